Background: an optimization exercise with open tools, aiming at small area, a short achievable clock period and few clock cycles per item. Do not read the settings as production practice. Where RTL was checked, it was by simulation tests only, not by an equivalence proof against the original. Runs are listed by start time; runs that overlapped did not see each other's results, and the first one shown may already differ from the original design. The series may have gaps, and a smaller design here may also do less where the tests do not look. The RTL of runs 7 to 16, 21 to 24, 26, 29 to 34 and 36 was laid out without a check of its function.

## design/flow/design.v

```verilog
`default_nettype none
package colourPkg;
	localparam int AddrWidth = 18;
	localparam int DataWidth = 16;
	localparam int MemReadLatency = 2;      
	typedef logic [7:0] sample_t;
	typedef logic [AddrWidth-1:0] addr_t;
	typedef logic [DataWidth-1:0] word_t;
	localparam logic [8:0] CoefNear = 9'd159;
	localparam logic [8:0] CoefMid = 9'd52;
	localparam logic [8:0] CoefFar = 9'd21;
	localparam logic [17:0] CscY = 18'd76284;
	localparam logic [17:0] CscRv = 18'd104595;
	localparam logic [17:0] CscGu = 18'd25624;
	localparam logic [17:0] CscGv = 18'd53281;
	localparam logic [17:0] CscBu = 18'd132251;
	localparam sample_t LumaOffset = 8'd16;
	localparam sample_t ChromaOffset = 8'd128;
	localparam logic [3:0] RegCtrl = 4'h0;
	localparam logic [3:0] RegStatus = 4'h4;
	localparam logic [3:0] RegRows = 4'h8;
	function automatic sample_t clipSample(input logic signed [31:0] value);
		if (value < 0)
			clipSample = 8'd0;
		else if (value > 255)
			clipSample = 8'd255;
		else
			clipSample = value[7:0];
	endfunction
endpackage
`default_nettype wire
`timescale 1ns/1ps
`default_nettype none
module apbRegs (
	input logic CLOCK_50_I,
	input logic resetn,
	input logic [3:0] paddr,
	input logic psel,
	input logic penable,
	input logic pwrite,
	input logic [31:0] pwdata,
	output logic [31:0] prdata,
	output logic pready,
	output logic pslverr,
	output logic start,
	input logic frameDone,
	input logic rowDone,
	output logic busy
);
	logic done;
	logic [15:0] rowCnt;
	logic access;
	logic mapped;
	assign access = psel & penable;    
	assign mapped = (paddr == colourPkg::RegCtrl) | (paddr == colourPkg::RegStatus) | (paddr == colourPkg::RegRows);
	assign pready = 1'b1;
	assign pslverr = access & ~mapped;
	assign start = access & pwrite & (paddr == colourPkg::RegCtrl) & pwdata[0] & ~busy;
	always_comb begin
		case (paddr)
			colourPkg::RegStatus: prdata = {30'd0, done, busy};
			colourPkg::RegRows: prdata = {16'd0, rowCnt};
			default: prdata = 32'd0;
		endcase
	end
	always_ff @(posedge CLOCK_50_I or negedge resetn) begin
		if (!resetn) begin
			busy <= 1'b0;
			done <= 1'b0;
			rowCnt <= 16'd0;
		end else if (start) begin
			busy <= 1'b1;
			done <= 1'b0;
			rowCnt <= 16'd0;
		end else begin
			if (rowDone)
				rowCnt <= rowCnt + 16'd1;
			if (frameDone) begin
				busy <= 1'b0;
				done <= 1'b1;      
			end
		end
	end
endmodule
`default_nettype wire
`timescale 1ns/1ps
`default_nettype none
module frameSequencer #(
	parameter int ImageWidth = 16,
	parameter int ImageHeight = 4,
	parameter int UBase = 32,
	parameter int VBase = 48
) (
	input logic CLOCK_50_I,
	input logic resetn,
	input logic start,
	output logic memRdEn,
	output colourPkg::addr_t memRdAddr,
	input colourPkg::word_t memRdData,
	output logic uLoad,
	output logic vLoad,
	output logic shift,
	output logic pairValid,
	output logic pairRowLast,
	output colourPkg::sample_t [1:0] pairY
);
	localparam int PairsPerRow = ImageWidth / 2;
	localparam int ChromaWords = ImageWidth / 4;
	localparam int PrefetchWords = (ChromaWords < 3) ? ChromaWords : 3;
	localparam int PairW = $clog2(PairsPerRow);
	localparam int WordW = $clog2(ChromaWords + 1);
	localparam int RowW = $clog2(ImageHeight + 1);
	localparam logic [1:0] SIdle = 2'd0;
	localparam logic [1:0] SPrefetch = 2'd1;
	localparam logic [1:0] SPairs = 2'd2;
	localparam logic [1:0] TagNone = 2'd0;
	localparam logic [1:0] TagY = 2'd1;
	localparam logic [1:0] TagU = 2'd2;
	localparam logic [1:0] TagV = 2'd3;
	logic [1:0] state;
	logic [1:0] phase;                  
	logic [PairW-1:0] pairCnt;
	logic [RowW-1:0] rowCnt;
	logic [2:0] pfStep;
	logic [WordW-1:0] wordCnt;          
	colourPkg::addr_t yAddr, uAddr, vAddr;
	logic [1:0] issueTag;
	logic [2:0] issue;
	logic [2:0] tagPipe [colourPkg::MemReadLatency];
	logic [2:0] tagOut;
	logic lastPair;
	logic needWord;
	assign lastPair = pairCnt == PairW'(PairsPerRow - 1);
	assign needWord = pairCnt[0] && (wordCnt < WordW'(ChromaWords));
	always_comb begin
		issueTag = TagNone;
		memRdAddr = yAddr;
		if (state == SPrefetch) begin
			if (pfStep[0]) begin
				issueTag = TagV;
				memRdAddr = vAddr;
			end else begin
				issueTag = TagU;
				memRdAddr = uAddr;
			end
		end else if (state == SPairs) begin
			case (phase)
				2'd0: issueTag = TagY;
				2'd1: begin
					if (needWord) begin
						issueTag = TagU;
						memRdAddr = uAddr;
					end
				end
				2'd2: begin
					if (needWord) begin
						issueTag = TagV;
						memRdAddr = vAddr;
					end
				end
				default: issueTag = TagNone;
			endcase
		end
	end
	assign memRdEn = issueTag != TagNone;
	assign issue = {lastPair, issueTag};
	always_ff @(posedge CLOCK_50_I or negedge resetn) begin
		if (!resetn) begin
			state <= SIdle;
			phase <= 2'd0;
			pairCnt <= '0;
			rowCnt <= '0;
			pfStep <= 3'd0;
			wordCnt <= '0;
			yAddr <= '0;
			uAddr <= '0;
			vAddr <= '0;
		end else begin
			if (issueTag == TagY)
				yAddr <= yAddr + 1'b1;
			if (issueTag == TagU)
				uAddr <= uAddr + 1'b1;
			if (issueTag == TagV) begin
				vAddr <= vAddr + 1'b1;
				wordCnt <= wordCnt + 1'b1;
			end
			case (state)
				SIdle: begin
					if (start) begin
						state <= SPrefetch;
						yAddr <= '0;
						uAddr <= colourPkg::addr_t'(UBase);
						vAddr <= colourPkg::addr_t'(VBase);
						rowCnt <= '0;
						pfStep <= 3'd0;
						wordCnt <= '0;
					end
				end
				SPrefetch: begin
					pfStep <= pfStep + 3'd1;
					if (pfStep == 3'(2 * PrefetchWords - 1)) begin
						state <= SPairs;
						phase <= 2'd0;
						pairCnt <= '0;
					end
				end
				SPairs: begin
					phase <= phase + 2'd1;
					if (phase == 2'd3) begin
						pairCnt <= pairCnt + 1'b1;
						if (lastPair) begin
							pairCnt <= '0;
							pfStep <= 3'd0;
							wordCnt <= '0;
							rowCnt <= rowCnt + 1'b1;
							state <= (rowCnt == RowW'(ImageHeight - 1)) ? SIdle : SPrefetch;
						end
					end
				end
				default: state <= SIdle;
			endcase
		end
	end
	always_ff @(posedge CLOCK_50_I or negedge resetn) begin
		if (!resetn) begin
			for (int i = 0; i < colourPkg::MemReadLatency; i++)
				tagPipe[i] <= {1'b0, TagNone};
		end else begin
			tagPipe[0] <= issue;
			for (int i = 1; i < colourPkg::MemReadLatency; i++)
				tagPipe[i] <= tagPipe[i-1];
		end
	end
	assign tagOut = tagPipe[colourPkg::MemReadLatency-1];
	assign shift = tagOut[1:0] == TagY;
	assign uLoad = tagOut[1:0] == TagU;
	assign vLoad = tagOut[1:0] == TagV;
	always_ff @(posedge CLOCK_50_I or negedge resetn) begin
		if (!resetn) begin
			pairValid <= 1'b0;
			pairRowLast <= 1'b0;
		end else begin
			pairValid <= shift;
			pairRowLast <= shift & tagOut[2];
		end
	end
	always_ff @(posedge CLOCK_50_I) begin
		if (shift)
			pairY <= {memRdData[7:0], memRdData[15:8]};    
	end
endmodule
`default_nettype wire
`timescale 1ns/1ps
`default_nettype none
module chromaUpsampler (
	input logic CLOCK_50_I,
	input logic resetn,
	input logic load,
	input colourPkg::word_t word,
	input logic shift,
	input logic rowStart,
	output colourPkg::sample_t outEven,
	output colourPkg::sample_t outOdd
);
	colourPkg::sample_t win [6];           
	colourPkg::word_t holdWord;            
	logic [1:0] holdCnt;
	logic [1:0] fillCnt;        
	colourPkg::sample_t nextIn;
	colourPkg::sample_t evenReg;
	logic [17:0] posSum;
	logic [17:0] negSum;
	logic signed [18:0] acc;
	logic signed [31:0] rounded;
	always_comb begin
		case (holdCnt)
			2'd2: nextIn = holdWord[15:8];
			2'd1: nextIn = holdWord[7:0];
			default: nextIn = win[5];
		endcase
	end
	assign posSum = 18'(colourPkg::CoefFar) * (18'(win[0]) + 18'(win[5]))
		+ 18'(colourPkg::CoefNear) * (18'(win[2]) + 18'(win[3]));
	assign negSum = 18'(colourPkg::CoefMid) * (18'(win[1]) + 18'(win[4]));
	always_ff @(posedge CLOCK_50_I or negedge resetn) begin
		if (!resetn) begin
			fillCnt <= 2'd0;
			holdCnt <= 2'd0;
		end else if (rowStart) begin
			fillCnt <= 2'd0;
			holdCnt <= 2'd0;
		end else begin
			if (load && fillCnt != 2'd2)
				fillCnt <= fillCnt + 2'd1;
			if (load && fillCnt == 2'd2)
				holdCnt <= 2'd2;
			else if (shift && holdCnt != 2'd0)
				holdCnt <= holdCnt - 2'd1;
		end
	end
	always_ff @(posedge CLOCK_50_I) begin
		if (load && fillCnt == 2'd0) begin
			win[0] <= word[15:8];
			win[1] <= word[15:8];
			win[2] <= word[15:8];
			win[3] <= word[7:0];
			win[4] <= word[7:0];
			win[5] <= word[7:0];
		end else if (load && fillCnt == 2'd1) begin
			win[4] <= word[15:8];
			win[5] <= word[7:0];
		end else if (load) begin
			holdWord <= word;
		end
		if (shift) begin
			for (int i = 0; i < 5; i++)
				win[i] <= win[i+1];
			win[5] <= nextIn;
			acc <= $signed({1'b0, posSum}) - $signed({1'b0, negSum});
			evenReg <= win[2];
		end
	end
	assign rounded = (acc + 32'sd128) >>> 8;
	assign outEven = evenReg;
	assign outOdd = colourPkg::clipSample(rounded);
endmodule
`default_nettype wire
`timescale 1ns/1ps
`default_nettype none
module colourConverter (
	input logic CLOCK_50_I,
	input logic resetn,
	input logic yuvValid,
	input logic yuvRowLast,
	input colourPkg::sample_t [1:0] yuvY,
	input colourPkg::sample_t uEven,
	input colourPkg::sample_t uOdd,
	input colourPkg::sample_t vEven,
	input colourPkg::sample_t vOdd,
	output logic rgbValid,
	output logic rgbRowLast,
	output colourPkg::sample_t [1:0] rgbR,
	output colourPkg::sample_t [1:0] rgbG,
	output colourPkg::sample_t [1:0] rgbB
);
	logic signed [8:0] yOff [2];
	logic signed [8:0] uOff [2];
	logic signed [8:0] vOff [2];
	logic signed [31:0] yProd [2];
	logic signed [31:0] rvProd [2];
	logic signed [31:0] guProd [2];
	logic signed [31:0] gvProd [2];
	logic signed [31:0] buProd [2];
	logic signed [31:0] rSum [2];
	logic signed [31:0] gSum [2];
	logic signed [31:0] bSum [2];
	logic s1Valid, s2Valid;
	logic s1Last, s2Last;
	always_ff @(posedge CLOCK_50_I or negedge resetn) begin
		if (!resetn) begin
			s1Valid <= 1'b0;
			s2Valid <= 1'b0;
			rgbValid <= 1'b0;
			s1Last <= 1'b0;
			s2Last <= 1'b0;
			rgbRowLast <= 1'b0;
		end else begin
			s1Valid <= yuvValid;
			s2Valid <= s1Valid;
			rgbValid <= s2Valid;
			s1Last <= yuvValid & yuvRowLast;
			s2Last <= s1Last;
			rgbRowLast <= s2Last;
		end
	end
	always_ff @(posedge CLOCK_50_I) begin
		yOff[0] <= $signed({1'b0, yuvY[0]}) - $signed({1'b0, colourPkg::LumaOffset});
		yOff[1] <= $signed({1'b0, yuvY[1]}) - $signed({1'b0, colourPkg::LumaOffset});
		uOff[0] <= $signed({1'b0, uEven}) - $signed({1'b0, colourPkg::ChromaOffset});
		uOff[1] <= $signed({1'b0, uOdd}) - $signed({1'b0, colourPkg::ChromaOffset});
		vOff[0] <= $signed({1'b0, vEven}) - $signed({1'b0, colourPkg::ChromaOffset});
		vOff[1] <= $signed({1'b0, vOdd}) - $signed({1'b0, colourPkg::ChromaOffset});
		for (int i = 0; i < 2; i++) begin
			yProd[i] <= $signed({1'b0, colourPkg::CscY}) * yOff[i];
			rvProd[i] <= $signed({1'b0, colourPkg::CscRv}) * vOff[i];
			guProd[i] <= $signed({1'b0, colourPkg::CscGu}) * uOff[i];
			gvProd[i] <= $signed({1'b0, colourPkg::CscGv}) * vOff[i];
			buProd[i] <= $signed({1'b0, colourPkg::CscBu}) * uOff[i];
			rgbR[i] <= colourPkg::clipSample(rSum[i] >>> 16);
			rgbG[i] <= colourPkg::clipSample(gSum[i] >>> 16);
			rgbB[i] <= colourPkg::clipSample(bSum[i] >>> 16);
		end
	end
	always_comb begin
		for (int i = 0; i < 2; i++) begin
			rSum[i] = yProd[i] + rvProd[i];
			gSum[i] = yProd[i] - guProd[i] - gvProd[i];
			bSum[i] = yProd[i] + buProd[i];
		end
	end
endmodule
`default_nettype wire
`timescale 1ns/1ps
`default_nettype none
module rgbWriter #(
	parameter int RgbBase = 96,
	parameter int ImageHeight = 4
) (
	input logic CLOCK_50_I,
	input logic resetn,
	input logic start,
	input logic rgbValid,
	input logic rgbRowLast,
	input colourPkg::sample_t [1:0] rgbR,
	input colourPkg::sample_t [1:0] rgbG,
	input colourPkg::sample_t [1:0] rgbB,
	output logic memWrEn,
	output colourPkg::addr_t memWrAddr,
	output colourPkg::word_t memWrData,
	output logic rowDone,
	output logic frameDone
);
	localparam int RowW = $clog2(ImageHeight + 1);
	colourPkg::sample_t [1:0] rHeld, gHeld, bHeld;
	logic heldLast;
	logic [1:0] phase;              
	logic [RowW-1:0] rowCnt;
	assign memWrEn = phase != 2'd0;
	always_comb begin
		case (phase)
			2'd1: memWrData = {rHeld[0], gHeld[0]};
			2'd2: memWrData = {bHeld[0], rHeld[1]};
			default: memWrData = {gHeld[1], bHeld[1]};
		endcase
	end
	always_ff @(posedge CLOCK_50_I) begin
		if (rgbValid) begin
			rHeld <= rgbR;
			gHeld <= rgbG;
			bHeld <= rgbB;
			heldLast <= rgbRowLast;
		end
	end
	always_ff @(posedge CLOCK_50_I or negedge resetn) begin
		if (!resetn) begin
			phase <= 2'd0;
			memWrAddr <= colourPkg::addr_t'(RgbBase);
			rowCnt <= '0;
			rowDone <= 1'b0;
			frameDone <= 1'b0;
		end else begin
			rowDone <= 1'b0;
			frameDone <= 1'b0;
			if (rgbValid)
				phase <= 2'd1;
			else if (phase != 2'd0)
				phase <= phase + 2'd1;      
			if (memWrEn)
				memWrAddr <= memWrAddr + 1'b1;
			if (phase == 2'd3 && heldLast) begin
				rowDone <= 1'b1;
				if (rowCnt == RowW'(ImageHeight - 1)) begin
					frameDone <= 1'b1;
					rowCnt <= '0;
				end else begin
					rowCnt <= rowCnt + 1'b1;
				end
			end
			if (start) begin
				memWrAddr <= colourPkg::addr_t'(RgbBase);
				rowCnt <= '0;
			end
		end
	end
endmodule
`default_nettype wire
`timescale 1ns/1ps
`default_nettype none
module colourTop #(
	parameter int ImageWidth = 320,     
	parameter int ImageHeight = 240
) (
	input logic CLOCK_50_I,
	input logic resetn,
	input logic [3:0] paddr,
	input logic psel,
	input logic penable,
	input logic pwrite,
	input logic [31:0] pwdata,
	output logic [31:0] prdata,
	output logic pready,
	output logic pslverr,
	output logic memRdEn,
	output colourPkg::addr_t memRdAddr,
	input colourPkg::word_t memRdData,
	output logic memWrEn,
	output colourPkg::addr_t memWrAddr,
	output colourPkg::word_t memWrData
);
	localparam int PixelCount = ImageWidth * ImageHeight;
	localparam int UBase = PixelCount / 2;
	localparam int VBase = UBase + PixelCount / 4;
	localparam int RgbBase = VBase + PixelCount / 4;
	logic start;
	logic busy;
	logic rowDone;
	logic frameDone;
	logic uLoad;
	logic vLoad;
	logic shift;
	logic yuvValid;
	logic yuvRowLast;
	colourPkg::sample_t [1:0] yuvY;
	colourPkg::sample_t uEven, uOdd;
	colourPkg::sample_t vEven, vOdd;
	logic rgbValid;
	logic rgbRowLast;
	colourPkg::sample_t [1:0] rgbR, rgbG, rgbB;
	apbRegs regs (
		.CLOCK_50_I(CLOCK_50_I),
		.resetn(resetn),
		.paddr(paddr),
		.psel(psel),
		.penable(penable),
		.pwrite(pwrite),
		.pwdata(pwdata),
		.prdata(prdata),
		.pready(pready),
		.pslverr(pslverr),
		.start(start),
		.frameDone(frameDone),
		.rowDone(rowDone),
		.busy(busy)
	);
	frameSequencer #(
		.ImageWidth(ImageWidth),
		.ImageHeight(ImageHeight),
		.UBase(UBase),
		.VBase(VBase)
	) seq (
		.CLOCK_50_I(CLOCK_50_I),
		.resetn(resetn),
		.start(start),
		.memRdEn(memRdEn),
		.memRdAddr(memRdAddr),
		.memRdData(memRdData),
		.uLoad(uLoad),
		.vLoad(vLoad),
		.shift(shift),
		.pairValid(yuvValid),
		.pairRowLast(yuvRowLast),
		.pairY(yuvY)
	);
	chromaUpsampler uUps (
		.CLOCK_50_I(CLOCK_50_I),
		.resetn(resetn),
		.load(uLoad),
		.word(memRdData),
		.shift(shift),
		.rowStart(yuvValid & yuvRowLast),
		.outEven(uEven),
		.outOdd(uOdd)
	);
	chromaUpsampler vUps (
		.CLOCK_50_I(CLOCK_50_I),
		.resetn(resetn),
		.load(vLoad),
		.word(memRdData),
		.shift(shift),
		.rowStart(yuvValid & yuvRowLast),
		.outEven(vEven),
		.outOdd(vOdd)
	);
	colourConverter csc (
		.CLOCK_50_I(CLOCK_50_I),
		.resetn(resetn),
		.yuvValid(yuvValid),
		.yuvRowLast(yuvRowLast),
		.yuvY(yuvY),
		.uEven(uEven),
		.uOdd(uOdd),
		.vEven(vEven),
		.vOdd(vOdd),
		.rgbValid(rgbValid),
		.rgbRowLast(rgbRowLast),
		.rgbR(rgbR),
		.rgbG(rgbG),
		.rgbB(rgbB)
	);
	rgbWriter #(
		.RgbBase(RgbBase),
		.ImageHeight(ImageHeight)
	) writer (
		.CLOCK_50_I(CLOCK_50_I),
		.resetn(resetn),
		.start(start),
		.rgbValid(rgbValid),
		.rgbRowLast(rgbRowLast),
		.rgbR(rgbR),
		.rgbG(rgbG),
		.rgbB(rgbB),
		.memWrEn(memWrEn),
		.memWrAddr(memWrAddr),
		.memWrData(memWrData),
		.rowDone(rowDone),
		.frameDone(frameDone)
	);
endmodule
`default_nettype wire
```

## design/flow/run.sh

```bash
#!/bin/bash
# synth_recipe.tcl (not shown) runs the flow's synth.tcl, then flattens the netlist and writes it again
# the make line also repeats each setting of config.mk as NAME=value (left out here)
make -C /OpenROAD-flow-scripts/flow DESIGN_CONFIG=/design/flow/config.mk WORK_HOME=/design/flow/orfs CLKGATE_MAP_FILE= SYNTH_SCRIPT=/design/flow/synth_recipe.tcl finish
```

## design/flow/config.mk

```make
export PLATFORM = sky130hd
export DESIGN_NAME = colourTop
export DESIGN_NICKNAME = colourTop
export VERILOG_FILES = /design/flow/design.v
export SDC_FILE = /design/flow/constraint.sdc
export NUM_CORES = 4
export LEC_CHECK = 0
export CAP_MARGIN = 20
export CORE_MARGIN = 2
export CORE_UTILIZATION = 40
export PLACE_DENSITY = 0.6
export SLEW_MARGIN = 20
```

## design/flow/constraint.sdc

```tcl
create_clock -name core_clock -period 9.0 [get_ports {CLOCK_50_I}]
set_input_delay 1.8000 -clock core_clock [delete_from_list [all_inputs] [get_ports {CLOCK_50_I}]]
set_output_delay 1.8000 -clock core_clock [all_outputs]
set_load 0.01 [all_outputs]
```

==> results of run 1 <==
synthesized netlist by cell type, types with 18 or more instances:
master	instances
a22o_1	20
ha_1	1147
nor3_1	79
nand2b_1	49
o21ai_1	32
o21bai_1	54
a21oi_1	374
and3_1	48
xnor2_1	253
nand3_1	90
a221oi_1	23
a22oi_1	22
a21o_1	151
nand4_1	35
xor2_1	144
edfxtp_1	233
o211ai_1	18
inv_1	890
clkbuf_1	57
and2_1	34
nor2_1	327
a211oi_1	34
o21a_1	54
or3_1	51
dfxtp_1	344
dfrtp_1	150
nor2b_1	51
buf_4	20
o21ai_0	148
fa_1	350
mux2i_1	57
nand2_1	244
or2_2	21
cell families after synthesis:
kind of cell,synth area share
fa+ha+maj,0.360
other cells,0.000126
mux,0.00984
simple gates,0.0877
compound gates,0.122
xor+xnor,0.0585
buf+inv,0.0634
flops,0.299
how the worst min path moves through the flow:
stage                          from        endpoint  slack, ns  depth (start not counted)
global route        uUps.evenReg[5]  csc.uOff[0][5]       0.35                          0
finish              uUps.evenReg[5]  csc.uOff[0][5]       0.33                          0
global placement       seq.pairY[8]  csc.yOff[1][0]       0.33                          0
floorplan           uUps.evenReg[0]  csc.uOff[0][0]       0.32                          0
CTS                 uUps.evenReg[5]  csc.uOff[0][5]       0.33                          0
detailed placement     seq.pairY[3]  csc.yOff[0][3]       0.33                          0
flip-flops by register name, summed over array words and instances (netlist names), 18 cells and up:
| signal | count |
|---|---|
| seq.uAddr | 18 |
| csc.buProd | 56 |
| csc.guProd | 38 |
| csc.yOff | 18 |
| csc.yProd | 50 |
| seq.yAddr | 18 |
| uUps.win | 48 |
| csc.rvProd | 52 |
| csc.gvProd | 50 |
| seq.vAddr | 18 |
| writer.memWrAddr | 18 |
| vUps.win | 48 |
cells in the final DEF (no fill, tap or decap), drive strengths merged, types with 58 or more instances in the layout:
cell and count:
inv 896, dfrtp 150, xor2 144, nor3 82
clkbuf 111, o21ai 182, nor2 328, nand2 244
edfxtp 233, dfxtp 344, clkdlybuf4s50 95, ha 1147
a21oi 379, fa 350, mux2i 58, a21o 151
xnor2 253, nand3 92
per-stage QoR:
stage	utilization	cell area, um^2
2_1_floorplan	-	59500
3_3_place_gp	0.424	62600
3_5_place_dp	0.424	62600
4_1_cts	0.444	65600
5_1_grt	0.444	65600
6_report	0.444	65600
critical path: cells and delay by family, from the launching register on:
family                     cells  cell delay [ns]
xor gates and xnor gates       2             0.44
adders and majority gates      9             3.63
AOI/OAI and AO/OA             11             2.41
and+or+nand+nor                4             0.82
buffers and inverters          4             0.40
DFF                            1             0.41
layout make-up:
class                           instances  area share
Clock buffer                          111      0.0361
Clock inverter                         48     0.00967
Inverter                              891      0.0510
Multi-Input combinational cell       4146       0.579
Sequential cell                       731       0.270
Tap cell                             1930      0.0368
Timing Repair Buffer                  118      0.0172
layer usage:
| layer | wire (um) | share of wire | vias to the layer above | track usage |
|---|---|---|---|---|
| li1 | - | - | 20301 | - |
| met1 | 63000 | 0.48 | 19516 | 0.240 |
| met2 | 62200 | 0.47 | 532 | 0.296 |
| met3 | 4480 | 0.034 | 144 | 0.0212 |
| met4 | 2410 | 0.018 | 0 | 0.0390 |
| met5 | 0 | 0 | - | 0 |
==> flow_summary.json, run 1 <==
{
  "status": "no timing/DRC/antenna violations",
  "timing.final.crit_period_ns": 8.35,
  "clk_latency_ns": 0.71,
  "firstDrtPassIters": 5,
  "dp.cells": 7816,
  "dieHeight_um": 389,
  "min_path_type": "register to register",
  "drt_iter0_markers": 2214,
  "crit_type": "register to register",
  "grt-ovfl-total": 0,
  "synth_top_cell_by_area": "ha_1",
  "clk_pin_slew_ns": 0.07,
  "cts-buffers-inserted": 85,
  "grt_max_degree": 93,
  "die_area_um2": 152000,
  "grt_pass1_wl_mm": 214,
  "synth_edf_count": 233,
  "max_stage_delay_ns": 0.54,
  "yosys_register_bits": 731,
  "r2r_slack_ns": 0.65,
  "place.detailed.hpwl_mm": 106,
  "worstPathArrival_ns": 8.81,
  "synth-async-reset-ratio": 0.211,
  "syn2layout_area_growth_pct": 10.5,
  "antenna_cells": 0,
  "wire_per_inst_um": 16.6,
  "syn_inst": 5842,
  "multi_input_area_um2": 38000,
  "cts-root-buf": "clkbuf_16",
  "cp-start-kind": "register",
  "place_congestion": 0.853,
  "critPathMaxFanout": 5,
  "cts_resized": 0,
  "cap_violations": 0,
  "nFillCells": 13944,
  "pre_cts_ws_ns": 0.614,
  "hold_viol_final": 0,
  "crit_slowest_cell": "fa_1",
  "fin_skew_ns": 0.0500,
  "end_kind": "register",
  "holdBufCountCts": 0,
  "ys_seq_area_frac": 0.299,
  "io_buffers": 96,
  "rows": 141,
  "crit_end": "vUps.acc[17]",
  "routed_wl_mm": 132,
  "grt_setup_unrepaired": "no",
  "layout.nets": 7527,
  "io_pins": 145,
  "num_vias": 40493,
  "fmax_mhz": 120,
  "grt_pass1_vias": 40379,
  "period_share": 0.928,
  "slew-limit-headroom": 0.314,
  "ys_warn_count": 18,
  "drc": 0,
  "cp.required_ns": 9.46,
  "drv_slew": 0,
  "timing.rr.start": "vUps.win[2][0]",
  "ff2ff_path_depth": 30,
  "start_util": 0.402,
  "reg2reg_to": "vUps.acc[17]",
  "post-route-worst-setup-slack_ns": 0.647,
  "syn_area_per_cell_um2": 10.2,
  "grtUsageTotal": 0.175,
  "setup_viol": 0,
  "synthTopCellsByArea": "ha_1, fa_1, edfxtp_1",
  "antenna_found_initial": 2,
  "netlist_area_um2": 59400,
  "via_per_inst": 5.08,
  "h-tree-depth": 3,
  "fin_hold_ws_ns": 0.332,
  "regArea_um2": 17700,
  "synth_top_area_share": 0.242,
  "ant_nets": 0,
  "cts_setup_buffers": 0,
  "core_area_um2": 148000,
  "cts_tree": "built",
  "yosys.cell_types.count": 103,
  "ys_dominant_reg_cell": "dfxtp_1",
  "die_x_um": 389,
  "tightest_slew_ns": 1.03,
  "layout-drive-gt1-share": 0.0405,
  "worst_path_most_repeated_cell": "fa_1",
  "fin_setup_tns_ns": 0,
  "crit_start": "vUps.win[2][0]",
  "final_cells": 7975,
  "cts_max_path_buffers": 3,
  "clock-sinks": 731
}
Testbench counts, summed over its fixed seeds: cycles 1,240,400, frames 8.
Power of run 1 is not shown: the default activity estimate is doubtful for this run.
==> run 2, diff against run 1 <==
==> design/flow/design.v (replaced) <==
`default_nettype none
package colourPkg;
	localparam int AddrWidth = 18;
	localparam int DataWidth = 16;
	typedef logic [7:0] sample_t;
	typedef logic [AddrWidth-1:0] addr_t;
	typedef logic [DataWidth-1:0] word_t;
	localparam logic [3:0] RegCtrl = 4'h0;
	localparam logic [3:0] RegStatus = 4'h4;
	localparam logic [3:0] RegRows = 4'h8;
endpackage
`default_nettype wire
`timescale 1ns/1ps
`default_nettype none
module apbRegs (
	input logic CLOCK_50_I,
	input logic resetn,
	input logic [3:0] paddr,
	input logic psel,
	input logic penable,
	input logic pwrite,
	input logic [31:0] pwdata,
	output logic [31:0] prdata,
	output logic pready,
	output logic pslverr,
	output logic start,
	input logic frameDone,
	input logic rowDone,
	output logic busy
);
	logic done;
	logic [7:0] rowCnt;         
	logic access;
	logic mapped;
	assign access = psel & penable;
	assign mapped = (paddr == colourPkg::RegCtrl) | (paddr == colourPkg::RegStatus) | (paddr == colourPkg::RegRows);
	assign pready = 1'b1;
	assign pslverr = access & ~mapped;
	assign start = access & pwrite & (paddr == colourPkg::RegCtrl) & pwdata[0] & ~busy;
	always_comb begin
		case (paddr)
			colourPkg::RegStatus: prdata = {30'd0, done, busy};
			colourPkg::RegRows: prdata = {24'd0, rowCnt};
			default: prdata = 32'd0;
		endcase
	end
	always_ff @(posedge CLOCK_50_I or negedge resetn) begin
		if (!resetn) begin
			busy <= 1'b0;
			done <= 1'b0;
			rowCnt <= 8'd0;
		end else if (start) begin
			busy <= 1'b1;
			done <= 1'b0;
			rowCnt <= 8'd0;
		end else begin
			if (rowDone)
				rowCnt <= rowCnt + 8'd1;
			if (frameDone) begin
				busy <= 1'b0;
				done <= 1'b1;      
			end
		end
	end
endmodule
`default_nettype wire
`timescale 1ns/1ps
`default_nettype none
module frameSequencer (
	input logic CLOCK_50_I,
	input logic resetn,
	input logic start,
	output logic [1:0] ph,              
	output logic memRdEn,
	output colourPkg::addr_t memRdAddr,
	output logic rxValid,
	output logic rxLoad,                
	output logic rxFirst,
	output logic rxClamp,
	output logic rxOdd,
	output logic wrValid,
	output logic wrRowLast,
	output logic wrFrameLast
);
	localparam int PairsPerRow = 160;
	localparam int Pairs = 38400;
	localparam int UBase = 38400;
	localparam int VBase = 57600;
	logic run;
	logic pro;                          
	logic [7:0] k;                      
	logic [15:0] yAddr;                 
	logic [14:0] cIdx;                  
	logic slotEnd;
	logic lastSlot;
	logic rowLast;
	logic clampK;
	logic incC;
	logic rxRowLast, rxFrameLast;
	assign slotEnd = ph == 2'd2;
	assign lastSlot = yAddr == 16'(Pairs - 1);
	assign rowLast = k == 8'(PairsPerRow - 1);
	assign clampK = k >= 8'(PairsPerRow - 3);
	assign incC = (~k[0] & (k <= 8'(PairsPerRow - 6) | k == 8'(PairsPerRow - 2))) | rowLast;
	always_comb begin
		case (ph)
			2'd0: begin
				memRdAddr = colourPkg::addr_t'(UBase) + colourPkg::addr_t'(cIdx);
				memRdEn = run & ~(clampK & ~rowLast) & ~lastSlot;
			end
			2'd1: begin
				memRdAddr = colourPkg::addr_t'(VBase) + colourPkg::addr_t'(cIdx);
				memRdEn = run & ~(clampK & ~rowLast) & ~lastSlot;
			end
			default: begin
				memRdAddr = colourPkg::addr_t'(yAddr);
				memRdEn = run & ~pro;
			end
		endcase
	end
	always_ff @(posedge CLOCK_50_I or negedge resetn) begin
		if (!resetn) begin
			ph <= 2'd0;
			run <= 1'b0;
			pro <= 1'b0;
			rxValid <= 1'b0;
			wrValid <= 1'b0;
		end else begin
			ph <= slotEnd ? 2'd0 : ph + 2'd1;
			if (slotEnd) begin
				rxValid <= run & ~pro;
				wrValid <= rxValid;
				pro <= 1'b0;
				if (lastSlot & ~pro)
					run <= 1'b0;
			end
			if (start) begin
				ph <= 2'd0;
				run <= 1'b1;
				pro <= 1'b1;
			end
		end
	end
	always_ff @(posedge CLOCK_50_I) begin
		if (slotEnd) begin
			if (run & incC)
				cIdx <= cIdx + 15'd1;
			if (run & ~pro) begin
				k <= rowLast ? 8'd0 : k + 8'd1;
				yAddr <= yAddr + 16'd1;
			end
			rxLoad <= pro | rowLast;
			rxFirst <= ~pro & (k == 8'd0);
			rxClamp <= clampK;
			rxOdd <= k[0];
			rxRowLast <= rowLast;
			rxFrameLast <= lastSlot;
			wrRowLast <= rxRowLast;
			wrFrameLast <= rxFrameLast;
		end
		if (start) begin
			k <= 8'd0;
			yAddr <= 16'd0;
			cIdx <= 15'd0;
		end
	end
endmodule
`default_nettype wire
`timescale 1ns/1ps
`default_nettype none
module chromaUpsampler (
	input logic CLOCK_50_I,
	input logic [1:0] ph,
	input colourPkg::word_t word,       
	input logic load,
	input logic first,
	input logic clamp,
	input logic odd,
	output colourPkg::sample_t uEven,
	output colourPkg::sample_t vEven,
	output colourPkg::sample_t uOdd,
	output colourPkg::sample_t vOdd
);
	colourPkg::sample_t a [5];          
	colourPkg::sample_t b [5];
	colourPkg::sample_t t [6];
	colourPkg::sample_t f;
	logic signed [17:0] acc;
	always_comb begin
		t[0] = a[0];
		t[1] = a[1];
		t[2] = a[2];
		t[3] = a[3];
		t[4] = first ? word[15:8] : a[4];
		t[5] = clamp ? a[4] : (odd ? word[15:8] : word[7:0]);
	end
	assign acc = 18'sd21 * $signed({8'd0, t[0]} + {8'd0, t[5]})
		+ 18'sd159 * $signed({8'd0, t[2]} + {8'd0, t[3]})
		- 18'sd52 * $signed({8'd0, t[1]} + {8'd0, t[4]})
		+ 18'sd128;
	assign f = acc[17] ? 8'd0 : (acc[16] ? 8'd255 : acc[15:8]);
	always_ff @(posedge CLOCK_50_I) begin
		if (ph != 2'd2) begin
			for (int i = 0; i < 5; i++)
				a[i] <= b[i];
			if (load) begin
				b[0] <= word[15:8];
				b[1] <= word[15:8];
				b[2] <= word[15:8];
				b[3] <= word[7:0];
			end else begin
				for (int i = 0; i < 4; i++)
					b[i] <= t[i+1];
			end
			b[4] <= t[5];
		end
		if (ph == 2'd0)
			uOdd <= f;
		if (ph == 2'd1)
			vOdd <= f;
	end
	assign uEven = load ? a[4] : a[1];
	assign vEven = load ? b[4] : b[1];
endmodule
`default_nettype wire
`timescale 1ns/1ps
`default_nettype none
module colourConverter (
	input colourPkg::sample_t y,
	input colourPkg::sample_t u,
	input colourPkg::sample_t v,
	output colourPkg::sample_t r,
	output colourPkg::sample_t g,
	output colourPkg::sample_t b
);
	logic signed [27:0] rSum, gSum, bSum;
	assign rSum = 28'sd76284 * $signed({20'd0, y}) + 28'sd104595 * $signed({20'd0, v}) - 28'sd14608704;
	assign gSum = 28'sd76284 * $signed({20'd0, y}) - 28'sd25624 * $signed({20'd0, u})
		- 28'sd53281 * $signed({20'd0, v}) + 28'sd8879296;
	assign bSum = 28'sd76284 * $signed({20'd0, y}) + 28'sd132251 * $signed({20'd0, u}) - 28'sd18148672;
	function automatic colourPkg::sample_t clip(input logic signed [27:0] s);
		if (s[27])
			clip = 8'd0;
		else if (s[26:24] != 3'd0)
			clip = 8'd255;
		else
			clip = s[23:16];
	endfunction
	assign r = clip(rSum);
	assign g = clip(gSum);
	assign b = clip(bSum);
endmodule
`default_nettype wire
`timescale 1ns/1ps
`default_nettype none
module rgbWriter (
	input logic CLOCK_50_I,
	input logic resetn,
	input logic start,
	input logic [1:0] ph,
	input logic rxValid,
	input logic wrValid,
	input colourPkg::sample_t r,        
	input colourPkg::sample_t g,
	input colourPkg::sample_t b,
	output logic memWrEn,
	output colourPkg::addr_t memWrAddr,
	output colourPkg::word_t memWrData
);
	localparam int FirstAddr = 76800 - 9;
	colourPkg::sample_t gHeld, bHeld;
	always_ff @(posedge CLOCK_50_I or negedge resetn) begin
		if (!resetn)
			memWrEn <= 1'b0;
		else
			memWrEn <= (ph == 2'd2) ? rxValid : wrValid;
	end
	always_ff @(posedge CLOCK_50_I) begin
		gHeld <= g;
		bHeld <= b;
		case (ph)
			2'd2: memWrData <= {r, g};
			2'd0: memWrData <= {bHeld, r};
			default: memWrData <= {gHeld, bHeld};
		endcase
		memWrAddr <= start ? colourPkg::addr_t'(FirstAddr) : memWrAddr + 1'b1;
	end
endmodule
`default_nettype wire
`timescale 1ns/1ps
`default_nettype none
module colourTop (
	input logic CLOCK_50_I,
	input logic resetn,
	input logic [3:0] paddr,
	input logic psel,
	input logic penable,
	input logic pwrite,
	input logic [31:0] pwdata,
	output logic [31:0] prdata,
	output logic pready,
	output logic pslverr,
	output logic memRdEn,
	output colourPkg::addr_t memRdAddr,
	input colourPkg::word_t memRdData,
	output logic memWrEn,
	output colourPkg::addr_t memWrAddr,
	output colourPkg::word_t memWrData
);
	logic start;
	logic busy;
	logic [1:0] ph;
	logic rxValid, rxLoad, rxFirst, rxClamp, rxOdd;
	logic wrValid, wrRowLast, wrFrameLast;
	colourPkg::word_t rdWord;
	colourPkg::sample_t yOddHeld;
	colourPkg::sample_t uEven, vEven, uOdd, vOdd;
	colourPkg::sample_t pixY, pixU, pixV;
	colourPkg::sample_t pixR, pixG, pixB;
	logic evenSel;
	apbRegs regs (
		.CLOCK_50_I(CLOCK_50_I),
		.resetn(resetn),
		.paddr(paddr),
		.psel(psel),
		.penable(penable),
		.pwrite(pwrite),
		.pwdata(pwdata),
		.prdata(prdata),
		.pready(pready),
		.pslverr(pslverr),
		.start(start),
		.frameDone(wrValid & wrFrameLast & (ph == 2'd2)),
		.rowDone(wrValid & wrRowLast & (ph == 2'd2)),
		.busy(busy)
	);
	frameSequencer seq (
		.CLOCK_50_I(CLOCK_50_I),
		.resetn(resetn),
		.start(start),
		.ph(ph),
		.memRdEn(memRdEn),
		.memRdAddr(memRdAddr),
		.rxValid(rxValid),
		.rxLoad(rxLoad),
		.rxFirst(rxFirst),
		.rxClamp(rxClamp),
		.rxOdd(rxOdd),
		.wrValid(wrValid),
		.wrRowLast(wrRowLast),
		.wrFrameLast(wrFrameLast)
	);
	always_ff @(posedge CLOCK_50_I) begin
		rdWord <= memRdData;
		yOddHeld <= rdWord[7:0];
	end
	chromaUpsampler ups (
		.CLOCK_50_I(CLOCK_50_I),
		.ph(ph),
		.word(rdWord),
		.load(rxLoad),
		.first(rxFirst),
		.clamp(rxClamp),
		.odd(rxOdd),
		.uEven(uEven),
		.vEven(vEven),
		.uOdd(uOdd),
		.vOdd(vOdd)
	);
	assign evenSel = ph == 2'd2;
	assign pixY = evenSel ? rdWord[15:8] : yOddHeld;
	assign pixU = evenSel ? uEven : uOdd;
	assign pixV = evenSel ? vEven : vOdd;
	colourConverter csc (
		.y(pixY),
		.u(pixU),
		.v(pixV),
		.r(pixR),
		.g(pixG),
		.b(pixB)
	);
	rgbWriter writer (
		.CLOCK_50_I(CLOCK_50_I),
		.resetn(resetn),
		.start(start),
		.ph(ph),
		.rxValid(rxValid),
		.wrValid(wrValid),
		.r(pixR),
		.g(pixG),
		.b(pixB),
		.memWrEn(memWrEn),
		.memWrAddr(memWrAddr),
		.memWrData(memWrData)
	);
endmodule
`default_nettype wire
==> run 2 against run 1 <==
Fmax shrank 4.4%. Synthesized cell count shrank 53%. First-iteration DRC count is 55% lower. Still clean on timing, DRC and antenna. Die area decreased by 56%. Hold slack better by 0.045 ns. Area after synthesis is 56% lower. Sequential cell count fell by 498.
==> flow_summary.json, run 2 <==
{
  "status": "no timing/DRC/antenna violations",
  "drt_iter0_markers": 1003,
  "synth-async-reset-ratio": 0.0687,
  "nFillCells": 6139,
  "drv_slew": 0,
  "yosys_register_bits": 233,
  "io_pins": 145,
  "grt_pass1_wl_mm": 102,
  "final_cells": 3797,
  "io_buffers": 87,
  "synth_edf_count": 104,
  "reg_top3": "ups.a: 40 flops, ups.b: 40 flops, writer.memWrAddr: 18 flops",
  "cp.required_ns": 9.29,
  "die_x_um": 259,
  "routed_wl_mm": 63.5,
  "cts_tree": "built",
  "grtUsageTotal": 0.188,
  "setup_viol": 0,
  "ys_seq_area_frac": 0.222,
  "cts-root-buf": "clkbuf_16",
  "cts-buffers-inserted": 27,
  "synthTopCellsByArea": "ha_1, edfxtp_1, fa_1",
  "tightest_slew_ns": 1.02,
  "firstDrtPassIters": 5,
  "num_vias": 19313,
  "layout-drive-gt1-share": 0.0738,
  "synth_top_cells_by_count": "ha_1, inv_1, nand2_1",
  "grt_pass1_vias": 19779,
  "netlist_area_um2": 26100,
  "core_area_um2": 64500,
  "yosys.cell_types.count": 89,
  "via_per_inst": 5.09,
  "critPathMaxFanout": 7,
  "grt_max_degree": 56,
  "min_path_type": "register to register",
  "yosysMostFrequentCell": "ha_1",
  "crit_type": "register to register",
  "wire_per_inst_um": 16.7,
  "syn_inst": 2773,
  "dieHeight_um": 259,
  "synth_top_cell_by_area": "ha_1",
  "cts_max_path_buffers": 3,
  "slew-limit-headroom": 0.317,
  "ys_dominant_reg_cell": "dfxtp_1",
  "h-tree-depth": 1,
  "clk_latency_ns": 0.56,
  "timing.final.crit_period_ns": 8.74,
  "ys_warn_count": 9,
  "antenna_found_initial": 2,
  "cp-start-kind": "register",
  "layout.nets": 3677,
  "end_kind": "register",
  "ant_nets": 0,
  "crit_slowest_cell": "fa_1",
  "worst_path_most_repeated_cell": "fa_1",
  "layout_commonest_cell": "ha_1",
  "final_cell_mix": "ha_1, inv_1, nand2_1",
  "grt-ovfl-total": 0,
  "place_congestion": 0.888,
  "syn2layout_area_growth_pct": 12.8,
  "clock-sinks": 233,
  "start_util": 0.404,
  "clk_pin_slew_ns": 0.06,
  "rows": 93,
  "place.detailed.hpwl_mm": 52.9,
  "syn_area_per_cell_um2": 9.40,
  "fin_skew_ns": 0.0133,
  "period_share": 0.971,
  "worstPathArrival_ns": 9.03,
  "synth_top_area_share": 0.262,
  "dp.cells": 3745,
  "cap_violations": 0,
  "hold_viol_final": 0,
  "fmax_mhz": 114,
  "drc": 0,
  "die_area_um2": 67200,
  "max_stage_delay_ns": 0.55
}
## run 2: worst paths after layout
check                            startpoint        endpoint  slack, ns  cells past startpoint
worst max-delay path            seq.rxFirst     ups.uOdd[1]       0.26                     34
worst min-delay path              rdWord[6]     yOddHeld[6]       0.38                      0
worst max register to register  seq.rxFirst     ups.uOdd[1]       0.26                     34
worst min register to register    rdWord[6]     yOddHeld[6]       0.38                      0
max in group asynchronous            resetn  regs.rowCnt[0]       6.78                      1
min in group asynchronous            resetn       seq.ph[0]       1.72                      1
## run 2: worst max-delay path, delay by kind of cell, from the launching register on
kind / cells / cell delay (ns)
mux: 1 / 0.31
compound gates: 9 / 1.59
buf+inv: 7 / 0.62
xor+xnor: 3 / 0.50
flops: 1 / 0.38
simple gates: 2 / 0.38
fa+ha+maj: 12 / 4.67
## run 2: metal layers
metal	up-vias	global-route usage	wire length (um)	share of wire
li1	9659	-	-	-
met1	9254	0.260	30000	0.47
met2	315	0.311	29300	0.46
met3	83	0.0259	2640	0.042
met4	2	0.0447	1550	0.024
met5	-	0	13	0.00020
## run 2: logic make-up (layout without fill, tap and decap cells)
| family | Yosys count | in the layout | share of synthesized area |
|---|---|---|---|
| adder cells (fa/ha/maj) | 700 | 700 | 0.381 |
| buffers and inverters | 555 | 699 | 0.0844 |
| AND/OR/NAND/NOR | 539 | 539 | 0.0998 |
| AO/OA/AOI/OAI | 487 | 487 | 0.122 |
| flip-flops | 233 | 233 | 0.222 |
| XOR/XNOR | 193 | 193 | 0.0649 |
| multiplexers | 64 | 64 | 0.0265 |
| other | 2 | 27 | 0.000288 |
## run 2: metrics by stage
stage	hold slack (ns)	setup slack, ns	cell area [um^2]	TNS [ns]	util
finish	0.377	0.259	29400	0	0.456
global route	0.388	-0.0757	29400	-0.930	0.456
CTS	0.378	0.0307	29200	0	0.452
detailed placement	0.370	-0.258	28300	-2.16	0.439
global placement	0.373	-0.220	28300	-1.27	0.439
floorplan	0.345	0.214	26200	0	-
## run 2: layout make-up
class                           count  area (um^2)  area share
Sequential cell                   233         5790       0.197
Antenna cell                        1         2.50   0.0000851
Timing Repair Buffer              157         1420      0.0482
Clock inverter                     15          101     0.00345
Inverter                          492         1850      0.0629
Tap cell                          855         1070      0.0364
Multi-Input combinational cell   2009        18500       0.627
Clock buffer                       35          736      0.0250
## run 2: repair_timing
| item | in CTS | in global routing |
|---|---|---|
| gates resized for setup | 11 | 41 |
| cloned | 0 | 0 |
| setup buffers | 0 | 1 |
| pin swaps | 2 | 37 |
| setup endpoints to repair | 16 | 34 |
| hold buffers | 0 | 0 |
Testbench counts for the RTL of run 2, summed over its fixed seeds: cycles 921,696, frames 8.
Power of run 2 is not shown: default switching activity piles up to over one toggle a cycle in this logic, so the estimate is an artifact.
--- run 3: outline of the changes from run 2 ---
design/flow/design.v: 397 -> 1702 lines; modules unchanged: 2
  apbRegs: edited, 51 -> 65 lines, not shown
  frameSequencer: edited, 99 -> 118 lines, not shown
  chromaUpsampler: edited, 54 -> 57 lines
  chromaFilter: new, 296 lines, not shown
  colourConverter: edited, 25 -> 998 lines, shown in part
==> module chromaUpsampler, changes in run 3 <==
@@ -15,7 +15,6 @@
 	colourPkg::sample_t b [5];
 	colourPkg::sample_t t [6];
 	colourPkg::sample_t f;
-	logic signed [17:0] acc;
 	always_comb begin
 		t[0] = a[0];
 		t[1] = a[1];
@@ -24,11 +23,15 @@
 		t[4] = first ? word[15:8] : a[4];
 		t[5] = clamp ? a[4] : (odd ? word[15:8] : word[7:0]);
 	end
-	assign acc = 18'sd21 * $signed({8'd0, t[0]} + {8'd0, t[5]})
-		+ 18'sd159 * $signed({8'd0, t[2]} + {8'd0, t[3]})
-		- 18'sd52 * $signed({8'd0, t[1]} + {8'd0, t[4]})
-		+ 18'sd128;
-	assign f = acc[17] ? 8'd0 : (acc[16] ? 8'd255 : acc[15:8]);
+	chromaFilter filt (
+		.t0(t[0]),
+		.t1(t[1]),
+		.t2(t[2]),
+		.t3(t[3]),
+		.t4(t[4]),
+		.t5(t[5]),
+		.f(f)
+	);
 	always_ff @(posedge CLOCK_50_I) begin
 		if (ph != 2'd2) begin
 			for (int i = 0; i < 5; i++)
==> module colourConverter, changes in run 3, first 95 of 1010 lines <==
@@ -6,20 +6,993 @@
 	output colourPkg::sample_t g,
 	output colourPkg::sample_t b
 );
-	logic signed [27:0] rSum, gSum, bSum;
-	assign rSum = 28'sd76284 * $signed({20'd0, y}) + 28'sd104595 * $signed({20'd0, v}) - 28'sd14608704;
-	assign gSum = 28'sd76284 * $signed({20'd0, y}) - 28'sd25624 * $signed({20'd0, u})
-		- 28'sd53281 * $signed({20'd0, v}) + 28'sd8879296;
-	assign bSum = 28'sd76284 * $signed({20'd0, y}) + 28'sd132251 * $signed({20'd0, u}) - 28'sd18148672;
-	function automatic colourPkg::sample_t clip(input logic signed [27:0] s);
-		if (s[27])
-			clip = 8'd0;
-		else if (s[26:24] != 3'd0)
-			clip = 8'd255;
-		else
-			clip = s[23:16];
-	endfunction
-	assign r = clip(rSum);
-	assign g = clip(gSum);
-	assign b = clip(bSum);
+	logic [27:0] rSum;
+	logic r_1;
+	logic r_2;
+	logic r_3;
+	logic r_4;
+	logic r_5;
+	logic r_6;
+	logic r_7;
+	logic r_8;
+	logic r_9;
+	logic r_10;
+	logic r_11;
+	logic r_12;
+	logic r_13;
+	logic r_14;
+	logic r_15;
+	logic r_16;
+	logic r_17;
+	logic r_18;
+	logic r_19;
+	logic r_20;
+	logic r_21;
+	logic r_22;
+	logic r_23;
+	logic r_24;
+	logic r_25;
+	logic r_26;
+	logic r_27;
+	logic r_28;
+	logic r_29;
+	logic r_30;
+	logic r_31;
+	logic r_32;
+	logic r_33;
+	logic r_34;
+	logic r_35;
+	logic r_36;
+	logic r_37;
+	logic r_38;
+	logic r_39;
+	logic r_40;
+	logic r_41;
+	logic r_42;
+	logic r_43;
+	logic r_44;
+	logic r_45;
+	logic r_46;
+	logic r_47;
+	logic r_48;
+	logic r_49;
+	logic r_50;
+	logic r_51;
+	logic r_52;
+	logic r_53;
+	logic r_54;
+	logic r_55;
+	logic r_56;
+	logic r_57;
+	logic r_58;
+	logic r_59;
+	logic r_60;
+	logic r_61;
+	logic r_62;
+	logic r_63;
+	logic r_64;
+	logic r_65;
+	logic r_66;
+	logic r_67;
+	logic r_68;
+	logic r_69;
+	logic r_70;
+	logic r_71;
+	logic r_72;
+	logic r_73;
+	logic r_74;
--- a/design/flow/config.mk
+++ b/design/flow/config.mk
@@ -9,4 +9,5 @@
 export CORE_MARGIN = 2
 export CORE_UTILIZATION = 40
 export PLACE_DENSITY = 0.6
+export SETUP_SLACK_MARGIN = 3.5
 export SLEW_MARGIN = 20
==> run 3 against run 2 <==
Fmax grew 27%. Critical path depth shrank 5. Sequential share of layout area grew 4.3 points. Die area shrank 18%. Area after synthesis shrank 18%. Global-route usage grew 2.1 points.
==> flow_summary.json, run 3 <==
{
  "setup_viol": 0,
  "die_area_um2": 55200,
  "antenna_found_initial": 0,
  "status": "no timing/DRC/antenna violations",
  "clock-sinks": 260,
  "grt-ovfl-total": 0,
  "grt_pass1_wl_mm": 91.9,
  "grt_pass1_vias": 16451,
  "fin_skew_ns": 0.0265,
  "synth_edf_count": 104,
  "start_util": 0.405,
  "syn_inst": 2143,
  "timing.final.crit_period_ns": 6.89,
  "ys_warn_count": 11,
  "tightest_slew_ns": 0.912,
  "antenna_cells": 0,
  "worst_path_most_repeated_cell": "fa_1",
  "core_area_um2": 52700,
  "layout_commonest_cell": "inv_1",
  "cts_max_path_buffers": 3,
  "ant_nets": 0,
  "yosysMostFrequentCell": "inv_1",
  "die_x_um": 235,
  "dieHeight_um": 235,
  "synthTopCellsByArea": "fa_1, edfxtp_1, dfxtp_1",
  "routed_wl_mm": 58.0,
  "via_per_inst": 5.14,
  "layout-drive-gt1-share": 0.177,
  "syn2layout_area_growth_pct": 23.8,
  "fmax_mhz": 145,
  "critPathMaxFanout": 7,
  "synth_top_cells_by_count": "inv_1, fa_1, ha_1",
  "rows": 84,
  "yosys_register_bits": 260,
  "cts-buffers-inserted": 28,
  "cts-root-buf": "clkbuf_16",
  "final_cells": 3093,
  "min_path_type": "register to register",
  "netlist_area_um2": 21300,
  "place.detailed.hpwl_mm": 43.0,
  "clk_pin_slew_ns": 0.06,
  "max_stage_delay_ns": 0.51,
  "cp.required_ns": 9.29,
  "h-tree-depth": 1,
  "io_pins": 145,
  "final_cell_mix": "inv_1, fa_1, ha_1",
  "firstDrtPassIters": 5,
  "cts_tree": "built",
  "hold_viol_final": 0,
  "cap_violations": 0,
  "drv_slew": 0,
  "place_congestion": 0.894,
  "grtUsageTotal": 0.209,
  "reg_top3": "ups.a: 40 flops, ups.b: 40 flops, writer.memWrAddr: 18 flops",
  "worstPathArrival_ns": 7.18,
  "yosys.cell_types.count": 84,
  "ys_seq_area_frac": 0.297,
  "synth_top_area_share": 0.206,
  "syn_area_per_cell_um2": 9.96,
  "synth-async-reset-ratio": 0.0692,
  "dp.cells": 2886,
  "grt_max_degree": 64,
  "ys_dominant_reg_cell": "dfxtp_1",
  "io_buffers": 87,
  "num_vias": 15911,
  "drt_iter0_markers": 894,
  "grt_setup_unrepaired": "yes",
  "layout.nets": 2872,
  "synth_top_cell_by_area": "fa_1",
  "drc": 0,
  "cp-start-kind": "register",
  "slew-limit-headroom": 0.390,
  "end_kind": "register",
  "crit_type": "register to register",
  "period_share": 0.765,
  "clk_latency_ns": 0.57,
  "holdBufCountCts": 0,
  "fin_setup_tns_ns": 0,
  "crit_slowest_cell": "fa_1",
  "wire_per_inst_um": 18.8
}
[run 3: path summary, 6_finish.rpt]
path / start / endpoint / slack, ns / cells after the start
max: seq.rxOdd / ups.vOdd[2] / 2.11 / 29
min: rdWord[6] / yOddHeld[6] / 0.39 / 0
max reg2reg: seq.rxOdd / ups.vOdd[2] / 2.11 / 29
min reg2reg: rdWord[6] / yOddHeld[6] / 0.39 / 0
max in group asynchronous: resetn / seq.ph[1] / 6.68 / 1
min in group asynchronous: resetn / regs.done / 1.71 / 1
[run 3: cell families after synthesis]
kind of cell,synth area share
AO/OA/AOI/OAI,0.112
flip-flops,0.297
buffers and inverters,0.0885
XOR/XNOR,0.0435
multiplexers,0.0271
adder cells (fa/ha/maj),0.333
AND/OR/NAND/NOR,0.0991
other,0.000352
[run 3: area by class of cell]
cell class	instances	area, um^2
fill	4718	26200
multi-input combinational	1438	14200
sequential	260	6340
timing repair buffer	255	2470
inverter	400	1580
tap	688	861
clock buffer	39	813
clock inverter	11	143
timing repair inverter	2	17.5
[run 3: critical path, delay by kind of cell, from the launching register on]
kind            cells  cell delay (ns)
compound gates      8             1.49
fa+ha+maj           9             3.52
buf+inv             4             0.18
flops               1             0.43
mux                 1             0.19
simple gates        7             0.79
[run 3: through the flow]
step | area [um^2] | setup slack [ns] | hold slack, ns | utilization
after floorplan | 21900 | 2.43 | 0.345 | -
after global placement | 23300 | 1.38 | 0.390 | 0.442
after detailed placement | 23300 | 1.31 | 0.389 | 0.442
after CTS | 26000 | 2.03 | 0.380 | 0.494
after global routing | 26400 | 1.86 | 0.393 | 0.502
final | 26400 | 2.11 | 0.394 | 0.502
[run 3: timing repair]
action,in CTS,in global routing
setup endpoints to repair,48,48
gates cloned,9,1
hold endpoints to repair,0,0
gates resized for setup,151,25
pin swaps,89,40
setup buffers,118,29
[run 3: routing by layer]
metal,share of wire,vias to the layer above,track usage
met5,0,-,0
met2,0.49,387,0.359
met4,0.030,0,0.0656
li1,-,7537,-
met1,0.44,7896,0.275
met3,0.045,91,0.0257
Testbench counts for the RTL of run 3, summed over its fixed seeds: cycles 921,696, frames 8.
Power of run 3 is left out for the same reason.
==> run 4, diff against run 3 <==
--- a/design/flow/config.mk
+++ b/design/flow/config.mk
@@ -9,5 +9,4 @@
 export CORE_MARGIN = 2
 export CORE_UTILIZATION = 40
 export PLACE_DENSITY = 0.6
-export SETUP_SLACK_MARGIN = 3.5
 export SLEW_MARGIN = 20
==> run 4 against run 3 <==
Area after synthesis did not move. Final cell count fell by 4.9%. Utilization fell by 5.0 points. Critical path depth fell by 9. Critical path type unchanged. Sequential cell count did not move. Clock-buffer cell count did not move. Hold slack got worse by 0.0092 ns. Die area did not move. Fmax fell by 14%.
==> flow_summary.json, run 4 <==
{
  "status": "no timing/DRC/antenna violations",
  "syn_inst": 2143,
  "start_util": 0.405,
  "synthTopCellsByArea": "fa_1, edfxtp_1, dfxtp_1",
  "syn2layout_area_growth_pct": 11.5,
  "clk_latency_ns": 0.56,
  "reg_top3": "ups.a: 40 flops, ups.b: 40 flops, writer.memWrAddr: 18 flops",
  "layout_commonest_cell": "inv_1",
  "routed_wl_mm": 52.9,
  "ys_dominant_reg_cell": "dfxtp_1",
  "synth_top_area_share": 0.206,
  "netlist_area_um2": 21300,
  "fin_skew_ns": 0.0174,
  "drc": 0,
  "holdBufCountCts": 0,
  "cts-root-buf": "clkbuf_16",
  "wire_per_inst_um": 18.0,
  "synth_edf_count": 104,
  "end_kind": "register",
  "min-delay-start": "rdWord[5]",
  "crit_type": "register to register",
  "setup_viol": 0,
  "cap_violations": 0,
  "clock-sinks": 260,
  "cp.required_ns": 9.44,
  "slew-limit-headroom": 0.412,
  "die_x_um": 235,
  "fmax_mhz": 124,
  "grt_pass1_vias": 15762,
  "hold_depth": 0,
  "dieHeight_um": 235,
  "cts_tree": "built",
  "hold_viol_final": 0,
  "reg2reg_to": "writer.memWrData[2]",
  "crit_chain": "nand2b_4, inv_2, buf_4, mux2i_1, inv_1, fa_1, inv_1, fa_1, fa_1, inv_1, ha_1, a21oi_1, nor2b_1, or3_1, o211a_1, a211oi_1, nor4b_1, nor4_4, a31oi_1, or3_1",
  "syn_area_per_cell_um2": 9.96,
  "layout.nets": 2718,
  "firstDrtPassIters": 5,
  "ant_nets": 0,
  "rows": 84,
  "synth_top_cells_by_count": "inv_1, fa_1, ha_1",
  "drt_iter0_markers": 967,
  "timing.final.crit_period_ns": 8.04,
  "use_met1": 0.254,
  "core_area_um2": 52700,
  "fin_setup_tns_ns": 0,
  "yosys_register_bits": 260,
  "via_per_inst": 5.14,
  "io_buffers": 87,
  "ys_seq_area_frac": 0.297,
  "tightest_slew_ns": 0.879,
  "grt_use_met3": 0.0219,
  "layout-drive-gt1-share": 0.0444,
  "clk_pin_slew_ns": 0.06,
  "r2r_slack_ns": 0.96,
  "yosysMostFrequentCell": "inv_1",
  "ff2ff_path_depth": 20,
  "place.detailed.hpwl_mm": 42.3,
  "cts_max_path_buffers": 3,
  "cp_num_buf_inv": 5,
  "cts_resized": 0,
  "antenna_cells": 0,
  "cts_setup_buffers": 0,
  "grt_max_degree": 64,
  "max_stage_delay_ns": 0.75,
  "num_vias": 15119,
  "grt_setup_unrepaired": "no",
  "min_path_type": "register to register",
  "yosys.cell_types.count": 84,
  "worstPathArrival_ns": 8.48,
  "crit_family": "adder cells",
  "place_congestion": 0.897,
  "synth_top_cell_by_area": "fa_1",
  "ys_warn_count": 11,
  "timing.rr.start": "seq.ph[1]",
  "fin_util": 0.452,
  "final_cell_mix": "inv_1, fa_1, ha_1",
  "grt_pass1_wl_mm": 85.2,
  "grtUsageTotal": 0.193,
  "antenna_found_initial": 0,
  "h-tree-depth": 1,
  "cts-buffers-inserted": 27,
  "critPathMaxFanout": 38,
  "min_delay_worst_endpoint": "yOddHeld[5]",
  "met2_usage": 0.338,
  "die_area_um2": 55200,
  "cp-start-kind": "register",
  "grt-ovfl-total": 0,
  "drv_slew": 0,
  "period_share": 0.894,
  "crit_slowest_cell": "mux2i_1",
  "synth-async-reset-ratio": 0.0692,
  "grt.busiest_layer": "met2",
  "io_pins": 145
}
-- run 4: cell counts after synthesis --
Identical to the previous run, type by type.
-- run 4: how the worst max path moves through the flow --
stage                         start                   to  slack [ns]  cells past startpoint
after floorplan           seq.ph[0]  writer.memWrData[2]        0.61                     22
final                     seq.ph[1]  writer.memWrData[2]        0.96                     20
after detailed placement  seq.ph[1]  writer.memWrData[2]        1.04                     20
after global routing      seq.ph[1]  writer.memWrData[2]        0.57                     20
after CTS                 seq.ph[1]  writer.memWrData[2]        0.98                     20
after global placement    seq.ph[1]  writer.memWrData[2]        1.11                     20
-- run 4: kinds of logic after synthesis --
logic type	share of synthesized area
AOI/OAI and AO/OA	0.112
xor gates and xnor gates	0.0435
adders and majority gates	0.333
buffers and inverters	0.0885
DFF	0.297
muxes	0.0271
other	0.000352
and+or+nand+nor	0.0991
-- run 4: worst register-to-register path: cells and delay by family (launching register included) --
| family | cells | cell delay, ns |
|---|---|---|
| AOI/OAI and AO/OA | 4 | 1.22 |
| DFF | 1 | 0.72 |
| and+or+nand+nor | 6 | 1.88 |
| muxes | 1 | 0.76 |
| adders and majority gates | 4 | 2.03 |
| buffers and inverters | 5 | 1.32 |
-- run 4: final cells by class --
class                   count  area (um^2)
fillers                  5032        28900
flip-flops and latches    260         6340
repair buffers            105         1010
inverters                 400         1500
well taps                 688          861
clock buffers              39          782
clock inverters            11          100
multi-input cells        1437        13200
-- run 4: metrics by stage --
step           cells  worst slack [ns]  hold slack, ns  instance area [um^2]
6_report        2940             0.958           0.385                 23800
5_1_grt         2940             0.566           0.397                 23800
4_1_cts         2940             0.984           0.396                 23800
3_5_place_dp    2890              1.04           0.388                 22900
3_3_place_gp    2890              1.11           0.385                 22900
2_1_floorplan   2167             0.608           0.345                 21400
-- run 4: metal layers --
layer  routed length (um)  up-vias
met5                    0        -
met4                 1370        0
met3                 2110       78
met2                25800      334
met1                23700     7493
li1                     -     7214
Power of run 4 is left out for the same reason.
## Run 5: large edit since run 4, in outline
design/flow/design.v: 1702 -> 1743 lines; modules unchanged: 1
  frameSequencer: edited, 118 -> 112 lines, not shown
  chromaUpsampler: edited, 57 -> 58 lines
  chromaFilter: edited, 296 -> 294 lines, not shown
  colourConverter: edited, 998 -> 1045 lines, shown in part
  rgbWriter: edited, 33 -> 36 lines
  colourTop: edited, 105 -> 103 lines, not shown
==> module chromaUpsampler as of run 5 <==
module chromaUpsampler (
	input logic CLOCK_50_I,
	input logic [2:0] ph,
	input colourPkg::word_t word,       
	input logic load,
	input logic first,
	input logic clamp,
	input logic odd,
	output colourPkg::sample_t uEven,   
	output colourPkg::sample_t vEven,
	output colourPkg::sample_t uOdd,    
	output colourPkg::sample_t vOdd
);
	colourPkg::sample_t a [5];          
	colourPkg::sample_t b [5];
	colourPkg::sample_t t [6];
	logic [8:0] p, q, r;
	colourPkg::sample_t f;
	always_comb begin
		t[0] = a[0];
		t[1] = a[1];
		t[2] = a[2];
		t[3] = a[3];
		t[4] = first ? word[15:8] : a[4];
		t[5] = clamp ? a[4] : (odd ? word[15:8] : word[7:0]);
	end
	always_ff @(posedge CLOCK_50_I) begin
		if (!ph[2]) begin
			for (int i = 0; i < 5; i++)
				a[i] <= b[i];
			if (load) begin
				b[0] <= word[15:8];
				b[1] <= word[15:8];
				b[2] <= word[15:8];
				b[3] <= word[7:0];
			end else begin
				for (int i = 0; i < 4; i++)
					b[i] <= t[i+1];
			end
			b[4] <= t[5];
		end
		p <= {1'b0, t[0]} + {1'b0, t[5]};
		q <= {1'b0, t[2]} + {1'b0, t[3]};
		r <= {1'b0, t[1]} + {1'b0, t[4]};
		if (ph[1])
			uOdd <= f;
		if (ph[2])
			vOdd <= f;
	end
	chromaFilter filt (
		.p(p),
		.q(q),
		.r(r),
		.f(f)
	);
	assign uEven = load ? b[4] : b[1];
	assign vEven = a[2];
endmodule
==> module colourConverter, changes in run 5, first 106 of 2034 lines <==
@@ -1,998 +1,1045 @@
 module colourConverter (
-	input colourPkg::sample_t y,
-	input colourPkg::sample_t u,
-	input colourPkg::sample_t v,
+	input logic CLOCK_50_I,
+	input colourPkg::sample_t cu,        
+	input colourPkg::sample_t cv,
+	input colourPkg::sample_t y,         
 	output colourPkg::sample_t r,
 	output colourPkg::sample_t g,
 	output colourPkg::sample_t b
 );
+	logic [27:0] rChroma;
+	logic [24:2] rPart;
+	logic rc_1;
+	logic rc_2;
+	logic rc_3;
+	logic rc_4;
+	logic rc_5;
+	logic rc_6;
+	logic rc_7;
+	logic rc_8;
+	logic rc_9;
+	logic rc_10;
+	logic rc_11;
+	logic rc_12;
+	logic rc_13;
+	logic rc_14;
+	logic rc_15;
+	logic rc_16;
+	logic rc_17;
+	logic rc_18;
+	logic rc_19;
+	logic rc_20;
+	logic rc_21;
+	logic rc_22;
+	logic rc_23;
+	logic rc_24;
+	logic rc_25;
+	logic rc_26;
+	logic rc_27;
+	logic rc_28;
+	logic rc_29;
+	logic rc_30;
+	logic rc_31;
+	logic rc_32;
+	logic rc_33;
+	logic rc_34;
+	logic rc_35;
+	logic rc_36;
+	logic rc_37;
+	logic rc_38;
+	logic rc_39;
+	logic rc_40;
+	logic rc_41;
+	logic rc_42;
+	logic rc_43;
+	logic rc_44;
+	logic rc_45;
+	logic rc_46;
+	logic rc_47;
+	logic rc_48;
+	logic rc_49;
+	logic rc_50;
+	logic rc_51;
+	logic rc_52;
+	logic rc_53;
+	logic rc_54;
+	logic rc_55;
+	logic rc_56;
+	logic rc_57;
+	logic rc_58;
+	logic rc_59;
+	logic rc_60;
+	logic rc_61;
+	logic rc_62;
+	logic rc_63;
+	logic rc_64;
+	logic rc_65;
+	logic rc_66;
+	logic rc_67;
+	logic rc_68;
+	logic rc_69;
+	logic rc_70;
+	logic rc_71;
+	logic rc_72;
+	logic rc_73;
+	logic rc_74;
+	logic [27:0] gChroma;
+	logic [24:2] gPart;
+	logic gc_1;
+	logic gc_2;
+	logic gc_3;
+	logic gc_4;
+	logic gc_5;
+	logic gc_6;
+	logic gc_7;
+	logic gc_8;
+	logic gc_9;
+	logic gc_10;
+	logic gc_11;
+	logic gc_12;
+	logic gc_13;
+	logic gc_14;
+	logic gc_15;
==> module rgbWriter as of run 5 <==
module rgbWriter (
	input logic CLOCK_50_I,
	input logic resetn,
	input logic start,
	input logic [2:0] ph,
	input logic wrValid,
	input colourPkg::sample_t r,        
	input colourPkg::sample_t g,
	input colourPkg::sample_t b,
	output logic memWrEn,
	output colourPkg::addr_t memWrAddr,
	output colourPkg::word_t memWrData
);
	localparam int FirstAddr = 76800 - 10;
	colourPkg::sample_t rHeld, gHeld, bHeld;
	always_ff @(posedge CLOCK_50_I or negedge resetn) begin
		if (!resetn)
			memWrEn <= 1'b0;
		else
			memWrEn <= wrValid;
	end
	always_ff @(posedge CLOCK_50_I) begin
		if (!ph[0]) begin
			rHeld <= r;
			gHeld <= g;
			bHeld <= b;
		end
		if (ph[0])
			memWrData <= {rHeld, gHeld};
		else if (ph[1])
			memWrData <= {bHeld, r};
		else
			memWrData <= {gHeld, bHeld};
		memWrAddr <= start ? colourPkg::addr_t'(FirstAddr) : memWrAddr + 1'b1;
	end
endmodule
--- a/design/flow/config.mk
+++ b/design/flow/config.mk
@@ -9,4 +9,5 @@
 export CORE_MARGIN = 2
 export CORE_UTILIZATION = 40
 export PLACE_DENSITY = 0.6
+export SETUP_SLACK_MARGIN = 4.5
 export SLEW_MARGIN = 20
==> run 5 against run 4 <==
Sequential cell count rose by 110. Final area is 36% higher. Die area up 19%. Global-route usage increased by 0.80 points. Hold slack improved by 0.026 ns. Critical path type unchanged. Critical path depth unchanged. Clock skew grew 0.0055 ns. Utilization grew 6.4 points. Via count rose by 23%.
==> flow_summary.json, run 5 <==
{
  "reg2reg_to": "writer.memWrData[7]",
  "grt_pass1_wl_mm": 105,
  "final_cell_mix": "inv_1, ha_1, dfxtp_1",
  "crit_slowest_cell": "dfrtp_4",
  "synthTopCellsByArea": "dfxtp_1, edfxtp_1, fa_1",
  "grtUsageTotal": 0.201,
  "netlist_area_um2": 25400,
  "timing.final.crit_period_ns": 4.77,
  "worst_path_most_repeated_cell": "ha_4",
  "synth_top_cell_by_area": "dfxtp_1",
  "routed_wl_mm": 67.2,
  "cts_tree": "built",
  "rows": 92,
  "crit_end": "writer.memWrData[7]",
  "tightest_slew_ns": 0.905,
  "fmax_mhz": 210,
  "drt_iter0_markers": 1012,
  "layout_commonest_cell": "inv_1",
  "syn2layout_area_growth_pct": 27.7,
  "wire_per_inst_um": 18.4,
  "r2r_slack_ns": 4.23,
  "max_stage_delay_ns": 0.54,
  "dieHeight_um": 256,
  "crit_chain": "buf_12, buf_6, mux2i_4, buf_12, ha_4, clkinvlp_4, ha_4, xnor2_2, fa_1, ha_4, a211oi_2, o211ai_1, o2111ai_1, nand3_1, or4b_4, a211oi_4, buf_4, buf_6, a21oi_4, a31o_2",
  "start_util": 0.404,
  "antenna_found_initial": 0,
  "cts_max_path_buffers": 3,
  "slew-limit-headroom": 0.394,
  "synth-async-reset-ratio": 0.0568,
  "worstPathArrival_ns": 5.25,
  "ys_warn_count": 9,
  "io_buffers": 87,
  "ff2ff_path_depth": 20,
  "core_area_um2": 62900,
  "grt_setup_unrepaired": "yes",
  "yosys.cell_types.count": 98,
  "end_kind": "register",
  "ant_nets": 0,
  "drc": 0,
  "firstDrtPassIters": 5,
  "grt_pass1_vias": 19010,
  "syn_area_per_cell_um2": 10.2,
  "period_share": 0.530,
  "timing.rr.start": "seq.ph[2]",
  "antenna_cells": 0,
  "die_area_um2": 65500,
  "cap_violations": 0,
  "layout-drive-gt1-share": 0.209,
  "grt-ovfl-total": 0,
  "place.detailed.hpwl_mm": 47.1,
  "clk_pin_slew_ns": 0.06,
  "grt_max_degree": 51,
  "min_path_type": "register to register",
  "layout.nets": 3275,
  "ys_dominant_reg_cell": "dfxtp_1",
  "hold_viol_final": 0,
  "io_pins": 145,
  "synth_edf_count": 138,
  "cp.required_ns": 9.48,
  "cts-root-buf": "clkbuf_16",
  "h-tree-depth": 2,
  "setup_viol": 0,
  "num_vias": 18642,
  "cp-start-kind": "register",
  "yosys_register_bits": 370,
  "die_x_um": 256,
  "critPathMaxFanout": 5,
  "fin_skew_ns": 0.0229,
  "place_congestion": 0.895,
  "crit_start": "seq.ph[2]",
  "yosysMostFrequentCell": "inv_1",
  "crit_type": "register to register",
  "clock-sinks": 370,
  "syn_inst": 2479,
  "status": "no timing/DRC/antenna violations",
  "fin_setup_tns_ns": 0,
  "reg_top3": "ups.a: 40 flops, ups.b: 40 flops, csc.bPart: 24 flops",
  "clk_latency_ns": 0.60,
  "synth_top_area_share": 0.166,
  "cts-buffers-inserted": 43,
  "synth_top_cells_by_count": "inv_1, ha_1, dfxtp_1",
  "drv_slew": 0,
  "ys_seq_area_frac": 0.351,
  "via_per_inst": 5.11
}
==> run 5: changes by cell type after synthesis, moves of 15 or more <==
cell,previous run,this run
edfxtp_1,104,138
a21oi_1,118,134
dfxtp_1,138,211
xor2_1,54,78
nor2_1,110,171
fa_1,220,180
ha_1,210,272
xnor2_1,52,97
nand2_1,151,114
mux2i_1,35,50
a21o_1,26,47
inv_1,398,371
o21ai_0,73,109
==> run 5: what timing repair did <==
action                                 CTS  global route
hold buffers                             0             0
pin swaps                               95           114
endpoints found under the hold margin    0             0
resized for setup                      204           131
gates cloned                             5             0
setup endpoints to repair               95            72
setup buffers                          128            57
==> run 5: final cells by class <==
class / count / area (um^2)
multi-input cells: 1689 / 16400
repair buffers: 289 / 2900
flip-flops and latches: 370 / 8920
clock inverters: 22 / 323
clock buffers: 58 / 1270
inverters: 373 / 1480
well taps: 846 / 1060
fillers: 5534 / 30500
==> run 5: worst min-delay path by stage <==
stage	from	to	slack (ns)	depth (start not counted)
floorplan	seq.wrValid	writer.memWrEn	0.37	0
global placement	seq.wrValid	writer.memWrEn	0.39	0
detailed placement	seq.wrValid	writer.memWrEn	0.40	0
CTS	ups.b[3][0]	ups.a[3][0]	0.40	0
global route	ups.b[0][3]	ups.a[0][3]	0.41	0
finish	ups.b[3][0]	ups.a[3][0]	0.41	0
==> run 5: critical path: cells and delay by family, from the launching register on <==
kind,cells,cell delay [ns]
AOI/OAI and AO/OA,6,1.00
xor gates and xnor gates,1,0.11
adders and majority gates,4,1.31
buffers and inverters,6,0.84
DFF,1,0.54
muxes,1,0.18
and+or+nand+nor,2,0.67
==> run 5: kinds of logic after synthesis <==
kind of cell	count (synthesis)	share of synthesized area
other	2	0.000296
adder cells (fa/ha/maj)	455	0.277
multiplexers	70	0.0290
XOR/XNOR	175	0.0604
buffers and inverters	444	0.0701
AO/OA/AOI/OAI	460	0.117
flip-flops	370	0.351
AND/OR/NAND/NOR	503	0.0951
==> run 5: layer usage <==
metal	track usage	part of all wire	routed length (um)
met1	0.264	0.44	29900
met2	0.344	0.49	32800
met3	0.0288	0.040	2660
met4	0.0616	0.027	1830
met5	0	0	0
==> run 5: through the flow <==
stage	hold WS [ns]	cell area (um^2)	std cells	utilization	setup slack, ns
3_3_place_gp	0.385	27600	3377	0.439	2.70
2_1_floorplan	0.365	26000	2503	-	3.95
6_report	0.410	32400	3647	0.516	4.23
5_1_grt	0.414	32400	3647	0.516	4.10
3_5_place_dp	0.397	27600	3377	0.438	2.68
4_1_cts	0.402	31300	3590	0.499	4.25
Testbench counts for the RTL of run 5, summed over its fixed seeds: cycles 921,712, frames 8.
Power of run 5 is left out for the same reason.
==> run 6, diff against run 5 <==
--- a/design/flow/config.mk
+++ b/design/flow/config.mk
@@ -9,5 +9,4 @@
 export CORE_MARGIN = 2
 export CORE_UTILIZATION = 40
 export PLACE_DENSITY = 0.6
-export SETUP_SLACK_MARGIN = 4.5
 export SLEW_MARGIN = 20
==> run 6 against run 5 <==
Synthesized cell count unchanged. Worst setup slack worse by 1.4 ns. Hold slack better by 0.0026 ns. Via count down 5.4%. Sequential cell count unchanged. Die area unchanged. Critical path type unchanged.
==> flow_summary.json, run 6 <==
{
  "synth_edf_count": 138,
  "via_per_inst": 5.08,
  "die_area_um2": 65500,
  "min-delay-start": "seq.wrValid",
  "min_path_type": "register to register",
  "end_kind": "register",
  "num_vias": 17641,
  "setup_viol": 0,
  "layout.nets": 3100,
  "syn_inst": 2479,
  "drc": 0,
  "ys_dominant_reg_cell": "dfxtp_1",
  "ys_seq_area_frac": 0.351,
  "status": "no timing/DRC/antenna violations",
  "slew-limit-headroom": 0.288,
  "rows": 92,
  "holdBufCountCts": 0,
  "antenna_cells": 0,
  "synth_top_area_share": 0.166,
  "grt_max_degree": 81,
  "syn2layout_area_growth_pct": 12.8,
  "synth-async-reset-ratio": 0.0568,
  "cts-root-buf": "clkbuf_16",
  "antenna_found_initial": 0,
  "grt-ovfl-total": 0,
  "yosys_register_bits": 370,
  "grt.busiest_layer": "met2",
  "grt_setup_unrepaired": "no",
  "critPathMaxFanout": 23,
  "reg_top3": "ups.a: 40 flops, ups.b: 40 flops, csc.bPart: 24 flops",
  "grt_pass1_vias": 18278,
  "clock-sinks": 370,
  "final_cell_mix": "inv_1, ha_1, dfxtp_1",
  "yosys.cell_types.count": 98,
  "synthTopCellsByArea": "dfxtp_1, edfxtp_1, fa_1",
  "fmax_mhz": 162,
  "drv_slew": 0,
  "cts_resized": 0,
  "timing.final.crit_period_ns": 6.16,
  "cts_max_path_buffers": 3,
  "cap_violations": 0,
  "period_share": 0.685,
  "hold_viol_final": 0,
  "start_util": 0.404,
  "use_met1": 0.244,
  "core_area_um2": 62900,
  "ys_warn_count": 9,
  "clk_pin_slew_ns": 0.06,
  "cts_tree": "built",
  "worstPathArrival_ns": 6.60,
  "layout_commonest_cell": "inv_1",
  "io_pins": 145,
  "crit_start": "seq.ph[2]",
  "place_congestion": 0.898,
  "timing.rr.start": "seq.ph[2]",
  "grt_use_met3": 0.0261,
  "clk_latency_ns": 0.56,
  "synth_top_cell_by_area": "dfxtp_1",
  "cts-buffers-inserted": 44,
  "dieHeight_um": 256,
  "synth_top_cells_by_count": "inv_1, ha_1, dfxtp_1",
  "crit_type": "register to register",
  "wire_per_inst_um": 17.4,
  "cp.required_ns": 9.43,
  "hold_depth": 0,
  "routed_wl_mm": 60.5,
  "fin_skew_ns": 0.0188,
  "h-tree-depth": 2,
  "fin_setup_tns_ns": 0,
  "grt_pass1_wl_mm": 97.9,
  "cts_setup_buffers": 0,
  "place.detailed.hpwl_mm": 47.2,
  "grtUsageTotal": 0.187,
  "yosysMostFrequentCell": "inv_1",
  "io_buffers": 87,
  "tightest_slew_ns": 1.07,
  "met2_usage": 0.315,
  "drt_iter0_markers": 1010,
  "fin_util": 0.455,
  "cp-start-kind": "register",
  "firstDrtPassIters": 5,
  "netlist_area_um2": 25400,
  "ant_nets": 0,
  "die_x_um": 256,
  "layout-drive-gt1-share": 0.0586,
  "ff2ff_path_depth": 15,
  "syn_area_per_cell_um2": 10.2
}
==> run 6: changes by cell type in the layout (fill, tap and decap cells not counted), sizes merged <==
cell	before	now
buf	200	27
bufinv	5	0
bufbuf	3	0
inv	362	373
clkinv	13	9
clkbuf	58	68
clkinvlp	15	4
==> run 6: area by class of cell <==
class	instances	area [um^2]
inverters	373	1400
clock inverters	13	87.6
well taps	846	1060
fillers	5885	34200
repair buffers	113	1060
clock buffers	68	1300
multi-input cells	1689	14800
flip-flops and latches	370	8900
==> run 6: worst paths after layout <==
check,end,slack [ns]
worst max register to register,writer.gHeld[4],2.84
max in group asynchronous,seq.ph[2],7.41
worst max-delay path,writer.gHeld[4],2.84
worst min-delay path,writer.memWrEn,0.41
min in group asynchronous,regs.rowCnt[7],1.21
worst min register to register,writer.memWrEn,0.41
==> run 6: cells by family (layout without fill, tap and decap cells) <==
family | after synthesis | count (layout) | share of synthesized area
XOR/XNOR | 175 | 175 | 0.0604
AND/OR/NAND/NOR | 503 | 503 | 0.0951
AO/OA/AOI/OAI | 460 | 460 | 0.117
other | 2 | 26 | 0.000296
flip-flops | 370 | 370 | 0.351
adder cells (fa/ha/maj) | 455 | 455 | 0.277
multiplexers | 70 | 70 | 0.0290
buffers and inverters | 444 | 567 | 0.0701
==> run 6: layer usage <==
layer,wire [um],vias up,share of wire
met3,2600,109,0.043
li1,-,8575,-
met5,0,-,0
met2,28600,410,0.47
met1,27100,8547,0.45
met4,2080,0,0.034
==> run 6: stage by stage <==
stage	setup WS (ns)	instances	area [um^2]	hold slack, ns
6_report	2.84	3472	28600	0.413
5_1_grt	2.40	3472	28600	0.426
4_1_cts	2.87	3472	28600	0.412
3_5_place_dp	2.91	3391	27200	0.396
3_3_place_gp	3.00	3391	27200	0.382
2_1_floorplan	2.67	2503	25500	0.365
==> run 6: worst max-delay path: stages (launching register included) <==
cell and delay [ns]:
dfrtp_2 0.79, mux2i_4 0.80, inv_2 0.33, ha_1 0.48, maj3_1 0.40, fa_1 0.45, ha_1 0.36, o21ai_0 0.10
a21oi_1 0.22, a211oi_1 0.12, a211oi_1 0.64, o21ai_1 0.20, a21oi_1 0.33, a21oi_1 0.14, nor3_2 0.48, a31o_2 0.19
Power of run 6 is left out for the same reason.
--- run 7: outline of the changes from run 6 ---
design/flow/design.v: 1743 -> 3856 lines; modules unchanged: 5
  chromaFilter: edited, 294 -> 511 lines, not shown
  colourConverter: edited, 1045 -> 2941 lines, shown in part
==> module colourConverter, changes in run 7, first 113 of 1991 lines <==
@@ -83,6 +83,162 @@
 	logic rc_72;
 	logic rc_73;
 	logic rc_74;
+	logic rc_75;
+	logic rc_76;
+	logic rc_77;
+	logic rc_78;
+	logic rc_79;
+	logic rc_80;
+	logic rc_81;
+	logic rc_82;
+	logic rc_83;
+	logic rc_84;
+	logic rc_85;
+	logic rc_86;
+	logic rc_87;
+	logic rc_88;
+	logic rc_89;
+	logic rc_90;
+	logic rc_91;
+	logic rc_92;
+	logic rc_93;
+	logic rc_94;
+	logic rc_95;
+	logic rc_96;
+	logic rc_97;
+	logic rc_98;
+	logic rc_99;
+	logic rc_100;
+	logic rc_101;
+	logic rc_102;
+	logic rc_103;
+	logic rc_104;
+	logic rc_105;
+	logic rc_106;
+	logic rc_107;
+	logic rc_108;
+	logic rc_109;
+	logic rc_110;
+	logic rc_111;
+	logic rc_112;
+	logic rc_113;
+	logic rc_114;
+	logic rc_115;
+	logic rc_116;
+	logic rc_117;
+	logic rc_118;
+	logic rc_119;
+	logic rc_120;
+	logic rc_121;
+	logic rc_122;
+	logic rc_123;
+	logic rc_124;
+	logic rc_125;
+	logic rc_126;
+	logic rc_127;
+	logic rc_128;
+	logic rc_129;
+	logic rc_130;
+	logic rc_131;
+	logic rc_132;
+	logic rc_133;
+	logic rc_134;
+	logic rc_135;
+	logic rc_136;
+	logic rc_137;
+	logic rc_138;
+	logic rc_139;
+	logic rc_140;
+	logic rc_141;
+	logic rc_142;
+	logic rc_143;
+	logic rc_144;
+	logic rc_145;
+	logic rc_146;
+	logic rc_147;
+	logic rc_148;
+	logic rc_149;
+	logic rc_150;
+	logic rc_151;
+	logic rc_152;
+	logic rc_153;
+	logic rc_154;
+	logic rc_155;
+	logic rc_156;
+	logic rc_157;
+	logic rc_158;
+	logic rc_159;
+	logic rc_160;
+	logic rc_161;
+	logic rc_162;
+	logic rc_163;
+	logic rc_164;
+	logic rc_165;
+	logic rc_166;
+	logic rc_167;
+	logic rc_168;
+	logic rc_169;
+	logic rc_170;
+	logic rc_171;
+	logic rc_172;
+	logic rc_173;
+	logic rc_174;
+	logic rc_175;
+	logic rc_176;
+	logic rc_177;
+	logic rc_178;
+	logic rc_179;
+	logic rc_180;
+	logic rc_181;
+	logic rc_182;
+	logic rc_183;
--- a/design/flow/config.mk
+++ b/design/flow/config.mk
@@ -9,4 +9,5 @@
 export CORE_MARGIN = 2
 export CORE_UTILIZATION = 40
 export PLACE_DENSITY = 0.6
+export SETUP_SLACK_MARGIN = 4.5
 export SLEW_MARGIN = 20
==> run 7 against run 6 <==
Sequential cell count unchanged. Fmax increased by 29%. Final area increased by 11%. Critical path depth increased by 5. Worst setup slack improved by 1.4 ns. Non-clock buffer count increased by 160. First-iteration DRC count decreased by 0.40%. Via count about the same. Utilization increased by 5.8 points. Critical endpoint is now writer.rHeld[4]. Largest cell class unchanged. Highest routed layer is now met5.
==> flow_summary.json, run 7 <==
{
  "status": "no timing/DRC/antenna violations",
  "grt_pass1_wl_mm": 100,
  "synthTopCellsByArea": "dfxtp_1, edfxtp_1, fa_1",
  "cp.required_ns": 9.33,
  "h-tree-depth": 2,
  "num_vias": 17655,
  "cts_tree": "built",
  "via_per_inst": 5.02,
  "cts_max_path_buffers": 3,
  "clk_latency_ns": 0.59,
  "reg_top3": "ups.a: 40 flops, ups.b: 40 flops, csc.bPart: 24 flops",
  "grt_max_degree": 88,
  "rows": 91,
  "cts-buffers-inserted": 41,
  "yosysMostFrequentCell": "inv_1",
  "die_area_um2": 64400,
  "hold_viol_final": 0,
  "multi_input_area_um2": 15900,
  "netlist_area_um2": 25000,
  "wire_per_inst_um": 18.1,
  "setup_viol": 0,
  "layout.nets": 3171,
  "worstPathArrival_ns": 5.11,
  "end_kind": "register",
  "syn_area_per_cell_um2": 10.5,
  "critPathMaxFanout": 7,
  "synth-async-reset-ratio": 0.0568,
  "die_x_um": 254,
  "tightest_slew_ns": 1.03,
  "synth_top_area_share": 0.169,
  "syn2layout_area_growth_pct": 27.0,
  "fin_setup_tns_ns": 0,
  "regArea_um2": 8930,
  "holdBufCountCts": 0,
  "grtUsageTotal": 0.200,
  "layout-drive-gt1-share": 0.201,
  "clock-sinks": 370,
  "cap_violations": 0,
  "antenna_found_initial": 1,
  "synth_top_cells_by_count": "inv_1, ha_1, dfxtp_1",
  "grt_setup_unrepaired": "yes",
  "grt-ovfl-total": 0,
  "firstDrtPassIters": 7,
  "clk_pin_slew_ns": 0.06,
  "period_share": 0.531,
  "layout_commonest_cell": "inv_1",
  "fin_skew_ns": 0.0277,
  "timing.final.crit_period_ns": 4.78,
  "crit_type": "register to register",
  "routed_wl_mm": 63.8,
  "core_area_um2": 61700,
  "ys_dominant_reg_cell": "dfxtp_1",
  "antenna_cells": 0,
  "place.detailed.hpwl_mm": 45.0,
  "synth_edf_count": 138,
  "drt_iter0_markers": 1006,
  "grt_pass1_vias": 18338,
  "syn_inst": 2377,
  "ant_nets": 0,
  "cp-start-kind": "register",
  "final_cell_mix": "inv_1, ha_1, dfxtp_1",
  "slew-limit-headroom": 0.309,
  "dieHeight_um": 254,
  "io_buffers": 87,
  "start_util": 0.404,
  "ys_warn_count": 9,
  "drc": 0,
  "yosys.cell_types.count": 81,
  "synth_top_cell_by_area": "dfxtp_1",
  "drv_slew": 0,
  "min_path_type": "register to register",
  "ys_seq_area_frac": 0.356,
  "io_pins": 145,
  "cts-root-buf": "clkbuf_16",
  "place_congestion": 0.890,
  "nFillCells": 5335,
  "fmax_mhz": 209,
  "yosys_register_bits": 370
}
==> run 7: final cells by class <==
type / instances / share of cell area
repair buffers: 273 / 0.0871
inverters: 395 / 0.0489
well taps: 837 / 0.0330
multi-input cells: 1564 / 0.501
flip-flops and latches: 370 / 0.282
clock inverters: 23 / 0.0109
clock buffers: 53 / 0.0371
==> run 7: kinds of logic after synthesis <==
group,Yosys count,synth area share
AND/OR/NAND/NOR,454,0.0891
other,2,0.000301
multiplexers,68,0.0287
AO/OA/AOI/OAI,388,0.100
buffers and inverters,467,0.0743
flip-flops,370,0.356
adder cells (fa/ha/maj),471,0.296
XOR/XNOR,157,0.0551
==> run 7: critical path, stage by stage, from the launching register on <==
cell	delay, ns
dfrtp_4	0.53
buf_12	0.16
mux2i_4	0.18
buf_12	0.15
clkinvlp_4	0.13
buf_6	0.14
buf_6	0.11
ha_4	0.26
fa_1	0.43
fa_1	0.54
ha_4	0.21
a21o_1	0.19
a21o_1	0.15
a221o_1	0.32
a21oi_2	0.22
o21ai_4	0.11
o21ai_2	0.22
a31oi_4	0.12
buf_12	0.17
nor2_4	0.13
nor2_1	0.07
==> run 7: layer usage <==
metal	wire (um)	track usage	vias up
met5	13	0	-
met4	2090	0.0647	2
met3	2410	0.0260	118
met2	30700	0.338	362
met1	28600	0.264	8717
li1	-	-	8456
==> run 7: path summary, 6_finish.rpt <==
path / start / endpoint / slack [ns] / depth (start not counted)
worst min register to register: seq.wrValid / writer.memWrEn / 0.40 / 0
min in group asynchronous: resetn / seq.ph[2] / 1.20 / 1
worst min-delay path: seq.wrValid / writer.memWrEn / 0.40 / 0
worst max register to register: seq.ph[2] / writer.rHeld[4] / 4.22 / 20
max in group asynchronous: resetn / seq.ph[1] / 7.37 / 1
worst max-delay path: seq.ph[2] / writer.rHeld[4] / 4.22 / 20
==> run 7: through the flow <==
stage / util / cells / hold slack (ns) / area, um^2 / worst slack, ns
2_1_floorplan: - / 2401 / 0.365 / 25500 / 3.83
3_3_place_gp: 0.439 / 3268 / 0.389 / 27100 / 2.94
3_5_place_dp: 0.439 / 3268 / 0.387 / 27100 / 2.79
4_1_cts: 0.500 / 3477 / 0.401 / 30800 / 4.25
5_1_grt: 0.514 / 3515 / 0.418 / 31700 / 4.09
6_report: 0.514 / 3515 / 0.401 / 31700 / 4.22
==> run 7: what timing repair did <==
item	in CTS	in global routing
pin swaps	78	76
setup buffers	127	37
cloned	6	1
gates resized for setup	212	106
endpoints found under the setup margin	103	73
Power of run 7 is left out for the same reason.
==> run 8, diff against run 7 <==
--- a/design/flow/config.mk
+++ b/design/flow/config.mk
@@ -9,5 +9,5 @@
 export CORE_MARGIN = 2
 export CORE_UTILIZATION = 40
 export PLACE_DENSITY = 0.6
-export SETUP_SLACK_MARGIN = 4.5
+export SETUP_SLACK_MARGIN = 3.5
 export SLEW_MARGIN = 20
==> run 8 against run 7 <==
Critical path depth decreased by 2. Wire length decreased by 7.9%. Final cell count decreased by 3.6%. Area after synthesis unchanged. Non-clock buffer count decreased by 132. Register-to-register slack got worse by 0.55 ns. Fmax decreased by 10%. Sequential share of layout area increased by 2.7 points. Worst setup slack got worse by 0.55 ns. Clock skew increased by 0.0053 ns. Critical endpoint is now writer.gHeld[0]. Largest cell class unchanged.
==> flow_summary.json, run 8 <==
{
  "status": "no timing/DRC/antenna violations",
  "clock-sinks": 370,
  "yosys.cell_types.count": 81,
  "clk_latency_ns": 0.60,
  "reg2reg_to": "writer.gHeld[0]",
  "hold_depth": 0,
  "cts-buffers-inserted": 43,
  "ant_nets": 0,
  "reg_top3": "ups.a: 40 flops, ups.b: 40 flops, csc.bPart: 24 flops",
  "min_path_type": "register to register",
  "cp.required_ns": 9.32,
  "grt-ovfl-total": 0,
  "netlist_area_um2": 25000,
  "fin_skew_ns": 0.0330,
  "ff2ff_path_depth": 18,
  "layout_commonest_cell": "inv_1",
  "layout.nets": 3041,
  "die_area_um2": 64400,
  "crit_slowest_cell": "dfrtp_4",
  "cts_tree": "built",
  "clk_pin_slew_ns": 0.06,
  "min_delay_worst_endpoint": "ups.a[0][1]",
  "crit_chain": "buf_12, buf_12, mux2i_4, buf_6, ha_2, inv_2, fa_1, fa_1, ha_1, a21o_1, a21o_1, a21oi_1, o21ai_1, o31ai_4, a21oi_2, or3b_1, a21oi_4, a221oi_1",
  "period_share": 0.592,
  "routed_wl_mm": 58.8,
  "slew-limit-headroom": 0.296,
  "crit_type": "register to register",
  "io_buffers": 87,
  "via_per_inst": 4.98,
  "layout-drive-gt1-share": 0.0800,
  "min-delay-start": "ups.b[0][1]",
  "cp-start-kind": "register",
  "ys_seq_area_frac": 0.356,
  "setup_viol": 0,
  "max_stage_delay_ns": 0.52,
  "r2r_slack_ns": 3.67,
  "ys_dominant_reg_cell": "dfxtp_1",
  "place_congestion": 0.878,
  "end_kind": "register",
  "cts-root-buf": "clkbuf_16",
  "place.detailed.hpwl_mm": 45.0,
  "grt_setup_unrepaired": "yes",
  "syn_area_per_cell_um2": 10.5,
  "cp_num_buf_inv": 4,
  "placed_area_um2": 26900,
  "hold_viol_final": 0,
  "firstDrtPassIters": 5,
  "yosys_register_bits": 370,
  "drv_slew": 0,
  "final_cell_mix": "inv_1, ha_1, dfxtp_1",
  "syn_inst": 2377,
  "fin_hold_ws_ns": 0.403,
  "critPathMaxFanout": 11,
  "grtUsageTotal": 0.189,
  "core_area_um2": 61700,
  "synth_top_cells_by_count": "inv_1, ha_1, dfxtp_1",
  "worstPathArrival_ns": 5.65,
  "io_pins": 145,
  "syn2layout_area_growth_pct": 15.5,
  "cp_num_cells": 18,
  "cts_max_path_buffers": 3,
  "fmax_mhz": 188,
  "drc": 0,
  "cap_violations": 0,
  "dieHeight_um": 254,
  "grt_pass1_vias": 17541,
  "timing.rr.start": "seq.ph[2]",
  "grt_pass1_wl_mm": 95.3,
  "num_vias": 16883,
  "timing.final.crit_period_ns": 5.33,
  "grt_max_degree": 81,
  "final_cell_area_um2": 28800,
  "h-tree-depth": 2,
  "synth_edf_count": 138,
  "antenna_found_initial": 0,
  "drt_iter0_markers": 1059,
  "holdBufCountCts": 0,
  "crit_family": "adder cells",
  "die_x_um": 254,
  "tightest_slew_ns": 1.06,
  "start_util": 0.404,
  "synth_top_cell_by_area": "dfxtp_1",
  "wire_per_inst_um": 17.3,
  "synth_top_area_share": 0.169,
  "antenna_cells": 0,
  "ys_warn_count": 9,
  "yosysMostFrequentCell": "inv_1",
  "rows": 91,
  "synthTopCellsByArea": "dfxtp_1, edfxtp_1, fa_1",
  "synth-async-reset-ratio": 0.0568,
  "fin_setup_tns_ns": 0
}
==> run 8: kinds of logic (layout without fill, tap and decap cells) <==
kind of cell,after synthesis,count (layout),share of synthesized area
compound gates,388,388,0.100
fa+ha+maj,471,471,0.296
xor+xnor,157,157,0.0551
mux,68,68,0.0287
buf+inv,467,616,0.0743
flops,370,370,0.356
simple gates,454,454,0.0891
other cells,2,26,0.000301
==> run 8: final cells by class <==
type | instances | area (um^2)
Clock inverter | 22 | 250
Inverter | 395 | 1500
Tap cell | 837 | 1050
Clock buffer | 58 | 1220
Sequential cell | 370 | 8900
Multi-Input combinational cell | 1564 | 14500
Fill cell | 5718 | 32900
Timing Repair Buffer | 141 | 1370
==> run 8: worst max path at each step <==
| stage | to | startpoint | slack (ns) |
|---|---|---|---|
| after floorplan | writer.gHeld[1] | seq.ph[2] | 3.53 |
| after global placement | writer.memWrData[3] | seq.ph[2] | 2.95 |
| after detailed placement | writer.memWrData[5] | seq.ph[2] | 2.88 |
| after CTS | writer.memWrData[5] | seq.ph[2] | 3.52 |
| after global routing | ups.vOdd[3] | ups.p[2] | 3.49 |
| final | writer.gHeld[0] | seq.ph[2] | 3.67 |
==> run 8: repair_timing <==
| action | in CTS | in global routing |
|---|---|---|
| setup buffers | 25 | 6 |
| endpoints found under the setup margin | 42 | 31 |
| gates resized for setup | 17 | 19 |
| pin swaps | 1 | 1 |
==> run 8: layer usage <==
metal	vias to the layer above	routed length, um	global-route usage
li1	8201	-	-
met1	8303	27000	0.255
met2	290	28400	0.321
met3	89	2050	0.0223
met4	0	1300	0.0496
met5	-	0	0
==> run 8: stage by stage <==
step           worst slack [ns]  cells   util
2_1_floorplan              3.53   2401      -
3_3_place_gp               2.95   3276  0.436
3_5_place_dp               2.88   3276  0.436
4_1_cts                    3.52   3381  0.465
5_1_grt                    3.49   3387  0.467
6_report                   3.67   3387  0.467
==> run 8: worst register-to-register path, cell delays in order, from the launching register on <==
cell      delay [ns]
dfrtp_4         0.52
buf_12          0.17
buf_12          0.15
mux2i_4         0.16
buf_6           0.26
ha_2            0.38
inv_2           0.17
fa_1            0.47
fa_1            0.48
ha_1            0.38
a21o_1          0.20
a21o_1          0.18
a21oi_1         0.13
o21ai_1         0.14
o31ai_4         0.30
a21oi_2         0.15
or3b_1          0.43
a21oi_4         0.26
a221oi_1        0.13
Power of run 8 is left out for the same reason.
==> run 9, diff against run 8 <==
--- a/design/flow/design.v
+++ b/design/flow/design.v
@@ -203,16 +203,15 @@
 	input logic first,
 	input logic clamp,
 	input logic odd,
-	output colourPkg::sample_t uEven,   
-	output colourPkg::sample_t vEven,
-	output colourPkg::sample_t uOdd,    
-	output colourPkg::sample_t vOdd
+	output colourPkg::sample_t cu,
+	output colourPkg::sample_t cv
 );
 	colourPkg::sample_t a [5];          
 	colourPkg::sample_t b [5];
 	colourPkg::sample_t t [6];
 	logic [8:0] p, q, r;
 	colourPkg::sample_t f;
+	colourPkg::sample_t uOdd;
 	always_comb begin
 		t[0] = a[0];
 		t[1] = a[1];
@@ -241,8 +240,8 @@
 		r <= {1'b0, t[1]} + {1'b0, t[4]};
 		if (ph[1])
 			uOdd <= f;
-		if (ph[2])
-			vOdd <= f;
+		cu <= ph[2] ? uOdd : a[2];
+		cv <= ph[2] ? f : b[2];
 	end
 	chromaFilter filt (
 		.p(p),
@@ -250,8 +249,6 @@
 		.r(r),
 		.f(f)
 	);
-	assign uEven = load ? b[4] : b[1];
-	assign vEven = a[2];
 endmodule
 module chromaFilter (
 	input logic [8:0] p,       
@@ -3722,10 +3719,11 @@
 	input colourPkg::sample_t b,
 	output logic memWrEn,
 	output colourPkg::addr_t memWrAddr,
-	output colourPkg::word_t memWrData
+	output colourPkg::word_t memWrData      
 );
 	localparam int FirstAddr = 76800 - 10;
-	colourPkg::sample_t rHeld, gHeld, bHeld;
+	colourPkg::sample_t r0, g0, b0;     
+	colourPkg::sample_t r1, g1, b1;     
 	always_ff @(posedge CLOCK_50_I or negedge resetn) begin
 		if (!resetn)
 			memWrEn <= 1'b0;
@@ -3733,19 +3731,26 @@
 			memWrEn <= wrValid;
 	end
 	always_ff @(posedge CLOCK_50_I) begin
-		if (!ph[0]) begin
-			rHeld <= r;
-			gHeld <= g;
-			bHeld <= b;
+		if (ph[2]) begin
+			r0 <= r;
+			g0 <= g;
+			b0 <= b;
+		end
+		if (ph[1]) begin
+			r1 <= r;
+			g1 <= g;
+			b1 <= b;
 		end
-		if (ph[0])
-			memWrData <= {rHeld, gHeld};
-		else if (ph[1])
-			memWrData <= {bHeld, r};
-		else
-			memWrData <= {gHeld, bHeld};
 		memWrAddr <= start ? colourPkg::addr_t'(FirstAddr) : memWrAddr + 1'b1;
 	end
+	always_comb begin
+		if (ph[1])
+			memWrData = {r0, g0};
+		else if (ph[2])
+			memWrData = {b0, r1};
+		else
+			memWrData = {g1, b1};
+	end
 endmodule
 `default_nettype wire
 `timescale 1ns/1ps
@@ -3775,7 +3780,6 @@
 	logic wrValid, rowDone, frameDone;
 	colourPkg::word_t rdWord;
 	colourPkg::sample_t yOddHeld;
-	colourPkg::sample_t uEven, vEven, uOdd, vOdd;
 	colourPkg::sample_t pixY, pixU, pixV;
 	colourPkg::sample_t pixR, pixG, pixB;
 	apbRegs regs (
@@ -3811,8 +3815,9 @@
 	);
 	always_ff @(posedge CLOCK_50_I) begin
 		rdWord <= memRdData;
-		if (ph[2])
-			yOddHeld <= rdWord[7:0];
+		if (ph[1])
+			yOddHeld <= memRdData[7:0];
+		pixY <= ph[1] ? memRdData[15:8] : yOddHeld;
 	end
 	chromaUpsampler ups (
 		.CLOCK_50_I(CLOCK_50_I),
@@ -3822,14 +3827,9 @@
 		.first(rxFirst),
 		.clamp(rxClamp),
 		.odd(rxOdd),
-		.uEven(uEven),
-		.vEven(vEven),
-		.uOdd(uOdd),
-		.vOdd(vOdd)
+		.cu(pixU),
+		.cv(pixV)
 	);
-	assign pixU = ph[1] ? uEven : uOdd;
-	assign pixV = ph[1] ? vEven : vOdd;
-	assign pixY = ph[2] ? rdWord[15:8] : yOddHeld;
 	colourConverter csc (
 		.CLOCK_50_I(CLOCK_50_I),
 		.cu(pixU),
--- a/design/flow/config.mk
+++ b/design/flow/config.mk
@@ -9,5 +9,5 @@
 export CORE_MARGIN = 2
 export CORE_UTILIZATION = 40
 export PLACE_DENSITY = 0.6
-export SETUP_SLACK_MARGIN = 3.5
+export SETUP_SLACK_MARGIN = 4.5
 export SLEW_MARGIN = 20
==> run 9 against run 8 <==
Hold slack gained 0.014 ns. Wire length grew 1.5%. First-iteration DRC count shrank 20%. Clock-buffer cell count grew 5. Sequential cell count grew 24. Non-clock buffer count grew 24. Synthesized cell count is essentially flat. Area after synthesis grew 1.8%. Clock skew shrank 0.010 ns. Via count shrank 0.85%. Critical path depth grew 1. Worst setup slack gained 0.56 ns.
==> flow_summary.json, run 9 <==
{
  "max_stage_delay_ns": 0.52,
  "slew-limit-headroom": 0.288,
  "antenna_cells": 0,
  "yosys_register_bits": 394,
  "cp_num_buf_inv": 3,
  "final_cells": 3423,
  "timing.final.crit_period_ns": 4.77,
  "grtUsageTotal": 0.184,
  "die_x_um": 256,
  "dieHeight_um": 256,
  "cts_tree": "built",
  "fin_util": 0.473,
  "drc": 0,
  "end_kind": "register",
  "synth_edf_count": 154,
  "synth_top_area_share": 0.182,
  "firstDrtPassIters": 5,
  "critPathMaxFanout": 8,
  "worstPathArrival_ns": 5.23,
  "die_area_um2": 65500,
  "synth-async-reset-ratio": 0.0533,
  "place_congestion": 0.861,
  "holdBufCountCts": 0,
  "clock-sinks": 394,
  "fmax_mhz": 210,
  "grt_max_degree": 81,
  "clk_pin_slew_ns": 0.06,
  "drt_iter0_markers": 851,
  "ys_warn_count": 9,
  "hold_viol_final": 0,
  "grt_setup_unrepaired": "yes",
  "yosys.cell_types.count": 78,
  "setup_viol": 0,
  "io_pins": 145,
  "use_met1": 0.243,
  "drv_slew": 0,
  "syn_inst": 2376,
  "ys_dominant_reg_cell": "dfxtp_1",
  "h-tree-depth": 2,
  "start_util": 0.403,
  "io_buffers": 87,
  "grt-ovfl-total": 0,
  "status": "no timing/DRC/antenna violations",
  "cap_violations": 0,
  "tightest_slew_ns": 1.07,
  "cp-start-kind": "register",
  "grt_pass1_vias": 17376,
  "yosysMostFrequentCell": "inv_1",
  "nFillCells": 5775,
  "syn2layout_area_growth_pct": 17.4,
  "cts_max_path_buffers": 3,
  "antenna_found_initial": 1,
  "ys_seq_area_frac": 0.375,
  "grt.busiest_layer": "met2",
  "ant_nets": 0,
  "grt_use_met3": 0.0303,
  "netlist_area_um2": 25400,
  "cts-buffers-inserted": 46,
  "crit_family": "adder cells",
  "worst_path_most_repeated_cell": "fa_1",
  "rows": 92,
  "crit_slowest_cell": "fa_1",
  "clk_latency_ns": 0.59,
  "final_cell_mix": "inv_1, ha_1, fa_1",
  "reg_top3": "ups.a: 40 flops, ups.b: 40 flops, csc.bPart: 24 flops",
  "met2_usage": 0.304,
  "grt_pass1_wl_mm": 94.9,
  "synthTopCellsByArea": "edfxtp_1, dfxtp_1, fa_1",
  "syn_area_per_cell_um2": 10.7,
  "layout.nets": 3073,
  "layout_commonest_cell": "inv_1",
  "crit_type": "register to register",
  "min_path_type": "register to register",
  "fin_skew_ns": 0.0229,
  "period_share": 0.530,
  "place.detailed.hpwl_mm": 44.0,
  "core_area_um2": 63000,
  "crit_chain": "inv_4, ha_4, fa_1, fa_1, fa_1, inv_2, fa_1, inv_2, ha_4, nand2_2, a21oi_2, nand2b_4, o2111ai_4, a21boi_2, o41ai_2, o21ba_2, ha_4, a21oi_4, mux2_4",
  "dp.cells": 3274,
  "synth_top_cell_by_area": "edfxtp_1",
  "cp.required_ns": 9.46,
  "layout-drive-gt1-share": 0.127,
  "synth_top_cells_by_count": "inv_1, ha_1, dfxtp_1",
  "fin_setup_tns_ns": 0,
  "via_per_inst": 4.89,
  "routed_wl_mm": 59.7,
  "wire_per_inst_um": 17.4,
  "num_vias": 16740,
  "cts-root-buf": "clkbuf_16"
}
[run 9: cell count changes in the layout (fill, tap and decap cells not counted), sizes merged, moves of 11 or more]
cell and delta:
mux2i -19, a21o -15, nand2 +11, edfxtp +16, mux2 +15, nor2 -14
buf +24
[run 9: through the flow]
stage	instance area, um^2	worst slack (ns)	hold slack [ns]
floorplan	25600	4.33	0.365
global placement	27200	3.51	0.403
detailed placement	27200	3.46	0.405
CTS	29200	4.24	0.420
global route	29800	4.03	0.419
finish	29800	4.23	0.417
[run 9: layout make-up]
type / instances / area (um^2) / share of cell area
repair buffers: 165 / 1500 / 0.0503
inverters: 409 / 1600 / 0.0535
clock buffers: 63 / 1270 / 0.0428
flip-flops and latches: 394 / 9610 / 0.322
multi-input cells: 1526 / 14500 / 0.488
well taps: 846 / 1060 / 0.0355
clock inverters: 20 / 224 / 0.00751
[run 9: what timing repair did]
| action | CTS | global route |
|---|---|---|
| gates cloned | 1 | 0 |
| gates resized for setup | 80 | 72 |
| setup endpoints to repair | 82 | 78 |
| setup buffers | 27 | 38 |
| pin swaps | 16 | 23 |
[run 9: logic make-up after synthesis]
kind of cell               count (synthesis)  share of synthesized area
AOI/OAI and AO/OA                        363                     0.0885
xor gates and xnor gates                 146                     0.0503
adders and majority gates                474                      0.295
buffers and inverters                    481                     0.0752
DFF                                      394                      0.375
muxes                                     64                     0.0274
other                                      2                   0.000296
and+or+nand+nor                          452                     0.0881
[run 9: path summary, 6_finish.rpt]
path	cells past startpoint	end	from	slack, ns
max in group asynchronous	2	seq.ph[0]	resetn	7.12
min in group asynchronous	2	regs.pslverr	resetn	1.58
max	19	ups.cv[0]	ups.p[8]	4.23
max reg2reg	19	ups.cv[0]	ups.p[8]	4.23
min	0	ups.a[3][2]	ups.b[3][2]	0.42
min reg2reg	0	ups.a[3][2]	ups.b[3][2]	0.42
[run 9: layer usage]
| metal | vias to the layer above | wire length (um) |
|---|---|---|
| met2 | 340 | 28300 |
| met5 | - | 9 |
| met1 | 8148 | 27000 |
| li1 | 8160 | - |
| met3 | 90 | 2410 |
| met4 | 2 | 1910 |
Power of run 9 is not shown: the default activity estimate is doubtful for this run.
==> run 10, diff against run 9 <==
--- a/design/flow/config.mk
+++ b/design/flow/config.mk
@@ -9,5 +9,5 @@
 export CORE_MARGIN = 2
 export CORE_UTILIZATION = 40
 export PLACE_DENSITY = 0.6
-export SETUP_SLACK_MARGIN = 4.5
+export SETUP_SLACK_MARGIN = 5.0
 export SLEW_MARGIN = 20
==> run 10 against run 9 <==
Utilization up 1.2 points. Largest cell class unchanged. Sequential share of layout area down 0.74 points. First-iteration DRC count down 12%. Critical endpoint is now ups.cv[2]. Final area up 2.6%.
==> flow_summary.json, run 10 <==
{
  "cap_violations": 0,
  "grtUsageTotal": 0.190,
  "use_met1": 0.251,
  "reg_top3": "ups.a: 40 flops, ups.b: 40 flops, csc.bPart: 24 flops",
  "netlist_area_um2": 25400,
  "via_per_inst": 4.96,
  "status": "no timing/DRC/antenna violations",
  "end_kind": "register",
  "grt_pass1_vias": 17707,
  "hold_depth": 0,
  "rows": 92,
  "die_area_um2": 65500,
  "worstPathArrival_ns": 5.25,
  "num_vias": 17179,
  "die_x_um": 256,
  "core_area_um2": 63000,
  "cts-buffers-inserted": 45,
  "synth_top_cell_by_area": "edfxtp_1",
  "drt_iter0_markers": 745,
  "synthTopCellsByArea": "edfxtp_1, dfxtp_1, fa_1",
  "cts-root-buf": "clkbuf_16",
  "place_congestion": 0.878,
  "cts_max_path_buffers": 3,
  "nFillCells": 5668,
  "regArea_um2": 9630,
  "io_pins": 145,
  "antenna_found_initial": 0,
  "cp-start-kind": "register",
  "wire_per_inst_um": 18.0,
  "final_cell_mix": "inv_1, ha_1, fa_1",
  "routed_wl_mm": 62.5,
  "yosys_register_bits": 394,
  "ys_dominant_reg_cell": "dfxtp_1",
  "period_share": 0.533,
  "ys_seq_area_frac": 0.375,
  "grt.busiest_layer": "met2",
  "hold_viol_final": 0,
  "syn2layout_area_growth_pct": 20.4,
  "ant_nets": 0,
  "grt_max_degree": 81,
  "io_buffers": 87,
  "critPathMaxFanout": 8,
  "min_path_type": "register to register",
  "grt_pass1_wl_mm": 98.2,
  "yosysMostFrequentCell": "inv_1",
  "syn_area_per_cell_um2": 10.7,
  "holdBufCountCts": 0,
  "grt-ovfl-total": 0,
  "firstDrtPassIters": 5,
  "cp.required_ns": 9.45,
  "synth_top_area_share": 0.182,
  "timing.final.crit_period_ns": 4.80,
  "cts_tree": "built",
  "crit_type": "register to register",
  "drv_slew": 0,
  "fmax_mhz": 208,
  "layout-drive-gt1-share": 0.162,
  "clock-sinks": 394,
  "synth_top_cells_by_count": "inv_1, ha_1, dfxtp_1",
  "start_util": 0.403,
  "yosys.cell_types.count": 78,
  "slew-limit-headroom": 0.296,
  "place.detailed.hpwl_mm": 44.6,
  "grt_use_met3": 0.0289,
  "drc": 0,
  "antenna_cells": 0,
  "tightest_slew_ns": 1.06,
  "h-tree-depth": 2,
  "ys_warn_count": 9,
  "multi_input_area_um2": 14900,
  "setup_viol": 0,
  "dieHeight_um": 256,
  "met2_usage": 0.322,
  "fin_setup_tns_ns": 0,
  "fin_skew_ns": 0.0150,
  "ff2ff_path_depth": 19,
  "grt_setup_unrepaired": "yes",
  "clk_pin_slew_ns": 0.06,
  "layout_commonest_cell": "inv_1",
  "syn_inst": 2376,
  "clk_latency_ns": 0.57,
  "layout.nets": 3113,
  "synth-async-reset-ratio": 0.0533,
  "synth_edf_count": 154
}
==> run 10: cell counts after synthesis <==
Identical to the previous run, type by type.
==> run 10: worst paths after layout <==
check / from / endpoint / slack [ns]
worst max-delay path: ups.p[8] / ups.cv[2] / 4.20
worst min-delay path: seq.wrValid / writer.memWrEn / 0.40
worst max register to register: ups.p[8] / ups.cv[2] / 4.20
worst min register to register: seq.wrValid / writer.memWrEn / 0.40
max in group asynchronous: resetn / seq.ph[0] / 7.13
min in group asynchronous: resetn / regs.rowCnt[6] / 1.58
==> run 10: per-layer routing <==
| layer | vias up | wire length [um] | share of wire |
|---|---|---|---|
| met5 | - | 0 | 0 |
| met2 | 331 | 29800 | 0.48 |
| met1 | 8483 | 28300 | 0.45 |
| met4 | 0 | 1920 | 0.031 |
| li1 | 8257 | - | - |
| met3 | 108 | 2440 | 0.039 |
==> run 10: stage by stage <==
step	area, um^2	setup slack [ns]	hold WS (ns)	instances	utilization
global placement	27300	3.88	0.397	3270	0.434
finish	30600	4.20	0.405	3465	0.486
detailed placement	27300	3.87	0.392	3270	0.434
floorplan	25700	4.31	0.365	2400	-
global route	30600	4.03	0.413	3465	0.486
CTS	29600	4.18	0.412	3414	0.470
==> run 10: area by class of cell <==
type,count,area share
Multi-Input combinational cell,1525,0.488
Sequential cell,394,0.315
Timing Repair Buffer,207,0.0629
Inverter,409,0.0532
Clock buffer,57,0.0396
Tap cell,846,0.0346
Clock inverter,27,0.00630
==> run 10: cell families (layout without fill, tap and decap cells) <==
kind of cell	Yosys count	count (layout)	synth area share
adder cells (fa/ha/maj)	474	474	0.295
other	2	26	0.000296
buffers and inverters	481	700	0.0752
AO/OA/AOI/OAI	363	363	0.0885
XOR/XNOR	146	146	0.0503
multiplexers	64	64	0.0274
flip-flops	394	394	0.375
AND/OR/NAND/NOR	452	452	0.0881
==> run 10: repair_timing <==
| action | in CTS | in global routing |
|---|---|---|
| setup buffers | 60 | 51 |
| gates resized for setup | 101 | 128 |
| setup endpoints to repair | 115 | 94 |
| pin swaps | 19 | 68 |
| hold endpoints to repair | 0 | 0 |
==> run 10: critical path, stage by stage, from the launching register on <==
cell       delay (ns)
dfxtp_4          0.37
inv_4            0.04
ha_4             0.24
fa_1             0.52
fa_1             0.43
fa_1             0.50
inv_1            0.05
fa_1             0.49
inv_2            0.06
ha_4             0.25
nand2_2          0.04
a21oi_2          0.09
nand2b_4         0.15
o2111ai_4        0.15
a21boi_4         0.20
o41ai_4          0.09
o21ba_4          0.23
ha_4             0.39
a21oi_4          0.11
mux2_4           0.27
Power of run 10 is not shown: the default activity estimate is doubtful for this run.
==> run 11, diff against run 10 <==
--- a/design/flow/design.v
+++ b/design/flow/design.v
@@ -209,7 +209,6 @@
 	colourPkg::sample_t a [5];          
 	colourPkg::sample_t b [5];
 	colourPkg::sample_t t [6];
-	logic [8:0] p, q, r;
 	colourPkg::sample_t f;
 	colourPkg::sample_t uOdd;
 	always_comb begin
@@ -235,27 +234,29 @@
 			end
 			b[4] <= t[5];
 		end
-		p <= {1'b0, t[0]} + {1'b0, t[5]};
-		q <= {1'b0, t[2]} + {1'b0, t[3]};
-		r <= {1'b0, t[1]} + {1'b0, t[4]};
 		if (ph[1])
 			uOdd <= f;
 		cu <= ph[2] ? uOdd : a[2];
 		cv <= ph[2] ? f : b[2];
 	end
 	chromaFilter filt (
-		.p(p),
-		.q(q),
-		.r(r),
+		.CLOCK_50_I(CLOCK_50_I),
+		.t0(t[0]),
+		.t1(t[1]),
+		.t2(t[2]),
+		.t3(t[3]),
+		.t4(t[4]),
+		.t5(t[5]),
 		.f(f)
 	);
 endmodule
 module chromaFilter (
-	input logic [8:0] p,       
-	input logic [8:0] q,       
-	input logic [8:0] r,       
+	input logic CLOCK_50_I,
+	input colourPkg::sample_t t0, t1, t2, t3, t4, t5,
 	output colourPkg::sample_t f
 );
+	logic [8:0] p, q, r;
+	logic [17:0] rowA, rowB, rowANext, rowBNext;
 	logic [17:0] acc;
 	logic f_1;
 	logic f_2;
@@ -503,6 +504,273 @@
 	logic f_244;
 	logic f_245;
 	logic f_246;
+	logic pa_1;
+	logic pa_2;
+	logic pa_3;
+	logic pa_4;
+	logic pa_5;
+	logic pa_6;
+	logic pa_7;
+	logic pa_8;
+	logic pa_9;
+	logic pa_10;
+	logic pa_11;
+	logic pa_12;
+	logic pa_13;
+	logic pa_14;
+	logic pa_15;
+	logic pa_16;
+	logic pa_17;
+	logic pa_18;
+	logic pa_19;
+	logic pa_20;
+	logic pa_21;
+	logic pa_22;
+	logic pa_23;
+	logic pa_24;
+	logic pa_25;
+	logic pa_26;
+	logic pa_27;
+	logic pa_28;
+	logic pa_29;
+	logic pa_30;
+	logic pa_31;
+	logic pa_32;
+	logic pa_33;
+	logic pa_34;
+	logic pa_35;
+	logic pa_36;
+	logic pa_37;
+	logic pa_38;
+	logic pa_39;
+	logic pa_40;
+	logic pa_41;
+	logic pa_42;
+	logic pa_43;
+	logic pa_44;
+	logic pa_45;
+	logic pa_46;
+	logic pa_47;
+	logic pa_48;
+	logic pa_49;
+	logic pa_50;
+	logic pa_51;
+	logic pa_52;
+	logic pa_53;
+	logic pa_54;
+	logic pa_55;
+	logic pa_56;
+	logic pa_57;
+	logic pa_58;
+	logic pa_59;
+	logic pa_60;
+	logic pa_61;
+	logic pa_62;
+	logic pa_63;
+	logic pa_64;
+	logic pa_65;
+	logic pa_66;
+	logic pa_67;
+	logic pa_68;
+	logic pa_69;
+	logic pa_70;
+	logic pa_71;
+	logic pa_72;
+	logic pa_73;
+	logic pa_74;
+	logic pa_75;
+	logic pa_76;
+	logic pa_77;
+	logic pa_78;
+	logic pa_79;
+	logic pa_80;
+	logic pa_81;
+	logic pa_82;
+	logic pa_83;
+	logic pa_84;
+	logic pa_85;
+	logic pa_86;
+	logic pa_87;
+	logic pa_88;
+	logic pa_89;
+	logic pa_90;
+	logic pa_91;
+	logic pa_92;
+	logic pa_93;
+	logic pa_94;
+	logic pa_95;
+	logic pa_96;
+	logic pa_97;
+	logic pa_98;
+	logic pa_99;
+	logic pa_100;
+	logic pa_101;
+	logic pa_102;
+	logic pa_103;
+	logic pa_104;
+	logic pa_105;
+	logic pa_106;
+	logic pa_107;
+	logic pa_108;
+	logic pa_109;
+	logic pa_110;
+	logic pa_111;
+	logic pa_112;
+	logic pa_113;
+	logic pa_114;
+	logic pa_115;
+	logic pa_116;
+	logic pa_117;
+	logic pa_118;
+	logic pa_119;
+	logic pa_120;
+	assign pa_1 = t0[0] & t5[0];
+	assign pa_2 = t0[0] ^ t5[0];
+	assign pa_3 = t0[1] & t5[1];
+	assign pa_4 = t0[1] ^ t5[1];
+	assign pa_5 = t0[2] & t5[2];
+	assign pa_6 = t0[2] ^ t5[2];
+	assign pa_7 = t0[3] & t5[3];
+	assign pa_8 = t0[3] ^ t5[3];
+	assign pa_9 = t0[4] & t5[4];
+	assign pa_10 = t0[4] ^ t5[4];
+	assign pa_11 = t0[5] & t5[5];
+	assign pa_12 = t0[5] ^ t5[5];
+	assign pa_13 = t0[6] & t5[6];
+	assign pa_14 = t0[6] ^ t5[6];
+	assign pa_15 = t0[7] & t5[7];
+	assign pa_16 = t0[7] ^ t5[7];
+	assign pa_17 = pa_3 | (pa_4 & pa_1);
+	assign pa_18 = pa_4 & pa_2;
+	assign pa_19 = pa_7 | (pa_8 & pa_5);
+	assign pa_20 = pa_8 & pa_6;
+	assign pa_21 = pa_11 | (pa_12 & pa_9);
+	assign pa_22 = pa_12 & pa_10;
+	assign pa_23 = pa_15 | (pa_16 & pa_13);
+	assign pa_24 = pa_16 & pa_14;
+	assign pa_25 = pa_5 | (pa_6 & pa_17);
+	assign pa_26 = pa_6 & pa_18;
+	assign pa_27 = pa_19 | (pa_20 & pa_17);
+	assign pa_28 = pa_20 & pa_18;
+	assign pa_29 = pa_13 | (pa_14 & pa_21);
+	assign pa_30 = pa_14 & pa_22;
+	assign pa_31 = pa_23 | (pa_24 & pa_21);
+	assign pa_32 = pa_24 & pa_22;
+	assign pa_33 = pa_9 | (pa_10 & pa_27);
+	assign pa_34 = pa_10 & pa_28;
+	assign pa_35 = pa_21 | (pa_22 & pa_27);
+	assign pa_36 = pa_22 & pa_28;
+	assign pa_37 = pa_29 | (pa_30 & pa_27);
+	assign pa_38 = pa_30 & pa_28;
+	assign pa_39 = pa_31 | (pa_32 & pa_27);
+	assign pa_40 = pa_32 & pa_28;
+	assign p[0] = pa_2;
+	assign p[1] = pa_4 ^ pa_1;
+	assign p[2] = pa_6 ^ pa_17;
+	assign p[3] = pa_8 ^ pa_25;
+	assign p[4] = pa_10 ^ pa_27;
+	assign p[5] = pa_12 ^ pa_33;
+	assign p[6] = pa_14 ^ pa_35;
+	assign p[7] = pa_16 ^ pa_37;
+	assign p[8] = 1'b0 ^ pa_39;
+	assign pa_41 = t2[0] & t3[0];
+	assign pa_42 = t2[0] ^ t3[0];
+	assign pa_43 = t2[1] & t3[1];
+	assign pa_44 = t2[1] ^ t3[1];
+	assign pa_45 = t2[2] & t3[2];
+	assign pa_46 = t2[2] ^ t3[2];
+	assign pa_47 = t2[3] & t3[3];
+	assign pa_48 = t2[3] ^ t3[3];
+	assign pa_49 = t2[4] & t3[4];
+	assign pa_50 = t2[4] ^ t3[4];
+	assign pa_51 = t2[5] & t3[5];
+	assign pa_52 = t2[5] ^ t3[5];
+	assign pa_53 = t2[6] & t3[6];
+	assign pa_54 = t2[6] ^ t3[6];
+	assign pa_55 = t2[7] & t3[7];
+	assign pa_56 = t2[7] ^ t3[7];
+	assign pa_57 = pa_43 | (pa_44 & pa_41);
+	assign pa_58 = pa_44 & pa_42;
+	assign pa_59 = pa_47 | (pa_48 & pa_45);
+	assign pa_60 = pa_48 & pa_46;
+	assign pa_61 = pa_51 | (pa_52 & pa_49);
+	assign pa_62 = pa_52 & pa_50;
+	assign pa_63 = pa_55 | (pa_56 & pa_53);
+	assign pa_64 = pa_56 & pa_54;
+	assign pa_65 = pa_45 | (pa_46 & pa_57);
+	assign pa_66 = pa_46 & pa_58;
+	assign pa_67 = pa_59 | (pa_60 & pa_57);
+	assign pa_68 = pa_60 & pa_58;
+	assign pa_69 = pa_53 | (pa_54 & pa_61);
+	assign pa_70 = pa_54 & pa_62;
+	assign pa_71 = pa_63 | (pa_64 & pa_61);
+	assign pa_72 = pa_64 & pa_62;
+	assign pa_73 = pa_49 | (pa_50 & pa_67);
+	assign pa_74 = pa_50 & pa_68;
+	assign pa_75 = pa_61 | (pa_62 & pa_67);
+	assign pa_76 = pa_62 & pa_68;
+	assign pa_77 = pa_69 | (pa_70 & pa_67);
+	assign pa_78 = pa_70 & pa_68;
+	assign pa_79 = pa_71 | (pa_72 & pa_67);
+	assign pa_80 = pa_72 & pa_68;
+	assign q[0] = pa_42;
+	assign q[1] = pa_44 ^ pa_41;
+	assign q[2] = pa_46 ^ pa_57;
+	assign q[3] = pa_48 ^ pa_65;
+	assign q[4] = pa_50 ^ pa_67;
+	assign q[5] = pa_52 ^ pa_73;
+	assign q[6] = pa_54 ^ pa_75;
+	assign q[7] = pa_56 ^ pa_77;
+	assign q[8] = 1'b0 ^ pa_79;
+	assign pa_81 = t1[0] & t4[0];
+	assign pa_82 = t1[0] ^ t4[0];
+	assign pa_83 = t1[1] & t4[1];
+	assign pa_84 = t1[1] ^ t4[1];
+	assign pa_85 = t1[2] & t4[2];
+	assign pa_86 = t1[2] ^ t4[2];
+	assign pa_87 = t1[3] & t4[3];
+	assign pa_88 = t1[3] ^ t4[3];
+	assign pa_89 = t1[4] & t4[4];
+	assign pa_90 = t1[4] ^ t4[4];
+	assign pa_91 = t1[5] & t4[5];
+	assign pa_92 = t1[5] ^ t4[5];
+	assign pa_93 = t1[6] & t4[6];
+	assign pa_94 = t1[6] ^ t4[6];
+	assign pa_95 = t1[7] & t4[7];
+	assign pa_96 = t1[7] ^ t4[7];
+	assign pa_97 = pa_83 | (pa_84 & pa_81);
+	assign pa_98 = pa_84 & pa_82;
+	assign pa_99 = pa_87 | (pa_88 & pa_85);
+	assign pa_100 = pa_88 & pa_86;
+	assign pa_101 = pa_91 | (pa_92 & pa_89);
+	assign pa_102 = pa_92 & pa_90;
+	assign pa_103 = pa_95 | (pa_96 & pa_93);
+	assign pa_104 = pa_96 & pa_94;
+	assign pa_105 = pa_85 | (pa_86 & pa_97);
+	assign pa_106 = pa_86 & pa_98;
+	assign pa_107 = pa_99 | (pa_100 & pa_97);
+	assign pa_108 = pa_100 & pa_98;
+	assign pa_109 = pa_93 | (pa_94 & pa_101);
+	assign pa_110 = pa_94 & pa_102;
+	assign pa_111 = pa_103 | (pa_104 & pa_101);
+	assign pa_112 = pa_104 & pa_102;
+	assign pa_113 = pa_89 | (pa_90 & pa_107);
+	assign pa_114 = pa_90 & pa_108;
+	assign pa_115 = pa_101 | (pa_102 & pa_107);
+	assign pa_116 = pa_102 & pa_108;
+	assign pa_117 = pa_109 | (pa_110 & pa_107);
+	assign pa_118 = pa_110 & pa_108;
+	assign pa_119 = pa_111 | (pa_112 & pa_107);
+	assign pa_120 = pa_112 & pa_108;
+	assign r[0] = pa_82;
+	assign r[1] = pa_84 ^ pa_81;
+	assign r[2] = pa_86 ^ pa_97;
+	assign r[3] = pa_88 ^ pa_105;
+	assign r[4] = pa_90 ^ pa_107;
+	assign r[5] = pa_92 ^ pa_113;
+	assign r[6] = pa_94 ^ pa_115;
+	assign r[7] = pa_96 ^ pa_117;
+	assign r[8] = 1'b0 ^ pa_119;
 	assign f_1 = ~p[7];
 	assign f_2 = p[7];
 	assign f_3 = p[8] ^ p[6];
@@ -645,40 +913,46 @@
 	assign f_140 = (f_82 & f_109) | (f_82 & f_108) | (f_109 & f_108);
 	assign f_141 = q[8] ^ f_84 ^ f_110;
 	assign f_142 = (q[8] & f_84) | (q[8] & f_110) | (f_84 & f_110);
-	assign f_143 = ~q[0] & f_111;
-	assign f_144 = ~q[0] ^ f_111;
-	assign f_145 = f_113 & f_112;
-	assign f_146 = f_113 ^ f_112;
-	assign f_147 = f_115 & f_114;
-	assign f_148 = f_115 ^ f_114;
-	assign f_149 = f_117 & f_116;
-	assign f_150 = f_117 ^ f_116;
-	assign f_151 = f_119 & f_118;
-	assign f_152 = f_119 ^ f_118;
-	assign f_153 = f_121 & f_120;
-	assign f_154 = f_121 ^ f_120;
-	assign f_155 = f_123 & f_122;
-	assign f_156 = f_123 ^ f_122;
-	assign f_157 = f_125 & f_124;
-	assign f_158 = f_125 ^ f_124;
-	assign f_159 = f_127 & f_126;
-	assign f_160 = f_127 ^ f_126;
-	assign f_161 = f_129 & f_128;
-	assign f_162 = f_129 ^ f_128;
-	assign f_163 = f_131 & f_130;
-	assign f_164 = f_131 ^ f_130;
-	assign f_165 = f_133 & f_132;
-	assign f_166 = f_133 ^ f_132;
-	assign f_167 = f_135 & f_134;
-	assign f_168 = f_135 ^ f_134;
-	assign f_169 = f_137 & f_136;
-	assign f_170 = f_137 ^ f_136;
-	assign f_171 = f_139 & f_138;
-	assign f_172 = f_139 ^ f_138;
-	assign f_173 = f_141 & f_140;
-	assign f_174 = f_141 ^ f_140;
-	assign f_175 = 1'b1 & f_142;
-	assign f_176 = 1'b1 ^ f_142;
+	assign rowANext = {1'b1, 1'b1, f_141, f_139, f_137, f_135, f_133, f_131, f_129, f_127, f_125, f_123, f_121, f_119, f_117, f_115, f_113, ~q[0]};
+	assign rowBNext = {1'b0, f_142, f_140, f_138, f_136, f_134, f_132, f_130, f_128, f_126, f_124, f_122, f_120, f_118, f_116, f_114, f_112, f_111};
+	always_ff @(posedge CLOCK_50_I) begin
+		rowA <= rowANext;
+		rowB <= rowBNext;
+	end
+	assign f_143 = rowA[0] & rowB[0];
+	assign f_144 = rowA[0] ^ rowB[0];
+	assign f_145 = rowA[1] & rowB[1];
+	assign f_146 = rowA[1] ^ rowB[1];
+	assign f_147 = rowA[2] & rowB[2];
+	assign f_148 = rowA[2] ^ rowB[2];
+	assign f_149 = rowA[3] & rowB[3];
+	assign f_150 = rowA[3] ^ rowB[3];
+	assign f_151 = rowA[4] & rowB[4];
+	assign f_152 = rowA[4] ^ rowB[4];
+	assign f_153 = rowA[5] & rowB[5];
+	assign f_154 = rowA[5] ^ rowB[5];
+	assign f_155 = rowA[6] & rowB[6];
+	assign f_156 = rowA[6] ^ rowB[6];
+	assign f_157 = rowA[7] & rowB[7];
+	assign f_158 = rowA[7] ^ rowB[7];
+	assign f_159 = rowA[8] & rowB[8];
+	assign f_160 = rowA[8] ^ rowB[8];
+	assign f_161 = rowA[9] & rowB[9];
+	assign f_162 = rowA[9] ^ rowB[9];
+	assign f_163 = rowA[10] & rowB[10];
+	assign f_164 = rowA[10] ^ rowB[10];
+	assign f_165 = rowA[11] & rowB[11];
+	assign f_166 = rowA[11] ^ rowB[11];
+	assign f_167 = rowA[12] & rowB[12];
+	assign f_168 = rowA[12] ^ rowB[12];
+	assign f_169 = rowA[13] & rowB[13];
+	assign f_170 = rowA[13] ^ rowB[13];
+	assign f_171 = rowA[14] & rowB[14];
+	assign f_172 = rowA[14] ^ rowB[14];
+	assign f_173 = rowA[15] & rowB[15];
+	assign f_174 = rowA[15] ^ rowB[15];
+	assign f_175 = 1'b1 & rowB[16];
+	assign f_176 = 1'b1 ^ rowB[16];
 	assign f_177 = f_145 | (f_146 & f_143);
 	assign f_178 = f_146 & f_144;
 	assign f_179 = f_149 | (f_150 & f_147);
--- a/design/flow/config.mk
+++ b/design/flow/config.mk
@@ -9,5 +9,5 @@
 export CORE_MARGIN = 2
 export CORE_UTILIZATION = 40
 export PLACE_DENSITY = 0.6
-export SETUP_SLACK_MARGIN = 5.0
+export SETUP_SLACK_MARGIN = 4.2
 export SLEW_MARGIN = 20
==> run 11 against run 10 <==
Wire length decreased by 7.7%. Hold slack worse by 0.0082 ns. Clock skew rose by 0.0056 ns. Worst setup slack gained 0.031 ns. Critical endpoint is now ups.filt.rowA[11]. Highest routed layer unchanged.
==> flow_summary.json, run 11 <==
{
  "yosysMostFrequentCell": "inv_1",
  "io_pins": 145,
  "synthTopCellsByArea": "edfxtp_1, dfxtp_1, fa_1",
  "clk_pin_slew_ns": 0.06,
  "wire_per_inst_um": 16.8,
  "start_util": 0.403,
  "critPathMaxFanout": 4,
  "firstDrtPassIters": 5,
  "ys_warn_count": 13,
  "fin_setup_tns_ns": 0,
  "reg_top3": "ups.a: 40 flops, ups.b: 40 flops, csc.bPart: 24 flops",
  "cp.required_ns": 9.47,
  "layout-drive-gt1-share": 0.0912,
  "min_delay_worst_endpoint": "writer.memWrEn",
  "timing.final.crit_period_ns": 4.77,
  "clock-sinks": 400,
  "ant_nets": 0,
  "worstPathArrival_ns": 5.23,
  "place.detailed.hpwl_mm": 43.9,
  "clk_latency_ns": 0.59,
  "drt_iter0_markers": 906,
  "status": "no timing/DRC/antenna violations",
  "cp-start-kind": "register",
  "synth-async-reset-ratio": 0.0525,
  "tightest_slew_ns": 0.961,
  "cap_violations": 0,
  "cts_max_path_buffers": 3,
  "final_cell_mix": "inv_1, ha_1, dfxtp_1",
  "timing.rr.start": "seq.rxOdd",
  "grt-ovfl-total": 0,
  "fin_skew_ns": 0.0206,
  "hold_viol_final": 0,
  "grtUsageTotal": 0.175,
  "syn_area_per_cell_um2": 10.7,
  "final_cells": 3431,
  "via_per_inst": 4.91,
  "synth_edf_count": 154,
  "drv_slew": 0,
  "layout_commonest_cell": "inv_1",
  "period_share": 0.530,
  "hold_depth": 0,
  "antenna_cells": 0,
  "min_path_type": "register to register",
  "reg2reg_to": "ups.filt.rowA[11]",
  "crit_type": "register to register",
  "ff2ff_path_depth": 20,
  "num_vias": 16853,
  "cts_tree": "built",
  "die_x_um": 258,
  "grt_pass1_vias": 17376,
  "rows": 93,
  "synth_top_area_share": 0.179,
  "synth_top_cells_by_count": "inv_1, ha_1, dfxtp_1",
  "r2r_slack_ns": 4.23,
  "cts-root-buf": "clkbuf_16",
  "syn2layout_area_growth_pct": 14.4,
  "place_congestion": 0.875,
  "pre_cts_ws_ns": 3.56,
  "core_area_um2": 64100,
  "io_buffers": 87,
  "routed_wl_mm": 57.7,
  "nFillCells": 5875,
  "layout.nets": 3070,
  "die_area_um2": 66600,
  "drc": 0,
  "syn_inst": 2411,
  "antenna_found_initial": 1,
  "slew-limit-headroom": 0.360,
  "h-tree-depth": 2,
  "ys_seq_area_frac": 0.374,
  "grt_pass1_wl_mm": 92.1,
  "placed_area_um2": 27500,
  "min-delay-start": "seq.wrValid",
  "netlist_area_um2": 25800,
  "dp.cells": 3318,
  "cts-buffers-inserted": 45,
  "yosys_register_bits": 400,
  "grt_setup_unrepaired": "yes",
  "yosys.cell_types.count": 92,
  "synth_top_cell_by_area": "edfxtp_1",
  "fmax_mhz": 210,
  "dieHeight_um": 258,
  "setup_viol": 0,
  "ys_dominant_reg_cell": "dfxtp_1",
  "post-route-worst-setup-slack_ns": 4.23,
  "end_kind": "register",
  "grt_max_degree": 85,
  "final_cell_area_um2": 29500
}
==> run 11: cell types whose count changed after synthesis, sizes merged, moves of 9 or more <==
cell / delta
inv: -18
o21a: +28
nor2: +34
a21oi: -32
a21o: +9
xnor2: +13
==> run 11: worst max-delay path: stages (launching register included) <==
cell      delay, ns
edfxtp_1       0.37
buf_6          0.15
mux2i_1        0.11
o21ai_1        0.20
ha_2           0.21
inv_2          0.04
fa_2           0.35
nor2b_1        0.12
o21a_1         0.17
o21a_1         0.15
o21ai_2        0.05
nand2b_1       0.15
a21oi_4        0.08
buf_4          0.16
xnor2_4        0.22
fa_1           0.49
fa_1           0.56
inv_1          0.05
fa_1           0.50
inv_2          0.05
fa_1           0.44
==> run 11: cell families (layout without fill, tap and decap cells) <==
| family | Yosys count | after routing | synth area share |
|---|---|---|---|
| DFF | 400 | 400 | 0.374 |
| xor gates and xnor gates | 161 | 161 | 0.0546 |
| buffers and inverters | 462 | 603 | 0.0718 |
| adders and majority gates | 476 | 476 | 0.288 |
| AOI/OAI and AO/OA | 364 | 364 | 0.0927 |
| muxes | 65 | 65 | 0.0269 |
| other | 2 | 26 | 0.000291 |
| and+or+nand+nor | 481 | 481 | 0.0912 |
==> run 11: metrics by stage <==
step / util / hold slack [ns]
floorplan: - / 0.365
detailed placement: 0.430 / 0.383
finish: 0.460 / 0.397
CTS: 0.456 / 0.397
global placement: 0.430 / 0.388
global route: 0.460 / 0.416
==> run 11: repair_timing <==
item | CTS | global route
endpoints found under the hold margin | 0 | 0
setup endpoints to repair | 63 | 57
gates cloned | 0 | 0
setup buffers | 13 | 17
pin swaps | 3 | 26
hold buffers | 0 | 0
gates resized for setup | 33 | 45
==> run 11: worst max path at each step <==
stage / endpoint / depth (start not counted) / startpoint
2_1_floorplan: ups.filt.rowA[8] / 21 / seq.rxClamp
3_3_place_gp: writer.r0[6] / 15 / pixY[7]
3_5_place_dp: writer.r0[6] / 13 / pixY[4]
4_1_cts: ups.filt.rowA[9] / 19 / seq.rxFirst
5_1_grt: ups.filt.rowA[11] / 20 / seq.rxOdd
6_report: ups.filt.rowA[11] / 20 / seq.rxOdd
==> run 11: per-layer routing <==
metal | share of wire | vias to the layer above | track usage
met5 | 0 | - | 0
met4 | 0.027 | 0 | 0.0557
met3 | 0.037 | 86 | 0.0250
met2 | 0.48 | 301 | 0.298
met1 | 0.46 | 8252 | 0.229
li1 | - | 8214 | -
==> run 11: cell type report <==
| type | count | area [um^2] | share of cell area |
|---|---|---|---|
| Multi-Input combinational cell | 1573 | 14600 | 0.495 |
| Sequential cell | 400 | 9670 | 0.328 |
| Inverter | 391 | 1490 | 0.0505 |
| Clock buffer | 64 | 1280 | 0.0433 |
| Timing Repair Buffer | 129 | 1200 | 0.0407 |
| Tap cell | 855 | 1070 | 0.0362 |
| Clock inverter | 19 | 185 | 0.00627 |
Power of run 11 is not shown: the default activity estimate is doubtful for this run.
==> run 12, diff against run 11 <==
--- a/design/flow/config.mk
+++ b/design/flow/config.mk
@@ -9,5 +9,5 @@
 export CORE_MARGIN = 2
 export CORE_UTILIZATION = 40
 export PLACE_DENSITY = 0.6
-export SETUP_SLACK_MARGIN = 4.2
+export SETUP_SLACK_MARGIN = 4.6
 export SLEW_MARGIN = 20
==> run 12 against run 11 <==
Still clean. Clock skew grew 0.013 ns. Critical path depth is the same. Hold slack gained 0.017 ns. Clock-buffer cell count shrank 2. Synthesized cell count is the same. Fmax grew 1.3%. Area after synthesis is the same. Non-clock buffer count grew 50. Sequential share of layout area shrank 0.84 points. Largest cell class unchanged.
==> flow_summary.json, run 12 <==
{
  "start_util": 0.403,
  "die_area_um2": 66600,
  "synth_edf_count": 154,
  "fmax_mhz": 213,
  "grt.busiest_layer": "met2",
  "synth_top_area_share": 0.179,
  "cp.required_ns": 9.48,
  "cts_max_path_buffers": 3,
  "core_area_um2": 64100,
  "h-tree-depth": 2,
  "yosys_register_bits": 400,
  "fin_skew_ns": 0.0340,
  "min_delay_worst_endpoint": "ups.a[0][5]",
  "setup_viol": 0,
  "min_path_type": "register to register",
  "dieHeight_um": 258,
  "via_per_inst": 4.88,
  "rows": 93,
  "syn_inst": 2411,
  "layout-drive-gt1-share": 0.136,
  "holdBufCountCts": 0,
  "grt_pass1_wl_mm": 96.0,
  "timing.final.crit_period_ns": 4.70,
  "met2_usage": 0.315,
  "place_congestion": 0.852,
  "worstPathArrival_ns": 5.18,
  "ys_dominant_reg_cell": "dfxtp_1",
  "reg2reg_to": "ups.filt.rowA[8]",
  "clk_pin_slew_ns": 0.06,
  "grt_max_degree": 83,
  "cap_violations": 0,
  "routed_wl_mm": 60.6,
  "ys_seq_area_frac": 0.374,
  "cts-root-buf": "clkbuf_16",
  "status": "no timing/DRC/antenna violations",
  "drc": 0,
  "grt_use_met3": 0.0300,
  "synth-async-reset-ratio": 0.0525,
  "grtUsageTotal": 0.184,
  "final_cell_mix": "inv_1, ha_1, dfxtp_1",
  "tightest_slew_ns": 0.881,
  "io_buffers": 87,
  "netlist_area_um2": 25800,
  "layout_commonest_cell": "inv_1",
  "syn_area_per_cell_um2": 10.7,
  "reg_top3": "ups.a: 40 flops, ups.b: 40 flops, csc.bPart: 24 flops",
  "drt_iter0_markers": 767,
  "ant_nets": 0,
  "cts_tree": "built",
  "yosysMostFrequentCell": "inv_1",
  "clock-sinks": 400,
  "period_share": 0.523,
  "layout.nets": 3122,
  "hold_depth": 0,
  "nFillCells": 5727,
  "crit_type": "register to register",
  "end_kind": "register",
  "timing.rr.start": "seq.rxOdd",
  "wire_per_inst_um": 17.4,
  "grt_setup_unrepaired": "yes",
  "cts-buffers-inserted": 47,
  "grt-ovfl-total": 0,
  "fin_hold_ws_ns": 0.414,
  "hold_viol_final": 0,
  "critPathMaxFanout": 4,
  "antenna_cells": 0,
  "synthTopCellsByArea": "edfxtp_1, dfxtp_1, fa_1",
  "r2r_slack_ns": 4.30,
  "io_pins": 145,
  "syn2layout_area_growth_pct": 17.6,
  "grt_pass1_vias": 17750,
  "fin_setup_tns_ns": 0,
  "ff2ff_path_depth": 20,
  "clk_latency_ns": 0.60,
  "slew-limit-headroom": 0.411,
  "use_met1": 0.238,
  "drv_slew": 0,
  "place.detailed.hpwl_mm": 44.8,
  "die_x_um": 258,
  "synth_top_cells_by_count": "inv_1, ha_1, dfxtp_1",
  "cp-start-kind": "register",
  "synth_top_cell_by_area": "edfxtp_1",
  "firstDrtPassIters": 5,
  "num_vias": 17001,
  "ys_warn_count": 13,
  "antenna_found_initial": 1,
  "min-delay-start": "ups.b[0][5]",
  "yosys.cell_types.count": 92
}
run 12: per-layer routing:
| metal | routed length, um | vias up |
|---|---|---|
| met5 | 0 | - |
| met3 | 2580 | 88 |
| met1 | 27700 | 8275 |
| met4 | 1570 | 0 |
| li1 | - | 8347 |
| met2 | 28800 | 291 |
run 12: metrics by stage:
step / cell area [um^2] / setup slack [ns] / utilization / cells
final: 30400 / 4.30 / 0.474 / 3486
after global routing: 30400 / 4.17 / 0.474 / 3486
after floorplan: 26000 / 4.54 / - / 2435
after detailed placement: 27600 / 3.21 / 0.430 / 3318
after CTS: 29800 / 4.35 / 0.465 / 3457
after global placement: 27600 / 3.28 / 0.430 / 3318
run 12: worst max-delay path, stage by stage (launching register included):
cell and delay [ns]:
edfxtp_1 0.41, buf_12 0.17, mux2i_2 0.15, o21ai_2 0.16, ha_2 0.19, inv_2 0.04
fa_2 0.38, nor2b_4 0.11, o21a_1 0.18, o21a_1 0.15, o21ai_2 0.09, nand2b_4 0.13
a21oi_4 0.08, o21ba_4 0.23, xor2_2 0.15, fa_1 0.48, inv_1 0.05, fa_2 0.53
fa_1 0.42, inv_2 0.08, fa_2 0.43
run 12: repair_timing:
item | in CTS | in global routing
resized for setup | 77 | 75
setup buffers | 51 | 29
gates cloned | 0 | 0
endpoints found under the setup margin | 98 | 86
pin swaps | 27 | 41
run 12: logic make-up (layout without fill, tap and decap cells):
group	count (synthesis)	count (layout)	synth area share
fa+ha+maj	476	476	0.288
simple gates	481	481	0.0912
flops	400	400	0.374
xor+xnor	161	161	0.0546
mux	65	65	0.0269
other cells	2	26	0.000291
buf+inv	462	658	0.0718
compound gates	364	364	0.0927
run 12: cell type report:
class                      count  area, um^2  area share
multi-input combinational   1573       14900       0.490
sequential                   400        9690       0.319
timing repair buffer         179        1650      0.0544
inverter                     391        1530      0.0503
clock buffer                  62        1260      0.0416
tap                          855        1070      0.0352
clock inverter                26         269     0.00886
run 12: how the worst max path moves through the flow:
stage,startpoint,endpoint,cells past startpoint,slack [ns]
finish,seq.rxOdd,ups.filt.rowA[8],20,4.30
global route,seq.rxOdd,ups.filt.rowA[8],20,4.17
CTS,seq.rxOdd,ups.filt.rowA[8],19,4.35
detailed placement,pixY[7],writer.r0[7],14,3.21
global placement,pixY[7],writer.r0[7],14,3.28
floorplan,seq.rxClamp,ups.filt.rowA[8],21,4.54
Power of run 12 is not shown: the default activity estimate is doubtful for this run.
==> run 13, diff against run 12 <==
--- a/design/flow/config.mk
+++ b/design/flow/config.mk
@@ -7,7 +7,7 @@
 export LEC_CHECK = 0
 export CAP_MARGIN = 20
 export CORE_MARGIN = 2
-export CORE_UTILIZATION = 40
-export PLACE_DENSITY = 0.6
-export SETUP_SLACK_MARGIN = 4.6
+export CORE_UTILIZATION = 60
+export PLACE_DENSITY = 0.75
+export SETUP_SLACK_MARGIN = 4.2
 export SLEW_MARGIN = 20
==> run 13 against run 12 <==
First-iteration DRC count increased by 32%. Global-route usage increased by 7.9 points. Area after synthesis unchanged. Die area decreased by 33%. Utilization increased by 22 points. Clock skew decreased by 0.0060 ns. Still clean on timing, DRC and antenna. Final cell count decreased by 11%. Register-to-register slack got worse by 0.09 ns. Synthesized cell count unchanged. Wire length decreased by 5.5%.
==> flow_summary.json, run 13 <==
{
  "syn_inst": 2411,
  "cap_violations": 0,
  "netlist_area_um2": 25800,
  "end_kind": "register",
  "worst_path_most_repeated_cell": "fa_1",
  "grt_pass1_vias": 17664,
  "h-tree-depth": 2,
  "fin_setup_tns_ns": 0,
  "core_area_um2": 42200,
  "cp-start-kind": "register",
  "synth-async-reset-ratio": 0.0525,
  "syn2layout_area_growth_pct": 13.2,
  "die_area_um2": 44700,
  "layout_commonest_cell": "inv_1",
  "routed_wl_mm": 57.3,
  "fin_hold_ws_ns": 0.396,
  "holdBufCountCts": 0,
  "crit_type": "register to register",
  "place.detailed.hpwl_mm": 42.9,
  "antenna_found_initial": 0,
  "dieHeight_um": 211,
  "synth_top_cell_by_area": "edfxtp_1",
  "layout.nets": 3070,
  "crit_chain": "buf_6, mux2i_1, o21ai_1, ha_2, inv_2, fa_2, nor2b_1, o21a_1, o21a_1, o21ai_1, nand2b_1, a21oi_2, o21ba_4, xor2_2, fa_1, inv_1, fa_2, fa_1, inv_1, fa_1",
  "reg_top3": "ups.a: 40 flops, ups.b: 40 flops, csc.bPart: 24 flops",
  "rows": 75,
  "wire_per_inst_um": 18.4,
  "crit_slowest_cell": "fa_2",
  "ys_seq_area_frac": 0.374,
  "place_congestion": 0.898,
  "drv_slew": 0,
  "ys_warn_count": 13,
  "synthTopCellsByArea": "edfxtp_1, dfxtp_1, fa_1",
  "hold_viol_final": 0,
  "yosysMostFrequentCell": "inv_1",
  "yosys.cell_types.count": 92,
  "clk_latency_ns": 0.58,
  "io_pins": 145,
  "r2r_slack_ns": 4.21,
  "fin_skew_ns": 0.0281,
  "clock-sinks": 400,
  "die_x_um": 211,
  "fmax_mhz": 209,
  "setup_viol": 0,
  "synth_edf_count": 154,
  "critPathMaxFanout": 4,
  "slew-limit-headroom": 0.348,
  "drt_iter0_markers": 1011,
  "layout-drive-gt1-share": 0.0920,
  "final_cell_mix": "inv_1, ha_1, dfxtp_1",
  "grt_setup_unrepaired": "yes",
  "status": "no timing/DRC/antenna violations",
  "clk_pin_slew_ns": 0.06,
  "max_stage_delay_ns": 0.55,
  "num_vias": 17141,
  "ys_dominant_reg_cell": "dfxtp_1",
  "grt_pass1_wl_mm": 91.6,
  "grt_max_degree": 84,
  "min_path_type": "register to register",
  "tightest_slew_ns": 0.977,
  "period_share": 0.533,
  "antenna_cells": 0,
  "nFillCells": 3078,
  "ant_nets": 0,
  "cts_max_path_buffers": 3,
  "grt-ovfl-total": 0,
  "cts-buffers-inserted": 43,
  "start_util": 0.611,
  "cts_tree": "built",
  "via_per_inst": 5.50,
  "io_buffers": 87,
  "cts-root-buf": "clkbuf_16",
  "grtUsageTotal": 0.263,
  "timing.final.crit_period_ns": 4.79,
  "syn_area_per_cell_um2": 10.7,
  "synth_top_cells_by_count": "inv_1, ha_1, dfxtp_1",
  "synth_top_area_share": 0.179,
  "drc": 0,
  "firstDrtPassIters": 5,
  "worstPathArrival_ns": 5.24,
  "yosys_register_bits": 400,
  "cp.required_ns": 9.45
}
-- run 13: cell counts after synthesis --
Identical to the previous run, type by type.
-- run 13: cell type report --
type,count,area (um^2),share of cell area
Clock buffer,63,1360,0.0465
Clock inverter,17,179,0.00613
Inverter,391,1490,0.0509
Multi-Input combinational cell,1573,14600,0.500
Sequential cell,400,9670,0.331
Tap cell,539,674,0.0231
Timing Repair Buffer,131,1240,0.0425
-- run 13: timing repair --
| action | in CTS | in global routing |
|---|---|---|
| gates cloned | 0 | 0 |
| endpoints found under the hold margin | 0 | 0 |
| pin swaps | 5 | 30 |
| gates resized for setup | 27 | 49 |
| setup endpoints to repair | 64 | 61 |
| setup buffers | 17 | 17 |
-- run 13: worst paths after layout --
kind,from,to,cells past startpoint
hold reg to reg,seq.wrValid,writer.memWrEn,0
setup / recovery,seq.rxOdd,ups.filt.rowA[8],20
max in group asynchronous,resetn,seq.ph[2],1
min in group asynchronous,resetn,seq.ph[1],1
hold / removal,seq.wrValid,writer.memWrEn,0
setup reg to reg,seq.rxOdd,ups.filt.rowA[8],20
-- run 13: cell families (layout without fill, tap and decap cells) --
group | Yosys count | after routing | synth area share
AO/OA/AOI/OAI | 364 | 364 | 0.0927
AND/OR/NAND/NOR | 481 | 481 | 0.0912
multiplexers | 65 | 65 | 0.0269
buffers and inverters | 462 | 602 | 0.0718
XOR/XNOR | 161 | 161 | 0.0546
flip-flops | 400 | 400 | 0.374
adder cells (fa/ha/maj) | 476 | 476 | 0.288
other | 2 | 26 | 0.000291
-- run 13: per-layer routing --
metal  GRT usage  part of all wire  vias to the layer above
li1            -                 -                     8224
met1       0.353              0.44                     8361
met2       0.443              0.48                      455
met3      0.0386             0.059                      101
met4      0.0799             0.028                        0
met5           0                 0                        -
-- run 13: worst max-delay path: cells and delay by family (launching register included) --
kind	cells	cell delay, ns
mux	1	0.11
buf+inv	4	0.34
xor+xnor	1	0.18
simple gates	2	0.28
flops	1	0.39
compound gates	6	0.90
fa+ha+maj	6	2.48
-- run 13: per-stage QoR --
stage	worst slack, ns	cells	util	cell area, um^2
after floorplan	4.22	2435	-	25900
after CTS	4.16	3096	0.684	28900
after detailed placement	3.56	2999	0.642	27100
after global routing	4.07	3114	0.692	29200
final	4.21	3114	0.692	29200
after global placement	3.66	2999	0.642	27100
Power of run 13 is not shown: the default activity estimate is doubtful for this run.
==> run 14, diff against run 13 <==
--- a/design/flow/design.v
+++ b/design/flow/design.v
@@ -92,6 +92,7 @@
 	output logic rxClamp,
 	output logic rxOdd,
 	output logic wrValid,
+	output logic lastValid,
 	output logic rowDone,
 	output logic frameDone
 );
@@ -112,7 +113,7 @@
 	logic uvRead;
 	logic rxValid, rxRowLast, rxFrameLast;
 	logic wrRowLast, wrFrameLast;
-	logic lastValid, lastRowLast, lastFrameLast;
+	logic lastRowLast, lastFrameLast;
 	colourPkg::addr_t rdAddrNext;
 	logic rdEnNext;
 	logic [14:0] cIdxNext;
@@ -189,8 +190,8 @@
 			yAddr <= 16'd0;
 		end
 	end
-	assign rowDone = lastValid & lastRowLast & ph[0];
-	assign frameDone = lastValid & lastFrameLast & ph[0];
+	assign rowDone = lastValid & lastRowLast & ph[1];
+	assign frameDone = lastValid & lastFrameLast & ph[1];
 endmodule
 `default_nettype wire
 `timescale 1ns/1ps
@@ -209,6 +210,7 @@
 	colourPkg::sample_t a [5];          
 	colourPkg::sample_t b [5];
 	colourPkg::sample_t t [6];
+	logic [8:0] p, q, r;
 	colourPkg::sample_t f;
 	colourPkg::sample_t uOdd;
 	always_comb begin
@@ -234,28 +236,29 @@
 			end
 			b[4] <= t[5];
 		end
-		if (ph[1])
+		p <= {1'b0, t[0]} + {1'b0, t[5]};
+		q <= {1'b0, t[2]} + {1'b0, t[3]};
+		r <= {1'b0, t[1]} + {1'b0, t[4]};
+		if (ph[2])
 			uOdd <= f;
-		cu <= ph[2] ? uOdd : a[2];
-		cv <= ph[2] ? f : b[2];
+		cu <= ph[1] ? (load ? b[4] : b[1]) : uOdd;
+		cv <= ph[1] ? a[2] : f;
 	end
 	chromaFilter filt (
 		.CLOCK_50_I(CLOCK_50_I),
-		.t0(t[0]),
-		.t1(t[1]),
-		.t2(t[2]),
-		.t3(t[3]),
-		.t4(t[4]),
-		.t5(t[5]),
+		.p(p),
+		.q(q),
+		.r(r),
 		.f(f)
 	);
 endmodule
 module chromaFilter (
 	input logic CLOCK_50_I,
-	input colourPkg::sample_t t0, t1, t2, t3, t4, t5,
+	input logic [8:0] p,       
+	input logic [8:0] q,       
+	input logic [8:0] r,       
 	output colourPkg::sample_t f
 );
-	logic [8:0] p, q, r;
 	logic [17:0] rowA, rowB, rowANext, rowBNext;
 	logic [17:0] acc;
 	logic f_1;
@@ -504,273 +507,6 @@
 	logic f_244;
 	logic f_245;
 	logic f_246;
-	logic pa_1;
-	logic pa_2;
-	logic pa_3;
-	logic pa_4;
-	logic pa_5;
-	logic pa_6;
-	logic pa_7;
-	logic pa_8;
-	logic pa_9;
-	logic pa_10;
-	logic pa_11;
-	logic pa_12;
-	logic pa_13;
-	logic pa_14;
-	logic pa_15;
-	logic pa_16;
-	logic pa_17;
-	logic pa_18;
-	logic pa_19;
-	logic pa_20;
-	logic pa_21;
-	logic pa_22;
-	logic pa_23;
-	logic pa_24;
-	logic pa_25;
-	logic pa_26;
-	logic pa_27;
-	logic pa_28;
-	logic pa_29;
-	logic pa_30;
-	logic pa_31;
-	logic pa_32;
-	logic pa_33;
-	logic pa_34;
-	logic pa_35;
-	logic pa_36;
-	logic pa_37;
-	logic pa_38;
-	logic pa_39;
-	logic pa_40;
-	logic pa_41;
-	logic pa_42;
-	logic pa_43;
-	logic pa_44;
-	logic pa_45;
-	logic pa_46;
-	logic pa_47;
-	logic pa_48;
-	logic pa_49;
-	logic pa_50;
-	logic pa_51;
-	logic pa_52;
-	logic pa_53;
-	logic pa_54;
-	logic pa_55;
-	logic pa_56;
-	logic pa_57;
-	logic pa_58;
-	logic pa_59;
-	logic pa_60;
-	logic pa_61;
-	logic pa_62;
-	logic pa_63;
-	logic pa_64;
-	logic pa_65;
-	logic pa_66;
-	logic pa_67;
-	logic pa_68;
-	logic pa_69;
-	logic pa_70;
-	logic pa_71;
-	logic pa_72;
-	logic pa_73;
-	logic pa_74;
-	logic pa_75;
-	logic pa_76;
-	logic pa_77;
-	logic pa_78;
-	logic pa_79;
-	logic pa_80;
-	logic pa_81;
-	logic pa_82;
-	logic pa_83;
-	logic pa_84;
-	logic pa_85;
-	logic pa_86;
-	logic pa_87;
-	logic pa_88;
-	logic pa_89;
-	logic pa_90;
-	logic pa_91;
-	logic pa_92;
-	logic pa_93;
-	logic pa_94;
-	logic pa_95;
-	logic pa_96;
-	logic pa_97;
-	logic pa_98;
-	logic pa_99;
-	logic pa_100;
-	logic pa_101;
-	logic pa_102;
-	logic pa_103;
-	logic pa_104;
-	logic pa_105;
-	logic pa_106;
-	logic pa_107;
-	logic pa_108;
-	logic pa_109;
-	logic pa_110;
-	logic pa_111;
-	logic pa_112;
-	logic pa_113;
-	logic pa_114;
-	logic pa_115;
-	logic pa_116;
-	logic pa_117;
-	logic pa_118;
-	logic pa_119;
-	logic pa_120;
-	assign pa_1 = t0[0] & t5[0];
-	assign pa_2 = t0[0] ^ t5[0];
-	assign pa_3 = t0[1] & t5[1];
-	assign pa_4 = t0[1] ^ t5[1];
-	assign pa_5 = t0[2] & t5[2];
-	assign pa_6 = t0[2] ^ t5[2];
-	assign pa_7 = t0[3] & t5[3];
-	assign pa_8 = t0[3] ^ t5[3];
-	assign pa_9 = t0[4] & t5[4];
-	assign pa_10 = t0[4] ^ t5[4];
-	assign pa_11 = t0[5] & t5[5];
-	assign pa_12 = t0[5] ^ t5[5];
-	assign pa_13 = t0[6] & t5[6];
-	assign pa_14 = t0[6] ^ t5[6];
-	assign pa_15 = t0[7] & t5[7];
-	assign pa_16 = t0[7] ^ t5[7];
-	assign pa_17 = pa_3 | (pa_4 & pa_1);
-	assign pa_18 = pa_4 & pa_2;
-	assign pa_19 = pa_7 | (pa_8 & pa_5);
-	assign pa_20 = pa_8 & pa_6;
-	assign pa_21 = pa_11 | (pa_12 & pa_9);
-	assign pa_22 = pa_12 & pa_10;
-	assign pa_23 = pa_15 | (pa_16 & pa_13);
-	assign pa_24 = pa_16 & pa_14;
-	assign pa_25 = pa_5 | (pa_6 & pa_17);
-	assign pa_26 = pa_6 & pa_18;
-	assign pa_27 = pa_19 | (pa_20 & pa_17);
-	assign pa_28 = pa_20 & pa_18;
-	assign pa_29 = pa_13 | (pa_14 & pa_21);
-	assign pa_30 = pa_14 & pa_22;
-	assign pa_31 = pa_23 | (pa_24 & pa_21);
-	assign pa_32 = pa_24 & pa_22;
-	assign pa_33 = pa_9 | (pa_10 & pa_27);
-	assign pa_34 = pa_10 & pa_28;
-	assign pa_35 = pa_21 | (pa_22 & pa_27);
-	assign pa_36 = pa_22 & pa_28;
-	assign pa_37 = pa_29 | (pa_30 & pa_27);
-	assign pa_38 = pa_30 & pa_28;
-	assign pa_39 = pa_31 | (pa_32 & pa_27);
-	assign pa_40 = pa_32 & pa_28;
-	assign p[0] = pa_2;
-	assign p[1] = pa_4 ^ pa_1;
-	assign p[2] = pa_6 ^ pa_17;
-	assign p[3] = pa_8 ^ pa_25;
-	assign p[4] = pa_10 ^ pa_27;
-	assign p[5] = pa_12 ^ pa_33;
-	assign p[6] = pa_14 ^ pa_35;
-	assign p[7] = pa_16 ^ pa_37;
-	assign p[8] = 1'b0 ^ pa_39;
-	assign pa_41 = t2[0] & t3[0];
-	assign pa_42 = t2[0] ^ t3[0];
-	assign pa_43 = t2[1] & t3[1];
-	assign pa_44 = t2[1] ^ t3[1];
-	assign pa_45 = t2[2] & t3[2];
-	assign pa_46 = t2[2] ^ t3[2];
-	assign pa_47 = t2[3] & t3[3];
-	assign pa_48 = t2[3] ^ t3[3];
-	assign pa_49 = t2[4] & t3[4];
-	assign pa_50 = t2[4] ^ t3[4];
-	assign pa_51 = t2[5] & t3[5];
-	assign pa_52 = t2[5] ^ t3[5];
-	assign pa_53 = t2[6] & t3[6];
-	assign pa_54 = t2[6] ^ t3[6];
-	assign pa_55 = t2[7] & t3[7];
-	assign pa_56 = t2[7] ^ t3[7];
-	assign pa_57 = pa_43 | (pa_44 & pa_41);
-	assign pa_58 = pa_44 & pa_42;
-	assign pa_59 = pa_47 | (pa_48 & pa_45);
-	assign pa_60 = pa_48 & pa_46;
-	assign pa_61 = pa_51 | (pa_52 & pa_49);
-	assign pa_62 = pa_52 & pa_50;
-	assign pa_63 = pa_55 | (pa_56 & pa_53);
-	assign pa_64 = pa_56 & pa_54;
-	assign pa_65 = pa_45 | (pa_46 & pa_57);
-	assign pa_66 = pa_46 & pa_58;
-	assign pa_67 = pa_59 | (pa_60 & pa_57);
-	assign pa_68 = pa_60 & pa_58;
-	assign pa_69 = pa_53 | (pa_54 & pa_61);
-	assign pa_70 = pa_54 & pa_62;
-	assign pa_71 = pa_63 | (pa_64 & pa_61);
-	assign pa_72 = pa_64 & pa_62;
-	assign pa_73 = pa_49 | (pa_50 & pa_67);
-	assign pa_74 = pa_50 & pa_68;
-	assign pa_75 = pa_61 | (pa_62 & pa_67);
-	assign pa_76 = pa_62 & pa_68;
-	assign pa_77 = pa_69 | (pa_70 & pa_67);
-	assign pa_78 = pa_70 & pa_68;
-	assign pa_79 = pa_71 | (pa_72 & pa_67);
-	assign pa_80 = pa_72 & pa_68;
-	assign q[0] = pa_42;
-	assign q[1] = pa_44 ^ pa_41;
-	assign q[2] = pa_46 ^ pa_57;
-	assign q[3] = pa_48 ^ pa_65;
-	assign q[4] = pa_50 ^ pa_67;
-	assign q[5] = pa_52 ^ pa_73;
-	assign q[6] = pa_54 ^ pa_75;
-	assign q[7] = pa_56 ^ pa_77;
-	assign q[8] = 1'b0 ^ pa_79;
-	assign pa_81 = t1[0] & t4[0];
-	assign pa_82 = t1[0] ^ t4[0];
-	assign pa_83 = t1[1] & t4[1];
-	assign pa_84 = t1[1] ^ t4[1];
-	assign pa_85 = t1[2] & t4[2];
-	assign pa_86 = t1[2] ^ t4[2];
-	assign pa_87 = t1[3] & t4[3];
-	assign pa_88 = t1[3] ^ t4[3];
-	assign pa_89 = t1[4] & t4[4];
-	assign pa_90 = t1[4] ^ t4[4];
-	assign pa_91 = t1[5] & t4[5];
-	assign pa_92 = t1[5] ^ t4[5];
-	assign pa_93 = t1[6] & t4[6];
-	assign pa_94 = t1[6] ^ t4[6];
-	assign pa_95 = t1[7] & t4[7];
-	assign pa_96 = t1[7] ^ t4[7];
-	assign pa_97 = pa_83 | (pa_84 & pa_81);
-	assign pa_98 = pa_84 & pa_82;
-	assign pa_99 = pa_87 | (pa_88 & pa_85);
-	assign pa_100 = pa_88 & pa_86;
-	assign pa_101 = pa_91 | (pa_92 & pa_89);
-	assign pa_102 = pa_92 & pa_90;
-	assign pa_103 = pa_95 | (pa_96 & pa_93);
-	assign pa_104 = pa_96 & pa_94;
-	assign pa_105 = pa_85 | (pa_86 & pa_97);
-	assign pa_106 = pa_86 & pa_98;
-	assign pa_107 = pa_99 | (pa_100 & pa_97);
-	assign pa_108 = pa_100 & pa_98;
-	assign pa_109 = pa_93 | (pa_94 & pa_101);
-	assign pa_110 = pa_94 & pa_102;
-	assign pa_111 = pa_103 | (pa_104 & pa_101);
-	assign pa_112 = pa_104 & pa_102;
-	assign pa_113 = pa_89 | (pa_90 & pa_107);
-	assign pa_114 = pa_90 & pa_108;
-	assign pa_115 = pa_101 | (pa_102 & pa_107);
-	assign pa_116 = pa_102 & pa_108;
-	assign pa_117 = pa_109 | (pa_110 & pa_107);
-	assign pa_118 = pa_110 & pa_108;
-	assign pa_119 = pa_111 | (pa_112 & pa_107);
-	assign pa_120 = pa_112 & pa_108;
-	assign r[0] = pa_82;
-	assign r[1] = pa_84 ^ pa_81;
-	assign r[2] = pa_86 ^ pa_97;
-	assign r[3] = pa_88 ^ pa_105;
-	assign r[4] = pa_90 ^ pa_107;
-	assign r[5] = pa_92 ^ pa_113;
-	assign r[6] = pa_94 ^ pa_115;
-	assign r[7] = pa_96 ^ pa_117;
-	assign r[8] = 1'b0 ^ pa_119;
 	assign f_1 = ~p[7];
 	assign f_2 = p[7];
 	assign f_3 = p[8] ^ p[6];
@@ -3988,6 +3724,7 @@
 	input logic start,
 	input logic [2:0] ph,
 	input logic wrValid,
+	input logic lastValid,
 	input colourPkg::sample_t r,        
 	input colourPkg::sample_t g,
 	input colourPkg::sample_t b,
@@ -3995,22 +3732,22 @@
 	output colourPkg::addr_t memWrAddr,
 	output colourPkg::word_t memWrData      
 );
-	localparam int FirstAddr = 76800 - 10;
+	localparam int FirstAddr = 76800 - 11;
 	colourPkg::sample_t r0, g0, b0;     
 	colourPkg::sample_t r1, g1, b1;     
 	always_ff @(posedge CLOCK_50_I or negedge resetn) begin
 		if (!resetn)
 			memWrEn <= 1'b0;
 		else
-			memWrEn <= wrValid;
+			memWrEn <= ph[0] ? lastValid : wrValid;
 	end
 	always_ff @(posedge CLOCK_50_I) begin
-		if (ph[2]) begin
+		if (ph[0]) begin
 			r0 <= r;
 			g0 <= g;
 			b0 <= b;
 		end
-		if (ph[1]) begin
+		if (ph[2]) begin
 			r1 <= r;
 			g1 <= g;
 			b1 <= b;
@@ -4018,9 +3755,9 @@
 		memWrAddr <= start ? colourPkg::addr_t'(FirstAddr) : memWrAddr + 1'b1;
 	end
 	always_comb begin
-		if (ph[1])
+		if (ph[2])
 			memWrData = {r0, g0};
-		else if (ph[2])
+		else if (ph[0])
 			memWrData = {b0, r1};
 		else
 			memWrData = {g1, b1};
@@ -4051,7 +3788,7 @@
 	logic busy;
 	logic [2:0] ph;
 	logic rxLoad, rxFirst, rxClamp, rxOdd;
-	logic wrValid, rowDone, frameDone;
+	logic wrValid, lastValid, rowDone, frameDone;
 	colourPkg::word_t rdWord;
 	colourPkg::sample_t yOddHeld;
 	colourPkg::sample_t pixY, pixU, pixV;
@@ -4084,14 +3821,15 @@
 		.rxClamp(rxClamp),
 		.rxOdd(rxOdd),
 		.wrValid(wrValid),
+		.lastValid(lastValid),
 		.rowDone(rowDone),
 		.frameDone(frameDone)
 	);
 	always_ff @(posedge CLOCK_50_I) begin
 		rdWord <= memRdData;
-		if (ph[1])
-			yOddHeld <= memRdData[7:0];
-		pixY <= ph[1] ? memRdData[15:8] : yOddHeld;
+		if (ph[2])
+			yOddHeld <= rdWord[7:0];
+		pixY <= ph[2] ? rdWord[15:8] : yOddHeld;
 	end
 	chromaUpsampler ups (
 		.CLOCK_50_I(CLOCK_50_I),
@@ -4119,6 +3857,7 @@
 		.start(start),
 		.ph(ph),
 		.wrValid(wrValid),
+		.lastValid(lastValid),
 		.r(pixR),
 		.g(pixG),
 		.b(pixB),
--- a/design/flow/config.mk
+++ b/design/flow/config.mk
@@ -7,7 +7,7 @@
 export LEC_CHECK = 0
 export CAP_MARGIN = 20
 export CORE_MARGIN = 2
-export CORE_UTILIZATION = 60
-export PLACE_DENSITY = 0.75
-export SETUP_SLACK_MARGIN = 4.2
+export CORE_UTILIZATION = 40
+export PLACE_DENSITY = 0.6
+export SETUP_SLACK_MARGIN = 4.5
 export SLEW_MARGIN = 20
==> run 14 against run 13 <==
Still clean. Global-route usage decreased by 8.9 points. Clock-buffer cell count decreased by 8. First-iteration DRC count decreased by 19%. Die area increased by 51%. Clock skew decreased by 0.0051 ns. Utilization decreased by 22 points. Sequential cell count increased by 27. Non-clock buffer count increased by 6. Via count decreased by 1.5%. Register-to-register slack improved by 0.25 ns. Sequential share of layout area increased by 0.79 points. Critical path type unchanged. Critical endpoint is now writer.r1[6]. Highest routed layer unchanged.
==> flow_summary.json, run 14 <==
{
  "fmax_mhz": 220,
  "synth_top_cells_by_count": "inv_1, ha_1, dfxtp_1",
  "die_area_um2": 67600,
  "grt_setup_unrepaired": "yes",
  "reg_top3": "ups.a: 40 flops, ups.b: 40 flops, csc.bPart: 24 flops",
  "cp.required_ns": 9.42,
  "cts-buffers-inserted": 47,
  "setup_viol": 0,
  "tightest_slew_ns": 0.975,
  "worstPathArrival_ns": 4.97,
  "syn2layout_area_growth_pct": 15.2,
  "yosys_register_bits": 427,
  "start_util": 0.406,
  "dieHeight_um": 260,
  "status": "no timing/DRC/antenna violations",
  "layout-drive-gt1-share": 0.0958,
  "synth_edf_count": 154,
  "regArea_um2": 10200,
  "firstDrtPassIters": 5,
  "syn_area_per_cell_um2": 10.9,
  "h-tree-depth": 2,
  "slew-limit-headroom": 0.350,
  "synthSimpleGateAreaFrac": 0.0782,
  "io_pins": 145,
  "grt-ovfl-total": 0,
  "final_cell_mix": "inv_1, ha_1, dfxtp_1",
  "routed_wl_mm": 58.2,
  "ys_seq_area_frac": 0.389,
  "via_per_inst": 4.90,
  "fin_skew_ns": 0.0229,
  "critPathMaxFanout": 8,
  "cts_max_path_buffers": 3,
  "synth_top_area_share": 0.192,
  "synth_fa_ha_area_frac": 0.282,
  "place.detailed.hpwl_mm": 43.7,
  "rows": 93,
  "clk_latency_ns": 0.59,
  "cp-start-kind": "register",
  "synth_xor_area_frac": 0.0558,
  "die_x_um": 260,
  "layout.nets": 3081,
  "syn_inst": 2415,
  "max_stage_delay_ns": 0.55,
  "grt_pass1_vias": 17171,
  "place_congestion": 0.858,
  "hold_viol_final": 0,
  "yosysMostFrequentCell": "inv_1",
  "crit_slowest_cell": "fa_1",
  "crit_type": "register to register",
  "fin_setup_tns_ns": 0,
  "io_buffers": 87,
  "period_share": 0.505,
  "cts_tree": "built",
  "cts-root-buf": "clkbuf_16",
  "synth_comb_area_leader": "adder cells",
  "drc": 0,
  "timing.final.crit_period_ns": 4.54,
  "ys_warn_count": 10,
  "yosys.cell_types.count": 76,
  "antenna_cells": 0,
  "clk_pin_slew_ns": 0.06,
  "drv_slew": 0,
  "fin_util": 0.468,
  "synthTopCellsByArea": "dfxtp_1, edfxtp_1, fa_1",
  "netlist_area_um2": 26200,
  "crit_chain": "clkinvlp_4, ha_4, fa_1, inv_2, fa_1, ha_1, o21ai_1, nor2_1, o41a_1, a221o_2, a211oi_4, nor3b_4, a2111oi_4, a41o_4, a21oi_4",
  "synth_top_cell_by_area": "dfxtp_1",
  "synth-async-reset-ratio": 0.0492,
  "min_path_type": "register to register",
  "layout_commonest_cell": "inv_1",
  "ant_nets": 0,
  "nFillCells": 5909,
  "grt_pass1_wl_mm": 92.5,
  "final_cells": 3445,
  "muxShareOfSynthArea": 0.0327,
  "clock-sinks": 427,
  "ys_dominant_reg_cell": "dfxtp_1",
  "synth_compound_area_frac": 0.0908,
  "grt_max_degree": 75,
  "wire_per_inst_um": 16.9,
  "dp.cells": 3320,
  "multi_input_area_um2": 14400,
  "end_kind": "register",
  "core_area_um2": 64600,
  "cap_violations": 0,
  "antenna_found_initial": 0,
  "holdBufCountCts": 0,
  "num_vias": 16890,
  "drt_iter0_markers": 821,
  "grtUsageTotal": 0.174,
  "worst_path_most_repeated_cell": "fa_1"
}
[run 14: cell types whose count changed after synthesis, sizes merged, moves of 13 or more]
cell	delta
a21oi	+21
dfxtp	+27
mux2i	+13
nand2	-17
nor2	-17
o21a	-15
[run 14: per-layer routing]
layer / track usage / up-vias / part of all wire
li1: - / 8259 / -
met1: 0.234 / 8286 / 0.46
met2: 0.293 / 266 / 0.48
met3: 0.0249 / 79 / 0.036
met4: 0.0485 / 0 / 0.024
met5: 0 / - / 0
[run 14: worst max-delay path: cells and delay by family, from the launching register on]
family,cells,cell delay [ns]
flops,1,0.34
fa+ha+maj,4,1.65
simple gates,2,0.33
compound gates,7,1.81
buf+inv,2,0.24
[run 14: repair_timing]
item	in CTS	in global routing
pin swaps	7	10
endpoints found under the setup margin	71	59
gates resized for setup	39	28
setup buffers	26	12
[run 14: worst paths after layout]
kind / startpoint / to / slack [ns] / cells after the start
hold reg to reg: ups.b[0][6] / ups.a[0][6] / 0.42 / 0
hold / removal: ups.b[0][6] / ups.a[0][6] / 0.42 / 0
setup reg to reg: pixY[5] / writer.r1[6] / 4.46 / 15
max in group asynchronous: resetn / seq.ph[2] / 7.44 / 1
min in group asynchronous: resetn / regs.pslverr / 1.17 / 1
setup / recovery: pixY[5] / writer.r1[6] / 4.46 / 15
[run 14: kinds of logic (layout without fill, tap and decap cells)]
family	Yosys count	after routing
simple gates	427	427
buf+inv	470	621
fa+ha+maj	475	475
mux	81	81
compound gates	366	366
xor+xnor	167	167
other cells	2	26
flops	427	427
[run 14: per-stage QoR]
| step | instance area [um^2] | setup WS (ns) | hold slack, ns |
|---|---|---|---|
| after floorplan | 26300 | 4.53 | 0.379 |
| after global placement | 28000 | 3.60 | 0.401 |
| after detailed placement | 28000 | 3.50 | 0.405 |
| after CTS | 30000 | 4.51 | 0.418 |
| after global routing | 30200 | 4.30 | 0.429 |
| final | 30200 | 4.46 | 0.416 |
[run 14: area by class of cell]
type / instances / share of cell area
multi-input cells: 1542 / 0.478
clock buffers: 55 / 0.0420
inverters: 397 / 0.0515
flip-flops and latches: 427 / 0.339
repair buffers: 137 / 0.0424
clock inverters: 32 / 0.0119
well taps: 855 / 0.0354
Power of run 14 is not shown: default switching activity piles up to over one toggle a cycle in this logic, so the estimate is an artifact.
## Run 15: large edit since run 14, in outline
design/flow/design.v: 3869 -> 3553 lines; modules unchanged: 3
  frameSequencer: edited, 113 -> 113 lines, not shown
  chromaUpsampler: edited, 56 -> 63 lines
  colourConverter: edited, 2941 -> 2308 lines, shown in part
  lumaMultiple: new, 295 lines, not shown
  colourTop: edited, 100 -> 115 lines
==> module chromaUpsampler, changes in run 15 <==
@@ -7,7 +7,9 @@
 	input logic clamp,
 	input logic odd,
 	output colourPkg::sample_t cu,
-	output colourPkg::sample_t cv
+	output logic [9:0] cu3,             
+	output colourPkg::sample_t cv,
+	output logic [9:0] cv3              
 );
 	colourPkg::sample_t a [5];          
 	colourPkg::sample_t b [5];
@@ -15,6 +17,7 @@
 	logic [8:0] p, q, r;
 	colourPkg::sample_t f;
 	colourPkg::sample_t uOdd;
+	colourPkg::sample_t cuNext, cvNext;
 	always_comb begin
 		t[0] = a[0];
 		t[1] = a[1];
@@ -43,9 +46,13 @@
 		r <= {1'b0, t[1]} + {1'b0, t[4]};
 		if (ph[2])
 			uOdd <= f;
-		cu <= ph[1] ? (load ? b[4] : b[1]) : uOdd;
-		cv <= ph[1] ? a[2] : f;
+		cu <= cuNext;
+		cu3 <= {2'b00, cuNext} + {1'b0, cuNext, 1'b0};
+		cv <= cvNext;
+		cv3 <= {2'b00, cvNext} + {1'b0, cvNext, 1'b0};
 	end
+	assign cuNext = ph[1] ? (load ? b[4] : b[1]) : uOdd;
+	assign cvNext = ph[1] ? a[2] : f;
 	chromaFilter filt (
 		.CLOCK_50_I(CLOCK_50_I),
 		.p(p),
==> module colourConverter as of run 15, first 113 of 2308 lines <==
module colourConverter (
	input logic CLOCK_50_I,
	input colourPkg::sample_t cu,        
	input logic [9:0] cu3,              
	input colourPkg::sample_t cv,
	input logic [9:0] cv3,              
	input colourPkg::sample_t y,         
	input logic [19:0] y2687,           
	output colourPkg::sample_t r,
	output colourPkg::sample_t g,
	output colourPkg::sample_t b
);
	logic [27:0] rChroma;
	logic [24:2] rPart;
	logic rc_1;
	logic rc_2;
	logic rc_3;
	logic rc_4;
	logic rc_5;
	logic rc_6;
	logic rc_7;
	logic rc_8;
	logic rc_9;
	logic rc_10;
	logic rc_11;
	logic rc_12;
	logic rc_13;
	logic rc_14;
	logic rc_15;
	logic rc_16;
	logic rc_17;
	logic rc_18;
	logic rc_19;
	logic rc_20;
	logic rc_21;
	logic rc_22;
	logic rc_23;
	logic rc_24;
	logic rc_25;
	logic rc_26;
	logic rc_27;
	logic rc_28;
	logic rc_29;
	logic rc_30;
	logic rc_31;
	logic rc_32;
	logic rc_33;
	logic rc_34;
	logic rc_35;
	logic rc_36;
	logic rc_37;
	logic rc_38;
	logic rc_39;
	logic rc_40;
	logic rc_41;
	logic rc_42;
	logic rc_43;
	logic rc_44;
	logic rc_45;
	logic rc_46;
	logic rc_47;
	logic rc_48;
	logic rc_49;
	logic rc_50;
	logic rc_51;
	logic rc_52;
	logic rc_53;
	logic rc_54;
	logic rc_55;
	logic rc_56;
	logic rc_57;
	logic rc_58;
	logic rc_59;
	logic rc_60;
	logic rc_61;
	logic rc_62;
	logic rc_63;
	logic rc_64;
	logic rc_65;
	logic rc_66;
	logic rc_67;
	logic rc_68;
	logic rc_69;
	logic rc_70;
	logic rc_71;
	logic rc_72;
	logic rc_73;
	logic rc_74;
	logic rc_75;
	logic rc_76;
	logic rc_77;
	logic rc_78;
	logic rc_79;
	logic rc_80;
	logic rc_81;
	logic rc_82;
	logic rc_83;
	logic rc_84;
	logic rc_85;
	logic rc_86;
	logic rc_87;
	logic rc_88;
	logic rc_89;
	logic rc_90;
	logic rc_91;
	logic rc_92;
	logic rc_93;
	logic rc_94;
	logic rc_95;
	logic rc_96;
	logic rc_97;
	logic rc_98;
	logic rc_99;
==> module colourTop, changes in run 15 <==
@@ -24,6 +24,10 @@
 	colourPkg::word_t rdWord;
 	colourPkg::sample_t yOddHeld;
 	colourPkg::sample_t pixY, pixU, pixV;
+	logic [9:0] pixU3, pixV3;
+	colourPkg::sample_t yNext;
+	logic [19:0] y2687;
+	logic [19:0] pixY2687;
 	colourPkg::sample_t pixR, pixG, pixB;
 	apbRegs regs (
 		.CLOCK_50_I(CLOCK_50_I),
@@ -61,8 +65,14 @@
 		rdWord <= memRdData;
 		if (ph[2])
 			yOddHeld <= rdWord[7:0];
-		pixY <= ph[2] ? rdWord[15:8] : yOddHeld;
+		pixY <= yNext;
+		pixY2687 <= y2687;
 	end
+	assign yNext = ph[2] ? rdWord[15:8] : yOddHeld;
+	lumaMultiple ym (
+		.y(yNext),
+		.p(y2687)
+	);
 	chromaUpsampler ups (
 		.CLOCK_50_I(CLOCK_50_I),
 		.ph(ph),
@@ -72,13 +82,18 @@
 		.clamp(rxClamp),
 		.odd(rxOdd),
 		.cu(pixU),
-		.cv(pixV)
+		.cu3(pixU3),
+		.cv(pixV),
+		.cv3(pixV3)
 	);
 	colourConverter csc (
 		.CLOCK_50_I(CLOCK_50_I),
 		.cu(pixU),
+		.cu3(pixU3),
 		.cv(pixV),
+		.cv3(pixV3),
 		.y(pixY),
+		.y2687(pixY2687),
 		.r(pixR),
 		.g(pixG),
 		.b(pixB)
--- a/design/flow/config.mk
+++ b/design/flow/config.mk
@@ -9,5 +9,5 @@
 export CORE_MARGIN = 2
 export CORE_UTILIZATION = 40
 export PLACE_DENSITY = 0.6
-export SETUP_SLACK_MARGIN = 4.5
+export SETUP_SLACK_MARGIN = 4.8
 export SLEW_MARGIN = 20
==> run 15 against run 14 <==
First-iteration DRC count up 17%. Critical path type unchanged. Register-to-register slack improved by 0.34 ns. Largest cell class unchanged. Critical path depth is 9 higher. Wire length down 4.7%. Global-route usage fell by 0.42 points.
==> flow_summary.json, run 15 <==
{
  "status": "no timing/DRC/antenna violations",
  "hold_depth": 0,
  "antenna_cells": 0,
  "die_area_um2": 65300,
  "synth_top_cells_by_count": "inv_1, dfxtp_1, ha_1",
  "syn2layout_area_growth_pct": 15.6,
  "final_cell_mix": "inv_1, dfxtp_1, ha_1",
  "yosysMostFrequentCell": "inv_1",
  "end_kind": "register",
  "drc": 0,
  "die_x_um": 256,
  "start_util": 0.403,
  "synthTopCellsByArea": "dfxtp_1, edfxtp_1, ha_1",
  "grt_pass1_vias": 16742,
  "r2r_slack_ns": 4.80,
  "via_per_inst": 4.92,
  "cap_violations": 0,
  "fin_skew_ns": 0.0185,
  "reg_top3": "ups.a: 40 flops, ups.b: 40 flops, csc.bPart: 24 flops",
  "cp.required_ns": 9.50,
  "cts_max_path_buffers": 3,
  "antenna_found_initial": 0,
  "final_cells": 3336,
  "ys_seq_area_frac": 0.435,
  "cts-root-buf": "clkbuf_16",
  "hold_viol_final": 0,
  "synth-async-reset-ratio": 0.0449,
  "h-tree-depth": 2,
  "routed_wl_mm": 55.5,
  "setup_viol": 0,
  "yosys.cell_types.count": 81,
  "io_buffers": 88,
  "ys_dominant_reg_cell": "dfxtp_1",
  "ff2ff_path_depth": 24,
  "grt-ovfl-total": 0,
  "worstPathArrival_ns": 4.71,
  "core_area_um2": 62900,
  "synth_top_cell_by_area": "dfxtp_1",
  "clock-sinks": 468,
  "ys_warn_count": 10,
  "cts-buffers-inserted": 52,
  "place_congestion": 0.869,
  "reg2reg_to": "ups.cv3[9]",
  "min_path_type": "register to register",
  "syn_inst": 2322,
  "synth_top_area_share": 0.232,
  "final_cell_area_um2": 29300,
  "min_delay_worst_endpoint": "ups.a[3][1]",
  "clk_latency_ns": 0.62,
  "crit_type": "register to register",
  "grt_setup_unrepaired": "yes",
  "wire_per_inst_um": 16.6,
  "layout.nets": 2891,
  "grtUsageTotal": 0.170,
  "cp-start-kind": "register",
  "num_vias": 16419,
  "dp.cells": 3223,
  "layout-drive-gt1-share": 0.0767,
  "period_share": 0.467,
  "place.detailed.hpwl_mm": 42.2,
  "clk_pin_slew_ns": 0.06,
  "netlist_area_um2": 25300,
  "timing.final.crit_period_ns": 4.20,
  "drv_slew": 0,
  "ant_nets": 0,
  "rows": 92,
  "synth_edf_count": 154,
  "io_pins": 145,
  "critPathMaxFanout": 5,
  "firstDrtPassIters": 5,
  "tightest_slew_ns": 0.918,
  "fmax_mhz": 238,
  "placed_area_um2": 27100,
  "syn_area_per_cell_um2": 10.9,
  "cts_tree": "built",
  "timing.rr.start": "ups.filt.rowA[4]",
  "grt_pass1_wl_mm": 88.8,
  "grt_max_degree": 69,
  "fin_setup_tns_ns": 0,
  "min-delay-start": "ups.b[3][1]",
  "dieHeight_um": 256,
  "drt_iter0_markers": 964,
  "layout_commonest_cell": "inv_1",
  "yosys_register_bits": 468,
  "slew-limit-headroom": 0.379
}
-- run 15: changes by cell type after synthesis, sizes merged, moves of 6 or more --
cell    delta
o21a      -15
inv       -94
mux2      -10
nor2      +19
nand2     +21
nand4      -6
xnor2      +7
fa        -63
nor3      +14
a211oi     +6
ha        -21
nor2b     +10
dfxtp     +41
-- run 15: area by class of cell --
type,instances,area (um^2)
inverter,303,1140
tap,846,1060
fill,5744,33600
timing repair buffer,114,1160
clock buffer,84,1600
sequential,468,11000
multi-input combinational,1507,13100
clock inverter,14,181
-- run 15: worst max-delay path by stage --
stage,startpoint,end,cells after the start
2_1_floorplan,ups.filt.rowB[4],ups.cv3[7],25
3_3_place_gp,ups.filt.rowB[2],ups.cv3[8],25
3_5_place_dp,ups.filt.rowB[2],ups.cv3[8],25
4_1_cts,ups.filt.rowB[4],ups.cv3[8],25
5_1_grt,ups.filt.rowB[4],ups.cv3[8],25
6_report,ups.filt.rowA[4],ups.cv3[9],24
-- run 15: metrics by stage --
step / setup WS (ns) / utilization / hold slack, ns
floorplan: 4.68 / - / 0.371
global placement: 4.07 / 0.432 / 0.401
detailed placement: 3.95 / 0.432 / 0.407
CTS: 4.76 / 0.464 / 0.395
global route: 4.53 / 0.466 / 0.400
finish: 4.80 / 0.466 / 0.403
-- run 15: worst max-delay path, stage by stage, from the launching register on --
cell and delay, ns:
dfxtp_1 0.36, ha_4 0.21, a21oi_2 0.13, nor2b_1 0.06, o311a_1 0.36, a211oi_4 0.22, o21ai_2 0.12, o41ai_4 0.26
o21bai_1 0.13, a21oi_1 0.14, nor2_1 0.06, nor2_2 0.14, ha_4 0.21, buf_6 0.11, a21oi_2 0.03, mux2_4 0.31
ha_4 0.17, inv_2 0.05, fa_2 0.22, inv_2 0.04, a21oi_2 0.12, o21bai_1 0.09, a21o_1 0.19, a21o_1 0.20
a21o_1 0.16
-- run 15: timing repair --
item | CTS | global route
pin swaps | 8 | 10
endpoints found under the setup margin | 24 | 17
gates resized for setup | 26 | 23
gates cloned | 1 | 0
hold buffers | 0 | 0
setup buffers | 13 | 1
-- run 15: logic make-up (layout without fill, tap and decap cells) --
logic type,Yosys count,in the layout,synth area share
simple gates,485,485,0.0932
fa+ha+maj,388,388,0.231
other cells,2,25,0.000297
flops,468,468,0.435
mux,72,72,0.0298
compound gates,359,359,0.0908
xor+xnor,178,178,0.0616
buf+inv,370,515,0.0586
-- run 15: routing by layer --
layer | vias to the layer above | part of all wire | track usage
li1 | 8064 | - | -
met2 | 274 | 0.49 | 0.294
met4 | 0 | 0.025 | 0.0447
met5 | - | 0 | 0
met1 | 7993 | 0.44 | 0.220
met3 | 88 | 0.041 | 0.0293
Power of run 15 is not shown: the default activity estimate is doubtful for this run.
==> run 16, diff against run 15 <==
--- a/design/flow/config.mk
+++ b/design/flow/config.mk
@@ -9,5 +9,5 @@
 export CORE_MARGIN = 2
 export CORE_UTILIZATION = 40
 export PLACE_DENSITY = 0.6
-export SETUP_SLACK_MARGIN = 4.8
+export SETUP_SLACK_MARGIN = 4.4
 export SLEW_MARGIN = 20
==> run 16 against run 15 <==
Still clean on timing, DRC and antenna. Sequential cell count unchanged. Synthesized cell count unchanged. Utilization shrank 0.30 points. Die area unchanged. Global-route usage down 0.24 points. Clock skew rose by 0.0061 ns. Via count shrank 1.4%. Sequential share of layout area grew 0.22 points. Clock-buffer cell count shrank 20. Wire length decreased by 0.88%. Critical path depth fell by 1. Highest routed layer unchanged.
==> flow_summary.json, run 16 <==
{
  "status": "no timing/DRC/antenna violations",
  "drc": 0,
  "synthTopCellsByArea": "dfxtp_1, edfxtp_1, ha_1",
  "grt_max_degree": 81,
  "syn2layout_area_growth_pct": 14.8,
  "place.detailed.hpwl_mm": 42.4,
  "final_cell_area_um2": 29100,
  "cp.required_ns": 9.47,
  "fin_skew_ns": 0.0246,
  "ys_seq_area_frac": 0.435,
  "drv_slew": 0,
  "ys_warn_count": 10,
  "grtUsageTotal": 0.168,
  "synth_fa_ha_area_frac": 0.231,
  "ant_nets": 0,
  "routed_wl_mm": 55.0,
  "dieHeight_um": 256,
  "antenna_cells": 0,
  "synth_comb_area_leader": "adder cells",
  "muxShareOfSynthArea": 0.0298,
  "clk_pin_slew_ns": 0.06,
  "layout-drive-gt1-share": 0.0740,
  "place_congestion": 0.844,
  "synth_xor_area_frac": 0.0616,
  "hold_viol_final": 0,
  "wl_met1_mm": 25.1,
  "grt_pass1_vias": 16535,
  "fin_setup_tns_ns": 0,
  "top_layer": "met4",
  "yosysMostFrequentCell": "inv_1",
  "period_share": 0.486,
  "wl_met2_mm": 27.0,
  "drt_iter0_markers": 800,
  "cp-start-kind": "register",
  "ys_dominant_reg_cell": "dfxtp_1",
  "clock-sinks": 468,
  "num_vias": 16197,
  "layout.nets": 2889,
  "regArea_um2": 11000,
  "die_x_um": 256,
  "end_kind": "register",
  "reg_top3": "ups.a: 40 flops, ups.b: 40 flops, csc.bPart: 24 flops",
  "final_cell_mix": "inv_1, dfxtp_1, ha_1",
  "synthSimpleGateAreaFrac": 0.0932,
  "syn_inst": 2322,
  "io_pins": 145,
  "synth_top_cells_by_count": "inv_1, dfxtp_1, ha_1",
  "syn_area_per_cell_um2": 10.9,
  "firstDrtPassIters": 5,
  "placed_area_um2": 27100,
  "multi_input_area_um2": 13000,
  "synth_compound_area_frac": 0.0908,
  "slew-limit-headroom": 0.281,
  "h-tree-depth": 2,
  "layout_commonest_cell": "inv_1",
  "grt_pass1_wl_mm": 87.9,
  "setup_viol": 0,
  "synth_top_area_share": 0.232,
  "grt-ovfl-total": 0,
  "cts_tree": "built",
  "netlist_area_um2": 25300,
  "start_util": 0.403,
  "via_per_inst": 4.86,
  "synth-async-reset-ratio": 0.0449,
  "cts_max_path_buffers": 3,
  "yosys_register_bits": 468,
  "cts-buffers-inserted": 51,
  "clk_latency_ns": 0.60,
  "critPathMaxFanout": 5,
  "die_area_um2": 65300,
  "worstPathArrival_ns": 4.85,
  "io_buffers": 88,
  "cts-root-buf": "clkbuf_16",
  "crit_type": "register to register",
  "min_path_type": "register to register",
  "grt_setup_unrepaired": "yes",
  "tightest_slew_ns": 1.08,
  "holdBufCountCts": 0,
  "synth_top_cell_by_area": "dfxtp_1",
  "nFillCells": 5782,
  "cap_violations": 0,
  "yosys.cell_types.count": 81,
  "synth_edf_count": 154,
  "fmax_mhz": 228,
  "antenna_found_initial": 0,
  "wire_per_inst_um": 16.5,
  "timing.final.crit_period_ns": 4.38,
  "core_area_um2": 62900,
  "dr_wl_met3_mm": 1.82,
  "rows": 92
}
==> run 16: cell counts after synthesis <==
No cell type changed its count.
==> run 16: repair_timing <==
item                       in CTS  in global routing
resized for setup              19                  8
pin swaps                       9                  4
setup endpoints to repair      13                  9
setup buffers                  10                  4
==> run 16: worst paths after layout <==
check                      slack [ns]              from  depth (start not counted)            to
min reg2reg                      0.41       ups.b[2][2]                          0   ups.a[2][2]
max in group asynchronous        7.15            resetn                          2     seq.ph[0]
max reg2reg                      4.62  ups.filt.rowA[2]                         23    ups.cv3[9]
min                              0.41       ups.b[2][2]                          0   ups.a[2][2]
max                              4.62  ups.filt.rowA[2]                         23    ups.cv3[9]
min in group asynchronous        1.57            resetn                          2  regs.pslverr
==> run 16: logic make-up after synthesis <==
group | Yosys count
adder cells (fa/ha/maj) | 388
AND/OR/NAND/NOR | 485
buffers and inverters | 370
XOR/XNOR | 178
AO/OA/AOI/OAI | 359
flip-flops | 468
multiplexers | 72
other | 2
==> run 16: final cells by class <==
type                       instances  share of cell area
multi-input combinational       1507               0.447
clock buffer                      64              0.0489
tap                              846              0.0364
timing repair buffer             113              0.0381
sequential                       468               0.379
clock inverter                    32              0.0110
inverter                         303              0.0392
==> run 16: worst max-delay path, stage by stage, from the launching register on <==
cell,delay [ns]
dfxtp_1,0.30
ha_1,0.31
a21oi_2,0.15
a21oi_1,0.09
o311a_1,0.33
a211oi_4,0.25
o21ai_4,0.10
o41ai_4,0.28
o21bai_1,0.13
a21oi_1,0.16
nor2_1,0.06
nor2_2,0.15
ha_4,0.19
a21oi_2,0.07
mux2_2,0.31
ha_1,0.22
inv_1,0.09
fa_2,0.22
inv_1,0.04
a21oi_1,0.13
o21bai_1,0.11
a21o_1,0.18
a21o_1,0.20
a21o_1,0.18
==> run 16: per-layer routing <==
layer | vias up | global-route usage
met2 | 251 | 0.290
met3 | 56 | 0.0238
met4 | 0 | 0.0448
li1 | 8048 | -
met1 | 7842 | 0.220
met5 | - | 0
==> run 16: through the flow <==
stage	setup slack [ns]	hold slack, ns	instances	utilization
6_report	4.62	0.409	3333	0.463
5_1_grt	4.37	0.420	3333	0.463
4_1_cts	4.40	0.404	3329	0.461
3_5_place_dp	3.89	0.405	3223	0.431
3_3_place_gp	3.93	0.401	3223	0.431
2_1_floorplan	4.55	0.371	2345	-
Power of run 16 is not shown: the default activity estimate is doubtful for this run.
==> run 17, diff against run 16 <==
--- a/design/flow/design.v
+++ b/design/flow/design.v
@@ -266,8 +266,9 @@
 	input logic [8:0] r,       
 	output colourPkg::sample_t f
 );
-	logic [17:0] rowA, rowB, rowANext, rowBNext;
-	logic [17:0] acc;
+	logic [9:0] rowA, rowB, rowANext, rowBNext;
+	logic carry, carryNext;
+	logic [10:1] acc;           
 	logic f_1;
 	logic f_2;
 	logic f_3;
@@ -504,16 +505,6 @@
 	logic f_234;
 	logic f_235;
 	logic f_236;
-	logic f_237;
-	logic f_238;
-	logic f_239;
-	logic f_240;
-	logic f_241;
-	logic f_242;
-	logic f_243;
-	logic f_244;
-	logic f_245;
-	logic f_246;
 	assign f_1 = ~p[7];
 	assign f_2 = p[7];
 	assign f_3 = p[8] ^ p[6];
@@ -656,127 +647,119 @@
 	assign f_140 = (f_82 & f_109) | (f_82 & f_108) | (f_109 & f_108);
 	assign f_141 = q[8] ^ f_84 ^ f_110;
 	assign f_142 = (q[8] & f_84) | (q[8] & f_110) | (f_84 & f_110);
-	assign rowANext = {1'b1, 1'b1, f_141, f_139, f_137, f_135, f_133, f_131, f_129, f_127, f_125, f_123, f_121, f_119, f_117, f_115, f_113, ~q[0]};
-	assign rowBNext = {1'b0, f_142, f_140, f_138, f_136, f_134, f_132, f_130, f_128, f_126, f_124, f_122, f_120, f_118, f_116, f_114, f_112, f_111};
+	assign f_143 = ~q[0] & f_111;
+	assign f_144 = ~q[0] ^ f_111;
+	assign f_145 = f_113 & f_112;
+	assign f_146 = f_113 ^ f_112;
+	assign f_147 = f_115 & f_114;
+	assign f_148 = f_115 ^ f_114;
+	assign f_149 = f_117 & f_116;
+	assign f_150 = f_117 ^ f_116;
+	assign f_151 = f_119 & f_118;
+	assign f_152 = f_119 ^ f_118;
+	assign f_153 = f_121 & f_120;
+	assign f_154 = f_121 ^ f_120;
+	assign f_155 = f_123 & f_122;
+	assign f_156 = f_123 ^ f_122;
+	assign f_157 = f_125 & f_124;
+	assign f_158 = f_125 ^ f_124;
+	assign f_159 = f_145 | (f_146 & f_143);
+	assign f_160 = f_146 & f_144;
+	assign f_161 = f_149 | (f_150 & f_147);
+	assign f_162 = f_150 & f_148;
+	assign f_163 = f_153 | (f_154 & f_151);
+	assign f_164 = f_154 & f_152;
+	assign f_165 = f_157 | (f_158 & f_155);
+	assign f_166 = f_158 & f_156;
+	assign f_167 = f_147 | (f_148 & f_159);
+	assign f_168 = f_148 & f_160;
+	assign f_169 = f_161 | (f_162 & f_159);
+	assign f_170 = f_162 & f_160;
+	assign f_171 = f_155 | (f_156 & f_163);
+	assign f_172 = f_156 & f_164;
+	assign f_173 = f_165 | (f_166 & f_163);
+	assign f_174 = f_166 & f_164;
+	assign f_175 = f_151 | (f_152 & f_169);
+	assign f_176 = f_152 & f_170;
+	assign f_177 = f_163 | (f_164 & f_169);
+	assign f_178 = f_164 & f_170;
+	assign f_179 = f_171 | (f_172 & f_169);
+	assign f_180 = f_172 & f_170;
+	assign f_181 = f_173 | (f_174 & f_169);
+	assign f_182 = f_174 & f_170;
+	assign rowANext = {1'b1, 1'b1, f_141, f_139, f_137, f_135, f_133, f_131, f_129, f_127};
+	assign rowBNext = {1'b0, f_142, f_140, f_138, f_136, f_134, f_132, f_130, f_128, f_126};
+	assign carryNext = f_181;
 	always_ff @(posedge CLOCK_50_I) begin
 		rowA <= rowANext;
 		rowB <= rowBNext;
+		carry <= carryNext;
 	end
-	assign f_143 = rowA[0] & rowB[0];
-	assign f_144 = rowA[0] ^ rowB[0];
-	assign f_145 = rowA[1] & rowB[1];
-	assign f_146 = rowA[1] ^ rowB[1];
-	assign f_147 = rowA[2] & rowB[2];
-	assign f_148 = rowA[2] ^ rowB[2];
-	assign f_149 = rowA[3] & rowB[3];
-	assign f_150 = rowA[3] ^ rowB[3];
-	assign f_151 = rowA[4] & rowB[4];
-	assign f_152 = rowA[4] ^ rowB[4];
-	assign f_153 = rowA[5] & rowB[5];
-	assign f_154 = rowA[5] ^ rowB[5];
-	assign f_155 = rowA[6] & rowB[6];
-	assign f_156 = rowA[6] ^ rowB[6];
-	assign f_157 = rowA[7] & rowB[7];
-	assign f_158 = rowA[7] ^ rowB[7];
-	assign f_159 = rowA[8] & rowB[8];
-	assign f_160 = rowA[8] ^ rowB[8];
-	assign f_161 = rowA[9] & rowB[9];
-	assign f_162 = rowA[9] ^ rowB[9];
-	assign f_163 = rowA[10] & rowB[10];
-	assign f_164 = rowA[10] ^ rowB[10];
-	assign f_165 = rowA[11] & rowB[11];
-	assign f_166 = rowA[11] ^ rowB[11];
-	assign f_167 = rowA[12] & rowB[12];
-	assign f_168 = rowA[12] ^ rowB[12];
-	assign f_169 = rowA[13] & rowB[13];
-	assign f_170 = rowA[13] ^ rowB[13];
-	assign f_171 = rowA[14] & rowB[14];
-	assign f_172 = rowA[14] ^ rowB[14];
-	assign f_173 = rowA[15] & rowB[15];
-	assign f_174 = rowA[15] ^ rowB[15];
-	assign f_175 = 1'b1 & rowB[16];
-	assign f_176 = 1'b1 ^ rowB[16];
-	assign f_177 = f_145 | (f_146 & f_143);
-	assign f_178 = f_146 & f_144;
-	assign f_179 = f_149 | (f_150 & f_147);
-	assign f_180 = f_150 & f_148;
-	assign f_181 = f_153 | (f_154 & f_151);
-	assign f_182 = f_154 & f_152;
-	assign f_183 = f_157 | (f_158 & f_155);
-	assign f_184 = f_158 & f_156;
-	assign f_185 = f_161 | (f_162 & f_159);
-	assign f_186 = f_162 & f_160;
-	assign f_187 = f_165 | (f_166 & f_163);
-	assign f_188 = f_166 & f_164;
-	assign f_189 = f_169 | (f_170 & f_167);
-	assign f_190 = f_170 & f_168;
-	assign f_191 = f_173 | (f_174 & f_171);
-	assign f_192 = f_174 & f_172;
-	assign f_193 = 1'b1 & f_175;
-	assign f_194 = 1'b1 & f_176;
-	assign f_195 = f_147 | (f_148 & f_177);
-	assign f_196 = f_148 & f_178;
-	assign f_197 = f_179 | (f_180 & f_177);
-	assign f_198 = f_180 & f_178;
-	assign f_199 = f_155 | (f_156 & f_181);
-	assign f_200 = f_156 & f_182;
-	assign f_201 = f_183 | (f_184 & f_181);
-	assign f_202 = f_184 & f_182;
-	assign f_203 = f_163 | (f_164 & f_185);
-	assign f_204 = f_164 & f_186;
-	assign f_205 = f_187 | (f_188 & f_185);
-	assign f_206 = f_188 & f_186;
-	assign f_207 = f_171 | (f_172 & f_189);
-	assign f_208 = f_172 & f_190;
-	assign f_209 = f_191 | (f_192 & f_189);
-	assign f_210 = f_192 & f_190;
-	assign f_211 = f_151 | (f_152 & f_197);
-	assign f_212 = f_152 & f_198;
-	assign f_213 = f_181 | (f_182 & f_197);
-	assign f_214 = f_182 & f_198;
-	assign f_215 = f_199 | (f_200 & f_197);
-	assign f_216 = f_200 & f_198;
-	assign f_217 = f_201 | (f_202 & f_197);
-	assign f_218 = f_202 & f_198;
-	assign f_219 = f_167 | (f_168 & f_205);
-	assign f_220 = f_168 & f_206;
-	assign f_221 = f_189 | (f_190 & f_205);
-	assign f_222 = f_190 & f_206;
-	assign f_223 = f_207 | (f_208 & f_205);
-	assign f_224 = f_208 & f_206;
-	assign f_225 = f_209 | (f_210 & f_205);
-	assign f_226 = f_210 & f_206;
-	assign f_227 = f_159 | (f_160 & f_217);
-	assign f_228 = f_160 & f_218;
-	assign f_229 = f_185 | (f_186 & f_217);
-	assign f_230 = f_186 & f_218;
-	assign f_231 = f_203 | (f_204 & f_217);
-	assign f_232 = f_204 & f_218;
-	assign f_233 = f_205 | (f_206 & f_217);
-	assign f_234 = f_206 & f_218;
-	assign f_235 = f_219 | (f_220 & f_217);
-	assign f_236 = f_220 & f_218;
-	assign f_237 = f_221 | (f_222 & f_217);
-	assign f_238 = f_222 & f_218;
-	assign f_239 = f_223 | (f_224 & f_217);
-	assign f_240 = f_224 & f_218;
-	assign f_241 = f_225 | (f_226 & f_217);
-	assign f_242 = f_226 & f_218;
-	assign f_243 = f_175 | (f_176 & f_241);
-	assign f_244 = f_176 & f_242;
-	assign f_245 = f_193 | (f_194 & f_241);
-	assign f_246 = f_194 & f_242;
-	assign acc[8] = f_160 ^ f_217;
-	assign acc[9] = f_162 ^ f_227;
-	assign acc[10] = f_164 ^ f_229;
-	assign acc[11] = f_166 ^ f_231;
-	assign acc[12] = f_168 ^ f_233;
-	assign acc[13] = f_170 ^ f_235;
-	assign acc[14] = f_172 ^ f_237;
-	assign acc[15] = f_174 ^ f_239;
-	assign acc[16] = f_176 ^ f_241;
-	assign acc[17] = 1'b1 ^ f_243;
-	assign f = acc[17] ? 8'd0 : (acc[16] ? 8'd255 : acc[15:8]);
+	assign f_183 = carry & carry;
+	assign f_184 = carry ^ carry;
+	assign f_185 = rowA[0] & rowB[0];
+	assign f_186 = rowA[0] ^ rowB[0];
+	assign f_187 = rowA[1] & rowB[1];
+	assign f_188 = rowA[1] ^ rowB[1];
+	assign f_189 = rowA[2] & rowB[2];
+	assign f_190 = rowA[2] ^ rowB[2];
+	assign f_191 = rowA[3] & rowB[3];
+	assign f_192 = rowA[3] ^ rowB[3];
+	assign f_193 = rowA[4] & rowB[4];
+	assign f_194 = rowA[4] ^ rowB[4];
+	assign f_195 = rowA[5] & rowB[5];
+	assign f_196 = rowA[5] ^ rowB[5];
+	assign f_197 = rowA[6] & rowB[6];
+	assign f_198 = rowA[6] ^ rowB[6];
+	assign f_199 = rowA[7] & rowB[7];
+	assign f_200 = rowA[7] ^ rowB[7];
+	assign f_201 = 1'b1 & rowB[8];
+	assign f_202 = 1'b1 ^ rowB[8];
+	assign f_203 = f_185 | (f_186 & f_183);
+	assign f_204 = f_186 & f_184;
+	assign f_205 = f_189 | (f_190 & f_187);
+	assign f_206 = f_190 & f_188;
+	assign f_207 = f_193 | (f_194 & f_191);
+	assign f_208 = f_194 & f_192;
+	assign f_209 = f_197 | (f_198 & f_195);
+	assign f_210 = f_198 & f_196;
+	assign f_211 = f_201 | (f_202 & f_199);
+	assign f_212 = f_202 & f_200;
+	assign f_213 = f_187 | (f_188 & f_203);
+	assign f_214 = f_188 & f_204;
+	assign f_215 = f_205 | (f_206 & f_203);
+	assign f_216 = f_206 & f_204;
+	assign f_217 = f_195 | (f_196 & f_207);
+	assign f_218 = f_196 & f_208;
+	assign f_219 = f_209 | (f_210 & f_207);
+	assign f_220 = f_210 & f_208;
+	assign f_221 = 1'b1 & f_211;
+	assign f_222 = 1'b1 & f_212;
+	assign f_223 = f_191 | (f_192 & f_215);
+	assign f_224 = f_192 & f_216;
+	assign f_225 = f_207 | (f_208 & f_215);
+	assign f_226 = f_208 & f_216;
+	assign f_227 = f_217 | (f_218 & f_215);
+	assign f_228 = f_218 & f_216;
+	assign f_229 = f_219 | (f_220 & f_215);
+	assign f_230 = f_220 & f_216;
+	assign f_231 = f_199 | (f_200 & f_229);
+	assign f_232 = f_200 & f_230;
+	assign f_233 = f_211 | (f_212 & f_229);
+	assign f_234 = f_212 & f_230;
+	assign f_235 = f_221 | (f_222 & f_229);
+	assign f_236 = f_222 & f_230;
+	assign acc[1] = f_186 ^ f_183;
+	assign acc[2] = f_188 ^ f_203;
+	assign acc[3] = f_190 ^ f_213;
+	assign acc[4] = f_192 ^ f_215;
+	assign acc[5] = f_194 ^ f_223;
+	assign acc[6] = f_196 ^ f_225;
+	assign acc[7] = f_198 ^ f_227;
+	assign acc[8] = f_200 ^ f_229;
+	assign acc[9] = f_202 ^ f_231;
+	assign acc[10] = 1'b1 ^ f_233;
+	assign f = acc[10] ? 8'd0 : (acc[9] ? 8'd255 : acc[8:1]);
 endmodule
 `default_nettype wire
 `timescale 1ns/1ps
@@ -3404,6 +3387,7 @@
 	localparam int FirstAddr = 76800 - 11;
 	colourPkg::sample_t r0, g0, b0;     
 	colourPkg::sample_t r1, g1, b1;     
+	logic word0, word1;                 
 	always_ff @(posedge CLOCK_50_I or negedge resetn) begin
 		if (!resetn)
 			memWrEn <= 1'b0;
@@ -3422,11 +3406,13 @@
 			b1 <= b;
 		end
 		memWrAddr <= start ? colourPkg::addr_t'(FirstAddr) : memWrAddr + 1'b1;
+		word0 <= ph[1] & wrValid;
+		word1 <= ph[2] & wrValid;
 	end
 	always_comb begin
-		if (ph[2])
+		if (word0)
 			memWrData = {r0, g0};
-		else if (ph[0])
+		else if (word1)
 			memWrData = {b0, r1};
 		else
 			memWrData = {g1, b1};
--- a/design/flow/config.mk
+++ b/design/flow/config.mk
@@ -8,6 +8,8 @@
 export CAP_MARGIN = 20
 export CORE_MARGIN = 2
 export CORE_UTILIZATION = 40
+export CTS_BUF_LIST = sky130_fd_sc_hd__clkbuf_8
+export CTS_CLUSTER_SIZE = 25
 export PLACE_DENSITY = 0.6
-export SETUP_SLACK_MARGIN = 4.4
+export SETUP_SLACK_MARGIN = 4.8
 export SLEW_MARGIN = 20
==> run 17 against run 16 <==
Still clean. Wire length up 2.4%. First-iteration DRC count shrank 9.1%. Area after synthesis is 0.75% lower. Worst setup slack better by 0.35 ns. Final cell count rose by 0.57%. Critical endpoint is now pixY2687[17].
==> flow_summary.json, run 17 <==
{
  "io_pins": 145,
  "tightest_slew_ns": 1.04,
  "grt-ovfl-total": 0,
  "crit_type": "register to register",
  "drt_iter0_markers": 727,
  "crit_slowest_cell": "dfrtp_4",
  "cts_max_path_buffers": 3,
  "drv_slew": 0,
  "grtUsageTotal": 0.175,
  "fin_setup_tns_ns": 0,
  "synth_comb_area_leader": "adder cells",
  "min_path_type": "register to register",
  "syn_inst": 2308,
  "drc": 0,
  "yosysMostFrequentCell": "inv_1",
  "placed_area_um2": 26800,
  "rows": 91,
  "synth_top_cell_by_area": "dfxtp_1",
  "cap_violations": 0,
  "wire_per_inst_um": 16.8,
  "routed_wl_mm": 56.3,
  "post-route-worst-setup-slack_ns": 4.97,
  "place_congestion": 0.868,
  "max_stage_delay_ns": 0.75,
  "die_x_um": 255,
  "num_vias": 16384,
  "via_per_inst": 4.89,
  "synth_top_area_share": 0.223,
  "dieHeight_um": 255,
  "period_share": 0.448,
  "layout-drive-gt1-share": 0.0823,
  "io_buffers": 88,
  "synthTopCellsByArea": "dfxtp_1, edfxtp_1, ha_1",
  "timing.final.crit_period_ns": 4.03,
  "end_kind": "register",
  "fin_skew_ns": 0.0286,
  "grt_pass1_vias": 16817,
  "synth_top_cells_by_count": "inv_1, dfxtp_1, ha_1",
  "worstPathArrival_ns": 4.57,
  "layout.nets": 2897,
  "netlist_area_um2": 25100,
  "clk_latency_ns": 0.65,
  "syn2layout_area_growth_pct": 13.9,
  "final_cell_area_um2": 28600,
  "core_area_um2": 61900,
  "start_util": 0.406,
  "yosys.cell_types.count": 81,
  "synthSimpleGateAreaFrac": 0.0879,
  "cp.required_ns": 9.54,
  "synth_fa_ha_area_frac": 0.234,
  "setup_viol": 0,
  "synth_compound_area_frac": 0.0959,
  "muxShareOfSynthArea": 0.0292,
  "cp_num_buf_inv": 1,
  "syn_area_per_cell_um2": 10.9,
  "cts_tree": "built",
  "synth_edf_count": 154,
  "hold_viol_final": 0,
  "pre_cts_ws_ns": 4.30,
  "cts-buffers-inserted": 79,
  "synth-async-reset-ratio": 0.0462,
  "critPathMaxFanout": 34,
  "layout_commonest_cell": "inv_1",
  "grt_setup_unrepaired": "yes",
  "ys_dominant_reg_cell": "dfxtp_1",
  "fin_hold_ws_ns": 0.413,
  "antenna_found_initial": 3,
  "yosys_register_bits": 455,
  "h-tree-depth": 3,
  "slew-limit-headroom": 0.305,
  "crit_family": "adder cells",
  "reg_top3": "ups.a: 40 flops, ups.b: 40 flops, csc.bPart: 24 flops",
  "cts-root-buf": "clkbuf_8",
  "ys_warn_count": 10,
  "crit_chain": "mux2i_1, ha_1, inv_1, fa_1, ha_1, o21a_1, nor2_1, a211oi_1, or3_1, fa_1, xor2_1",
  "grt_pass1_wl_mm": 88.2,
  "status": "no timing/DRC/antenna violations",
  "firstDrtPassIters": 5,
  "die_area_um2": 64800,
  "ys_seq_area_frac": 0.428,
  "final_cell_mix": "inv_1, dfxtp_1, ha_1",
  "ant_nets": 0,
  "clock-sinks": 455,
  "clk_pin_slew_ns": 0.06,
  "grt_max_degree": 81,
  "fmax_mhz": 248,
  "cp-start-kind": "register",
  "place.detailed.hpwl_mm": 43.2,
  "synth_xor_area_frac": 0.0634
}
run 17: cell count changes after synthesis, sizes merged, moves of 8 or more:
cell,change
dfxtp,-13
nor2,-22
o21a,+19
nor2b,-8
nand4,-8
o21ai,+13
xor2,+10
run 17: layer usage:
metal	GRT usage	wire length, um	vias to the layer above	share of wire
met2	0.288	26700	306	0.47
met5	0	13	-	0.00023
met3	0.0315	2390	92	0.042
met1	0.230	25600	7950	0.46
met4	0.0692	1570	2	0.028
li1	-	-	8034	-
run 17: logic make-up after synthesis:
group / Yosys count
buffers and inverters: 376
adder cells (fa/ha/maj): 389
other: 2
XOR/XNOR: 182
AO/OA/AOI/OAI: 380
AND/OR/NAND/NOR: 454
flip-flops: 455
multiplexers: 70
run 17: repair_timing:
item                                    in CTS  in global routing
pin swaps                                    5                  9
hold endpoints to repair                     0                  0
setup buffers                                3                  7
resized for setup                           13                 15
endpoints found under the setup margin      23                 11
hold buffers                                 0                  0
run 17: layout make-up:
| cell class | instances | area, um^2 |
|---|---|---|
| Sequential cell | 455 | 10800 |
| Inverter | 309 | 1160 |
| Tap cell | 837 | 1050 |
| Multi-Input combinational cell | 1500 | 13000 |
| Clock inverter | 50 | 322 |
| Clock buffer | 94 | 1290 |
| Antenna cell | 1 | 2.50 |
| Timing Repair Buffer | 106 | 1020 |
| Fill cell | 5789 | 33300 |
run 17: through the flow:
step	cells	util
final	3352	0.462
after global routing	3352	0.462
after CTS	3344	0.460
after detailed placement	3197	0.433
after global placement	3197	0.433
after floorplan	2331	-
run 17: worst paths after layout:
kind,slack (ns),cells after the start,end,start
worst max-delay path,4.97,11,pixY2687[17],seq.ph[2]
worst min-delay path,0.41,0,ups.a[0][4],ups.b[0][4]
worst max register to register,4.97,11,pixY2687[17],seq.ph[2]
max in group asynchronous,7.19,2,seq.ph[0],resetn
worst min register to register,0.41,0,ups.a[0][4],ups.b[0][4]
min in group asynchronous,1.51,2,regs.rowCnt[5],resetn
Testbench counts for the RTL of run 17, summed over its fixed seeds: cycles 921,712, frames 8.
Power of run 17 is not shown: the default activity estimate is doubtful for this run.
==> run 18, diff against run 17 <==
--- a/design/flow/config.mk
+++ b/design/flow/config.mk
@@ -8,8 +8,6 @@
 export CAP_MARGIN = 20
 export CORE_MARGIN = 2
 export CORE_UTILIZATION = 40
-export CTS_BUF_LIST = sky130_fd_sc_hd__clkbuf_8
-export CTS_CLUSTER_SIZE = 25
 export PLACE_DENSITY = 0.6
 export SETUP_SLACK_MARGIN = 4.8
 export SLEW_MARGIN = 20
==> run 18 against run 17 <==
Clock skew is 0.0089 ns lower. Worst setup slack got worse by 0.010 ns. Hold slack worse by 0.00062 ns. Sequential cell count is the same. Final area is 0.29% higher. Highest routed layer is now met4.
==> flow_summary.json, run 18 <==
{
  "synth_top_cells_by_count": "inv_1, dfxtp_1, ha_1",
  "timing.rr.start": "seq.ph[2]",
  "layout.nets": 2869,
  "cp.required_ns": 7.20,
  "place.detailed.hpwl_mm": 43.2,
  "start_util": 0.406,
  "layout-drive-gt1-share": 0.0743,
  "grt_use_met3": 0.0263,
  "worstPathArrival_ns": 2.24,
  "synthTopCellsByArea": "dfxtp_1, edfxtp_1, ha_1",
  "ant_nets": 0,
  "hold_depth": 0,
  "grt_max_degree": 81,
  "final_cell_mix": "inv_1, dfxtp_1, ha_1",
  "num_vias": 16259,
  "grt_setup_unrepaired": "no",
  "min-delay-start": "ups.b[3][6]",
  "hold_viol_final": 0,
  "cp-start-kind": "register",
  "reg2reg_to": "pixY2687[17]",
  "io_buffers": 88,
  "netlist_area_um2": 25100,
  "antenna_found_initial": 1,
  "syn2layout_area_growth_pct": 14.3,
  "clock-sinks": 455,
  "place_congestion": 0.868,
  "layout_commonest_cell": "inv_1",
  "r2r_slack_ns": 4.98,
  "cts_max_path_buffers": 3,
  "die_x_um": 255,
  "crit_type": "register to primary output",
  "drc": 0,
  "h-tree-depth": 2,
  "core_area_um2": 61900,
  "yosysMostFrequentCell": "inv_1",
  "die_area_um2": 64800,
  "met2_usage": 0.288,
  "grt.busiest_layer": "met2",
  "grt-ovfl-total": 0,
  "final_cell_area_um2": 28700,
  "use_met1": 0.230,
  "grtUsageTotal": 0.173,
  "drt_iter0_markers": 757,
  "grt_pass1_wl_mm": 87.5,
  "min_delay_worst_endpoint": "ups.a[3][6]",
  "fin_skew_ns": 0.0197,
  "io_pins": 145,
  "ys_warn_count": 10,
  "synth_edf_count": 154,
  "placed_area_um2": 26800,
  "rows": 91,
  "ys_dominant_reg_cell": "dfxtp_1",
  "timing.final.crit_period_ns": 4.04,
  "wire_per_inst_um": 16.9,
  "fmax_mhz": 248,
  "reg_top3": "ups.a: 40 flops, ups.b: 40 flops, csc.bPart: 24 flops",
  "yosys.cell_types.count": 81,
  "holdBufCountCts": 0,
  "cap_violations": 0,
  "grt_pass1_vias": 16589,
  "antenna_cells": 0,
  "min_path_type": "register to register",
  "period_share": 0.449,
  "setup_viol": 0,
  "dieHeight_um": 255,
  "critPathMaxFanout": 16,
  "routed_wl_mm": 55.6,
  "ys_seq_area_frac": 0.428,
  "cts-root-buf": "clkbuf_16",
  "yosys_register_bits": 455,
  "crit_start": "writer.word1",
  "synth-async-reset-ratio": 0.0462,
  "synth_top_area_share": 0.223,
  "syn_area_per_cell_um2": 10.9,
  "firstDrtPassIters": 5,
  "syn_inst": 2308,
  "cts_tree": "built",
  "fin_setup_tns_ns": 0,
  "via_per_inst": 4.93,
  "status": "no timing/DRC/antenna violations",
  "clk_pin_slew_ns": 0.06,
  "drv_slew": 0,
  "end_kind": "primary output",
  "cts-buffers-inserted": 50,
  "synth_top_cell_by_area": "dfxtp_1",
  "clk_latency_ns": 0.59,
  "fin_hold_ws_ns": 0.412,
  "nFillCells": 5763,
  "tightest_slew_ns": 1.03,
  "ff2ff_path_depth": 11,
  "dp.cells": 3197,
  "final_cells": 3300,
  "slew-limit-headroom": 0.317
}
[run 18: changes by cell type in the layout (fill, tap and decap cells not counted), moves of 3 or more]
cell and delta:
ha_4 +3, a21oi_1 -3, a21oi_2 +3, clkbuf_8 -87, inv_1 -28, clkbuf_16 +51
clkbuf_1 +12, dfxtp_2 +3
[run 18: timing repair]
item                                    CTS  global route
gates cloned                              0             0
setup buffers                             3             8
gates resized for setup                  12            27
pin swaps                                 5            19
endpoints found under the setup margin   23            12
[run 18: cells by family after synthesis]
family,share of synthesized area
other,0.000299
AO/OA/AOI/OAI,0.0959
flip-flops,0.428
adder cells (fa/ha/maj),0.234
AND/OR/NAND/NOR,0.0879
buffers and inverters,0.0615
multiplexers,0.0292
XOR/XNOR,0.0634
[run 18: worst max-delay path by stage]
stage | endpoint | slack [ns] | cells past startpoint
floorplan | ups.cv3[7] | 4.83 | 20
global placement | ups.cv3[7] | 4.35 | 20
detailed placement | ups.cv3[7] | 4.30 | 20
CTS | ups.cv3[7] | 4.78 | 21
global route | ups.cv3[8] | 4.77 | 23
finish | memWrData[13] | 4.96 | 3
[run 18: layer usage]
layer	wire length [um]	share of wire	up-vias
met4	1740	0.031	0
met1	25400	0.46	7916
met3	2000	0.036	106
li1	-	-	7973
met2	26500	0.48	264
met5	0	0	-
[run 18: critical path, stage by stage (launching register included)]
cell and delay [ns]:
dfxtp_2 0.68, mux2i_1 0.15, o21ai_0 0.24, clkdlybuf4s50_1 0.58
[run 18: through the flow]
step            util  setup slack, ns
2_1_floorplan      -             4.83
3_3_place_gp   0.433             4.35
3_5_place_dp   0.433             4.30
4_1_cts        0.460             4.78
5_1_grt        0.464             4.77
6_report       0.464             4.96
[run 18: layout make-up]
class,instances,area (um^2),share of cell area
multi-input combinational,1500,13100,0.456
tap,837,1050,0.0365
sequential,455,10800,0.375
clock inverter,22,208,0.00723
clock buffer,70,1420,0.0494
inverter,309,1160,0.0404
timing repair buffer,107,1020,0.0356
Power of run 18 is not shown: the default activity estimate is doubtful for this run.
==> run 19, diff against run 18 <==
--- a/design/flow/config.mk
+++ b/design/flow/config.mk
@@ -9,5 +9,5 @@
 export CORE_MARGIN = 2
 export CORE_UTILIZATION = 40
 export PLACE_DENSITY = 0.6
-export SETUP_SLACK_MARGIN = 4.8
+export SETUP_SLACK_MARGIN = 5.0
 export SLEW_MARGIN = 20
==> run 19 against run 18 <==
Clock-buffer cell count rose by 3. Register-to-register slack gained 0.04 ns. Sequential share of layout area shrank 0.22 points. Worst setup slack better by 0.054 ns. First-iteration DRC count grew 6.3%. Fmax grew 1.4%. Clock skew down 0.0031 ns. Via count is 0.89% higher. Final area increased by 0.78%. Global-route usage rose by 0.28 points. Non-clock buffer count grew 14. Critical endpoint is now ups.cv3[8].
==> flow_summary.json, run 19 <==
{
  "reg2reg_to": "ups.cv3[8]",
  "drc": 0,
  "rows": 91,
  "ant_nets": 0,
  "dieHeight_um": 255,
  "timing.rr.start": "ups.filt.carry",
  "min-delay-start": "ups.b[0][7]",
  "r2r_slack_ns": 5.02,
  "h-tree-depth": 2,
  "fin_hold_ws_ns": 0.414,
  "synthTopCellsByArea": "dfxtp_1, edfxtp_1, ha_1",
  "die_x_um": 255,
  "syn_inst": 2308,
  "synth-async-reset-ratio": 0.0462,
  "drt_iter0_markers": 805,
  "syn2layout_area_growth_pct": 15.1,
  "hold_viol_final": 0,
  "holdBufCountCts": 0,
  "synth_top_cells_by_count": "inv_1, dfxtp_1, ha_1",
  "grt-ovfl-total": 0,
  "core_area_um2": 61900,
  "routed_wl_mm": 56.6,
  "place.detailed.hpwl_mm": 43.3,
  "yosys_register_bits": 455,
  "grt_pass1_wl_mm": 88.6,
  "place_congestion": 0.873,
  "grt_max_degree": 84,
  "status": "no timing/DRC/antenna violations",
  "grt_pass1_vias": 16776,
  "clock-sinks": 455,
  "wire_per_inst_um": 17.1,
  "die_area_um2": 64800,
  "layout-drive-gt1-share": 0.0836,
  "start_util": 0.406,
  "cts_tree": "built",
  "worstPathArrival_ns": 4.43,
  "reg_top3": "ups.a: 40 flops, ups.b: 40 flops, csc.bPart: 24 flops",
  "critPathMaxFanout": 4,
  "setup_viol": 0,
  "io_pins": 145,
  "synth_top_cell_by_area": "dfxtp_1",
  "grtUsageTotal": 0.176,
  "cts-root-buf": "clkbuf_16",
  "antenna_found_initial": 1,
  "ff2ff_path_depth": 23,
  "fin_setup_tns_ns": 0,
  "fmax_mhz": 251,
  "num_vias": 16403,
  "dp.cells": 3197,
  "final_cells": 3314,
  "antenna_cells": 0,
  "synth_edf_count": 154,
  "cts-buffers-inserted": 50,
  "min_delay_worst_endpoint": "ups.a[0][7]",
  "cts_max_path_buffers": 3,
  "io_buffers": 88,
  "period_share": 0.443,
  "yosys.cell_types.count": 81,
  "ys_dominant_reg_cell": "dfxtp_1",
  "cp-start-kind": "register",
  "netlist_area_um2": 25100,
  "final_cell_mix": "inv_1, dfxtp_1, ha_1",
  "grt_setup_unrepaired": "yes",
  "syn_area_per_cell_um2": 10.9,
  "fin_skew_ns": 0.0166,
  "hold_depth": 0,
  "synth_top_area_share": 0.223,
  "clk_latency_ns": 0.59,
  "min_path_type": "register to register",
  "end_kind": "register",
  "layout_commonest_cell": "inv_1",
  "ys_seq_area_frac": 0.428,
  "via_per_inst": 4.95,
  "slew-limit-headroom": 0.302,
  "yosysMostFrequentCell": "inv_1",
  "firstDrtPassIters": 5,
  "cap_violations": 0,
  "ys_warn_count": 10,
  "tightest_slew_ns": 1.05,
  "crit_type": "register to register",
  "drv_slew": 0,
  "layout.nets": 2883,
  "clk_pin_slew_ns": 0.06,
  "cp.required_ns": 9.45,
  "timing.final.crit_period_ns": 3.98
}
run 19: how the worst max path moves through the flow:
| stage | start | endpoint | slack (ns) | cells after the start |
|---|---|---|---|---|
| 2_1_floorplan | seq.ph[2] | seq.run | 5.00 | 5 |
| 6_report | ups.filt.carry | ups.cv3[8] | 5.02 | 23 |
| 3_5_place_dp | ups.filt.rowA[1] | ups.cv3[7] | 4.58 | 20 |
| 5_1_grt | ups.filt.carry | ups.cv3[8] | 4.75 | 23 |
| 4_1_cts | ups.filt.rowA[0] | ups.cv3[7] | 5.00 | 21 |
| 3_3_place_gp | ups.filt.rowA[1] | ups.cv3[7] | 4.64 | 20 |
run 19: metal layers:
metal | vias to the layer above | wire length (um) | global-route usage
met3 | 110 | 2310 | 0.0255
li1 | 8011 | - | -
met2 | 303 | 26600 | 0.290
met5 | - | 0 | 0
met4 | 0 | 1970 | 0.0638
met1 | 7979 | 25700 | 0.236
run 19: kinds of logic (layout without fill, tap and decap cells):
group	after synthesis	in the layout	synth area share
xor gates and xnor gates	182	182	0.0634
and+or+nand+nor	454	454	0.0879
AOI/OAI and AO/OA	380	380	0.0959
adders and majority gates	389	389	0.234
buffers and inverters	376	522	0.0615
muxes	70	70	0.0292
DFF	455	455	0.428
other	2	25	0.000299
run 19: timing repair:
item,4_1_cts,5_1_grt
setup endpoints to repair,27,22
resized for setup,20,34
pin swaps,5,28
setup buffers,5,20
run 19: final cells by class:
type	instances	area (um^2)
Fill cell	5751	33000
Sequential cell	455	10800
Multi-Input combinational cell	1500	13100
Tap cell	837	1050
Inverter	309	1160
Timing Repair Buffer	121	1160
Clock buffer	73	1450
Clock inverter	19	195
run 19: metrics by stage:
stage | setup slack [ns] | utilization | instance area [um^2]
6_report | 5.02 | 0.467 | 28900
3_5_place_dp | 4.58 | 0.434 | 26900
4_1_cts | 5.00 | 0.462 | 28600
2_1_floorplan | 5.00 | - | 25200
5_1_grt | 4.75 | 0.467 | 28900
3_3_place_gp | 4.64 | 0.434 | 26900
run 19: critical path, stage by stage, from the launching register on:
cell	delay [ns]
dfxtp_2	0.32
inv_2	0.04
fa_2	0.40
nor2b_1	0.13
o21ai_1	0.10
a21boi_1	0.14
o21ai_1	0.07
nand2b_1	0.11
a21oi_2	0.07
o21bai_1	0.19
fa_2	0.33
xor2_4	0.24
a21oi_2	0.10
mux2_4	0.34
ha_4	0.25
a21o_1	0.17
a21oi_2	0.17
o21bai_1	0.12
a21oi_2	0.16
nor2b_1	0.06
nor2_1	0.08
nor2_1	0.04
nor2_1	0.14
xnor2_1	0.08
Power of run 19 is not shown: the default activity estimate is doubtful for this run.
==> run 20, diff against run 19 <==
--- a/design/flow/config.mk
+++ b/design/flow/config.mk
@@ -5,9 +5,12 @@
 export SDC_FILE = /design/flow/constraint.sdc
 export NUM_CORES = 4
 export LEC_CHECK = 0
+export ABC_AREA = 1
 export CAP_MARGIN = 20
 export CORE_MARGIN = 2
 export CORE_UTILIZATION = 40
+export CTS_CLUSTER_DIAMETER = 80
+export CTS_CLUSTER_SIZE = 28
 export PLACE_DENSITY = 0.6
-export SETUP_SLACK_MARGIN = 5.0
+export SETUP_SLACK_MARGIN = 4.8
 export SLEW_MARGIN = 20
==> run 20 against run 19 <==
Wire length is 3.9% higher. Sequential share of layout area is 0.74 points lower. Final area is 1.8% higher. Sequential cell count stayed put. Synthesized cell count is 30% higher. Utilization is 1.9 points lower. Highest routed layer unchanged.
==> flow_summary.json, run 20 <==
{
  "ys_warn_count": 10,
  "worstPathArrival_ns": 2.27,
  "yosysMostFrequentCell": "nand2_1",
  "grt_setup_unrepaired": "yes",
  "io_buffers": 88,
  "via_per_inst": 4.77,
  "grt_pass1_wl_mm": 95.4,
  "syn2layout_area_growth_pct": 10.8,
  "cp-start-kind": "register",
  "ys_dominant_reg_cell": "dfxtp_1",
  "grt-ovfl-total": 0,
  "clk_latency_ns": 0.62,
  "timing.rr.start": "seq.ph[2]",
  "synth_top_cells_by_count": "nand2_1, inv_1, dfxtp_1",
  "synth_edf_count": 154,
  "core_area_um2": 65700,
  "synth-async-reset-ratio": 0.0462,
  "firstDrtPassIters": 5,
  "antenna_found_initial": 0,
  "clk_pin_slew_ns": 0.10,
  "fmax_mhz": 246,
  "fin_skew_ns": 0.0488,
  "min_delay_worst_endpoint": "ups.a[3][6]",
  "crit_slowest_cell": "clkdlybuf4s50_1",
  "grt_pass1_vias": 18207,
  "regArea_um2": 10800,
  "netlist_area_um2": 26600,
  "yosys.cell_types.count": 60,
  "ant_nets": 0,
  "layout_commonest_cell": "nand2_1",
  "setup_viol": 0,
  "synth_top_area_share": 0.211,
  "end_kind": "primary output",
  "fin_setup_tns_ns": 0,
  "slew-limit-headroom": 0.429,
  "place.detailed.hpwl_mm": 46.2,
  "multi_input_area_um2": 13500,
  "cp.required_ns": 7.20,
  "ys_seq_area_frac": 0.405,
  "synthTopCellsByArea": "dfxtp_1, edfxtp_1, ha_1",
  "syn_area_per_cell_um2": 8.87,
  "hold_viol_final": 0,
  "reg_top3": "ups.a: 40 flops, ups.b: 40 flops, csc.bPart: 24 flops",
  "tightest_slew_ns": 0.857,
  "synth_top_cell_by_area": "dfxtp_1",
  "antenna_cells": 0,
  "nFillCells": 6425,
  "cts_tree": "built",
  "place_congestion": 0.850,
  "cts-buffers-inserted": 26,
  "grtUsageTotal": 0.175,
  "die_area_um2": 68500,
  "start_util": 0.404,
  "dieHeight_um": 262,
  "cts-root-buf": "clkbuf_16",
  "min-delay-start": "ups.b[3][6]",
  "crit_type": "register to primary output",
  "timing.final.crit_period_ns": 4.07,
  "reg2reg_to": "pixY2687[17]",
  "final_cell_mix": "nand2_1, inv_1, dfxtp_1",
  "layout.nets": 3524,
  "drc": 0,
  "routed_wl_mm": 58.8,
  "clock-sinks": 455,
  "ff2ff_path_depth": 13,
  "hold_depth": 0,
  "crit_chain": "clkinvlp_4, buf_4, nand2_1, a21oi_1, clkdlybuf4s50_1",
  "rows": 94,
  "wire_per_inst_um": 14.8,
  "cts_max_path_buffers": 3,
  "drv_slew": 0,
  "min_path_type": "register to register",
  "syn_inst": 2996,
  "holdBufCountCts": 0,
  "h-tree-depth": 1,
  "period_share": 0.452,
  "cap_violations": 0,
  "num_vias": 18914,
  "drt_iter0_markers": 1017,
  "die_x_um": 262,
  "layout-drive-gt1-share": 0.0371,
  "yosys_register_bits": 455,
  "grt_max_degree": 57,
  "status": "no timing/DRC/antenna violations",
  "critPathMaxFanout": 17,
  "r2r_slack_ns": 5.12,
  "max_stage_delay_ns": 0.59,
  "io_pins": 145
}
run 20: cell type report:
| type | instances | share of cell area |
|---|---|---|
| clock buffer | 32 | 0.0243 |
| clock inverter | 16 | 0.00994 |
| inverter | 543 | 0.0696 |
| multi-input combinational | 1951 | 0.459 |
| sequential | 455 | 0.365 |
| tap | 864 | 0.0367 |
| timing repair buffer | 101 | 0.0348 |
run 20: critical path, delay by kind of cell (launching register included):
family / cells / cell delay [ns]
buffers and inverters: 3 / 0.92
AND/OR/NAND/NOR: 1 / 0.07
flip-flops: 1 / 0.46
AO/OA/AOI/OAI: 1 / 0.22
run 20: repair_timing:
| item | in CTS | in global routing |
|---|---|---|
| setup buffers | 0 | 3 |
| setup endpoints to repair | 18 | 23 |
| gates resized for setup | 6 | 9 |
| endpoints found under the hold margin | 0 | 0 |
| gates cloned | 0 | 0 |
run 20: how the worst max path moves through the flow:
| stage | startpoint | to | slack [ns] | cells past startpoint |
|---|---|---|---|---|
| 6_report | writer.word1 | memWrData[11] | 4.93 | 5 |
| 3_3_place_gp | seq.ph[2] | pixY2687[17] | 4.55 | 14 |
| 5_1_grt | ups.filt.rowA[2] | ups.cv3[7] | 4.79 | 18 |
| 4_1_cts | seq.ph[2] | pixY2687[17] | 4.81 | 13 |
| 2_1_floorplan | seq.ph[2] | pixY2687[17] | 5.04 | 15 |
| 3_5_place_dp | paddr[1] | seq.memRdAddr[14] | 4.53 | 10 |
run 20: metrics by stage:
step	area, um^2	hold WS (ns)	instances	utilization	setup WS (ns)
6_report	29400	0.430	3962	0.448	4.93
5_1_grt	29400	0.442	3962	0.448	4.79
4_1_cts	29400	0.428	3959	0.447	4.81
3_5_place_dp	28300	0.405	3911	0.431	4.53
3_3_place_gp	28300	0.401	3911	0.431	4.55
2_1_floorplan	26700	0.371	3019	-	5.04
run 20: cell families after synthesis:
family          after synthesis  synth area share
simple gates               1051             0.169
buf+inv                     613            0.0913
flops                       455             0.405
fa+ha+maj                   389             0.221
compound gates              388            0.0821
xor+xnor                     98            0.0323
other cells                   2          0.000282
run 20: metal layers:
layer / up-vias / routed length (um) / global-route usage / part of all wire
met2: 274 / 27600 / 0.292 / 0.47
met4: 0 / 1230 / 0.0376 / 0.021
met1: 8856 / 28100 / 0.246 / 0.48
met3: 67 / 1850 / 0.0175 / 0.031
li1: 9717 / - / - / -
met5: - / 0 / 0 / 0
Power of run 20 is not shown: the default activity estimate is doubtful for this run.
--- run 21: outline of the changes from run 20 ---
design/flow/design.v: 3539 -> 3414 lines; modules unchanged: 5
  chromaFilter: edited, 502 -> 440 lines, not shown
  colourConverter: edited, 2308 -> 2232 lines, shown in part
  lumaMultiple: edited, 295 -> 289 lines
  csaFull: new, 10 lines
  csaHalf: new, 9 lines
==> module colourConverter, changes in run 21, first 40 of 295 lines <==
@@ -1107,46 +1107,31 @@
 	logic by_161;
 	assign rc_1 = ~cv3[7];
 	assign rc_2 = cv3[7];
-	assign rc_3 = cv3[8] ^ cv[4];
-	assign rc_4 = cv3[8] & cv[4];
+	csaHalf rc_3_ha (.a(cv3[8]), .b(cv[4]), .s(rc_3), .co(rc_4));
 	assign rc_5 = ~(cv3[9] ^ cv[5]);
 	assign rc_6 = cv3[9] | cv[5];
 	assign rc_7 = ~cv[6];
 	assign rc_8 = cv[6];
-	assign rc_9 = cv[7] ^ cv[4];
-	assign rc_10 = cv[7] & cv[4];
+	csaHalf rc_9_ha (.a(cv[7]), .b(cv[4]), .s(rc_9), .co(rc_10));
 	assign rc_11 = ~cv[5];
 	assign rc_12 = cv[5];
 	assign rc_13 = ~cv3[6];
 	assign rc_14 = cv3[6];
-	assign rc_15 = cv[3] ^ cv[0] ^ rc_1;
-	assign rc_16 = (cv[3] & cv[0]) | (cv[3] & rc_1) | (cv[0] & rc_1);
-	assign rc_17 = cv[1] ^ rc_3 ^ rc_2;
-	assign rc_18 = (cv[1] & rc_3) | (cv[1] & rc_2) | (rc_3 & rc_2);
-	assign rc_19 = cv[2] ^ rc_5 ^ rc_4;
-	assign rc_20 = (cv[2] & rc_5) | (cv[2] & rc_4) | (rc_5 & rc_4);
-	assign rc_21 = cv[3] ^ rc_7 ^ rc_6;
-	assign rc_22 = (cv[3] & rc_7) | (cv[3] & rc_6) | (rc_7 & rc_6);
-	assign rc_23 = cv3[0] ^ rc_9 ^ rc_8;
-	assign rc_24 = (cv3[0] & rc_9) | (cv3[0] & rc_8) | (rc_9 & rc_8);
-	assign rc_25 = cv3[1] ^ rc_11 ^ rc_10;
-	assign rc_26 = (cv3[1] & rc_11) | (cv3[1] & rc_10) | (rc_11 & rc_10);
-	assign rc_27 = cv[6] ^ cv3[2] ^ rc_12;
-	assign rc_28 = (cv[6] & cv3[2]) | (cv[6] & rc_12) | (cv3[2] & rc_12);
-	assign rc_29 = cv[7] ^ cv3[3];
-	assign rc_30 = cv[7] & cv3[3];
-	assign rc_31 = cv3[4] ^ cv3[0];
-	assign rc_32 = cv3[4] & cv3[0];
+	csaFull rc_15_fa (.a(cv[3]), .b(cv[0]), .c(rc_1), .s(rc_15), .co(rc_16));
+	csaFull rc_17_fa (.a(cv[1]), .b(rc_3), .c(rc_2), .s(rc_17), .co(rc_18));
+	csaFull rc_19_fa (.a(cv[2]), .b(rc_5), .c(rc_4), .s(rc_19), .co(rc_20));
+	csaFull rc_21_fa (.a(cv[3]), .b(rc_7), .c(rc_6), .s(rc_21), .co(rc_22));
==> module lumaMultiple, changes in run 21 <==
@@ -153,18 +153,12 @@
 	assign m_14 = y[0];
 	assign m_15 = ~(y[1] ^ y[3]);
 	assign m_16 = y[1] | y[3];
-	assign m_17 = y[2] ^ y[4] ^ m_1;
-	assign m_18 = (y[2] & y[4]) | (y[2] & m_1) | (y[4] & m_1);
-	assign m_19 = y[5] ^ m_3 ^ m_2;
-	assign m_20 = (y[5] & m_3) | (y[5] & m_2) | (m_3 & m_2);
-	assign m_21 = y[6] ^ m_5 ^ m_4;
-	assign m_22 = (y[6] & m_5) | (y[6] & m_4) | (m_5 & m_4);
-	assign m_23 = y[7] ^ m_7 ^ m_6;
-	assign m_24 = (y[7] & m_7) | (y[7] & m_6) | (m_7 & m_6);
-	assign m_25 = y[6] ^ m_9 ^ m_8;
-	assign m_26 = (y[6] & m_9) | (y[6] & m_8) | (m_9 & m_8);
-	assign m_27 = y[7] ^ m_11 ^ m_10;
-	assign m_28 = (y[7] & m_11) | (y[7] & m_10) | (m_11 & m_10);
+	csaFull m_17_fa (.a(y[2]), .b(y[4]), .c(m_1), .s(m_17), .co(m_18));
+	csaFull m_19_fa (.a(y[5]), .b(m_3), .c(m_2), .s(m_19), .co(m_20));
+	csaFull m_21_fa (.a(y[6]), .b(m_5), .c(m_4), .s(m_21), .co(m_22));
+	csaFull m_23_fa (.a(y[7]), .b(m_7), .c(m_6), .s(m_23), .co(m_24));
+	csaFull m_25_fa (.a(y[6]), .b(m_9), .c(m_8), .s(m_25), .co(m_26));
+	csaFull m_27_fa (.a(y[7]), .b(m_11), .c(m_10), .s(m_27), .co(m_28));
 	assign m_29 = ~(y[6] ^ m_12);
 	assign m_30 = y[6] | m_12;
 	assign m_31 = ~y[7];
==> module csaFull as of run 21 <==
module csaFull (
	input logic a,
	input logic b,
	input logic c,
	output logic s,
	output logic co
);
	assign s = a ^ b ^ c;
	assign co = (a & b) | (a & c) | (b & c);
endmodule
==> module csaHalf as of run 21 <==
module csaHalf (
	input logic a,
	input logic b,
	output logic s,
	output logic co
);
	assign s = a ^ b;
	assign co = a & b;
endmodule
--- a/design/flow/config.mk
+++ b/design/flow/config.mk
@@ -5,7 +5,6 @@
 export SDC_FILE = /design/flow/constraint.sdc
 export NUM_CORES = 4
 export LEC_CHECK = 0
-export ABC_AREA = 1
 export CAP_MARGIN = 20
 export CORE_MARGIN = 2
 export CORE_UTILIZATION = 40
@@ -14,3 +13,4 @@
 export PLACE_DENSITY = 0.6
 export SETUP_SLACK_MARGIN = 4.8
 export SLEW_MARGIN = 20
+export SYNTH_HIERARCHICAL = 1
==> run 21 against run 20 <==
Final cell count decreased by 17%. Via count decreased by 11%. Wire length decreased by 3.0%. Clock-buffer cell count decreased by 2. Still clean. Clock skew about the same. Critical path depth decreased by 2. Non-clock buffer count decreased by 4. Worst setup slack improved by 0.13 ns. Register-to-register slack got worse by 0.04 ns.
==> flow_summary.json, run 21 <==
{
  "status": "no timing/DRC/antenna violations",
  "crit_type": "register to primary output",
  "hold_viol_final": 0,
  "dieHeight_um": 259,
  "cts-buffers-inserted": 26,
  "drt_iter0_markers": 1056,
  "setup_viol": 0,
  "slew-limit-headroom": 0.311,
  "cts_max_path_buffers": 3,
  "synth_top_area_share": 0.217,
  "grtUsageTotal": 0.172,
  "via_per_inst": 5.15,
  "rows": 93,
  "tightest_slew_ns": 1.03,
  "synth-async-reset-ratio": 0.0461,
  "fin_skew_ns": 0.0484,
  "cts-root-buf": "clkbuf_16",
  "firstDrtPassIters": 7,
  "io_pins": 145,
  "cp_num_buf_inv": 1,
  "drc": 0,
  "h-tree-depth": 1,
  "crit_chain": "nand2_1, o21ai_0, clkdlybuf4s50_1",
  "syn_inst": 2332,
  "synth_edf_count": 154,
  "clock-sinks": 456,
  "antenna_found_initial": 0,
  "cts_tree": "built",
  "cp_num_cells": 3,
  "ys_seq_area_frac": 0.416,
  "synthTopCellsByArea": "dfxtp_1, edfxtp_1, ha_1",
  "wire_per_inst_um": 17.4,
  "grt_pass1_wl_mm": 92.5,
  "nFillCells": 5973,
  "max_stage_delay_ns": 0.68,
  "drv_slew": 0,
  "grt_pass1_vias": 17334,
  "crit_end": "memWrData[8]",
  "antenna_cells": 0,
  "yosys.cell_types.count": 105,
  "routed_wl_mm": 57.0,
  "ys_dominant_reg_cell": "dfxtp_1",
  "grt_max_degree": 81,
  "cp-start-kind": "register",
  "die_x_um": 259,
  "layout.nets": 2847,
  "cap_violations": 0,
  "grt_setup_unrepaired": "no",
  "start_util": 0.403,
  "grt-ovfl-total": 0,
  "holdBufCountCts": 0,
  "core_area_um2": 64200,
  "layout-drive-gt1-share": 0.0678,
  "period_share": 0.437,
  "clk_latency_ns": 0.62,
  "timing.final.crit_period_ns": 3.94,
  "place.detailed.hpwl_mm": 44.8,
  "netlist_area_um2": 25900,
  "yosys_register_bits": 456,
  "end_kind": "primary output",
  "yosysMostFrequentCell": "dfxtp_1",
  "num_vias": 16859,
  "crit_slowest_cell": "dfxtp_2",
  "ant_nets": 0,
  "fin_setup_tns_ns": 0,
  "r2r_slack_ns": 5.08,
  "reg2reg_to": "ups.cv3[8]",
  "min_path_type": "register to register",
  "place_congestion": 0.859,
  "cp.required_ns": 7.20,
  "final_cell_mix": "dfxtp_1, ha_1, inv_1",
  "critPathMaxFanout": 32,
  "worstPathArrival_ns": 2.14,
  "reg_top3": "ups.a: 40 flops, ups.b: 40 flops, csc.bPart: 24 flops",
  "die_area_um2": 66800,
  "crit_start": "writer.word0",
  "timing.rr.start": "ups.filt.rowA[2]",
  "clk_pin_slew_ns": 0.11,
  "syn2layout_area_growth_pct": 10.0,
  "fmax_mhz": 254,
  "ff2ff_path_depth": 18,
  "io_buffers": 88,
  "crit_family": "flip-flops",
  "layout_commonest_cell": "dfxtp_1",
  "synth_top_cells_by_count": "dfxtp_1, ha_1, inv_1",
  "ys_warn_count": 16,
  "syn_area_per_cell_um2": 11.1,
  "synth_top_cell_by_area": "dfxtp_1"
}
[run 21: modules after synthesis (local to each module, per instance)]
module / times used / cell area [um^2] / cells inside / flip-flops and latches
colourTop: 1 / 1250 / 61 / 52
chromaUpsampler: 1 / 6200 / 470 / 149
csaHalf: 32 / 12.5 / 1 / 0
csaFull: 112 / 20.0 / 1 / 0
apbRegs: 1 / 927 / 95 / 19
frameSequencer: 1 / 3870 / 391 / 79
rgbWriter: 1 / 2660 / 193 / 69
lumaMultiple: 1 / 761 / 104 / 0
colourConverter: 1 / 6400 / 736 / 70
chromaFilter: 1 / 1190 / 138 / 18
[run 21: metrics by stage]
step | instance area, um^2 | cells | hold slack (ns) | worst slack [ns] | utilization
after floorplan | 26000 | 2355 | 0.371 | 4.96 | -
after global placement | 27500 | 3222 | 0.401 | 4.54 | 0.428
after detailed placement | 27500 | 3222 | 0.405 | 4.44 | 0.428
after CTS | 28400 | 3270 | 0.424 | 4.80 | 0.443
after global routing | 28500 | 3273 | 0.428 | 4.81 | 0.444
final | 28500 | 3273 | 0.417 | 5.06 | 0.444
[run 21: worst min path at each step]
stage	startpoint	to	slack, ns	cells after the start
after CTS	ups.b[3][4]	ups.a[3][4]	0.42	0
after detailed placement	ups.b[0][1]	ups.a[0][1]	0.41	0
final	ups.b[3][4]	ups.a[3][4]	0.42	0
after floorplan	ups.cv3[3]	csc.rPart[3]	0.37	0
after global placement	ups.b[2][1]	ups.a[2][1]	0.40	0
after global routing	ups.b[3][4]	ups.a[3][4]	0.43	0
[run 21: cell families (layout without fill, tap and decap cells)]
logic type                 after synthesis  after routing  share of synthesized area
AOI/OAI and AO/OA                      447            447                      0.116
xor gates and xnor gates               162            162                     0.0548
adders and majority gates              394            394                      0.229
buffers and inverters                  289            352                     0.0506
DFF                                    456            456                      0.416
muxes                                   82             82                     0.0347
other                                    2             25                   0.000290
and+or+nand+nor                        500            500                     0.0985
[run 21: cell type report]
cell class	instances	area (um^2)	area share
well taps	855	1070	0.0375
inverters	207	777	0.0273
clock inverters	18	248	0.00869
clock buffers	30	708	0.0248
repair buffers	97	943	0.0331
multi-input cells	1610	14000	0.490
flip-flops and latches	456	10800	0.378
[run 21: worst reg2reg max path: stages (launching register included)]
cell	delay, ns
dfxtp_1	0.31
ha_1	0.33
o211ai_2	0.23
a21oi_4	0.06
nor2b_4	0.18
o21bai_1	0.09
a21o_1	0.19
fa_2	0.42
buf_4	0.18
nor3_1	0.17
mux2_4	0.17
o22ai_2	0.08
mux2i_2	0.19
inv_1	0.13
ha_1	0.37
and2_1	0.22
a221oi_2	0.25
o21bai_1	0.10
xor2_1	0.14
[run 21: what timing repair did]
item	CTS	global route
pin swaps	0	3
endpoints found under the setup margin	19	9
setup buffers	0	3
resized for setup	5	10
[run 21: routing by layer]
layer / global-route usage / up-vias / routed length, um / part of all wire
met5: 0 / - / 0 / 0
met4: 0.0334 / 0 / 1060 / 0.019
met3: 0.0221 / 62 / 1910 / 0.034
met2: 0.297 / 257 / 27400 / 0.48
met1: 0.232 / 8326 / 26600 / 0.47
li1: - / 8214 / - / -
Power of run 21 is not shown: the default activity estimate is doubtful for this run.
==> run 22: too many edits to list; what changed since run 21 <==
design/flow/design.v: 3414 -> 3538 lines; modules unchanged: 2
  frameSequencer: edited, 113 -> 113 lines
  chromaFilter: edited, 440 -> 502 lines, not shown
  colourConverter: edited, 2232 -> 2308 lines, not shown
  lumaMultiple: edited, 289 -> 295 lines, not shown
  rgbWriter: edited, 48 -> 43 lines
  colourTop: edited, 115 -> 119 lines
  removed: csaFull, csaHalf
==> module frameSequencer, changes in run 22 <==
@@ -108,6 +108,6 @@
 			yAddr <= 16'd0;
 		end
 	end
-	assign rowDone = lastValid & lastRowLast & ph[1];
-	assign frameDone = lastValid & lastFrameLast & ph[1];
+	assign rowDone = lastValid & lastRowLast & ph[2];
+	assign frameDone = lastValid & lastFrameLast & ph[2];
 endmodule
==> module rgbWriter as of run 22 <==
module rgbWriter (
	input logic CLOCK_50_I,
	input logic resetn,
	input logic start,
	input logic [2:0] ph,
	input logic wrValid,
	input logic lastValid,
	input colourPkg::sample_t r,        
	input colourPkg::sample_t g,
	input colourPkg::sample_t b,
	output logic memWrEn,
	output colourPkg::addr_t memWrAddr,
	output colourPkg::word_t memWrData
);
	localparam int FirstAddr = 76800 - 12;
	colourPkg::sample_t r0, g0, b0;     
	colourPkg::sample_t r1, g1, b1;     
	always_ff @(posedge CLOCK_50_I or negedge resetn) begin
		if (!resetn)
			memWrEn <= 1'b0;
		else
			memWrEn <= ph[2] ? wrValid : lastValid;
	end
	always_ff @(posedge CLOCK_50_I) begin
		if (ph[0]) begin
			r0 <= r;
			g0 <= g;
			b0 <= b;
		end
		if (ph[2]) begin
			r1 <= r;
			g1 <= g;
			b1 <= b;
		end
		memWrAddr <= start ? colourPkg::addr_t'(FirstAddr) : memWrAddr + 1'b1;
		if (ph[2])
			memWrData <= {r0, g0};
		else if (ph[0])
			memWrData <= {b0, r1};
		else
			memWrData <= {g1, b1};
	end
endmodule
==> module colourTop, changes in run 22 <==
@@ -26,7 +26,7 @@
 	colourPkg::sample_t pixY, pixU, pixV;
 	logic [9:0] pixU3, pixV3;
 	colourPkg::sample_t yNext;
-	logic [19:0] y2687;
+	logic [19:0] yEven2687, yOdd2687;
 	logic [19:0] pixY2687;
 	colourPkg::sample_t pixR, pixG, pixB;
 	apbRegs regs (
@@ -66,12 +66,16 @@
 		if (ph[2])
 			yOddHeld <= rdWord[7:0];
 		pixY <= yNext;
-		pixY2687 <= y2687;
+		pixY2687 <= ph[2] ? yEven2687 : yOdd2687;
 	end
 	assign yNext = ph[2] ? rdWord[15:8] : yOddHeld;
-	lumaMultiple ym (
-		.y(yNext),
-		.p(y2687)
+	lumaMultiple yEvenMult (
+		.y(rdWord[15:8]),
+		.p(yEven2687)
+	);
+	lumaMultiple yOddMult (
+		.y(yOddHeld),
+		.p(yOdd2687)
 	);
 	chromaUpsampler ups (
 		.CLOCK_50_I(CLOCK_50_I),
--- a/design/flow/config.mk
+++ b/design/flow/config.mk
@@ -13,4 +13,3 @@
 export PLACE_DENSITY = 0.6
 export SETUP_SLACK_MARGIN = 4.8
 export SLEW_MARGIN = 20
-export SYNTH_HIERARCHICAL = 1
==> run 22 against run 21 <==
Still clean on timing, DRC and antenna. Sequential share of layout area about the same. Highest routed layer unchanged. Synthesized cell count grew 5.5%. Clock skew shrank 0.0066 ns. Via count up 0.56%. Utilization is 0.80 points higher. Final area up 2.2%. Die area up 0.81%.
==> flow_summary.json, run 22 <==
{
  "synth-async-reset-ratio": 0.0427,
  "via_per_inst": 4.95,
  "fin_skew_ns": 0.0418,
  "ant_nets": 0,
  "io_pins": 145,
  "cts_tree": "built",
  "cts_max_path_buffers": 3,
  "layout-drive-gt1-share": 0.0506,
  "ys_seq_area_frac": 0.422,
  "hold_viol_final": 0,
  "synthTopCellsByArea": "dfxtp_1, edfxtp_1, ha_1",
  "fmax_mhz": 249,
  "final_cell_mix": "inv_1, dfxtp_1, ha_1",
  "core_area_um2": 64500,
  "firstDrtPassIters": 5,
  "yosysMostFrequentCell": "inv_1",
  "grt_max_degree": 108,
  "tightest_slew_ns": 1.07,
  "num_vias": 16953,
  "critPathMaxFanout": 5,
  "syn_area_per_cell_um2": 10.6,
  "synth_top_cells_by_count": "inv_1, dfxtp_1, ha_1",
  "clk_pin_slew_ns": 0.11,
  "synth_edf_count": 154,
  "yosys_register_bits": 468,
  "status": "no timing/DRC/antenna violations",
  "syn_inst": 2461,
  "grt_setup_unrepaired": "yes",
  "clock-sinks": 468,
  "layout.nets": 3018,
  "dieHeight_um": 260,
  "ys_dominant_reg_cell": "dfxtp_1",
  "cp.required_ns": 9.46,
  "drv_slew": 0,
  "cts-buffers-inserted": 30,
  "min_path_type": "register to register",
  "grt_pass1_vias": 17249,
  "clk_latency_ns": 0.62,
  "syn2layout_area_growth_pct": 11.5,
  "ys_warn_count": 10,
  "antenna_found_initial": 0,
  "cts-root-buf": "clkbuf_16",
  "antenna_cells": 0,
  "rows": 93,
  "cap_violations": 0,
  "holdBufCountCts": 0,
  "die_x_um": 260,
  "grt_pass1_wl_mm": 91.1,
  "start_util": 0.405,
  "place.detailed.hpwl_mm": 45.1,
  "synth_top_area_share": 0.225,
  "io_buffers": 88,
  "drc": 0,
  "fin_setup_tns_ns": 0,
  "h-tree-depth": 1,
  "die_area_um2": 67400,
  "worstPathArrival_ns": 4.47,
  "wire_per_inst_um": 16.7,
  "end_kind": "register",
  "drt_iter0_markers": 967,
  "reg_top3": "ups.a: 40 flops, ups.b: 40 flops, csc.bPart: 24 flops",
  "place_congestion": 0.872,
  "grt-ovfl-total": 0,
  "crit_type": "register to register",
  "yosys.cell_types.count": 73,
  "slew-limit-headroom": 0.285,
  "grtUsageTotal": 0.170,
  "routed_wl_mm": 57.2,
  "netlist_area_um2": 26100,
  "period_share": 0.445,
  "nFillCells": 5996,
  "timing.final.crit_period_ns": 4.01,
  "synth_top_cell_by_area": "dfxtp_1",
  "layout_commonest_cell": "inv_1",
  "setup_viol": 0,
  "cp-start-kind": "register"
}
## run 22: cell types whose count changed after synthesis, moves of 12 or more
cell      previous run  this run
a211oi_1            17        29
clkbuf_1            21        33
dfxtp_1            281       294
ha_1               258       274
inv_1              205       326
nand2_1            115       131
nor2_1             150       176
o21ai_0             98       116
xor2_1              57        78
## run 22: path summary, 6_finish.rpt
check	start	to	slack (ns)	cells after the start
min in group asynchronous	resetn	seq.memRdEn	1.14	1
worst min register to register	ups.b[3][5]	ups.a[3][5]	0.40	0
max in group asynchronous	resetn	seq.ph[2]	7.48	1
worst min-delay path	ups.b[3][5]	ups.a[3][5]	0.40	0
worst max register to register	ups.filt.rowA[1]	ups.cv3[8]	4.99	22
worst max-delay path	ups.filt.rowA[1]	ups.cv3[8]	4.99	22
## run 22: kinds of logic after synthesis
| family | synth area share |
|---|---|
| and+or+nand+nor | 0.0925 |
| other | 0.000287 |
| xor gates and xnor gates | 0.0590 |
| buffers and inverters | 0.0611 |
| AOI/OAI and AO/OA | 0.0996 |
| adders and majority gates | 0.239 |
| DFF | 0.422 |
| muxes | 0.0267 |
## run 22: timing repair
| item | CTS | global route |
|---|---|---|
| resized for setup | 9 | 14 |
| setup buffers | 2 | 5 |
| endpoints found under the setup margin | 5 | 10 |
| pin swaps | 5 | 12 |
## run 22: per-layer routing
metal / track usage / up-vias / routed length, um
li1: - / 8423 / -
met1: 0.225 / 8176 / 26100
met2: 0.295 / 279 / 27600
met3: 0.0174 / 75 / 1930
met4: 0.0434 / 0 / 1530
met5: 0 / - / 0
## run 22: worst max-delay path, stage by stage, from the launching register on
cell	delay, ns
dfxtp_1	0.33
ha_1	0.28
nor2b_1	0.13
o21ai_1	0.15
a21boi_1	0.09
o21ai_1	0.12
nand2b_1	0.11
a21oi_2	0.18
o21bai_1	0.11
fa_2	0.43
xor2_4	0.21
a21oi_1	0.13
mux2_2	0.34
ha_1	0.28
a21o_1	0.16
a21oi_2	0.16
o21bai_1	0.10
a21oi_2	0.15
nor2b_1	0.06
nor2_1	0.09
nor2_1	0.05
nor2_1	0.11
xnor2_1	0.09
## run 22: through the flow
| stage | hold slack (ns) | std cells | cell area, um^2 | setup WS [ns] | util |
|---|---|---|---|---|---|
| floorplan | 0.371 | 2484 | 26200 | 4.78 | - |
| global placement | 0.401 | 3362 | 27900 | 4.35 | 0.432 |
| detailed placement | 0.405 | 3362 | 27900 | 4.31 | 0.432 |
| CTS | 0.401 | 3420 | 29000 | 4.81 | 0.450 |
| global route | 0.401 | 3425 | 29100 | 4.77 | 0.452 |
| finish | 0.400 | 3425 | 29100 | 4.99 | 0.452 |
## run 22: final cells by class
cell class / count / area, um^2 / share of cell area
clock buffer: 35 / 791 / 0.0272
clock inverter: 21 / 335 / 0.0115
inverter: 327 / 1230 / 0.0422
multi-input combinational: 1617 / 13700 / 0.470
sequential: 468 / 11000 / 0.378
tap: 855 / 1070 / 0.0367
timing repair buffer: 102 / 985 / 0.0338
Power of run 22 is not shown: the default activity estimate is doubtful for this run.
==> run 23, diff against run 22 <==
--- a/design/flow/config.mk
+++ b/design/flow/config.mk
@@ -11,5 +11,5 @@
 export CTS_CLUSTER_DIAMETER = 80
 export CTS_CLUSTER_SIZE = 28
 export PLACE_DENSITY = 0.6
-export SETUP_SLACK_MARGIN = 4.8
+export SETUP_SLACK_MARGIN = 5.0
 export SLEW_MARGIN = 20
==> run 23 against run 22 <==
Sequential share of layout area rose by 0.073 points. Global-route usage increased by 0.060 points. Still clean on timing, DRC and antenna. Non-clock buffer count increased by 4. Final cell count about the same. Sequential cell count stayed put. Critical endpoint unchanged. Highest routed layer unchanged. Final area decreased by 0.12%. Clock skew shrank 0.018 ns. Fmax up 1.6%. Synthesized cell count unchanged. Hold slack lost 0.0026 ns.
==> flow_summary.json, run 23 <==
{
  "hold_viol_final": 0,
  "place_congestion": 0.891,
  "synth_fa_ha_area_frac": 0.239,
  "layout-drive-gt1-share": 0.0557,
  "grt_pass1_wl_mm": 91.8,
  "grt-ovfl-total": 0,
  "cap_violations": 0,
  "cp_num_cells": 22,
  "layout.nets": 3019,
  "grtUsageTotal": 0.170,
  "clk_pin_slew_ns": 0.11,
  "synth_xor_area_frac": 0.0590,
  "cp-start-kind": "register",
  "crit_slowest_cell": "fa_2",
  "num_vias": 17016,
  "drc": 0,
  "place.detailed.hpwl_mm": 44.8,
  "syn_area_per_cell_um2": 10.6,
  "yosys.cell_types.count": 73,
  "hold_depth": 0,
  "dieHeight_um": 260,
  "worstPathArrival_ns": 4.40,
  "yosysMostFrequentCell": "inv_1",
  "io_pins": 145,
  "synth_edf_count": 154,
  "via_per_inst": 4.97,
  "die_area_um2": 67400,
  "min-delay-start": "ups.b[2][6]",
  "cts-root-buf": "clkbuf_16",
  "clk_latency_ns": 0.59,
  "crit_family": "compound AO/OA/AOI/OAI gates",
  "cts_tree": "built",
  "synth_top_cell_by_area": "dfxtp_1",
  "h-tree-depth": 1,
  "firstDrtPassIters": 5,
  "cp_num_buf_inv": 0,
  "netlist_area_um2": 26100,
  "rows": 93,
  "ys_seq_area_frac": 0.422,
  "grt_setup_unrepaired": "yes",
  "io_buffers": 88,
  "synth_top_area_share": 0.225,
  "setup_viol": 0,
  "max_stage_delay_ns": 0.42,
  "antenna_found_initial": 0,
  "ant_nets": 0,
  "syn2layout_area_growth_pct": 11.3,
  "period_share": 0.438,
  "fin_setup_tns_ns": 0,
  "synth-async-reset-ratio": 0.0427,
  "worst_path_most_repeated_cell": "a21oi_2",
  "nFillCells": 6043,
  "synthTopCellsByArea": "dfxtp_1, edfxtp_1, ha_1",
  "syn_inst": 2461,
  "final_cell_mix": "inv_1, dfxtp_1, ha_1",
  "tightest_slew_ns": 1.10,
  "core_area_um2": 64500,
  "muxShareOfSynthArea": 0.0267,
  "slew-limit-headroom": 0.268,
  "grt_max_degree": 84,
  "synth_top_cells_by_count": "inv_1, dfxtp_1, ha_1",
  "fmax_mhz": 253,
  "crit_chain": "ha_4, nor2b_4, o21ai_2, a21boi_1, o21ai_1, nand2b_1, a21oi_2, o21bai_2, fa_2, xor2_4, a21oi_2, mux2_4, ha_4, a21o_1, a21oi_2, o21bai_1, a21oi_2, nor2b_1, nor2_1, nor2_1, nor2_1, xnor2_1",
  "drt_iter0_markers": 966,
  "synthSimpleGateAreaFrac": 0.0925,
  "timing.rr.start": "ups.filt.rowA[1]",
  "crit_start": "ups.filt.rowA[1]",
  "layout_commonest_cell": "inv_1",
  "grt_pass1_vias": 17354,
  "timing.final.crit_period_ns": 3.95,
  "cts_max_path_buffers": 3,
  "routed_wl_mm": 57.1,
  "reg_top3": "ups.a: 40 flops, ups.b: 40 flops, csc.bPart: 24 flops",
  "fin_skew_ns": 0.0240,
  "crit_type": "register to register",
  "wire_per_inst_um": 16.7,
  "start_util": 0.405,
  "clock-sinks": 468,
  "ys_warn_count": 10,
  "min_path_type": "register to register",
  "critPathMaxFanout": 5,
  "synth_comb_area_leader": "adder cells",
  "drv_slew": 0,
  "status": "no timing/DRC/antenna violations",
  "end_kind": "register",
  "ys_dominant_reg_cell": "dfxtp_1",
  "cts-buffers-inserted": 27,
  "cp.required_ns": 9.45,
  "synth_compound_area_frac": 0.0996,
  "yosys_register_bits": 468,
  "ff2ff_path_depth": 22,
  "die_x_um": 260
}
==> run 23: worst paths after layout <==
check / slack [ns] / end
setup / recovery: 5.05 / ups.cv3[8]
hold / removal: 0.40 / ups.a[2][6]
setup reg to reg: 5.05 / ups.cv3[8]
hold reg to reg: 0.40 / ups.a[2][6]
max in group asynchronous: 7.47 / seq.ph[2]
min in group asynchronous: 1.15 / regs.rowCnt[6]
==> run 23: cell families after synthesis <==
group | count (synthesis)
mux | 66
other cells | 2
buf+inv | 399
fa+ha+maj | 415
flops | 468
simple gates | 517
compound gates | 418
xor+xnor | 176
==> run 23: area by class of cell <==
type	count	area, um^2	share of cell area
sequential	468	11000	0.379
antenna	1	2.50	0.0000860
tap	855	1070	0.0368
inverter	327	1230	0.0423
timing repair buffer	106	1030	0.0353
multi-input combinational	1617	13800	0.474
clock buffer	33	719	0.0247
clock inverter	16	231	0.00796
==> run 23: through the flow <==
stage	hold WS (ns)	instance area [um^2]	utilization	setup slack (ns)	std cells
after floorplan	0.371	26200	-	5.02	2484
after global placement	0.401	27900	0.432	4.63	3362
after detailed placement	0.405	27900	0.432	4.54	3362
after CTS	0.398	28900	0.448	5.00	3416
after global routing	0.399	29100	0.451	4.81	3422
final	0.398	29100	0.451	5.05	3423
==> run 23: layer usage <==
metal / routed length [um] / part of all wire / vias up / global-route usage
li1: - / - / 8427 / -
met1: 26300 / 0.46 / 8233 / 0.229
met2: 27800 / 0.49 / 293 / 0.295
met3: 1710 / 0.030 / 63 / 0.0165
met4: 1320 / 0.023 / 0 / 0.0383
met5: 0 / 0 / - / 0
==> run 23: repair_timing <==
action / 4_1_cts / 5_1_grt
gates resized for setup: 16 / 26
setup buffers: 5 / 6
endpoints found under the setup margin: 8 / 17
pin swaps: 7 / 25
hold buffers: 0 / 0
hold endpoints to repair: 0 / 0
Power of run 23 is not shown: the default activity estimate is doubtful for this run.
==> run 24, diff against run 23 <==
--- a/design/flow/design.v
+++ b/design/flow/design.v
@@ -92,6 +92,7 @@
 	output logic rxClamp,
 	output logic rxOdd,
 	output logic wrValid,
+	output logic wrRowLast,
 	output logic lastValid,
 	output logic rowDone,
 	output logic frameDone
@@ -112,7 +113,8 @@
 	logic incC;
 	logic uvRead;
 	logic rxValid, rxRowLast, rxFrameLast;
-	logic wrRowLast, wrFrameLast;
+	logic wrFrameLast;
+	logic endValid, endRowLast, endFrameLast;
 	logic lastRowLast, lastFrameLast;
 	colourPkg::addr_t rdAddrNext;
 	logic rdEnNext;
@@ -147,6 +149,7 @@
 			rxValid <= 1'b0;
 			wrValid <= 1'b0;
 			lastValid <= 1'b0;
+			endValid <= 1'b0;
 			memRdEn <= 1'b0;
 		end else begin
 			ph <= {ph[1:0], ph[2]};
@@ -155,6 +158,7 @@
 				rxValid <= run & ~pro;
 				wrValid <= rxValid;
 				lastValid <= wrValid;
+				endValid <= lastValid;
 				pro <= 1'b0;
 				if (lastSlot & ~pro)
 					run <= 1'b0;
@@ -184,14 +188,16 @@
 			wrFrameLast <= rxFrameLast;
 			lastRowLast <= wrRowLast;
 			lastFrameLast <= wrFrameLast;
+			endRowLast <= lastRowLast;
+			endFrameLast <= lastFrameLast;
 		end
 		if (start) begin
 			k <= 8'd0;
 			yAddr <= 16'd0;
 		end
 	end
-	assign rowDone = lastValid & lastRowLast & ph[2];
-	assign frameDone = lastValid & lastFrameLast & ph[2];
+	assign rowDone = endValid & endRowLast & ph[0];
+	assign frameDone = endValid & endFrameLast & ph[0];
 endmodule
 `default_nettype wire
 `timescale 1ns/1ps
@@ -204,6 +210,7 @@
 	input logic first,
 	input logic clamp,
 	input logic odd,
+	input logic rowEnd,                 
 	output colourPkg::sample_t cu,
 	output logic [9:0] cu3,             
 	output colourPkg::sample_t cv,
@@ -214,7 +221,7 @@
 	colourPkg::sample_t t [6];
 	logic [8:0] p, q, r;
 	colourPkg::sample_t f;
-	colourPkg::sample_t uOdd;
+	colourPkg::sample_t uOdd, vOdd;
 	colourPkg::sample_t cuNext, cvNext;
 	always_comb begin
 		t[0] = a[0];
@@ -244,13 +251,15 @@
 		r <= {1'b0, t[1]} + {1'b0, t[4]};
 		if (ph[2])
 			uOdd <= f;
+		if (ph[0])
+			vOdd <= f;
 		cu <= cuNext;
 		cu3 <= {2'b00, cuNext} + {1'b0, cuNext, 1'b0};
 		cv <= cvNext;
 		cv3 <= {2'b00, cvNext} + {1'b0, cvNext, 1'b0};
 	end
-	assign cuNext = ph[1] ? (load ? b[4] : b[1]) : uOdd;
-	assign cvNext = ph[1] ? a[2] : f;
+	assign cuNext = ph[0] ? (rowEnd ? a[4] : a[1]) : uOdd;
+	assign cvNext = ph[0] ? (rowEnd ? b[4] : b[1]) : vOdd;
 	chromaFilter filt (
 		.CLOCK_50_I(CLOCK_50_I),
 		.p(p),
@@ -3384,30 +3393,30 @@
 	output colourPkg::addr_t memWrAddr,
 	output colourPkg::word_t memWrData
 );
-	localparam int FirstAddr = 76800 - 12;
+	localparam int FirstAddr = 76800 - 13;
 	colourPkg::sample_t r0, g0, b0;     
 	colourPkg::sample_t r1, g1, b1;     
 	always_ff @(posedge CLOCK_50_I or negedge resetn) begin
 		if (!resetn)
 			memWrEn <= 1'b0;
 		else
-			memWrEn <= ph[2] ? wrValid : lastValid;
+			memWrEn <= lastValid;
 	end
 	always_ff @(posedge CLOCK_50_I) begin
-		if (ph[0]) begin
+		if (ph[2]) begin
 			r0 <= r;
 			g0 <= g;
 			b0 <= b;
 		end
-		if (ph[2]) begin
+		if (ph[0]) begin
 			r1 <= r;
 			g1 <= g;
 			b1 <= b;
 		end
 		memWrAddr <= start ? colourPkg::addr_t'(FirstAddr) : memWrAddr + 1'b1;
-		if (ph[2])
+		if (ph[0])
 			memWrData <= {r0, g0};
-		else if (ph[0])
+		else if (ph[1])
 			memWrData <= {b0, r1};
 		else
 			memWrData <= {g1, b1};
@@ -3438,9 +3447,9 @@
 	logic busy;
 	logic [2:0] ph;
 	logic rxLoad, rxFirst, rxClamp, rxOdd;
-	logic wrValid, lastValid, rowDone, frameDone;
+	logic wrValid, wrRowLast, lastValid, rowDone, frameDone;
 	colourPkg::word_t rdWord;
-	colourPkg::sample_t yOddHeld;
+	colourPkg::sample_t yEvenHeld, yOddHeld;
 	colourPkg::sample_t pixY, pixU, pixV;
 	logic [9:0] pixU3, pixV3;
 	colourPkg::sample_t yNext;
@@ -3475,20 +3484,23 @@
 		.rxClamp(rxClamp),
 		.rxOdd(rxOdd),
 		.wrValid(wrValid),
+		.wrRowLast(wrRowLast),
 		.lastValid(lastValid),
 		.rowDone(rowDone),
 		.frameDone(frameDone)
 	);
 	always_ff @(posedge CLOCK_50_I) begin
 		rdWord <= memRdData;
-		if (ph[2])
+		if (ph[2]) begin
+			yEvenHeld <= rdWord[15:8];
 			yOddHeld <= rdWord[7:0];
+		end
 		pixY <= yNext;
-		pixY2687 <= ph[2] ? yEven2687 : yOdd2687;
+		pixY2687 <= ph[1] ? yEven2687 : yOdd2687;
 	end
-	assign yNext = ph[2] ? rdWord[15:8] : yOddHeld;
+	assign yNext = ph[1] ? yEvenHeld : yOddHeld;
 	lumaMultiple yEvenMult (
-		.y(rdWord[15:8]),
+		.y(yEvenHeld),
 		.p(yEven2687)
 	);
 	lumaMultiple yOddMult (
@@ -3503,6 +3515,7 @@
 		.first(rxFirst),
 		.clamp(rxClamp),
 		.odd(rxOdd),
+		.rowEnd(wrRowLast),
 		.cu(pixU),
 		.cu3(pixU3),
 		.cv(pixV),
==> run 24 against run 23 <==
Still clean. Clock skew is 0.0051 ns lower. Register-to-register slack better by 0.08 ns. Area after synthesis up 4.1%. Non-clock buffer count is 10 lower. Synthesized cell count increased by 3.2%. Sequential share of layout area increased by 0.98 points. Critical path depth shrank 8. Final area increased by 2.7%. Critical path type unchanged. Critical endpoint is now csc.gPart[23].
==> flow_summary.json, run 24 <==
{
  "status": "no timing/DRC/antenna violations",
  "max_stage_delay_ns": 0.55,
  "place.detailed.hpwl_mm": 48.2,
  "io_pins": 145,
  "cp.required_ns": 9.55,
  "core_area_um2": 67300,
  "tightest_slew_ns": 1.05,
  "cp-start-kind": "register",
  "grt_use_met3": 0.0185,
  "grt_pass1_vias": 18376,
  "reg_top3": "ups.a: 40 flops, ups.b: 40 flops, csc.bPart: 24 flops",
  "cts-root-buf": "clkbuf_16",
  "cts_max_path_buffers": 3,
  "clock-sinks": 488,
  "min_delay_worst_endpoint": "ups.a[3][3]",
  "cts_tree": "built",
  "h-tree-depth": 1,
  "met2_usage": 0.300,
  "multi_input_area_um2": 13900,
  "synth_edf_count": 172,
  "ant_nets": 0,
  "layout-drive-gt1-share": 0.0441,
  "use_met1": 0.235,
  "fin_skew_ns": 0.0189,
  "cts-buffers-inserted": 26,
  "cts_setup_buffers": 0,
  "place_congestion": 0.916,
  "drt_iter0_markers": 896,
  "rows": 95,
  "io_buffers": 88,
  "grt-ovfl-total": 0,
  "ys_dominant_reg_cell": "dfxtp_1",
  "antenna_cells": 0,
  "grtUsageTotal": 0.176,
  "hold_viol_final": 0,
  "syn2layout_area_growth_pct": 9.90,
  "ys_seq_area_frac": 0.427,
  "regArea_um2": 11600,
  "grt_pass1_wl_mm": 98.5,
  "fmax_mhz": 259,
  "timing.rr.start": "ups.cu3[7]",
  "crit_slowest_cell": "dfxtp_1",
  "timing.final.crit_period_ns": 3.86,
  "layout.nets": 3085,
  "cap_violations": 0,
  "synth_top_cells_by_count": "inv_1, dfxtp_1, ha_1",
  "hold_depth": 0,
  "slew-limit-headroom": 0.298,
  "ys_warn_count": 10,
  "final_cell_mix": "inv_1, dfxtp_1, ha_1",
  "ff2ff_path_depth": 14,
  "cts_resized": 0,
  "drv_slew": 0,
  "grt.busiest_layer": "met2",
  "drc": 0,
  "start_util": 0.404,
  "clk_latency_ns": 0.62,
  "die_x_um": 265,
  "holdBufCountCts": 0,
  "setup_viol": 0,
  "antenna_found_initial": 0,
  "critPathMaxFanout": 4,
  "netlist_area_um2": 27200,
  "routed_wl_mm": 61.2,
  "yosys_register_bits": 488,
  "grt_max_degree": 92,
  "period_share": 0.429,
  "crit_chain": "inv_1, ha_1, inv_1, fa_1, inv_1, ha_1, nor3_1, nor2_1, o41a_1, o21ai_4, a211oi_2, or3_1, a21oi_1, xnor2_1",
  "synth_top_area_share": 0.217,
  "synth_top_cell_by_area": "dfxtp_1",
  "worst_path_most_repeated_cell": "inv_1",
  "fin_setup_tns_ns": 0,
  "via_per_inst": 5.01,
  "reg2reg_to": "csc.gPart[23]",
  "synthTopCellsByArea": "dfxtp_1, edfxtp_1, ha_1",
  "yosys.cell_types.count": 83,
  "syn_inst": 2539,
  "clk_pin_slew_ns": 0.10,
  "min-delay-start": "ups.b[3][3]",
  "yosysMostFrequentCell": "inv_1",
  "syn_area_per_cell_um2": 10.7,
  "end_kind": "register",
  "r2r_slack_ns": 5.14,
  "wire_per_inst_um": 17.4,
  "synth-async-reset-ratio": 0.0451,
  "num_vias": 17580,
  "dieHeight_um": 265,
  "die_area_um2": 70100,
  "worstPathArrival_ns": 4.42,
  "crit_type": "register to register",
  "nFillCells": 6295,
  "min_path_type": "register to register",
  "layout_commonest_cell": "inv_1",
  "grt_setup_unrepaired": "no",
  "firstDrtPassIters": 5
}
-- run 24: cells by family (layout without fill, tap and decap cells) --
group           Yosys count  after routing  share of synthesized area
flops                   488            488                      0.427
buf+inv                 443            514                     0.0648
simple gates            502            502                     0.0884
fa+ha+maj               415            415                      0.230
xor+xnor                180            180                     0.0580
mux                      71             71                     0.0272
compound gates          438            438                      0.105
other cells               2             25                   0.000276
-- run 24: per-layer routing --
layer	routed length, um	vias up
li1	-	8661
met1	28000	8536
met2	29000	294
met3	1980	89
met4	2180	0
met5	0	-
-- run 24: worst max-delay path: cells and delay by family, from the launching register on --
family	cells	cell delay (ns)
adder cells (fa/ha/maj)	3	1.24
buffers and inverters	3	0.39
flip-flops	1	0.55
XOR/XNOR	1	0.13
AO/OA/AOI/OAI	4	0.79
AND/OR/NAND/NOR	3	0.69
-- run 24: final cells by class --
type,count,area share
flip-flops and latches,488,0.389
inverters,370,0.0465
multi-input cells,1631,0.466
well taps,873,0.0366
clock inverters,16,0.00720
clock buffers,32,0.0229
repair buffers,96,0.0315
-- run 24: worst max-delay path by stage --
stage,from,end,slack (ns),depth (start not counted)
after floorplan,seq.ph[0],ups.cu3[9],5.44,14
after global placement,paddr[1],seq.k[7],4.88,5
after detailed placement,paddr[1],seq.k[3],4.84,5
after CTS,ups.cu3[9],csc.gPart[23],5.07,12
after global routing,ups.cu3[7],csc.gPart[23],5.00,14
final,ups.cu3[7],csc.gPart[23],5.14,14
-- run 24: stage by stage --
step	hold WS, ns	worst slack, ns	utilization	instance area [um^2]	cells
2_1_floorplan	0.365	5.44	-	27300	2562
3_3_place_gp	0.402	4.88	0.430	28900	3458
3_5_place_dp	0.405	4.84	0.430	28900	3458
4_1_cts	0.426	5.07	0.444	29800	3506
5_1_grt	0.429	5.00	0.444	29900	3506
6_report	0.423	5.14	0.444	29900	3506
Power of run 24 is not shown: the default activity estimate is doubtful for this run.
==> run 25, diff against run 24 <==
==> design/flow/design.v: back to that of run 17 <==
--- a/design/flow/config.mk
+++ b/design/flow/config.mk
@@ -11,5 +11,5 @@
 export CTS_CLUSTER_DIAMETER = 80
 export CTS_CLUSTER_SIZE = 28
 export PLACE_DENSITY = 0.6
-export SETUP_SLACK_MARGIN = 5.0
+export SETUP_SLACK_MARGIN = 4.8
 export SLEW_MARGIN = 20
==> run 25 against run 24 <==
Synthesized cell count shrank 9.1%. Sequential share of layout area fell by 0.64 points. Via count shrank 8.4%. Worst setup slack got worse by 0.18 ns. Utilization increased by 1.1 points. Non-clock buffer count grew 11. Clock skew grew 0.0069 ns. Largest cell class unchanged. Highest routed layer unchanged.
==> flow_summary.json, run 25 <==
{
  "clk_latency_ns": 0.61,
  "cts_tree": "built",
  "rows": 91,
  "grt_pass1_wl_mm": 87.2,
  "clk_pin_slew_ns": 0.10,
  "synth_edf_count": 154,
  "dr_wl_met3_mm": 1.74,
  "fin_skew_ns": 0.0258,
  "netlist_area_um2": 25100,
  "drv_slew": 0,
  "antenna_found_initial": 0,
  "io_pins": 145,
  "wl_met1_mm": 25.6,
  "io_buffers": 88,
  "syn_area_per_cell_um2": 10.9,
  "min_path_type": "register to register",
  "core_area_um2": 61900,
  "cts-root-buf": "clkbuf_16",
  "timing.final.crit_period_ns": 4.04,
  "cap_violations": 0,
  "layout.nets": 2848,
  "clock-sinks": 455,
  "h-tree-depth": 1,
  "layout-drive-gt1-share": 0.0643,
  "drc": 0,
  "fmax_mhz": 247,
  "period_share": 0.449,
  "synth-async-reset-ratio": 0.0462,
  "wl_met2_mm": 26.7,
  "end_kind": "register",
  "ys_warn_count": 10,
  "slew-limit-headroom": 0.309,
  "place.detailed.hpwl_mm": 43.2,
  "holdBufCountCts": 0,
  "grt_max_degree": 81,
  "final_cell_mix": "inv_1, dfxtp_1, ha_1",
  "tightest_slew_ns": 1.04,
  "synthTopCellsByArea": "dfxtp_1, edfxtp_1, ha_1",
  "reg_top3": "ups.a: 40 flops, ups.b: 40 flops, csc.bPart: 24 flops",
  "die_x_um": 255,
  "drt_iter0_markers": 791,
  "critPathMaxFanout": 34,
  "yosys_register_bits": 455,
  "start_util": 0.406,
  "wire_per_inst_um": 16.9,
  "syn2layout_area_growth_pct": 12.0,
  "synth_top_cells_by_count": "inv_1, dfxtp_1, ha_1",
  "antenna_cells": 0,
  "cts_max_path_buffers": 3,
  "ys_seq_area_frac": 0.428,
  "ys_dominant_reg_cell": "dfxtp_1",
  "ant_nets": 0,
  "syn_inst": 2308,
  "hold_viol_final": 0,
  "grt_pass1_vias": 16350,
  "die_area_um2": 64800,
  "cp-start-kind": "register",
  "grt_setup_unrepaired": "yes",
  "status": "no timing/DRC/antenna violations",
  "yosys.cell_types.count": 81,
  "setup_viol": 0,
  "synth_top_cell_by_area": "dfxtp_1",
  "yosysMostFrequentCell": "inv_1",
  "top_layer": "met4",
  "fin_setup_tns_ns": 0,
  "cts-buffers-inserted": 29,
  "synth_top_area_share": 0.223,
  "firstDrtPassIters": 5,
  "place_congestion": 0.868,
  "worstPathArrival_ns": 4.55,
  "via_per_inst": 4.94,
  "layout_commonest_cell": "inv_1",
  "grtUsageTotal": 0.171,
  "crit_type": "register to register",
  "grt-ovfl-total": 0,
  "dieHeight_um": 255,
  "cp.required_ns": 9.51,
  "routed_wl_mm": 55.3,
  "num_vias": 16110
}
## run 25: changes by cell type in the layout (fill, tap and decap cells not counted), moves of 13 or more
cell	change
dfxtp_1	-13
edfxtp_1	-18
ha_1	-21
inv_1	-61
nor2_1	-25
nor3_1	-13
o21ai_0	-28
## run 25: final cells by class
cell class | count | area [um^2]
Clock buffer | 31 | 754
Clock inverter | 23 | 338
Fill cell | 5793 | 33800
Inverter | 309 | 1160
Multi-Input combinational cell | 1500 | 13100
Sequential cell | 455 | 10800
Tap cell | 837 | 1050
Timing Repair Buffer | 107 | 1030
## run 25: metrics by stage
| step | cells | setup WS [ns] | hold WS (ns) | util | instance area (um^2) |
|---|---|---|---|---|---|
| 3_3_place_gp | 3197 | 4.35 | 0.402 | 0.433 | 26800 |
| 2_1_floorplan | 2331 | 4.83 | 0.371 | - | 25200 |
| 4_1_cts | 3254 | 4.79 | 0.429 | 0.452 | 28000 |
| 3_5_place_dp | 3197 | 4.30 | 0.405 | 0.433 | 26800 |
| 6_report | 3262 | 4.96 | 0.423 | 0.455 | 28200 |
| 5_1_grt | 3262 | 4.73 | 0.433 | 0.455 | 28200 |
## run 25: worst max-delay path, stage by stage (launching register included)
cell	delay, ns
dfrtp_4	0.76
mux2i_1	0.67
ha_1	0.35
inv_1	0.09
fa_1	0.42
ha_1	0.34
o21a_1	0.12
nor2_1	0.14
a211oi_1	0.10
or3_1	0.39
fa_1	0.38
xor2_1	0.15
## run 25: worst paths after layout
| path | start | endpoint | slack [ns] | cells after the start |
|---|---|---|---|---|
| worst max-delay path | seq.ph[2] | pixY2687[17] | 4.96 | 11 |
| worst min-delay path | ups.b[3][6] | ups.a[3][6] | 0.42 | 0 |
| worst max register to register | seq.ph[2] | pixY2687[17] | 4.96 | 11 |
| worst min register to register | ups.b[3][6] | ups.a[3][6] | 0.42 | 0 |
| max in group asynchronous | resetn | seq.ph[0] | 7.17 | 2 |
| min in group asynchronous | resetn | regs.pslverr | 1.54 | 2 |
## run 25: routing by layer
layer  track usage  vias up
met5             0        -
met4        0.0433        0
met3        0.0174       58
met2         0.292      231
met1         0.233     7908
li1              -     7913
## run 25: cells by family (layout without fill, tap and decap cells)
group / after synthesis / in the layout / share of synthesized area
AO/OA/AOI/OAI: 380 / 380 / 0.0959
flip-flops: 455 / 455 / 0.428
AND/OR/NAND/NOR: 454 / 454 / 0.0879
buffers and inverters: 376 / 470 / 0.0615
multiplexers: 70 / 70 / 0.0292
adder cells (fa/ha/maj): 389 / 389 / 0.234
XOR/XNOR: 182 / 182 / 0.0634
other: 2 / 25 / 0.000299
## run 25: repair_timing
action	4_1_cts	5_1_grt
gates resized for setup	12	26
pin swaps	6	16
setup buffers	3	8
setup endpoints to repair	23	13
gates cloned	0	0
Testbench counts for the RTL of run 25, summed over its fixed seeds: cycles 921,712, frames 8.
Power of run 25 is not shown: the default activity estimate is doubtful for this run.
==> run 26, diff against run 25 <==
--- a/design/flow/design.v
+++ b/design/flow/design.v
@@ -242,12 +242,11 @@
 		p <= {1'b0, t[0]} + {1'b0, t[5]};
 		q <= {1'b0, t[2]} + {1'b0, t[3]};
 		r <= {1'b0, t[1]} + {1'b0, t[4]};
-		if (ph[2])
-			uOdd <= f;
+		uOdd <= f;                      
 		cu <= cuNext;
 		cu3 <= {2'b00, cuNext} + {1'b0, cuNext, 1'b0};
 		cv <= cvNext;
-		cv3 <= {2'b00, cvNext} + {1'b0, cvNext, 1'b0};
+		cv3 <= ph[1] ? {2'b00, a[2]} + {1'b0, a[2], 1'b0} : {2'b00, f} + {1'b0, f, 1'b0};
 	end
 	assign cuNext = ph[1] ? (load ? b[4] : b[1]) : uOdd;
 	assign cvNext = ph[1] ? a[2] : f;
@@ -3385,8 +3384,9 @@
 	output colourPkg::word_t memWrData      
 );
 	localparam int FirstAddr = 76800 - 11;
-	colourPkg::sample_t r0, g0, b0;     
-	colourPkg::sample_t r1, g1, b1;     
+	colourPkg::sample_t r1, g1, b1;
+	colourPkg::sample_t r2, g2, b2;
+	colourPkg::sample_t b3;
 	logic word0, word1;                 
 	always_ff @(posedge CLOCK_50_I or negedge resetn) begin
 		if (!resetn)
@@ -3395,27 +3395,24 @@
 			memWrEn <= ph[0] ? lastValid : wrValid;
 	end
 	always_ff @(posedge CLOCK_50_I) begin
-		if (ph[0]) begin
-			r0 <= r;
-			g0 <= g;
-			b0 <= b;
-		end
-		if (ph[2]) begin
-			r1 <= r;
-			g1 <= g;
-			b1 <= b;
-		end
+		r1 <= r;
+		g1 <= g;
+		b1 <= b;
+		r2 <= r1;
+		g2 <= g1;
+		b2 <= b1;
+		b3 <= b2;
 		memWrAddr <= start ? colourPkg::addr_t'(FirstAddr) : memWrAddr + 1'b1;
 		word0 <= ph[1] & wrValid;
 		word1 <= ph[2] & wrValid;
 	end
 	always_comb begin
 		if (word0)
-			memWrData = {r0, g0};
+			memWrData = {r2, g2};           
 		else if (word1)
-			memWrData = {b0, r1};
+			memWrData = {b3, r1};           
 		else
-			memWrData = {g1, b1};
+			memWrData = {g2, b2};           
 	end
 endmodule
 `default_nettype wire
==> run 26 against run 25 <==
Critical path type unchanged. Global-route usage fell by 0.22 points. Worst setup slack got worse by 0.012 ns. Utilization fell by 0.20 points. Largest cell class unchanged. Still clean on timing, DRC and antenna. First-iteration DRC count rose by 0.88%.
==> flow_summary.json, run 26 <==
{
  "crit_type": "register to register",
  "layout_commonest_cell": "dfxtp_1",
  "synth_edf_count": 98,
  "yosys_register_bits": 463,
  "reg_top3": "ups.a: 40 flops, ups.b: 40 flops, csc.bPart: 24 flops",
  "io_buffers": 88,
  "antenna_cells": 0,
  "netlist_area_um2": 25300,
  "via_per_inst": 4.92,
  "setup_viol": 0,
  "final_cell_mix": "dfxtp_1, inv_1, ha_1",
  "drt_iter0_markers": 798,
  "drv_slew": 0,
  "yosysMostFrequentCell": "dfxtp_1",
  "drc": 0,
  "syn_area_per_cell_um2": 10.6,
  "cts-buffers-inserted": 30,
  "synth-async-reset-ratio": 0.0454,
  "syn2layout_area_growth_pct": 12.2,
  "cts_max_path_buffers": 3,
  "synth_top_area_share": 0.272,
  "wire_per_inst_um": 16.5,
  "antenna_found_initial": 0,
  "nFillCells": 5950,
  "layout-drive-gt1-share": 0.0691,
  "core_area_um2": 62900,
  "dp.cells": 3283,
  "clk_latency_ns": 0.63,
  "io_pins": 145,
  "crit_chain": "ha_4, nor2b_1, o21ai_1, a21boi_1, o21ai_2, a21boi_2, o21ai_2, nand2_1, fa_2, xor2_4, a21oi_2, ha_2, inv_2, fa_2, inv_1, a21oi_1, o21bai_1, a21o_1, a21o_1, xor2_1, o21ai_1",
  "yosys.cell_types.count": 89,
  "cts-root-buf": "clkbuf_16",
  "layout.nets": 2938,
  "ys_warn_count": 10,
  "routed_wl_mm": 55.3,
  "tightest_slew_ns": 1.03,
  "crit_slowest_cell": "fa_2",
  "fmax_mhz": 247,
  "grt_setup_unrepaired": "no",
  "die_area_um2": 65400,
  "synth_top_cell_by_area": "dfxtp_1",
  "clock-sinks": 463,
  "dieHeight_um": 256,
  "synthTopCellsByArea": "dfxtp_1, ha_1, edfxtp_1",
  "firstDrtPassIters": 7,
  "ys_dominant_reg_cell": "dfxtp_1",
  "hold_viol_final": 0,
  "grt-ovfl-total": 0,
  "grt_pass1_wl_mm": 89.2,
  "cp-start-kind": "register",
  "pre_cts_ws_ns": 4.17,
  "cp_num_buf_inv": 2,
  "worstPathArrival_ns": 4.54,
  "cts_tree": "built",
  "fin_setup_tns_ns": 0,
  "synth_top_cells_by_count": "dfxtp_1, inv_1, ha_1",
  "grt_pass1_vias": 16888,
  "num_vias": 16484,
  "max_stage_delay_ns": 0.49,
  "period_share": 0.450,
  "min_path_type": "register to register",
  "place_congestion": 0.867,
  "post-route-worst-setup-slack_ns": 4.95,
  "cp.required_ns": 9.49,
  "fin_skew_ns": 0.0424,
  "slew-limit-headroom": 0.311,
  "clk_pin_slew_ns": 0.10,
  "grtUsageTotal": 0.169,
  "crit_family": "compound AO/OA/AOI/OAI gates",
  "holdBufCountCts": 0,
  "rows": 92,
  "ys_seq_area_frac": 0.409,
  "status": "no timing/DRC/antenna violations",
  "timing.final.crit_period_ns": 4.05,
  "end_kind": "register",
  "critPathMaxFanout": 6,
  "ant_nets": 0,
  "h-tree-depth": 1,
  "die_x_um": 256,
  "cap_violations": 0,
  "syn_inst": 2389,
  "grt_max_degree": 81,
  "place.detailed.hpwl_mm": 43.3,
  "final_cells": 3350,
  "start_util": 0.403
}
-- run 26: changes by cell type in the layout (fill, tap and decap cells not counted), moves of 6 or more --
| cell | change |
|---|---|
| a211oi_1 | -6 |
| ha_1 | +11 |
| xnor2_1 | +7 |
| edfxtp_1 | -56 |
| nor3_1 | -12 |
| o21a_1 | -10 |
| dfxtp_1 | +65 |
| o21bai_1 | +8 |
| xor2_1 | -10 |
| inv_1 | +21 |
| a21oi_1 | +8 |
| o21ai_2 | +9 |
| a21o_1 | +22 |
| nor2_1 | -6 |
-- run 26: kinds of logic (layout without fill, tap and decap cells) --
kind of cell / count (synthesis) / after routing / synth area share
buf+inv: 400 / 492 / 0.0637
simple gates: 456 / 456 / 0.0900
mux: 66 / 66 / 0.0276
compound gates: 422 / 422 / 0.110
other cells: 2 / 25 / 0.000296
fa+ha+maj: 401 / 401 / 0.238
xor+xnor: 179 / 179 / 0.0619
flops: 463 / 463 / 0.409
-- run 26: final cells by class --
| cell class | count | area, um^2 | share of cell area |
|---|---|---|---|
| Tap cell | 846 | 1060 | 0.0372 |
| Clock inverter | 23 | 377 | 0.0132 |
| Sequential cell | 463 | 10400 | 0.364 |
| Clock buffer | 33 | 772 | 0.0271 |
| Timing Repair Buffer | 105 | 1020 | 0.0357 |
| Inverter | 331 | 1240 | 0.0437 |
| Multi-Input combinational cell | 1549 | 13600 | 0.479 |
-- run 26: what timing repair did --
item / 4_1_cts / 5_1_grt
hold endpoints to repair: 0 / 0
setup endpoints to repair: 24 / 9
setup buffers: 2 / 9
resized for setup: 17 / 26
pin swaps: 3 / 18
-- run 26: layer usage --
metal	track usage	up-vias	share of wire
met5	0	-	0
met4	0.0406	0	0.019
met3	0.0159	64	0.029
met2	0.297	208	0.49
met1	0.224	8053	0.46
li1	-	8159	-
-- run 26: worst paths after layout --
kind | from | endpoint | slack [ns] | cells past startpoint
worst max-delay path | ups.filt.rowA[1] | ups.cv3[7] | 4.95 | 21
worst min-delay path | writer.b1[7] | writer.b2[7] | 0.33 | 0
worst max register to register | ups.filt.rowA[1] | ups.cv3[7] | 4.95 | 21
worst min register to register | writer.b1[7] | writer.b2[7] | 0.33 | 0
max in group asynchronous | resetn | seq.ph[2] | 7.45 | 1
min in group asynchronous | resetn | seq.memRdEn | 1.14 | 1
-- run 26: through the flow --
step	instance area (um^2)	util	hold WS, ns
after CTS	28300	0.450	0.336
after detailed placement	27100	0.431	0.312
final	28400	0.453	0.332
after global placement	27100	0.431	0.313
after global routing	28400	0.453	0.342
after floorplan	25400	-	0.310
Power of run 26 is not shown: the default activity estimate is doubtful for this run.
==> run 27, diff against run 26 <==
--- a/design/flow/design.v
+++ b/design/flow/design.v
@@ -242,11 +242,12 @@
 		p <= {1'b0, t[0]} + {1'b0, t[5]};
 		q <= {1'b0, t[2]} + {1'b0, t[3]};
 		r <= {1'b0, t[1]} + {1'b0, t[4]};
-		uOdd <= f;                      
+		if (ph[2])
+			uOdd <= f;
 		cu <= cuNext;
 		cu3 <= {2'b00, cuNext} + {1'b0, cuNext, 1'b0};
 		cv <= cvNext;
-		cv3 <= ph[1] ? {2'b00, a[2]} + {1'b0, a[2], 1'b0} : {2'b00, f} + {1'b0, f, 1'b0};
+		cv3 <= {2'b00, cvNext} + {1'b0, cvNext, 1'b0};
 	end
 	assign cuNext = ph[1] ? (load ? b[4] : b[1]) : uOdd;
 	assign cvNext = ph[1] ? a[2] : f;
==> run 27 against run 26 <==
Die area is 1.3% lower. Sequential share of layout area is 0.94 points higher. Synthesized cell count is 0.67% lower. Highest routed layer unchanged. Hold slack better by 0.0030 ns. Global-route usage is 0.51 points higher. Still clean. Critical path depth is 1 higher. Clock skew is 0.0082 ns lower. Critical endpoint is now ups.cv3[8].
==> flow_summary.json, run 27 <==
{
  "clk_latency_ns": 0.62,
  "layout_commonest_cell": "dfxtp_1",
  "grt_max_degree": 84,
  "final_cell_mix": "dfxtp_1, inv_1, ha_1",
  "cp.required_ns": 9.52,
  "antenna_found_initial": 0,
  "syn2layout_area_growth_pct": 11.7,
  "h-tree-depth": 1,
  "cap_violations": 0,
  "crit_type": "register to register",
  "status": "no timing/DRC/antenna violations",
  "grtUsageTotal": 0.174,
  "period_share": 0.459,
  "core_area_um2": 61700,
  "antenna_cells": 0,
  "reg_top3": "ups.a: 40 flops, ups.b: 40 flops, csc.bPart: 24 flops",
  "grt-ovfl-total": 0,
  "drt_iter0_markers": 765,
  "firstDrtPassIters": 5,
  "hold_viol_final": 0,
  "netlist_area_um2": 25000,
  "final_cells": 3314,
  "grt_pass1_wl_mm": 88.8,
  "min-delay-start": "writer.g1[0]",
  "critPathMaxFanout": 5,
  "cts-root-buf": "clkbuf_16",
  "drc": 0,
  "layout-drive-gt1-share": 0.0529,
  "via_per_inst": 4.91,
  "fin_setup_tns_ns": 0,
  "dp.cells": 3258,
  "io_pins": 145,
  "yosys.cell_types.count": 76,
  "ff2ff_path_depth": 22,
  "yosysMostFrequentCell": "dfxtp_1",
  "ys_seq_area_frac": 0.417,
  "io_buffers": 88,
  "holdBufCountCts": 0,
  "cts_tree": "built",
  "num_vias": 16258,
  "slew-limit-headroom": 0.288,
  "ys_warn_count": 10,
  "synth_top_cell_by_area": "dfxtp_1",
  "fmax_mhz": 242,
  "start_util": 0.405,
  "ys_dominant_reg_cell": "dfxtp_1",
  "layout.nets": 2903,
  "dieHeight_um": 254,
  "setup_viol": 0,
  "min_path_type": "register to register",
  "fin_util": 0.453,
  "grt_setup_unrepaired": "yes",
  "synth_edf_count": 106,
  "rows": 91,
  "die_x_um": 254,
  "reg2reg_to": "ups.cv3[8]",
  "tightest_slew_ns": 1.07,
  "cp-start-kind": "register",
  "timing.final.crit_period_ns": 4.13,
  "wire_per_inst_um": 16.5,
  "routed_wl_mm": 54.8,
  "timing.rr.start": "ups.filt.rowA[1]",
  "synth_top_area_share": 0.269,
  "drv_slew": 0,
  "r2r_slack_ns": 4.87,
  "ant_nets": 0,
  "cts-buffers-inserted": 28,
  "synth_top_cells_by_count": "dfxtp_1, inv_1, ha_1",
  "clock-sinks": 463,
  "synthTopCellsByArea": "dfxtp_1, ha_1, edfxtp_1",
  "worstPathArrival_ns": 4.65,
  "syn_area_per_cell_um2": 10.5,
  "place_congestion": 0.878,
  "hold_depth": 0,
  "min_delay_worst_endpoint": "writer.g2[0]",
  "grt_pass1_vias": 16792,
  "die_area_um2": 64500,
  "yosys_register_bits": 463,
  "clk_pin_slew_ns": 0.10,
  "synth-async-reset-ratio": 0.0454,
  "place.detailed.hpwl_mm": 42.8,
  "end_kind": "register",
  "syn_inst": 2373,
  "fin_skew_ns": 0.0342,
  "cts_max_path_buffers": 3
}
run 27: cell count changes after synthesis, sizes merged, moves of 8 or more:
cell / change
a21o: -22
dfxtp: -8
edfxtp: +8
and2: +8
nor2: +18
a21oi: -18
a211oi: +8
ha: -9
nor3: +8
inv: -12
run 27: what timing repair did:
action	4_1_cts	5_1_grt
endpoints found under the setup margin	20	21
pin swaps	2	8
setup buffers	1	3
gates resized for setup	8	14
endpoints found under the hold margin	0	0
run 27: logic make-up (layout without fill, tap and decap cells):
logic type | after synthesis | after routing | share of synthesized area
compound gates | 384 | 384 | 0.0988
xor+xnor | 177 | 177 | 0.0620
mux | 68 | 68 | 0.0283
fa+ha+maj | 391 | 391 | 0.236
simple gates | 500 | 500 | 0.0954
buf+inv | 388 | 469 | 0.0622
flops | 463 | 463 | 0.417
other cells | 2 | 25 | 0.000300
run 27: critical path, cell delays in order, from the launching register on:
cell and delay, ns:
dfxtp_1 0.32, ha_1 0.27, nor2b_1 0.13, o21ai_2 0.12, a21boi_1 0.09, o21a_1 0.18, o21a_1 0.21, o21ai_2 0.13
nand2b_1 0.10, fa_2 0.44, xnor2_4 0.24, nor2_2 0.09, o31ai_4 0.30, ha_1 0.29, a21o_1 0.16, a21oi_2 0.16
o21bai_1 0.10, a21oi_2 0.15, o21bai_1 0.08, a21o_1 0.19, nand3_1 0.08, o21ai_0 0.08, a211oi_1 0.16
run 27: worst max path at each step:
stage,start,slack [ns],endpoint,depth (start not counted)
floorplan,seq.ph[2],4.79,pixY2687[17],14
global placement,ups.filt.rowA[1],4.42,ups.cv3[8],22
detailed placement,ups.filt.rowA[1],4.38,ups.cv3[8],22
CTS,ups.filt.rowA[1],4.71,ups.cv3[8],22
global route,ups.filt.rowA[1],4.53,ups.cv3[8],22
finish,ups.filt.rowA[1],4.87,ups.cv3[8],22
run 27: layout make-up:
type / instances / area, um^2
clock buffers: 31 / 754
clock inverters: 21 / 314
fillers: 5834 / 33800
inverters: 319 / 1200
multi-input cells: 1545 / 13200
flip-flops and latches: 463 / 10400
well taps: 837 / 1050
repair buffers: 98 / 951
run 27: through the flow:
| stage | hold slack [ns] | area (um^2) | worst slack [ns] |
|---|---|---|---|
| global route | 0.338 | 27900 | 4.53 |
| global placement | 0.313 | 26800 | 4.42 |
| floorplan | 0.310 | 25100 | 4.79 |
| CTS | 0.334 | 27900 | 4.71 |
| detailed placement | 0.312 | 26800 | 4.38 |
| finish | 0.335 | 27900 | 4.87 |
run 27: routing by layer:
metal / vias to the layer above / share of wire / GRT usage
met5: - / 0 / 0
met4: 0 / 0.024 / 0.0467
met3: 71 / 0.037 / 0.0210
met2: 256 / 0.49 / 0.303
met1: 7856 / 0.45 / 0.227
li1: 8075 / - / -
Testbench counts for the RTL of run 27, summed over its fixed seeds: cycles 921,712, frames 8.
Power of run 27 is not shown: the default activity estimate is doubtful for this run.
==> run 28, diff against run 27 <==
==> design/flow/flow/run.sh (new file) <==
#!/bin/bash
set -e
bash standard.sh finish SETUP_SLACK_MARGIN=5.6 > standard.log 2>&1
==> design/flow/standard.sh (new file) <==
#!/bin/bash
# synth_recipe.tcl (not shown) runs the flow's synth.tcl, then flattens the netlist and writes it again
# the make line also repeats each setting of config.mk as NAME=value (left out here)
make -C /OpenROAD-flow-scripts/flow DESIGN_CONFIG=/design/flow/config.mk WORK_HOME=/design/flow/orfs CLKGATE_MAP_FILE= SYNTH_SCRIPT=/design/flow/synth_recipe.tcl "${@:-finish}"
removed: design/flow/run.sh
==> run 28 against run 27 <==
Clock skew rose by 0.0060 ns. Global-route usage rose by 0.52 points. Utilization grew 2.1 points. Sequential share of layout area decreased by 1.4 points. Final area grew 4.7%. Via count up 2.7%. Area after synthesis stayed put. Clock-buffer cell count is 1 higher. Register-to-register slack better by 0.08 ns. Critical path type unchanged.
==> flow_summary.json, run 28 <==
{
  "synth_top_cells_by_count": "dfxtp_1, inv_1, ha_1",
  "syn_area_per_cell_um2": 10.5,
  "worstPathArrival_ns": 4.59,
  "synth_edf_count": 106,
  "grt_max_degree": 85,
  "core_area_um2": 61700,
  "hold_viol_final": 0,
  "dieHeight_um": 254,
  "firstDrtPassIters": 7,
  "place.detailed.hpwl_mm": 42.9,
  "hold_depth": 0,
  "grt_pass1_wl_mm": 90.8,
  "clk_latency_ns": 0.63,
  "netlist_area_um2": 25000,
  "via_per_inst": 4.93,
  "start_util": 0.405,
  "critPathMaxFanout": 4,
  "syn2layout_area_growth_pct": 17.0,
  "antenna_cells": 0,
  "layout.nets": 2972,
  "tightest_slew_ns": 0.812,
  "reg_top3": "ups.a: 40 flops, ups.b: 40 flops, csc.bPart: 24 flops",
  "grtUsageTotal": 0.179,
  "setup_viol": 0,
  "slew-limit-headroom": 0.459,
  "io_pins": 145,
  "antenna_found_initial": 0,
  "yosys.cell_types.count": 76,
  "layout_commonest_cell": "inv_1",
  "min_path_type": "register to register",
  "fmax_mhz": 247,
  "final_cell_mix": "inv_1, dfxtp_1, ha_1",
  "min-delay-start": "writer.b1[4]",
  "ys_dominant_reg_cell": "dfxtp_1",
  "cp.required_ns": 9.54,
  "place_congestion": 0.900,
  "die_x_um": 254,
  "h-tree-depth": 1,
  "min_delay_worst_endpoint": "writer.b2[4]",
  "die_area_um2": 64500,
  "period_share": 0.450,
  "cap_violations": 0,
  "clk_pin_slew_ns": 0.10,
  "status": "no timing/DRC/antenna violations",
  "yosys_register_bits": 463,
  "drc": 0,
  "timing.rr.start": "ups.filt.rowA[1]",
  "grt-ovfl-total": 0,
  "routed_wl_mm": 57.5,
  "syn_inst": 2373,
  "drt_iter0_markers": 775,
  "rows": 91,
  "grt_pass1_vias": 16964,
  "fin_setup_tns_ns": 0,
  "crit_type": "register to register",
  "wire_per_inst_um": 17.0,
  "ff2ff_path_depth": 22,
  "ys_seq_area_frac": 0.417,
  "regArea_um2": 10500,
  "layout-drive-gt1-share": 0.126,
  "num_vias": 16689,
  "synthTopCellsByArea": "dfxtp_1, ha_1, edfxtp_1",
  "ys_warn_count": 10,
  "clock-sinks": 463,
  "cts-root-buf": "clkbuf_16",
  "io_buffers": 88,
  "synth-async-reset-ratio": 0.0454,
  "ant_nets": 0,
  "fin_skew_ns": 0.0402,
  "cp-start-kind": "register",
  "synth_top_area_share": 0.269,
  "yosysMostFrequentCell": "dfxtp_1",
  "multi_input_area_um2": 13800,
  "cts-buffers-inserted": 30,
  "timing.final.crit_period_ns": 4.05,
  "reg2reg_to": "ups.cv3[8]",
  "holdBufCountCts": 0,
  "r2r_slack_ns": 4.95,
  "drv_slew": 0,
  "cts_max_path_buffers": 3,
  "end_kind": "register",
  "nFillCells": 5796,
  "grt_setup_unrepaired": "yes",
  "synth_top_cell_by_area": "dfxtp_1",
  "cts_tree": "built"
}
==> run 28: cell count changes in the layout (fill, tap and decap cells not counted), moves of 16 or more <==
cell	delta
o21ai_1	+18
dfxtp_2	+22
dfxtp_1	-37
o21ai_0	-21
clkdlybuf4s50_1	-36
buf_4	+45
buf_2	+16
==> run 28: layout make-up <==
class | count | share of cell area
Multi-Input combinational cell | 1545 | 0.471
Sequential cell | 463 | 0.360
Timing Repair Buffer | 165 | 0.0534
Inverter | 319 | 0.0415
Tap cell | 837 | 0.0358
Clock buffer | 32 | 0.0259
Clock inverter | 24 | 0.0128
==> run 28: worst max-delay path: stages, from the launching register on <==
cell	delay, ns
dfxtp_2	0.34
ha_4	0.23
nor2b_4	0.12
o21ai_2	0.12
a21boi_1	0.08
o21a_1	0.18
o21a_1	0.21
o21ai_2	0.14
nand2b_1	0.09
fa_2	0.42
xnor2_4	0.23
nor2_1	0.10
o31ai_4	0.25
ha_1	0.28
a21o_1	0.16
a21oi_2	0.14
o21bai_1	0.10
a21oi_2	0.17
o21bai_1	0.08
a21o_1	0.20
nand2_1	0.09
a21oi_2	0.04
a211oi_2	0.19
==> run 28: cell families (layout without fill, tap and decap cells) <==
family	count (synthesis)	in the layout	share of synthesized area
other	2	25	0.000300
and+or+nand+nor	500	500	0.0954
AOI/OAI and AO/OA	384	384	0.0988
DFF	463	463	0.417
adders and majority gates	391	391	0.236
xor gates and xnor gates	177	177	0.0620
muxes	68	68	0.0283
buffers and inverters	388	540	0.0622
==> run 28: per-layer routing <==
layer / share of wire / vias up / global-route usage
met1: 0.46 / 8147 / 0.236
met3: 0.030 / 83 / 0.0193
met4: 0.024 / 0 / 0.0437
li1: - / 8236 / -
met5: 0 / - / 0
met2: 0.48 / 223 / 0.314
==> run 28: what timing repair did <==
item / 4_1_cts / 5_1_grt
cloned: 2 / 0
pin swaps: 28 / 39
resized for setup: 192 / 77
setup endpoints to repair: 89 / 77
setup buffers: 39 / 30
==> run 28: how the worst max path moves through the flow <==
| stage | from | end | slack [ns] | cells after the start |
|---|---|---|---|---|
| 2_1_floorplan | ups.filt.rowA[1] | ups.cv3[8] | 5.07 | 22 |
| 3_3_place_gp | ups.filt.rowA[1] | ups.cv3[8] | 4.68 | 22 |
| 3_5_place_dp | ups.filt.rowA[1] | ups.cv3[8] | 4.59 | 22 |
| 4_1_cts | ups.filt.rowA[1] | ups.cv3[8] | 4.83 | 21 |
| 5_1_grt | ups.filt.rowA[1] | ups.cv3[8] | 4.68 | 22 |
| 6_report | ups.filt.rowA[1] | ups.cv3[8] | 4.95 | 22 |
==> run 28: metrics by stage <==
stage | hold slack [ns] | setup slack [ns] | area, um^2 | instances | util
after floorplan | 0.310 | 5.07 | 25300 | 2396 | -
after global placement | 0.312 | 4.68 | 26900 | 3258 | 0.435
after detailed placement | 0.312 | 4.59 | 26900 | 3258 | 0.435
after CTS | 0.336 | 4.83 | 28700 | 3355 | 0.465
after global routing | 0.341 | 4.68 | 29300 | 3385 | 0.474
final | 0.331 | 4.95 | 29300 | 3385 | 0.474
Power of run 28 is not shown: the default activity estimate is doubtful for this run.
==> run 29, diff against run 28 <==
--- a/design/flow/design.v
+++ b/design/flow/design.v
@@ -214,6 +214,7 @@
 	colourPkg::sample_t t [6];
 	logic [8:0] p, q, r;
 	colourPkg::sample_t f;
+	logic [9:0] f3;
 	colourPkg::sample_t uOdd;
 	colourPkg::sample_t cuNext, cvNext;
 	always_comb begin
@@ -242,12 +243,11 @@
 		p <= {1'b0, t[0]} + {1'b0, t[5]};
 		q <= {1'b0, t[2]} + {1'b0, t[3]};
 		r <= {1'b0, t[1]} + {1'b0, t[4]};
-		if (ph[2])
-			uOdd <= f;
+		uOdd <= f;                      
 		cu <= cuNext;
 		cu3 <= {2'b00, cuNext} + {1'b0, cuNext, 1'b0};
 		cv <= cvNext;
-		cv3 <= {2'b00, cvNext} + {1'b0, cvNext, 1'b0};
+		cv3 <= ph[1] ? {2'b00, a[2]} + {1'b0, a[2], 1'b0} : f3;
 	end
 	assign cuNext = ph[1] ? (load ? b[4] : b[1]) : uOdd;
 	assign cvNext = ph[1] ? a[2] : f;
@@ -256,7 +256,8 @@
 		.p(p),
 		.q(q),
 		.r(r),
-		.f(f)
+		.f(f),
+		.f3(f3)
 	);
 endmodule
 module chromaFilter (
@@ -264,11 +265,13 @@
 	input logic [8:0] p,       
 	input logic [8:0] q,       
 	input logic [8:0] r,       
-	output colourPkg::sample_t f
+	output colourPkg::sample_t f,
+	output logic [9:0] f3       
 );
 	logic [9:0] rowA, rowB, rowANext, rowBNext;
 	logic carry, carryNext;
 	logic [10:1] acc;           
+	logic [9:0] x3;
 	logic f_1;
 	logic f_2;
 	logic f_3;
@@ -505,6 +508,108 @@
 	logic f_234;
 	logic f_235;
 	logic f_236;
+	logic g_1;
+	logic g_2;
+	logic g_3;
+	logic g_4;
+	logic g_5;
+	logic g_6;
+	logic g_7;
+	logic g_8;
+	logic g_9;
+	logic g_10;
+	logic g_11;
+	logic g_12;
+	logic g_13;
+	logic g_14;
+	logic g_15;
+	logic g_16;
+	logic g_17;
+	logic g_18;
+	logic g_19;
+	logic g_20;
+	logic g_21;
+	logic g_22;
+	logic g_23;
+	logic g_24;
+	logic g_25;
+	logic g_26;
+	logic g_27;
+	logic g_28;
+	logic g_29;
+	logic g_30;
+	logic g_31;
+	logic g_32;
+	logic g_33;
+	logic g_34;
+	logic g_35;
+	logic g_36;
+	logic g_37;
+	logic g_38;
+	logic g_39;
+	logic g_40;
+	logic g_41;
+	logic g_42;
+	logic g_43;
+	logic g_44;
+	logic g_45;
+	logic g_46;
+	logic g_47;
+	logic g_48;
+	logic g_49;
+	logic g_50;
+	logic g_51;
+	logic g_52;
+	logic g_53;
+	logic g_54;
+	logic g_55;
+	logic g_56;
+	logic g_57;
+	logic g_58;
+	logic g_59;
+	logic g_60;
+	logic g_61;
+	logic g_62;
+	logic g_63;
+	logic g_64;
+	logic g_65;
+	logic g_66;
+	logic g_67;
+	logic g_68;
+	logic g_69;
+	logic g_70;
+	logic g_71;
+	logic g_72;
+	logic g_73;
+	logic g_74;
+	logic g_75;
+	logic g_76;
+	logic g_77;
+	logic g_78;
+	logic g_79;
+	logic g_80;
+	logic g_81;
+	logic g_82;
+	logic g_83;
+	logic g_84;
+	logic g_85;
+	logic g_86;
+	logic g_87;
+	logic g_88;
+	logic g_89;
+	logic g_90;
+	logic g_91;
+	logic g_92;
+	logic g_93;
+	logic g_94;
+	logic g_95;
+	logic g_96;
+	logic g_97;
+	logic g_98;
+	logic g_99;
+	logic g_100;
+	logic g_101;
+	logic g_102;
 	assign f_1 = ~p[7];
 	assign f_2 = p[7];
 	assign f_3 = p[8] ^ p[6];
@@ -759,7 +864,120 @@
 	assign acc[8] = f_200 ^ f_229;
 	assign acc[9] = f_202 ^ f_231;
 	assign acc[10] = 1'b1 ^ f_233;
+	assign g_1 = rowA[1] ^ rowB[1];
+	assign g_2 = rowA[1] & rowB[1];
+	assign g_3 = rowA[2] ^ rowB[2];
+	assign g_4 = rowA[2] & rowB[2];
+	assign g_5 = rowA[3] ^ rowB[3];
+	assign g_6 = rowA[3] & rowB[3];
+	assign g_7 = rowA[4] ^ rowB[4];
+	assign g_8 = rowA[4] & rowB[4];
+	assign g_9 = rowA[5] ^ rowB[5];
+	assign g_10 = rowA[5] & rowB[5];
+	assign g_11 = rowA[6] ^ rowB[6];
+	assign g_12 = rowA[6] & rowB[6];
+	assign g_13 = rowA[7] ^ rowB[7];
+	assign g_14 = rowA[7] & rowB[7];
+	assign g_15 = ~rowB[8];
+	assign g_16 = rowB[8];
+	assign g_17 = carry ^ rowA[0];
+	assign g_18 = carry & rowA[0];
+	assign g_19 = rowA[1] ^ rowB[1] ^ g_3;
+	assign g_20 = (rowA[1] & rowB[1]) | (rowA[1] & g_3) | (rowB[1] & g_3);
+	assign g_21 = rowA[2] ^ rowB[2] ^ g_5;
+	assign g_22 = (rowA[2] & rowB[2]) | (rowA[2] & g_5) | (rowB[2] & g_5);
+	assign g_23 = rowA[3] ^ rowB[3] ^ g_7;
+	assign g_24 = (rowA[3] & rowB[3]) | (rowA[3] & g_7) | (rowB[3] & g_7);
+	assign g_25 = rowA[4] ^ rowB[4] ^ g_9;
+	assign g_26 = (rowA[4] & rowB[4]) | (rowA[4] & g_9) | (rowB[4] & g_9);
+	assign g_27 = rowA[5] ^ rowB[5] ^ g_11;
+	assign g_28 = (rowA[5] & rowB[5]) | (rowA[5] & g_11) | (rowB[5] & g_11);
+	assign g_29 = rowA[6] ^ rowB[6] ^ g_13;
+	assign g_30 = (rowA[6] & rowB[6]) | (rowA[6] & g_13) | (rowB[6] & g_13);
+	assign g_31 = rowA[7] ^ rowB[7] ^ g_15;
+	assign g_32 = (rowA[7] & rowB[7]) | (rowA[7] & g_15) | (rowB[7] & g_15);
+	assign g_33 = carry ^ rowA[0];
+	assign g_34 = carry & rowA[0];
+	assign g_35 = rowB[0] ^ g_1 ^ g_17;
+	assign g_36 = (rowB[0] & g_1) | (rowB[0] & g_17) | (g_1 & g_17);
+	assign g_37 = g_2 ^ g_19 ^ g_18;
+	assign g_38 = (g_2 & g_19) | (g_2 & g_18) | (g_19 & g_18);
+	assign g_39 = g_4 ^ g_21 ^ g_20;
+	assign g_40 = (g_4 & g_21) | (g_4 & g_20) | (g_21 & g_20);
+	assign g_41 = g_6 ^ g_23 ^ g_22;
+	assign g_42 = (g_6 & g_23) | (g_6 & g_22) | (g_23 & g_22);
+	assign g_43 = g_8 ^ g_25 ^ g_24;
+	assign g_44 = (g_8 & g_25) | (g_8 & g_24) | (g_25 & g_24);
+	assign g_45 = g_10 ^ g_27 ^ g_26;
+	assign g_46 = (g_10 & g_27) | (g_10 & g_26) | (g_27 & g_26);
+	assign g_47 = g_12 ^ g_29 ^ g_28;
+	assign g_48 = (g_12 & g_29) | (g_12 & g_28) | (g_29 & g_28);
+	assign g_49 = g_14 ^ g_31 ^ g_30;
+	assign g_50 = (g_14 & g_31) | (g_14 & g_30) | (g_31 & g_30);
+	assign g_51 = rowB[8] ^ g_16 ^ g_32;
+	assign g_52 = (rowB[8] & g_16) | (rowB[8] & g_32) | (g_16 & g_32);
+	assign g_53 = rowB[0] & g_33;
+	assign g_54 = rowB[0] ^ g_33;
+	assign g_55 = g_35 & g_34;
+	assign g_56 = g_35 ^ g_34;
+	assign g_57 = g_37 & g_36;
+	assign g_58 = g_37 ^ g_36;
+	assign g_59 = g_39 & g_38;
+	assign g_60 = g_39 ^ g_38;
+	assign g_61 = g_41 & g_40;
+	assign g_62 = g_41 ^ g_40;
+	assign g_63 = g_43 & g_42;
+	assign g_64 = g_43 ^ g_42;
+	assign g_65 = g_45 & g_44;
+	assign g_66 = g_45 ^ g_44;
+	assign g_67 = g_47 & g_46;
+	assign g_68 = g_47 ^ g_46;
+	assign g_69 = g_49 & g_48;
+	assign g_70 = g_49 ^ g_48;
+	assign g_71 = g_51 & g_50;
+	assign g_72 = g_51 ^ g_50;
+	assign g_73 = g_55 | (g_56 & g_53);
+	assign g_74 = g_56 & g_54;
+	assign g_75 = g_59 | (g_60 & g_57);
+	assign g_76 = g_60 & g_58;
+	assign g_77 = g_63 | (g_64 & g_61);
+	assign g_78 = g_64 & g_62;
+	assign g_79 = g_67 | (g_68 & g_65);
+	assign g_80 = g_68 & g_66;
+	assign g_81 = g_71 | (g_72 & g_69);
+	assign g_82 = g_72 & g_70;
+	assign g_83 = g_57 | (g_58 & g_73);
+	assign g_84 = g_58 & g_74;
+	assign g_85 = g_75 | (g_76 & g_73);
+	assign g_86 = g_76 & g_74;
+	assign g_87 = g_65 | (g_66 & g_77);
+	assign g_88 = g_66 & g_78;
+	assign g_89 = g_79 | (g_80 & g_77);
+	assign g_90 = g_80 & g_78;
+	assign g_91 = g_61 | (g_62 & g_85);
+	assign g_92 = g_62 & g_86;
+	assign g_93 = g_77 | (g_78 & g_85);
+	assign g_94 = g_78 & g_86;
+	assign g_95 = g_87 | (g_88 & g_85);
+	assign g_96 = g_88 & g_86;
+	assign g_97 = g_89 | (g_90 & g_85);
+	assign g_98 = g_90 & g_86;
+	assign g_99 = g_69 | (g_70 & g_97);
+	assign g_100 = g_70 & g_98;
+	assign g_101 = g_81 | (g_82 & g_97);
+	assign g_102 = g_82 & g_98;
+	assign x3[0] = g_54;
+	assign x3[1] = g_56 ^ g_53;
+	assign x3[2] = g_58 ^ g_73;
+	assign x3[3] = g_60 ^ g_83;
+	assign x3[4] = g_62 ^ g_85;
+	assign x3[5] = g_64 ^ g_91;
+	assign x3[6] = g_66 ^ g_93;
+	assign x3[7] = g_68 ^ g_95;
+	assign x3[8] = g_70 ^ g_97;
+	assign x3[9] = g_72 ^ g_99;
 	assign f = acc[10] ? 8'd0 : (acc[9] ? 8'd255 : acc[8:1]);
+	assign f3 = acc[10] ? 10'd0 : (acc[9] ? 10'd765 : x3);
 endmodule
 `default_nettype wire
 `timescale 1ns/1ps
--- a/design/flow/config.mk
+++ b/design/flow/config.mk
@@ -11,5 +11,5 @@
 export CTS_CLUSTER_DIAMETER = 80
 export CTS_CLUSTER_SIZE = 28
 export PLACE_DENSITY = 0.6
-export SETUP_SLACK_MARGIN = 4.8
+export SETUP_SLACK_MARGIN = 5.0
 export SLEW_MARGIN = 20
==> run 29 against run 28 <==
Still clean. Final area rose by 1.6%. Non-clock buffer count fell by 7. Register-to-register slack got worse by 0.11 ns. Worst setup slack got worse by 0.11 ns. Largest cell class unchanged. Highest routed layer unchanged.
==> flow_summary.json, run 29 <==
{
  "status": "no timing/DRC/antenna violations",
  "cap_violations": 0,
  "die_x_um": 257,
  "wire_per_inst_um": 17.3,
  "antenna_cells": 0,
  "clock-sinks": 463,
  "synthTopCellsByArea": "dfxtp_1, ha_1, fa_1",
  "io_buffers": 88,
  "crit_chain": "ha_4, inv_2, fa_1, fa_1, inv_1, ha_1, nor2b_4, o21ai_2, a21boi_1, o21a_1, o21a_1, o21ai_2, nor2b_4, fa_2, or4_1, o21ai_1",
  "grt-ovfl-total": 0,
  "rows": 92,
  "tightest_slew_ns": 1.03,
  "synth_edf_count": 98,
  "max_stage_delay_ns": 0.58,
  "grt_pass1_wl_mm": 94.0,
  "crit_end": "ups.cv3[8]",
  "yosysMostFrequentCell": "dfxtp_1",
  "holdBufCountCts": 0,
  "yosys.cell_types.count": 70,
  "syn2layout_area_growth_pct": 16.1,
  "syn_inst": 2426,
  "crit_type": "register to register",
  "cts_tree": "built",
  "synth_fa_ha_area_frac": 0.251,
  "netlist_area_um2": 25600,
  "cts-root-buf": "clkbuf_16",
  "muxShareOfSynthArea": 0.0280,
  "timing.rr.start": "ups.filt.rowB[2]",
  "cts-buffers-inserted": 31,
  "syn_area_per_cell_um2": 10.6,
  "num_vias": 17153,
  "place_congestion": 0.856,
  "core_area_um2": 63200,
  "fmax_mhz": 240,
  "nFillCells": 5739,
  "grt_pass1_vias": 17773,
  "min_path_type": "register to register",
  "end_kind": "register",
  "drv_slew": 0,
  "place.detailed.hpwl_mm": 45.1,
  "firstDrtPassIters": 5,
  "ant_nets": 0,
  "layout.nets": 3051,
  "fin_skew_ns": 0.0391,
  "cts_max_path_buffers": 3,
  "period_share": 0.462,
  "ff2ff_path_depth": 16,
  "final_cells": 3440,
  "layout-drive-gt1-share": 0.118,
  "synth_xor_area_frac": 0.0619,
  "final_cell_mix": "inv_1, dfxtp_1, ha_1",
  "worstPathArrival_ns": 4.71,
  "grt_setup_unrepaired": "yes",
  "h-tree-depth": 1,
  "slew-limit-headroom": 0.314,
  "die_area_um2": 66100,
  "timing.final.crit_period_ns": 4.16,
  "reg_top3": "ups.a: 40 flops, ups.b: 40 flops, csc.bPart: 24 flops",
  "synth_top_area_share": 0.269,
  "ys_dominant_reg_cell": "dfxtp_1",
  "fin_setup_tns_ns": 0,
  "layout_commonest_cell": "inv_1",
  "crit_slowest_cell": "fa_1",
  "drt_iter0_markers": 765,
  "start_util": 0.405,
  "cp-start-kind": "register",
  "grtUsageTotal": 0.177,
  "drc": 0,
  "synth_comb_area_leader": "adder cells",
  "synth_top_cells_by_count": "dfxtp_1, inv_1, ha_1",
  "setup_viol": 0,
  "synth_compound_area_frac": 0.103,
  "synth-async-reset-ratio": 0.0454,
  "clk_latency_ns": 0.63,
  "antenna_found_initial": 1,
  "synthSimpleGateAreaFrac": 0.0876,
  "ys_warn_count": 10,
  "via_per_inst": 4.99,
  "r2r_slack_ns": 4.84,
  "ys_seq_area_frac": 0.404,
  "critPathMaxFanout": 3,
  "yosys_register_bits": 463,
  "synth_top_cell_by_area": "dfxtp_1",
  "clk_pin_slew_ns": 0.09,
  "grt_max_degree": 81,
  "hold_viol_final": 0,
  "routed_wl_mm": 59.6,
  "dieHeight_um": 257,
  "crit_start": "ups.filt.rowB[2]",
  "io_pins": 145,
  "cp.required_ns": 9.55,
  "reg2reg_to": "ups.cv3[8]",
  "dp.cells": 3320
}
run 29: cell type report:
| type | instances | area, um^2 | share of cell area |
|---|---|---|---|
| clock buffers | 33 | 783 | 0.0263 |
| well taps | 846 | 1060 | 0.0356 |
| clock inverters | 23 | 379 | 0.0128 |
| flip-flops and latches | 463 | 10400 | 0.351 |
| inverters | 335 | 1270 | 0.0427 |
| multi-input cells | 1582 | 14200 | 0.479 |
| repair buffers | 158 | 1560 | 0.0524 |
run 29: stage by stage:
stage / worst slack, ns / area, um^2 / hold slack [ns] / util
after CTS: 4.79 / 29300 / 0.334 / 0.463
after global placement: 4.73 / 27500 / 0.314 / 0.436
after floorplan: 5.00 / 25900 / 0.310 / -
final: 4.84 / 29700 / 0.333 / 0.470
after detailed placement: 4.66 / 27500 / 0.312 / 0.436
after global routing: 4.70 / 29700 / 0.340 / 0.470
run 29: worst min-delay path by stage:
stage	startpoint	end	slack, ns	cells after the start
after floorplan	writer.b1[0]	writer.b2[0]	0.31	0
after global placement	writer.b1[4]	writer.b2[4]	0.31	0
after detailed placement	writer.g1[3]	writer.g2[3]	0.31	0
after CTS	writer.g1[3]	writer.g2[3]	0.33	0
after global routing	writer.b1[7]	writer.b2[7]	0.34	0
final	writer.b1[7]	writer.b2[7]	0.33	0
run 29: worst max-delay path: cells and delay by family, from the launching register on:
kind | cells | cell delay (ns)
adder cells (fa/ha/maj) | 5 | 2.04
AO/OA/AOI/OAI | 6 | 0.82
AND/OR/NAND/NOR | 3 | 0.80
flip-flops | 1 | 0.36
buffers and inverters | 2 | 0.08
run 29: kinds of logic after synthesis:
family,count (synthesis)
muxes,69
xor gates and xnor gates,181
adders and majority gates,423
and+or+nand+nor,466
DFF,463
other,2
buffers and inverters,405
AOI/OAI and AO/OA,417
run 29: repair_timing:
action                                  4_1_cts  5_1_grt
gates cloned                                  3        1
resized for setup                           165       78
endpoints found under the setup margin      114       87
setup buffers                                35       25
pin swaps                                    18       34
run 29: routing by layer:
layer  GRT usage  part of all wire
met1       0.233              0.46
met2       0.316              0.50
met3      0.0165             0.027
met4      0.0378             0.020
met5           0                 0
Power of run 29 is not shown: the default activity estimate is doubtful for this run.
==> run 30, diff against run 29 <==
==> design/flow/run.sh (new file) <==
#!/bin/bash
# synth_recipe.tcl (not shown) runs the flow's synth.tcl, then flattens the netlist and writes it again
# the make line also repeats each setting of config.mk as NAME=value (left out here)
make -C /OpenROAD-flow-scripts/flow DESIGN_CONFIG=/design/flow/config.mk WORK_HOME=/design/flow/orfs CLKGATE_MAP_FILE= SYNTH_SCRIPT=/design/flow/synth_recipe.tcl finish
removed: design/flow/flow/run.sh
removed: design/flow/standard.sh
==> run 30 against run 29 <==
Still clean on timing, DRC and antenna. Wire length fell by 3.6%. Area after synthesis is the same. Final area down 3.6%. Clock-buffer cell count down 1. Sequential cell count is the same. Fmax increased by 2.0%. Via count down 1.2%. Non-clock buffer count decreased by 54. Synthesized cell count is the same. Sequential share of layout area up 1.1 points. First-iteration DRC count rose by 6.7%. Critical path depth did not move.
==> flow_summary.json, run 30 <==
{
  "end_kind": "register",
  "netlist_area_um2": 25600,
  "synth_edf_count": 98,
  "holdBufCountCts": 0,
  "num_vias": 16939,
  "hold_viol_final": 0,
  "syn_inst": 2426,
  "clk_latency_ns": 0.61,
  "grt_setup_unrepaired": "yes",
  "placed_area_um2": 27400,
  "fin_setup_tns_ns": 0,
  "yosysMostFrequentCell": "dfxtp_1",
  "layout-drive-gt1-share": 0.0584,
  "yosys_register_bits": 463,
  "place.detailed.hpwl_mm": 45.3,
  "dieHeight_um": 257,
  "synth-async-reset-ratio": 0.0454,
  "yosys.cell_types.count": 70,
  "ys_warn_count": 10,
  "clk_pin_slew_ns": 0.10,
  "core_area_um2": 63200,
  "fmax_mhz": 245,
  "synthTopCellsByArea": "dfxtp_1, ha_1, fa_1",
  "syn_area_per_cell_um2": 10.6,
  "cts_tree": "built",
  "routed_wl_mm": 57.5,
  "grt_pass1_vias": 17598,
  "synth_top_area_share": 0.269,
  "syn2layout_area_growth_pct": 11.9,
  "slew-limit-headroom": 0.313,
  "antenna_found_initial": 1,
  "ant_nets": 0,
  "fin_util": 0.454,
  "tightest_slew_ns": 1.03,
  "clock-sinks": 463,
  "ys_dominant_reg_cell": "dfxtp_1",
  "ys_seq_area_frac": 0.404,
  "r2r_slack_ns": 4.92,
  "final_cell_mix": "dfxtp_1, inv_1, ha_1",
  "rows": 92,
  "synth_xor_area_frac": 0.0619,
  "via_per_inst": 5.01,
  "start_util": 0.405,
  "setup_viol": 0,
  "synth_comb_area_leader": "adder cells",
  "muxShareOfSynthArea": 0.0280,
  "critPathMaxFanout": 3,
  "grtUsageTotal": 0.174,
  "cp.required_ns": 9.53,
  "reg_top3": "ups.a: 40 flops, ups.b: 40 flops, csc.bPart: 24 flops",
  "synth_top_cell_by_area": "dfxtp_1",
  "period_share": 0.453,
  "cts-buffers-inserted": 29,
  "die_x_um": 257,
  "status": "no timing/DRC/antenna violations",
  "timing.final.crit_period_ns": 4.08,
  "antenna_cells": 0,
  "min_path_type": "register to register",
  "layout.nets": 2994,
  "firstDrtPassIters": 5,
  "drc": 0,
  "fin_skew_ns": 0.0283,
  "layout_commonest_cell": "dfxtp_1",
  "drt_iter0_markers": 816,
  "grt_pass1_wl_mm": 92.3,
  "final_cell_area_um2": 28700,
  "final_cells": 3382,
  "crit_type": "register to register",
  "wire_per_inst_um": 17.0,
  "cap_violations": 0,
  "place_congestion": 0.866,
  "die_area_um2": 66100,
  "synth_top_cells_by_count": "dfxtp_1, inv_1, ha_1",
  "worstPathArrival_ns": 4.61,
  "h-tree-depth": 1,
  "grt-ovfl-total": 0,
  "cts_max_path_buffers": 3,
  "cp-start-kind": "register",
  "cts-root-buf": "clkbuf_16",
  "dp.cells": 3320,
  "synthSimpleGateAreaFrac": 0.0876,
  "synth_compound_area_frac": 0.103,
  "io_buffers": 88,
  "synth_fa_ha_area_frac": 0.251,
  "grt_max_degree": 81,
  "drv_slew": 0,
  "io_pins": 145
}
run 30: cell counts after synthesis:
Identical to the previous run, type by type.
run 30: logic make-up after synthesis:
| kind of cell | Yosys count |
|---|---|
| AOI/OAI and AO/OA | 417 |
| xor gates and xnor gates | 181 |
| adders and majority gates | 423 |
| buffers and inverters | 405 |
| DFF | 463 |
| muxes | 69 |
| other | 2 |
| and+or+nand+nor | 466 |
run 30: timing repair:
item	4_1_cts	5_1_grt
setup endpoints to repair	24	21
gates cloned	0	0
resized for setup	12	26
setup buffers	6	3
pin swaps	12	12
run 30: final timing paths:
| kind | depth (start not counted) | to | start |
|---|---|---|---|
| min in group asynchronous | 1 | writer.memWrEn | resetn |
| max in group asynchronous | 1 | seq.ph[2] | resetn |
| worst max-delay path | 16 | ups.cv3[8] | ups.filt.rowB[2] |
| worst max register to register | 16 | ups.cv3[8] | ups.filt.rowB[2] |
| worst min-delay path | 0 | writer.b2[6] | writer.b1[6] |
| worst min register to register | 0 | writer.b2[6] | writer.b1[6] |
run 30: cell type report:
class                      count  area, um^2
fill                        5839       34500
multi-input combinational   1581       13900
sequential                   463       10400
inverter                     335        1260
tap                          846        1060
timing repair buffer         104        1020
clock buffer                  32         757
clock inverter                21         340
run 30: routing by layer:
metal | GRT usage | share of wire | vias up
met5 | 0 | 0 | -
met4 | 0.0489 | 0.026 | 0
met3 | 0.0211 | 0.035 | 75
met2 | 0.303 | 0.48 | 240
met1 | 0.228 | 0.46 | 8332
li1 | - | - | 8292
run 30: worst max-delay path, stage by stage, from the launching register on:
cell and delay, ns:
dfxtp_2 0.34, ha_4 0.27, inv_2 0.03, fa_1 0.48, fa_1 0.60, inv_2 0.06
ha_4 0.20, nor2b_4 0.12, o21ai_2 0.11, a21boi_1 0.08, o21a_1 0.18, o21a_1 0.19
o21ai_1 0.17, nor2b_4 0.17, fa_1 0.41, or4_4 0.55, o21ai_2 0.06
run 30: through the flow:
step / hold slack, ns / setup WS (ns)
after floorplan: 0.310 / 4.99
after global placement: 0.313 / 4.68
after detailed placement: 0.312 / 4.57
after CTS: 0.334 / 4.79
after global routing: 0.339 / 4.73
final: 0.331 / 4.92
Power of run 30 is not shown: the default activity estimate is doubtful for this run.
==> run 31, diff against run 30 <==
==> design/flow/design.v: back to that of run 24 <==
==> design/flow/flow/run.sh (new file) <==
#!/bin/bash
set -e
bash standard.sh finish SETUP_SLACK_MARGIN=5.9 > standard.log 2>&1
==> design/flow/standard.sh (new file) <==
#!/bin/bash
# synth_recipe.tcl (not shown) runs the flow's synth.tcl, then flattens the netlist and writes it again
# the make line also repeats each setting of config.mk as NAME=value (left out here)
make -C /OpenROAD-flow-scripts/flow DESIGN_CONFIG=/design/flow/config.mk WORK_HOME=/design/flow/orfs CLKGATE_MAP_FILE= SYNTH_SCRIPT=/design/flow/synth_recipe.tcl "${@:-finish}"
removed: design/flow/run.sh
==> run 31 against run 30 <==
Sequential share of layout area shrank 0.077 points. Register-to-register slack better by 0.68 ns. Clock-buffer cell count up 1. Critical path depth grew 5. Final area grew 14%. Global-route usage up 0.69 points. Die area rose by 6.0%. Area after synthesis rose by 6.1%. Via count up 7.9%. First-iteration DRC count increased by 8.2%. Worst setup slack better by 0.68 ns.
==> flow_summary.json, run 31 <==
{
  "yosysMostFrequentCell": "inv_1",
  "fin_hold_ws_ns": 0.410,
  "synth_top_area_share": 0.217,
  "worstPathArrival_ns": 3.94,
  "cts_max_path_buffers": 3,
  "antenna_found_initial": 1,
  "grt_max_degree": 94,
  "drv_slew": 0,
  "yosys_register_bits": 488,
  "slew-limit-headroom": 0.307,
  "crit_chain": "buf_6, buf_6, inv_6, ha_4, fa_1, inv_2, ha_4, or2_4, a21oi_4, buf_4, buf_4, buf_4, buf_4, buf_4, buf_4, buf_4, buf_4, buf_4, a21oi_1, nor2_1, nor2_1",
  "grt_setup_unrepaired": "yes",
  "via_per_inst": 5.00,
  "reg_top3": "ups.a: 40 flops, ups.b: 40 flops, csc.bPart: 24 flops",
  "fin_skew_ns": 0.0453,
  "hold_viol_final": 0,
  "setup_viol": 0,
  "syn_area_per_cell_um2": 10.7,
  "crit_type": "register to register",
  "layout-drive-gt1-share": 0.188,
  "syn2layout_area_growth_pct": 19.8,
  "placed_area_um2": 29100,
  "grt_pass1_wl_mm": 101,
  "cts-buffers-inserted": 30,
  "final_cell_area_um2": 32600,
  "grt-ovfl-total": 0,
  "timing.final.crit_period_ns": 3.40,
  "crit_family": "buffers and inverters",
  "ant_nets": 0,
  "ys_dominant_reg_cell": "dfxtp_1",
  "cp-start-kind": "register",
  "h-tree-depth": 1,
  "status": "no timing/DRC/antenna violations",
  "cp_num_buf_inv": 13,
  "fin_util": 0.484,
  "synthTopCellsByArea": "dfxtp_1, edfxtp_1, ha_1",
  "ys_seq_area_frac": 0.427,
  "io_buffers": 88,
  "synth_top_cell_by_area": "dfxtp_1",
  "io_pins": 145,
  "grtUsageTotal": 0.181,
  "layout_commonest_cell": "inv_1",
  "tightest_slew_ns": 1.04,
  "yosys.cell_types.count": 83,
  "cts-root-buf": "clkbuf_16",
  "fin_setup_tns_ns": 0,
  "critPathMaxFanout": 2,
  "place_congestion": 0.901,
  "wire_per_inst_um": 17.9,
  "num_vias": 18269,
  "clock-sinks": 488,
  "die_area_um2": 70100,
  "clk_pin_slew_ns": 0.11,
  "min_path_type": "register to register",
  "drc": 0,
  "cp.required_ns": 9.54,
  "cap_violations": 0,
  "final_cell_mix": "inv_1, ha_1, dfxtp_1",
  "cts_tree": "built",
  "antenna_cells": 0,
  "rows": 95,
  "dieHeight_um": 265,
  "firstDrtPassIters": 5,
  "place.detailed.hpwl_mm": 47.4,
  "crit_slowest_cell": "fa_1",
  "ys_warn_count": 10,
  "start_util": 0.404,
  "fmax_mhz": 294,
  "synth-async-reset-ratio": 0.0451,
  "layout.nets": 3230,
  "worst_path_most_repeated_cell": "buf_4",
  "grt_pass1_vias": 18692,
  "max_stage_delay_ns": 0.53,
  "core_area_um2": 67300,
  "end_kind": "register",
  "drt_iter0_markers": 883,
  "routed_wl_mm": 65.3,
  "period_share": 0.378,
  "clk_latency_ns": 0.64,
  "die_x_um": 265,
  "syn_inst": 2539,
  "netlist_area_um2": 27200,
  "synth_top_cells_by_count": "inv_1, dfxtp_1, ha_1",
  "synth_edf_count": 172
}
[run 31: worst register-to-register path, stage by stage, from the launching register on]
cell and delay [ns]:
dfxtp_4 0.38, buf_6 0.12, buf_6 0.11, inv_6 0.06, ha_4 0.20, fa_1 0.54, inv_2 0.05, ha_4 0.26
or2_4 0.12, a21oi_4 0.06, buf_4 0.13, buf_4 0.12, buf_4 0.12, buf_4 0.12, buf_4 0.12, buf_4 0.12
buf_4 0.12, buf_4 0.12, buf_4 0.12, a21oi_1 0.15, nor2_1 0.07, nor2_1 0.10
[run 31: cell families (layout without fill, tap and decap cells)]
family	count (synthesis)	after routing	share of synthesized area
buffers and inverters	443	663	0.0648
muxes	71	71	0.0272
AOI/OAI and AO/OA	438	438	0.105
and+or+nand+nor	502	502	0.0884
xor gates and xnor gates	180	180	0.0580
other	2	25	0.000276
adders and majority gates	415	415	0.230
DFF	488	488	0.427
[run 31: layout make-up]
cell class,instances,area (um^2)
fill,6069,34700
multi-input combinational,1631,15100
sequential,488,11800
timing repair buffer,237,2050
inverter,370,1410
tap,873,1090
clock buffer,33,783
clock inverter,23,359
[run 31: timing repair]
| action | CTS | global route |
|---|---|---|
| setup endpoints to repair | 201 | 132 |
| pin swaps | 80 | 78 |
| gates cloned | 0 | 3 |
| hold buffers | 0 | 0 |
| resized for setup | 325 | 134 |
| endpoints found under the hold margin | 0 | 0 |
| setup buffers | 86 | 52 |
[run 31: path summary, 6_finish.rpt]
| check | from | endpoint | slack, ns | cells past startpoint |
|---|---|---|---|---|
| max | ups.cu3[9] | csc.bPart[14] | 5.60 | 21 |
| min | ups.b[3][5] | ups.a[3][5] | 0.41 | 0 |
| max reg2reg | ups.cu3[9] | csc.bPart[14] | 5.60 | 21 |
| min reg2reg | ups.b[3][5] | ups.a[3][5] | 0.41 | 0 |
| max in group asynchronous | resetn | seq.ph[0] | 7.17 | 2 |
| min in group asynchronous | resetn | seq.pro | 1.52 | 2 |
[run 31: metrics by stage]
stage | std cells | setup WS [ns]
6_report | 3655 | 5.60
5_1_grt | 3655 | 5.51
4_1_cts | 3600 | 5.66
3_5_place_dp | 3458 | 4.88
3_3_place_gp | 3458 | 4.94
2_1_floorplan | 2562 | 5.76
[run 31: per-layer routing]
metal | wire length (um) | up-vias | track usage
met3 | 1830 | 91 | 0.0194
li1 | - | 8977 | -
met1 | 29300 | 8946 | 0.236
met5 | 13 | - | 0
met4 | 2240 | 2 | 0.0583
met2 | 31900 | 253 | 0.316
Power of run 31 is not shown: the default activity estimate is doubtful for this run.
==> run 32, diff against run 31 <==
==> design/flow/flow/run.sh (replaced) <==
#!/bin/bash
set -e
bash standard.sh finish SETUP_SLACK_MARGIN=5.6 > standard.log 2>&1
==> run 32 against run 31 <==
Area after synthesis unchanged. Final cell count decreased by 2.9%. Fmax increased by 1.4%. First-iteration DRC count increased by 11%. Die area unchanged. Via count decreased by 2.7%.
==> flow_summary.json, run 32 <==
{
  "h-tree-depth": 1,
  "ys_warn_count": 10,
  "netlist_area_um2": 27200,
  "layout-drive-gt1-share": 0.0961,
  "rows": 95,
  "final_cell_mix": "inv_1, ha_1, dfxtp_1",
  "holdBufCountCts": 0,
  "cp_num_buf_inv": 1,
  "routed_wl_mm": 61.9,
  "yosys_register_bits": 488,
  "grtUsageTotal": 0.175,
  "clock-sinks": 488,
  "syn_inst": 2539,
  "antenna_found_initial": 0,
  "syn2layout_area_growth_pct": 13.3,
  "syn_area_per_cell_um2": 10.7,
  "synthTopCellsByArea": "dfxtp_1, edfxtp_1, ha_1",
  "synth_edf_count": 172,
  "yosysMostFrequentCell": "inv_1",
  "nFillCells": 6272,
  "core_area_um2": 67300,
  "grt_pass1_vias": 17991,
  "fin_skew_ns": 0.0430,
  "status": "no timing/DRC/antenna violations",
  "layout_commonest_cell": "inv_1",
  "fin_setup_tns_ns": 0,
  "cts_tree": "built",
  "ys_dominant_reg_cell": "dfxtp_1",
  "yosys.cell_types.count": 83,
  "cp-start-kind": "register",
  "regArea_um2": 11700,
  "firstDrtPassIters": 5,
  "cts-root-buf": "clkbuf_16",
  "ys_seq_area_frac": 0.427,
  "min_path_type": "register to register",
  "grt_max_degree": 92,
  "crit_family": "buffers and inverters",
  "period_share": 0.372,
  "via_per_inst": 5.01,
  "grt_pass1_wl_mm": 97.5,
  "grt_setup_unrepaired": "yes",
  "die_area_um2": 70100,
  "wire_per_inst_um": 17.5,
  "crit_type": "register to primary output",
  "critPathMaxFanout": 4,
  "place.detailed.hpwl_mm": 48.1,
  "clk_latency_ns": 0.64,
  "crit_chain": "clkdlybuf4s50_1",
  "hold_viol_final": 0,
  "die_x_um": 265,
  "dieHeight_um": 265,
  "synth_top_cells_by_count": "inv_1, dfxtp_1, ha_1",
  "io_buffers": 88,
  "cts_max_path_buffers": 3,
  "drv_slew": 0,
  "drt_iter0_markers": 982,
  "fmax_mhz": 299,
  "clk_pin_slew_ns": 0.10,
  "reg_top3": "ups.a: 40 flops, ups.b: 40 flops, csc.bPart: 24 flops",
  "cts-buffers-inserted": 28,
  "antenna_cells": 0,
  "num_vias": 17782,
  "cp.required_ns": 7.20,
  "place_congestion": 0.932,
  "synth_top_area_share": 0.217,
  "multi_input_area_um2": 14300,
  "worstPathArrival_ns": 1.55,
  "synth_top_cell_by_area": "dfxtp_1",
  "layout.nets": 3125,
  "grt-ovfl-total": 0,
  "ant_nets": 0,
  "max_stage_delay_ns": 0.54,
  "cap_violations": 0,
  "io_pins": 145,
  "timing.final.crit_period_ns": 3.35,
  "end_kind": "primary output",
  "start_util": 0.404,
  "slew-limit-headroom": 0.348,
  "setup_viol": 0,
  "synth-async-reset-ratio": 0.0451,
  "crit_slowest_cell": "clkdlybuf4s50_1",
  "drc": 0,
  "tightest_slew_ns": 0.978
}
==> run 32: cell counts after synthesis <==
Identical to the previous run, type by type.
==> run 32: cell type report <==
cell class | count | area share
clock buffer | 32 | 0.0232
clock inverter | 20 | 0.00979
inverter | 370 | 0.0453
multi-input combinational | 1631 | 0.466
sequential | 488 | 0.380
tap | 873 | 0.0355
timing repair buffer | 134 | 0.0403
==> run 32: kinds of logic (layout without fill, tap and decap cells) <==
kind of cell | after synthesis | in the layout | share of synthesized area
other cells | 2 | 25 | 0.000276
flops | 488 | 488 | 0.427
fa+ha+maj | 415 | 415 | 0.230
compound gates | 438 | 438 | 0.105
buf+inv | 443 | 556 | 0.0648
xor+xnor | 180 | 180 | 0.0580
simple gates | 502 | 502 | 0.0884
mux | 71 | 71 | 0.0272
==> run 32: path summary, 6_finish.rpt <==
kind | slack (ns) | startpoint | cells past startpoint | end
min | 0.42 | ups.b[3][7] | 0 | ups.a[3][7]
max in group asynchronous | 7.20 | resetn | 2 | seq.ph[0]
max | 5.65 | writer.memWrAddr[1] | 1 | memWrAddr[1]
min in group asynchronous | 1.52 | resetn | 2 | seq.lastValid
max reg2reg | 5.65 | ups.cu3[3] | 12 | csc.gPart[23]
min reg2reg | 0.42 | ups.b[3][7] | 0 | ups.a[3][7]
==> run 32: stage by stage <==
stage	setup WS, ns	hold slack (ns)	std cells	area (um^2)	util
floorplan	5.62	0.365	2562	27300	-
finish	5.65	0.422	3548	30800	0.458
global placement	4.88	0.402	3458	29000	0.430
global route	5.56	0.434	3548	30800	0.458
CTS	5.56	0.421	3521	30300	0.450
detailed placement	4.85	0.403	3458	29000	0.430
==> run 32: routing by layer <==
| layer | part of all wire | global-route usage |
|---|---|---|
| met4 | 0.023 | 0.0426 |
| met1 | 0.46 | 0.235 |
| met2 | 0.49 | 0.305 |
| met3 | 0.028 | 0.0162 |
| met5 | 0 | 0 |
==> run 32: timing repair <==
action,CTS,global route
resized for setup,94,80
setup endpoints to repair,113,90
hold endpoints to repair,0,0
cloned,0,0
pin swaps,13,38
setup buffers,11,27
Power of run 32 is not shown: the default activity estimate is doubtful for this run.
==> run 33, diff against run 32 <==
==> design/flow/flow/run.sh (replaced) <==
#!/bin/bash
set -e
bash standard.sh finish SETUP_SLACK_MARGIN=5.45 > standard.log 2>&1
==> run 33 against run 32 <==
Still clean. Register-to-register slack worse by 0.15 ns. Worst setup slack worse by 0.15 ns. Non-clock buffer count is 20 lower. Highest routed layer unchanged.
==> flow_summary.json, run 33 <==
{
  "synthTopCellsByArea": "dfxtp_1, edfxtp_1, ha_1",
  "syn2layout_area_growth_pct": 11.4,
  "cp_num_cells": 12,
  "cap_violations": 0,
  "place_congestion": 0.918,
  "hold_depth": 0,
  "tightest_slew_ns": 1.05,
  "fmax_mhz": 286,
  "max_stage_delay_ns": 0.62,
  "fin_setup_tns_ns": 0,
  "status": "no timing/DRC/antenna violations",
  "clock-sinks": 488,
  "grt_max_degree": 92,
  "routed_wl_mm": 60.4,
  "cts_tree": "built",
  "grt_setup_unrepaired": "yes",
  "ys_warn_count": 10,
  "end_kind": "register",
  "netlist_area_um2": 27200,
  "worstPathArrival_ns": 4.05,
  "synth_top_area_share": 0.217,
  "synth_top_cells_by_count": "inv_1, dfxtp_1, ha_1",
  "final_cell_area_um2": 30300,
  "period_share": 0.389,
  "grt_pass1_wl_mm": 97.0,
  "h-tree-depth": 1,
  "synth_top_cell_by_area": "dfxtp_1",
  "ff2ff_path_depth": 12,
  "cts-root-buf": "clkbuf_16",
  "clk_pin_slew_ns": 0.11,
  "dieHeight_um": 265,
  "die_x_um": 265,
  "io_pins": 145,
  "grt-ovfl-total": 0,
  "cts_max_path_buffers": 3,
  "die_area_um2": 70100,
  "drt_iter0_markers": 895,
  "layout.nets": 3104,
  "placed_area_um2": 28900,
  "setup_viol": 0,
  "cp.required_ns": 9.55,
  "clk_latency_ns": 0.63,
  "crit_slowest_cell": "fa_1",
  "crit_chain": "ha_1, fa_1, fa_1, inv_1, ha_1, a21o_1, a211o_1, o21ai_1, a211oi_2, or3_4, a21oi_2, xnor2_1",
  "antenna_found_initial": 0,
  "yosys.cell_types.count": 83,
  "drv_slew": 0,
  "reg_top3": "ups.a: 40 flops, ups.b: 40 flops, csc.bPart: 24 flops",
  "cp-start-kind": "register",
  "crit_type": "register to register",
  "holdBufCountCts": 0,
  "grt_pass1_vias": 18035,
  "firstDrtPassIters": 5,
  "rows": 95,
  "ys_seq_area_frac": 0.427,
  "layout_commonest_cell": "inv_1",
  "fin_skew_ns": 0.0479,
  "place.detailed.hpwl_mm": 47.7,
  "core_area_um2": 67300,
  "ant_nets": 0,
  "yosys_register_bits": 488,
  "wire_per_inst_um": 17.1,
  "num_vias": 17632,
  "cp_num_buf_inv": 1,
  "syn_inst": 2539,
  "critPathMaxFanout": 5,
  "synth_edf_count": 172,
  "min_path_type": "register to register",
  "hold_viol_final": 0,
  "timing.final.crit_period_ns": 3.50,
  "cts-buffers-inserted": 27,
  "drc": 0,
  "layout-drive-gt1-share": 0.0682,
  "yosysMostFrequentCell": "inv_1",
  "ys_dominant_reg_cell": "dfxtp_1",
  "start_util": 0.404,
  "grtUsageTotal": 0.173,
  "final_cell_mix": "inv_1, dfxtp_1, ha_1",
  "synth-async-reset-ratio": 0.0451,
  "via_per_inst": 5.00,
  "slew-limit-headroom": 0.303,
  "antenna_cells": 0,
  "io_buffers": 88,
  "syn_area_per_cell_um2": 10.7,
  "crit_family": "adder cells"
}
[run 33: cell types whose count changed in the layout (fill, tap and decap cells not counted), moves of 7 or more]
cell / change
dfxtp_4: -12
dfxtp_1: +16
ha_1: +11
clkdlybuf4s50_1: +21
o21ai_0: +7
buf_4: -17
dlygate4sd2_1: -15
ha_4: -10
[run 33: final timing paths]
| path | from | end | slack, ns |
|---|---|---|---|
| min in group asynchronous | resetn | regs.pslverr | 1.53 |
| worst min register to register | ups.b[3][0] | ups.a[3][0] | 0.42 |
| worst max-delay path | ups.cu[6] | csc.gPart[23] | 5.50 |
| worst max register to register | ups.cu[6] | csc.gPart[23] | 5.50 |
| worst min-delay path | ups.b[3][0] | ups.a[3][0] | 0.42 |
| max in group asynchronous | resetn | seq.ph[2] | 7.17 |
[run 33: cells by family after synthesis]
kind of cell	share of synthesized area
AOI/OAI and AO/OA	0.105
xor gates and xnor gates	0.0580
adders and majority gates	0.230
buffers and inverters	0.0648
DFF	0.427
muxes	0.0272
other	0.000276
and+or+nand+nor	0.0884
[run 33: per-stage QoR]
stage          hold slack [ns]  setup slack [ns]  instances  utilization
2_1_floorplan            0.365              5.54       2562            -
3_3_place_gp             0.393              4.87       3458        0.430
3_5_place_dp             0.405              4.81       3458        0.430
4_1_cts                  0.424              5.37       3511        0.446
5_1_grt                  0.426              5.38       3526        0.450
6_report                 0.421              5.50       3526        0.450
[run 33: layout make-up]
class                      count  area, um^2
multi-input combinational   1631       14100
clock inverter                18         285
sequential                   488       11600
inverter                     370        1400
clock buffer                  32         694
fill                        6272       37000
timing repair buffer         114        1080
tap                          873        1090
[run 33: timing repair]
| item | 4_1_cts | 5_1_grt |
|---|---|---|
| setup buffers | 3 | 15 |
| pin swaps | 2 | 7 |
| resized for setup | 24 | 51 |
| gates cloned | 0 | 0 |
| endpoints found under the setup margin | 56 | 66 |
[run 33: layer usage]
layer | GRT usage | routed length (um) | up-vias
li1 | - | - | 8696
met1 | 0.234 | 28100 | 8652
met2 | 0.302 | 29500 | 217
met3 | 0.0158 | 1470 | 67
met4 | 0.0373 | 1320 | 0
met5 | 0 | 0 | -
Power of run 33 is not shown: the default activity estimate is doubtful for this run.
==> run 34, diff against run 33 <==
==> design/flow/flow/run.sh (replaced) <==
#!/bin/bash
set -e
bash standard.sh finish SETUP_SLACK_MARGIN=5.75 > standard.log 2>&1
==> run 34 against run 33 <==
Worst setup slack better by 0.17 ns. Global-route usage is 0.17 points higher. Utilization is 1.2 points higher. Final cell count is 1.2% higher. Critical endpoint unchanged. Largest cell class unchanged. Final area is 2.7% higher. Highest routed layer unchanged. Register-to-register slack better by 0.17 ns. Die area stayed put. Via count is 1.4% higher. Clock-buffer cell count is 1 higher.
==> flow_summary.json, run 34 <==
{
  "ys_dominant_reg_cell": "dfxtp_1",
  "fmax_mhz": 300,
  "synthTopCellsByArea": "dfxtp_1, edfxtp_1, ha_1",
  "via_per_inst": 5.01,
  "core_area_um2": 67300,
  "clk_latency_ns": 0.61,
  "syn2layout_area_growth_pct": 14.5,
  "antenna_cells": 0,
  "syn_inst": 2539,
  "grt_pass1_vias": 18265,
  "synth_top_cell_by_area": "dfxtp_1",
  "grt-ovfl-total": 0,
  "num_vias": 17883,
  "cts_max_path_buffers": 3,
  "fin_setup_tns_ns": 0,
  "setup_viol": 0,
  "grt_setup_unrepaired": "yes",
  "rows": 95,
  "worstPathArrival_ns": 3.87,
  "timing.rr.start": "ups.cv[7]",
  "layout-drive-gt1-share": 0.121,
  "slew-limit-headroom": 0.298,
  "yosys.cell_types.count": 83,
  "ys_seq_area_frac": 0.427,
  "cp.required_ns": 9.53,
  "yosys_register_bits": 488,
  "drv_slew": 0,
  "io_buffers": 88,
  "grt_pass1_wl_mm": 97.7,
  "pre_cts_ws_ns": 4.95,
  "syn_area_per_cell_um2": 10.7,
  "antenna_found_initial": 0,
  "holdBufCountCts": 0,
  "h-tree-depth": 1,
  "synthSimpleGateAreaFrac": 0.0884,
  "tightest_slew_ns": 1.05,
  "die_area_um2": 70100,
  "fin_util": 0.463,
  "synth-async-reset-ratio": 0.0451,
  "crit_start": "ups.cv[7]",
  "yosysMostFrequentCell": "inv_1",
  "reg_top3": "ups.a: 40 flops, ups.b: 40 flops, csc.bPart: 24 flops",
  "synth_compound_area_frac": 0.105,
  "timing.final.crit_period_ns": 3.33,
  "clk_pin_slew_ns": 0.11,
  "muxShareOfSynthArea": 0.0272,
  "hold_viol_final": 0,
  "layout.nets": 3146,
  "io_pins": 145,
  "place.detailed.hpwl_mm": 47.8,
  "cp-start-kind": "register",
  "layout_commonest_cell": "inv_1",
  "netlist_area_um2": 27200,
  "synth_comb_area_leader": "adder cells",
  "wire_per_inst_um": 17.4,
  "fin_skew_ns": 0.0261,
  "start_util": 0.404,
  "status": "no timing/DRC/antenna violations",
  "routed_wl_mm": 62.0,
  "cap_violations": 0,
  "cts-buffers-inserted": 28,
  "grtUsageTotal": 0.175,
  "firstDrtPassIters": 5,
  "crit_type": "register to register",
  "period_share": 0.370,
  "dieHeight_um": 265,
  "synth_xor_area_frac": 0.0580,
  "cts-root-buf": "clkbuf_16",
  "synth_top_cells_by_count": "inv_1, dfxtp_1, ha_1",
  "synth_fa_ha_area_frac": 0.230,
  "grt_max_degree": 92,
  "place_congestion": 0.912,
  "cts_tree": "built",
  "drc": 0,
  "die_x_um": 265,
  "critPathMaxFanout": 3,
  "nFillCells": 6223,
  "ant_nets": 0,
  "min_path_type": "register to register",
  "post-route-worst-setup-slack_ns": 5.67,
  "end_kind": "register",
  "min-delay-start": "ups.b[3][6]",
  "drt_iter0_markers": 876,
  "synth_edf_count": 172,
  "clock-sinks": 488,
  "ys_warn_count": 10,
  "final_cell_mix": "inv_1, dfxtp_1, ha_1",
  "synth_top_area_share": 0.217
}
==> run 34: changes by cell type in the layout (fill, tap and decap cells not counted), sizes merged <==
cell | previous run | this run
bufinv | 2 | 0
clkbuf | 32 | 33
inv | 381 | 380
clkinv | 3 | 9
clkdlybuf4s50 | 88 | 25
buf | 26 | 67
dlygate4sd2 | 0 | 63
clkinvlp | 2 | 0
==> run 34: final cells by class <==
cell class | instances | area [um^2] | area share
Clock inverter | 19 | 251 | 0.00808
Sequential cell | 488 | 11700 | 0.376
Multi-Input combinational cell | 1631 | 14600 | 0.469
Timing Repair Buffer | 155 | 1310 | 0.0422
Inverter | 370 | 1400 | 0.0450
Clock buffer | 33 | 741 | 0.0238
Tap cell | 873 | 1090 | 0.0351
==> run 34: cell families after synthesis <==
family / count (synthesis)
other cells: 2
compound gates: 438
fa+ha+maj: 415
xor+xnor: 180
buf+inv: 443
flops: 488
mux: 71
simple gates: 502
==> run 34: worst paths after layout <==
path | to | slack [ns] | cells after the start
min | ups.a[3][6] | 0.43 | 0
min in group asynchronous | seq.pro | 1.56 | 2
max reg2reg | csc.gPart[23] | 5.67 | 12
max in group asynchronous | seq.ph[0] | 7.15 | 2
max | csc.gPart[23] | 5.67 | 12
min reg2reg | ups.a[3][6] | 0.43 | 0
==> run 34: metal layers <==
metal  global-route usage  vias up  share of wire
met3               0.0205       92          0.030
met4               0.0518        0          0.032
li1                     -     8775              -
met1                0.232     8751           0.46
met2                0.301      265           0.48
met5                    0        -              0
==> run 34: repair_timing <==
| item | in CTS | in global routing |
|---|---|---|
| setup buffers | 32 | 27 |
| pin swaps | 37 | 37 |
| gates resized for setup | 190 | 89 |
| setup endpoints to repair | 175 | 90 |
==> run 34: critical path: stages, from the launching register on <==
cell and delay (ns):
dfxtp_4 0.39, fa_1 0.51, fa_1 0.56, inv_2 0.05
ha_4 0.16, a21o_1 0.17, a21o_1 0.20, a21oi_4 0.18
nor3b_4 0.28, a211oi_4 0.11, or3_4 0.41, a21oi_2 0.14
xnor2_1 0.13
==> run 34: per-stage QoR <==
step                      std cells  instance area, um^2  hold slack [ns]
after global routing           3569                31100            0.436
after detailed placement       3458                29000            0.407
after floorplan                2562                27300            0.365
final                          3569                31100            0.426
after global placement         3458                29000            0.402
after CTS                      3542                30600            0.424
Power of run 34 is not shown: the default activity estimate is doubtful for this run.
==> run 35, diff against run 34 <==
--- a/design/flow/design.v
+++ b/design/flow/design.v
@@ -251,8 +251,7 @@
 		r <= {1'b0, t[1]} + {1'b0, t[4]};
 		if (ph[2])
 			uOdd <= f;
-		if (ph[0])
-			vOdd <= f;
+		vOdd <= f;                      
 		cu <= cuNext;
 		cu3 <= {2'b00, cuNext} + {1'b0, cuNext, 1'b0};
 		cv <= cvNext;
@@ -3394,8 +3393,8 @@
 	output colourPkg::word_t memWrData
 );
 	localparam int FirstAddr = 76800 - 13;
-	colourPkg::sample_t r0, g0, b0;     
-	colourPkg::sample_t r1, g1, b1;     
+	colourPkg::sample_t r1, g1, b1;
+	colourPkg::sample_t g2, b2;
 	always_ff @(posedge CLOCK_50_I or negedge resetn) begin
 		if (!resetn)
 			memWrEn <= 1'b0;
@@ -3403,23 +3402,18 @@
 			memWrEn <= lastValid;
 	end
 	always_ff @(posedge CLOCK_50_I) begin
-		if (ph[2]) begin
-			r0 <= r;
-			g0 <= g;
-			b0 <= b;
-		end
-		if (ph[0]) begin
-			r1 <= r;
-			g1 <= g;
-			b1 <= b;
-		end
+		r1 <= r;
+		g1 <= g;
+		b1 <= b;
+		g2 <= g1;
+		b2 <= b1;
 		memWrAddr <= start ? colourPkg::addr_t'(FirstAddr) : memWrAddr + 1'b1;
 		if (ph[0])
-			memWrData <= {r0, g0};
+			memWrData <= {r1, g1};          
 		else if (ph[1])
-			memWrData <= {b0, r1};
+			memWrData <= {b2, r1};          
 		else
-			memWrData <= {g1, b1};
+			memWrData <= {g2, b2};          
 	end
 endmodule
 `default_nettype wire
==> design/flow/flow/run.sh (replaced) <==
#!/bin/bash
set -e
bash standard.sh finish SETUP_SLACK_MARGIN=5.6 > standard.log 2>&1
==> run 35 against run 34 <==
Still clean. Synthesized cell count is 1.1% lower. Global-route usage decreased by 0.49 points. Sequential share of layout area down 0.65 points. Utilization is 0.47 points lower. Wire length shrank 7.3%. Sequential cell count is 8 lower.
==> flow_summary.json, run 35 <==
{
  "slew-limit-headroom": 0.312,
  "layout.nets": 3099,
  "via_per_inst": 4.98,
  "placed_area_um2": 28000,
  "timing.final.crit_period_ns": 3.36,
  "netlist_area_um2": 26300,
  "grt_pass1_wl_mm": 91.9,
  "clk_latency_ns": 0.62,
  "syn2layout_area_growth_pct": 12.7,
  "drt_iter0_markers": 819,
  "r2r_slack_ns": 5.64,
  "synth_edf_count": 116,
  "routed_wl_mm": 57.4,
  "synth_top_cells_by_count": "inv_1, dfxtp_1, ha_1",
  "end_kind": "register",
  "critPathMaxFanout": 6,
  "syn_inst": 2512,
  "min_path_type": "register to register",
  "drv_slew": 0,
  "start_util": 0.406,
  "fin_setup_tns_ns": 0,
  "ys_dominant_reg_cell": "dfxtp_1",
  "post-route-worst-setup-slack_ns": 5.64,
  "fin_hold_ws_ns": 0.336,
  "layout_commonest_cell": "inv_1",
  "antenna_cells": 0,
  "io_buffers": 88,
  "regArea_um2": 11000,
  "cts-buffers-inserted": 27,
  "yosys_register_bits": 480,
  "cap_violations": 0,
  "num_vias": 17447,
  "grt_max_degree": 101,
  "rows": 93,
  "multi_input_area_um2": 14000,
  "core_area_um2": 64700,
  "hold_viol_final": 0,
  "dieHeight_um": 260,
  "io_pins": 145,
  "die_x_um": 260,
  "final_cell_mix": "inv_1, dfxtp_1, ha_1",
  "final_cell_area_um2": 29600,
  "period_share": 0.373,
  "fmax_mhz": 298,
  "cp.required_ns": 9.49,
  "cts_tree": "built",
  "ys_warn_count": 10,
  "ant_nets": 0,
  "fin_skew_ns": 0.0420,
  "grtUsageTotal": 0.170,
  "pre_cts_ws_ns": 5.00,
  "grt-ovfl-total": 0,
  "cts_max_path_buffers": 3,
  "clock-sinks": 480,
  "synthTopCellsByArea": "dfxtp_1, edfxtp_1, ha_1",
  "setup_viol": 0,
  "worstPathArrival_ns": 3.84,
  "yosysMostFrequentCell": "inv_1",
  "drc": 0,
  "tightest_slew_ns": 1.03,
  "place_congestion": 0.889,
  "synth-async-reset-ratio": 0.0458,
  "h-tree-depth": 1,
  "cp-start-kind": "register",
  "reg_top3": "ups.a: 40 flops, ups.b: 40 flops, csc.bPart: 24 flops",
  "crit_type": "register to register",
  "clk_pin_slew_ns": 0.10,
  "holdBufCountCts": 0,
  "cts-root-buf": "clkbuf_16",
  "synth_top_area_share": 0.260,
  "firstDrtPassIters": 5,
  "synth_top_cell_by_area": "dfxtp_1",
  "die_area_um2": 67800,
  "syn_area_per_cell_um2": 10.5,
  "grt_setup_unrepaired": "yes",
  "place.detailed.hpwl_mm": 45.0,
  "grt_pass1_vias": 17901,
  "nFillCells": 6109,
  "wire_per_inst_um": 16.4,
  "yosys.cell_types.count": 73,
  "status": "no timing/DRC/antenna violations",
  "layout-drive-gt1-share": 0.0832,
  "antenna_found_initial": 0,
  "ys_seq_area_frac": 0.414
}
-- run 35: area by class of cell --
cell class,instances,area share
multi-input combinational,1620,0.473
sequential,480,0.370
inverter,362,0.0464
timing repair buffer,133,0.0411
tap,855,0.0361
clock buffer,31,0.0240
clock inverter,19,0.00904
-- run 35: cells by family after synthesis --
kind of cell / after synthesis / synth area share
flops: 480 / 0.414
fa+ha+maj: 418 / 0.239
simple gates: 510 / 0.0935
other cells: 2 / 0.000286
xor+xnor: 180 / 0.0600
compound gates: 417 / 0.0997
buf+inv: 435 / 0.0657
mux: 70 / 0.0278
-- run 35: worst paths after layout --
| path | from | end | cells past startpoint |
|---|---|---|---|
| min in group asynchronous | resetn | regs.pslverr | 1 |
| min reg2reg | writer.b1[0] | writer.b2[0] | 0 |
| min | writer.b1[0] | writer.b2[0] | 0 |
| max | ups.cv[5] | csc.rPart[23] | 13 |
| max in group asynchronous | resetn | regs.rowCnt[0] | 1 |
| max reg2reg | ups.cv[5] | csc.rPart[23] | 13 |
-- run 35: worst max-delay path, stage by stage, from the launching register on --
cell and delay (ns):
dfxtp_4 0.38, clkinvlp_4 0.12, ha_4 0.23, fa_1 0.53
inv_2 0.05, ha_4 0.24, o21a_1 0.20, o21a_1 0.21
o32ai_4 0.15, o21a_2 0.24, o31ai_4 0.09, a41o_2 0.31
buf_4 0.14, a311o_1 0.33
-- run 35: timing repair --
item	CTS	global route
setup buffers	9	28
pin swaps	6	18
setup endpoints to repair	57	66
resized for setup	62	62
-- run 35: metrics by stage --
stage | cells | util
2_1_floorplan | 2535 | -
3_3_place_gp | 3413 | 0.434
3_5_place_dp | 3413 | 0.434
4_1_cts | 3472 | 0.452
5_1_grt | 3500 | 0.458
6_report | 3500 | 0.458
-- run 35: per-layer routing --
| layer | global-route usage | up-vias | part of all wire |
|---|---|---|---|
| li1 | - | 8584 | - |
| met2 | 0.296 | 239 | 0.49 |
| met4 | 0.0498 | 0 | 0.027 |
| met1 | 0.223 | 8540 | 0.45 |
| met5 | 0 | - | 0 |
| met3 | 0.0186 | 84 | 0.033 |
Testbench counts for the RTL of run 35, summed over its fixed seeds: cycles 921,728, frames 8.
Power of run 35 is not shown: the default activity estimate is doubtful for this run.
==> run 36, diff against run 35 <==
--- a/design/flow/design.v
+++ b/design/flow/design.v
@@ -3447,7 +3447,7 @@
 	colourPkg::sample_t pixY, pixU, pixV;
 	logic [9:0] pixU3, pixV3;
 	colourPkg::sample_t yNext;
-	logic [19:0] yEven2687, yOdd2687;
+	logic [19:0] y2687;
 	logic [19:0] pixY2687;
 	colourPkg::sample_t pixR, pixG, pixB;
 	apbRegs regs (
@@ -3490,16 +3490,12 @@
 			yOddHeld <= rdWord[7:0];
 		end
 		pixY <= yNext;
-		pixY2687 <= ph[1] ? yEven2687 : yOdd2687;
+		pixY2687 <= y2687;
 	end
 	assign yNext = ph[1] ? yEvenHeld : yOddHeld;
-	lumaMultiple yEvenMult (
-		.y(yEvenHeld),
-		.p(yEven2687)
-	);
-	lumaMultiple yOddMult (
-		.y(yOddHeld),
-		.p(yOdd2687)
+	lumaMultiple ym (
+		.y(yNext),
+		.p(y2687)
 	);
 	chromaUpsampler ups (
 		.CLOCK_50_I(CLOCK_50_I),
==> run 36 against run 35 <==
First-iteration DRC count is 7.8% lower. Final cell count decreased by 2.9%. Clock-buffer cell count unchanged. Fmax is 13% lower. Clock skew up 0.0032 ns. Via count down 5.0%. Critical path depth is the same. Area after synthesis is 3.8% lower. Critical path type unchanged.
==> flow_summary.json, run 36 <==
{
  "r2r_slack_ns": 5.13,
  "layout.nets": 2979,
  "io_buffers": 88,
  "yosysMostFrequentCell": "dfxtp_1",
  "cts_max_path_buffers": 3,
  "hold_viol_final": 0,
  "syn_area_per_cell_um2": 10.6,
  "min_delay_worst_endpoint": "writer.b2[4]",
  "timing.rr.start": "ups.cu3[7]",
  "max_stage_delay_ns": 0.55,
  "yosys.cell_types.count": 67,
  "fin_hold_ws_ns": 0.336,
  "dieHeight_um": 255,
  "grt_pass1_vias": 17259,
  "cts_tree": "built",
  "drc": 0,
  "h-tree-depth": 1,
  "end_kind": "register",
  "layout-drive-gt1-share": 0.120,
  "holdBufCountCts": 0,
  "routed_wl_mm": 56.5,
  "crit_family": "compound AO/OA/AOI/OAI gates",
  "core_area_um2": 62700,
  "reg_top3": "ups.a: 40 flops, ups.b: 40 flops, csc.bPart: 24 flops",
  "fin_skew_ns": 0.0453,
  "start_util": 0.403,
  "syn_inst": 2381,
  "yosys_register_bits": 480,
  "cp_num_buf_inv": 1,
  "ys_seq_area_frac": 0.430,
  "wire_per_inst_um": 16.6,
  "io_pins": 145,
  "antenna_cells": 0,
  "timing.final.crit_period_ns": 3.87,
  "cts-root-buf": "clkbuf_16",
  "via_per_inst": 4.88,
  "place.detailed.hpwl_mm": 43.4,
  "die_x_um": 255,
  "crit_slowest_cell": "fa_1",
  "firstDrtPassIters": 5,
  "place_congestion": 0.850,
  "cts-buffers-inserted": 28,
  "layout_commonest_cell": "inv_1",
  "status": "no timing/DRC/antenna violations",
  "reg2reg_to": "csc.bPart[24]",
  "setup_viol": 0,
  "grtUsageTotal": 0.174,
  "synth-async-reset-ratio": 0.0458,
  "antenna_found_initial": 0,
  "grt_max_degree": 97,
  "tightest_slew_ns": 1.06,
  "period_share": 0.430,
  "drv_slew": 0,
  "rows": 92,
  "fin_setup_tns_ns": 0,
  "crit_chain": "fa_1, inv_2, ha_4, and3_4, a221o_1, o211a_1, a311o_1, o31a_1, or4_4, a31o_1, o21a_4, o41ai_4, a21boi_2",
  "synth_edf_count": 116,
  "worstPathArrival_ns": 4.42,
  "ant_nets": 0,
  "slew-limit-headroom": 0.294,
  "grt-ovfl-total": 0,
  "synth_top_cells_by_count": "dfxtp_1, inv_1, ha_1",
  "synth_top_cell_by_area": "dfxtp_1",
  "synth_top_area_share": 0.271,
  "final_cell_mix": "inv_1, dfxtp_1, ha_1",
  "syn2layout_area_growth_pct": 16.4,
  "min_path_type": "register to register",
  "clk_pin_slew_ns": 0.10,
  "netlist_area_um2": 25300,
  "min-delay-start": "writer.b1[4]",
  "cap_violations": 0,
  "ys_warn_count": 10,
  "die_area_um2": 65200,
  "ys_dominant_reg_cell": "dfxtp_1",
  "grt_pass1_wl_mm": 91.3,
  "grt_setup_unrepaired": "yes",
  "drt_iter0_markers": 755,
  "clock-sinks": 480,
  "fmax_mhz": 258,
  "synthTopCellsByArea": "dfxtp_1, edfxtp_1, ha_1",
  "num_vias": 16567,
  "hold_depth": 0,
  "ff2ff_path_depth": 13,
  "critPathMaxFanout": 4,
  "cp-start-kind": "register",
  "cp.required_ns": 9.55,
  "clk_latency_ns": 0.62,
  "crit_type": "register to register"
}
-- run 36: kinds of logic after synthesis --
logic type                 Yosys count  synth area share
other                                2          0.000297
adders and majority gates          392             0.234
AOI/OAI and AO/OA                  358            0.0882
xor gates and xnor gates           171            0.0592
buffers and inverters              400            0.0631
muxes                               77            0.0315
DFF                                480             0.430
and+or+nand+nor                    501            0.0938
-- run 36: layout make-up --
class	count	area (um^2)
Tap cell	846	1060
Clock inverter	21	279
Sequential cell	480	11000
Timing Repair Buffer	163	1520
Clock buffer	31	712
Inverter	333	1270
Fill cell	5734	33300
Multi-Input combinational cell	1524	13600
-- run 36: worst max path at each step --
stage,startpoint,slack [ns],depth (start not counted),end
CTS,ups.cu3[7],4.97,13,csc.bPart[24]
global placement,paddr[2],4.57,5,seq.k[0]
finish,ups.cu3[7],5.13,13,csc.bPart[24]
floorplan,ups.cu3[5],5.08,14,csc.bPart[24]
global route,ups.cu3[9],4.99,14,csc.bPart[24]
detailed placement,seq.ph[1],4.58,12,pixY2687[19]
-- run 36: repair_timing --
action / 4_1_cts / 5_1_grt
gates resized for setup: 129 / 64
pin swaps: 34 / 34
cloned: 0 / 0
setup buffers: 42 / 27
setup endpoints to repair: 68 / 80
-- run 36: per-layer routing --
metal,share of wire,track usage,up-vias
met5,0,0,-
met4,0.024,0.0467,0
met3,0.024,0.0149,70
met2,0.48,0.302,201
met1,0.47,0.231,8106
li1,-,-,8190
-- run 36: stage by stage --
| stage | instances | utilization | setup WS (ns) | instance area [um^2] |
|---|---|---|---|---|
| after floorplan | 2404 | - | 5.08 | 25500 |
| after global placement | 3276 | 0.433 | 4.57 | 27100 |
| after detailed placement | 3277 | 0.433 | 4.58 | 27100 |
| after CTS | 3371 | 0.461 | 4.97 | 28900 |
| after global routing | 3398 | 0.469 | 4.99 | 29400 |
| final | 3398 | 0.469 | 5.13 | 29400 |
-- run 36: worst reg2reg max path: stages (launching register included) --
cell,delay (ns)
dfxtp_4,0.38
fa_1,0.55
inv_2,0.05
ha_4,0.22
and3_4,0.17
a221o_1,0.34
o211a_1,0.26
a311o_1,0.29
o31a_1,0.31
or4_4,0.42
a31o_1,0.21
o21a_4,0.21
o41ai_4,0.23
a21boi_2,0.20
Power of run 36 is not shown: the default activity estimate is doubtful for this run.
==> run 37, diff against run 36 <==
--- a/design/flow/design.v
+++ b/design/flow/design.v
@@ -3447,7 +3447,7 @@
 	colourPkg::sample_t pixY, pixU, pixV;
 	logic [9:0] pixU3, pixV3;
 	colourPkg::sample_t yNext;
-	logic [19:0] y2687;
+	logic [19:0] yEven2687, yOdd2687;
 	logic [19:0] pixY2687;
 	colourPkg::sample_t pixR, pixG, pixB;
 	apbRegs regs (
@@ -3490,12 +3490,16 @@
 			yOddHeld <= rdWord[7:0];
 		end
 		pixY <= yNext;
-		pixY2687 <= y2687;
+		pixY2687 <= ph[1] ? yEven2687 : yOdd2687;
 	end
 	assign yNext = ph[1] ? yEvenHeld : yOddHeld;
-	lumaMultiple ym (
-		.y(yNext),
-		.p(y2687)
+	lumaMultiple yEvenMult (
+		.y(yEvenHeld),
+		.p(yEven2687)
+	);
+	lumaMultiple yOddMult (
+		.y(yOddHeld),
+		.p(yOdd2687)
 	);
 	chromaUpsampler ups (
 		.CLOCK_50_I(CLOCK_50_I),
--- a/design/flow/config.mk
+++ b/design/flow/config.mk
@@ -8,8 +8,8 @@
 export CAP_MARGIN = 20
 export CORE_MARGIN = 2
 export CORE_UTILIZATION = 40
-export CTS_CLUSTER_DIAMETER = 80
-export CTS_CLUSTER_SIZE = 28
+export CTS_CLUSTER_DIAMETER = 85
+export CTS_CLUSTER_SIZE = 32
 export PLACE_DENSITY = 0.6
 export SETUP_SLACK_MARGIN = 5.0
 export SLEW_MARGIN = 20
==> run 37 against run 36 <==
Utilization is 1.3 points lower. Area after synthesis increased by 4.0%. Final cell count increased by 2.7%. Global-route usage is 0.38 points lower. Non-clock buffer count down 34. Still clean. Critical path type is now register to primary output. Critical endpoint is now memWrAddr[5].
==> flow_summary.json, run 37 <==
{
  "status": "no timing/DRC/antenna violations",
  "place_congestion": 0.889,
  "cp.required_ns": 7.20,
  "timing.final.crit_period_ns": 3.34,
  "hold_viol_final": 0,
  "ys_seq_area_frac": 0.414,
  "r2r_slack_ns": 5.71,
  "core_area_um2": 64700,
  "clock-sinks": 480,
  "synth_top_cell_by_area": "dfxtp_1",
  "syn2layout_area_growth_pct": 12.3,
  "ys_warn_count": 10,
  "synthTopCellsByArea": "dfxtp_1, edfxtp_1, ha_1",
  "antenna_found_initial": 1,
  "tightest_slew_ns": 1.04,
  "period_share": 0.372,
  "end_kind": "primary output",
  "synth-async-reset-ratio": 0.0458,
  "io_buffers": 88,
  "io_pins": 145,
  "drt_iter0_markers": 824,
  "grt.busiest_layer": "met2",
  "clk_pin_slew_ns": 0.11,
  "use_met1": 0.224,
  "start_util": 0.406,
  "synth_edf_count": 116,
  "rows": 93,
  "h-tree-depth": 1,
  "crit_slowest_cell": "clkdlybuf4s50_1",
  "met2_usage": 0.295,
  "dieHeight_um": 260,
  "crit_start": "writer.memWrAddr[5]",
  "yosys.cell_types.count": 73,
  "netlist_area_um2": 26300,
  "drv_slew": 0,
  "cts_max_path_buffers": 3,
  "routed_wl_mm": 57.2,
  "grt_max_degree": 101,
  "min_path_type": "register to register",
  "nFillCells": 6116,
  "cts-buffers-inserted": 24,
  "cp-start-kind": "register",
  "cap_violations": 0,
  "place.detailed.hpwl_mm": 45.0,
  "max_stage_delay_ns": 0.56,
  "syn_inst": 2512,
  "synth_top_area_share": 0.260,
  "ff2ff_path_depth": 12,
  "wire_per_inst_um": 16.4,
  "cts_tree": "built",
  "syn_area_per_cell_um2": 10.5,
  "num_vias": 17439,
  "crit_type": "register to primary output",
  "grt_setup_unrepaired": "yes",
  "drc": 0,
  "fmax_mhz": 299,
  "post-route-worst-setup-slack_ns": 5.66,
  "fin_setup_tns_ns": 0,
  "crit_end": "memWrAddr[5]",
  "antenna_cells": 0,
  "worstPathArrival_ns": 1.54,
  "yosysMostFrequentCell": "inv_1",
  "setup_viol": 0,
  "crit_family": "buffers and inverters",
  "clk_latency_ns": 0.59,
  "fin_skew_ns": 0.0246,
  "reg2reg_to": "csc.rPart[23]",
  "timing.rr.start": "ups.cv3[8]",
  "grt_pass1_wl_mm": 91.9,
  "cts-root-buf": "clkbuf_16",
  "layout-drive-gt1-share": 0.0778,
  "via_per_inst": 5.00,
  "reg_top3": "ups.a: 40 flops, ups.b: 40 flops, csc.bPart: 24 flops",
  "firstDrtPassIters": 5,
  "die_x_um": 260,
  "slew-limit-headroom": 0.309,
  "crit_chain": "clkdlybuf4s50_1",
  "grt-ovfl-total": 0,
  "regArea_um2": 11000,
  "ant_nets": 0,
  "layout.nets": 3092,
  "grt_use_met3": 0.0174,
  "critPathMaxFanout": 4,
  "layout_commonest_cell": "inv_1",
  "die_area_um2": 67800,
  "cp_num_cells": 1,
  "multi_input_area_um2": 14000,
  "yosys_register_bits": 480,
  "pre_cts_ws_ns": 5.00,
  "cp_num_buf_inv": 1,
  "grtUsageTotal": 0.170,
  "synth_top_cells_by_count": "inv_1, dfxtp_1, ha_1",
  "ys_dominant_reg_cell": "dfxtp_1",
  "grt_pass1_vias": 17879,
  "final_cell_mix": "inv_1, dfxtp_1, ha_1"
}
run 37: cell families after synthesis:
family | synth area share
adder cells (fa/ha/maj) | 0.239
AND/OR/NAND/NOR | 0.0935
buffers and inverters | 0.0657
flip-flops | 0.414
other | 0.000286
XOR/XNOR | 0.0600
multiplexers | 0.0278
AO/OA/AOI/OAI | 0.0997
run 37: per-layer routing:
metal  share of wire  vias to the layer above
li1                -                     8566
met1            0.45                     8551
met2            0.49                      237
met3           0.033                       83
met4           0.024                        2
met5         0.00023                        -
run 37: repair_timing:
item / CTS / global route
resized for setup: 58 / 56
pin swaps: 5 / 13
setup endpoints to repair: 50 / 66
setup buffers: 11 / 22
hold buffers: 0 / 0
run 37: metrics by stage:
step / std cells / utilization / cell area, um^2 / hold WS [ns]
detailed placement: 3413 / 0.434 / 28000 / 0.312
floorplan: 2535 / - / 26400 / 0.310
finish: 3490 / 0.456 / 29500 / 0.336
CTS: 3468 / 0.450 / 29100 / 0.338
global route: 3490 / 0.456 / 29500 / 0.352
global placement: 3413 / 0.434 / 28000 / 0.311
run 37: cell type report:
class	instances	share of cell area
clock buffers	29	0.0217
flip-flops and latches	480	0.371
well taps	855	0.0363
repair buffers	129	0.0404
clock inverters	15	0.00793
inverters	362	0.0466
multi-input cells	1620	0.476
run 37: how the worst min path moves through the flow:
stage / start / to / slack [ns] / depth (start not counted)
5_1_grt: writer.b1[4] / writer.b2[4] / 0.35 / 0
3_3_place_gp: writer.b1[0] / writer.b2[0] / 0.31 / 0
4_1_cts: writer.b1[0] / writer.b2[0] / 0.34 / 0
2_1_floorplan: writer.b1[0] / writer.b2[0] / 0.31 / 0
6_report: writer.b1[0] / writer.b2[0] / 0.34 / 0
3_5_place_dp: writer.b1[0] / writer.b2[0] / 0.31 / 0
Testbench counts for the RTL of run 37, summed over its fixed seeds: cycles 921,728, frames 8.
Power of run 37 is not shown: the default activity estimate is doubtful for this run.
==> run 38, diff against run 37 <==
==> design/flow/flow/run.sh (replaced) <==
#!/bin/bash
set -e
bash standard.sh finish SETUP_SLACK_MARGIN=5.9 "BUFFER_PORTS_ARGS=-buffer_cell sky130_fd_sc_hd__buf_4" > standard.log 2>&1
--- a/design/flow/config.mk
+++ b/design/flow/config.mk
@@ -8,8 +8,8 @@
 export CAP_MARGIN = 20
 export CORE_MARGIN = 2
 export CORE_UTILIZATION = 40
-export CTS_CLUSTER_DIAMETER = 85
-export CTS_CLUSTER_SIZE = 32
+export CTS_CLUSTER_DIAMETER = 80
+export CTS_CLUSTER_SIZE = 28
 export PLACE_DENSITY = 0.6
 export SETUP_SLACK_MARGIN = 5.0
 export SLEW_MARGIN = 20
==> run 38 against run 37 <==
Still clean. Global-route usage rose by 0.25 points. Hold slack better by 0.00092 ns. Die area did not move. Final area up 3.7%. Final cell count increased by 1.8%. Non-clock buffer count rose by 52. Via count increased by 1.4%. Critical path type is now register to register. Fmax is 5.1% higher. Worst setup slack gained 0.16 ns. Register-to-register slack gained 0.11 ns. Clock-buffer cell count up 7. Critical path depth rose by 11.
==> flow_summary.json, run 38 <==
{
  "die_x_um": 260,
  "grt_pass1_vias": 18229,
  "clk_latency_ns": 0.61,
  "min_delay_worst_endpoint": "writer.b2[1]",
  "grtUsageTotal": 0.172,
  "syn2layout_area_growth_pct": 16.4,
  "routed_wl_mm": 59.1,
  "yosys.cell_types.count": 73,
  "grt_setup_unrepaired": "yes",
  "final_cell_area_um2": 30600,
  "cap_violations": 0,
  "grt_max_degree": 83,
  "worstPathArrival_ns": 3.65,
  "synth_top_cells_by_count": "inv_1, dfxtp_1, ha_1",
  "synth_edf_count": 116,
  "ys_dominant_reg_cell": "dfxtp_1",
  "synth_top_cell_by_area": "dfxtp_1",
  "timing.final.crit_period_ns": 3.18,
  "antenna_cells": 0,
  "fin_skew_ns": 0.0292,
  "antenna_found_initial": 0,
  "start_util": 0.406,
  "yosys_register_bits": 480,
  "placed_area_um2": 27900,
  "min-delay-start": "writer.b1[1]",
  "dieHeight_um": 260,
  "cts_max_path_buffers": 3,
  "crit_type": "register to register",
  "die_area_um2": 67800,
  "timing.rr.start": "ups.cv[7]",
  "cts-root-buf": "clkbuf_16",
  "reg2reg_to": "csc.gPart[24]",
  "firstDrtPassIters": 5,
  "ys_warn_count": 10,
  "hold_depth": 0,
  "synth_top_area_share": 0.260,
  "layout-drive-gt1-share": 0.168,
  "min_path_type": "register to register",
  "grt_pass1_wl_mm": 93.7,
  "fin_setup_tns_ns": 0,
  "status": "no timing/DRC/antenna violations",
  "io_buffers": 88,
  "fmax_mhz": 314,
  "rows": 93,
  "critPathMaxFanout": 4,
  "yosysMostFrequentCell": "inv_1",
  "fin_util": 0.473,
  "reg_top3": "ups.a: 40 flops, ups.b: 40 flops, csc.bPart: 24 flops",
  "final_cell_mix": "inv_1, dfxtp_1, ha_1",
  "ant_nets": 0,
  "synthTopCellsByArea": "dfxtp_1, edfxtp_1, ha_1",
  "synth-async-reset-ratio": 0.0458,
  "ys_seq_area_frac": 0.414,
  "place_congestion": 0.898,
  "drt_iter0_markers": 852,
  "drv_slew": 0,
  "cp-start-kind": "register",
  "r2r_slack_ns": 5.82,
  "drc": 0,
  "h-tree-depth": 1,
  "period_share": 0.353,
  "tightest_slew_ns": 1.04,
  "via_per_inst": 4.98,
  "setup_viol": 0,
  "layout_commonest_cell": "inv_1",
  "cp.required_ns": 9.47,
  "hold_viol_final": 0,
  "core_area_um2": 64700,
  "clk_pin_slew_ns": 0.10,
  "syn_inst": 2512,
  "slew-limit-headroom": 0.305,
  "io_pins": 145,
  "layout.nets": 3150,
  "holdBufCountCts": 0,
  "cts_tree": "built",
  "end_kind": "register",
  "cts-buffers-inserted": 30,
  "syn_area_per_cell_um2": 10.5,
  "wire_per_inst_um": 16.6,
  "ff2ff_path_depth": 12,
  "place.detailed.hpwl_mm": 45.2,
  "clock-sinks": 480,
  "num_vias": 17683,
  "grt-ovfl-total": 0,
  "netlist_area_um2": 26300
}
[run 38: cell counts after synthesis]
Identical to the previous run, type by type.
[run 38: worst max path at each step]
stage                     cells past startpoint       endpoint       start
final                                        12  csc.gPart[24]   ups.cv[7]
after global routing                         12  csc.bPart[24]  ups.cu3[7]
after CTS                                    13  csc.rPart[23]  ups.cv3[9]
after detailed placement                     14  csc.bPart[24]  ups.cu3[6]
after global placement                       14  csc.bPart[24]  ups.cu3[6]
after floorplan                               6      seq.ph[1]    paddr[1]
[run 38: area by class of cell]
cell class,count,area (um^2)
fill,5918,34100
multi-input combinational,1620,14600
sequential,480,11000
timing repair buffer,181,1420
inverter,362,1380
tap,855,1070
clock buffer,36,805
clock inverter,20,323
[run 38: repair_timing]
action                     4_1_cts  5_1_grt
setup buffers                   51       34
hold endpoints to repair         0        0
resized for setup              125       97
setup endpoints to repair       78       80
pin swaps                       42       72
[run 38: cells by family (layout without fill, tap and decap cells)]
logic type,Yosys count,in the layout,share of synthesized area
compound gates,417,417,0.0997
xor+xnor,180,180,0.0600
fa+ha+maj,418,418,0.239
buf+inv,435,599,0.0657
flops,480,480,0.414
mux,70,70,0.0278
other cells,2,25,0.000286
simple gates,510,510,0.0935
[run 38: worst max-delay path: stages (launching register included)]
cell and delay [ns]:
dfxtp_4 0.42, ha_4 0.22, fa_1 0.51, inv_2 0.05, ha_4 0.24, o211ai_1 0.26
nor2_1 0.14, a221oi_4 0.45, o211a_1 0.26, o211a_1 0.21, nor3_2 0.06, o21ai_1 0.14
o31ai_1 0.08
[run 38: through the flow]
step | hold WS [ns] | setup slack (ns) | std cells
3_5_place_dp | 0.314 | 5.29 | 3413
6_report | 0.337 | 5.82 | 3554
3_3_place_gp | 0.312 | 5.41 | 3413
2_1_floorplan | 0.310 | 5.75 | 2535
4_1_cts | 0.342 | 5.77 | 3520
5_1_grt | 0.354 | 5.72 | 3554
[run 38: per-layer routing]
layer  vias up  track usage  wire [um]
li1       8678            -          -
met5         -            0          0
met2       221        0.301      29100
met3        90       0.0174       1500
met1      8694        0.226      26900
met4         0       0.0484       1610
Power of run 38 is not shown: the default activity estimate is doubtful for this run.
==> run 39, diff against run 38 <==
==> design/flow/flow/run.sh (replaced) <==
#!/bin/bash
set -e
bash standard.sh finish SETUP_SLACK_MARGIN=5.7 "BUFFER_PORTS_ARGS=-buffer_cell sky130_fd_sc_hd__buf_4" > standard.log 2>&1
==> run 39 against run 38 <==
Still clean. Global-route usage shrank 0.11 points. Critical path depth is the same. Final cell count shrank 1.2%. Critical path type unchanged.
==> flow_summary.json, run 39 <==
{
  "fin_skew_ns": 0.0356,
  "max_stage_delay_ns": 0.51,
  "via_per_inst": 4.96,
  "cts-root-buf": "clkbuf_16",
  "place_congestion": 0.871,
  "slew-limit-headroom": 0.335,
  "min-delay-start": "writer.b1[0]",
  "ys_warn_count": 10,
  "timing.rr.start": "ups.cv[5]",
  "synth_top_cells_by_count": "inv_1, dfxtp_1, ha_1",
  "io_buffers": 88,
  "place.detailed.hpwl_mm": 44.8,
  "syn2layout_area_growth_pct": 12.8,
  "tightest_slew_ns": 0.998,
  "cap_violations": 0,
  "num_vias": 17420,
  "status": "no timing/DRC/antenna violations",
  "synth_edf_count": 116,
  "synth_top_area_share": 0.260,
  "synth_top_cell_by_area": "dfxtp_1",
  "layout.nets": 3108,
  "io_pins": 145,
  "antenna_found_initial": 1,
  "clk_latency_ns": 0.62,
  "layout_commonest_cell": "inv_1",
  "grt_max_degree": 81,
  "cts-buffers-inserted": 28,
  "grt-ovfl-total": 0,
  "cts_tree": "built",
  "crit_type": "register to register",
  "clock-sinks": 480,
  "ys_dominant_reg_cell": "dfxtp_1",
  "die_x_um": 260,
  "core_area_um2": 64700,
  "cp.required_ns": 9.55,
  "grtUsageTotal": 0.171,
  "setup_viol": 0,
  "clk_pin_slew_ns": 0.10,
  "fin_setup_tns_ns": 0,
  "ant_nets": 0,
  "placed_area_um2": 27800,
  "rows": 93,
  "firstDrtPassIters": 5,
  "worstPathArrival_ns": 3.86,
  "final_cell_area_um2": 29700,
  "drc": 0,
  "fmax_mhz": 303,
  "final_cell_mix": "inv_1, dfxtp_1, ha_1",
  "min_path_type": "register to register",
  "yosys_register_bits": 480,
  "netlist_area_um2": 26300,
  "drt_iter0_markers": 832,
  "crit_slowest_cell": "fa_1",
  "grt_setup_unrepaired": "yes",
  "ys_seq_area_frac": 0.414,
  "synthTopCellsByArea": "dfxtp_1, edfxtp_1, ha_1",
  "antenna_cells": 0,
  "cp-start-kind": "register",
  "hold_viol_final": 0,
  "period_share": 0.367,
  "yosysMostFrequentCell": "inv_1",
  "syn_inst": 2512,
  "synth-async-reset-ratio": 0.0458,
  "yosys.cell_types.count": 73,
  "crit_chain": "clkinvlp_4, ha_4, fa_1, inv_2, ha_4, or3_4, o32ai_4, o21a_4, o21bai_4, a21oi_2, fa_1, inv_1",
  "cts_max_path_buffers": 3,
  "layout-drive-gt1-share": 0.126,
  "end_kind": "register",
  "syn_area_per_cell_um2": 10.5,
  "dieHeight_um": 260,
  "grt_pass1_vias": 17805,
  "wire_per_inst_um": 16.5,
  "reg_top3": "ups.a: 40 flops, ups.b: 40 flops, csc.bPart: 24 flops",
  "h-tree-depth": 1,
  "timing.final.crit_period_ns": 3.31,
  "crit_start": "ups.cv[5]",
  "die_area_um2": 67800,
  "drv_slew": 0,
  "critPathMaxFanout": 3,
  "grt_pass1_wl_mm": 92.4,
  "start_util": 0.406,
  "routed_wl_mm": 58.1
}
[run 39: changes by cell type in the layout (fill, tap and decap cells not counted), sizes merged]
cell | before | now
buf | 181 | 141
inv | 375 | 369
clkbuf | 36 | 32
clkinv | 6 | 10
clkinvlp | 1 | 3
[run 39: through the flow]
stage / hold slack [ns] / setup slack (ns) / util / std cells
after floorplan: 0.310 / 5.66 / - / 2535
final: 0.335 / 5.69 / 0.458 / 3510
after global routing: 0.346 / 5.64 / 0.458 / 3510
after global placement: 0.311 / 5.04 / 0.430 / 3412
after detailed placement: 0.312 / 5.07 / 0.430 / 3412
after CTS: 0.336 / 5.62 / 0.452 / 3486
[run 39: final cells by class]
class | count | area (um^2)
Tap cell | 855 | 1070
Timing Repair Buffer | 141 | 1090
Clock inverter | 20 | 278
Sequential cell | 480 | 10900
Clock buffer | 32 | 726
Multi-Input combinational cell | 1620 | 14200
Fill cell | 6067 | 35000
Inverter | 362 | 1380
[run 39: final timing paths]
kind | slack (ns) | end | cells after the start
min in group asynchronous | 1.06 | regs.pslverr | 1
setup / recovery | 5.69 | csc.rPart[16] | 12
setup reg to reg | 5.69 | csc.rPart[16] | 12
max in group asynchronous | 7.65 | seq.ph[0] | 1
hold reg to reg | 0.33 | writer.b2[0] | 0
hold / removal | 0.33 | writer.b2[0] | 0
[run 39: kinds of logic after synthesis]
family | count (synthesis) | share of synthesized area
AOI/OAI and AO/OA | 417 | 0.0997
xor gates and xnor gates | 180 | 0.0600
adders and majority gates | 418 | 0.239
buffers and inverters | 435 | 0.0657
DFF | 480 | 0.414
muxes | 70 | 0.0278
other | 2 | 0.000286
and+or+nand+nor | 510 | 0.0935
[run 39: what timing repair did]
| action | 4_1_cts | 5_1_grt |
|---|---|---|
| gates resized for setup | 61 | 70 |
| gates cloned | 0 | 0 |
| setup buffers | 22 | 23 |
| hold buffers | 0 | 0 |
| pin swaps | 15 | 38 |
| endpoints found under the setup margin | 45 | 63 |
[run 39: layer usage]
| layer | share of wire | routed length (um) | track usage | vias to the layer above |
|---|---|---|---|---|
| met5 | 0 | 0 | 0 | - |
| met2 | 0.48 | 27900 | 0.293 | 258 |
| met1 | 0.46 | 26600 | 0.226 | 8477 |
| met4 | 0.030 | 1730 | 0.0538 | 0 |
| met3 | 0.032 | 1840 | 0.0201 | 98 |
| li1 | - | - | - | 8587 |
[run 39: worst max-delay path: cells and delay by family, from the launching register on]
family	cells	cell delay, ns
buffers and inverters	3	0.25
AO/OA/AOI/OAI	4	0.84
adder cells (fa/ha/maj)	4	1.38
flip-flops	1	0.38
AND/OR/NAND/NOR	1	0.40
Power of run 39 is not shown: the default activity estimate is doubtful for this run.
==> run 40, diff against run 39 <==
--- a/design/flow/config.mk
+++ b/design/flow/config.mk
@@ -8,8 +8,8 @@
 export CAP_MARGIN = 20
 export CORE_MARGIN = 2
 export CORE_UTILIZATION = 40
-export CTS_CLUSTER_DIAMETER = 80
-export CTS_CLUSTER_SIZE = 28
+export CTS_CLUSTER_DIAMETER = 85
+export CTS_CLUSTER_SIZE = 32
 export PLACE_DENSITY = 0.6
 export SETUP_SLACK_MARGIN = 5.0
 export SLEW_MARGIN = 20
==> run 40 against run 39 <==
Synthesized cell count did not move. Wire length rose by 0.14%. Hold slack lost 0.0026 ns. Non-clock buffer count increased by 4. Final area is essentially flat. Still clean on timing, DRC and antenna. Clock-buffer cell count fell by 5. Final cell count about the same. Highest routed layer unchanged. Critical path depth is the same. Critical endpoint unchanged. Worst setup slack better by 0.018 ns.
==> flow_summary.json, run 40 <==
{
  "ys_warn_count": 10,
  "cts-buffers-inserted": 25,
  "start_util": 0.406,
  "setup_viol": 0,
  "hold_viol_final": 0,
  "grt_pass1_vias": 17788,
  "place_congestion": 0.871,
  "die_area_um2": 67800,
  "via_per_inst": 4.97,
  "num_vias": 17439,
  "clk_latency_ns": 0.61,
  "synth_top_area_share": 0.260,
  "slew-limit-headroom": 0.320,
  "firstDrtPassIters": 5,
  "layout.nets": 3109,
  "min_path_type": "register to register",
  "grt_pass1_wl_mm": 92.2,
  "end_kind": "register",
  "synthTopCellsByArea": "dfxtp_1, edfxtp_1, ha_1",
  "syn2layout_area_growth_pct": 12.7,
  "h-tree-depth": 1,
  "status": "no timing/DRC/antenna violations",
  "syn_area_per_cell_um2": 10.5,
  "tightest_slew_ns": 1.02,
  "synth_top_cell_by_area": "dfxtp_1",
  "period_share": 0.365,
  "layout_commonest_cell": "inv_1",
  "grt_setup_unrepaired": "yes",
  "core_area_um2": 64700,
  "grtUsageTotal": 0.171,
  "drv_slew": 0,
  "reg_top3": "ups.a: 40 flops, ups.b: 40 flops, csc.bPart: 24 flops",
  "ys_seq_area_frac": 0.414,
  "worstPathArrival_ns": 3.82,
  "fmax_mhz": 304,
  "fin_setup_tns_ns": 0,
  "antenna_cells": 0,
  "final_cell_mix": "inv_1, dfxtp_1, ha_1",
  "rows": 93,
  "synth_edf_count": 116,
  "met2_usage": 0.294,
  "ys_dominant_reg_cell": "dfxtp_1",
  "dieHeight_um": 260,
  "place.detailed.hpwl_mm": 44.8,
  "io_pins": 145,
  "layout-drive-gt1-share": 0.129,
  "yosys_register_bits": 480,
  "clock-sinks": 480,
  "cap_violations": 0,
  "syn_inst": 2512,
  "critPathMaxFanout": 4,
  "grt_use_met3": 0.0204,
  "holdBufCountCts": 0,
  "antenna_found_initial": 1,
  "cts_max_path_buffers": 3,
  "io_buffers": 88,
  "use_met1": 0.225,
  "grt_max_degree": 81,
  "yosys.cell_types.count": 73,
  "synth-async-reset-ratio": 0.0458,
  "grt-ovfl-total": 0,
  "die_x_um": 260,
  "fin_skew_ns": 0.0328,
  "netlist_area_um2": 26300,
  "cts_tree": "built",
  "routed_wl_mm": 58.2,
  "grt.busiest_layer": "met2",
  "cp.required_ns": 9.54,
  "drt_iter0_markers": 846,
  "wire_per_inst_um": 16.6,
  "ant_nets": 0,
  "synth_top_cells_by_count": "inv_1, dfxtp_1, ha_1",
  "yosysMostFrequentCell": "inv_1",
  "drc": 0,
  "cts-root-buf": "clkbuf_16",
  "cp-start-kind": "register",
  "timing.final.crit_period_ns": 3.29,
  "crit_type": "register to register",
  "clk_pin_slew_ns": 0.11,
  "nFillCells": 6086
}
[run 40: cell counts after synthesis]
No cell type changed its count.
[run 40: stage by stage]
| stage | cells | area (um^2) | hold slack (ns) | util | setup slack (ns) |
|---|---|---|---|---|---|
| final | 3507 | 29600 | 0.332 | 0.458 | 5.71 |
| after global placement | 3412 | 27800 | 0.311 | 0.430 | 5.04 |
| after detailed placement | 3412 | 27800 | 0.312 | 0.430 | 5.07 |
| after floorplan | 2535 | 26400 | 0.310 | - | 5.66 |
| after CTS | 3479 | 29100 | 0.336 | 0.450 | 5.61 |
| after global routing | 3507 | 29600 | 0.344 | 0.458 | 5.61 |
[run 40: logic make-up after synthesis]
family / Yosys count / synth area share
AOI/OAI and AO/OA: 417 / 0.0997
buffers and inverters: 435 / 0.0657
muxes: 70 / 0.0278
other: 2 / 0.000286
and+or+nand+nor: 510 / 0.0935
xor gates and xnor gates: 180 / 0.0600
DFF: 480 / 0.414
adders and majority gates: 418 / 0.239
[run 40: per-layer routing]
layer,wire [um],share of wire
met3,2040,0.035
met2,28200,0.48
met1,26300,0.45
met4,1640,0.028
met5,0,0
[run 40: area by class of cell]
cell class	instances	area, um^2	share of cell area
Clock inverter	18	282	0.00950
Inverter	362	1380	0.0464
Clock buffer	27	633	0.0214
Sequential cell	480	10900	0.369
Timing Repair Buffer	145	1100	0.0373
Multi-Input combinational cell	1620	14200	0.480
Tap cell	855	1070	0.0361
[run 40: timing repair]
action	4_1_cts	5_1_grt
endpoints found under the setup margin	45	71
pin swaps	16	27
resized for setup	62	80
setup buffers	22	28
[run 40: critical path, cell delays in order, from the launching register on]
cell and delay [ns]:
dfxtp_4 0.38, clkinvlp_4 0.12, ha_4 0.23, fa_1 0.52, inv_1 0.06, ha_4 0.17
or3_4 0.38, o32ai_4 0.35, o21a_4 0.22, o21bai_4 0.07, a21oi_2 0.18, fa_2 0.48
inv_2 0.06
[run 40: worst paths after layout]
kind                                   start  slack, ns            end  cells after the start
worst min register to register  writer.b1[2]       0.33   writer.b2[2]                      0
worst max register to register     ups.cv[5]       5.71  csc.rPart[16]                     12
max in group asynchronous             resetn       7.63      seq.ph[0]                      1
worst min-delay path            writer.b1[2]       0.33   writer.b2[2]                      0
min in group asynchronous             resetn       1.07   regs.pslverr                      1
worst max-delay path               ups.cv[5]       5.71  csc.rPart[16]                     12
Power of run 40 is not shown: the default activity estimate is doubtful for this run.
==> run 41, diff against run 40 <==
==> design/flow/flow/run.sh (replaced) <==
#!/bin/bash
set -e
bash standard.sh finish SETUP_SLACK_MARGIN=5.8 "BUFFER_PORTS_ARGS=-buffer_cell sky130_fd_sc_hd__buf_4" > standard.log 2>&1
==> run 41 against run 40 <==
Still clean on timing, DRC and antenna. Register-to-register slack gained 0.12 ns. Synthesized cell count did not move. Critical path depth increased by 2. Wire length grew 0.22%. Final cell count increased by 0.51%. Area after synthesis stayed put. Via count up 0.28%. Highest routed layer is now met5. Critical endpoint is now pixY2687[19]. Largest cell class unchanged. First-iteration DRC count down 2.8%. Worst setup slack better by 0.12 ns. Die area stayed put. Hold slack worse by 0.0061 ns. Global-route usage is 0.061 points higher.
==> flow_summary.json, run 41 <==
{
  "setup_viol": 0,
  "synth_top_cells_by_count": "inv_1, dfxtp_1, ha_1",
  "ys_warn_count": 10,
  "grtUsageTotal": 0.171,
  "fin_skew_ns": 0.0281,
  "yosysMostFrequentCell": "inv_1",
  "routed_wl_mm": 58.3,
  "layout-drive-gt1-share": 0.145,
  "status": "no timing/DRC/antenna violations",
  "cts-buffers-inserted": 27,
  "regArea_um2": 11000,
  "cts-root-buf": "clkbuf_16",
  "synth_top_area_share": 0.260,
  "antenna_found_initial": 1,
  "fmax_mhz": 315,
  "fin_setup_tns_ns": 0,
  "cap_violations": 0,
  "tightest_slew_ns": 1.04,
  "syn2layout_area_growth_pct": 14.8,
  "grt-ovfl-total": 0,
  "fin_hold_ws_ns": 0.326,
  "ff2ff_path_depth": 14,
  "io_pins": 145,
  "die_x_um": 260,
  "final_cell_mix": "inv_1, dfxtp_1, ha_1",
  "synth_edf_count": 116,
  "slew-limit-headroom": 0.308,
  "place_congestion": 0.885,
  "fin_util": 0.466,
  "drc": 0,
  "die_area_um2": 67800,
  "layout_commonest_cell": "inv_1",
  "yosys_register_bits": 480,
  "io_buffers": 88,
  "rows": 93,
  "place.detailed.hpwl_mm": 44.9,
  "drv_slew": 0,
  "r2r_slack_ns": 5.83,
  "firstDrtPassIters": 4,
  "grt_pass1_wl_mm": 93.0,
  "layout.nets": 3124,
  "start_util": 0.406,
  "crit_type": "register to register",
  "syn_area_per_cell_um2": 10.5,
  "core_area_um2": 64700,
  "synthTopCellsByArea": "dfxtp_1, edfxtp_1, ha_1",
  "antenna_cells": 0,
  "hold_depth": 0,
  "grt_setup_unrepaired": "yes",
  "min_path_type": "register to register",
  "critPathMaxFanout": 4,
  "worstPathArrival_ns": 3.61,
  "period_share": 0.352,
  "h-tree-depth": 1,
  "dieHeight_um": 260,
  "ant_nets": 0,
  "wire_per_inst_um": 16.5,
  "num_vias": 17488,
  "yosys.cell_types.count": 73,
  "timing.final.crit_period_ns": 3.17,
  "clk_latency_ns": 0.61,
  "cp-start-kind": "register",
  "clock-sinks": 480,
  "drt_iter0_markers": 822,
  "cp.required_ns": 9.44,
  "reg_top3": "ups.a: 40 flops, ups.b: 40 flops, csc.bPart: 24 flops",
  "cts_tree": "built",
  "multi_input_area_um2": 14400,
  "grt_max_degree": 84,
  "synth-async-reset-ratio": 0.0458,
  "via_per_inst": 4.96,
  "syn_inst": 2512,
  "cts_max_path_buffers": 3,
  "netlist_area_um2": 26300,
  "ys_seq_area_frac": 0.414,
  "grt_pass1_vias": 18051,
  "placed_area_um2": 27900,
  "end_kind": "register",
  "hold_viol_final": 0,
  "synth_top_cell_by_area": "dfxtp_1",
  "ys_dominant_reg_cell": "dfxtp_1",
  "clk_pin_slew_ns": 0.11,
  "final_cell_area_um2": 30200,
  "nFillCells": 6059
}
run 41: metrics by stage:
step | instances | worst slack [ns]
3_5_place_dp | 3413 | 5.23
2_1_floorplan | 2535 | 5.75
4_1_cts | 3499 | 5.79
5_1_grt | 3525 | 5.72
3_3_place_gp | 3413 | 5.29
6_report | 3525 | 5.83
run 41: critical path, stage by stage (launching register included):
cell	delay, ns
edfxtp_1	0.42
inv_2	0.09
ha_4	0.27
inv_2	0.04
fa_1	0.55
ha_4	0.22
o21ai_2	0.05
nand2b_1	0.07
o31a_1	0.12
and2_4	0.15
a311o_2	0.39
buf_6	0.13
a221oi_4	0.25
xnor2_1	0.15
mux2i_1	0.11
run 41: logic make-up after synthesis:
| group | after synthesis | share of synthesized area |
|---|---|---|
| compound gates | 417 | 0.0997 |
| xor+xnor | 180 | 0.0600 |
| fa+ha+maj | 418 | 0.239 |
| buf+inv | 435 | 0.0657 |
| flops | 480 | 0.414 |
| mux | 70 | 0.0278 |
| other cells | 2 | 0.000286 |
| simple gates | 510 | 0.0935 |
run 41: worst paths after layout:
| kind | end | startpoint |
|---|---|---|
| max in group asynchronous | seq.ph[0] | resetn |
| worst max register to register | pixY2687[19] | yEvenHeld[1] |
| worst min-delay path | writer.b2[0] | writer.b1[0] |
| worst max-delay path | pixY2687[19] | yEvenHeld[1] |
| worst min register to register | writer.b2[0] | writer.b1[0] |
| min in group asynchronous | regs.pslverr | resetn |
run 41: final cells by class:
class,instances,area share
Clock buffer,28,0.0225
Sequential cell,480,0.364
Multi-Input combinational cell,1620,0.479
Clock inverter,22,0.0131
Inverter,362,0.0457
Timing Repair Buffer,158,0.0408
Tap cell,855,0.0355
run 41: repair_timing:
item,CTS,global route
hold buffers,0,0
pin swaps,26,61
endpoints found under the setup margin,61,64
setup buffers,36,26
gates resized for setup,95,85
run 41: layer usage:
| layer | GRT usage | wire [um] | vias to the layer above |
|---|---|---|---|
| met5 | 0 | 13 | - |
| met4 | 0.0422 | 1360 | 2 |
| met3 | 0.0198 | 1860 | 67 |
| met2 | 0.304 | 28800 | 248 |
| met1 | 0.222 | 26300 | 8534 |
| li1 | - | - | 8637 |
Power of run 41 is not shown: the default activity estimate is doubtful for this run.

static timing again, ports no longer ideal:
How much do the figures lean on ideal ports? The routed layouts below were timed once more, with nothing changed but the port constraints.
Step 1 sets driving cells, clkbuf_16 on the clock port and buf_2 on the other inputs (assumed; they add their load-dependent delay and slew).
Step 2, shift: input delay + t, output delay - t, t = (earliest + latest rising clock arrival at the registers) / 2. This alone moves slack from input paths to output paths.
Three values: ideal, step 1, step 2; two values: the first two.
run | shift t [ns] | slack for setup (ns) | cell pins on the clock port's net
run 1 | 0.762 | 0.647 / 0.647 / 0.647 | 1
run 2 | 0.608 | 0.259 / 0.259 / 0.259 | 1
run 3 | 0.623 | 2.113 / 2.113 / 2.113 | 1
run 4 | 0.614 | 0.958 / 0.958 / 0.958 | 1
run 5 | 0.647 | 4.233 / 4.233 / 4.233 | 1
run 6 | 0.617 | 2.837 / 2.837 / 2.837 | 1
run 7 | 0.630 | 4.218 / 4.218 / 4.170 | 1
run 8 | 0.645 | 3.672 / 3.672 / 3.672 | 1
run 9 | 0.643 | 4.231 / 4.231 / 4.231 | 1
run 10 | 0.624 | 4.202 / 4.202 / 4.202 | 1
run 11 | 0.643 | 4.233 / 4.233 / 4.233 | 1
run 12 | 0.645 | 4.296 / 4.296 / 4.296 | 1
run 13 | 0.618 | 4.206 / 4.206 / 4.206 | 1
run 14 | 0.644 | 4.458 / 4.458 / 4.372 | 1
run 15 | 0.666 | 4.797 / 4.797 / 4.797 | 1
run 16 | 0.647 | 4.622 / 4.582 / 4.622 | 1
run 17 | 0.686 | 4.972 / 4.972 / 4.926 | 1
run 18 | 0.634 | 4.962 / 4.909 / 4.892 | 1
run 19 | 0.641 | 5.016 / 5.016 / 4.890 | 1
run 20 | 0.651 | 4.930 / 4.875 / 4.579 | 1
run 21 | 0.659 | 5.063 / 5.000 / 4.474 | 1
run 22 | 0.656 | 4.992 / 4.992 / 4.884 | 1
run 23 | 0.641 | 5.055 / 5.055 / 4.942 | 1
run 24 | 0.673 | 5.135 / 5.135 / 4.827 | 1
run 25 | 0.654 | 4.960 / 4.960 / 4.933 | 1
run 26 | 0.665 | 4.948 / 4.948 / 4.948 | 1
run 27 | 0.655 | 4.867 / 4.867 / 4.867 | 1
run 28 | 0.671 | 4.952 / 4.952 / 4.952 | 1
run 29 | 0.666 | 4.839 / 4.839 / 4.839 | 1
run 30 | 0.656 | 4.921 / 4.921 / 4.709 | 1
run 31 | 0.680 | 5.602 / 5.602 / 5.277 | 1
run 32 | 0.684 | 5.650 / 5.586 / 5.143 | 1
run 33 | 0.666 | 5.498 / 5.498 / 4.937 | 1
run 34 | 0.657 | 5.667 / 5.667 / 5.298 | 1
run 35 | 0.664 | 5.644 / 5.589 / 5.217 | 1
run 36 | 0.659 | 5.129 / 5.129 / 5.129 | 1
run 37 | 0.643 | 5.656 / 5.595 / 5.209 | 1
run 38 | 0.655 | 5.819 / 5.819 / 5.471 | 1
run 39 | 0.663 | 5.695 / 5.695 / 5.346 | 1
run 40 | 0.653 | 5.713 / 5.713 / 5.367 | 1
run 41 | 0.658 | 5.830 / 5.830 / 5.477 | 1
After both steps every run listed still meets setup and hold. The setup slack of run 21, which loses most, moves by -0.063 ns with the drivers and by -0.589 ns with both steps.
